This design comes from an exercise in tuning for small area, a short achievable clock period and few clock cycles on the open sky130 flow, not from production work.
Where RTL was checked, it was by simulation tests only, not by an equivalence proof against the original.
The runs stand in the order in which they began. Some may have run side by side, so a run need not build on the results above it, and the first need not be the original design.
The series may have gaps, and a smaller design here may also do less where the tests do not look.
Function not checked in runs 5 to 10 and 29: the RTL went through the layout flow alone.

<file path="run.sh">
#!/bin/bash
# synth_recipe.tcl (not shown) runs the flow's synth.tcl, then flattens the netlist and writes it again
# the make line also repeats each setting of config.mk as NAME=value (left out here)
make -C /OpenROAD-flow-scripts/flow DESIGN_CONFIG=/design/flow/config.mk WORK_HOME=/design/flow/orfs CLKGATE_MAP_FILE= SYNTH_SCRIPT=/design/flow/synth_recipe.tcl finish
</file>
<file path="design.v">
`default_nettype none
package pn_pkg;
    localparam int result_w     = 16;
    localparam int operand_w    = 3;
    localparam int buf_depth    = 16;
    localparam int buf_idx_w    = 4;
    localparam int stack_depth  = 16;
    localparam int stack_ptr_w  = $clog2(stack_depth);
    localparam int max_results  = 4;
    localparam int result_cnt_w = $clog2(max_results + 1);
    localparam int result_idx_w = $clog2(max_results);
    typedef logic signed [result_w-1:0] result_t;
    localparam result_t result_fill = {1'b0, {(result_w - 1){1'b1}}};
    typedef enum logic [1:0] {
        prefix_burst  = 2'd0,
        postfix_burst = 2'd1,
        prefix        = 2'd2,
        postfix       = 2'd3
    } pn_mode_e;
    typedef enum logic [1:0] {
        op_add     = 2'd0,
        op_sub     = 2'd1,
        op_mul     = 2'd2,
        op_abs_sum = 2'd3
    } pn_op_e;
    typedef enum logic [1:0] {
        idle,
        read,
        evaluate,
        emit
    } main_state_e;
    typedef enum logic [2:0] {
        classify,
        push_operand,
        pop_first,
        pop_second,
        calculate,
        push_result
    } stack_step_e;
    typedef struct packed {
        logic                 is_operator;
        logic [operand_w-1:0] value;
    } token_t;
    typedef struct packed {
        logic start;
        logic step;
        logic reverse;
    } scan_cmd_t;
    typedef struct packed {
        logic    push;
        logic    pop;
        result_t push_data;
    } stack_cmd_t;
    typedef struct packed {
        logic   load_first;
        logic   load_second;
        pn_op_e op;
        logic   postfix;
    } alu_cmd_t;
    typedef struct packed {
        logic clear;
        logic record;
        logic emit_start;
        logic descending;
    } collect_cmd_t;
endpackage
`default_nettype wire
`timescale 1ns/1ps
`default_nettype none
module token_buffer (
    input  wire                     clk,
    input  wire                     rst_n,
    input  wire                     in_valid,
    input  wire pn_pkg::token_t     in_token,
    input  wire pn_pkg::scan_cmd_t  scan,
    output pn_pkg::token_t          token,
    output logic                    at_last
);
    logic [pn_pkg::operand_w:0]   tokens [0:pn_pkg::buf_depth-1];
    logic [pn_pkg::buf_idx_w-1:0] length;
    logic [pn_pkg::buf_idx_w-1:0] idx;
    logic [pn_pkg::buf_idx_w-1:0] end_idx;
    always_ff @(posedge clk) begin
        if (in_valid) begin
            tokens[length] <= in_token;
        end
    end
    always_ff @(posedge clk or negedge rst_n) begin
        if (!rst_n) begin
            length <= '0;
        end else if (scan.start) begin
            length <= '0;
        end else if (in_valid) begin
            length <= length + 1'b1;
        end
    end
    always_ff @(posedge clk or negedge rst_n) begin
        if (!rst_n) begin
            idx     <= '0;
            end_idx <= '0;
        end else if (scan.start) begin
            idx     <= scan.reverse ? length - 1'b1 : '0;
            end_idx <= scan.reverse ? '0 : length - 1'b1;
        end else if (scan.step) begin
            idx <= scan.reverse ? idx - 1'b1 : idx + 1'b1;
        end
    end
    assign token   = tokens[idx];
    assign at_last = (idx == end_idx);
endmodule
`default_nettype wire
`timescale 1ns/1ps
`default_nettype none
module operand_stack (
    input  wire                      clk,
    input  wire                      rst_n,
    input  wire pn_pkg::stack_cmd_t  cmd,
    output pn_pkg::result_t          top
);
    pn_pkg::result_t                mem [0:pn_pkg::stack_depth-1];
    logic [pn_pkg::stack_ptr_w-1:0] sp;
    always_ff @(posedge clk) begin
        if (cmd.push) begin
            mem[sp] <= cmd.push_data;
        end
    end
    always_ff @(posedge clk or negedge rst_n) begin
        if (!rst_n) begin
            sp <= '0;
        end else if (cmd.push) begin
            sp <= sp + 1'b1;
        end else if (cmd.pop) begin
            sp <= sp - 1'b1;
        end
    end
    assign top = mem[sp - 1'b1];
endmodule
`default_nettype wire
`timescale 1ns/1ps
`default_nettype none
module eval_ctrl (
    input  wire                        clk,
    input  wire                        rst_n,
    input  wire                        in_valid,
    input  wire pn_pkg::pn_mode_e      mode,
    input  wire pn_pkg::token_t        token,
    input  wire                        at_last,
    input  wire pn_pkg::result_t       alu_result,
    input  wire                        emit_done,
    output pn_pkg::scan_cmd_t          scan,
    output pn_pkg::stack_cmd_t         stack_cmd,
    output pn_pkg::alu_cmd_t           alu_cmd,
    output pn_pkg::collect_cmd_t       collect
);
    pn_pkg::main_state_e state;
    pn_pkg::main_state_e state_next;
    pn_pkg::stack_step_e step;
    pn_pkg::stack_step_e step_next;
    pn_pkg::pn_mode_e    mode_q;
    logic                emit_started;
    logic                burst;
    logic                postfix_scan;
    logic                final_calc;
    assign burst        = (mode_q == pn_pkg::prefix_burst) || (mode_q == pn_pkg::postfix_burst);
    assign postfix_scan = (mode_q == pn_pkg::postfix) || (mode_q == pn_pkg::postfix_burst);
    assign final_calc   = (state == pn_pkg::evaluate) && (step == pn_pkg::calculate) && at_last;
    always_ff @(posedge clk or negedge rst_n) begin
        if (!rst_n) begin
            state        <= pn_pkg::idle;
            step         <= pn_pkg::classify;
            mode_q       <= pn_pkg::postfix;
            emit_started <= 1'b0;
        end else begin
            state        <= state_next;
            step         <= step_next;
            emit_started <= (state == pn_pkg::emit);
            if (state == pn_pkg::idle && in_valid) begin
                mode_q <= mode;
            end
        end
    end
    always_comb begin
        state_next = state;
        case (state)
            pn_pkg::idle:     if (in_valid) state_next = pn_pkg::read;
            pn_pkg::read:     if (!in_valid) state_next = pn_pkg::evaluate;
            pn_pkg::evaluate: if (final_calc) state_next = pn_pkg::emit;
            pn_pkg::emit:     if (emit_done) state_next = pn_pkg::idle;
            default:          state_next = pn_pkg::idle;
        endcase
    end
    always_comb begin
        step_next = pn_pkg::classify;
        if (state == pn_pkg::evaluate) begin
            case (step)
                pn_pkg::classify: begin
                    step_next = token.is_operator ? pn_pkg::pop_first : pn_pkg::push_operand;
                end
                pn_pkg::pop_first:  step_next = pn_pkg::pop_second;
                pn_pkg::pop_second: step_next = pn_pkg::calculate;
                pn_pkg::calculate: begin
                    if (!burst && !at_last) begin
                        step_next = pn_pkg::push_result;
                    end
                end
                default: step_next = pn_pkg::classify;
            endcase
        end
    end
    always_comb begin
        scan      = '0;
        stack_cmd = '0;
        alu_cmd   = '0;
        collect   = '0;
        scan.reverse       = !postfix_scan;
        scan.start         = (state == pn_pkg::read) && !in_valid;
        collect.clear      = scan.start;
        collect.descending = (mode_q == pn_pkg::prefix_burst);
        collect.emit_start = (state == pn_pkg::emit) && !emit_started;
        alu_cmd.op         = pn_pkg::pn_op_e'(token.value[1:0]);
        alu_cmd.postfix    = postfix_scan;
        if (state == pn_pkg::evaluate) begin
            case (step)
                pn_pkg::push_operand: begin
                    stack_cmd.push      = 1'b1;
                    stack_cmd.push_data = pn_pkg::result_t'(token.value);
                    scan.step           = 1'b1;
                end
                pn_pkg::pop_first: begin
                    stack_cmd.pop      = 1'b1;
                    alu_cmd.load_first = 1'b1;
                end
                pn_pkg::pop_second: begin
                    stack_cmd.pop       = 1'b1;
                    alu_cmd.load_second = 1'b1;
                end
                pn_pkg::calculate: begin
                    scan.step      = 1'b1;
                    collect.record = burst || at_last;
                end
                pn_pkg::push_result: begin
                    stack_cmd.push      = 1'b1;
                    stack_cmd.push_data = alu_result;
                end
                default: ;
            endcase
        end
    end
endmodule
`default_nettype wire
`timescale 1ns/1ps
`default_nettype none
module pn_alu (
    input  wire                    clk,
    input  wire                    rst_n,
    input  wire pn_pkg::alu_cmd_t  cmd,
    input  wire pn_pkg::result_t   stack_top,
    output pn_pkg::result_t        result
);
    pn_pkg::result_t first_q;
    pn_pkg::result_t second_q;
    pn_pkg::result_t sum;
    pn_pkg::pn_op_e  op_q;
    logic            postfix_q;
    always_ff @(posedge clk) begin
        if (cmd.load_first) begin
            first_q <= stack_top;
        end
        if (cmd.load_second) begin
            second_q <= stack_top;
        end
    end
    always_ff @(posedge clk or negedge rst_n) begin
        if (!rst_n) begin
            op_q      <= pn_pkg::op_add;
            postfix_q <= 1'b0;
        end else if (cmd.load_second) begin
            op_q      <= cmd.op;
            postfix_q <= cmd.postfix;
        end
    end
    assign sum = first_q + second_q;
    always_comb begin
        case (op_q)
            pn_pkg::op_add: result = sum;
            pn_pkg::op_sub: result = postfix_q ? second_q - first_q : first_q - second_q;
            pn_pkg::op_mul: result = first_q * second_q;
            default:        result = sum[pn_pkg::result_w-1] ? -sum : sum;
        endcase
    end
endmodule
`default_nettype wire
`timescale 1ns/1ps
`default_nettype none
module sort4_network (
    input  wire [3:0][pn_pkg::result_w-1:0] in_vals,
    output logic [3:0][pn_pkg::result_w-1:0] sorted
);
    logic [3:0][pn_pkg::result_w-1:0] s1;
    logic [3:0][pn_pkg::result_w-1:0] s2;
    function automatic logic [2*pn_pkg::result_w-1:0] exchange(
        input pn_pkg::result_t a,
        input pn_pkg::result_t b
    );
        exchange = (a > b) ? {b, a} : {a, b};
    endfunction
    always_comb begin
        {s1[0], s1[1]} = exchange(in_vals[0], in_vals[1]);
        {s1[2], s1[3]} = exchange(in_vals[2], in_vals[3]);
        {s2[0], s2[2]} = exchange(s1[0], s1[2]);
        {s2[1], s2[3]} = exchange(s1[1], s1[3]);
        {sorted[1], sorted[2]} = exchange(s2[1], s2[2]);
        sorted[0] = s2[0];
        sorted[3] = s2[3];
    end
endmodule
`default_nettype wire
`timescale 1ns/1ps
`default_nettype none
module result_collector (
    input  wire                        clk,
    input  wire                        rst_n,
    input  wire pn_pkg::collect_cmd_t  cmd,
    input  wire pn_pkg::result_t       alu_result,
    output pn_pkg::result_t            out,
    output logic                       out_valid,
    output logic                       emit_done
);
    logic [pn_pkg::max_results-1:0][pn_pkg::result_w-1:0] slots;
    logic [pn_pkg::max_results-1:0][pn_pkg::result_w-1:0] sorted;
    logic [pn_pkg::max_results-1:0][pn_pkg::result_w-1:0] sorted_q;
    logic [pn_pkg::result_cnt_w-1:0] count;
    logic [pn_pkg::result_cnt_w-1:0] last_slot;
    logic [pn_pkg::result_cnt_w-1:0] left;
    logic [pn_pkg::result_idx_w-1:0] rd_idx;
    logic                            active;
    logic                            desc_q;
    assign last_slot = count - 1'b1;
    always_ff @(posedge clk) begin
        if (cmd.clear) begin
            for (int i = 0; i < pn_pkg::max_results; i++) begin
                slots[i] <= pn_pkg::result_fill;
            end
        end else if (cmd.record && count < pn_pkg::max_results) begin
            slots[count[pn_pkg::result_idx_w-1:0]] <= alu_result;
        end
        if (cmd.emit_start) begin
            sorted_q <= sorted;
        end
    end
    always_ff @(posedge clk or negedge rst_n) begin
        if (!rst_n) begin
            count <= '0;
        end else if (cmd.clear) begin
            count <= '0;
        end else if (cmd.record && count < pn_pkg::max_results) begin
            count <= count + 1'b1;
        end
    end
    sort4_network sort4_network_inst (
        .in_vals (slots),
        .sorted  (sorted)
    );
    always_ff @(posedge clk or negedge rst_n) begin
        if (!rst_n) begin
            active <= 1'b0;
            left   <= '0;
            rd_idx <= '0;
            desc_q <= 1'b0;
        end else if (cmd.emit_start) begin
            active <= (count != 0);
            left   <= count;
            desc_q <= cmd.descending;
            rd_idx <= cmd.descending ? last_slot[pn_pkg::result_idx_w-1:0] : '0;
        end else if (active) begin
            left   <= left - 1'b1;
            rd_idx <= desc_q ? rd_idx - 1'b1 : rd_idx + 1'b1;
            if (left == 1) begin
                active <= 1'b0;
            end
        end
    end
    assign out_valid = active;
    assign out       = active ? sorted_q[rd_idx] : '0;
    assign emit_done = active && (left == 1);
endmodule
`default_nettype wire
`timescale 1ns/1ps
`default_nettype none
module pn_evaluator (
    input  wire                         clk,
    input  wire                         rst_n,
    input  wire [1:0]                   mode,
    input  wire                         operator,
    input  wire [pn_pkg::operand_w-1:0] in,
    input  wire                         in_valid,
    output logic                        out_valid,
    output pn_pkg::result_t             out
);
    pn_pkg::token_t       in_token;
    pn_pkg::token_t       token;
    logic                 at_last;
    pn_pkg::scan_cmd_t    scan;
    pn_pkg::stack_cmd_t   stack_cmd;
    pn_pkg::alu_cmd_t     alu_cmd;
    pn_pkg::collect_cmd_t collect;
    pn_pkg::result_t      stack_top;
    pn_pkg::result_t      alu_result;
    logic                 emit_done;
    assign in_token = {operator, in};
    token_buffer token_buffer_inst (
        .clk      (clk),
        .rst_n    (rst_n),
        .in_valid (in_valid),
        .in_token (in_token),
        .scan     (scan),
        .token    (token),
        .at_last  (at_last)
    );
    operand_stack operand_stack_inst (
        .clk   (clk),
        .rst_n (rst_n),
        .cmd   (stack_cmd),
        .top   (stack_top)
    );
    eval_ctrl eval_ctrl_inst (
        .clk        (clk),
        .rst_n      (rst_n),
        .in_valid   (in_valid),
        .mode       (pn_pkg::pn_mode_e'(mode)),
        .token      (token),
        .at_last    (at_last),
        .alu_result (alu_result),
        .emit_done  (emit_done),
        .scan       (scan),
        .stack_cmd  (stack_cmd),
        .alu_cmd    (alu_cmd),
        .collect    (collect)
    );
    pn_alu pn_alu_inst (
        .clk       (clk),
        .rst_n     (rst_n),
        .cmd       (alu_cmd),
        .stack_top (stack_top),
        .result    (alu_result)
    );
    result_collector result_collector_inst (
        .clk        (clk),
        .rst_n      (rst_n),
        .cmd        (collect),
        .alu_result (alu_result),
        .out        (out),
        .out_valid  (out_valid),
        .emit_done  (emit_done)
    );
endmodule
`default_nettype wire
</file>
<file path="constraint.sdc">
create_clock -name core_clock -period 9.0 [get_ports {clk}]
set_input_delay 1.8000 -clock core_clock [delete_from_list [all_inputs] [get_ports {clk}]]
set_output_delay 1.8000 -clock core_clock [all_outputs]
set_load 0.01 [all_outputs]
</file>
<file path="config.mk">
export PLATFORM = sky130hd
export DESIGN_NAME = pn_evaluator
export DESIGN_NICKNAME = pn_evaluator
export VERILOG_FILES = /design/flow/design.v
export SDC_FILE = /design/flow/constraint.sdc
export NUM_CORES = 4
export LEC_CHECK = 0
export CAP_MARGIN = 20
export CORE_MARGIN = 2
export CORE_UTILIZATION = 40
export SLEW_MARGIN = 20
</file>
==> results of run 1 <==
-- stage by stage --
stage | cell area (um2) | std cells | worst slack, ns
2_1_floorplan | 30640 | 2433 | 2.260
3_3_place_gp | 32000 | 3366 | 1.508
3_5_place_dp | 32010 | 3366 | 1.242
4_1_cts | 33720 | 3464 | 1.160
5_1_grt | 33720 | 3464 | 0.5574
6_report | 33720 | 3464 | 1.170
-- cells in the mapped netlist (14+ instances only) --
master | number | share of area [%]
a21o_1 | 18 | 0.44
a21oi_1 | 101 | 1.6
a221o_1 | 63 | 2.1
a31oi_1 | 14 | 0.29
and2_1 | 48 | 0.98
clkbuf_1 | 79 | 0.97
dfrtp_1 | 35 | 2.9
dfxtp_1 | 64 | 4.2
edfxtp_1 | 416 | 41
fa_1 | 83 | 5.4
ha_1 | 205 | 8.4
inv_1 | 267 | 3.3
mux2_2 | 41 | 1.5
mux2i_1 | 114 | 3.7
mux4_2 | 119 | 8.7
nand2_1 | 145 | 1.8
nand2b_1 | 16 | 0.33
nand3_1 | 27 | 0.44
nor2_1 | 164 | 2.0
nor2b_1 | 22 | 0.45
nor3_1 | 31 | 0.51
o21ai_0 | 59 | 0.96
xnor2_1 | 77 | 2.2
xor2_1 | 23 | 0.66
-- state kept, by name, indices dropped and copies added, names as in the netlist, 3 cells and up --
signal	cells
operand_stack_inst.mem	256
result_collector_inst.slots	64
result_collector_inst.sorted_q	64
token_buffer_inst.tokens	64
pn_alu_inst.first_q	16
pn_alu_inst.second_q	16
operand_stack_inst.sp	4
token_buffer_inst.end_idx	4
token_buffer_inst.idx	4
token_buffer_inst.length	4
eval_ctrl_inst.step	3
result_collector_inst.count	3
result_collector_inst.left	3
-- worst max-delay path: cells and delay by family, from the launching register on --
kind / cells / cell delay [ns]
simple gates: 4 / 0.75
mux: 3 / 1.10
fa+ha+maj: 3 / 0.78
compound gates: 12 / 3.51
buf+inv: 6 / 1.11
flops: 1 / 0.39
-- cell type report --
cell class                      count  area, um2  share of cell area [%]
Clock buffer                       64       1388                   4.115
Tap cell                          978       1224                   3.629
Timing Repair Buffer               62      523.0                   1.551
Multi-Input combinational cell   1537      14540                   43.13
Clock inverter                     34      319.1                  0.9461
Sequential cell                   517      14710                   43.61
Inverter                          272       1021                   3.027
-- cells in the final DEF (no fill, tap or decap), types with 27 or more instances in the layout --
cell type	synthesis	final
nor2_1	164	162
clkbuf_16	0	53
nor3_1	31	29
mux2_2	41	41
dfrtp_1	35	34
ha_1	205	204
fa_1	83	83
and2_1	48	47
mux2i_1	114	114
nand3_1	27	27
o21ai_0	59	58
dfxtp_1	64	64
nand2_1	145	145
buf_4	3	37
inv_1	267	267
mux4_2	119	119
edfxtp_1	416	416
a21oi_1	101	101
xnor2_1	77	75
a221o_1	63	63
-- per-layer routing --
metal	wire, um	track usage, %	up-vias
li1	-	-	8906
met1	31820	25.26	9860
met2	37160	32.88	597
met3	4192	2.901	134
met4	2213	6.033	0
met5	0	0	-
-- cells by family (layout without fill, tap and decap cells) --
logic type | count (synthesis) | in the layout | synth area share, %
xor gates and xnor gates | 100 | 100 | 2.859
AOI/OAI and AO/OA | 360 | 360 | 8.360
buffers and inverters | 379 | 432 | 4.827
and+or+nand+nor | 510 | 510 | 7.947
muxes | 279 | 279 | 14.22
DFF | 517 | 517 | 47.99
adders and majority gates | 288 | 288 | 13.80
-- worst max-delay path by stage --
| stage | startpoint | slack (ns) | to |
|---|---|---|---|
| after CTS | result_collector_inst.slots[63] | 1.16 | result_collector_inst.sorted_q[40] |
| after detailed placement | result_collector_inst.slots[63] | 1.24 | result_collector_inst.sorted_q[27] |
| after global routing | result_collector_inst.slots[27] | 0.56 | result_collector_inst.sorted_q[40] |
| final | result_collector_inst.slots[27] | 1.17 | result_collector_inst.sorted_q[40] |
| after global placement | result_collector_inst.slots[26] | 1.51 | result_collector_inst.sorted_q[26] |
| after floorplan | result_collector_inst.slots[27] | 2.26 | result_collector_inst.sorted_q[16] |
==> results.ini, run 1 <==
[status]
outcome = timing/DRC/antenna clean

[route]
wirelength_um = 75390
drtIter0Drc = 1571
vias = 19497
wire_per_inst_um = 21.76
firstDrtPassIters = 5
ant_nets = 0
viasPerCell = 5.628
drc = 0

[setup_path]
crit_slowest_cell = a31oi_4
slowest_delay_ns = 0.56
rr_worst_depth = 28
path_class = reg2reg
critPathArrivalTime_ns = 8.25
reg2reg_slack_ns = 1.17
worstSetupEndpointType = flip-flop
r2r-start = result_collector_inst.slots[27]
critPathMaxFanout = 20
crit_required_ns = 9.42
r2r-end = result_collector_inst.sorted_q[40]
startpoint_type = flip-flop

[timing]
finalSetupViolations = 0
maxSlewHeadroom_pct = 24.28
fin_skew_ns = 0.03234
hold_violations = 0
fin_tns_setup_ns = 0
fin_hold_ws_ns = 0.5016
max_freq_ghz = 0.1277
slew_violations = 0
fin_crit_sh_pct = 87.00
finalWorstPathRequiredPeriod_ns = 7.830
worst_pin_slew_ns = 1.136
rsz0062_at_grt = false

[yosys]
synthCells = 2433
synth_top_flop_cell = edfxtp_1
ys_seq_elements = 517
synth_edf_count = 416
syn-num-nets = 2730
async_flop_share_pct = 7.157
syn-cell-area_um2 = 30640
ys_seq_area_share_pct = 47.99
synth_cell_types = 90
syn_area_per_cell_um2 = 12.59
ys_warn_count = 6

[floorplanning]
row_count = 101
core_um2 = 75820
fp.dieH_um = 280.8
initial_utilization_pct = 40.41
die_area_um2 = 78820
die_w_um = 280.8
io_pins = 26

[final_layout]
utilization_pct = 44.48
diodes = 0
drive_above_1_share_pct = 13.03
nNetsFinal = 2739
fillerInstances = 6877
areaGrowthSynthToFinish_pct = 10.08

[clock_tree]
cts_num_sinks = 517
cts-root-buf = clkbuf_16
cts_tree = built
postCtsSetupRepairBufs = 0
clk_pin_slew_ns = 0.06
cts_buffer_depth = 3
cts_made_buffers = 52
clock_latency_ns = 0.61
cts_resized = 0
holdBufCountCts = 0
htreeDepth = 2

[grt]
grt_util_all_layers_pct = 19.26
first_global_vias = 19953
grt_max_degree = 77
grt_pass1_wl_um = 116600
grt_overflow = 0
grt_antenna_before_repair = 2

[worst_hold_path]
hold_end = result_collector_inst.slots[63]
whs_path_depth = 2
hold_path_class = reg2reg
min-delay-start = result_collector_inst.slots[63]

[placement]
port_buffers = 25
dpl.hpwl_um = 54320
gp_congestion = 0.9222

[job]
maxCapViolCount = 0

Testbench counts, summed over its fixed seeds: cycles 39,790.
Power of run 1 is not shown: the default activity estimate is doubtful for this run.
==> run 2: changes to the inputs <==
==> design.v (replaced) <==
`default_nettype none
package pn_pkg;
    localparam int result_w     = 16;
    localparam int operand_w    = 3;
    localparam int buf_depth    = 16;
    localparam int buf_idx_w    = 4;
    localparam int stack_depth  = 16;
    localparam int stack_ptr_w  = $clog2(stack_depth);
    localparam int max_results  = 4;
    localparam int result_cnt_w = $clog2(max_results + 1);
    localparam int result_idx_w = $clog2(max_results);
    typedef logic signed [result_w-1:0] result_t;
    localparam result_t result_fill = {1'b0, {(result_w - 1){1'b1}}};
    typedef enum logic [1:0] {
        prefix_burst  = 2'd0,
        postfix_burst = 2'd1,
        prefix        = 2'd2,
        postfix       = 2'd3
    } pn_mode_e;
    typedef enum logic [1:0] {
        op_add     = 2'd0,
        op_sub     = 2'd1,
        op_mul     = 2'd2,
        op_abs_sum = 2'd3
    } pn_op_e;
    typedef enum logic [1:0] {
        idle,
        read,
        evaluate,
        emit
    } main_state_e;
    typedef enum logic [2:0] {
        classify,
        push_operand,
        pop_first,
        pop_second,
        calculate,
        push_result
    } stack_step_e;
    typedef struct packed {
        logic                 is_operator;
        logic [operand_w-1:0] value;
    } token_t;
    typedef struct packed {
        logic start;
        logic step;
        logic reverse;
    } scan_cmd_t;
    typedef struct packed {
        logic    push;
        logic    pop;
        result_t push_data;
    } stack_cmd_t;
    typedef struct packed {
        logic   load_first;
        logic   load_second;
        pn_op_e op;
        logic   postfix;
    } alu_cmd_t;
    typedef struct packed {
        logic clear;
        logic record;
        logic emit_start;
        logic descending;
    } collect_cmd_t;
endpackage
`default_nettype wire
`timescale 1ns/1ps
`default_nettype none
module pn_evaluator (
    input  wire                         clk,
    input  wire                         rst_n,
    input  wire [1:0]                   mode,
    input  wire                         operator,
    input  wire [pn_pkg::operand_w-1:0] in,
    input  wire                         in_valid,
    output logic                        out_valid,
    output pn_pkg::result_t             out
);
    localparam int VW  = 7;    
    localparam int VD  = 10;   
    localparam int FD  = 7;    
    localparam int QD  = 6;    
    localparam int BW  = 7;    
    localparam logic [1:0] S_IDLE = 2'd0;
    localparam logic [1:0] S_RECV = 2'd1;
    localparam logic [1:0] S_WAIT = 2'd2;
    localparam logic [1:0] S_EMIT = 2'd3;
    logic [1:0] st;
    logic       pre_q;     
    logic       bur_q;     
    logic       pend;      
    logic       first_pending;
    logic [15:0] vhi [0:VW-1];
    logic [2:0]  vlo [0:VD-1];
    logic [FD-1:0] f_v;
    logic [FD-1:0] f_l;
    logic [1:0]    f_op [0:FD-1];
    logic [3:0]    q [0:QD-1];
    logic [2:0]    qcnt;
    logic [BW-1:0] lv [0:3];
    logic [3:0]    lf;
    logic [3:0]    lval;
    logic [1:0]    idx;
    wire idle  = (st == S_IDLE);
    wire recv  = (st == S_RECV);
    wire waits = (st == S_WAIT);
    wire emit  = (st == S_EMIT);
    logic [15:0] v [0:VD+1];
    always_comb begin
        for (int i = 0; i < VD + 2; i++) begin
            if (i < VW)      v[i] = {vhi[i][15:3], vlo[i]};
            else if (i < VD) v[i] = {13'd0, vlo[i]};
            else             v[i] = '0;
        end
    end
    wire       qnz    = (qcnt != 3'd0);
    wire       cur_v  = qnz | in_valid;
    wire       cur_op = qnz ? q[0][3] : operator;
    wire [2:0] cur_x  = qnz ? q[0][2:0] : in;
    wire casc  = pend & f_v[1] & f_l[1];
    wire take  = cur_v & ~casc;
    wire t_op  = take & cur_op;
    wire t_opd = take & ~cur_op;
    wire fpush  = t_op & (idle | pre_q);
    wire pf_op  = t_op & ~idle & ~pre_q & ~bur_q;
    wire pb_op  = t_op & ~idle & ~pre_q & bur_q;
    wire top_l  = f_v[0] & f_l[0];
    wire qb_red = t_opd & ~idle & pre_q & bur_q & top_l & ~pend;
    wire pend_n = casc | (t_opd & ~idle & pre_q & ~bur_q & (pend | top_l));
    logic [1:0]  alu_op;
    logic [15:0] a, b, sum, r;
    assign alu_op = pre_q ? f_op[0] : cur_x[1:0];
    assign a   = v[1];
    assign b   = v[0];
    assign sum = a + b;
    always_comb begin
        case (alu_op)
            2'd0:    r = sum;
            2'd1:    r = a - b;
            2'd2:    r = a * b;
            default: r = sum[15] ? -sum : sum;
        endcase
    end
    logic [2:0]    bl, br;
    logic [1:0]    bop;
    logic signed [BW-1:0] bres;
    assign bl  = pre_q ? vlo[0] : vlo[1];
    assign br  = pre_q ? cur_x : vlo[0];
    assign bop = pre_q ? f_op[0] : cur_x[1:0];
    always_comb begin
        case (bop)
            2'd1:    bres = {4'd0, bl} - {4'd0, br};
            2'd2:    bres = {4'd0, bl} * {4'd0, br};
            default: bres = {4'd0, bl} + {4'd0, br};
        endcase
    end
    wire red  = pend;
    wire redx = red & t_opd;
    wire push = t_opd & ~red & ~qb_red;
    wire pop1 = (red & ~t_opd) | pf_op | qb_red;
    always_ff @(posedge clk) begin
        for (int i = 0; i < VD; i++) begin
            if (push) begin
                vlo[i] <= (i == 0) ? cur_x : v[i-1][2:0];
            end else if (redx) begin
                if (i == 0) vlo[i] <= cur_x;
                else if (i == 1) vlo[i] <= r[2:0];
            end else if (pop1) begin
                vlo[i] <= (i == 0 && !qb_red) ? r[2:0] : v[i+1][2:0];
            end else if (pb_op) begin
                vlo[i] <= v[i+2][2:0];
            end
        end
        for (int i = 0; i < VW; i++) begin
            if (push) begin
                vhi[i][15:3] <= (i == 0) ? 13'd0 : v[i-1][15:3];
            end else if (redx) begin
                if (i == 0) vhi[i][15:3] <= 13'd0;
                else if (i == 1) vhi[i][15:3] <= r[15:3];
            end else if (pop1 || pb_op) begin
                vhi[i][15:3] <= (i == 0 && !qb_red && !pb_op) ? r[15:3] : v[i+1][15:3];
            end
        end
    end
    always_ff @(posedge clk or negedge rst_n) begin
        if (!rst_n) begin
            f_v <= '0;
        end else if (idle) begin
            if (take) f_v <= {{(FD-1){1'b0}}, cur_op};
        end else if (red) begin
            if (!t_op) f_v <= {1'b0, f_v[FD-1:1]};
        end else if (fpush) begin
            f_v <= {f_v[FD-2:0], 1'b1};
        end else if (qb_red) begin
            f_v <= {1'b0, f_v[FD-1:1]};
        end
    end
    always_ff @(posedge clk) begin
        if (idle) begin
            f_op[0] <= cur_x[1:0];
            f_l[0]  <= 1'b0;
        end else if (red) begin
            if (t_op) begin
                f_op[0] <= cur_x[1:0];
                f_l[0]  <= 1'b0;
                f_l[1]  <= 1'b1;
            end else begin
                for (int i = 0; i < FD - 1; i++) begin
                    f_op[i] <= f_op[i+1];
                    f_l[i]  <= f_l[i+1];
                end
                f_l[0] <= 1'b1;
            end
        end else if (fpush) begin
            for (int i = 1; i < FD; i++) begin
                f_op[i] <= f_op[i-1];
                f_l[i]  <= f_l[i-1];
            end
            f_op[0] <= cur_x[1:0];
            f_l[0]  <= 1'b0;
        end else if (qb_red) begin
            for (int i = 0; i < FD - 1; i++) begin
                f_op[i] <= f_op[i+1];
                f_l[i]  <= f_l[i+1];
            end
        end else if (t_opd && pre_q && !top_l) begin
            f_l[0] <= 1'b1;
        end
    end
    wire q_push = in_valid & (qnz | casc);
    wire q_pop  = qnz & take;
    wire [2:0] q_wr = qcnt - {2'd0, q_pop};
    always_ff @(posedge clk) begin
        for (int i = 0; i < QD; i++) begin
            if (q_push && q_wr == 3'(i)) begin
                q[i] <= {operator, in};
            end else if (q_pop) begin
                q[i] <= (i < QD - 1) ? q[i+1] : q[i];
            end
        end
    end
    always_ff @(posedge clk or negedge rst_n) begin
        if (!rst_n) begin
            qcnt <= '0;
        end else begin
            qcnt <= qcnt + {2'd0, q_push} - {2'd0, q_pop};
        end
    end
    wire flag_new = qb_red & ~f_v[1] & first_pending;
    wire ins      = pb_op | qb_red;
    wire full     = lval[3];
    wire drop     = full & (~pre_q | flag_new);
    wire rm       = full & pre_q & ~flag_new;
    logic signed [BW-1:0] lr [0:3];
    logic [3:0]    lrf;
    logic [3:0]    lrv;
    logic [3:0]    g;
    logic [3:0]    bef;
    logic [BW-1:0] ln [0:3];
    logic [3:0]    lnf;
    always_comb begin
        g[0] = lf[0] & lval[0];
        for (int i = 1; i < 4; i++) g[i] = g[i-1] | (lf[i] & lval[i]);
        for (int i = 0; i < 4; i++) begin
            if (rm && g[i]) begin
                lr[i]  = (i < 3) ? lv[i+1] : lv[i];
                lrf[i] = (i < 3) ? lf[i+1] : 1'b0;
            end else begin
                lr[i]  = lv[i];
                lrf[i] = lf[i];
            end
        end
        lrv = rm ? {1'b0, lval[2:0]} : lval;
        for (int i = 0; i < 4; i++) begin
            bef[i] = ~lrv[i] | (pre_q ? (bres > lr[i]) : (bres < lr[i]));
        end
        for (int i = 0; i < 4; i++) begin
            if (bef[i]) begin
                if (i > 0 && bef[i-1]) begin
                    ln[i]  = lr[i-1];
                    lnf[i] = lrf[i-1];
                end else begin
                    ln[i]  = bres;
                    lnf[i] = flag_new;
                end
            end else begin
                ln[i]  = lr[i];
                lnf[i] = lrf[i];
            end
        end
    end
    always_ff @(posedge clk) begin
        if (ins && !drop) begin
            for (int i = 0; i < 4; i++) begin
                lv[i] <= ln[i];
                lf[i] <= lnf[i];
            end
        end
    end
    always_ff @(posedge clk or negedge rst_n) begin
        if (!rst_n) begin
            lval <= '0;
        end else if (idle) begin
            lval <= '0;
        end else if (ins && !drop) begin
            lval <= {lrv[2:0], 1'b1} | lrv;
        end
    end
    wire done = ~pend & ~qnz;
    wire endc = recv & ~in_valid;
    always_ff @(posedge clk or negedge rst_n) begin
        if (!rst_n) begin
            st            <= S_IDLE;
            pre_q         <= 1'b0;
            bur_q         <= 1'b0;
            pend          <= 1'b0;
            first_pending <= 1'b0;
            idx           <= '0;
        end else begin
            pend <= pend_n;
            if (flag_new) first_pending <= 1'b0;
            case (st)
                S_IDLE: begin
                    idx <= '0;
                    if (in_valid) begin
                        st            <= S_RECV;
                        pre_q         <= ~mode[0];
                        bur_q         <= ~mode[1];
                        first_pending <= operator;
                    end
                end
                S_RECV: begin
                    if (!in_valid) begin
                        if (bur_q) begin
                            idx <= 2'd1;
                            st  <= lval[1] ? S_EMIT : S_IDLE;
                        end else begin
                            st <= done ? S_IDLE : S_WAIT;
                        end
                    end
                end
                S_WAIT: begin
                    if (done) st <= S_IDLE;
                end
                default: begin
                    idx <= idx + 2'd1;
                    if (idx == 2'd3 || !lval[idx + 2'd1]) st <= S_IDLE;
                end
            endcase
        end
    end
    assign out_valid = emit | (waits & done) | (endc & (bur_q | done));
    logic [15:0] res;
    always_comb begin
        if (bur_q) res = {{(16 - BW){lv[idx][BW-1]}}, lv[idx]};
        else       res = v[0];
    end
    assign out = out_valid ? res : 16'd0;
endmodule
`default_nettype wire
==> run 2 against run 1 <==
Against the previous run: non-clock buffer count shrank 11; clock skew shrank 0.0015 ns; maximum frequency grew 6.9%; worst setup slack gained 0.50 ns; utilization shrank 0.65 points; count of clock-buffer cells in the layout shrank 34; first-iteration DRC count shrank 40%; final cell count shrank 29%; critical path depth shrank 6; highest routed layer unchanged; register-to-register slack gained 1.0 ns; via count shrank 29%.
==> results.ini, run 2 <==
[status]
outcome = timing/DRC/antenna clean

[clock_tree]
cts-root-buf = clkbuf_16
cts_buffer_depth = 3
cts_num_sinks = 220
htreeDepth = 1
clock_latency_ns = 0.54
clk_pin_slew_ns = 0.06
cts_tree = built
postCtsSetupRepairBufs = 0
cts_resized = 0
cts_made_buffers = 26
holdBufCountCts = 0

[yosys]
synth_area_leaders = edfxtp_1 (30%), fa_1 (9.4%), ha_1 (8.8%), mux2_2 (6.0%), mux2i_1 (4.6%)
synth_cell_types = 101
synth_top_area_share_pct = 29.68
ys_seq_elements = 220
async_flop_share_pct = 10.00
synth_edf_count = 184
ys_warn_count = 11
synth.most_common_cell = inv_1
synth_area_leader_cell = edfxtp_1
yosys-top-cells-count = inv_1 (192), edfxtp_1 (184), nand2_1 (169)
syn-cell-area_um2 = 18620
synth_top_flop_cell = edfxtp_1
ys_seq_area_share_pct = 34.14
synthCells = 1859
syn_area_per_cell_um2 = 10.01
syn-num-nets = 2086

[job]
maxCapViolCount = 0

[final_layout]
seq_area_um2 = 6356
final_cell_mix = inv_1 (192), edfxtp_1 (184), nand2_1 (169)
diodes = 0
largest_reg_flops = 91
drive_above_1_share_pct = 11.49
utilization_pct = 43.82
nNetsFinal = 2069
top_register = vhi
areaGrowthSynthToFinish_pct = 8.891
final_area_um2 = 20270
final_common_cell = inv_1
top_regs = vhi x91, vlo x30, lv x28
layout.cells.non_filler = 2469
fillerInstances = 4442
multiInputGateArea_um2 = 11160

[setup_path]
startpoint_type = input port
worstSetupEndpointType = flip-flop
r2r-end = vhi[1][15]
critPathMaxFanout = 13
reg2reg_slack_ns = 2.18
critPathArrivalTime_ns = 7.71
rr_worst_depth = 21
r2r-start = vhi[0][3]
crit_required_ns = 9.38
path_class = in2reg

[timing]
finalSetupViolations = 0
fin_tns_setup_ns = 0
worst_pin_slew_ns = 1.085
rsz0062_at_grt = false
slew_violations = 0
max_freq_ghz = 0.1365
finalWorstPathRequiredPeriod_ns = 7.326
fin_crit_sh_pct = 81.40
fin_skew_ns = 0.03087
maxSlewHeadroom_pct = 27.67
hold_violations = 0

[placement]
dp.cells = 2421
port_buffers = 25
placed_area_um2 = 19440
dpl.hpwl_um = 35160
gp_congestion = 0.9216

[worst_hold_path]
hold_path_class = reg2reg
min-delay-start = f_op[5][0]
whs_path_depth = 0
hold_end = f_op[6][0]

[grt]
first_global_vias = 13815
grt_max_degree = 56
grt_pass1_wl_um = 76210
grt_util_all_layers_pct = 19.82
grt_antenna_before_repair = 0
grt_overflow = 0

[floorplanning]
die_w_um = 219.7
fp.dieH_um = 219.7
die_area_um2 = 48280
initial_utilization_pct = 40.24
io_pins = 26
row_count = 79
core_um2 = 46260

[route]
viasPerCell = 5.615
vias = 13863
wire_per_inst_um = 19.42
drtIter0Drc = 939
firstDrtPassIters = 7
drc = 0
wirelength_um = 47940
ant_nets = 0

[run 2: logic make-up (layout without fill, tap and decap cells)]
| group | count (synthesis) | after routing | share of synthesized area, % |
|---|---|---|---|
| AO/OA/AOI/OAI | 387 | 387 | 14.50 |
| XOR/XNOR | 62 | 62 | 2.991 |
| adder cells (fa/ha/maj) | 218 | 218 | 18.16 |
| buffers and inverters | 289 | 292 | 6.129 |
| flip-flops | 220 | 220 | 34.14 |
| multiplexers | 190 | 190 | 11.00 |
| AND/OR/NAND/NOR | 493 | 493 | 13.08 |
[run 2: per-layer routing]
| metal | vias up | global-route usage [%] | routed length, um |
|---|---|---|---|
| li1 | 6586 | - | - |
| met1 | 6842 | 27.77 | 22290 |
| met2 | 366 | 32.24 | 22100 |
| met3 | 69 | 2.650 | 2398 |
| met4 | 0 | 5.190 | 1153 |
| met5 | - | 0 | 0 |
[run 2: how the worst max path moves through the flow]
| stage | start | endpoint | slack (ns) | cells past startpoint |
|---|---|---|---|---|
| finish | in[1] | lv[2][1] | 1.67 | 22 |
| global route | in[1] | lv[2][1] | 1.14 | 22 |
| CTS | in[1] | lv[2][1] | 1.73 | 22 |
| detailed placement | in[1] | lv[2][1] | 1.18 | 22 |
| global placement | in[1] | lf[2] | 1.31 | 22 |
| floorplan | in[1] | lv[1][0] | 2.65 | 21 |
[run 2: metrics by stage]
stage / hold slack, ns / worst slack [ns]
floorplan: 0.4222 / 2.646
global placement: 0.4298 / 1.313
detailed placement: 0.4398 / 1.184
CTS: 0.4538 / 1.732
global route: 0.4613 / 1.141
finish: 0.4515 / 1.674
[run 2: final cells by class]
cell class	count	area share, %
Multi-Input combinational cell	1350	55.03
Sequential cell	220	31.35
Tap cell	607	3.746
Inverter	193	3.574
Clock buffer	30	3.388
Timing Repair Buffer	51	2.173
Clock inverter	18	0.7345
[run 2: critical path: stages]
cell and delay [ns]:
clkdlybuf4s50_1 0.53, nand2_1 0.11, nand2_1 0.12, mux2i_1 0.38
inv_1 0.16, ha_1 0.21, inv_1 0.09, fa_1 0.39
inv_1 0.07, ha_1 0.18, fa_1 0.42, a311oi_1 0.51
inv_1 0.25, ha_1 0.37, o21a_1 0.11, o21a_1 0.16
o21ai_0 0.23, a211oi_1 0.14, a211oi_2 0.61, buf_4 0.35
mux2_1 0.36, mux2i_1 0.14
Testbench counts for the RTL of run 2, summed over its fixed seeds: cycles 11,704.
Power of run 2 is left out: the tool's default activity adds up to more than one toggle a clock period on the data nets, which glitch-free logic cannot reach.
==> run 3: changes to the inputs <==
--- a/config.mk
+++ b/config.mk
@@ -6,6 +6,8 @@
 export NUM_CORES = 4
 export LEC_CHECK = 0
+export ABC_CLOCK_PERIOD_IN_PS = 4000
 export CAP_MARGIN = 20
 export CORE_MARGIN = 2
 export CORE_UTILIZATION = 40
+export SETUP_SLACK_MARGIN = 4.0
 export SLEW_MARGIN = 20
==> run 3 against run 2 <==
Against the previous run: still clean; flip-flop and latch count unchanged; hold slack improved by 0.016 ns; final cell count increased by 4.7%; global-route usage increased by 2.2 points; critical endpoint is now vhi[1][15]; highest routed layer unchanged.
==> results.ini, run 3 <==
[grt]
first_global_vias = 14677
grt_pass1_wl_um = 83320
grt_antenna_before_repair = 0
grt_overflow = 0
grt_max_degree = 66
grt_util_all_layers_pct = 22.04

[final_layout]
final_common_cell = edfxtp_1
nNetsFinal = 2184
layout.cells.non_filler = 2584
drive_above_1_share_pct = 24.58
top_regs = vhi x91, vlo x30, lv x28
diodes = 0
areaGrowthSynthToFinish_pct = 20.25
fillerInstances = 4284
top_register = vhi
multiInputGateArea_um2 = 12080
final_cell_mix = edfxtp_1 (184), inv_1 (174), nand2_1 (157)
utilization_pct = 48.39
seq_area_um2 = 6367
largest_reg_flops = 91

[yosys]
synth_area_leaders = edfxtp_1 (30%), fa_1 (9.4%), ha_1 (8.8%), mux2_2 (6.0%), mux2i_1 (4.6%)
syn-cell-area_um2 = 18620
ys_warn_count = 11
synth_cell_types = 101
syn-num-nets = 2086
yosys-top-cells-count = inv_1 (192), edfxtp_1 (184), nand2_1 (169)
synth_edf_count = 184
synth.most_common_cell = inv_1
ys_seq_area_share_pct = 34.14
synth_area_leader_cell = edfxtp_1
async_flop_share_pct = 10.00
syn_area_per_cell_um2 = 10.01
synth_top_area_share_pct = 29.68
synthCells = 1859
ys_seq_elements = 220
synth_top_flop_cell = edfxtp_1

[timing]
max_freq_ghz = 0.1699
fin_tns_setup_ns = 0
slew_violations = 0
finalWorstPathRequiredPeriod_ns = 5.885
worst_pin_slew_ns = 0.9854
hold_violations = 0
fin_crit_sh_pct = 65.39
finalSetupViolations = 0
maxSlewHeadroom_pct = 34.31
rsz0062_at_grt = true
fin_skew_ns = 0.01624

[floorplanning]
die_w_um = 219.7
io_pins = 26
initial_utilization_pct = 40.24
core_um2 = 46260
row_count = 79
die_area_um2 = 48280
fp.dieH_um = 219.7

[placement]
gp_congestion = 0.8988
port_buffers = 25
dpl.hpwl_um = 36430
dp.cells = 2425

[clock_tree]
holdBufCountCts = 0
clock_latency_ns = 0.54
htreeDepth = 1
clk_pin_slew_ns = 0.06
cts-root-buf = clkbuf_16
cts_made_buffers = 26
cts_tree = built
cts_buffer_depth = 3
cts_num_sinks = 220

[route]
wirelength_um = 53100
firstDrtPassIters = 7
ant_nets = 0
viasPerCell = 5.653
wire_per_inst_um = 20.55
vias = 14607
drtIter0Drc = 1056
drc = 0

[setup_path]
crit_required_ns = 9.29
cpMostUsedCell = fa_1
rr_worst_depth = 20
startpoint_type = flip-flop
crit_chain = buf_4 -> ha_4 -> inv_4 -> fa_1 -> fa_1 -> inv_1 -> fa_1 -> fa_1 -> inv_1 -> fa_1 -> fa_2 -> xor2_2 -> xnor2_1 -> xnor2_1 -> xnor2_1 -> xnor3_2 -> xnor2_4 -> a2111oi_4 -> o21ai_1 -> o221a_2
critPathMaxFanout = 2
crit_slowest_cell = fa_1
worstSetupEndpointType = flip-flop
path_class = reg2reg
slowest_delay_ns = 0.55
critPathArrivalTime_ns = 6.18

[worst_hold_path]
hold_path_class = reg2reg
whs_path_depth = 0

[job]
maxCapViolCount = 0

[status]
outcome = timing/DRC/antenna clean

==> run 3: layout make-up <==
cell class,instances,area share (%)
flip-flops and latches,220,28.44
multi-input cells,1350,53.94
inverters,193,3.270
well taps,607,3.393
clock buffers,39,3.264
repair buffers,166,7.255
clock inverters,9,0.4359
==> run 3: stage by stage <==
stage / hold WS (ns) / worst slack (ns) / instance area (um2)
2_1_floorplan: 0.4222 / 3.289 / 18990
3_3_place_gp: 0.4322 / 1.702 / 19760
3_5_place_dp: 0.4310 / 1.682 / 19760
4_1_cts: 0.4615 / 3.152 / 22050
5_1_grt: 0.4821 / 2.970 / 22390
6_report: 0.4678 / 3.115 / 22390
==> run 3: worst max-delay path: cells and delay by family, from the launching register on <==
kind	cells	cell delay, ns
buf+inv	4	0.34
fa+ha+maj	7	3.03
xor+xnor	6	1.28
compound gates	3	0.60
flops	1	0.40
==> run 3: kinds of logic after synthesis <==
group | share of synthesized area [%]
adders and majority gates | 18.16
xor gates and xnor gates | 2.991
muxes | 11.00
AOI/OAI and AO/OA | 14.50
buffers and inverters | 6.129
and+or+nand+nor | 13.08
DFF | 34.14
==> run 3: path summary, 6_finish.rpt <==
check                           slack (ns)         end  startpoint
worst min-delay path                  0.47  f_op[6][0]  f_op[5][0]
worst max register to register        3.11  vhi[1][15]   vhi[1][7]
min in group asynchronous             1.22       st[0]       rst_n
max in group asynchronous             7.44     lval[2]       rst_n
worst max-delay path                  3.11  vhi[1][15]   vhi[1][7]
worst min register to register        0.47  f_op[6][0]  f_op[5][0]
==> run 3: timing repair <==
item	4_1_cts	5_1_grt
pin swaps	63	33
setup buffers	85	19
setup endpoints to repair	182	61
gates resized for setup	195	65
hold endpoints to repair	0	0
gates cloned	6	0
==> run 3: metal layers <==
metal,wire length [um],track usage [%]
met1,24550,31.93
met3,2764,2.015
met5,0,0
met2,24370,35.26
met4,1418,5.951
Power of run 3 is left out for the same reason.
==> run 4: changes to the inputs <==
--- a/config.mk
+++ b/config.mk
@@ -6,8 +6,9 @@
 export NUM_CORES = 4
 export LEC_CHECK = 0
-export ABC_CLOCK_PERIOD_IN_PS = 4000
+export ABC_CLOCK_PERIOD_IN_PS = 3000
 export CAP_MARGIN = 20
 export CORE_MARGIN = 2
 export CORE_UTILIZATION = 40
-export SETUP_SLACK_MARGIN = 4.0
+export SETUP_SLACK_MARGIN = 4.5
 export SLEW_MARGIN = 20
+export TNS_END_PERCENT = 100
==> run 4 against run 3 <==
Against the previous run: routed wire length increased by 0.23%; critical path depth rose by 1; cell area increased by 1.9%; non-clock buffer count grew 35; via count is 1.9% higher; clock skew increased by 0.0057 ns; flip-flop and latch count is the same; global-route usage fell by 0.33 points; hold slack lost 0.0078 ns; critical path type unchanged; critical endpoint unchanged.
==> results.ini, run 4 <==
[clock_tree]
htreeDepth = 1
cts_made_buffers = 25
cts_tree = built
cts-root-buf = clkbuf_16
cts_buffer_depth = 3
cts_num_sinks = 220
holdBufCountCts = 0
clk_pin_slew_ns = 0.06
clock_latency_ns = 0.54

[placement]
port_buffers = 25
gp_congestion = 0.9112
dpl.hpwl_um = 35660

[yosys]
syn_area_per_cell_um2 = 10.01
syn-num-nets = 2086
async_flop_share_pct = 10.00
yosys-top-cells-count = inv_1 (192), edfxtp_1 (184), nand2_1 (169)
synth_top_area_share_pct = 29.68
ys_seq_area_share_pct = 34.14
synth_top_flop_cell = edfxtp_1
synthSimpleGateAreaFrac_pct = 13.08
synth_edf_count = 184
synth_adder_area_share_pct = 18.16
synthCells = 1859
synthMuxAreaShare_pct = 11.00
synth_comb_area_leader = adder cells
ys_seq_elements = 220
synth_cell_types = 101
synth.most_common_cell = inv_1
synth_xor_xnor_area_share_pct = 2.991
synth_area_leader_cell = edfxtp_1
syn-cell-area_um2 = 18620
synth-compound-area-share_pct = 14.50
synth_area_leaders = edfxtp_1 (30%), fa_1 (9.4%), ha_1 (8.8%), mux2_2 (6.0%), mux2i_1 (4.6%)
ys_warn_count = 11

[setup_path]
path_class = reg2reg
worstSetupEndpointType = flip-flop
crit_chain = buf_6 -> buf_6 -> and2_4 -> fa_1 -> inv_1 -> fa_2 -> fa_2 -> inv_2 -> ha_4 -> fa_1 -> inv_1 -> fa_1 -> inv_2 -> ha_4 -> o2111ai_4 -> and3_4 -> o31ai_4 -> xnor2_4 -> a2111oi_4 -> o21ai_1 -> o221a_2
critPathMaxFanout = 5
crit_required_ns = 9.28
cpMostUsedCell = fa_1
slowest_delay_ns = 0.54
crit_slowest_cell = fa_2
critPathArrivalTime_ns = 6.06
startpoint_type = flip-flop

[final_layout]
top_register = vhi
top_regs = vhi x91, vlo x30, lv x28
diodes = 0
final_cell_mix = edfxtp_1 (184), inv_1 (173), nand2_1 (159)
drive_above_1_share_pct = 27.06
final_common_cell = edfxtp_1
largest_reg_flops = 91
nNetsFinal = 2220
areaGrowthSynthToFinish_pct = 22.51

[timing]
fin_tns_setup_ns = 0
hold_violations = 0
finalSetupViolations = 0
finalWorstPathRequiredPeriod_ns = 5.784
max_freq_ghz = 0.1729
fin_skew_ns = 0.02193
slew_violations = 0
maxSlewHeadroom_pct = 35.22
fin_crit_sh_pct = 64.27
worst_pin_slew_ns = 0.9706
rsz0062_at_grt = true

[floorplanning]
die_w_um = 219.7
io_pins = 26
fp.dieH_um = 219.7
initial_utilization_pct = 40.24
die_area_um2 = 48280
row_count = 79
core_um2 = 46260

[route]
route.top_layer_used = met4
viasPerCell = 5.687
ant_nets = 0
vias = 14882
wl_met3_um = 3426
wirelength_um = 53220
wire_per_inst_um = 20.34
dr_wl_met2_um = 24180
drtIter0Drc = 1116
drc = 0
wl_met1_um = 23900
firstDrtPassIters = 5

[status]
outcome = timing/DRC/antenna clean

[grt]
grt_overflow = 0
grt_max_degree = 66
first_global_vias = 14687
grt_pass1_wl_um = 82070
grt_antenna_before_repair = 0
grt_util_all_layers_pct = 21.72

[worst_hold_path]
hold_path_class = reg2reg

[job]
maxCapViolCount = 0

-- run 4: cell counts after synthesis --
Identical to the previous run, type by type.
-- run 4: per-layer routing --
layer / up-vias / global-route usage (%)
met2: 532 / 34.33
li1: 6891 / -
met1: 7351 / 31.06
met5: - / 0
met3: 108 / 2.319
met4: 0 / 7.226
-- run 4: critical path, delay by kind of cell, from the launching register on --
family,cells,cell delay (ns)
flops,1,0.37
simple gates,2,0.37
fa+ha+maj,7,2.98
buf+inv,6,0.51
xor+xnor,1,0.14
compound gates,5,1.13
-- run 4: cell families after synthesis --
| family | after synthesis |
|---|---|
| flip-flops | 220 |
| multiplexers | 190 |
| XOR/XNOR | 62 |
| adder cells (fa/ha/maj) | 218 |
| AO/OA/AOI/OAI | 387 |
| AND/OR/NAND/NOR | 493 |
| buffers and inverters | 289 |
-- run 4: layout make-up --
type                            instances  area (um2)
Fill cell                            4244       23450
Multi-Input combinational cell       1352       12200
Sequential cell                       220        6371
Timing Repair Buffer                  201        1977
Tap cell                              607       759.5
Inverter                              193       733.2
Clock buffer                           30       644.4
Clock inverter                         14       126.4
-- run 4: path summary, 6_finish.rpt --
path                            from         end  cells past startpoint  slack, ns
max                        vhi[1][4]  vhi[1][15]                     21       3.22
min                           f_l[5]      f_l[6]                      0       0.46
max reg2reg                vhi[1][4]  vhi[1][15]                     21       3.22
min reg2reg                   f_l[5]      f_l[6]                      0       0.46
max in group asynchronous      rst_n     lval[2]                      1       7.42
min in group asynchronous      rst_n      f_v[6]                      1       1.23
-- run 4: repair_timing --
action,CTS,global route
resized for setup,251,86
setup buffers,120,19
pin swaps,69,39
cloned,6,3
endpoints found under the setup margin,237,210
-- run 4: metrics by stage --
step | hold slack [ns] | std cells | utilization [%] | setup WS, ns | cell area, um2
after floorplan | 0.4222 | 1859 | - | 3.289 | 19060
after global placement | 0.4313 | 2425 | 42.83 | 1.856 | 19810
after detailed placement | 0.4542 | 2425 | 42.83 | 1.724 | 19810
after CTS | 0.4591 | 2595 | 48.12 | 3.197 | 22260
after global routing | 0.4707 | 2617 | 49.30 | 3.058 | 22810
final | 0.4600 | 2617 | 49.30 | 3.216 | 22810
Power of run 4 is left out for the same reason.
==> run 5: changes to the inputs <==
--- a/design.v
+++ b/design.v
@@ -66,4 +66,361 @@
 endpackage
 `default_nettype wire
+`default_nettype none
+module mul16lo (
+    input  wire [15:0] a,
+    input  wire [15:0] b,
+    output wire [15:0] p
+);
+    wire pp0_0 = a[0] & b[0];
+    wire pp0_1 = a[1] & b[0];
+    wire pp0_2 = a[2] & b[0];
+    wire pp0_3 = a[3] & b[0];
+    wire pp0_4 = a[4] & b[0];
+    wire pp0_5 = a[5] & b[0];
+    wire pp0_6 = a[6] & b[0];
+    wire pp0_7 = a[7] & b[0];
+    wire pp0_8 = a[8] & b[0];
+    wire pp0_9 = a[9] & b[0];
+    wire pp0_10 = a[10] & b[0];
+    wire pp0_11 = a[11] & b[0];
+    wire pp0_12 = a[12] & b[0];
+    wire pp0_13 = a[13] & b[0];
+    wire pp0_14 = a[14] & b[0];
+    wire pp0_15 = a[15] & b[0];
+    wire pp1_0 = a[0] & b[1];
+    wire pp1_1 = a[1] & b[1];
+    wire pp1_2 = a[2] & b[1];
+    wire pp1_3 = a[3] & b[1];
+    wire pp1_4 = a[4] & b[1];
+    wire pp1_5 = a[5] & b[1];
+    wire pp1_6 = a[6] & b[1];
+    wire pp1_7 = a[7] & b[1];
+    wire pp1_8 = a[8] & b[1];
+    wire pp1_9 = a[9] & b[1];
+    wire pp1_10 = a[10] & b[1];
+    wire pp1_11 = a[11] & b[1];
+    wire pp1_12 = a[12] & b[1];
+    wire pp1_13 = a[13] & b[1];
+    wire pp1_14 = a[14] & b[1];
+    wire pp2_0 = a[0] & b[2];
+    wire pp2_1 = a[1] & b[2];
+    wire pp2_2 = a[2] & b[2];
+    wire pp2_3 = a[3] & b[2];
+    wire pp2_4 = a[4] & b[2];
+    wire pp2_5 = a[5] & b[2];
+    wire pp2_6 = a[6] & b[2];
+    wire pp2_7 = a[7] & b[2];
+    wire pp2_8 = a[8] & b[2];
+    wire pp2_9 = a[9] & b[2];
+    wire pp2_10 = a[10] & b[2];
+    wire pp2_11 = a[11] & b[2];
+    wire pp2_12 = a[12] & b[2];
+    wire pp2_13 = a[13] & b[2];
+    wire pp3_0 = a[0] & b[3];
+    wire pp3_1 = a[1] & b[3];
+    wire pp3_2 = a[2] & b[3];
+    wire pp3_3 = a[3] & b[3];
+    wire pp3_4 = a[4] & b[3];
+    wire pp3_5 = a[5] & b[3];
+    wire pp3_6 = a[6] & b[3];
+    wire pp3_7 = a[7] & b[3];
+    wire pp3_8 = a[8] & b[3];
+    wire pp3_9 = a[9] & b[3];
+    wire pp3_10 = a[10] & b[3];
+    wire pp3_11 = a[11] & b[3];
+    wire pp3_12 = a[12] & b[3];
+    wire pp4_0 = a[0] & b[4];
+    wire pp4_1 = a[1] & b[4];
+    wire pp4_2 = a[2] & b[4];
+    wire pp4_3 = a[3] & b[4];
+    wire pp4_4 = a[4] & b[4];
+    wire pp4_5 = a[5] & b[4];
+    wire pp4_6 = a[6] & b[4];
+    wire pp4_7 = a[7] & b[4];
+    wire pp4_8 = a[8] & b[4];
+    wire pp4_9 = a[9] & b[4];
+    wire pp4_10 = a[10] & b[4];
+    wire pp4_11 = a[11] & b[4];
+    wire pp5_0 = a[0] & b[5];
+    wire pp5_1 = a[1] & b[5];
+    wire pp5_2 = a[2] & b[5];
+    wire pp5_3 = a[3] & b[5];
+    wire pp5_4 = a[4] & b[5];
+    wire pp5_5 = a[5] & b[5];
+    wire pp5_6 = a[6] & b[5];
+    wire pp5_7 = a[7] & b[5];
+    wire pp5_8 = a[8] & b[5];
+    wire pp5_9 = a[9] & b[5];
+    wire pp5_10 = a[10] & b[5];
+    wire pp6_0 = a[0] & b[6];
+    wire pp6_1 = a[1] & b[6];
+    wire pp6_2 = a[2] & b[6];
+    wire pp6_3 = a[3] & b[6];
+    wire pp6_4 = a[4] & b[6];
+    wire pp6_5 = a[5] & b[6];
+    wire pp6_6 = a[6] & b[6];
+    wire pp6_7 = a[7] & b[6];
+    wire pp6_8 = a[8] & b[6];
+    wire pp6_9 = a[9] & b[6];
+    wire pp7_0 = a[0] & b[7];
+    wire pp7_1 = a[1] & b[7];
+    wire pp7_2 = a[2] & b[7];
+    wire pp7_3 = a[3] & b[7];
+    wire pp7_4 = a[4] & b[7];
+    wire pp7_5 = a[5] & b[7];
+    wire pp7_6 = a[6] & b[7];
+    wire pp7_7 = a[7] & b[7];
+    wire pp7_8 = a[8] & b[7];
+    wire pp8_0 = a[0] & b[8];
+    wire pp8_1 = a[1] & b[8];
+    wire pp8_2 = a[2] & b[8];
+    wire pp8_3 = a[3] & b[8];
+    wire pp8_4 = a[4] & b[8];
+    wire pp8_5 = a[5] & b[8];
+    wire pp8_6 = a[6] & b[8];
+    wire pp8_7 = a[7] & b[8];
+    wire pp9_0 = a[0] & b[9];
+    wire pp9_1 = a[1] & b[9];
+    wire pp9_2 = a[2] & b[9];
+    wire pp9_3 = a[3] & b[9];
+    wire pp9_4 = a[4] & b[9];
+    wire pp9_5 = a[5] & b[9];
+    wire pp9_6 = a[6] & b[9];
+    wire pp10_0 = a[0] & b[10];
+    wire pp10_1 = a[1] & b[10];
+    wire pp10_2 = a[2] & b[10];
+    wire pp10_3 = a[3] & b[10];
+    wire pp10_4 = a[4] & b[10];
+    wire pp10_5 = a[5] & b[10];
+    wire pp11_0 = a[0] & b[11];
+    wire pp11_1 = a[1] & b[11];
+    wire pp11_2 = a[2] & b[11];
+    wire pp11_3 = a[3] & b[11];
+    wire pp11_4 = a[4] & b[11];
+    wire pp12_0 = a[0] & b[12];
+    wire pp12_1 = a[1] & b[12];
+    wire pp12_2 = a[2] & b[12];
+    wire pp12_3 = a[3] & b[12];
+    wire pp13_0 = a[0] & b[13];
+    wire pp13_1 = a[1] & b[13];
+    wire pp13_2 = a[2] & b[13];
+    wire pp14_0 = a[0] & b[14];
+    wire pp14_1 = a[1] & b[14];
+    wire pp15_0 = a[0] & b[15];
+    wire s0 = pp0_13 ^ pp1_12;
+    wire k0 = pp0_13 & pp1_12;
+    wire s1 = pp0_14 ^ pp1_13 ^ pp2_12;
+    wire k1 = (pp0_14 & pp1_13) | (pp0_14 & pp2_12) | (pp1_13 & pp2_12);
+    wire s2 = pp3_11 ^ pp4_10;
+    wire k2 = pp3_11 & pp4_10;
+    wire s3 = pp0_15 ^ pp1_14 ^ pp2_13;
+    wire k3 = (pp0_15 & pp1_14) | (pp0_15 & pp2_13) | (pp1_14 & pp2_13);
+    wire s4 = pp3_12 ^ pp4_11 ^ pp5_10;
+    wire k4 = (pp3_12 & pp4_11) | (pp3_12 & pp5_10) | (pp4_11 & pp5_10);
+    wire s5 = pp6_9 ^ pp7_8;
+    wire k5 = pp6_9 & pp7_8;
+    wire s6 = pp0_9 ^ pp1_8;
+    wire k6 = pp0_9 & pp1_8;
+    wire s7 = pp0_10 ^ pp1_9 ^ pp2_8;
+    wire k7 = (pp0_10 & pp1_9) | (pp0_10 & pp2_8) | (pp1_9 & pp2_8);
+    wire s8 = pp3_7 ^ pp4_6;
+    wire k8 = pp3_7 & pp4_6;
+    wire s9 = pp0_11 ^ pp1_10 ^ pp2_9;
+    wire k9 = (pp0_11 & pp1_10) | (pp0_11 & pp2_9) | (pp1_10 & pp2_9);
+    wire s10 = pp3_8 ^ pp4_7 ^ pp5_6;
+    wire k10 = (pp3_8 & pp4_7) | (pp3_8 & pp5_6) | (pp4_7 & pp5_6);
+    wire s11 = pp6_5 ^ pp7_4;
+    wire k11 = pp6_5 & pp7_4;
+    wire s12 = pp0_12 ^ pp1_11 ^ pp2_10;
+    wire k12 = (pp0_12 & pp1_11) | (pp0_12 & pp2_10) | (pp1_11 & pp2_10);
+    wire s13 = pp3_9 ^ pp4_8 ^ pp5_7;
+    wire k13 = (pp3_9 & pp4_8) | (pp3_9 & pp5_7) | (pp4_8 & pp5_7);
+    wire s14 = pp6_6 ^ pp7_5 ^ pp8_4;
+    wire k14 = (pp6_6 & pp7_5) | (pp6_6 & pp8_4) | (pp7_5 & pp8_4);
+    wire s15 = pp9_3 ^ pp10_2;
+    wire k15 = pp9_3 & pp10_2;
+    wire s16 = s0 ^ pp2_11 ^ pp3_10;
+    wire k16 = (s0 & pp2_11) | (s0 & pp3_10) | (pp2_11 & pp3_10);
+    wire s17 = pp4_9 ^ pp5_8 ^ pp6_7;
+    wire k17 = (pp4_9 & pp5_8) | (pp4_9 & pp6_7) | (pp5_8 & pp6_7);
+    wire s18 = pp7_6 ^ pp8_5 ^ pp9_4;
+    wire k18 = (pp7_6 & pp8_5) | (pp7_6 & pp9_4) | (pp8_5 & pp9_4);
+    wire s19 = pp10_3 ^ pp11_2 ^ pp12_1;
+    wire k19 = (pp10_3 & pp11_2) | (pp10_3 & pp12_1) | (pp11_2 & pp12_1);
+    wire s20 = s1 ^ s2 ^ pp5_9;
+    wire k20 = (s1 & s2) | (s1 & pp5_9) | (s2 & pp5_9);
+    wire s21 = pp6_8 ^ pp7_7 ^ pp8_6;
+    wire k21 = (pp6_8 & pp7_7) | (pp6_8 & pp8_6) | (pp7_7 & pp8_6);
+    wire s22 = pp9_5 ^ pp10_4 ^ pp11_3;
+    wire k22 = (pp9_5 & pp10_4) | (pp9_5 & pp11_3) | (pp10_4 & pp11_3);
+    wire s23 = pp12_2 ^ pp13_1 ^ pp14_0;
+    wire k23 = (pp12_2 & pp13_1) | (pp12_2 & pp14_0) | (pp13_1 & pp14_0);
+    wire s24 = s3 ^ s4 ^ s5;
+    wire k24 = (s3 & s4) | (s3 & s5) | (s4 & s5);
+    wire s25 = pp8_7 ^ pp9_6 ^ pp10_5;
+    wire k25 = (pp8_7 & pp9_6) | (pp8_7 & pp10_5) | (pp9_6 & pp10_5);
+    wire s26 = pp11_4 ^ pp12_3 ^ pp13_2;
+    wire k26 = (pp11_4 & pp12_3) | (pp11_4 & pp13_2) | (pp12_3 & pp13_2);
+    wire s27 = pp14_1 ^ pp15_0 ^ k1;
+    wire k27 = (pp14_1 & pp15_0) | (pp14_1 & k1) | (pp15_0 & k1);
+    wire s28 = pp0_6 ^ pp1_5;
+    wire k28 = pp0_6 & pp1_5;
+    wire s29 = pp0_7 ^ pp1_6 ^ pp2_5;
+    wire k29 = (pp0_7 & pp1_6) | (pp0_7 & pp2_5) | (pp1_6 & pp2_5);
+    wire s30 = pp3_4 ^ pp4_3;
+    wire k30 = pp3_4 & pp4_3;
+    wire s31 = pp0_8 ^ pp1_7 ^ pp2_6;
+    wire k31 = (pp0_8 & pp1_7) | (pp0_8 & pp2_6) | (pp1_7 & pp2_6);
+    wire s32 = pp3_5 ^ pp4_4 ^ pp5_3;
+    wire k32 = (pp3_5 & pp4_4) | (pp3_5 & pp5_3) | (pp4_4 & pp5_3);
+    wire s33 = pp6_2 ^ pp7_1;
+    wire k33 = pp6_2 & pp7_1;
+    wire s34 = s6 ^ pp2_7 ^ pp3_6;
+    wire k34 = (s6 & pp2_7) | (s6 & pp3_6) | (pp2_7 & pp3_6);
+    wire s35 = pp4_5 ^ pp5_4 ^ pp6_3;
+    wire k35 = (pp4_5 & pp5_4) | (pp4_5 & pp6_3) | (pp5_4 & pp6_3);
+    wire s36 = pp7_2 ^ pp8_1 ^ pp9_0;
+    wire k36 = (pp7_2 & pp8_1) | (pp7_2 & pp9_0) | (pp8_1 & pp9_0);
+    wire s37 = s7 ^ s8 ^ pp5_5;
+    wire k37 = (s7 & s8) | (s7 & pp5_5) | (s8 & pp5_5);
+    wire s38 = pp6_4 ^ pp7_3 ^ pp8_2;
+    wire k38 = (pp6_4 & pp7_3) | (pp6_4 & pp8_2) | (pp7_3 & pp8_2);
+    wire s39 = pp9_1 ^ pp10_0 ^ k6;
+    wire k39 = (pp9_1 & pp10_0) | (pp9_1 & k6) | (pp10_0 & k6);
+    wire s40 = s9 ^ s10 ^ s11;
+    wire k40 = (s9 & s10) | (s9 & s11) | (s10 & s11);
+    wire s41 = pp8_3 ^ pp9_2 ^ pp10_1;
+    wire k41 = (pp8_3 & pp9_2) | (pp8_3 & pp10_1) | (pp9_2 & pp10_1);
+    wire s42 = pp11_0 ^ k7 ^ k8;
+    wire k42 = (pp11_0 & k7) | (pp11_0 & k8) | (k7 & k8);
+    wire s43 = s12 ^ s13 ^ s14;
+    wire k43 = (s12 & s13) | (s12 & s14) | (s13 & s14);
+    wire s44 = s15 ^ pp11_1 ^ pp12_0;
+    wire k44 = (s15 & pp11_1) | (s15 & pp12_0) | (pp11_1 & pp12_0);
+    wire s45 = k9 ^ k10 ^ k11;
+    wire k45 = (k9 & k10) | (k9 & k11) | (k10 & k11);
+    wire s46 = s16 ^ s17 ^ s18;
+    wire k46 = (s16 & s17) | (s16 & s18) | (s17 & s18);
+    wire s47 = s19 ^ pp13_0 ^ k12;
+    wire k47 = (s19 & pp13_0) | (s19 & k12) | (pp13_0 & k12);
+    wire s48 = k13 ^ k14 ^ k15;
+    wire k48 = (k13 & k14) | (k13 & k15) | (k14 & k15);
+    wire s49 = s20 ^ s21 ^ s22;
+    wire k49 = (s20 & s21) | (s20 & s22) | (s21 & s22);
+    wire s50 = s23 ^ k0 ^ k16;
+    wire k50 = (s23 & k0) | (s23 & k16) | (k0 & k16);
+    wire s51 = k17 ^ k18 ^ k19;
+    wire k51 = (k17 & k18) | (k17 & k19) | (k18 & k19);
+    wire s52 = s24 ^ s25 ^ s26;
+    wire k52 = (s24 & s25) | (s24 & s26) | (s25 & s26);
+    wire s53 = s27 ^ k2 ^ k20;
+    wire k53 = (s27 & k2) | (s27 & k20) | (k2 & k20);
+    wire s54 = k21 ^ k22 ^ k23;
+    wire k54 = (k21 & k22) | (k21 & k23) | (k22 & k23);
+    wire s55 = pp0_4 ^ pp1_3;
+    wire k55 = pp0_4 & pp1_3;
+    wire s56 = pp0_5 ^ pp1_4 ^ pp2_3;
+    wire k56 = (pp0_5 & pp1_4) | (pp0_5 & pp2_3) | (pp1_4 & pp2_3);
+    wire s57 = pp3_2 ^ pp4_1;
+    wire k57 = pp3_2 & pp4_1;
+    wire s58 = s28 ^ pp2_4 ^ pp3_3;
+    wire k58 = (s28 & pp2_4) | (s28 & pp3_3) | (pp2_4 & pp3_3);
+    wire s59 = pp4_2 ^ pp5_1 ^ pp6_0;
+    wire k59 = (pp4_2 & pp5_1) | (pp4_2 & pp6_0) | (pp5_1 & pp6_0);
+    wire s60 = s29 ^ s30 ^ pp5_2;
+    wire k60 = (s29 & s30) | (s29 & pp5_2) | (s30 & pp5_2);
+    wire s61 = pp6_1 ^ pp7_0 ^ k28;
+    wire k61 = (pp6_1 & pp7_0) | (pp6_1 & k28) | (pp7_0 & k28);
+    wire s62 = s31 ^ s32 ^ s33;
+    wire k62 = (s31 & s32) | (s31 & s33) | (s32 & s33);
+    wire s63 = pp8_0 ^ k29 ^ k30;
+    wire k63 = (pp8_0 & k29) | (pp8_0 & k30) | (k29 & k30);
+    wire s64 = s34 ^ s35 ^ s36;
+    wire k64 = (s34 & s35) | (s34 & s36) | (s35 & s36);
+    wire s65 = k31 ^ k32 ^ k33;
+    wire k65 = (k31 & k32) | (k31 & k33) | (k32 & k33);
+    wire s66 = s37 ^ s38 ^ s39;
+    wire k66 = (s37 & s38) | (s37 & s39) | (s38 & s39);
+    wire s67 = k34 ^ k35 ^ k36;
+    wire k67 = (k34 & k35) | (k34 & k36) | (k35 & k36);
+    wire s68 = s40 ^ s41 ^ s42;
+    wire k68 = (s40 & s41) | (s40 & s42) | (s41 & s42);
+    wire s69 = k37 ^ k38 ^ k39;
+    wire k69 = (k37 & k38) | (k37 & k39) | (k38 & k39);
+    wire s70 = s43 ^ s44 ^ s45;
+    wire k70 = (s43 & s44) | (s43 & s45) | (s44 & s45);
+    wire s71 = k40 ^ k41 ^ k42;
+    wire k71 = (k40 & k41) | (k40 & k42) | (k41 & k42);
+    wire s72 = s46 ^ s47 ^ s48;
+    wire k72 = (s46 & s47) | (s46 & s48) | (s47 & s48);
+    wire s73 = k43 ^ k44 ^ k45;
+    wire k73 = (k43 & k44) | (k43 & k45) | (k44 & k45);
+    wire s74 = s49 ^ s50 ^ s51;
+    wire k74 = (s49 & s50) | (s49 & s51) | (s50 & s51);
+    wire s75 = k46 ^ k47 ^ k48;
+    wire k75 = (k46 & k47) | (k46 & k48) | (k47 & k48);
+    wire s76 = s52 ^ s53 ^ s54;
+    wire k76 = (s52 & s53) | (s52 & s54) | (s53 & s54);
+    wire s77 = k49 ^ k50 ^ k51;
+    wire k77 = (k49 & k50) | (k49 & k51) | (k50 & k51);
+    wire s78 = pp0_3 ^ pp1_2;
+    wire k78 = pp0_3 & pp1_2;
+    wire s79 = s55 ^ pp2_2 ^ pp3_1;
+    wire k79 = (s55 & pp2_2) | (s55 & pp3_1) | (pp2_2 & pp3_1);
+    wire s80 = s56 ^ s57 ^ pp5_0;
+    wire k80 = (s56 & s57) | (s56 & pp5_0) | (s57 & pp5_0);
+    wire s81 = s58 ^ s59 ^ k56;
+    wire k81 = (s58 & s59) | (s58 & k56) | (s59 & k56);
+    wire s82 = s60 ^ s61 ^ k58;
+    wire k82 = (s60 & s61) | (s60 & k58) | (s61 & k58);
+    wire s83 = s62 ^ s63 ^ k60;
+    wire k83 = (s62 & s63) | (s62 & k60) | (s63 & k60);
+    wire s84 = s64 ^ s65 ^ k62;
+    wire k84 = (s64 & s65) | (s64 & k62) | (s65 & k62);
+    wire s85 = s66 ^ s67 ^ k64;
+    wire k85 = (s66 & s67) | (s66 & k64) | (s67 & k64);
+    wire s86 = s68 ^ s69 ^ k66;
+    wire k86 = (s68 & s69) | (s68 & k66) | (s69 & k66);
+    wire s87 = s70 ^ s71 ^ k68;
+    wire k87 = (s70 & s71) | (s70 & k68) | (s71 & k68);
+    wire s88 = s72 ^ s73 ^ k70;
+    wire k88 = (s72 & s73) | (s72 & k70) | (s73 & k70);
+    wire s89 = s74 ^ s75 ^ k72;
+    wire k89 = (s74 & s75) | (s74 & k72) | (s75 & k72);
+    wire s90 = s76 ^ s77 ^ k74;
+    wire k90 = (s76 & s77) | (s76 & k74) | (s77 & k74);
+    wire s91 = pp0_2 ^ pp1_1;
+    wire k91 = pp0_2 & pp1_1;
+    wire s92 = s78 ^ pp2_1 ^ pp3_0;
+    wire k92 = (s78 & pp2_1) | (s78 & pp3_0) | (pp2_1 & pp3_0);
+    wire s93 = s79 ^ pp4_0 ^ k78;
+    wire k93 = (s79 & pp4_0) | (s79 & k78) | (pp4_0 & k78);
+    wire s94 = s80 ^ k55 ^ k79;
+    wire k94 = (s80 & k55) | (s80 & k79) | (k55 & k79);
+    wire s95 = s81 ^ k57 ^ k80;
+    wire k95 = (s81 & k57) | (s81 & k80) | (k57 & k80);
+    wire s96 = s82 ^ k59 ^ k81;
+    wire k96 = (s82 & k59) | (s82 & k81) | (k59 & k81);
+    wire s97 = s83 ^ k61 ^ k82;
+    wire k97 = (s83 & k61) | (s83 & k82) | (k61 & k82);
+    wire s98 = s84 ^ k63 ^ k83;
+    wire k98 = (s84 & k63) | (s84 & k83) | (k63 & k83);
+    wire s99 = s85 ^ k65 ^ k84;
+    wire k99 = (s85 & k65) | (s85 & k84) | (k65 & k84);
+    wire s100 = s86 ^ k67 ^ k85;
+    wire k100 = (s86 & k67) | (s86 & k85) | (k67 & k85);
+    wire s101 = s87 ^ k69 ^ k86;
+    wire k101 = (s87 & k69) | (s87 & k86) | (k69 & k86);
+    wire s102 = s88 ^ k71 ^ k87;
+    wire k102 = (s88 & k71) | (s88 & k87) | (k71 & k87);
+    wire s103 = s89 ^ k73 ^ k88;
+    wire k103 = (s89 & k73) | (s89 & k88) | (k73 & k88);
+    wire s104 = s90 ^ k75 ^ k89;
+    wire k104 = (s90 & k75) | (s90 & k89) | (k75 & k89);
+    wire [15:0] x = {s104, s103, s102, s101, s100, s99, s98, s97, s96, s95, s94, s93, s92, s91, pp0_1, pp0_0};
+    wire [15:0] y = {k103, k102, k101, k100, k99, k98, k97, k96, k95, k94, k93, k92, k91, pp2_0, pp1_0, 1'b0};
+    assign p = x + y;
+endmodule
+`default_nettype wire
 `timescale 1ns/1ps
 `default_nettype none
@@ -135,25 +492,31 @@
     assign b   = v[0];
     assign sum = a + b;
+    logic [15:0] prod;
+    mul16lo mul_inst (.a(a), .b(b), .p(prod));
     always_comb begin
         case (alu_op)
             2'd0:    r = sum;
             2'd1:    r = a - b;
-            2'd2:    r = a * b;
+            2'd2:    r = prod;
             default: r = sum[15] ? -sum : sum;
         endcase
     end
-    logic [2:0]    bl, br;
-    logic [1:0]    bop;
+    logic signed [BW-1:0] bpre  [0:7];
+    logic signed [BW-1:0] bpost [0:3];
     logic signed [BW-1:0] bres;
-    assign bl  = pre_q ? vlo[0] : vlo[1];
-    assign br  = pre_q ? cur_x : vlo[0];
-    assign bop = pre_q ? f_op[0] : cur_x[1:0];
     always_comb begin
-        case (bop)
-            2'd1:    bres = {4'd0, bl} - {4'd0, br};
-            2'd2:    bres = {4'd0, bl} * {4'd0, br};
-            default: bres = {4'd0, bl} + {4'd0, br};
-        endcase
+        for (int k = 0; k < 8; k++) begin
+            case (f_op[0])
+                2'd1:    bpre[k] = {4'd0, vlo[0]} - 7'(k);
+                2'd2:    bpre[k] = {4'd0, vlo[0]} * 7'(k);
+                default: bpre[k] = {4'd0, vlo[0]} + 7'(k);
+            endcase
+        end
+        bpost[0] = {4'd0, vlo[1]} + {4'd0, vlo[0]};
+        bpost[1] = {4'd0, vlo[1]} - {4'd0, vlo[0]};
+        bpost[2] = {4'd0, vlo[1]} * {4'd0, vlo[0]};
+        bpost[3] = bpost[0];
     end
+    assign bres = pre_q ? bpre[cur_x] : bpost[cur_x[1:0]];
     wire red  = pend;
     wire redx = red & t_opd;
==> run 5 against run 4 <==
Against the previous run: via count up 4.8%; highest routed layer unchanged; count of clock-buffer cells in the layout up 8; maximum frequency up 5.6%; die area up 1.3%; synthesized area up 1.3%; critical endpoint unchanged.
==> results.ini, run 5 <==
[floorplanning]
row_count = 79
core_um2 = 46560
die_w_um = 221.1
fp.dieH_um = 221.1
io_pins = 26
initial_utilization_pct = 40.51
die_area_um2 = 48900

[route]
vias = 15595
viasPerCell = 5.736
drc = 0
wire_per_inst_um = 20.86
firstDrtPassIters = 9
drtIter0Drc = 1302
ant_nets = 0
wirelength_um = 56730

[yosys]
ys_warn_count = 13
async_flop_share_pct = 10.00
synth_cell_types = 86
ys_seq_area_share_pct = 33.70
synth.most_common_cell = nand2_1
yosys-top-cells-count = nand2_1 (198), edfxtp_1 (184), inv_1 (180)
synth_top_area_share_pct = 29.30
syn-cell-area_um2 = 18860
synth_area_leaders = edfxtp_1 (29%), fa_1 (9.3%), ha_1 (7.8%), mux2_2 (5.8%), mux2i_1 (4.5%)
synth_area_leader_cell = edfxtp_1
ys_seq_elements = 220
synth_top_flop_cell = edfxtp_1
synthCells = 1954
syn-num-nets = 2169
synth_edf_count = 184
syn_area_per_cell_um2 = 9.652

[grt]
grt_antenna_before_repair = 0
grt_util_all_layers_pct = 22.54
first_global_vias = 15500
grt_pass1_wl_um = 88320
grt_max_degree = 74
grt_overflow = 0

[final_layout]
nNetsFinal = 2310
utilization_pct = 49.77
top_regs = vhi x91, vlo x30, lv x28
areaGrowthSynthToFinish_pct = 22.87
diodes = 0
final_cell_mix = nand2_1 (186), edfxtp_1 (184), inv_1 (164)
layout.cells.non_filler = 2719
drive_above_1_share_pct = 25.66
largest_reg_flops = 91
top_register = vhi
final_common_cell = nand2_1

[clock_tree]
cts_num_sinks = 220
clock_latency_ns = 0.57
clk_pin_slew_ns = 0.06
cts_made_buffers = 26
cts_buffer_depth = 3
htreeDepth = 1
cts-root-buf = clkbuf_16
cts_tree = built

[timing]
fin_hold_ws_ns = 0.4480
rsz0062_at_grt = true
maxSlewHeadroom_pct = 31.81
worst_pin_slew_ns = 1.014
fin_tns_setup_ns = 0
finalWorstPathRequiredPeriod_ns = 5.479
fin_crit_sh_pct = 60.88
hold_violations = 0
max_freq_ghz = 0.1825
slew_violations = 0
finalSetupViolations = 0
fin_skew_ns = 0.03960

[setup_path]
crit_required_ns = 9.29
crit_chain = buf_6 -> buf_4 -> buf_6 -> and2_4 -> fa_1 -> fa_1 -> fa_1 -> inv_2 -> fa_1 -> inv_2 -> fa_1 -> ha_4 -> or2_4 -> a21oi_4 -> a31oi_4 -> nand3_1 -> nand2_2 -> xor2_2 -> o21ai_2 -> a31oi_1 -> a221o_1
critPathMaxFanout = 4
path_class = reg2reg
path_buf_inv = 5
path_delay_family = adder cells
cpMostUsedCell = fa_1
worstSetupEndpointType = flip-flop
slowest_delay_ns = 0.52
startpoint_type = flip-flop
crit_slowest_cell = fa_1
critPathArrivalTime_ns = 5.77

[worst_hold_path]
hold_path_class = reg2reg

[placement]
gp_congestion = 0.9083
port_buffers = 25
dp.cells = 2516
dpl.hpwl_um = 37080

[job]
maxCapViolCount = 0

[status]
outcome = timing/DRC/antenna clean

-- run 5: timing repair --
item,in CTS,in global routing
cloned,7,1
pin swaps,90,57
setup buffers,131,19
setup endpoints to repair,295,147
hold buffers,0,0
resized for setup,278,79
-- run 5: final cells by class --
| cell class | count | area, um2 |
|---|---|---|
| fillers | 4161 | 23380 |
| multi-input cells | 1451 | 12530 |
| flip-flops and latches | 220 | 6366 |
| repair buffers | 213 | 1986 |
| well taps | 607 | 759.5 |
| clock buffers | 38 | 726.9 |
| inverters | 183 | 699.4 |
| clock inverters | 7 | 107.6 |
-- run 5: kinds of logic after synthesis --
group | share of synthesized area [%]
XOR/XNOR | 3.529
AO/OA/AOI/OAI | 14.72
buffers and inverters | 5.978
AND/OR/NAND/NOR | 14.24
flip-flops | 33.70
adder cells (fa/ha/maj) | 17.17
multiplexers | 10.66
-- run 5: path summary, 6_finish.rpt --
check / start / end / slack, ns / depth (start not counted)
max in group asynchronous: rst_n / f_v[6] / 7.41 / 1
worst max-delay path: vlo[0][0] / vhi[1][15] / 3.52 / 21
worst max register to register: vlo[0][0] / vhi[1][15] / 3.52 / 21
min in group asynchronous: rst_n / pend / 1.21 / 1
worst min register to register: f_l[5] / f_l[6] / 0.45 / 0
worst min-delay path: f_l[5] / f_l[6] / 0.45 / 0
-- run 5: per-layer routing --
layer | GRT usage (%) | routed length [um] | share of wire [%]
met5 | 0 | 0 | 0
met4 | 8.530 | 2002 | 3.5
met3 | 2.629 | 3593 | 6.3
met2 | 35.36 | 25570 | 45
met1 | 31.97 | 25570 | 45
-- run 5: stage by stage --
step           worst slack [ns]  area (um2)
2_1_floorplan             3.541       19240
3_3_place_gp              1.889       19950
3_5_place_dp              1.764       19950
4_1_cts                   3.577       22750
5_1_grt                   3.349       23170
6_report                  3.521       23170
Power of run 5 is left out for the same reason.
==> run 6: changes to the inputs <==
--- a/config.mk
+++ b/config.mk
@@ -6,9 +6,9 @@
 export NUM_CORES = 4
 export LEC_CHECK = 0
-export ABC_CLOCK_PERIOD_IN_PS = 3000
+export ABC_CLOCK_PERIOD_IN_PS = 2500
 export CAP_MARGIN = 20
 export CORE_MARGIN = 2
 export CORE_UTILIZATION = 40
-export SETUP_SLACK_MARGIN = 4.5
+export SETUP_SLACK_MARGIN = 5.0
 export SLEW_MARGIN = 20
 export TNS_END_PERCENT = 100
==> run 6 against run 5 <==
Against the previous run: sequential share of layout area fell by 0.45 points; count of clock-buffer cells in the layout fell by 4; hold slack improved by 0.0046 ns; via count up 1.1%; flip-flop and latch count did not move; synthesized cell count unchanged.
==> results.ini, run 6 <==
[yosys]
synthCells = 1954
synth_cell_types = 86
synth_edf_count = 184
async_flop_share_pct = 10.00
yosys-top-cells-count = nand2_1 (198), edfxtp_1 (184), inv_1 (180)
synth_top_area_share_pct = 29.30
synth_top_flop_cell = edfxtp_1
synth_area_leaders = edfxtp_1 (29%), fa_1 (9.3%), ha_1 (7.8%), mux2_2 (5.8%), mux2i_1 (4.5%)
ys_seq_area_share_pct = 33.70
synth_area_leader_cell = edfxtp_1
syn_area_per_cell_um2 = 9.652
syn-cell-area_um2 = 18860
ys_seq_elements = 220
ys_warn_count = 13
syn-num-nets = 2169
synth.most_common_cell = nand2_1

[timing]
hold_violations = 0
finalSetupViolations = 0
worst_slack_ns = 3.498
fin_tns_setup_ns = 0
worst_pin_slew_ns = 1.053
fin_crit_sh_pct = 61.14
maxSlewHeadroom_pct = 29.55
slew_violations = 0
finalWorstPathRequiredPeriod_ns = 5.502
rsz0062_at_grt = true
max_freq_ghz = 0.1817
fin_skew_ns = 0.02112
fin_hold_ws_ns = 0.4526

[setup_path]
crit_slowest_cell = fa_1
cpMostUsedCell = fa_1
crit_required_ns = 9.28
crit_chain = buf_6 -> nand2_1 -> fa_1 -> fa_1 -> fa_1 -> fa_1 -> fa_1 -> fa_2 -> xor2_1 -> xnor2_1 -> xnor2_1 -> xnor2_1 -> xnor2_1 -> xor2_2 -> o21ai_2 -> a31oi_1 -> a221o_1
startpoint_type = flip-flop
r2r-end = vhi[1][15]
reg2reg_slack_ns = 3.50
r2r-start = vlo[0][2]
cp-endpoint = vhi[1][15]
path_class = reg2reg
slowest_delay_ns = 0.55
worstSetupEndpointType = flip-flop
critPathMaxFanout = 9
crit_start = vlo[0][2]
critPathArrivalTime_ns = 5.78
rr_worst_depth = 17

[final_layout]
nNetsFinal = 2318
layout.cells.non_filler = 2727
top_register = vhi
fillerInstances = 4101
drive_above_1_share_pct = 27.83
areaGrowthSynthToFinish_pct = 24.93
diodes = 0
final_cell_mix = nand2_1 (184), edfxtp_1 (184), inv_1 (164)
top_regs = vhi x91, vlo x30, lv x28
largest_reg_flops = 91

[route]
firstDrtPassIters = 6
wire_per_inst_um = 21.16
drtIter0Drc = 1495
wirelength_um = 57710
ant_nets = 0
vias = 15761
drc = 0
viasPerCell = 5.780

[grt]
grt_max_degree = 99
first_global_vias = 15233
grt_overflow = 0
grt_pass1_wl_um = 87820
grt_antenna_before_repair = 0
grt_util_all_layers_pct = 22.43

[placement]
place_ws_ns = 1.688
port_buffers = 25
dpl.hpwl_um = 37430
dp.cells = 2512
gp_congestion = 0.9239

[floorplanning]
io_pins = 26
initial_utilization_pct = 40.51
core_um2 = 46560
row_count = 79
die_area_um2 = 48900
fp.dieH_um = 221.1
die_w_um = 221.1

[clock_tree]
clk_pin_slew_ns = 0.06
htreeDepth = 1
cts-root-buf = clkbuf_16
cts_made_buffers = 26
cts_tree = built
cts_num_sinks = 220
clock_latency_ns = 0.55
cts_buffer_depth = 3
holdBufCountCts = 0

[worst_hold_path]
hold_path_class = reg2reg

[job]
maxCapViolCount = 0

[status]
outcome = timing/DRC/antenna clean

==> run 6: repair_timing <==
item                                    CTS  global route
pin swaps                                80            92
gates cloned                             10             3
setup buffers                            98            59
endpoints found under the setup margin  299           221
gates resized for setup                 252           163
==> run 6: cell type report <==
| type | count | area, um2 | share of cell area (%) |
|---|---|---|---|
| multi-input cells | 1453 | 12840 | 54.51 |
| flip-flops and latches | 220 | 6367 | 27.03 |
| repair buffers | 219 | 2091 | 8.874 |
| well taps | 607 | 759.5 | 3.224 |
| inverters | 183 | 713.2 | 3.027 |
| clock buffers | 34 | 701.9 | 2.979 |
| clock inverters | 11 | 83.83 | 0.3558 |
==> run 6: logic make-up (layout without fill, tap and decap cells) <==
group	count (synthesis)	after routing	share of synthesized area, %
simple gates	558	561	14.24
compound gates	421	424	14.72
buf+inv	287	447	5.978
flops	220	220	33.70
fa+ha+maj	206	206	17.17
mux	186	186	10.66
xor+xnor	76	76	3.529
==> run 6: worst max-delay path, delay by kind of cell, from the launching register on <==
family                     cells  cell delay (ns)
adders and majority gates      6             2.81
xor gates and xnor gates       6             1.07
AOI/OAI and AO/OA              3             0.56
DFF                            1             0.48
buffers and inverters          1             0.22
and+or+nand+nor                1             0.10
==> run 6: through the flow <==
step	util, %	area (um2)
floorplan	-	19300
global placement	42.90	19970
detailed placement	42.91	19980
CTS	48.00	22350
global route	50.61	23560
finish	50.61	23560
==> run 6: how the worst min path moves through the flow <==
stage | from | end | slack, ns | cells past startpoint
2_1_floorplan | f_l[5] | f_l[6] | 0.42 | 0
3_3_place_gp | f_l[5] | f_l[6] | 0.44 | 0
3_5_place_dp | f_l[5] | f_l[6] | 0.45 | 0
4_1_cts | f_op[5][0] | f_op[6][0] | 0.46 | 0
5_1_grt | f_l[5] | f_l[6] | 0.46 | 0
6_report | f_op[5][0] | f_op[6][0] | 0.45 | 0
==> run 6: per-layer routing <==
metal / part of all wire [%] / up-vias / GRT usage (%)
met5: 0 / - / 0
met4: 3.2 / 0 / 7.209
met3: 6.4 / 126 / 2.284
met2: 45 / 607 / 35.25
met1: 45 / 7781 / 32.46
li1: - / 7247 / -
Power of run 6 is left out for the same reason.
==> run 7: changes to the inputs <==
==> design.v (replaced) <==
`default_nettype none
package pn_pkg;
    localparam int result_w     = 16;
    localparam int operand_w    = 3;
    localparam int buf_depth    = 16;
    localparam int buf_idx_w    = 4;
    localparam int stack_depth  = 16;
    localparam int stack_ptr_w  = $clog2(stack_depth);
    localparam int max_results  = 4;
    localparam int result_cnt_w = $clog2(max_results + 1);
    localparam int result_idx_w = $clog2(max_results);
    typedef logic signed [result_w-1:0] result_t;
    localparam result_t result_fill = {1'b0, {(result_w - 1){1'b1}}};
    typedef enum logic [1:0] {
        prefix_burst  = 2'd0,
        postfix_burst = 2'd1,
        prefix        = 2'd2,
        postfix       = 2'd3
    } pn_mode_e;
    typedef enum logic [1:0] {
        op_add     = 2'd0,
        op_sub     = 2'd1,
        op_mul     = 2'd2,
        op_abs_sum = 2'd3
    } pn_op_e;
    typedef enum logic [1:0] {
        idle,
        read,
        evaluate,
        emit
    } main_state_e;
    typedef enum logic [2:0] {
        classify,
        push_operand,
        pop_first,
        pop_second,
        calculate,
        push_result
    } stack_step_e;
    typedef struct packed {
        logic                 is_operator;
        logic [operand_w-1:0] value;
    } token_t;
    typedef struct packed {
        logic start;
        logic step;
        logic reverse;
    } scan_cmd_t;
    typedef struct packed {
        logic    push;
        logic    pop;
        result_t push_data;
    } stack_cmd_t;
    typedef struct packed {
        logic   load_first;
        logic   load_second;
        pn_op_e op;
        logic   postfix;
    } alu_cmd_t;
    typedef struct packed {
        logic clear;
        logic record;
        logic emit_start;
        logic descending;
    } collect_cmd_t;
endpackage
`default_nettype wire
`default_nettype none
module mul16lo (
    input  wire [15:0] a,
    input  wire [15:0] b,
    output wire [15:0] p
);
    wire neg0 = b[1];
    wire one0 = b[0] ^ 1'b0;
    wire two0 = (b[1] & ~b[0] & ~1'b0) | (~b[1] & b[0] & 1'b0);
    wire pp0_0 = ((one0 & a[0])) ^ neg0;
    wire pp0_1 = ((one0 & a[1]) | (two0 & a[0])) ^ neg0;
    wire pp0_2 = ((one0 & a[2]) | (two0 & a[1])) ^ neg0;
    wire pp0_3 = ((one0 & a[3]) | (two0 & a[2])) ^ neg0;
    wire pp0_4 = ((one0 & a[4]) | (two0 & a[3])) ^ neg0;
    wire pp0_5 = ((one0 & a[5]) | (two0 & a[4])) ^ neg0;
    wire pp0_6 = ((one0 & a[6]) | (two0 & a[5])) ^ neg0;
    wire pp0_7 = ((one0 & a[7]) | (two0 & a[6])) ^ neg0;
    wire pp0_8 = ((one0 & a[8]) | (two0 & a[7])) ^ neg0;
    wire pp0_9 = ((one0 & a[9]) | (two0 & a[8])) ^ neg0;
    wire pp0_10 = ((one0 & a[10]) | (two0 & a[9])) ^ neg0;
    wire pp0_11 = ((one0 & a[11]) | (two0 & a[10])) ^ neg0;
    wire pp0_12 = ((one0 & a[12]) | (two0 & a[11])) ^ neg0;
    wire pp0_13 = ((one0 & a[13]) | (two0 & a[12])) ^ neg0;
    wire pp0_14 = ((one0 & a[14]) | (two0 & a[13])) ^ neg0;
    wire pp0_15 = ((one0 & a[15]) | (two0 & a[14])) ^ neg0;
    wire neg1 = b[3];
    wire one1 = b[2] ^ b[1];
    wire two1 = (b[3] & ~b[2] & ~b[1]) | (~b[3] & b[2] & b[1]);
    wire pp1_2 = ((one1 & a[0])) ^ neg1;
    wire pp1_3 = ((one1 & a[1]) | (two1 & a[0])) ^ neg1;
    wire pp1_4 = ((one1 & a[2]) | (two1 & a[1])) ^ neg1;
    wire pp1_5 = ((one1 & a[3]) | (two1 & a[2])) ^ neg1;
    wire pp1_6 = ((one1 & a[4]) | (two1 & a[3])) ^ neg1;
    wire pp1_7 = ((one1 & a[5]) | (two1 & a[4])) ^ neg1;
    wire pp1_8 = ((one1 & a[6]) | (two1 & a[5])) ^ neg1;
    wire pp1_9 = ((one1 & a[7]) | (two1 & a[6])) ^ neg1;
    wire pp1_10 = ((one1 & a[8]) | (two1 & a[7])) ^ neg1;
    wire pp1_11 = ((one1 & a[9]) | (two1 & a[8])) ^ neg1;
    wire pp1_12 = ((one1 & a[10]) | (two1 & a[9])) ^ neg1;
    wire pp1_13 = ((one1 & a[11]) | (two1 & a[10])) ^ neg1;
    wire pp1_14 = ((one1 & a[12]) | (two1 & a[11])) ^ neg1;
    wire pp1_15 = ((one1 & a[13]) | (two1 & a[12])) ^ neg1;
    wire neg2 = b[5];
    wire one2 = b[4] ^ b[3];
    wire two2 = (b[5] & ~b[4] & ~b[3]) | (~b[5] & b[4] & b[3]);
    wire pp2_4 = ((one2 & a[0])) ^ neg2;
    wire pp2_5 = ((one2 & a[1]) | (two2 & a[0])) ^ neg2;
    wire pp2_6 = ((one2 & a[2]) | (two2 & a[1])) ^ neg2;
    wire pp2_7 = ((one2 & a[3]) | (two2 & a[2])) ^ neg2;
    wire pp2_8 = ((one2 & a[4]) | (two2 & a[3])) ^ neg2;
    wire pp2_9 = ((one2 & a[5]) | (two2 & a[4])) ^ neg2;
    wire pp2_10 = ((one2 & a[6]) | (two2 & a[5])) ^ neg2;
    wire pp2_11 = ((one2 & a[7]) | (two2 & a[6])) ^ neg2;
    wire pp2_12 = ((one2 & a[8]) | (two2 & a[7])) ^ neg2;
    wire pp2_13 = ((one2 & a[9]) | (two2 & a[8])) ^ neg2;
    wire pp2_14 = ((one2 & a[10]) | (two2 & a[9])) ^ neg2;
    wire pp2_15 = ((one2 & a[11]) | (two2 & a[10])) ^ neg2;
    wire neg3 = b[7];
    wire one3 = b[6] ^ b[5];
    wire two3 = (b[7] & ~b[6] & ~b[5]) | (~b[7] & b[6] & b[5]);
    wire pp3_6 = ((one3 & a[0])) ^ neg3;
    wire pp3_7 = ((one3 & a[1]) | (two3 & a[0])) ^ neg3;
    wire pp3_8 = ((one3 & a[2]) | (two3 & a[1])) ^ neg3;
    wire pp3_9 = ((one3 & a[3]) | (two3 & a[2])) ^ neg3;
    wire pp3_10 = ((one3 & a[4]) | (two3 & a[3])) ^ neg3;
    wire pp3_11 = ((one3 & a[5]) | (two3 & a[4])) ^ neg3;
    wire pp3_12 = ((one3 & a[6]) | (two3 & a[5])) ^ neg3;
    wire pp3_13 = ((one3 & a[7]) | (two3 & a[6])) ^ neg3;
    wire pp3_14 = ((one3 & a[8]) | (two3 & a[7])) ^ neg3;
    wire pp3_15 = ((one3 & a[9]) | (two3 & a[8])) ^ neg3;
    wire neg4 = b[9];
    wire one4 = b[8] ^ b[7];
    wire two4 = (b[9] & ~b[8] & ~b[7]) | (~b[9] & b[8] & b[7]);
    wire pp4_8 = ((one4 & a[0])) ^ neg4;
    wire pp4_9 = ((one4 & a[1]) | (two4 & a[0])) ^ neg4;
    wire pp4_10 = ((one4 & a[2]) | (two4 & a[1])) ^ neg4;
    wire pp4_11 = ((one4 & a[3]) | (two4 & a[2])) ^ neg4;
    wire pp4_12 = ((one4 & a[4]) | (two4 & a[3])) ^ neg4;
    wire pp4_13 = ((one4 & a[5]) | (two4 & a[4])) ^ neg4;
    wire pp4_14 = ((one4 & a[6]) | (two4 & a[5])) ^ neg4;
    wire pp4_15 = ((one4 & a[7]) | (two4 & a[6])) ^ neg4;
    wire neg5 = b[11];
    wire one5 = b[10] ^ b[9];
    wire two5 = (b[11] & ~b[10] & ~b[9]) | (~b[11] & b[10] & b[9]);
    wire pp5_10 = ((one5 & a[0])) ^ neg5;
    wire pp5_11 = ((one5 & a[1]) | (two5 & a[0])) ^ neg5;
    wire pp5_12 = ((one5 & a[2]) | (two5 & a[1])) ^ neg5;
    wire pp5_13 = ((one5 & a[3]) | (two5 & a[2])) ^ neg5;
    wire pp5_14 = ((one5 & a[4]) | (two5 & a[3])) ^ neg5;
    wire pp5_15 = ((one5 & a[5]) | (two5 & a[4])) ^ neg5;
    wire neg6 = b[13];
    wire one6 = b[12] ^ b[11];
    wire two6 = (b[13] & ~b[12] & ~b[11]) | (~b[13] & b[12] & b[11]);
    wire pp6_12 = ((one6 & a[0])) ^ neg6;
    wire pp6_13 = ((one6 & a[1]) | (two6 & a[0])) ^ neg6;
    wire pp6_14 = ((one6 & a[2]) | (two6 & a[1])) ^ neg6;
    wire pp6_15 = ((one6 & a[3]) | (two6 & a[2])) ^ neg6;
    wire neg7 = b[15];
    wire one7 = b[14] ^ b[13];
    wire two7 = (b[15] & ~b[14] & ~b[13]) | (~b[15] & b[14] & b[13]);
    wire pp7_14 = ((one7 & a[0])) ^ neg7;
    wire pp7_15 = ((one7 & a[1]) | (two7 & a[0])) ^ neg7;
    wire s0 = pp0_10 ^ pp1_10;
    wire k0 = pp0_10 & pp1_10;
    wire s1 = pp0_11 ^ pp1_11;
    wire k1 = pp0_11 & pp1_11;
    wire s2 = pp0_12 ^ pp1_12 ^ pp2_12;
    wire k2 = (pp0_12 & pp1_12) | (pp0_12 & pp2_12) | (pp1_12 & pp2_12);
    wire s3 = pp3_12 ^ pp4_12;
    wire k3 = pp3_12 & pp4_12;
    wire s4 = pp0_13 ^ pp1_13 ^ pp2_13;
    wire k4 = (pp0_13 & pp1_13) | (pp0_13 & pp2_13) | (pp1_13 & pp2_13);
    wire s5 = pp3_13 ^ pp4_13;
    wire k5 = pp3_13 & pp4_13;
    wire s6 = pp0_14 ^ pp1_14 ^ pp2_14;
    wire k6 = (pp0_14 & pp1_14) | (pp0_14 & pp2_14) | (pp1_14 & pp2_14);
    wire s7 = pp3_14 ^ pp4_14 ^ pp5_14;
    wire k7 = (pp3_14 & pp4_14) | (pp3_14 & pp5_14) | (pp4_14 & pp5_14);
    wire s8 = pp6_14 ^ pp7_14;
    wire k8 = pp6_14 & pp7_14;
    wire s9 = pp0_15 ^ pp1_15 ^ pp2_15;
    wire k9 = (pp0_15 & pp1_15) | (pp0_15 & pp2_15) | (pp1_15 & pp2_15);
    wire s10 = pp3_15 ^ pp4_15 ^ pp5_15;
    wire k10 = (pp3_15 & pp4_15) | (pp3_15 & pp5_15) | (pp4_15 & pp5_15);
    wire s11 = pp6_15 ^ pp7_15;
    wire k11 = pp6_15 & pp7_15;
    wire s12 = pp0_6 ^ pp1_6;
    wire k12 = pp0_6 & pp1_6;
    wire s13 = pp0_7 ^ pp1_7;
    wire k13 = pp0_7 & pp1_7;
    wire s14 = pp0_8 ^ pp1_8 ^ pp2_8;
    wire k14 = (pp0_8 & pp1_8) | (pp0_8 & pp2_8) | (pp1_8 & pp2_8);
    wire s15 = pp3_8 ^ pp4_8;
    wire k15 = pp3_8 & pp4_8;
    wire s16 = pp0_9 ^ pp1_9 ^ pp2_9;
    wire k16 = (pp0_9 & pp1_9) | (pp0_9 & pp2_9) | (pp1_9 & pp2_9);
    wire s17 = pp3_9 ^ pp4_9;
    wire k17 = pp3_9 & pp4_9;
    wire s18 = s0 ^ pp2_10 ^ pp3_10;
    wire k18 = (s0 & pp2_10) | (s0 & pp3_10) | (pp2_10 & pp3_10);
    wire s19 = pp4_10 ^ pp5_10 ^ neg5;
    wire k19 = (pp4_10 & pp5_10) | (pp4_10 & neg5) | (pp5_10 & neg5);
    wire s20 = s1 ^ pp2_11 ^ pp3_11;
    wire k20 = (s1 & pp2_11) | (s1 & pp3_11) | (pp2_11 & pp3_11);
    wire s21 = pp4_11 ^ pp5_11 ^ k0;
    wire k21 = (pp4_11 & pp5_11) | (pp4_11 & k0) | (pp5_11 & k0);
    wire s22 = s2 ^ s3 ^ pp5_12;
    wire k22 = (s2 & s3) | (s2 & pp5_12) | (s3 & pp5_12);
    wire s23 = pp6_12 ^ neg6 ^ k1;
    wire k23 = (pp6_12 & neg6) | (pp6_12 & k1) | (neg6 & k1);
    wire s24 = s4 ^ s5 ^ pp5_13;
    wire k24 = (s4 & s5) | (s4 & pp5_13) | (s5 & pp5_13);
    wire s25 = pp6_13 ^ k2 ^ k3;
    wire k25 = (pp6_13 & k2) | (pp6_13 & k3) | (k2 & k3);
    wire s26 = s6 ^ s7 ^ s8;
    wire k26 = (s6 & s7) | (s6 & s8) | (s7 & s8);
    wire s27 = neg7 ^ k4 ^ k5;
    wire k27 = (neg7 & k4) | (neg7 & k5) | (k4 & k5);
    wire s28 = s9 ^ s10 ^ s11;
    wire k28 = (s9 & s10) | (s9 & s11) | (s10 & s11);
    wire s29 = k6 ^ k7 ^ k8;
    wire k29 = (k6 & k7) | (k6 & k8) | (k7 & k8);
    wire s30 = pp0_4 ^ pp1_4;
    wire k30 = pp0_4 & pp1_4;
    wire s31 = pp0_5 ^ pp1_5;
    wire k31 = pp0_5 & pp1_5;
    wire s32 = s12 ^ pp2_6 ^ pp3_6;
    wire k32 = (s12 & pp2_6) | (s12 & pp3_6) | (pp2_6 & pp3_6);
    wire s33 = s13 ^ pp2_7 ^ pp3_7;
    wire k33 = (s13 & pp2_7) | (s13 & pp3_7) | (pp2_7 & pp3_7);
    wire s34 = s14 ^ s15 ^ neg4;
    wire k34 = (s14 & s15) | (s14 & neg4) | (s15 & neg4);
    wire s35 = s16 ^ s17 ^ k14;
    wire k35 = (s16 & s17) | (s16 & k14) | (s17 & k14);
    wire s36 = s18 ^ s19 ^ k16;
    wire k36 = (s18 & s19) | (s18 & k16) | (s19 & k16);
    wire s37 = s20 ^ s21 ^ k18;
    wire k37 = (s20 & s21) | (s20 & k18) | (s21 & k18);
    wire s38 = s22 ^ s23 ^ k20;
    wire k38 = (s22 & s23) | (s22 & k20) | (s23 & k20);
    wire s39 = s24 ^ s25 ^ k22;
    wire k39 = (s24 & s25) | (s24 & k22) | (s25 & k22);
    wire s40 = s26 ^ s27 ^ k24;
    wire k40 = (s26 & s27) | (s26 & k24) | (s27 & k24);
    wire s41 = s28 ^ s29 ^ k26;
    wire k41 = (s28 & s29) | (s28 & k26) | (s29 & k26);
    wire s42 = pp0_2 ^ pp1_2;
    wire k42 = pp0_2 & pp1_2;
    wire s43 = pp0_3 ^ pp1_3;
    wire k43 = pp0_3 & pp1_3;
    wire s44 = s30 ^ pp2_4 ^ neg2;
    wire k44 = (s30 & pp2_4) | (s30 & neg2) | (pp2_4 & neg2);
    wire s45 = s31 ^ pp2_5 ^ k30;
    wire k45 = (s31 & pp2_5) | (s31 & k30) | (pp2_5 & k30);
    wire s46 = s32 ^ neg3 ^ k31;
    wire k46 = (s32 & neg3) | (s32 & k31) | (neg3 & k31);
    wire s47 = s33 ^ k12 ^ k32;
    wire k47 = (s33 & k12) | (s33 & k32) | (k12 & k32);
    wire s48 = s34 ^ k13 ^ k33;
    wire k48 = (s34 & k13) | (s34 & k33) | (k13 & k33);
    wire s49 = s35 ^ k15 ^ k34;
    wire k49 = (s35 & k15) | (s35 & k34) | (k15 & k34);
    wire s50 = s36 ^ k17 ^ k35;
    wire k50 = (s36 & k17) | (s36 & k35) | (k17 & k35);
    wire s51 = s37 ^ k19 ^ k36;
    wire k51 = (s37 & k19) | (s37 & k36) | (k19 & k36);
    wire s52 = s38 ^ k21 ^ k37;
    wire k52 = (s38 & k21) | (s38 & k37) | (k21 & k37);
    wire s53 = s39 ^ k23 ^ k38;
    wire k53 = (s39 & k23) | (s39 & k38) | (k23 & k38);
    wire s54 = s40 ^ k25 ^ k39;
    wire k54 = (s40 & k25) | (s40 & k39) | (k25 & k39);
    wire s55 = s41 ^ k27 ^ k40;
    wire k55 = (s41 & k27) | (s41 & k40) | (k27 & k40);
    wire [15:0] x = {s55, s54, s53, s52, s51, s50, s49, s48, s47, s46, s45, s44, s43, s42, pp0_1, pp0_0};
    wire [15:0] y = {k54, k53, k52, k51, k50, k49, k48, k47, k46, k45, k44, k43, k42, neg1, 1'b0, neg0};
    assign p = x + y;
endmodule
`default_nettype wire
`timescale 1ns/1ps
`default_nettype none
module pn_evaluator (
    input  wire                         clk,
    input  wire                         rst_n,
    input  wire [1:0]                   mode,
    input  wire                         operator,
    input  wire [pn_pkg::operand_w-1:0] in,
    input  wire                         in_valid,
    output logic                        out_valid,
    output pn_pkg::result_t             out
);
    localparam int VW  = 7;    
    localparam int VD  = 10;   
    localparam int FD  = 7;    
    localparam int QD  = 6;    
    localparam int BW  = 7;    
    localparam logic [1:0] S_IDLE = 2'd0;
    localparam logic [1:0] S_RECV = 2'd1;
    localparam logic [1:0] S_WAIT = 2'd2;
    localparam logic [1:0] S_EMIT = 2'd3;
    logic [1:0] st;
    logic       pre_q;     
    logic       bur_q;     
    logic       pend;      
    logic       first_pending;
    logic [15:0] vhi [0:VW-1];
    logic [2:0]  vlo [0:VD-1];
    logic [FD-1:0] f_v;
    logic [FD-1:0] f_l;
    logic [1:0]    f_op [0:FD-1];
    logic [3:0]    q [0:QD-1];
    logic [2:0]    qcnt;
    logic [BW-1:0] lv [0:3];
    logic [3:0]    lf;
    logic [3:0]    lval;
    logic [1:0]    idx;
    wire idle  = (st == S_IDLE);
    wire recv  = (st == S_RECV);
    wire waits = (st == S_WAIT);
    wire emit  = (st == S_EMIT);
    logic [15:0] v [0:VD+1];
    always_comb begin
        for (int i = 0; i < VD + 2; i++) begin
            if (i < VW)      v[i] = {vhi[i][15:3], vlo[i]};
            else if (i < VD) v[i] = {13'd0, vlo[i]};
            else             v[i] = '0;
        end
    end
    wire       qnz    = (qcnt != 3'd0);
    wire       cur_v  = qnz | in_valid;
    wire       cur_op = qnz ? q[0][3] : operator;
    wire [2:0] cur_x  = qnz ? q[0][2:0] : in;
    wire casc  = pend & f_v[1] & f_l[1];
    wire take  = cur_v & ~casc;
    wire t_op  = take & cur_op;
    wire t_opd = take & ~cur_op;
    wire fpush  = t_op & (idle | pre_q);
    wire pf_op  = t_op & ~idle & ~pre_q & ~bur_q;
    wire pb_op  = t_op & ~idle & ~pre_q & bur_q;
    wire top_l  = f_v[0] & f_l[0];
    wire qb_red = t_opd & ~idle & pre_q & bur_q & top_l & ~pend;
    wire pend_n = casc | (t_opd & ~idle & pre_q & ~bur_q & (pend | top_l));
    logic [1:0]  alu_op;
    logic [15:0] a, b, sum, r;
    assign alu_op = pre_q ? f_op[0] : cur_x[1:0];
    assign a   = v[1];
    assign b   = v[0];
    assign sum = a + b;
    logic [15:0] prod;
    mul16lo mul_inst (.a(a), .b(b), .p(prod));
    always_comb begin
        case (alu_op)
            2'd0:    r = sum;
            2'd1:    r = a - b;
            2'd2:    r = prod;
            default: r = sum[15] ? -sum : sum;
        endcase
    end
    logic signed [BW-1:0] bpre  [0:7];
    logic signed [BW-1:0] bpost [0:3];
    logic signed [BW-1:0] bres;
    always_comb begin
        for (int k = 0; k < 8; k++) begin
            case (f_op[0])
                2'd1:    bpre[k] = {4'd0, vlo[0]} - 7'(k);
                2'd2:    bpre[k] = {4'd0, vlo[0]} * 7'(k);
                default: bpre[k] = {4'd0, vlo[0]} + 7'(k);
            endcase
        end
        bpost[0] = {4'd0, vlo[1]} + {4'd0, vlo[0]};
        bpost[1] = {4'd0, vlo[1]} - {4'd0, vlo[0]};
        bpost[2] = {4'd0, vlo[1]} * {4'd0, vlo[0]};
        bpost[3] = bpost[0];
    end
    assign bres = pre_q ? bpre[cur_x] : bpost[cur_x[1:0]];
    wire red  = pend;
    wire redx = red & t_opd;
    wire push = t_opd & ~red & ~qb_red;
    wire pop1 = (red & ~t_opd) | pf_op | qb_red;
    always_ff @(posedge clk) begin
        for (int i = 0; i < VD; i++) begin
            if (push) begin
                vlo[i] <= (i == 0) ? cur_x : v[i-1][2:0];
            end else if (redx) begin
                if (i == 0) vlo[i] <= cur_x;
                else if (i == 1) vlo[i] <= r[2:0];
            end else if (pop1) begin
                vlo[i] <= (i == 0 && !qb_red) ? r[2:0] : v[i+1][2:0];
            end else if (pb_op) begin
                vlo[i] <= v[i+2][2:0];
            end
        end
        for (int i = 0; i < VW; i++) begin
            if (push) begin
                vhi[i][15:3] <= (i == 0) ? 13'd0 : v[i-1][15:3];
            end else if (redx) begin
                if (i == 0) vhi[i][15:3] <= 13'd0;
                else if (i == 1) vhi[i][15:3] <= r[15:3];
            end else if (pop1 || pb_op) begin
                vhi[i][15:3] <= (i == 0 && !qb_red && !pb_op) ? r[15:3] : v[i+1][15:3];
            end
        end
    end
    always_ff @(posedge clk or negedge rst_n) begin
        if (!rst_n) begin
            f_v <= '0;
        end else if (idle) begin
            if (take) f_v <= {{(FD-1){1'b0}}, cur_op};
        end else if (red) begin
            if (!t_op) f_v <= {1'b0, f_v[FD-1:1]};
        end else if (fpush) begin
            f_v <= {f_v[FD-2:0], 1'b1};
        end else if (qb_red) begin
            f_v <= {1'b0, f_v[FD-1:1]};
        end
    end
    always_ff @(posedge clk) begin
        if (idle) begin
            f_op[0] <= cur_x[1:0];
            f_l[0]  <= 1'b0;
        end else if (red) begin
            if (t_op) begin
                f_op[0] <= cur_x[1:0];
                f_l[0]  <= 1'b0;
                f_l[1]  <= 1'b1;
            end else begin
                for (int i = 0; i < FD - 1; i++) begin
                    f_op[i] <= f_op[i+1];
                    f_l[i]  <= f_l[i+1];
                end
                f_l[0] <= 1'b1;
            end
        end else if (fpush) begin
            for (int i = 1; i < FD; i++) begin
                f_op[i] <= f_op[i-1];
                f_l[i]  <= f_l[i-1];
            end
            f_op[0] <= cur_x[1:0];
            f_l[0]  <= 1'b0;
        end else if (qb_red) begin
            for (int i = 0; i < FD - 1; i++) begin
                f_op[i] <= f_op[i+1];
                f_l[i]  <= f_l[i+1];
            end
        end else if (t_opd && pre_q && !top_l) begin
            f_l[0] <= 1'b1;
        end
    end
    wire q_push = in_valid & (qnz | casc);
    wire q_pop  = qnz & take;
    wire [2:0] q_wr = qcnt - {2'd0, q_pop};
    always_ff @(posedge clk) begin
        for (int i = 0; i < QD; i++) begin
            if (q_push && q_wr == 3'(i)) begin
                q[i] <= {operator, in};
            end else if (q_pop) begin
                q[i] <= (i < QD - 1) ? q[i+1] : q[i];
            end
        end
    end
    always_ff @(posedge clk or negedge rst_n) begin
        if (!rst_n) begin
            qcnt <= '0;
        end else begin
            qcnt <= qcnt + {2'd0, q_push} - {2'd0, q_pop};
        end
    end
    wire flag_new = qb_red & ~f_v[1] & first_pending;
    wire ins      = pb_op | qb_red;
    wire full     = lval[3];
    wire drop     = full & (~pre_q | flag_new);
    wire rm       = full & pre_q & ~flag_new;
    logic signed [BW-1:0] lr [0:3];
    logic [3:0]    lrf;
    logic [3:0]    lrv;
    logic [3:0]    g;
    logic [3:0]    bef;
    logic [BW-1:0] ln [0:3];
    logic [3:0]    lnf;
    always_comb begin
        g[0] = lf[0] & lval[0];
        for (int i = 1; i < 4; i++) g[i] = g[i-1] | (lf[i] & lval[i]);
        for (int i = 0; i < 4; i++) begin
            if (rm && g[i]) begin
                lr[i]  = (i < 3) ? lv[i+1] : lv[i];
                lrf[i] = (i < 3) ? lf[i+1] : 1'b0;
            end else begin
                lr[i]  = lv[i];
                lrf[i] = lf[i];
            end
        end
        lrv = rm ? {1'b0, lval[2:0]} : lval;
        for (int i = 0; i < 4; i++) begin
            bef[i] = ~lrv[i] | (pre_q ? (bres > lr[i]) : (bres < lr[i]));
        end
        for (int i = 0; i < 4; i++) begin
            if (bef[i]) begin
                if (i > 0 && bef[i-1]) begin
                    ln[i]  = lr[i-1];
                    lnf[i] = lrf[i-1];
                end else begin
                    ln[i]  = bres;
                    lnf[i] = flag_new;
                end
            end else begin
                ln[i]  = lr[i];
                lnf[i] = lrf[i];
            end
        end
    end
    always_ff @(posedge clk) begin
        if (ins && !drop) begin
            for (int i = 0; i < 4; i++) begin
                lv[i] <= ln[i];
                lf[i] <= lnf[i];
            end
        end
    end
    always_ff @(posedge clk or negedge rst_n) begin
        if (!rst_n) begin
            lval <= '0;
        end else if (idle) begin
            lval <= '0;
        end else if (ins && !drop) begin
            lval <= {lrv[2:0], 1'b1} | lrv;
        end
    end
    wire done = ~pend & ~qnz;
    wire endc = recv & ~in_valid;
    always_ff @(posedge clk or negedge rst_n) begin
        if (!rst_n) begin
            st            <= S_IDLE;
            pre_q         <= 1'b0;
            bur_q         <= 1'b0;
            pend          <= 1'b0;
            first_pending <= 1'b0;
            idx           <= '0;
        end else begin
            pend <= pend_n;
            if (flag_new) first_pending <= 1'b0;
            case (st)
                S_IDLE: begin
                    idx <= '0;
                    if (in_valid) begin
                        st            <= S_RECV;
                        pre_q         <= ~mode[0];
                        bur_q         <= ~mode[1];
                        first_pending <= operator;
                    end
                end
                S_RECV: begin
                    if (!in_valid) begin
                        if (bur_q) begin
                            idx <= 2'd1;
                            st  <= lval[1] ? S_EMIT : S_IDLE;
                        end else begin
                            st <= done ? S_IDLE : S_WAIT;
                        end
                    end
                end
                S_WAIT: begin
                    if (done) st <= S_IDLE;
                end
                default: begin
                    idx <= idx + 2'd1;
                    if (idx == 2'd3 || !lval[idx + 2'd1]) st <= S_IDLE;
                end
            endcase
        end
    end
    wire ov_reg = emit | (waits & done);
    wire ov_end = recv & (bur_q | done);
    assign out_valid = ov_reg | (ov_end & ~in_valid);
    logic [15:0] res;
    always_comb begin
        if (bur_q) res = {{(16 - BW){lv[idx][BW-1]}}, lv[idx]};
        else       res = v[0];
    end
    assign out = (res & {16{ov_reg}}) | (res & {16{ov_end & ~in_valid}});
endmodule
`default_nettype wire
--- a/config.mk
+++ b/config.mk
@@ -6,9 +6,9 @@
 export NUM_CORES = 4
 export LEC_CHECK = 0
-export ABC_CLOCK_PERIOD_IN_PS = 2500
+export ABC_CLOCK_PERIOD_IN_PS = 3000
 export CAP_MARGIN = 20
 export CORE_MARGIN = 2
 export CORE_UTILIZATION = 40
-export SETUP_SLACK_MARGIN = 5.0
+export SETUP_SLACK_MARGIN = 4.5
 export SLEW_MARGIN = 20
 export TNS_END_PERCENT = 100
==> run 7 against run 6 <==
Against the previous run: critical path type is now in2reg; critical path depth grew 2; still clean; cell area grew 3.2%; sequential share of layout area shrank 0.81 points; largest cell class unchanged.
==> results.ini, run 7 <==
[floorplanning]
die_area_um2 = 50490
io_pins = 26
core_um2 = 47950
fp.dieH_um = 224.7
die_w_um = 224.7
initial_utilization_pct = 40.64
row_count = 80

[worst_hold_path]
min-delay-start = f_l[5]
whs_path_depth = 0
hold_path_class = reg2reg
hold_end = f_l[6]

[yosys]
synth_top_flop_cell = edfxtp_1
syn_area_per_cell_um2 = 9.238
synth_area_leader_cell = edfxtp_1
ys_seq_elements = 220
syn-cell-area_um2 = 19480
async_flop_share_pct = 10.00
synth_edf_count = 184
yosys-top-cells-count = edfxtp_1 (184), nand2_1 (178), o21ai_0 (158)
synth_top_area_share_pct = 28.36
synthCells = 2109
ys_seq_area_share_pct = 32.62
syn-num-nets = 2280
ys_warn_count = 13
synth_cell_types = 93
synth.most_common_cell = edfxtp_1
synth_area_leaders = edfxtp_1 (28%), ha_1 (7.8%), mux2_2 (6.0%), mux2i_1 (4.4%), fa_1 (4.2%)

[placement]
port_buffers = 25
placed_area_um2 = 20460
place_ws_ns = 1.646
gp_congestion = 0.9137
dpl.hpwl_um = 40540

[timing]
worst_pin_slew_ns = 0.9470
hold_violations = 0
finalWorstPathRequiredPeriod_ns = 5.140
fin_skew_ns = 0.02290
slew_violations = 0
finalSetupViolations = 0
max_freq_ghz = 0.1946
maxSlewHeadroom_pct = 36.63
fin_tns_setup_ns = 0
rsz0062_at_grt = true
worst_slack_ns = 3.860
fin_crit_sh_pct = 57.11

[setup_path]
worstSetupEndpointType = flip-flop
startpoint_type = input port
path_delay_family = compound AO/OA/AOI/OAI gates
critPathArrivalTime_ns = 5.52
reg2reg_slack_ns = 3.87
critPathMaxFanout = 6
slowest_delay_ns = 0.35
cpMostUsedCell = o21a_1
crit_chain = buf_8 -> mux2_4 -> buf_6 -> ha_4 -> nor4_4 -> o21ai_2 -> a41oi_4 -> buf_12 -> ha_4 -> nor2b_1 -> o21a_1 -> o21a_1 -> o21a_1 -> o21ai_1 -> nor4bb_4 -> buf_4 -> o311a_4 -> mux2_4 -> mux2i_1
path_buf_inv = 4
path_class = in2reg
r2r-start = vlo[0][1]
crit_required_ns = 9.38
rr_worst_depth = 21
r2r-end = vhi[1][13]
crit_slowest_cell = nor4_4

[route]
viasPerCell = 6.108
wirelength_um = 63410
wire_per_inst_um = 22.20
ant_nets = 0
firstDrtPassIters = 6
drc = 0
vias = 17445
drtIter0Drc = 1840

[grt]
grt_antenna_before_repair = 0
first_global_vias = 16626
grt_overflow = 0
grt_util_all_layers_pct = 24.37
grt_pass1_wl_um = 96800
grt_max_degree = 95

[final_layout]
final_cell_mix = edfxtp_1 (184), nand2_1 (175), buf_4 (141)
drive_above_1_share_pct = 26.47
fillerInstances = 4234
top_regs = vhi x91, vlo x30, lv x28
final_common_cell = edfxtp_1
nNetsFinal = 2392
areaGrowthSynthToFinish_pct = 24.79
final_area_um2 = 24310
top_register = vhi
largest_reg_flops = 91

[clock_tree]
cts_made_buffers = 26
cts_tree = built
clk_pin_slew_ns = 0.06
cts-root-buf = clkbuf_16
htreeDepth = 1
clock_latency_ns = 0.56
cts_num_sinks = 220
cts_buffer_depth = 3

[job]
maxCapViolCount = 0

[status]
outcome = timing/DRC/antenna clean

==> run 7: cell count changes after synthesis, moves of 13 or more <==
cell / before / now
nand2_1: 198 / 178
inv_1: 180 / 109
nor2_1: 125 / 138
maj3_1: 0 / 27
clkbuf_1: 76 / 120
a22oi_1: 19 / 53
and2_1: 72 / 22
o21ai_1: 36 / 7
xnor2_1: 50 / 82
or3_1: 9 / 31
o22ai_1: 10 / 30
o21ai_0: 74 / 158
fa_1: 88 / 41
a21oi_1: 94 / 141
==> run 7: layout make-up <==
cell class	count	area (um2)	area share (%)
Inverter	112	486.7	2.002
Timing Repair Buffer	236	2467	10.15
Tap cell	615	769.5	3.165
Clock inverter	12	113.9	0.4683
Clock buffer	35	704.4	2.897
Multi-Input combinational cell	1625	13400	55.09
Sequential cell	220	6374	26.21
Antenna cell	1	2.502	0.01029
==> run 7: per-layer routing <==
metal	GRT usage (%)	routed length, um	vias up
met5	0	0	-
met4	8.567	2195	0
met3	3.553	4598	124
met2	38.70	28700	721
met1	33.91	27920	8608
li1	-	-	7992
==> run 7: logic make-up (layout without fill, tap and decap cells) <==
logic type | Yosys count | in the layout | synth area share (%)
adder cells (fa/ha/maj) | 189 | 189 | 13.37
multiplexers | 190 | 190 | 10.49
buffers and inverters | 267 | 395 | 5.317
flip-flops | 220 | 220 | 32.62
XOR/XNOR | 113 | 113 | 5.247
other | 0 | 1 | 0
AO/OA/AOI/OAI | 612 | 615 | 20.46
AND/OR/NAND/NOR | 518 | 518 | 12.49
==> run 7: through the flow <==
step | std cells | hold WS, ns | utilization (%)
final | 2856 | 0.4467 | 50.71
after global routing | 2855 | 0.4556 | 50.70
after CTS | 2826 | 0.4466 | 49.31
after detailed placement | 2631 | 0.4356 | 42.67
after global placement | 2630 | 0.4283 | 42.65
after floorplan | 2109 | 0.4222 | -
==> run 7: how the worst max path moves through the flow <==
stage / from / endpoint / depth (start not counted)
2_1_floorplan: in[0] / lv[2][2] / 18
3_3_place_gp: operator / lf[3] / 19
3_5_place_dp: operator / lf[3] / 19
4_1_cts: in[1] / lv[2][4] / 16
5_1_grt: in[1] / lv[2][3] / 22
6_report: in[1] / lv[2][6] / 19
==> run 7: timing repair <==
action,CTS,global route
hold endpoints to repair,0,0
hold buffers,0,0
setup buffers,137,28
cloned,11,0
endpoints found under the setup margin,273,143
pin swaps,87,79
resized for setup,286,123
Power of run 7 is left out for the same reason.
==> run 8: changes to the inputs <==
--- a/design.v
+++ b/design.v
@@ -72,214 +72,352 @@
     output wire [15:0] p
 );
-    wire neg0 = b[1];
-    wire one0 = b[0] ^ 1'b0;
-    wire two0 = (b[1] & ~b[0] & ~1'b0) | (~b[1] & b[0] & 1'b0);
-    wire pp0_0 = ((one0 & a[0])) ^ neg0;
-    wire pp0_1 = ((one0 & a[1]) | (two0 & a[0])) ^ neg0;
-    wire pp0_2 = ((one0 & a[2]) | (two0 & a[1])) ^ neg0;
-    wire pp0_3 = ((one0 & a[3]) | (two0 & a[2])) ^ neg0;
-    wire pp0_4 = ((one0 & a[4]) | (two0 & a[3])) ^ neg0;
-    wire pp0_5 = ((one0 & a[5]) | (two0 & a[4])) ^ neg0;
-    wire pp0_6 = ((one0 & a[6]) | (two0 & a[5])) ^ neg0;
-    wire pp0_7 = ((one0 & a[7]) | (two0 & a[6])) ^ neg0;
-    wire pp0_8 = ((one0 & a[8]) | (two0 & a[7])) ^ neg0;
-    wire pp0_9 = ((one0 & a[9]) | (two0 & a[8])) ^ neg0;
-    wire pp0_10 = ((one0 & a[10]) | (two0 & a[9])) ^ neg0;
-    wire pp0_11 = ((one0 & a[11]) | (two0 & a[10])) ^ neg0;
-    wire pp0_12 = ((one0 & a[12]) | (two0 & a[11])) ^ neg0;
-    wire pp0_13 = ((one0 & a[13]) | (two0 & a[12])) ^ neg0;
-    wire pp0_14 = ((one0 & a[14]) | (two0 & a[13])) ^ neg0;
-    wire pp0_15 = ((one0 & a[15]) | (two0 & a[14])) ^ neg0;
-    wire neg1 = b[3];
-    wire one1 = b[2] ^ b[1];
-    wire two1 = (b[3] & ~b[2] & ~b[1]) | (~b[3] & b[2] & b[1]);
-    wire pp1_2 = ((one1 & a[0])) ^ neg1;
-    wire pp1_3 = ((one1 & a[1]) | (two1 & a[0])) ^ neg1;
-    wire pp1_4 = ((one1 & a[2]) | (two1 & a[1])) ^ neg1;
-    wire pp1_5 = ((one1 & a[3]) | (two1 & a[2])) ^ neg1;
-    wire pp1_6 = ((one1 & a[4]) | (two1 & a[3])) ^ neg1;
-    wire pp1_7 = ((one1 & a[5]) | (two1 & a[4])) ^ neg1;
-    wire pp1_8 = ((one1 & a[6]) | (two1 & a[5])) ^ neg1;
-    wire pp1_9 = ((one1 & a[7]) | (two1 & a[6])) ^ neg1;
-    wire pp1_10 = ((one1 & a[8]) | (two1 & a[7])) ^ neg1;
-    wire pp1_11 = ((one1 & a[9]) | (two1 & a[8])) ^ neg1;
-    wire pp1_12 = ((one1 & a[10]) | (two1 & a[9])) ^ neg1;
-    wire pp1_13 = ((one1 & a[11]) | (two1 & a[10])) ^ neg1;
-    wire pp1_14 = ((one1 & a[12]) | (two1 & a[11])) ^ neg1;
-    wire pp1_15 = ((one1 & a[13]) | (two1 & a[12])) ^ neg1;
-    wire neg2 = b[5];
-    wire one2 = b[4] ^ b[3];
-    wire two2 = (b[5] & ~b[4] & ~b[3]) | (~b[5] & b[4] & b[3]);
-    wire pp2_4 = ((one2 & a[0])) ^ neg2;
-    wire pp2_5 = ((one2 & a[1]) | (two2 & a[0])) ^ neg2;
-    wire pp2_6 = ((one2 & a[2]) | (two2 & a[1])) ^ neg2;
-    wire pp2_7 = ((one2 & a[3]) | (two2 & a[2])) ^ neg2;
-    wire pp2_8 = ((one2 & a[4]) | (two2 & a[3])) ^ neg2;
-    wire pp2_9 = ((one2 & a[5]) | (two2 & a[4])) ^ neg2;
-    wire pp2_10 = ((one2 & a[6]) | (two2 & a[5])) ^ neg2;
-    wire pp2_11 = ((one2 & a[7]) | (two2 & a[6])) ^ neg2;
-    wire pp2_12 = ((one2 & a[8]) | (two2 & a[7])) ^ neg2;
-    wire pp2_13 = ((one2 & a[9]) | (two2 & a[8])) ^ neg2;
-    wire pp2_14 = ((one2 & a[10]) | (two2 & a[9])) ^ neg2;
-    wire pp2_15 = ((one2 & a[11]) | (two2 & a[10])) ^ neg2;
-    wire neg3 = b[7];
-    wire one3 = b[6] ^ b[5];
-    wire two3 = (b[7] & ~b[6] & ~b[5]) | (~b[7] & b[6] & b[5]);
-    wire pp3_6 = ((one3 & a[0])) ^ neg3;
-    wire pp3_7 = ((one3 & a[1]) | (two3 & a[0])) ^ neg3;
-    wire pp3_8 = ((one3 & a[2]) | (two3 & a[1])) ^ neg3;
-    wire pp3_9 = ((one3 & a[3]) | (two3 & a[2])) ^ neg3;
-    wire pp3_10 = ((one3 & a[4]) | (two3 & a[3])) ^ neg3;
-    wire pp3_11 = ((one3 & a[5]) | (two3 & a[4])) ^ neg3;
-    wire pp3_12 = ((one3 & a[6]) | (two3 & a[5])) ^ neg3;
-    wire pp3_13 = ((one3 & a[7]) | (two3 & a[6])) ^ neg3;
-    wire pp3_14 = ((one3 & a[8]) | (two3 & a[7])) ^ neg3;
-    wire pp3_15 = ((one3 & a[9]) | (two3 & a[8])) ^ neg3;
-    wire neg4 = b[9];
-    wire one4 = b[8] ^ b[7];
-    wire two4 = (b[9] & ~b[8] & ~b[7]) | (~b[9] & b[8] & b[7]);
-    wire pp4_8 = ((one4 & a[0])) ^ neg4;
-    wire pp4_9 = ((one4 & a[1]) | (two4 & a[0])) ^ neg4;
-    wire pp4_10 = ((one4 & a[2]) | (two4 & a[1])) ^ neg4;
-    wire pp4_11 = ((one4 & a[3]) | (two4 & a[2])) ^ neg4;
-    wire pp4_12 = ((one4 & a[4]) | (two4 & a[3])) ^ neg4;
-    wire pp4_13 = ((one4 & a[5]) | (two4 & a[4])) ^ neg4;
-    wire pp4_14 = ((one4 & a[6]) | (two4 & a[5])) ^ neg4;
-    wire pp4_15 = ((one4 & a[7]) | (two4 & a[6])) ^ neg4;
-    wire neg5 = b[11];
-    wire one5 = b[10] ^ b[9];
-    wire two5 = (b[11] & ~b[10] & ~b[9]) | (~b[11] & b[10] & b[9]);
-    wire pp5_10 = ((one5 & a[0])) ^ neg5;
-    wire pp5_11 = ((one5 & a[1]) | (two5 & a[0])) ^ neg5;
-    wire pp5_12 = ((one5 & a[2]) | (two5 & a[1])) ^ neg5;
-    wire pp5_13 = ((one5 & a[3]) | (two5 & a[2])) ^ neg5;
-    wire pp5_14 = ((one5 & a[4]) | (two5 & a[3])) ^ neg5;
-    wire pp5_15 = ((one5 & a[5]) | (two5 & a[4])) ^ neg5;
-    wire neg6 = b[13];
-    wire one6 = b[12] ^ b[11];
-    wire two6 = (b[13] & ~b[12] & ~b[11]) | (~b[13] & b[12] & b[11]);
-    wire pp6_12 = ((one6 & a[0])) ^ neg6;
-    wire pp6_13 = ((one6 & a[1]) | (two6 & a[0])) ^ neg6;
-    wire pp6_14 = ((one6 & a[2]) | (two6 & a[1])) ^ neg6;
-    wire pp6_15 = ((one6 & a[3]) | (two6 & a[2])) ^ neg6;
-    wire neg7 = b[15];
-    wire one7 = b[14] ^ b[13];
-    wire two7 = (b[15] & ~b[14] & ~b[13]) | (~b[15] & b[14] & b[13]);
-    wire pp7_14 = ((one7 & a[0])) ^ neg7;
-    wire pp7_15 = ((one7 & a[1]) | (two7 & a[0])) ^ neg7;
-    wire s0 = pp0_10 ^ pp1_10;
-    wire k0 = pp0_10 & pp1_10;
-    wire s1 = pp0_11 ^ pp1_11;
-    wire k1 = pp0_11 & pp1_11;
-    wire s2 = pp0_12 ^ pp1_12 ^ pp2_12;
-    wire k2 = (pp0_12 & pp1_12) | (pp0_12 & pp2_12) | (pp1_12 & pp2_12);
-    wire s3 = pp3_12 ^ pp4_12;
-    wire k3 = pp3_12 & pp4_12;
-    wire s4 = pp0_13 ^ pp1_13 ^ pp2_13;
-    wire k4 = (pp0_13 & pp1_13) | (pp0_13 & pp2_13) | (pp1_13 & pp2_13);
-    wire s5 = pp3_13 ^ pp4_13;
-    wire k5 = pp3_13 & pp4_13;
-    wire s6 = pp0_14 ^ pp1_14 ^ pp2_14;
-    wire k6 = (pp0_14 & pp1_14) | (pp0_14 & pp2_14) | (pp1_14 & pp2_14);
-    wire s7 = pp3_14 ^ pp4_14 ^ pp5_14;
-    wire k7 = (pp3_14 & pp4_14) | (pp3_14 & pp5_14) | (pp4_14 & pp5_14);
-    wire s8 = pp6_14 ^ pp7_14;
-    wire k8 = pp6_14 & pp7_14;
-    wire s9 = pp0_15 ^ pp1_15 ^ pp2_15;
-    wire k9 = (pp0_15 & pp1_15) | (pp0_15 & pp2_15) | (pp1_15 & pp2_15);
-    wire s10 = pp3_15 ^ pp4_15 ^ pp5_15;
-    wire k10 = (pp3_15 & pp4_15) | (pp3_15 & pp5_15) | (pp4_15 & pp5_15);
-    wire s11 = pp6_15 ^ pp7_15;
-    wire k11 = pp6_15 & pp7_15;
-    wire s12 = pp0_6 ^ pp1_6;
-    wire k12 = pp0_6 & pp1_6;
-    wire s13 = pp0_7 ^ pp1_7;
-    wire k13 = pp0_7 & pp1_7;
-    wire s14 = pp0_8 ^ pp1_8 ^ pp2_8;
-    wire k14 = (pp0_8 & pp1_8) | (pp0_8 & pp2_8) | (pp1_8 & pp2_8);
-    wire s15 = pp3_8 ^ pp4_8;
-    wire k15 = pp3_8 & pp4_8;
-    wire s16 = pp0_9 ^ pp1_9 ^ pp2_9;
-    wire k16 = (pp0_9 & pp1_9) | (pp0_9 & pp2_9) | (pp1_9 & pp2_9);
-    wire s17 = pp3_9 ^ pp4_9;
-    wire k17 = pp3_9 & pp4_9;
-    wire s18 = s0 ^ pp2_10 ^ pp3_10;
-    wire k18 = (s0 & pp2_10) | (s0 & pp3_10) | (pp2_10 & pp3_10);
-    wire s19 = pp4_10 ^ pp5_10 ^ neg5;
-    wire k19 = (pp4_10 & pp5_10) | (pp4_10 & neg5) | (pp5_10 & neg5);
-    wire s20 = s1 ^ pp2_11 ^ pp3_11;
-    wire k20 = (s1 & pp2_11) | (s1 & pp3_11) | (pp2_11 & pp3_11);
-    wire s21 = pp4_11 ^ pp5_11 ^ k0;
-    wire k21 = (pp4_11 & pp5_11) | (pp4_11 & k0) | (pp5_11 & k0);
-    wire s22 = s2 ^ s3 ^ pp5_12;
-    wire k22 = (s2 & s3) | (s2 & pp5_12) | (s3 & pp5_12);
-    wire s23 = pp6_12 ^ neg6 ^ k1;
-    wire k23 = (pp6_12 & neg6) | (pp6_12 & k1) | (neg6 & k1);
-    wire s24 = s4 ^ s5 ^ pp5_13;
-    wire k24 = (s4 & s5) | (s4 & pp5_13) | (s5 & pp5_13);
-    wire s25 = pp6_13 ^ k2 ^ k3;
-    wire k25 = (pp6_13 & k2) | (pp6_13 & k3) | (k2 & k3);
-    wire s26 = s6 ^ s7 ^ s8;
-    wire k26 = (s6 & s7) | (s6 & s8) | (s7 & s8);
-    wire s27 = neg7 ^ k4 ^ k5;
-    wire k27 = (neg7 & k4) | (neg7 & k5) | (k4 & k5);
-    wire s28 = s9 ^ s10 ^ s11;
-    wire k28 = (s9 & s10) | (s9 & s11) | (s10 & s11);
-    wire s29 = k6 ^ k7 ^ k8;
-    wire k29 = (k6 & k7) | (k6 & k8) | (k7 & k8);
-    wire s30 = pp0_4 ^ pp1_4;
-    wire k30 = pp0_4 & pp1_4;
-    wire s31 = pp0_5 ^ pp1_5;
-    wire k31 = pp0_5 & pp1_5;
-    wire s32 = s12 ^ pp2_6 ^ pp3_6;
-    wire k32 = (s12 & pp2_6) | (s12 & pp3_6) | (pp2_6 & pp3_6);
-    wire s33 = s13 ^ pp2_7 ^ pp3_7;
-    wire k33 = (s13 & pp2_7) | (s13 & pp3_7) | (pp2_7 & pp3_7);
-    wire s34 = s14 ^ s15 ^ neg4;
-    wire k34 = (s14 & s15) | (s14 & neg4) | (s15 & neg4);
-    wire s35 = s16 ^ s17 ^ k14;
-    wire k35 = (s16 & s17) | (s16 & k14) | (s17 & k14);
-    wire s36 = s18 ^ s19 ^ k16;
-    wire k36 = (s18 & s19) | (s18 & k16) | (s19 & k16);
-    wire s37 = s20 ^ s21 ^ k18;
-    wire k37 = (s20 & s21) | (s20 & k18) | (s21 & k18);
-    wire s38 = s22 ^ s23 ^ k20;
-    wire k38 = (s22 & s23) | (s22 & k20) | (s23 & k20);
-    wire s39 = s24 ^ s25 ^ k22;
-    wire k39 = (s24 & s25) | (s24 & k22) | (s25 & k22);
-    wire s40 = s26 ^ s27 ^ k24;
-    wire k40 = (s26 & s27) | (s26 & k24) | (s27 & k24);
-    wire s41 = s28 ^ s29 ^ k26;
-    wire k41 = (s28 & s29) | (s28 & k26) | (s29 & k26);
-    wire s42 = pp0_2 ^ pp1_2;
-    wire k42 = pp0_2 & pp1_2;
-    wire s43 = pp0_3 ^ pp1_3;
-    wire k43 = pp0_3 & pp1_3;
-    wire s44 = s30 ^ pp2_4 ^ neg2;
-    wire k44 = (s30 & pp2_4) | (s30 & neg2) | (pp2_4 & neg2);
-    wire s45 = s31 ^ pp2_5 ^ k30;
-    wire k45 = (s31 & pp2_5) | (s31 & k30) | (pp2_5 & k30);
-    wire s46 = s32 ^ neg3 ^ k31;
-    wire k46 = (s32 & neg3) | (s32 & k31) | (neg3 & k31);
-    wire s47 = s33 ^ k12 ^ k32;
-    wire k47 = (s33 & k12) | (s33 & k32) | (k12 & k32);
-    wire s48 = s34 ^ k13 ^ k33;
-    wire k48 = (s34 & k13) | (s34 & k33) | (k13 & k33);
-    wire s49 = s35 ^ k15 ^ k34;
-    wire k49 = (s35 & k15) | (s35 & k34) | (k15 & k34);
-    wire s50 = s36 ^ k17 ^ k35;
-    wire k50 = (s36 & k17) | (s36 & k35) | (k17 & k35);
-    wire s51 = s37 ^ k19 ^ k36;
-    wire k51 = (s37 & k19) | (s37 & k36) | (k19 & k36);
-    wire s52 = s38 ^ k21 ^ k37;
-    wire k52 = (s38 & k21) | (s38 & k37) | (k21 & k37);
-    wire s53 = s39 ^ k23 ^ k38;
-    wire k53 = (s39 & k23) | (s39 & k38) | (k23 & k38);
-    wire s54 = s40 ^ k25 ^ k39;
-    wire k54 = (s40 & k25) | (s40 & k39) | (k25 & k39);
-    wire s55 = s41 ^ k27 ^ k40;
-    wire k55 = (s41 & k27) | (s41 & k40) | (k27 & k40);
-    wire [15:0] x = {s55, s54, s53, s52, s51, s50, s49, s48, s47, s46, s45, s44, s43, s42, pp0_1, pp0_0};
-    wire [15:0] y = {k54, k53, k52, k51, k50, k49, k48, k47, k46, k45, k44, k43, k42, neg1, 1'b0, neg0};
+    wire pp0_0 = a[0] & b[0];
+    wire pp0_1 = a[1] & b[0];
+    wire pp0_2 = a[2] & b[0];
+    wire pp0_3 = a[3] & b[0];
+    wire pp0_4 = a[4] & b[0];
+    wire pp0_5 = a[5] & b[0];
+    wire pp0_6 = a[6] & b[0];
+    wire pp0_7 = a[7] & b[0];
+    wire pp0_8 = a[8] & b[0];
+    wire pp0_9 = a[9] & b[0];
+    wire pp0_10 = a[10] & b[0];
+    wire pp0_11 = a[11] & b[0];
+    wire pp0_12 = a[12] & b[0];
+    wire pp0_13 = a[13] & b[0];
+    wire pp0_14 = a[14] & b[0];
+    wire pp0_15 = a[15] & b[0];
+    wire pp1_0 = a[0] & b[1];
+    wire pp1_1 = a[1] & b[1];
+    wire pp1_2 = a[2] & b[1];
+    wire pp1_3 = a[3] & b[1];
+    wire pp1_4 = a[4] & b[1];
+    wire pp1_5 = a[5] & b[1];
+    wire pp1_6 = a[6] & b[1];
+    wire pp1_7 = a[7] & b[1];
+    wire pp1_8 = a[8] & b[1];
+    wire pp1_9 = a[9] & b[1];
+    wire pp1_10 = a[10] & b[1];
+    wire pp1_11 = a[11] & b[1];
+    wire pp1_12 = a[12] & b[1];
+    wire pp1_13 = a[13] & b[1];
+    wire pp1_14 = a[14] & b[1];
+    wire pp2_0 = a[0] & b[2];
+    wire pp2_1 = a[1] & b[2];
+    wire pp2_2 = a[2] & b[2];
+    wire pp2_3 = a[3] & b[2];
+    wire pp2_4 = a[4] & b[2];
+    wire pp2_5 = a[5] & b[2];
+    wire pp2_6 = a[6] & b[2];
+    wire pp2_7 = a[7] & b[2];
+    wire pp2_8 = a[8] & b[2];
+    wire pp2_9 = a[9] & b[2];
+    wire pp2_10 = a[10] & b[2];
+    wire pp2_11 = a[11] & b[2];
+    wire pp2_12 = a[12] & b[2];
+    wire pp2_13 = a[13] & b[2];
+    wire pp3_0 = a[0] & b[3];
+    wire pp3_1 = a[1] & b[3];
+    wire pp3_2 = a[2] & b[3];
+    wire pp3_3 = a[3] & b[3];
+    wire pp3_4 = a[4] & b[3];
+    wire pp3_5 = a[5] & b[3];
+    wire pp3_6 = a[6] & b[3];
+    wire pp3_7 = a[7] & b[3];
+    wire pp3_8 = a[8] & b[3];
+    wire pp3_9 = a[9] & b[3];
+    wire pp3_10 = a[10] & b[3];
+    wire pp3_11 = a[11] & b[3];
+    wire pp3_12 = a[12] & b[3];
+    wire pp4_0 = a[0] & b[4];
+    wire pp4_1 = a[1] & b[4];
+    wire pp4_2 = a[2] & b[4];
+    wire pp4_3 = a[3] & b[4];
+    wire pp4_4 = a[4] & b[4];
+    wire pp4_5 = a[5] & b[4];
+    wire pp4_6 = a[6] & b[4];
+    wire pp4_7 = a[7] & b[4];
+    wire pp4_8 = a[8] & b[4];
+    wire pp4_9 = a[9] & b[4];
+    wire pp4_10 = a[10] & b[4];
+    wire pp4_11 = a[11] & b[4];
+    wire pp5_0 = a[0] & b[5];
+    wire pp5_1 = a[1] & b[5];
+    wire pp5_2 = a[2] & b[5];
+    wire pp5_3 = a[3] & b[5];
+    wire pp5_4 = a[4] & b[5];
+    wire pp5_5 = a[5] & b[5];
+    wire pp5_6 = a[6] & b[5];
+    wire pp5_7 = a[7] & b[5];
+    wire pp5_8 = a[8] & b[5];
+    wire pp5_9 = a[9] & b[5];
+    wire pp5_10 = a[10] & b[5];
+    wire pp6_0 = a[0] & b[6];
+    wire pp6_1 = a[1] & b[6];
+    wire pp6_2 = a[2] & b[6];
+    wire pp6_3 = a[3] & b[6];
+    wire pp6_4 = a[4] & b[6];
+    wire pp6_5 = a[5] & b[6];
+    wire pp6_6 = a[6] & b[6];
+    wire pp6_7 = a[7] & b[6];
+    wire pp6_8 = a[8] & b[6];
+    wire pp6_9 = a[9] & b[6];
+    wire pp7_0 = a[0] & b[7];
+    wire pp7_1 = a[1] & b[7];
+    wire pp7_2 = a[2] & b[7];
+    wire pp7_3 = a[3] & b[7];
+    wire pp7_4 = a[4] & b[7];
+    wire pp7_5 = a[5] & b[7];
+    wire pp7_6 = a[6] & b[7];
+    wire pp7_7 = a[7] & b[7];
+    wire pp7_8 = a[8] & b[7];
+    wire pp8_0 = a[0] & b[8];
+    wire pp8_1 = a[1] & b[8];
+    wire pp8_2 = a[2] & b[8];
+    wire pp8_3 = a[3] & b[8];
+    wire pp8_4 = a[4] & b[8];
+    wire pp8_5 = a[5] & b[8];
+    wire pp8_6 = a[6] & b[8];
+    wire pp8_7 = a[7] & b[8];
+    wire pp9_0 = a[0] & b[9];
+    wire pp9_1 = a[1] & b[9];
+    wire pp9_2 = a[2] & b[9];
+    wire pp9_3 = a[3] & b[9];
+    wire pp9_4 = a[4] & b[9];
+    wire pp9_5 = a[5] & b[9];
+    wire pp9_6 = a[6] & b[9];
+    wire pp10_0 = a[0] & b[10];
+    wire pp10_1 = a[1] & b[10];
+    wire pp10_2 = a[2] & b[10];
+    wire pp10_3 = a[3] & b[10];
+    wire pp10_4 = a[4] & b[10];
+    wire pp10_5 = a[5] & b[10];
+    wire pp11_0 = a[0] & b[11];
+    wire pp11_1 = a[1] & b[11];
+    wire pp11_2 = a[2] & b[11];
+    wire pp11_3 = a[3] & b[11];
+    wire pp11_4 = a[4] & b[11];
+    wire pp12_0 = a[0] & b[12];
+    wire pp12_1 = a[1] & b[12];
+    wire pp12_2 = a[2] & b[12];
+    wire pp12_3 = a[3] & b[12];
+    wire pp13_0 = a[0] & b[13];
+    wire pp13_1 = a[1] & b[13];
+    wire pp13_2 = a[2] & b[13];
+    wire pp14_0 = a[0] & b[14];
+    wire pp14_1 = a[1] & b[14];
+    wire pp15_0 = a[0] & b[15];
+    wire s0 = pp0_13 ^ pp1_12;
+    wire k0 = pp0_13 & pp1_12;
+    wire s1 = pp0_14 ^ pp1_13 ^ pp2_12;
+    wire k1 = (pp0_14 & pp1_13) | (pp0_14 & pp2_12) | (pp1_13 & pp2_12);
+    wire s2 = pp3_11 ^ pp4_10;
+    wire k2 = pp3_11 & pp4_10;
+    wire s3 = pp0_15 ^ pp1_14 ^ pp2_13;
+    wire k3 = (pp0_15 & pp1_14) | (pp0_15 & pp2_13) | (pp1_14 & pp2_13);
+    wire s4 = pp3_12 ^ pp4_11 ^ pp5_10;
+    wire k4 = (pp3_12 & pp4_11) | (pp3_12 & pp5_10) | (pp4_11 & pp5_10);
+    wire s5 = pp6_9 ^ pp7_8;
+    wire k5 = pp6_9 & pp7_8;
+    wire s6 = pp0_9 ^ pp1_8;
+    wire k6 = pp0_9 & pp1_8;
+    wire s7 = pp0_10 ^ pp1_9 ^ pp2_8;
+    wire k7 = (pp0_10 & pp1_9) | (pp0_10 & pp2_8) | (pp1_9 & pp2_8);
+    wire s8 = pp3_7 ^ pp4_6;
+    wire k8 = pp3_7 & pp4_6;
+    wire s9 = pp0_11 ^ pp1_10 ^ pp2_9;
+    wire k9 = (pp0_11 & pp1_10) | (pp0_11 & pp2_9) | (pp1_10 & pp2_9);
+    wire s10 = pp3_8 ^ pp4_7 ^ pp5_6;
+    wire k10 = (pp3_8 & pp4_7) | (pp3_8 & pp5_6) | (pp4_7 & pp5_6);
+    wire s11 = pp6_5 ^ pp7_4;
+    wire k11 = pp6_5 & pp7_4;
+    wire s12 = pp0_12 ^ pp1_11 ^ pp2_10;
+    wire k12 = (pp0_12 & pp1_11) | (pp0_12 & pp2_10) | (pp1_11 & pp2_10);
+    wire s13 = pp3_9 ^ pp4_8 ^ pp5_7;
+    wire k13 = (pp3_9 & pp4_8) | (pp3_9 & pp5_7) | (pp4_8 & pp5_7);
+    wire s14 = pp6_6 ^ pp7_5 ^ pp8_4;
+    wire k14 = (pp6_6 & pp7_5) | (pp6_6 & pp8_4) | (pp7_5 & pp8_4);
+    wire s15 = pp9_3 ^ pp10_2;
+    wire k15 = pp9_3 & pp10_2;
+    wire s16 = s0 ^ pp2_11 ^ pp3_10;
+    wire k16 = (s0 & pp2_11) | (s0 & pp3_10) | (pp2_11 & pp3_10);
+    wire s17 = pp4_9 ^ pp5_8 ^ pp6_7;
+    wire k17 = (pp4_9 & pp5_8) | (pp4_9 & pp6_7) | (pp5_8 & pp6_7);
+    wire s18 = pp7_6 ^ pp8_5 ^ pp9_4;
+    wire k18 = (pp7_6 & pp8_5) | (pp7_6 & pp9_4) | (pp8_5 & pp9_4);
+    wire s19 = pp10_3 ^ pp11_2 ^ pp12_1;
+    wire k19 = (pp10_3 & pp11_2) | (pp10_3 & pp12_1) | (pp11_2 & pp12_1);
+    wire s20 = s1 ^ s2 ^ pp5_9;
+    wire k20 = (s1 & s2) | (s1 & pp5_9) | (s2 & pp5_9);
+    wire s21 = pp6_8 ^ pp7_7 ^ pp8_6;
+    wire k21 = (pp6_8 & pp7_7) | (pp6_8 & pp8_6) | (pp7_7 & pp8_6);
+    wire s22 = pp9_5 ^ pp10_4 ^ pp11_3;
+    wire k22 = (pp9_5 & pp10_4) | (pp9_5 & pp11_3) | (pp10_4 & pp11_3);
+    wire s23 = pp12_2 ^ pp13_1 ^ pp14_0;
+    wire k23 = (pp12_2 & pp13_1) | (pp12_2 & pp14_0) | (pp13_1 & pp14_0);
+    wire s24 = s3 ^ s4 ^ s5;
+    wire k24 = (s3 & s4) | (s3 & s5) | (s4 & s5);
+    wire s25 = pp8_7 ^ pp9_6 ^ pp10_5;
+    wire k25 = (pp8_7 & pp9_6) | (pp8_7 & pp10_5) | (pp9_6 & pp10_5);
+    wire s26 = pp11_4 ^ pp12_3 ^ pp13_2;
+    wire k26 = (pp11_4 & pp12_3) | (pp11_4 & pp13_2) | (pp12_3 & pp13_2);
+    wire s27 = pp14_1 ^ pp15_0 ^ k1;
+    wire k27 = (pp14_1 & pp15_0) | (pp14_1 & k1) | (pp15_0 & k1);
+    wire s28 = pp0_6 ^ pp1_5;
+    wire k28 = pp0_6 & pp1_5;
+    wire s29 = pp0_7 ^ pp1_6 ^ pp2_5;
+    wire k29 = (pp0_7 & pp1_6) | (pp0_7 & pp2_5) | (pp1_6 & pp2_5);
+    wire s30 = pp3_4 ^ pp4_3;
+    wire k30 = pp3_4 & pp4_3;
+    wire s31 = pp0_8 ^ pp1_7 ^ pp2_6;
+    wire k31 = (pp0_8 & pp1_7) | (pp0_8 & pp2_6) | (pp1_7 & pp2_6);
+    wire s32 = pp3_5 ^ pp4_4 ^ pp5_3;
+    wire k32 = (pp3_5 & pp4_4) | (pp3_5 & pp5_3) | (pp4_4 & pp5_3);
+    wire s33 = pp6_2 ^ pp7_1;
+    wire k33 = pp6_2 & pp7_1;
+    wire s34 = s6 ^ pp2_7 ^ pp3_6;
+    wire k34 = (s6 & pp2_7) | (s6 & pp3_6) | (pp2_7 & pp3_6);
+    wire s35 = pp4_5 ^ pp5_4 ^ pp6_3;
+    wire k35 = (pp4_5 & pp5_4) | (pp4_5 & pp6_3) | (pp5_4 & pp6_3);
+    wire s36 = pp7_2 ^ pp8_1 ^ pp9_0;
+    wire k36 = (pp7_2 & pp8_1) | (pp7_2 & pp9_0) | (pp8_1 & pp9_0);
+    wire s37 = s7 ^ s8 ^ pp5_5;
+    wire k37 = (s7 & s8) | (s7 & pp5_5) | (s8 & pp5_5);
+    wire s38 = pp6_4 ^ pp7_3 ^ pp8_2;
+    wire k38 = (pp6_4 & pp7_3) | (pp6_4 & pp8_2) | (pp7_3 & pp8_2);
+    wire s39 = pp9_1 ^ pp10_0 ^ k6;
+    wire k39 = (pp9_1 & pp10_0) | (pp9_1 & k6) | (pp10_0 & k6);
+    wire s40 = s9 ^ s10 ^ s11;
+    wire k40 = (s9 & s10) | (s9 & s11) | (s10 & s11);
+    wire s41 = pp8_3 ^ pp9_2 ^ pp10_1;
+    wire k41 = (pp8_3 & pp9_2) | (pp8_3 & pp10_1) | (pp9_2 & pp10_1);
+    wire s42 = pp11_0 ^ k7 ^ k8;
+    wire k42 = (pp11_0 & k7) | (pp11_0 & k8) | (k7 & k8);
+    wire s43 = s12 ^ s13 ^ s14;
+    wire k43 = (s12 & s13) | (s12 & s14) | (s13 & s14);
+    wire s44 = s15 ^ pp11_1 ^ pp12_0;
+    wire k44 = (s15 & pp11_1) | (s15 & pp12_0) | (pp11_1 & pp12_0);
+    wire s45 = k9 ^ k10 ^ k11;
+    wire k45 = (k9 & k10) | (k9 & k11) | (k10 & k11);
+    wire s46 = s16 ^ s17 ^ s18;
+    wire k46 = (s16 & s17) | (s16 & s18) | (s17 & s18);
+    wire s47 = s19 ^ pp13_0 ^ k12;
+    wire k47 = (s19 & pp13_0) | (s19 & k12) | (pp13_0 & k12);
+    wire s48 = k13 ^ k14 ^ k15;
+    wire k48 = (k13 & k14) | (k13 & k15) | (k14 & k15);
+    wire s49 = s20 ^ s21 ^ s22;
+    wire k49 = (s20 & s21) | (s20 & s22) | (s21 & s22);
+    wire s50 = s23 ^ k0 ^ k16;
+    wire k50 = (s23 & k0) | (s23 & k16) | (k0 & k16);
+    wire s51 = k17 ^ k18 ^ k19;
+    wire k51 = (k17 & k18) | (k17 & k19) | (k18 & k19);
+    wire s52 = s24 ^ s25 ^ s26;
+    wire k52 = (s24 & s25) | (s24 & s26) | (s25 & s26);
+    wire s53 = s27 ^ k2 ^ k20;
+    wire k53 = (s27 & k2) | (s27 & k20) | (k2 & k20);
+    wire s54 = k21 ^ k22 ^ k23;
+    wire k54 = (k21 & k22) | (k21 & k23) | (k22 & k23);
+    wire s55 = pp0_4 ^ pp1_3;
+    wire k55 = pp0_4 & pp1_3;
+    wire s56 = pp0_5 ^ pp1_4 ^ pp2_3;
+    wire k56 = (pp0_5 & pp1_4) | (pp0_5 & pp2_3) | (pp1_4 & pp2_3);
+    wire s57 = pp3_2 ^ pp4_1;
+    wire k57 = pp3_2 & pp4_1;
+    wire s58 = s28 ^ pp2_4 ^ pp3_3;
+    wire k58 = (s28 & pp2_4) | (s28 & pp3_3) | (pp2_4 & pp3_3);
+    wire s59 = pp4_2 ^ pp5_1 ^ pp6_0;
+    wire k59 = (pp4_2 & pp5_1) | (pp4_2 & pp6_0) | (pp5_1 & pp6_0);
+    wire s60 = s29 ^ s30 ^ pp5_2;
+    wire k60 = (s29 & s30) | (s29 & pp5_2) | (s30 & pp5_2);
+    wire s61 = pp6_1 ^ pp7_0 ^ k28;
+    wire k61 = (pp6_1 & pp7_0) | (pp6_1 & k28) | (pp7_0 & k28);
+    wire s62 = s31 ^ s32 ^ s33;
+    wire k62 = (s31 & s32) | (s31 & s33) | (s32 & s33);
+    wire s63 = pp8_0 ^ k29 ^ k30;
+    wire k63 = (pp8_0 & k29) | (pp8_0 & k30) | (k29 & k30);
+    wire s64 = s34 ^ s35 ^ s36;
+    wire k64 = (s34 & s35) | (s34 & s36) | (s35 & s36);
+    wire s65 = k31 ^ k32 ^ k33;
+    wire k65 = (k31 & k32) | (k31 & k33) | (k32 & k33);
+    wire s66 = s37 ^ s38 ^ s39;
+    wire k66 = (s37 & s38) | (s37 & s39) | (s38 & s39);
+    wire s67 = k34 ^ k35 ^ k36;
+    wire k67 = (k34 & k35) | (k34 & k36) | (k35 & k36);
+    wire s68 = s40 ^ s41 ^ s42;
+    wire k68 = (s40 & s41) | (s40 & s42) | (s41 & s42);
+    wire s69 = k37 ^ k38 ^ k39;
+    wire k69 = (k37 & k38) | (k37 & k39) | (k38 & k39);
+    wire s70 = s43 ^ s44 ^ s45;
+    wire k70 = (s43 & s44) | (s43 & s45) | (s44 & s45);
+    wire s71 = k40 ^ k41 ^ k42;
+    wire k71 = (k40 & k41) | (k40 & k42) | (k41 & k42);
+    wire s72 = s46 ^ s47 ^ s48;
+    wire k72 = (s46 & s47) | (s46 & s48) | (s47 & s48);
+    wire s73 = k43 ^ k44 ^ k45;
+    wire k73 = (k43 & k44) | (k43 & k45) | (k44 & k45);
+    wire s74 = s49 ^ s50 ^ s51;
+    wire k74 = (s49 & s50) | (s49 & s51) | (s50 & s51);
+    wire s75 = k46 ^ k47 ^ k48;
+    wire k75 = (k46 & k47) | (k46 & k48) | (k47 & k48);
+    wire s76 = s52 ^ s53 ^ s54;
+    wire k76 = (s52 & s53) | (s52 & s54) | (s53 & s54);
+    wire s77 = k49 ^ k50 ^ k51;
+    wire k77 = (k49 & k50) | (k49 & k51) | (k50 & k51);
+    wire s78 = pp0_3 ^ pp1_2;
+    wire k78 = pp0_3 & pp1_2;
+    wire s79 = s55 ^ pp2_2 ^ pp3_1;
+    wire k79 = (s55 & pp2_2) | (s55 & pp3_1) | (pp2_2 & pp3_1);
+    wire s80 = s56 ^ s57 ^ pp5_0;
+    wire k80 = (s56 & s57) | (s56 & pp5_0) | (s57 & pp5_0);
+    wire s81 = s58 ^ s59 ^ k56;
+    wire k81 = (s58 & s59) | (s58 & k56) | (s59 & k56);
+    wire s82 = s60 ^ s61 ^ k58;
+    wire k82 = (s60 & s61) | (s60 & k58) | (s61 & k58);
+    wire s83 = s62 ^ s63 ^ k60;
+    wire k83 = (s62 & s63) | (s62 & k60) | (s63 & k60);
+    wire s84 = s64 ^ s65 ^ k62;
+    wire k84 = (s64 & s65) | (s64 & k62) | (s65 & k62);
+    wire s85 = s66 ^ s67 ^ k64;
+    wire k85 = (s66 & s67) | (s66 & k64) | (s67 & k64);
+    wire s86 = s68 ^ s69 ^ k66;
+    wire k86 = (s68 & s69) | (s68 & k66) | (s69 & k66);
+    wire s87 = s70 ^ s71 ^ k68;
+    wire k87 = (s70 & s71) | (s70 & k68) | (s71 & k68);
+    wire s88 = s72 ^ s73 ^ k70;
+    wire k88 = (s72 & s73) | (s72 & k70) | (s73 & k70);
+    wire s89 = s74 ^ s75 ^ k72;
+    wire k89 = (s74 & s75) | (s74 & k72) | (s75 & k72);
+    wire s90 = s76 ^ s77 ^ k74;
+    wire k90 = (s76 & s77) | (s76 & k74) | (s77 & k74);
+    wire s91 = pp0_2 ^ pp1_1;
+    wire k91 = pp0_2 & pp1_1;
+    wire s92 = s78 ^ pp2_1 ^ pp3_0;
+    wire k92 = (s78 & pp2_1) | (s78 & pp3_0) | (pp2_1 & pp3_0);
+    wire s93 = s79 ^ pp4_0 ^ k78;
+    wire k93 = (s79 & pp4_0) | (s79 & k78) | (pp4_0 & k78);
+    wire s94 = s80 ^ k55 ^ k79;
+    wire k94 = (s80 & k55) | (s80 & k79) | (k55 & k79);
+    wire s95 = s81 ^ k57 ^ k80;
+    wire k95 = (s81 & k57) | (s81 & k80) | (k57 & k80);
+    wire s96 = s82 ^ k59 ^ k81;
+    wire k96 = (s82 & k59) | (s82 & k81) | (k59 & k81);
+    wire s97 = s83 ^ k61 ^ k82;
+    wire k97 = (s83 & k61) | (s83 & k82) | (k61 & k82);
+    wire s98 = s84 ^ k63 ^ k83;
+    wire k98 = (s84 & k63) | (s84 & k83) | (k63 & k83);
+    wire s99 = s85 ^ k65 ^ k84;
+    wire k99 = (s85 & k65) | (s85 & k84) | (k65 & k84);
+    wire s100 = s86 ^ k67 ^ k85;
+    wire k100 = (s86 & k67) | (s86 & k85) | (k67 & k85);
+    wire s101 = s87 ^ k69 ^ k86;
+    wire k101 = (s87 & k69) | (s87 & k86) | (k69 & k86);
+    wire s102 = s88 ^ k71 ^ k87;
+    wire k102 = (s88 & k71) | (s88 & k87) | (k71 & k87);
+    wire s103 = s89 ^ k73 ^ k88;
+    wire k103 = (s89 & k73) | (s89 & k88) | (k73 & k88);
+    wire s104 = s90 ^ k75 ^ k89;
+    wire k104 = (s90 & k75) | (s90 & k89) | (k75 & k89);
+    wire [15:0] x = {s104, s103, s102, s101, s100, s99, s98, s97, s96, s95, s94, s93, s92, s91, pp0_1, pp0_0};
+    wire [15:0] y = {k103, k102, k101, k100, k99, k98, k97, k96, k95, k94, k93, k92, k91, pp2_0, pp1_0, 1'b0};
     assign p = x + y;
 endmodule
==> run 8 against run 7 <==
Against the previous run: still clean on timing, DRC and antenna; synthesized cell count is 2.4% lower; routed wire length shrank 7.5%; non-clock buffer count down 37; sequential share of layout area up 0.80 points; first-iteration DRC count down 25%; clock skew is 0.0099 ns higher; count of clock-buffer cells in the layout fell by 3; maximum frequency down 4.7%; hold slack improved by 0.0059 ns.
==> results.ini, run 8 <==
[yosys]
synth_top_flop_cell = edfxtp_1
synth_top_area_share_pct = 28.86
synth.most_common_cell = nand2_1
syn-cell-area_um2 = 19150
syn-num-nets = 2273
syn_area_per_cell_um2 = 9.303
synthMuxAreaShare_pct = 7.548
synth_area_leader_cell = edfxtp_1
yosys-top-cells-count = nand2_1 (339), edfxtp_1 (184), inv_1 (176)
synth_comb_area_leader = adder cells
ys_seq_area_share_pct = 33.20
async_flop_share_pct = 10.00
synthSimpleGateAreaFrac_pct = 16.85
synth_adder_area_share_pct = 16.91
synth_area_leaders = edfxtp_1 (29%), fa_1 (9.2%), ha_1 (7.7%), nand2_1 (6.6%), mux2i_1 (4.7%)
ys_seq_elements = 220
synth_edf_count = 184
synth_cell_types = 103
ys_warn_count = 13
synthCells = 2058
synth_xor_xnor_area_share_pct = 3.411
synth-compound-area-share_pct = 16.07

[worst_hold_path]
hold_path_class = reg2reg
whs_path_depth = 0
min-delay-start = f_op[5][0]

[route]
route.top_layer_used = met4
viasPerCell = 5.760
dr_wl_met2_um = 26340
drtIter0Drc = 1380
wire_per_inst_um = 20.87
wl_met3_um = 3377
wl_met1_um = 26440
firstDrtPassIters = 7
wirelength_um = 58670
drc = 0
ant_nets = 0
vias = 16190

[timing]
fin_skew_ns = 0.03278
finalSetupViolations = 0
worst_pin_slew_ns = 1.198
finalWorstPathRequiredPeriod_ns = 5.393
fin_tns_setup_ns = 0
slew_violations = 0
max_freq_ghz = 0.1854
hold_violations = 0
fin_crit_sh_pct = 59.92
maxSlewHeadroom_pct = 19.13
rsz0062_at_grt = true

[floorplanning]
row_count = 80
core_um2 = 47450
die_w_um = 222.8
initial_utilization_pct = 40.35
die_area_um2 = 49630
io_pins = 26
fp.dieH_um = 222.8

[clock_tree]
cts_made_buffers = 25
clock_latency_ns = 0.55
cts-root-buf = clkbuf_16
cts_num_sinks = 220
htreeDepth = 1
cts_buffer_depth = 3
clk_pin_slew_ns = 0.07
holdBufCountCts = 0
cts_tree = built

[final_layout]
largest_reg_flops = 91
areaGrowthSynthToFinish_pct = 23.02
drive_above_1_share_pct = 23.51
final_common_cell = nand2_1
top_register = vhi
top_regs = vhi x91, vlo x30, lv x28
fillerInstances = 4371
final_area_um2 = 23550
final_cell_mix = nand2_1 (326), edfxtp_1 (184), inv_1 (163)
utilization_pct = 49.64
nNetsFinal = 2391

[job]
maxCapViolCount = 0

[status]
outcome = timing/DRC/antenna clean

[setup_path]
crit_slowest_cell = edfxtp_1
worstSetupEndpointType = flip-flop
critPathArrivalTime_ns = 5.64
critPathMaxFanout = 6
path_delay_family = adder cells
cp_num_cells = 16
startpoint_type = flip-flop
crit_required_ns = 9.24
crit_start = vhi[1][7]
path_buf_inv = 1
slowest_delay_ns = 0.61
crit_chain = ha_1 -> inv_1 -> fa_1 -> fa_1 -> fa_1 -> fa_1 -> fa_2 -> xnor2_2 -> xnor2_1 -> xnor2_1 -> xnor2_1 -> xnor3_1 -> xnor2_2 -> nand2_1 -> and3_4 -> a21oi_1
cpMostUsedCell = fa_1
rr_worst_depth = 16
r2r-start = vhi[1][7]
path_class = reg2reg

[placement]
placed_area_um2 = 20330
gp_congestion = 0.9048
dpl.hpwl_um = 39460
port_buffers = 25

[grt]
grt_max_degree = 92
first_global_vias = 15794
grt_overflow = 0
grt_util_all_layers_pct = 23.16
grt_pass1_wl_um = 90410
grt_antenna_before_repair = 0

## run 8: changes by cell type after synthesis, moves of 29 or more
cell | before | now
o21ai_0 | 158 | 103
mux2_2 | 104 | 46
nor2_1 | 138 | 104
a22oi_1 | 53 | 14
xnor2_1 | 82 | 50
a21oi_1 | 141 | 101
clkbuf_1 | 120 | 85
nand2_1 | 178 | 339
and2_1 | 22 | 51
inv_1 | 109 | 176
fa_1 | 41 | 88
## run 8: layout make-up
class,count,area [um2],share of cell area (%)
inverters,178,689.4,2.927
flip-flops and latches,220,6362,27.01
clock inverters,14,180.2,0.7650
repair buffers,199,1987,8.436
well taps,615,769.5,3.267
diodes,1,2.502,0.01062
clock buffers,32,734.5,3.118
multi-input cells,1552,12830,54.46
## run 8: path summary, 6_finish.rpt
kind / to / slack, ns
hold / removal: f_op[6][0] / 0.45
min in group asynchronous: bur_q / 1.24
setup reg to reg: vhi[1][15] / 3.61
setup / recovery: vhi[1][15] / 3.61
hold reg to reg: f_op[6][0] / 0.45
max in group asynchronous: qcnt[1] / 7.35
## run 8: kinds of logic (layout without fill, tap and decap cells)
| family | Yosys count | count (layout) |
|---|---|---|
| buf+inv | 286 | 423 |
| other cells | 0 | 1 |
| fa+ha+maj | 206 | 206 |
| xor+xnor | 73 | 73 |
| simple gates | 682 | 682 |
| flops | 220 | 220 |
| compound gates | 454 | 454 |
| mux | 137 | 137 |
## run 8: routing by layer
metal	track usage, %	up-vias
met5	0	-
met4	9.374	0
met3	2.023	125
met2	36.32	578
met1	33.05	7978
li1	-	7509
## run 8: per-stage QoR
step / hold WS, ns / std cells / worst slack [ns]
CTS: 0.4607 / 2777 / 3.602
global placement: 0.4373 / 2626 / 1.960
detailed placement: 0.4386 / 2626 / 1.891
floorplan: 0.4222 / 2058 / 3.610
global route: 0.4662 / 2810 / 3.436
finish: 0.4525 / 2811 / 3.607
## run 8: worst register-to-register path: stages (launching register included)
cell and delay (ns):
edfxtp_1 0.61, ha_1 0.40, inv_1 0.17, fa_1 0.58, fa_1 0.44, fa_1 0.53, fa_1 0.44, fa_2 0.40
xnor2_2 0.16, xnor2_1 0.19, xnor2_1 0.16, xnor2_1 0.18, xnor3_1 0.30, xnor2_2 0.18, nand2_1 0.10, and3_4 0.20
a21oi_1 0.06
## run 8: timing repair
action / CTS / global route
hold endpoints to repair: 0 / 0
setup endpoints to repair: 171 / 118
gates resized for setup: 227 / 112
pin swaps: 73 / 51
gates cloned: 5 / 0
setup buffers: 100 / 33
Power of run 8 is left out for the same reason.
==> run 9: changes to the inputs <==
==> design.v (replaced) <==
`default_nettype none
package pn_pkg;
    localparam int result_w     = 16;
    localparam int operand_w    = 3;
    localparam int buf_depth    = 16;
    localparam int buf_idx_w    = 4;
    localparam int stack_depth  = 16;
    localparam int stack_ptr_w  = $clog2(stack_depth);
    localparam int max_results  = 4;
    localparam int result_cnt_w = $clog2(max_results + 1);
    localparam int result_idx_w = $clog2(max_results);
    typedef logic signed [result_w-1:0] result_t;
    localparam result_t result_fill = {1'b0, {(result_w - 1){1'b1}}};
    typedef enum logic [1:0] {
        prefix_burst  = 2'd0,
        postfix_burst = 2'd1,
        prefix        = 2'd2,
        postfix       = 2'd3
    } pn_mode_e;
    typedef enum logic [1:0] {
        op_add     = 2'd0,
        op_sub     = 2'd1,
        op_mul     = 2'd2,
        op_abs_sum = 2'd3
    } pn_op_e;
    typedef enum logic [1:0] {
        idle,
        read,
        evaluate,
        emit
    } main_state_e;
    typedef enum logic [2:0] {
        classify,
        push_operand,
        pop_first,
        pop_second,
        calculate,
        push_result
    } stack_step_e;
    typedef struct packed {
        logic                 is_operator;
        logic [operand_w-1:0] value;
    } token_t;
    typedef struct packed {
        logic start;
        logic step;
        logic reverse;
    } scan_cmd_t;
    typedef struct packed {
        logic    push;
        logic    pop;
        result_t push_data;
    } stack_cmd_t;
    typedef struct packed {
        logic   load_first;
        logic   load_second;
        pn_op_e op;
        logic   postfix;
    } alu_cmd_t;
    typedef struct packed {
        logic clear;
        logic record;
        logic emit_start;
        logic descending;
    } collect_cmd_t;
endpackage
`default_nettype wire
`default_nettype none
module mul16lo (
    input  wire [15:0] a,
    input  wire [15:0] b,
    output wire [15:0] p
);
    wire neg0 = b[1];
    wire one0 = b[0] ^ 1'b0;
    wire two0 = (b[1] & ~b[0] & ~1'b0) | (~b[1] & b[0] & 1'b0);
    wire pp0_0 = ((one0 & a[0])) ^ neg0;
    wire pp0_1 = ((one0 & a[1]) | (two0 & a[0])) ^ neg0;
    wire pp0_2 = ((one0 & a[2]) | (two0 & a[1])) ^ neg0;
    wire pp0_3 = ((one0 & a[3]) | (two0 & a[2])) ^ neg0;
    wire pp0_4 = ((one0 & a[4]) | (two0 & a[3])) ^ neg0;
    wire pp0_5 = ((one0 & a[5]) | (two0 & a[4])) ^ neg0;
    wire pp0_6 = ((one0 & a[6]) | (two0 & a[5])) ^ neg0;
    wire pp0_7 = ((one0 & a[7]) | (two0 & a[6])) ^ neg0;
    wire pp0_8 = ((one0 & a[8]) | (two0 & a[7])) ^ neg0;
    wire pp0_9 = ((one0 & a[9]) | (two0 & a[8])) ^ neg0;
    wire pp0_10 = ((one0 & a[10]) | (two0 & a[9])) ^ neg0;
    wire pp0_11 = ((one0 & a[11]) | (two0 & a[10])) ^ neg0;
    wire pp0_12 = ((one0 & a[12]) | (two0 & a[11])) ^ neg0;
    wire pp0_13 = ((one0 & a[13]) | (two0 & a[12])) ^ neg0;
    wire pp0_14 = ((one0 & a[14]) | (two0 & a[13])) ^ neg0;
    wire pp0_15 = ((one0 & a[15]) | (two0 & a[14])) ^ neg0;
    wire neg1 = b[3];
    wire one1 = b[2] ^ b[1];
    wire two1 = (b[3] & ~b[2] & ~b[1]) | (~b[3] & b[2] & b[1]);
    wire pp1_2 = ((one1 & a[0])) ^ neg1;
    wire pp1_3 = ((one1 & a[1]) | (two1 & a[0])) ^ neg1;
    wire pp1_4 = ((one1 & a[2]) | (two1 & a[1])) ^ neg1;
    wire pp1_5 = ((one1 & a[3]) | (two1 & a[2])) ^ neg1;
    wire pp1_6 = ((one1 & a[4]) | (two1 & a[3])) ^ neg1;
    wire pp1_7 = ((one1 & a[5]) | (two1 & a[4])) ^ neg1;
    wire pp1_8 = ((one1 & a[6]) | (two1 & a[5])) ^ neg1;
    wire pp1_9 = ((one1 & a[7]) | (two1 & a[6])) ^ neg1;
    wire pp1_10 = ((one1 & a[8]) | (two1 & a[7])) ^ neg1;
    wire pp1_11 = ((one1 & a[9]) | (two1 & a[8])) ^ neg1;
    wire pp1_12 = ((one1 & a[10]) | (two1 & a[9])) ^ neg1;
    wire pp1_13 = ((one1 & a[11]) | (two1 & a[10])) ^ neg1;
    wire pp1_14 = ((one1 & a[12]) | (two1 & a[11])) ^ neg1;
    wire pp1_15 = ((one1 & a[13]) | (two1 & a[12])) ^ neg1;
    wire neg2 = b[5];
    wire one2 = b[4] ^ b[3];
    wire two2 = (b[5] & ~b[4] & ~b[3]) | (~b[5] & b[4] & b[3]);
    wire pp2_4 = ((one2 & a[0])) ^ neg2;
    wire pp2_5 = ((one2 & a[1]) | (two2 & a[0])) ^ neg2;
    wire pp2_6 = ((one2 & a[2]) | (two2 & a[1])) ^ neg2;
    wire pp2_7 = ((one2 & a[3]) | (two2 & a[2])) ^ neg2;
    wire pp2_8 = ((one2 & a[4]) | (two2 & a[3])) ^ neg2;
    wire pp2_9 = ((one2 & a[5]) | (two2 & a[4])) ^ neg2;
    wire pp2_10 = ((one2 & a[6]) | (two2 & a[5])) ^ neg2;
    wire pp2_11 = ((one2 & a[7]) | (two2 & a[6])) ^ neg2;
    wire pp2_12 = ((one2 & a[8]) | (two2 & a[7])) ^ neg2;
    wire pp2_13 = ((one2 & a[9]) | (two2 & a[8])) ^ neg2;
    wire pp2_14 = ((one2 & a[10]) | (two2 & a[9])) ^ neg2;
    wire pp2_15 = ((one2 & a[11]) | (two2 & a[10])) ^ neg2;
    wire neg3 = b[7];
    wire one3 = b[6] ^ b[5];
    wire two3 = (b[7] & ~b[6] & ~b[5]) | (~b[7] & b[6] & b[5]);
    wire pp3_6 = ((one3 & a[0])) ^ neg3;
    wire pp3_7 = ((one3 & a[1]) | (two3 & a[0])) ^ neg3;
    wire pp3_8 = ((one3 & a[2]) | (two3 & a[1])) ^ neg3;
    wire pp3_9 = ((one3 & a[3]) | (two3 & a[2])) ^ neg3;
    wire pp3_10 = ((one3 & a[4]) | (two3 & a[3])) ^ neg3;
    wire pp3_11 = ((one3 & a[5]) | (two3 & a[4])) ^ neg3;
    wire pp3_12 = ((one3 & a[6]) | (two3 & a[5])) ^ neg3;
    wire pp3_13 = ((one3 & a[7]) | (two3 & a[6])) ^ neg3;
    wire pp3_14 = ((one3 & a[8]) | (two3 & a[7])) ^ neg3;
    wire pp3_15 = ((one3 & a[9]) | (two3 & a[8])) ^ neg3;
    wire neg4 = b[9];
    wire one4 = b[8] ^ b[7];
    wire two4 = (b[9] & ~b[8] & ~b[7]) | (~b[9] & b[8] & b[7]);
    wire pp4_8 = ((one4 & a[0])) ^ neg4;
    wire pp4_9 = ((one4 & a[1]) | (two4 & a[0])) ^ neg4;
    wire pp4_10 = ((one4 & a[2]) | (two4 & a[1])) ^ neg4;
    wire pp4_11 = ((one4 & a[3]) | (two4 & a[2])) ^ neg4;
    wire pp4_12 = ((one4 & a[4]) | (two4 & a[3])) ^ neg4;
    wire pp4_13 = ((one4 & a[5]) | (two4 & a[4])) ^ neg4;
    wire pp4_14 = ((one4 & a[6]) | (two4 & a[5])) ^ neg4;
    wire pp4_15 = ((one4 & a[7]) | (two4 & a[6])) ^ neg4;
    wire neg5 = b[11];
    wire one5 = b[10] ^ b[9];
    wire two5 = (b[11] & ~b[10] & ~b[9]) | (~b[11] & b[10] & b[9]);
    wire pp5_10 = ((one5 & a[0])) ^ neg5;
    wire pp5_11 = ((one5 & a[1]) | (two5 & a[0])) ^ neg5;
    wire pp5_12 = ((one5 & a[2]) | (two5 & a[1])) ^ neg5;
    wire pp5_13 = ((one5 & a[3]) | (two5 & a[2])) ^ neg5;
    wire pp5_14 = ((one5 & a[4]) | (two5 & a[3])) ^ neg5;
    wire pp5_15 = ((one5 & a[5]) | (two5 & a[4])) ^ neg5;
    wire neg6 = b[13];
    wire one6 = b[12] ^ b[11];
    wire two6 = (b[13] & ~b[12] & ~b[11]) | (~b[13] & b[12] & b[11]);
    wire pp6_12 = ((one6 & a[0])) ^ neg6;
    wire pp6_13 = ((one6 & a[1]) | (two6 & a[0])) ^ neg6;
    wire pp6_14 = ((one6 & a[2]) | (two6 & a[1])) ^ neg6;
    wire pp6_15 = ((one6 & a[3]) | (two6 & a[2])) ^ neg6;
    wire neg7 = b[15];
    wire one7 = b[14] ^ b[13];
    wire two7 = (b[15] & ~b[14] & ~b[13]) | (~b[15] & b[14] & b[13]);
    wire pp7_14 = ((one7 & a[0])) ^ neg7;
    wire pp7_15 = ((one7 & a[1]) | (two7 & a[0])) ^ neg7;
    wire s0 = pp0_10 ^ pp1_10;
    wire k0 = pp0_10 & pp1_10;
    wire s1 = pp0_11 ^ pp1_11;
    wire k1 = pp0_11 & pp1_11;
    wire s2 = pp0_12 ^ pp1_12 ^ pp2_12;
    wire k2 = (pp0_12 & pp1_12) | (pp0_12 & pp2_12) | (pp1_12 & pp2_12);
    wire s3 = pp3_12 ^ pp4_12;
    wire k3 = pp3_12 & pp4_12;
    wire s4 = pp0_13 ^ pp1_13 ^ pp2_13;
    wire k4 = (pp0_13 & pp1_13) | (pp0_13 & pp2_13) | (pp1_13 & pp2_13);
    wire s5 = pp3_13 ^ pp4_13;
    wire k5 = pp3_13 & pp4_13;
    wire s6 = pp0_14 ^ pp1_14 ^ pp2_14;
    wire k6 = (pp0_14 & pp1_14) | (pp0_14 & pp2_14) | (pp1_14 & pp2_14);
    wire s7 = pp3_14 ^ pp4_14 ^ pp5_14;
    wire k7 = (pp3_14 & pp4_14) | (pp3_14 & pp5_14) | (pp4_14 & pp5_14);
    wire s8 = pp6_14 ^ pp7_14;
    wire k8 = pp6_14 & pp7_14;
    wire s9 = pp0_15 ^ pp1_15 ^ pp2_15;
    wire k9 = (pp0_15 & pp1_15) | (pp0_15 & pp2_15) | (pp1_15 & pp2_15);
    wire s10 = pp3_15 ^ pp4_15 ^ pp5_15;
    wire k10 = (pp3_15 & pp4_15) | (pp3_15 & pp5_15) | (pp4_15 & pp5_15);
    wire s11 = pp6_15 ^ pp7_15;
    wire k11 = pp6_15 & pp7_15;
    wire s12 = pp0_6 ^ pp1_6;
    wire k12 = pp0_6 & pp1_6;
    wire s13 = pp0_7 ^ pp1_7;
    wire k13 = pp0_7 & pp1_7;
    wire s14 = pp0_8 ^ pp1_8 ^ pp2_8;
    wire k14 = (pp0_8 & pp1_8) | (pp0_8 & pp2_8) | (pp1_8 & pp2_8);
    wire s15 = pp3_8 ^ pp4_8;
    wire k15 = pp3_8 & pp4_8;
    wire s16 = pp0_9 ^ pp1_9 ^ pp2_9;
    wire k16 = (pp0_9 & pp1_9) | (pp0_9 & pp2_9) | (pp1_9 & pp2_9);
    wire s17 = pp3_9 ^ pp4_9;
    wire k17 = pp3_9 & pp4_9;
    wire s18 = s0 ^ pp2_10 ^ pp3_10;
    wire k18 = (s0 & pp2_10) | (s0 & pp3_10) | (pp2_10 & pp3_10);
    wire s19 = pp4_10 ^ pp5_10 ^ neg5;
    wire k19 = (pp4_10 & pp5_10) | (pp4_10 & neg5) | (pp5_10 & neg5);
    wire s20 = s1 ^ pp2_11 ^ pp3_11;
    wire k20 = (s1 & pp2_11) | (s1 & pp3_11) | (pp2_11 & pp3_11);
    wire s21 = pp4_11 ^ pp5_11 ^ k0;
    wire k21 = (pp4_11 & pp5_11) | (pp4_11 & k0) | (pp5_11 & k0);
    wire s22 = s2 ^ s3 ^ pp5_12;
    wire k22 = (s2 & s3) | (s2 & pp5_12) | (s3 & pp5_12);
    wire s23 = pp6_12 ^ neg6 ^ k1;
    wire k23 = (pp6_12 & neg6) | (pp6_12 & k1) | (neg6 & k1);
    wire s24 = s4 ^ s5 ^ pp5_13;
    wire k24 = (s4 & s5) | (s4 & pp5_13) | (s5 & pp5_13);
    wire s25 = pp6_13 ^ k2 ^ k3;
    wire k25 = (pp6_13 & k2) | (pp6_13 & k3) | (k2 & k3);
    wire s26 = s6 ^ s7 ^ s8;
    wire k26 = (s6 & s7) | (s6 & s8) | (s7 & s8);
    wire s27 = neg7 ^ k4 ^ k5;
    wire k27 = (neg7 & k4) | (neg7 & k5) | (k4 & k5);
    wire s28 = s9 ^ s10 ^ s11;
    wire k28 = (s9 & s10) | (s9 & s11) | (s10 & s11);
    wire s29 = k6 ^ k7 ^ k8;
    wire k29 = (k6 & k7) | (k6 & k8) | (k7 & k8);
    wire s30 = pp0_4 ^ pp1_4;
    wire k30 = pp0_4 & pp1_4;
    wire s31 = pp0_5 ^ pp1_5;
    wire k31 = pp0_5 & pp1_5;
    wire s32 = s12 ^ pp2_6 ^ pp3_6;
    wire k32 = (s12 & pp2_6) | (s12 & pp3_6) | (pp2_6 & pp3_6);
    wire s33 = s13 ^ pp2_7 ^ pp3_7;
    wire k33 = (s13 & pp2_7) | (s13 & pp3_7) | (pp2_7 & pp3_7);
    wire s34 = s14 ^ s15 ^ neg4;
    wire k34 = (s14 & s15) | (s14 & neg4) | (s15 & neg4);
    wire s35 = s16 ^ s17 ^ k14;
    wire k35 = (s16 & s17) | (s16 & k14) | (s17 & k14);
    wire s36 = s18 ^ s19 ^ k16;
    wire k36 = (s18 & s19) | (s18 & k16) | (s19 & k16);
    wire s37 = s20 ^ s21 ^ k18;
    wire k37 = (s20 & s21) | (s20 & k18) | (s21 & k18);
    wire s38 = s22 ^ s23 ^ k20;
    wire k38 = (s22 & s23) | (s22 & k20) | (s23 & k20);
    wire s39 = s24 ^ s25 ^ k22;
    wire k39 = (s24 & s25) | (s24 & k22) | (s25 & k22);
    wire s40 = s26 ^ s27 ^ k24;
    wire k40 = (s26 & s27) | (s26 & k24) | (s27 & k24);
    wire s41 = s28 ^ s29 ^ k26;
    wire k41 = (s28 & s29) | (s28 & k26) | (s29 & k26);
    wire s42 = pp0_2 ^ pp1_2;
    wire k42 = pp0_2 & pp1_2;
    wire s43 = pp0_3 ^ pp1_3;
    wire k43 = pp0_3 & pp1_3;
    wire s44 = s30 ^ pp2_4 ^ neg2;
    wire k44 = (s30 & pp2_4) | (s30 & neg2) | (pp2_4 & neg2);
    wire s45 = s31 ^ pp2_5 ^ k30;
    wire k45 = (s31 & pp2_5) | (s31 & k30) | (pp2_5 & k30);
    wire s46 = s32 ^ neg3 ^ k31;
    wire k46 = (s32 & neg3) | (s32 & k31) | (neg3 & k31);
    wire s47 = s33 ^ k12 ^ k32;
    wire k47 = (s33 & k12) | (s33 & k32) | (k12 & k32);
    wire s48 = s34 ^ k13 ^ k33;
    wire k48 = (s34 & k13) | (s34 & k33) | (k13 & k33);
    wire s49 = s35 ^ k15 ^ k34;
    wire k49 = (s35 & k15) | (s35 & k34) | (k15 & k34);
    wire s50 = s36 ^ k17 ^ k35;
    wire k50 = (s36 & k17) | (s36 & k35) | (k17 & k35);
    wire s51 = s37 ^ k19 ^ k36;
    wire k51 = (s37 & k19) | (s37 & k36) | (k19 & k36);
    wire s52 = s38 ^ k21 ^ k37;
    wire k52 = (s38 & k21) | (s38 & k37) | (k21 & k37);
    wire s53 = s39 ^ k23 ^ k38;
    wire k53 = (s39 & k23) | (s39 & k38) | (k23 & k38);
    wire s54 = s40 ^ k25 ^ k39;
    wire k54 = (s40 & k25) | (s40 & k39) | (k25 & k39);
    wire s55 = s41 ^ k27 ^ k40;
    wire k55 = (s41 & k27) | (s41 & k40) | (k27 & k40);
    wire [15:0] x = {s55, s54, s53, s52, s51, s50, s49, s48, s47, s46, s45, s44, s43, s42, pp0_1, pp0_0};
    wire [15:0] y = {k54, k53, k52, k51, k50, k49, k48, k47, k46, k45, k44, k43, k42, neg1, 1'b0, neg0};
    assign p = x + y;
endmodule
`default_nettype wire
`timescale 1ns/1ps
`default_nettype none
module pn_evaluator (
    input  wire                         clk,
    input  wire                         rst_n,
    input  wire [1:0]                   mode,
    input  wire                         operator,
    input  wire [pn_pkg::operand_w-1:0] in,
    input  wire                         in_valid,
    output logic                        out_valid,
    output pn_pkg::result_t             out
);
    localparam int VW  = 7;    
    localparam int VD  = 10;   
    localparam int FD  = 7;    
    localparam int QD  = 6;    
    localparam int BW  = 7;    
    localparam logic [1:0] S_IDLE = 2'd0;
    localparam logic [1:0] S_RECV = 2'd1;
    localparam logic [1:0] S_WAIT = 2'd2;
    localparam logic [1:0] S_EMIT = 2'd3;
    logic [1:0] st;
    logic       pre_q;     
    logic       bur_q;     
    logic       pend;      
    logic       first_pending;
    logic [15:0] vhi [0:VW-1];
    logic [2:0]  vlo [0:VD-1];
    logic [FD-1:0] f_v;
    logic [FD-1:0] f_l;
    logic [1:0]    f_op [0:FD-1];
    logic [3:0]    q [0:QD-1];
    logic [2:0]    qcnt;
    logic [BW-1:0] lv [0:3];
    logic [3:0]    lf;
    logic [3:0]    lval;
    logic [1:0]    idx;
    wire idle  = (st == S_IDLE);
    wire recv  = (st == S_RECV);
    wire waits = (st == S_WAIT);
    wire emit  = (st == S_EMIT);
    logic [15:0] v [0:VD+1];
    always_comb begin
        for (int i = 0; i < VD + 2; i++) begin
            if (i < VW)      v[i] = {vhi[i][15:3], vlo[i]};
            else if (i < VD) v[i] = {13'd0, vlo[i]};
            else             v[i] = '0;
        end
    end
    wire       qnz    = (qcnt != 3'd0);
    wire       cur_v  = qnz | in_valid;
    wire       cur_op = qnz ? q[0][3] : operator;
    wire [2:0] cur_x  = qnz ? q[0][2:0] : in;
    wire casc  = pend & f_v[1] & f_l[1];
    wire take  = cur_v & ~casc;
    wire t_op  = take & cur_op;
    wire t_opd = take & ~cur_op;
    wire fpush  = t_op & (idle | pre_q);
    wire pf_op  = t_op & ~idle & ~pre_q & ~bur_q;
    wire pb_op  = t_op & ~idle & ~pre_q & bur_q;
    wire top_l  = f_v[0] & f_l[0];
    wire qb_red = t_opd & ~idle & pre_q & bur_q & top_l & ~pend;
    wire pend_n = casc | (t_opd & ~idle & pre_q & ~bur_q & (pend | top_l));
    logic [1:0]  alu_op;
    logic [15:0] a, b, sum, r;
    assign alu_op = pre_q ? f_op[0] : cur_x[1:0];
    assign a   = v[1];
    assign b   = v[0];
    assign sum = a + b;
    logic [15:0] prod;
    mul16lo mul_inst (.a(a), .b(b), .p(prod));
    always_comb begin
        case (alu_op)
            2'd0:    r = sum;
            2'd1:    r = a - b;
            2'd2:    r = prod;
            default: r = sum[15] ? -sum : sum;
        endcase
    end
    logic signed [BW-1:0] bpre  [0:7];
    logic signed [BW-1:0] bpost [0:3];
    logic signed [BW-1:0] bres;
    always_comb begin
        for (int k = 0; k < 8; k++) begin
            case (f_op[0])
                2'd1:    bpre[k] = {4'd0, vlo[0]} - 7'(k);
                2'd2:    bpre[k] = {4'd0, vlo[0]} * 7'(k);
                default: bpre[k] = {4'd0, vlo[0]} + 7'(k);
            endcase
        end
        bpost[0] = {4'd0, vlo[1]} + {4'd0, vlo[0]};
        bpost[1] = {4'd0, vlo[1]} - {4'd0, vlo[0]};
        bpost[2] = {4'd0, vlo[1]} * {4'd0, vlo[0]};
        bpost[3] = bpost[0];
    end
    assign bres = pre_q ? bpre[in] : bpost[in[1:0]];
    wire red  = pend;
    wire redx = red & t_opd;
    wire push = t_opd & ~red & ~qb_red;
    wire pop1 = (red & ~t_opd) | pf_op | qb_red;
    always_ff @(posedge clk) begin
        for (int i = 0; i < VD; i++) begin
            if (push) begin
                vlo[i] <= (i == 0) ? cur_x : v[i-1][2:0];
            end else if (redx) begin
                if (i == 0) vlo[i] <= cur_x;
                else if (i == 1) vlo[i] <= r[2:0];
            end else if (pop1) begin
                vlo[i] <= (i == 0 && !qb_red) ? r[2:0] : v[i+1][2:0];
            end else if (pb_op) begin
                vlo[i] <= v[i+2][2:0];
            end
        end
        for (int i = 0; i < VW; i++) begin
            if (push) begin
                vhi[i][15:3] <= (i == 0) ? 13'd0 : v[i-1][15:3];
            end else if (redx) begin
                if (i == 0) vhi[i][15:3] <= 13'd0;
                else if (i == 1) vhi[i][15:3] <= r[15:3];
            end else if (pop1 || pb_op) begin
                vhi[i][15:3] <= (i == 0 && !qb_red && !pb_op) ? r[15:3] : v[i+1][15:3];
            end
        end
    end
    always_ff @(posedge clk or negedge rst_n) begin
        if (!rst_n) begin
            f_v <= '0;
        end else if (idle) begin
            if (take) f_v <= {{(FD-1){1'b0}}, cur_op};
        end else if (red) begin
            if (!t_op) f_v <= {1'b0, f_v[FD-1:1]};
        end else if (fpush) begin
            f_v <= {f_v[FD-2:0], 1'b1};
        end else if (qb_red) begin
            f_v <= {1'b0, f_v[FD-1:1]};
        end
    end
    always_ff @(posedge clk) begin
        if (idle) begin
            f_op[0] <= cur_x[1:0];
            f_l[0]  <= 1'b0;
        end else if (red) begin
            if (t_op) begin
                f_op[0] <= cur_x[1:0];
                f_l[0]  <= 1'b0;
                f_l[1]  <= 1'b1;
            end else begin
                for (int i = 0; i < FD - 1; i++) begin
                    f_op[i] <= f_op[i+1];
                    f_l[i]  <= f_l[i+1];
                end
                f_l[0] <= 1'b1;
            end
        end else if (fpush) begin
            for (int i = 1; i < FD; i++) begin
                f_op[i] <= f_op[i-1];
                f_l[i]  <= f_l[i-1];
            end
            f_op[0] <= cur_x[1:0];
            f_l[0]  <= 1'b0;
        end else if (qb_red) begin
            for (int i = 0; i < FD - 1; i++) begin
                f_op[i] <= f_op[i+1];
                f_l[i]  <= f_l[i+1];
            end
        end else if (t_opd && pre_q && !top_l) begin
            f_l[0] <= 1'b1;
        end
    end
    wire q_push = in_valid & (qnz | casc);
    wire q_pop  = qnz & take;
    wire [2:0] q_wr = qcnt - {2'd0, q_pop};
    always_ff @(posedge clk) begin
        for (int i = 0; i < QD; i++) begin
            if (q_push && q_wr == 3'(i)) begin
                q[i] <= {operator, in};
            end else if (q_pop) begin
                q[i] <= (i < QD - 1) ? q[i+1] : q[i];
            end
        end
    end
    always_ff @(posedge clk or negedge rst_n) begin
        if (!rst_n) begin
            qcnt <= '0;
        end else begin
            qcnt <= qcnt + {2'd0, q_push} - {2'd0, q_pop};
        end
    end
    wire flag_new = qb_red & ~f_v[1] & first_pending;
    logic signed [BW-1:0] p_val;
    logic                 p_flag;
    logic                 p_v;
    always_ff @(posedge clk) begin
        p_val  <= bres;
        p_flag <= flag_new;
    end
    always_ff @(posedge clk or negedge rst_n) begin
        if (!rst_n) p_v <= 1'b0;
        else        p_v <= pb_op | qb_red;
    end
    wire ins      = p_v;
    wire full     = lval[3];
    wire drop     = full & (~pre_q | p_flag);
    wire rm       = full & pre_q & ~p_flag;
    logic signed [BW-1:0] lr [0:3];
    logic [3:0]    lrf;
    logic [3:0]    lrv;
    logic [3:0]    g;
    logic [3:0]    bef;
    logic [BW-1:0] ln [0:3];
    logic [3:0]    lnf;
    always_comb begin
        g[0] = lf[0] & lval[0];
        for (int i = 1; i < 4; i++) g[i] = g[i-1] | (lf[i] & lval[i]);
        for (int i = 0; i < 4; i++) begin
            if (rm && g[i]) begin
                lr[i]  = (i < 3) ? lv[i+1] : lv[i];
                lrf[i] = (i < 3) ? lf[i+1] : 1'b0;
            end else begin
                lr[i]  = lv[i];
                lrf[i] = lf[i];
            end
        end
        lrv = rm ? {1'b0, lval[2:0]} : lval;
        for (int i = 0; i < 4; i++) begin
            bef[i] = ~lrv[i] | (pre_q ? (p_val > lr[i]) : (p_val < lr[i]));
        end
        for (int i = 0; i < 4; i++) begin
            if (bef[i]) begin
                if (i > 0 && bef[i-1]) begin
                    ln[i]  = lr[i-1];
                    lnf[i] = lrf[i-1];
                end else begin
                    ln[i]  = p_val;
                    lnf[i] = p_flag;
                end
            end else begin
                ln[i]  = lr[i];
                lnf[i] = lrf[i];
            end
        end
    end
    wire [3:0] lval_n = (ins && !drop) ? ({lrv[2:0], 1'b1} | lrv) : lval;
    always_ff @(posedge clk) begin
        if (ins && !drop) begin
            for (int i = 0; i < 4; i++) begin
                lv[i] <= ln[i];
                lf[i] <= lnf[i];
            end
        end
    end
    always_ff @(posedge clk or negedge rst_n) begin
        if (!rst_n) begin
            lval <= '0;
        end else if (idle) begin
            lval <= '0;
        end else begin
            lval <= lval_n;
        end
    end
    wire done = ~pend & ~qnz;
    wire endc = recv & ~in_valid;
    always_ff @(posedge clk or negedge rst_n) begin
        if (!rst_n) begin
            st            <= S_IDLE;
            pre_q         <= 1'b0;
            bur_q         <= 1'b0;
            pend          <= 1'b0;
            first_pending <= 1'b0;
            idx           <= '0;
        end else begin
            pend <= pend_n;
            if (flag_new) first_pending <= 1'b0;
            case (st)
                S_IDLE: begin
                    idx <= '0;
                    if (in_valid) begin
                        st            <= S_RECV;
                        pre_q         <= ~mode[0];
                        bur_q         <= ~mode[1];
                        first_pending <= operator;
                    end
                end
                S_RECV: begin
                    if (!in_valid) begin
                        if (bur_q) begin
                            idx <= 2'd1;
                            st  <= lval_n[1] ? S_EMIT : S_IDLE;
                        end else begin
                            st <= done ? S_IDLE : S_WAIT;
                        end
                    end
                end
                S_WAIT: begin
                    if (done) st <= S_IDLE;
                end
                default: begin
                    idx <= idx + 2'd1;
                    if (idx == 2'd3 || !lval[idx + 2'd1]) st <= S_IDLE;
                end
            endcase
        end
    end
    wire ov_reg = emit | (waits & done);
    wire ov_end = recv & (bur_q | done);
    assign out_valid = ov_reg | (ov_end & ~in_valid);
    logic [15:0] res;
    always_comb begin
        if (bur_q) begin
            if (p_v && !drop) res = {{(16 - BW){ln[0][BW-1]}}, ln[0]};
            else              res = {{(16 - BW){lv[idx][BW-1]}}, lv[idx]};
        end
        else       res = v[0];
    end
    assign out = (res & {16{ov_reg}}) | (res & {16{ov_end & ~in_valid}});
endmodule
`default_nettype wire
==> run 9 against run 8 <==
Against the previous run: hold slack worse by 0.0010 ns; worst setup slack worse by 0.43 ns; via count grew 6.3%; synthesized cell count up 5.9%; maximum frequency decreased by 7.3%; final cell count increased by 2.5%; non-clock buffer count down 57; critical endpoint is now out[13]; critical path depth rose by 5; sequential share of layout area is 1.1 points higher; first-iteration DRC count is 1.0% lower; flip-flop and latch count increased by 9.
==> results.ini, run 9 <==
[final_layout]
seq_area_um2 = 6556
top_register = vhi
final_common_cell = nand2_1
areaGrowthSynthToFinish_pct = 17.21
top_regs = vhi x91, vlo x30, lv x28
nNetsFinal = 2368
fillerInstances = 4671
final_cell_mix = nand2_1 (203), edfxtp_1 (184), o21ai_0 (161)
drive_above_1_share_pct = 20.45
multiInputGateArea_um2 = 13200
largest_reg_flops = 91

[yosys]
syn-cell-area_um2 = 19900
synth_edf_count = 184
syn-num-nets = 2352
synth_cell_types = 99
synth_area_leaders = edfxtp_1 (28%), ha_1 (7.6%), mux2_2 (5.5%), o21ai_0 (4.7%), fa_1 (4.2%)
syn_area_per_cell_um2 = 9.126
async_flop_share_pct = 10.04
synthCells = 2180
ys_warn_count = 13
synth_top_flop_cell = edfxtp_1
ys_seq_elements = 229
yosys-top-cells-count = nand2_1 (217), o21ai_0 (187), edfxtp_1 (184)
synth_top_area_share_pct = 27.77
synth_area_leader_cell = edfxtp_1
synth.most_common_cell = nand2_1
ys_seq_area_share_pct = 32.88

[floorplanning]
io_pins = 26
die_w_um = 227.0
initial_utilization_pct = 40.56
core_um2 = 49050
row_count = 81
die_area_um2 = 51540
fp.dieH_um = 227.0

[clock_tree]
cts_buffer_depth = 3
cts-root-buf = clkbuf_16
htreeDepth = 1
cts_num_sinks = 229
cts_tree = built
cts_made_buffers = 25
clock_latency_ns = 0.55
clk_pin_slew_ns = 0.06
holdBufCountCts = 0

[route]
vias = 17208
drc = 0
viasPerCell = 5.975
ant_nets = 0
wire_per_inst_um = 21.02
drtIter0Drc = 1366
firstDrtPassIters = 5
wirelength_um = 60530

[timing]
hold_violations = 0
max_freq_ghz = 0.1718
worst_pin_slew_ns = 1.000
slew_violations = 0
worst_slack_ns = 3.179
rsz0062_at_grt = true
finalWorstPathRequiredPeriod_ns = 5.821
finalSetupViolations = 0
fin_crit_sh_pct = 64.67
fin_hold_ws_ns = 0.4515
fin_skew_ns = 0.02988
fin_tns_setup_ns = 0
maxSlewHeadroom_pct = 32.92

[setup_path]
path_delay_family = compound AO/OA/AOI/OAI gates
crit_start = pre_q
r2r-start = vlo[0][1]
path_class = reg2out
slowest_delay_ns = 0.40
path_buf_inv = 6
crit_slowest_cell = dfrtp_1
worstSetupEndpointType = primary output
critPathArrivalTime_ns = 4.02
crit_required_ns = 7.20
startpoint_type = flip-flop
crit_chain = buf_12 -> nand2_4 -> nor2_4 -> and3_4 -> buf_6 -> mux2i_1 -> inv_1 -> ha_2 -> nor2b_4 -> o21a_1 -> o21a_1 -> o21ai_2 -> a21oi_2 -> mux2i_4 -> or2_4 -> o21ai_4 -> o2111ai_4 -> buf_12 -> buf_16 -> nand2_4 -> buf_6
critPathMaxFanout = 6

[placement]
gp_congestion = 0.9002
place_ws_ns = 2.354
dpl.hpwl_um = 40570
port_buffers = 25

[worst_hold_path]
hold_path_class = reg2reg
min-delay-start = f_op[5][1]

[grt]
grt_max_degree = 83
grt_pass1_wl_um = 94100
use_met2_pct = 39.17
grt_overflow = 0
grt_antenna_before_repair = 0
grt_util_all_layers_pct = 23.14
grt_use_met3_pct = 3.149
first_global_vias = 16661
grtUsageMet1_pct = 31.11
grt-busiest-layer = met2

[status]
outcome = timing/DRC/antenna clean

[job]
maxCapViolCount = 0

-- run 9: repair_timing --
item	in CTS	in global routing
resized for setup	176	75
setup endpoints to repair	249	236
pin swaps	40	55
setup buffers	48	29
gates cloned	8	1
-- run 9: final timing paths --
check	slack, ns	cells past startpoint	to
worst max-delay path	3.18	21	out[13]
max in group asynchronous	7.36	1	lval[0]
worst min register to register	0.45	0	f_op[6][1]
worst max register to register	3.83	21	vhi[1][15]
min in group asynchronous	1.24	1	bur_q
worst min-delay path	0.45	0	f_op[6][1]
-- run 9: area by class of cell --
cell class                      instances  share of cell area, %
Clock buffer                           26                  2.699
Timing Repair Buffer                  142                  6.235
Antenna cell                            1                0.01073
Inverter                              113                  2.001
Tap cell                              664                  3.563
Multi-Input combinational cell       1685                  56.59
Sequential cell                       229                  28.11
Clock inverter                         20                 0.7887
-- run 9: routing by layer --
layer	vias to the layer above	part of all wire, %	wire [um]
met5	-	0	0
met4	0	2.7	1659
met3	113	5.7	3430
met2	568	48	28860
met1	8489	44	26590
li1	8038	-	-
-- run 9: kinds of logic after synthesis --
group,count (synthesis),share of synthesized area [%]
XOR/XNOR,110,4.912
multiplexers,170,9.232
AO/OA/AOI/OAI,645,20.94
flip-flops,229,32.88
adder cells (fa/ha/maj),187,13.04
buffers and inverters,270,5.396
AND/OR/NAND/NOR,569,13.60
-- run 9: worst reg2reg max path: cells and delay by family (launching register included) --
family                   cells  cell delay (ns)
AO/OA/AOI/OAI                6             0.70
XOR/XNOR                     2             0.35
adder cells (fa/ha/maj)      5             2.28
buffers and inverters        4             0.58
flip-flops                   1             0.50
AND/OR/NAND/NOR              4             0.51
-- run 9: stage by stage --
| step | area (um2) | utilization [%] | cells |
|---|---|---|---|
| 2_1_floorplan | 20290 | - | 2180 |
| 3_3_place_gp | 20900 | 42.60 | 2747 |
| 3_5_place_dp | 20900 | 42.60 | 2747 |
| 4_1_cts | 22750 | 46.39 | 2849 |
| 5_1_grt | 23320 | 47.54 | 2879 |
| 6_report | 23320 | 47.54 | 2880 |
Power of run 9 is left out for the same reason.
==> run 10: changes to the inputs <==
--- a/config.mk
+++ b/config.mk
@@ -9,5 +9,5 @@
 export CAP_MARGIN = 20
 export CORE_MARGIN = 2
-export CORE_UTILIZATION = 40
+export CORE_UTILIZATION = 60
 export SETUP_SLACK_MARGIN = 4.5
 export SLEW_MARGIN = 20
==> run 10 against run 9 <==
Against the previous run: hold slack got worse by 0.011 ns; critical path depth decreased by 2; maximum frequency increased by 1.3%; global-route usage increased by 12 points; clock skew decreased by 0.0075 ns; synthesized cell count unchanged; cell area decreased by 0.92%; flip-flop and latch count unchanged; still clean; register-to-register slack got worse by 0.02 ns; via count increased by 1.7%; sequential share of layout area increased by 0.23 points; routed wire length increased by 1.0%.
==> results.ini, run 10 <==
[status]
outcome = timing/DRC/antenna clean

[timing]
finalSetupViolations = 0
worst_pin_slew_ns = 1.014
rsz0062_at_grt = true
max_freq_ghz = 0.1741
fin_skew_ns = 0.02237
fin_crit_sh_pct = 63.81
fin_tns_setup_ns = 0
finalWorstPathRequiredPeriod_ns = 5.743
hold_violations = 0
slew_violations = 0
maxSlewHeadroom_pct = 32.00

[yosys]
synthSimpleGateAreaFrac_pct = 13.60
syn-cell-area_um2 = 19900
synth_comb_area_leader = compound AO/OA/AOI/OAI gates
ys_seq_area_share_pct = 32.88
yosys-top-cells-count = nand2_1 (217), o21ai_0 (187), edfxtp_1 (184)
synthCells = 2180
ys_seq_elements = 229
ys_warn_count = 13
synth_cell_types = 99
synth_edf_count = 184
synth_adder_area_share_pct = 13.04
synth_area_leaders = edfxtp_1 (28%), ha_1 (7.6%), mux2_2 (5.5%), o21ai_0 (4.7%), fa_1 (4.2%)
async_flop_share_pct = 10.04
synthMuxAreaShare_pct = 9.232
synth_top_flop_cell = edfxtp_1
syn_area_per_cell_um2 = 9.126
synth_top_area_share_pct = 27.77
synth_area_leader_cell = edfxtp_1
synth.most_common_cell = nand2_1
syn-num-nets = 2352
synth-compound-area-share_pct = 20.94
synth_xor_xnor_area_share_pct = 4.912

[final_layout]
drive_above_1_share_pct = 20.84
areaGrowthSynthToFinish_pct = 16.13
top_regs = vhi x91, vlo x30, lv x28
final_common_cell = nand2_1
final_cell_mix = nand2_1 (203), edfxtp_1 (184), o21ai_0 (159)
top_register = vhi
fillerInstances = 2512
nNetsFinal = 2378
largest_reg_flops = 91

[setup_path]
slowest_delay_ns = 0.39
reg2reg_slack_ns = 3.81
crit_chain = buf_12 -> nand2_8 -> nor2_4 -> and3_4 -> mux2i_4 -> ha_4 -> nor2b_4 -> o21a_1 -> o21a_1 -> o21ai_2 -> a21oi_2 -> mux2i_4 -> or2_4 -> o21ai_4 -> o2111ai_4 -> buf_6 -> buf_16 -> nand2_4 -> buf_6
critPathArrivalTime_ns = 3.94
rr_worst_depth = 22
crit_required_ns = 7.20
worstSetupEndpointType = primary output
startpoint_type = flip-flop
r2r-end = vhi[1][15]
path_class = reg2out
r2r-start = vlo[0][1]
critPathMaxFanout = 7
crit_slowest_cell = dfrtp_1

[clock_tree]
cts_buffer_depth = 3
cts-root-buf = clkbuf_16
clock_latency_ns = 0.55
clk_pin_slew_ns = 0.06
cts_num_sinks = 229
htreeDepth = 1
holdBufCountCts = 0
cts_tree = built
cts_made_buffers = 26

[floorplanning]
io_pins = 26
core_um2 = 32620
die_area_um2 = 34630
die_w_um = 186.1
row_count = 66
fp.dieH_um = 186.1
initial_utilization_pct = 60.99

[grt]
first_global_vias = 17011
grt_use_met3_pct = 4.754
grt_pass1_wl_um = 94300
grt_antenna_before_repair = 1
grt_overflow = 0
use_met2_pct = 59.06
grt_max_degree = 70
grt_util_all_layers_pct = 35.15
grt-busiest-layer = met2
grtUsageMet1_pct = 44.25

[placement]
gp_congestion = 0.9710
port_buffers = 25
dpl.hpwl_um = 40640

[route]
ant_nets = 0
wirelength_um = 61160
drtIter0Drc = 1552
vias = 17508
viasPerCell = 6.557
firstDrtPassIters = 9
drc = 0
wire_per_inst_um = 22.91

[worst_hold_path]
hold_end = f_op[6][1]
whs_path_depth = 0
min-delay-start = f_op[5][1]
hold_path_class = reg2reg

[job]
maxCapViolCount = 0

run 10: routing by layer:
| layer | vias to the layer above | wire [um] |
|---|---|---|
| met5 | - | 0 |
| li1 | 8069 | - |
| met1 | 8487 | 24180 |
| met3 | 191 | 4284 |
| met2 | 761 | 29190 |
| met4 | 0 | 3499 |
run 10: kinds of logic (layout without fill, tap and decap cells):
group           after synthesis  in the layout
xor+xnor                    110            110
flops                       229            229
buf+inv                     270            312
mux                         170            170
other cells                   0              2
simple gates                569            573
fa+ha+maj                   187            187
compound gates              645            645
run 10: worst max-delay path: cells and delay by family, from the launching register on:
kind | cells | cell delay (ns)
AND/OR/NAND/NOR | 6 | 0.84
buffers and inverters | 4 | 0.55
flip-flops | 1 | 0.39
AO/OA/AOI/OAI | 6 | 0.88
multiplexers | 2 | 0.49
adder cells (fa/ha/maj) | 1 | 0.23
run 10: how the worst max path moves through the flow:
stage | slack [ns] | depth (start not counted) | start | to
global placement | 2.56 | 17 | pre_q | out[10]
floorplan | 3.71 | 22 | vlo[0][1] | vhi[1][15]
global route | 3.13 | 19 | pre_q | out[9]
detailed placement | 2.47 | 17 | pre_q | out[12]
finish | 3.26 | 19 | pre_q | out[12]
CTS | 3.31 | 19 | pre_q | out[12]
run 10: timing repair:
item,CTS,global route
cloned,8,0
setup buffers,65,19
endpoints found under the setup margin,265,210
resized for setup,197,77
pin swaps,57,58
run 10: area by class of cell:
| type | instances | area, um2 | area share (%) |
|---|---|---|---|
| Inverter | 113 | 454.2 | 1.966 |
| Clock buffer | 35 | 745.7 | 3.228 |
| Timing Repair Buffer | 151 | 1436 | 6.217 |
| Antenna cell | 2 | 5.005 | 0.02166 |
| Clock inverter | 13 | 100.1 | 0.4332 |
| Sequential cell | 229 | 6550 | 28.35 |
| Multi-Input combinational cell | 1685 | 13260 | 57.39 |
| Tap cell | 442 | 553.0 | 2.394 |
run 10: per-stage QoR:
step	util (%)	hold slack, ns	instance area (um2)	setup WS (ns)	cells
finish	70.83	0.4409	23100	3.257	2670
global route	70.82	0.4495	23100	3.128	2668
CTS	69.34	0.4451	22620	3.311	2649
detailed placement	63.28	0.4465	20640	2.470	2528
global placement	63.28	0.4266	20640	2.556	2528
floorplan	-	0.4222	20290	3.710	2180
Power of run 10 is left out for the same reason.
==> run 11: changes to the inputs <==
--- a/design.v
+++ b/design.v
@@ -318,8 +318,7 @@
     logic [3:0]    q [0:QD-1];
     logic [2:0]    qcnt;
-    logic [BW-1:0] lv [0:3];
+    logic signed [BW-1:0] lv [0:3];
     logic [3:0]    lf;
     logic [3:0]    lval;
-    logic [1:0]    idx;
     wire idle  = (st == S_IDLE);
     wire recv  = (st == S_RECV);
@@ -350,8 +349,9 @@
     logic [1:0]  alu_op;
     logic [15:0] a, b, sum, r;
+    wire         sub = (alu_op == 2'd1);
     assign alu_op = pre_q ? f_op[0] : cur_x[1:0];
     assign a   = v[1];
     assign b   = v[0];
-    assign sum = a + b;
+    assign sum = a + (b ^ {16{sub}}) + {15'd0, sub};
     logic [15:0] prod;
     mul16lo mul_inst (.a(a), .b(b), .p(prod));
@@ -359,26 +359,22 @@
         case (alu_op)
             2'd0:    r = sum;
-            2'd1:    r = a - b;
+            2'd1:    r = sum;
             2'd2:    r = prod;
             default: r = sum[15] ? -sum : sum;
         endcase
     end
-    logic signed [BW-1:0] bpre  [0:7];
-    logic signed [BW-1:0] bpost [0:3];
+    logic [2:0]    bl, br;
+    logic [1:0]    bop;
     logic signed [BW-1:0] bres;
+    assign bl  = pre_q ? vlo[0] : vlo[1];
+    assign br  = pre_q ? in : vlo[0];
+    assign bop = pre_q ? f_op[0] : in[1:0];
     always_comb begin
-        for (int k = 0; k < 8; k++) begin
-            case (f_op[0])
-                2'd1:    bpre[k] = {4'd0, vlo[0]} - 7'(k);
-                2'd2:    bpre[k] = {4'd0, vlo[0]} * 7'(k);
-                default: bpre[k] = {4'd0, vlo[0]} + 7'(k);
-            endcase
-        end
-        bpost[0] = {4'd0, vlo[1]} + {4'd0, vlo[0]};
-        bpost[1] = {4'd0, vlo[1]} - {4'd0, vlo[0]};
-        bpost[2] = {4'd0, vlo[1]} * {4'd0, vlo[0]};
-        bpost[3] = bpost[0];
+        case (bop)
+            2'd1:    bres = {4'd0, bl} - {4'd0, br};
+            2'd2:    bres = {4'd0, bl} * {4'd0, br};
+            default: bres = {4'd0, bl} + {4'd0, br};
+        endcase
     end
-    assign bres = pre_q ? bpre[in] : bpost[in[1:0]];
     wire red  = pend;
     wire redx = red & t_opd;
@@ -473,67 +469,62 @@
         end
     end
-    wire flag_new = qb_red & ~f_v[1] & first_pending;
-    logic signed [BW-1:0] p_val;
-    logic                 p_flag;
-    logic                 p_v;
-    always_ff @(posedge clk) begin
-        p_val  <= bres;
-        p_flag <= flag_new;
-    end
-    always_ff @(posedge clk or negedge rst_n) begin
-        if (!rst_n) p_v <= 1'b0;
-        else        p_v <= pb_op | qb_red;
-    end
-    wire ins      = p_v;
-    wire full     = lval[3];
-    wire drop     = full & (~pre_q | p_flag);
-    wire rm       = full & pre_q & ~p_flag;
-    logic signed [BW-1:0] lr [0:3];
-    logic [3:0]    lrf;
-    logic [3:0]    lrv;
-    logic [3:0]    g;
-    logic [3:0]    bef;
-    logic [BW-1:0] ln [0:3];
-    logic [3:0]    lnf;
+    wire       flag_new = qb_red & ~f_v[1] & first_pending;
+    wire       ins      = pb_op | qb_red;
+    wire       full     = &lval;
+    logic [3:0] wr;
     always_comb begin
-        g[0] = lf[0] & lval[0];
-        for (int i = 1; i < 4; i++) g[i] = g[i-1] | (lf[i] & lval[i]);
+        wr = '0;
+        if (!full) begin
+            if (!lval[0])      wr[0] = 1'b1;
+            else if (!lval[1]) wr[1] = 1'b1;
+            else if (!lval[2]) wr[2] = 1'b1;
+            else               wr[3] = 1'b1;
+        end else if (pre_q && !flag_new) begin
+            wr = lf;
+        end
+        if (!ins) wr = '0;
+    end
+    always_ff @(posedge clk) begin
         for (int i = 0; i < 4; i++) begin
-            if (rm && g[i]) begin
-                lr[i]  = (i < 3) ? lv[i+1] : lv[i];
-                lrf[i] = (i < 3) ? lf[i+1] : 1'b0;
-            end else begin
-                lr[i]  = lv[i];
-                lrf[i] = lf[i];
+            if (wr[i]) begin
+                lv[i] <= bres;
+                lf[i] <= flag_new;
             end
         end
-        lrv = rm ? {1'b0, lval[2:0]} : lval;
-        for (int i = 0; i < 4; i++) begin
-            bef[i] = ~lrv[i] | (pre_q ? (p_val > lr[i]) : (p_val < lr[i]));
+    end
+    logic bf [0:3][0:3];
+    logic lt [0:3];
+    logic gt [0:3];
+    always_comb begin
+        for (int j = 0; j < 4; j++) begin
+            lt[j] = bres < lv[j];
+            gt[j] = bres > lv[j];
         end
+    end
+    always_ff @(posedge clk) begin
         for (int i = 0; i < 4; i++) begin
-            if (bef[i]) begin
-                if (i > 0 && bef[i-1]) begin
-                    ln[i]  = lr[i-1];
-                    lnf[i] = lrf[i-1];
-                end else begin
-                    ln[i]  = p_val;
-                    lnf[i] = p_flag;
-                end
-            end else begin
-                ln[i]  = lr[i];
-                lnf[i] = lrf[i];
+            for (int j = i + 1; j < 4; j++) begin
+                if (wr[i])      bf[i][j] <= pre_q ? !lt[j] : !gt[j];
+                else if (wr[j]) bf[i][j] <= pre_q ? !gt[i] : !lt[i];
             end
         end
     end
-    wire [3:0] lval_n = (ins && !drop) ? ({lrv[2:0], 1'b1} | lrv) : lval;
-    always_ff @(posedge clk) begin
-        if (ins && !drop) begin
-            for (int i = 0; i < 4; i++) begin
-                lv[i] <= ln[i];
-                lf[i] <= lnf[i];
+    logic [3:0] sel;
+    always_comb begin
+        for (int i = 0; i < 4; i++) begin
+            sel[i] = lval[i];
+            for (int j = 0; j < 4; j++) begin
+                if (j > i) sel[i] = sel[i] & (~lval[j] | bf[i][j]);
+                if (j < i) sel[i] = sel[i] & (~lval[j] | ~bf[j][i]);
             end
         end
     end
+    logic signed [BW-1:0] pick;
+    always_comb begin
+        pick = '0;
+        for (int i = 0; i < 4; i++) pick = pick | (lv[i] & {BW{sel[i]}});
+    end
+    wire present = emit | (recv & ~in_valid & bur_q);
+    wire last_res = ((lval & ~sel) == 4'd0);
     always_ff @(posedge clk or negedge rst_n) begin
         if (!rst_n) begin
@@ -541,6 +532,8 @@
         end else if (idle) begin
             lval <= '0;
+        end else if (present) begin
+            lval <= lval & ~sel;
         end else begin
-            lval <= lval_n;
+            lval <= lval | wr;
         end
     end
@@ -554,5 +547,4 @@
             pend          <= 1'b0;
             first_pending <= 1'b0;
-            idx           <= '0;
         end else begin
             pend <= pend_n;
@@ -560,5 +552,4 @@
             case (st)
                 S_IDLE: begin
-                    idx <= '0;
                     if (in_valid) begin
                         st            <= S_RECV;
@@ -571,6 +562,5 @@
                     if (!in_valid) begin
                         if (bur_q) begin
-                            idx <= 2'd1;
-                            st  <= lval_n[1] ? S_EMIT : S_IDLE;
+                            st <= last_res ? S_IDLE : S_EMIT;
                         end else begin
                             st <= done ? S_IDLE : S_WAIT;
@@ -582,6 +572,5 @@
                 end
                 default: begin
-                    idx <= idx + 2'd1;
-                    if (idx == 2'd3 || !lval[idx + 2'd1]) st <= S_IDLE;
+                    if (last_res) st <= S_IDLE;
                 end
             endcase
@@ -593,8 +582,5 @@
     logic [15:0] res;
     always_comb begin
-        if (bur_q) begin
-            if (p_v && !drop) res = {{(16 - BW){ln[0][BW-1]}}, ln[0]};
-            else              res = {{(16 - BW){lv[idx][BW-1]}}, lv[idx]};
-        end
+        if (bur_q) res = {{(16 - BW){pick[BW-1]}}, pick};
         else       res = v[0];
     end
--- a/config.mk
+++ b/config.mk
@@ -9,5 +9,5 @@
 export CAP_MARGIN = 20
 export CORE_MARGIN = 2
-export CORE_UTILIZATION = 60
+export CORE_UTILIZATION = 40
 export SETUP_SLACK_MARGIN = 4.5
 export SLEW_MARGIN = 20
==> run 11 against run 10 <==
Against the previous run: cell area decreased by 3.9%; via count decreased by 9.9%; worst setup slack improved by 0.52 ns; highest routed layer unchanged.
==> results.ini, run 11 <==
[setup_path]
critPathMaxFanout = 4
critPathArrivalTime_ns = 5.59
slowest_delay_ns = 0.55
r2r-end = vhi[1][15]
crit_required_ns = 9.37
path_class = in2reg
path_buf_inv = 3
r2r-start = vhi[1][6]
path_delay_family = simple AND/OR/NAND/NOR gates
crit_slowest_cell = or4b_4
startpoint_type = input port
reg2reg_slack_ns = 3.98
worstSetupEndpointType = flip-flop
rr_worst_depth = 17
crit_chain = buf_12 -> nor2b_4 -> mux2_4 -> o21ai_4 -> buf_6 -> xnor2_4 -> fa_2 -> a211oi_4 -> o21bai_1 -> a21oi_1 -> xor2_1 -> nand2_2 -> or4b_4 -> or4_4 -> o221ai_4 -> inv_2 -> a221oi_2

[final_layout]
final_cell_mix = nand2_1 (346), edfxtp_1 (190), nor2_1 (148)
final_area_um2 = 22200
fillerInstances = 4126
diodes = 0
nNetsFinal = 2256
top_register = vhi
largest_reg_flops = 91
final_common_cell = nand2_1
top_regs = vhi x91, vlo x30, lv x28
layout.cells.non_filler = 2731
areaGrowthSynthToFinish_pct = 24.51
drive_above_1_share_pct = 23.94

[clock_tree]
cts-root-buf = clkbuf_16
cts_buffer_depth = 3
cts_num_sinks = 224
htreeDepth = 1
cts_tree = built
clk_pin_slew_ns = 0.06
clock_latency_ns = 0.54
holdBufCountCts = 0
cts_made_buffers = 26

[floorplanning]
io_pins = 26
row_count = 77
die_area_um2 = 46270
initial_utilization_pct = 40.40
core_um2 = 44120
die_w_um = 215.1
fp.dieH_um = 215.1

[grt]
grt_pass1_wl_um = 82630
grt_max_degree = 107
grt_antenna_before_repair = 0
first_global_vias = 15208
grt_util_all_layers_pct = 22.06
grt_overflow = 0

[timing]
maxSlewHeadroom_pct = 33.86
fin_crit_sh_pct = 57.99
worst_pin_slew_ns = 0.9890
fin_tns_setup_ns = 0
slew_violations = 0
finalSetupViolations = 0
fin_skew_ns = 0.01162
hold_violations = 0
finalWorstPathRequiredPeriod_ns = 5.219
rsz0062_at_grt = true
max_freq_ghz = 0.1916

[yosys]
syn_area_per_cell_um2 = 8.726
synth_cell_types = 83
synth_area_leaders = edfxtp_1 (32%), nand2_1 (7.6%), ha_1 (6.2%), o21ai_0 (4.5%), fa_1 (4.4%)
ys_seq_elements = 224
ys_warn_count = 10
synth.most_common_cell = nand2_1
syn-cell-area_um2 = 17830
synthCells = 2043
ys_seq_area_share_pct = 36.38
synth_top_flop_cell = edfxtp_1
yosys-top-cells-count = nand2_1 (360), edfxtp_1 (190), nor2_1 (160)
synth_area_leader_cell = edfxtp_1
syn-num-nets = 2180
async_flop_share_pct = 8.929
synth_edf_count = 190
synth_top_area_share_pct = 32.00

[placement]
gp_congestion = 0.8951
dp.cells = 2540
dpl.hpwl_um = 33840
port_buffers = 25
placed_area_um2 = 18790

[route]
wl_met3_um = 3386
drc = 0
viasPerCell = 5.776
ant_nets = 0
drtIter0Drc = 1461
vias = 15775
wirelength_um = 53320
firstDrtPassIters = 5
route.top_layer_used = met4
wire_per_inst_um = 19.52
dr_wl_met2_um = 24700
wl_met1_um = 23410

[worst_hold_path]
hold_path_class = reg2reg
whs_path_depth = 0
hold_end = f_op[6][1]
min-delay-start = f_op[5][1]

[status]
outcome = timing/DRC/antenna clean

[job]
maxCapViolCount = 0

run 11: changes by cell type after synthesis, sizes merged, moves of 29 or more:
cell	delta
o21ai	-35
ha	-32
a22oi	-30
mux2	-54
nor2	+38
a21oi	-38
xnor2	-29
nand2	+144
run 11: worst max-delay path by stage:
stage | endpoint | startpoint | slack (ns) | depth (start not counted)
final | vhi[1][15] | in[0] | 3.78 | 17
after global routing | vhi[1][15] | in[0] | 3.74 | 17
after CTS | vhi[1][15] | vlo[0][2] | 3.89 | 21
after detailed placement | vhi[1][15] | in[1] | 1.97 | 16
after global placement | vhi[1][15] | in[1] | 2.06 | 16
after floorplan | vhi[1][15] | in[0] | 3.39 | 16
run 11: kinds of logic (layout without fill, tap and decap cells):
group / after synthesis / count (layout) / synth area share, %
AO/OA/AOI/OAI: 526 / 527 / 19.06
multiplexers: 92 / 92 / 5.495
adder cells (fa/ha/maj): 151 / 151 / 11.92
XOR/XNOR: 84 / 84 / 4.204
flip-flops: 224 / 224 / 36.38
AND/OR/NAND/NOR: 712 / 714 / 17.50
buffers and inverters: 254 / 347 / 5.446
run 11: layout make-up:
class                   instances  area (um2)  area share [%]
multi-input cells            1568       11940           53.77
well taps                     592       740.7           3.337
clock buffers                  40       764.5           3.444
clock inverters                 8       67.56          0.3044
inverters                      99       384.1           1.731
flip-flops and latches        224        6509           29.32
repair buffers                200        1795           8.089
run 11: through the flow:
stage	setup WS [ns]	hold slack (ns)	utilization, %
finish	3.781	0.4523	50.30
global route	3.737	0.4667	50.30
CTS	3.889	0.4522	48.74
detailed placement	1.974	0.4492	42.59
global placement	2.059	0.4270	42.59
floorplan	3.389	0.4222	-
run 11: worst register-to-register path, cell delays in order, from the launching register on:
cell and delay (ns):
edfxtp_1 0.47, buf_4 0.29, maj3_1 0.39, o21ai_1 0.18, fa_1 0.46, fa_1 0.53
fa_1 0.43, fa_2 0.37, xnor2_2 0.16, xnor2_2 0.15, xnor2_1 0.14, xnor2_1 0.23
xnor2_1 0.12, xnor2_1 0.28, xnor2_2 0.13, o221ai_4 0.24, inv_2 0.05, a221oi_2 0.23
run 11: layer usage:
metal	vias up	track usage [%]
li1	7484	-
met1	7678	29.82
met2	515	35.48
met3	98	3.609
met4	0	8.483
met5	-	0
run 11: what timing repair did:
item / in CTS / in global routing
pin swaps: 127 / 69
setup buffers: 106 / 34
gates resized for setup: 308 / 101
cloned: 1 / 2
setup endpoints to repair: 253 / 223
Testbench counts for the RTL of run 11, summed over its fixed seeds: cycles 11,704.
Power of run 11 is left out for the same reason.
==> run 12: changes to the inputs <==
--- a/design.v
+++ b/design.v
@@ -72,214 +72,352 @@
     output wire [15:0] p
 );
-    wire neg0 = b[1];
-    wire one0 = b[0] ^ 1'b0;
-    wire two0 = (b[1] & ~b[0] & ~1'b0) | (~b[1] & b[0] & 1'b0);
-    wire pp0_0 = ((one0 & a[0])) ^ neg0;
-    wire pp0_1 = ((one0 & a[1]) | (two0 & a[0])) ^ neg0;
-    wire pp0_2 = ((one0 & a[2]) | (two0 & a[1])) ^ neg0;
-    wire pp0_3 = ((one0 & a[3]) | (two0 & a[2])) ^ neg0;
-    wire pp0_4 = ((one0 & a[4]) | (two0 & a[3])) ^ neg0;
-    wire pp0_5 = ((one0 & a[5]) | (two0 & a[4])) ^ neg0;
-    wire pp0_6 = ((one0 & a[6]) | (two0 & a[5])) ^ neg0;
-    wire pp0_7 = ((one0 & a[7]) | (two0 & a[6])) ^ neg0;
-    wire pp0_8 = ((one0 & a[8]) | (two0 & a[7])) ^ neg0;
-    wire pp0_9 = ((one0 & a[9]) | (two0 & a[8])) ^ neg0;
-    wire pp0_10 = ((one0 & a[10]) | (two0 & a[9])) ^ neg0;
-    wire pp0_11 = ((one0 & a[11]) | (two0 & a[10])) ^ neg0;
-    wire pp0_12 = ((one0 & a[12]) | (two0 & a[11])) ^ neg0;
-    wire pp0_13 = ((one0 & a[13]) | (two0 & a[12])) ^ neg0;
-    wire pp0_14 = ((one0 & a[14]) | (two0 & a[13])) ^ neg0;
-    wire pp0_15 = ((one0 & a[15]) | (two0 & a[14])) ^ neg0;
-    wire neg1 = b[3];
-    wire one1 = b[2] ^ b[1];
-    wire two1 = (b[3] & ~b[2] & ~b[1]) | (~b[3] & b[2] & b[1]);
-    wire pp1_2 = ((one1 & a[0])) ^ neg1;
-    wire pp1_3 = ((one1 & a[1]) | (two1 & a[0])) ^ neg1;
-    wire pp1_4 = ((one1 & a[2]) | (two1 & a[1])) ^ neg1;
-    wire pp1_5 = ((one1 & a[3]) | (two1 & a[2])) ^ neg1;
-    wire pp1_6 = ((one1 & a[4]) | (two1 & a[3])) ^ neg1;
-    wire pp1_7 = ((one1 & a[5]) | (two1 & a[4])) ^ neg1;
-    wire pp1_8 = ((one1 & a[6]) | (two1 & a[5])) ^ neg1;
-    wire pp1_9 = ((one1 & a[7]) | (two1 & a[6])) ^ neg1;
-    wire pp1_10 = ((one1 & a[8]) | (two1 & a[7])) ^ neg1;
-    wire pp1_11 = ((one1 & a[9]) | (two1 & a[8])) ^ neg1;
-    wire pp1_12 = ((one1 & a[10]) | (two1 & a[9])) ^ neg1;
-    wire pp1_13 = ((one1 & a[11]) | (two1 & a[10])) ^ neg1;
-    wire pp1_14 = ((one1 & a[12]) | (two1 & a[11])) ^ neg1;
-    wire pp1_15 = ((one1 & a[13]) | (two1 & a[12])) ^ neg1;
-    wire neg2 = b[5];
-    wire one2 = b[4] ^ b[3];
-    wire two2 = (b[5] & ~b[4] & ~b[3]) | (~b[5] & b[4] & b[3]);
-    wire pp2_4 = ((one2 & a[0])) ^ neg2;
-    wire pp2_5 = ((one2 & a[1]) | (two2 & a[0])) ^ neg2;
-    wire pp2_6 = ((one2 & a[2]) | (two2 & a[1])) ^ neg2;
-    wire pp2_7 = ((one2 & a[3]) | (two2 & a[2])) ^ neg2;
-    wire pp2_8 = ((one2 & a[4]) | (two2 & a[3])) ^ neg2;
-    wire pp2_9 = ((one2 & a[5]) | (two2 & a[4])) ^ neg2;
-    wire pp2_10 = ((one2 & a[6]) | (two2 & a[5])) ^ neg2;
-    wire pp2_11 = ((one2 & a[7]) | (two2 & a[6])) ^ neg2;
-    wire pp2_12 = ((one2 & a[8]) | (two2 & a[7])) ^ neg2;
-    wire pp2_13 = ((one2 & a[9]) | (two2 & a[8])) ^ neg2;
-    wire pp2_14 = ((one2 & a[10]) | (two2 & a[9])) ^ neg2;
-    wire pp2_15 = ((one2 & a[11]) | (two2 & a[10])) ^ neg2;
-    wire neg3 = b[7];
-    wire one3 = b[6] ^ b[5];
-    wire two3 = (b[7] & ~b[6] & ~b[5]) | (~b[7] & b[6] & b[5]);
-    wire pp3_6 = ((one3 & a[0])) ^ neg3;
-    wire pp3_7 = ((one3 & a[1]) | (two3 & a[0])) ^ neg3;
-    wire pp3_8 = ((one3 & a[2]) | (two3 & a[1])) ^ neg3;
-    wire pp3_9 = ((one3 & a[3]) | (two3 & a[2])) ^ neg3;
-    wire pp3_10 = ((one3 & a[4]) | (two3 & a[3])) ^ neg3;
-    wire pp3_11 = ((one3 & a[5]) | (two3 & a[4])) ^ neg3;
-    wire pp3_12 = ((one3 & a[6]) | (two3 & a[5])) ^ neg3;
-    wire pp3_13 = ((one3 & a[7]) | (two3 & a[6])) ^ neg3;
-    wire pp3_14 = ((one3 & a[8]) | (two3 & a[7])) ^ neg3;
-    wire pp3_15 = ((one3 & a[9]) | (two3 & a[8])) ^ neg3;
-    wire neg4 = b[9];
-    wire one4 = b[8] ^ b[7];
-    wire two4 = (b[9] & ~b[8] & ~b[7]) | (~b[9] & b[8] & b[7]);
-    wire pp4_8 = ((one4 & a[0])) ^ neg4;
-    wire pp4_9 = ((one4 & a[1]) | (two4 & a[0])) ^ neg4;
-    wire pp4_10 = ((one4 & a[2]) | (two4 & a[1])) ^ neg4;
-    wire pp4_11 = ((one4 & a[3]) | (two4 & a[2])) ^ neg4;
-    wire pp4_12 = ((one4 & a[4]) | (two4 & a[3])) ^ neg4;
-    wire pp4_13 = ((one4 & a[5]) | (two4 & a[4])) ^ neg4;
-    wire pp4_14 = ((one4 & a[6]) | (two4 & a[5])) ^ neg4;
-    wire pp4_15 = ((one4 & a[7]) | (two4 & a[6])) ^ neg4;
-    wire neg5 = b[11];
-    wire one5 = b[10] ^ b[9];
-    wire two5 = (b[11] & ~b[10] & ~b[9]) | (~b[11] & b[10] & b[9]);
-    wire pp5_10 = ((one5 & a[0])) ^ neg5;
-    wire pp5_11 = ((one5 & a[1]) | (two5 & a[0])) ^ neg5;
-    wire pp5_12 = ((one5 & a[2]) | (two5 & a[1])) ^ neg5;
-    wire pp5_13 = ((one5 & a[3]) | (two5 & a[2])) ^ neg5;
-    wire pp5_14 = ((one5 & a[4]) | (two5 & a[3])) ^ neg5;
-    wire pp5_15 = ((one5 & a[5]) | (two5 & a[4])) ^ neg5;
-    wire neg6 = b[13];
-    wire one6 = b[12] ^ b[11];
-    wire two6 = (b[13] & ~b[12] & ~b[11]) | (~b[13] & b[12] & b[11]);
-    wire pp6_12 = ((one6 & a[0])) ^ neg6;
-    wire pp6_13 = ((one6 & a[1]) | (two6 & a[0])) ^ neg6;
-    wire pp6_14 = ((one6 & a[2]) | (two6 & a[1])) ^ neg6;
-    wire pp6_15 = ((one6 & a[3]) | (two6 & a[2])) ^ neg6;
-    wire neg7 = b[15];
-    wire one7 = b[14] ^ b[13];
-    wire two7 = (b[15] & ~b[14] & ~b[13]) | (~b[15] & b[14] & b[13]);
-    wire pp7_14 = ((one7 & a[0])) ^ neg7;
-    wire pp7_15 = ((one7 & a[1]) | (two7 & a[0])) ^ neg7;
-    wire s0 = pp0_10 ^ pp1_10;
-    wire k0 = pp0_10 & pp1_10;
-    wire s1 = pp0_11 ^ pp1_11;
-    wire k1 = pp0_11 & pp1_11;
-    wire s2 = pp0_12 ^ pp1_12 ^ pp2_12;
-    wire k2 = (pp0_12 & pp1_12) | (pp0_12 & pp2_12) | (pp1_12 & pp2_12);
-    wire s3 = pp3_12 ^ pp4_12;
-    wire k3 = pp3_12 & pp4_12;
-    wire s4 = pp0_13 ^ pp1_13 ^ pp2_13;
-    wire k4 = (pp0_13 & pp1_13) | (pp0_13 & pp2_13) | (pp1_13 & pp2_13);
-    wire s5 = pp3_13 ^ pp4_13;
-    wire k5 = pp3_13 & pp4_13;
-    wire s6 = pp0_14 ^ pp1_14 ^ pp2_14;
-    wire k6 = (pp0_14 & pp1_14) | (pp0_14 & pp2_14) | (pp1_14 & pp2_14);
-    wire s7 = pp3_14 ^ pp4_14 ^ pp5_14;
-    wire k7 = (pp3_14 & pp4_14) | (pp3_14 & pp5_14) | (pp4_14 & pp5_14);
-    wire s8 = pp6_14 ^ pp7_14;
-    wire k8 = pp6_14 & pp7_14;
-    wire s9 = pp0_15 ^ pp1_15 ^ pp2_15;
-    wire k9 = (pp0_15 & pp1_15) | (pp0_15 & pp2_15) | (pp1_15 & pp2_15);
-    wire s10 = pp3_15 ^ pp4_15 ^ pp5_15;
-    wire k10 = (pp3_15 & pp4_15) | (pp3_15 & pp5_15) | (pp4_15 & pp5_15);
-    wire s11 = pp6_15 ^ pp7_15;
-    wire k11 = pp6_15 & pp7_15;
-    wire s12 = pp0_6 ^ pp1_6;
-    wire k12 = pp0_6 & pp1_6;
-    wire s13 = pp0_7 ^ pp1_7;
-    wire k13 = pp0_7 & pp1_7;
-    wire s14 = pp0_8 ^ pp1_8 ^ pp2_8;
-    wire k14 = (pp0_8 & pp1_8) | (pp0_8 & pp2_8) | (pp1_8 & pp2_8);
-    wire s15 = pp3_8 ^ pp4_8;
-    wire k15 = pp3_8 & pp4_8;
-    wire s16 = pp0_9 ^ pp1_9 ^ pp2_9;
-    wire k16 = (pp0_9 & pp1_9) | (pp0_9 & pp2_9) | (pp1_9 & pp2_9);
-    wire s17 = pp3_9 ^ pp4_9;
-    wire k17 = pp3_9 & pp4_9;
-    wire s18 = s0 ^ pp2_10 ^ pp3_10;
-    wire k18 = (s0 & pp2_10) | (s0 & pp3_10) | (pp2_10 & pp3_10);
-    wire s19 = pp4_10 ^ pp5_10 ^ neg5;
-    wire k19 = (pp4_10 & pp5_10) | (pp4_10 & neg5) | (pp5_10 & neg5);
-    wire s20 = s1 ^ pp2_11 ^ pp3_11;
-    wire k20 = (s1 & pp2_11) | (s1 & pp3_11) | (pp2_11 & pp3_11);
-    wire s21 = pp4_11 ^ pp5_11 ^ k0;
-    wire k21 = (pp4_11 & pp5_11) | (pp4_11 & k0) | (pp5_11 & k0);
-    wire s22 = s2 ^ s3 ^ pp5_12;
-    wire k22 = (s2 & s3) | (s2 & pp5_12) | (s3 & pp5_12);
-    wire s23 = pp6_12 ^ neg6 ^ k1;
-    wire k23 = (pp6_12 & neg6) | (pp6_12 & k1) | (neg6 & k1);
-    wire s24 = s4 ^ s5 ^ pp5_13;
-    wire k24 = (s4 & s5) | (s4 & pp5_13) | (s5 & pp5_13);
-    wire s25 = pp6_13 ^ k2 ^ k3;
-    wire k25 = (pp6_13 & k2) | (pp6_13 & k3) | (k2 & k3);
-    wire s26 = s6 ^ s7 ^ s8;
-    wire k26 = (s6 & s7) | (s6 & s8) | (s7 & s8);
-    wire s27 = neg7 ^ k4 ^ k5;
-    wire k27 = (neg7 & k4) | (neg7 & k5) | (k4 & k5);
-    wire s28 = s9 ^ s10 ^ s11;
-    wire k28 = (s9 & s10) | (s9 & s11) | (s10 & s11);
-    wire s29 = k6 ^ k7 ^ k8;
-    wire k29 = (k6 & k7) | (k6 & k8) | (k7 & k8);
-    wire s30 = pp0_4 ^ pp1_4;
-    wire k30 = pp0_4 & pp1_4;
-    wire s31 = pp0_5 ^ pp1_5;
-    wire k31 = pp0_5 & pp1_5;
-    wire s32 = s12 ^ pp2_6 ^ pp3_6;
-    wire k32 = (s12 & pp2_6) | (s12 & pp3_6) | (pp2_6 & pp3_6);
-    wire s33 = s13 ^ pp2_7 ^ pp3_7;
-    wire k33 = (s13 & pp2_7) | (s13 & pp3_7) | (pp2_7 & pp3_7);
-    wire s34 = s14 ^ s15 ^ neg4;
-    wire k34 = (s14 & s15) | (s14 & neg4) | (s15 & neg4);
-    wire s35 = s16 ^ s17 ^ k14;
-    wire k35 = (s16 & s17) | (s16 & k14) | (s17 & k14);
-    wire s36 = s18 ^ s19 ^ k16;
-    wire k36 = (s18 & s19) | (s18 & k16) | (s19 & k16);
-    wire s37 = s20 ^ s21 ^ k18;
-    wire k37 = (s20 & s21) | (s20 & k18) | (s21 & k18);
-    wire s38 = s22 ^ s23 ^ k20;
-    wire k38 = (s22 & s23) | (s22 & k20) | (s23 & k20);
-    wire s39 = s24 ^ s25 ^ k22;
-    wire k39 = (s24 & s25) | (s24 & k22) | (s25 & k22);
-    wire s40 = s26 ^ s27 ^ k24;
-    wire k40 = (s26 & s27) | (s26 & k24) | (s27 & k24);
-    wire s41 = s28 ^ s29 ^ k26;
-    wire k41 = (s28 & s29) | (s28 & k26) | (s29 & k26);
-    wire s42 = pp0_2 ^ pp1_2;
-    wire k42 = pp0_2 & pp1_2;
-    wire s43 = pp0_3 ^ pp1_3;
-    wire k43 = pp0_3 & pp1_3;
-    wire s44 = s30 ^ pp2_4 ^ neg2;
-    wire k44 = (s30 & pp2_4) | (s30 & neg2) | (pp2_4 & neg2);
-    wire s45 = s31 ^ pp2_5 ^ k30;
-    wire k45 = (s31 & pp2_5) | (s31 & k30) | (pp2_5 & k30);
-    wire s46 = s32 ^ neg3 ^ k31;
-    wire k46 = (s32 & neg3) | (s32 & k31) | (neg3 & k31);
-    wire s47 = s33 ^ k12 ^ k32;
-    wire k47 = (s33 & k12) | (s33 & k32) | (k12 & k32);
-    wire s48 = s34 ^ k13 ^ k33;
-    wire k48 = (s34 & k13) | (s34 & k33) | (k13 & k33);
-    wire s49 = s35 ^ k15 ^ k34;
-    wire k49 = (s35 & k15) | (s35 & k34) | (k15 & k34);
-    wire s50 = s36 ^ k17 ^ k35;
-    wire k50 = (s36 & k17) | (s36 & k35) | (k17 & k35);
-    wire s51 = s37 ^ k19 ^ k36;
-    wire k51 = (s37 & k19) | (s37 & k36) | (k19 & k36);
-    wire s52 = s38 ^ k21 ^ k37;
-    wire k52 = (s38 & k21) | (s38 & k37) | (k21 & k37);
-    wire s53 = s39 ^ k23 ^ k38;
-    wire k53 = (s39 & k23) | (s39 & k38) | (k23 & k38);
-    wire s54 = s40 ^ k25 ^ k39;
-    wire k54 = (s40 & k25) | (s40 & k39) | (k25 & k39);
-    wire s55 = s41 ^ k27 ^ k40;
-    wire k55 = (s41 & k27) | (s41 & k40) | (k27 & k40);
-    wire [15:0] x = {s55, s54, s53, s52, s51, s50, s49, s48, s47, s46, s45, s44, s43, s42, pp0_1, pp0_0};
-    wire [15:0] y = {k54, k53, k52, k51, k50, k49, k48, k47, k46, k45, k44, k43, k42, neg1, 1'b0, neg0};
+    wire pp0_0 = a[0] & b[0];
+    wire pp0_1 = a[1] & b[0];
+    wire pp0_2 = a[2] & b[0];
+    wire pp0_3 = a[3] & b[0];
+    wire pp0_4 = a[4] & b[0];
+    wire pp0_5 = a[5] & b[0];
+    wire pp0_6 = a[6] & b[0];
+    wire pp0_7 = a[7] & b[0];
+    wire pp0_8 = a[8] & b[0];
+    wire pp0_9 = a[9] & b[0];
+    wire pp0_10 = a[10] & b[0];
+    wire pp0_11 = a[11] & b[0];
+    wire pp0_12 = a[12] & b[0];
+    wire pp0_13 = a[13] & b[0];
+    wire pp0_14 = a[14] & b[0];
+    wire pp0_15 = a[15] & b[0];
+    wire pp1_0 = a[0] & b[1];
+    wire pp1_1 = a[1] & b[1];
+    wire pp1_2 = a[2] & b[1];
+    wire pp1_3 = a[3] & b[1];
+    wire pp1_4 = a[4] & b[1];
+    wire pp1_5 = a[5] & b[1];
+    wire pp1_6 = a[6] & b[1];
+    wire pp1_7 = a[7] & b[1];
+    wire pp1_8 = a[8] & b[1];
+    wire pp1_9 = a[9] & b[1];
+    wire pp1_10 = a[10] & b[1];
+    wire pp1_11 = a[11] & b[1];
+    wire pp1_12 = a[12] & b[1];
+    wire pp1_13 = a[13] & b[1];
+    wire pp1_14 = a[14] & b[1];
+    wire pp2_0 = a[0] & b[2];
+    wire pp2_1 = a[1] & b[2];
+    wire pp2_2 = a[2] & b[2];
+    wire pp2_3 = a[3] & b[2];
+    wire pp2_4 = a[4] & b[2];
+    wire pp2_5 = a[5] & b[2];
+    wire pp2_6 = a[6] & b[2];
+    wire pp2_7 = a[7] & b[2];
+    wire pp2_8 = a[8] & b[2];
+    wire pp2_9 = a[9] & b[2];
+    wire pp2_10 = a[10] & b[2];
+    wire pp2_11 = a[11] & b[2];
+    wire pp2_12 = a[12] & b[2];
+    wire pp2_13 = a[13] & b[2];
+    wire pp3_0 = a[0] & b[3];
+    wire pp3_1 = a[1] & b[3];
+    wire pp3_2 = a[2] & b[3];
+    wire pp3_3 = a[3] & b[3];
+    wire pp3_4 = a[4] & b[3];
+    wire pp3_5 = a[5] & b[3];
+    wire pp3_6 = a[6] & b[3];
+    wire pp3_7 = a[7] & b[3];
+    wire pp3_8 = a[8] & b[3];
+    wire pp3_9 = a[9] & b[3];
+    wire pp3_10 = a[10] & b[3];
+    wire pp3_11 = a[11] & b[3];
+    wire pp3_12 = a[12] & b[3];
+    wire pp4_0 = a[0] & b[4];
+    wire pp4_1 = a[1] & b[4];
+    wire pp4_2 = a[2] & b[4];
+    wire pp4_3 = a[3] & b[4];
+    wire pp4_4 = a[4] & b[4];
+    wire pp4_5 = a[5] & b[4];
+    wire pp4_6 = a[6] & b[4];
+    wire pp4_7 = a[7] & b[4];
+    wire pp4_8 = a[8] & b[4];
+    wire pp4_9 = a[9] & b[4];
+    wire pp4_10 = a[10] & b[4];
+    wire pp4_11 = a[11] & b[4];
+    wire pp5_0 = a[0] & b[5];
+    wire pp5_1 = a[1] & b[5];
+    wire pp5_2 = a[2] & b[5];
+    wire pp5_3 = a[3] & b[5];
+    wire pp5_4 = a[4] & b[5];
+    wire pp5_5 = a[5] & b[5];
+    wire pp5_6 = a[6] & b[5];
+    wire pp5_7 = a[7] & b[5];
+    wire pp5_8 = a[8] & b[5];
+    wire pp5_9 = a[9] & b[5];
+    wire pp5_10 = a[10] & b[5];
+    wire pp6_0 = a[0] & b[6];
+    wire pp6_1 = a[1] & b[6];
+    wire pp6_2 = a[2] & b[6];
+    wire pp6_3 = a[3] & b[6];
+    wire pp6_4 = a[4] & b[6];
+    wire pp6_5 = a[5] & b[6];
+    wire pp6_6 = a[6] & b[6];
+    wire pp6_7 = a[7] & b[6];
+    wire pp6_8 = a[8] & b[6];
+    wire pp6_9 = a[9] & b[6];
+    wire pp7_0 = a[0] & b[7];
+    wire pp7_1 = a[1] & b[7];
+    wire pp7_2 = a[2] & b[7];
+    wire pp7_3 = a[3] & b[7];
+    wire pp7_4 = a[4] & b[7];
+    wire pp7_5 = a[5] & b[7];
+    wire pp7_6 = a[6] & b[7];
+    wire pp7_7 = a[7] & b[7];
+    wire pp7_8 = a[8] & b[7];
+    wire pp8_0 = a[0] & b[8];
+    wire pp8_1 = a[1] & b[8];
+    wire pp8_2 = a[2] & b[8];
+    wire pp8_3 = a[3] & b[8];
+    wire pp8_4 = a[4] & b[8];
+    wire pp8_5 = a[5] & b[8];
+    wire pp8_6 = a[6] & b[8];
+    wire pp8_7 = a[7] & b[8];
+    wire pp9_0 = a[0] & b[9];
+    wire pp9_1 = a[1] & b[9];
+    wire pp9_2 = a[2] & b[9];
+    wire pp9_3 = a[3] & b[9];
+    wire pp9_4 = a[4] & b[9];
+    wire pp9_5 = a[5] & b[9];
+    wire pp9_6 = a[6] & b[9];
+    wire pp10_0 = a[0] & b[10];
+    wire pp10_1 = a[1] & b[10];
+    wire pp10_2 = a[2] & b[10];
+    wire pp10_3 = a[3] & b[10];
+    wire pp10_4 = a[4] & b[10];
+    wire pp10_5 = a[5] & b[10];
+    wire pp11_0 = a[0] & b[11];
+    wire pp11_1 = a[1] & b[11];
+    wire pp11_2 = a[2] & b[11];
+    wire pp11_3 = a[3] & b[11];
+    wire pp11_4 = a[4] & b[11];
+    wire pp12_0 = a[0] & b[12];
+    wire pp12_1 = a[1] & b[12];
+    wire pp12_2 = a[2] & b[12];
+    wire pp12_3 = a[3] & b[12];
+    wire pp13_0 = a[0] & b[13];
+    wire pp13_1 = a[1] & b[13];
+    wire pp13_2 = a[2] & b[13];
+    wire pp14_0 = a[0] & b[14];
+    wire pp14_1 = a[1] & b[14];
+    wire pp15_0 = a[0] & b[15];
+    wire s0 = pp0_13 ^ pp1_12;
+    wire k0 = pp0_13 & pp1_12;
+    wire s1 = pp0_14 ^ pp1_13 ^ pp2_12;
+    wire k1 = (pp0_14 & pp1_13) | (pp0_14 & pp2_12) | (pp1_13 & pp2_12);
+    wire s2 = pp3_11 ^ pp4_10;
+    wire k2 = pp3_11 & pp4_10;
+    wire s3 = pp0_15 ^ pp1_14 ^ pp2_13;
+    wire k3 = (pp0_15 & pp1_14) | (pp0_15 & pp2_13) | (pp1_14 & pp2_13);
+    wire s4 = pp3_12 ^ pp4_11 ^ pp5_10;
+    wire k4 = (pp3_12 & pp4_11) | (pp3_12 & pp5_10) | (pp4_11 & pp5_10);
+    wire s5 = pp6_9 ^ pp7_8;
+    wire k5 = pp6_9 & pp7_8;
+    wire s6 = pp0_9 ^ pp1_8;
+    wire k6 = pp0_9 & pp1_8;
+    wire s7 = pp0_10 ^ pp1_9 ^ pp2_8;
+    wire k7 = (pp0_10 & pp1_9) | (pp0_10 & pp2_8) | (pp1_9 & pp2_8);
+    wire s8 = pp3_7 ^ pp4_6;
+    wire k8 = pp3_7 & pp4_6;
+    wire s9 = pp0_11 ^ pp1_10 ^ pp2_9;
+    wire k9 = (pp0_11 & pp1_10) | (pp0_11 & pp2_9) | (pp1_10 & pp2_9);
+    wire s10 = pp3_8 ^ pp4_7 ^ pp5_6;
+    wire k10 = (pp3_8 & pp4_7) | (pp3_8 & pp5_6) | (pp4_7 & pp5_6);
+    wire s11 = pp6_5 ^ pp7_4;
+    wire k11 = pp6_5 & pp7_4;
+    wire s12 = pp0_12 ^ pp1_11 ^ pp2_10;
+    wire k12 = (pp0_12 & pp1_11) | (pp0_12 & pp2_10) | (pp1_11 & pp2_10);
+    wire s13 = pp3_9 ^ pp4_8 ^ pp5_7;
+    wire k13 = (pp3_9 & pp4_8) | (pp3_9 & pp5_7) | (pp4_8 & pp5_7);
+    wire s14 = pp6_6 ^ pp7_5 ^ pp8_4;
+    wire k14 = (pp6_6 & pp7_5) | (pp6_6 & pp8_4) | (pp7_5 & pp8_4);
+    wire s15 = pp9_3 ^ pp10_2;
+    wire k15 = pp9_3 & pp10_2;
+    wire s16 = s0 ^ pp2_11 ^ pp3_10;
+    wire k16 = (s0 & pp2_11) | (s0 & pp3_10) | (pp2_11 & pp3_10);
+    wire s17 = pp4_9 ^ pp5_8 ^ pp6_7;
+    wire k17 = (pp4_9 & pp5_8) | (pp4_9 & pp6_7) | (pp5_8 & pp6_7);
+    wire s18 = pp7_6 ^ pp8_5 ^ pp9_4;
+    wire k18 = (pp7_6 & pp8_5) | (pp7_6 & pp9_4) | (pp8_5 & pp9_4);
+    wire s19 = pp10_3 ^ pp11_2 ^ pp12_1;
+    wire k19 = (pp10_3 & pp11_2) | (pp10_3 & pp12_1) | (pp11_2 & pp12_1);
+    wire s20 = s1 ^ s2 ^ pp5_9;
+    wire k20 = (s1 & s2) | (s1 & pp5_9) | (s2 & pp5_9);
+    wire s21 = pp6_8 ^ pp7_7 ^ pp8_6;
+    wire k21 = (pp6_8 & pp7_7) | (pp6_8 & pp8_6) | (pp7_7 & pp8_6);
+    wire s22 = pp9_5 ^ pp10_4 ^ pp11_3;
+    wire k22 = (pp9_5 & pp10_4) | (pp9_5 & pp11_3) | (pp10_4 & pp11_3);
+    wire s23 = pp12_2 ^ pp13_1 ^ pp14_0;
+    wire k23 = (pp12_2 & pp13_1) | (pp12_2 & pp14_0) | (pp13_1 & pp14_0);
+    wire s24 = s3 ^ s4 ^ s5;
+    wire k24 = (s3 & s4) | (s3 & s5) | (s4 & s5);
+    wire s25 = pp8_7 ^ pp9_6 ^ pp10_5;
+    wire k25 = (pp8_7 & pp9_6) | (pp8_7 & pp10_5) | (pp9_6 & pp10_5);
+    wire s26 = pp11_4 ^ pp12_3 ^ pp13_2;
+    wire k26 = (pp11_4 & pp12_3) | (pp11_4 & pp13_2) | (pp12_3 & pp13_2);
+    wire s27 = pp14_1 ^ pp15_0 ^ k1;
+    wire k27 = (pp14_1 & pp15_0) | (pp14_1 & k1) | (pp15_0 & k1);
+    wire s28 = pp0_6 ^ pp1_5;
+    wire k28 = pp0_6 & pp1_5;
+    wire s29 = pp0_7 ^ pp1_6 ^ pp2_5;
+    wire k29 = (pp0_7 & pp1_6) | (pp0_7 & pp2_5) | (pp1_6 & pp2_5);
+    wire s30 = pp3_4 ^ pp4_3;
+    wire k30 = pp3_4 & pp4_3;
+    wire s31 = pp0_8 ^ pp1_7 ^ pp2_6;
+    wire k31 = (pp0_8 & pp1_7) | (pp0_8 & pp2_6) | (pp1_7 & pp2_6);
+    wire s32 = pp3_5 ^ pp4_4 ^ pp5_3;
+    wire k32 = (pp3_5 & pp4_4) | (pp3_5 & pp5_3) | (pp4_4 & pp5_3);
+    wire s33 = pp6_2 ^ pp7_1;
+    wire k33 = pp6_2 & pp7_1;
+    wire s34 = s6 ^ pp2_7 ^ pp3_6;
+    wire k34 = (s6 & pp2_7) | (s6 & pp3_6) | (pp2_7 & pp3_6);
+    wire s35 = pp4_5 ^ pp5_4 ^ pp6_3;
+    wire k35 = (pp4_5 & pp5_4) | (pp4_5 & pp6_3) | (pp5_4 & pp6_3);
+    wire s36 = pp7_2 ^ pp8_1 ^ pp9_0;
+    wire k36 = (pp7_2 & pp8_1) | (pp7_2 & pp9_0) | (pp8_1 & pp9_0);
+    wire s37 = s7 ^ s8 ^ pp5_5;
+    wire k37 = (s7 & s8) | (s7 & pp5_5) | (s8 & pp5_5);
+    wire s38 = pp6_4 ^ pp7_3 ^ pp8_2;
+    wire k38 = (pp6_4 & pp7_3) | (pp6_4 & pp8_2) | (pp7_3 & pp8_2);
+    wire s39 = pp9_1 ^ pp10_0 ^ k6;
+    wire k39 = (pp9_1 & pp10_0) | (pp9_1 & k6) | (pp10_0 & k6);
+    wire s40 = s9 ^ s10 ^ s11;
+    wire k40 = (s9 & s10) | (s9 & s11) | (s10 & s11);
+    wire s41 = pp8_3 ^ pp9_2 ^ pp10_1;
+    wire k41 = (pp8_3 & pp9_2) | (pp8_3 & pp10_1) | (pp9_2 & pp10_1);
+    wire s42 = pp11_0 ^ k7 ^ k8;
+    wire k42 = (pp11_0 & k7) | (pp11_0 & k8) | (k7 & k8);
+    wire s43 = s12 ^ s13 ^ s14;
+    wire k43 = (s12 & s13) | (s12 & s14) | (s13 & s14);
+    wire s44 = s15 ^ pp11_1 ^ pp12_0;
+    wire k44 = (s15 & pp11_1) | (s15 & pp12_0) | (pp11_1 & pp12_0);
+    wire s45 = k9 ^ k10 ^ k11;
+    wire k45 = (k9 & k10) | (k9 & k11) | (k10 & k11);
+    wire s46 = s16 ^ s17 ^ s18;
+    wire k46 = (s16 & s17) | (s16 & s18) | (s17 & s18);
+    wire s47 = s19 ^ pp13_0 ^ k12;
+    wire k47 = (s19 & pp13_0) | (s19 & k12) | (pp13_0 & k12);
+    wire s48 = k13 ^ k14 ^ k15;
+    wire k48 = (k13 & k14) | (k13 & k15) | (k14 & k15);
+    wire s49 = s20 ^ s21 ^ s22;
+    wire k49 = (s20 & s21) | (s20 & s22) | (s21 & s22);
+    wire s50 = s23 ^ k0 ^ k16;
+    wire k50 = (s23 & k0) | (s23 & k16) | (k0 & k16);
+    wire s51 = k17 ^ k18 ^ k19;
+    wire k51 = (k17 & k18) | (k17 & k19) | (k18 & k19);
+    wire s52 = s24 ^ s25 ^ s26;
+    wire k52 = (s24 & s25) | (s24 & s26) | (s25 & s26);
+    wire s53 = s27 ^ k2 ^ k20;
+    wire k53 = (s27 & k2) | (s27 & k20) | (k2 & k20);
+    wire s54 = k21 ^ k22 ^ k23;
+    wire k54 = (k21 & k22) | (k21 & k23) | (k22 & k23);
+    wire s55 = pp0_4 ^ pp1_3;
+    wire k55 = pp0_4 & pp1_3;
+    wire s56 = pp0_5 ^ pp1_4 ^ pp2_3;
+    wire k56 = (pp0_5 & pp1_4) | (pp0_5 & pp2_3) | (pp1_4 & pp2_3);
+    wire s57 = pp3_2 ^ pp4_1;
+    wire k57 = pp3_2 & pp4_1;
+    wire s58 = s28 ^ pp2_4 ^ pp3_3;
+    wire k58 = (s28 & pp2_4) | (s28 & pp3_3) | (pp2_4 & pp3_3);
+    wire s59 = pp4_2 ^ pp5_1 ^ pp6_0;
+    wire k59 = (pp4_2 & pp5_1) | (pp4_2 & pp6_0) | (pp5_1 & pp6_0);
+    wire s60 = s29 ^ s30 ^ pp5_2;
+    wire k60 = (s29 & s30) | (s29 & pp5_2) | (s30 & pp5_2);
+    wire s61 = pp6_1 ^ pp7_0 ^ k28;
+    wire k61 = (pp6_1 & pp7_0) | (pp6_1 & k28) | (pp7_0 & k28);
+    wire s62 = s31 ^ s32 ^ s33;
+    wire k62 = (s31 & s32) | (s31 & s33) | (s32 & s33);
+    wire s63 = pp8_0 ^ k29 ^ k30;
+    wire k63 = (pp8_0 & k29) | (pp8_0 & k30) | (k29 & k30);
+    wire s64 = s34 ^ s35 ^ s36;
+    wire k64 = (s34 & s35) | (s34 & s36) | (s35 & s36);
+    wire s65 = k31 ^ k32 ^ k33;
+    wire k65 = (k31 & k32) | (k31 & k33) | (k32 & k33);
+    wire s66 = s37 ^ s38 ^ s39;
+    wire k66 = (s37 & s38) | (s37 & s39) | (s38 & s39);
+    wire s67 = k34 ^ k35 ^ k36;
+    wire k67 = (k34 & k35) | (k34 & k36) | (k35 & k36);
+    wire s68 = s40 ^ s41 ^ s42;
+    wire k68 = (s40 & s41) | (s40 & s42) | (s41 & s42);
+    wire s69 = k37 ^ k38 ^ k39;
+    wire k69 = (k37 & k38) | (k37 & k39) | (k38 & k39);
+    wire s70 = s43 ^ s44 ^ s45;
+    wire k70 = (s43 & s44) | (s43 & s45) | (s44 & s45);
+    wire s71 = k40 ^ k41 ^ k42;
+    wire k71 = (k40 & k41) | (k40 & k42) | (k41 & k42);
+    wire s72 = s46 ^ s47 ^ s48;
+    wire k72 = (s46 & s47) | (s46 & s48) | (s47 & s48);
+    wire s73 = k43 ^ k44 ^ k45;
+    wire k73 = (k43 & k44) | (k43 & k45) | (k44 & k45);
+    wire s74 = s49 ^ s50 ^ s51;
+    wire k74 = (s49 & s50) | (s49 & s51) | (s50 & s51);
+    wire s75 = k46 ^ k47 ^ k48;
+    wire k75 = (k46 & k47) | (k46 & k48) | (k47 & k48);
+    wire s76 = s52 ^ s53 ^ s54;
+    wire k76 = (s52 & s53) | (s52 & s54) | (s53 & s54);
+    wire s77 = k49 ^ k50 ^ k51;
+    wire k77 = (k49 & k50) | (k49 & k51) | (k50 & k51);
+    wire s78 = pp0_3 ^ pp1_2;
+    wire k78 = pp0_3 & pp1_2;
+    wire s79 = s55 ^ pp2_2 ^ pp3_1;
+    wire k79 = (s55 & pp2_2) | (s55 & pp3_1) | (pp2_2 & pp3_1);
+    wire s80 = s56 ^ s57 ^ pp5_0;
+    wire k80 = (s56 & s57) | (s56 & pp5_0) | (s57 & pp5_0);
+    wire s81 = s58 ^ s59 ^ k56;
+    wire k81 = (s58 & s59) | (s58 & k56) | (s59 & k56);
+    wire s82 = s60 ^ s61 ^ k58;
+    wire k82 = (s60 & s61) | (s60 & k58) | (s61 & k58);
+    wire s83 = s62 ^ s63 ^ k60;
+    wire k83 = (s62 & s63) | (s62 & k60) | (s63 & k60);
+    wire s84 = s64 ^ s65 ^ k62;
+    wire k84 = (s64 & s65) | (s64 & k62) | (s65 & k62);
+    wire s85 = s66 ^ s67 ^ k64;
+    wire k85 = (s66 & s67) | (s66 & k64) | (s67 & k64);
+    wire s86 = s68 ^ s69 ^ k66;
+    wire k86 = (s68 & s69) | (s68 & k66) | (s69 & k66);
+    wire s87 = s70 ^ s71 ^ k68;
+    wire k87 = (s70 & s71) | (s70 & k68) | (s71 & k68);
+    wire s88 = s72 ^ s73 ^ k70;
+    wire k88 = (s72 & s73) | (s72 & k70) | (s73 & k70);
+    wire s89 = s74 ^ s75 ^ k72;
+    wire k89 = (s74 & s75) | (s74 & k72) | (s75 & k72);
+    wire s90 = s76 ^ s77 ^ k74;
+    wire k90 = (s76 & s77) | (s76 & k74) | (s77 & k74);
+    wire s91 = pp0_2 ^ pp1_1;
+    wire k91 = pp0_2 & pp1_1;
+    wire s92 = s78 ^ pp2_1 ^ pp3_0;
+    wire k92 = (s78 & pp2_1) | (s78 & pp3_0) | (pp2_1 & pp3_0);
+    wire s93 = s79 ^ pp4_0 ^ k78;
+    wire k93 = (s79 & pp4_0) | (s79 & k78) | (pp4_0 & k78);
+    wire s94 = s80 ^ k55 ^ k79;
+    wire k94 = (s80 & k55) | (s80 & k79) | (k55 & k79);
+    wire s95 = s81 ^ k57 ^ k80;
+    wire k95 = (s81 & k57) | (s81 & k80) | (k57 & k80);
+    wire s96 = s82 ^ k59 ^ k81;
+    wire k96 = (s82 & k59) | (s82 & k81) | (k59 & k81);
+    wire s97 = s83 ^ k61 ^ k82;
+    wire k97 = (s83 & k61) | (s83 & k82) | (k61 & k82);
+    wire s98 = s84 ^ k63 ^ k83;
+    wire k98 = (s84 & k63) | (s84 & k83) | (k63 & k83);
+    wire s99 = s85 ^ k65 ^ k84;
+    wire k99 = (s85 & k65) | (s85 & k84) | (k65 & k84);
+    wire s100 = s86 ^ k67 ^ k85;
+    wire k100 = (s86 & k67) | (s86 & k85) | (k67 & k85);
+    wire s101 = s87 ^ k69 ^ k86;
+    wire k101 = (s87 & k69) | (s87 & k86) | (k69 & k86);
+    wire s102 = s88 ^ k71 ^ k87;
+    wire k102 = (s88 & k71) | (s88 & k87) | (k71 & k87);
+    wire s103 = s89 ^ k73 ^ k88;
+    wire k103 = (s89 & k73) | (s89 & k88) | (k73 & k88);
+    wire s104 = s90 ^ k75 ^ k89;
+    wire k104 = (s90 & k75) | (s90 & k89) | (k75 & k89);
+    wire [15:0] x = {s104, s103, s102, s101, s100, s99, s98, s97, s96, s95, s94, s93, s92, s91, pp0_1, pp0_0};
+    wire [15:0] y = {k103, k102, k101, k100, k99, k98, k97, k96, k95, k94, k93, k92, k91, pp2_0, pp1_0, 1'b0};
     assign p = x + y;
 endmodule
==> run 12 against run 11 <==
Against the previous run: still clean; cell area down 4.8%; first-iteration DRC count shrank 12%; via count shrank 12%; critical path depth is 3 higher; global-route usage down 0.23 points; count of clock-buffer cells in the layout fell by 8; register-to-register slack lost 0.37 ns; final cell count is 9.0% lower; routed wire length is 8.9% lower; critical endpoint is now vhi[1][14]; largest cell class unchanged.
==> results.ini, run 12 <==
[worst_hold_path]
whs_path_depth = 0
min-delay-start = f_l[5]
hold_path_class = reg2reg
hold_end = f_l[6]

[status]
outcome = timing/DRC/antenna clean

[setup_path]
crit_required_ns = 9.39
reg2reg_slack_ns = 3.61
r2r-start = vhi[1][12]
rr_worst_depth = 18
startpoint_type = input port
path_buf_inv = 5
slowest_delay_ns = 0.52
crit_chain = buf_12 -> nor3b_4 -> mux2i_4 -> buf_12 -> buf_6 -> nand2_4 -> and2_4 -> fa_2 -> a211oi_2 -> buf_4 -> o21a_1 -> o31a_1 -> xnor2_2 -> a211o_1 -> a2111oi_4 -> or4b_4 -> buf_6 -> a211oi_4 -> nor4_4 -> a21oi_1
crit_slowest_cell = or4b_4
worstSetupEndpointType = flip-flop
path_delay_family = compound AO/OA/AOI/OAI gates
r2r-end = vhi[1][14]
critPathArrivalTime_ns = 5.86
critPathMaxFanout = 3
path_class = in2reg

[yosys]
synthSimpleGateAreaFrac_pct = 18.37
async_flop_share_pct = 8.929
yosys-top-cells-count = nand2_1 (360), edfxtp_1 (190), inv_1 (165)
synth_area_leaders = edfxtp_1 (34%), fa_1 (10%), nand2_1 (8.0%), ha_1 (6.5%), inv_1 (3.6%)
synth_top_area_share_pct = 33.62
synth_xor_xnor_area_share_pct = 3.819
synth_adder_area_share_pct = 16.51
synth_edf_count = 190
synth-compound-area-share_pct = 13.10
syn-num-nets = 1975
synth.most_common_cell = nand2_1
syn_area_per_cell_um2 = 9.465
synth_comb_area_leader = simple AND/OR/NAND/NOR gates
synthCells = 1793
ys_warn_count = 10
synthMuxAreaShare_pct = 4.121
synth_cell_types = 90
ys_seq_elements = 224
syn-cell-area_um2 = 16970
ys_seq_area_share_pct = 38.22
synth_top_flop_cell = edfxtp_1
synth_area_leader_cell = edfxtp_1

[timing]
worst_pin_slew_ns = 0.9662
fin_crit_sh_pct = 60.79
slew_violations = 0
finalSetupViolations = 0
max_freq_ghz = 0.1828
fin_skew_ns = 0.01818
rsz0062_at_grt = true
finalWorstPathRequiredPeriod_ns = 5.471
maxSlewHeadroom_pct = 35.55
hold_violations = 0
fin_tns_setup_ns = 0

[grt]
grt_antenna_before_repair = 1
grt_util_all_layers_pct = 21.82
grt_pass1_wl_um = 76120
first_global_vias = 13593
grt_overflow = 0
grt_max_degree = 74

[final_layout]
top_regs = vhi x91, vlo x30, lv x28
top_register = vhi
largest_reg_flops = 91
drive_above_1_share_pct = 23.90
layout.cells.non_filler = 2485
final_cell_mix = nand2_1 (346), edfxtp_1 (190), inv_1 (159)
final_area_um2 = 21140
diodes = 0
seq_area_um2 = 6496
multiInputGateArea_um2 = 10760
areaGrowthSynthToFinish_pct = 24.54
fillerInstances = 3781
final_common_cell = nand2_1
nNetsFinal = 2108

[clock_tree]
cts_num_sinks = 224
cts_tree = built
cts_made_buffers = 27
clock_latency_ns = 0.55
cts_buffer_depth = 3
clk_pin_slew_ns = 0.06
cts-root-buf = clkbuf_16
htreeDepth = 1

[placement]
gp_congestion = 0.8818
dp.cells = 2293
placed_area_um2 = 17850
dpl.hpwl_um = 31330
port_buffers = 25

[route]
drtIter0Drc = 1285
drc = 0
viasPerCell = 5.617
ant_nets = 0
vias = 13958
wirelength_um = 48560
wire_per_inst_um = 19.54
firstDrtPassIters = 6

[floorplanning]
die_w_um = 210.0
die_area_um2 = 44090
fp.dieH_um = 210.0
io_pins = 26
row_count = 75
core_um2 = 41950
initial_utilization_pct = 40.46

[job]
maxCapViolCount = 0

-- run 12: cell count changes after synthesis, sizes merged, moves of 21 or more --
| cell | previous run | this run |
|---|---|---|
| nand3 | 44 | 23 |
| and2 | 20 | 78 |
| buf | 33 | 9 |
| o21ai | 165 | 69 |
| fa | 39 | 85 |
| mux2i | 48 | 20 |
| clkbuf | 122 | 79 |
| nor2 | 160 | 104 |
| maj3 | 23 | 0 |
| inv | 99 | 165 |
| a21oi | 102 | 53 |
| o22ai | 51 | 20 |
-- run 12: logic make-up (layout without fill, tap and decap cells) --
logic type | count (synthesis) | in the layout
AO/OA/AOI/OAI | 322 | 323
XOR/XNOR | 74 | 74
adder cells (fa/ha/maj) | 173 | 173
buffers and inverters | 256 | 405
flip-flops | 224 | 224
multiplexers | 64 | 64
AND/OR/NAND/NOR | 680 | 683
-- run 12: routing by layer --
metal	vias to the layer above	track usage [%]	wire length, um
met2	449	35.35	22360
met4	2	6.701	1552
met1	6917	30.53	21850
li1	6474	-	-
met3	116	2.935	2783
met5	-	0	13
-- run 12: final cells by class --
type	instances	area share, %
clock buffer	32	3.286
multi-input combinational	1317	50.92
sequential	224	30.74
clock inverter	17	0.9946
inverter	165	2.954
timing repair buffer	191	7.915
tap	539	3.191
-- run 12: how the worst max path moves through the flow --
stage | slack (ns) | start | cells past startpoint | endpoint
5_1_grt | 3.38 | in[0] | 20 | vhi[1][14]
6_report | 3.53 | in[0] | 20 | vhi[1][14]
2_1_floorplan | 3.22 | in[0] | 16 | vhi[1][14]
3_3_place_gp | 1.98 | in[0] | 16 | vhi[1][3]
4_1_cts | 3.56 | in[0] | 18 | vhi[1][14]
3_5_place_dp | 1.78 | in[0] | 16 | vhi[1][3]
-- run 12: repair_timing --
action | CTS | global route
endpoints found under the setup margin | 289 | 184
hold buffers | 0 | 0
gates cloned | 2 | 2
resized for setup | 264 | 102
pin swaps | 62 | 95
setup buffers | 106 | 33
-- run 12: through the flow --
| step | utilization, % | hold WS [ns] | setup WS (ns) |
|---|---|---|---|
| 4_1_cts | 48.47 | 0.4467 | 3.556 |
| 2_1_floorplan | - | 0.4222 | 3.216 |
| 3_5_place_dp | 42.54 | 0.4334 | 1.775 |
| 3_3_place_gp | 42.54 | 0.4255 | 1.985 |
| 6_report | 50.39 | 0.4439 | 3.529 |
| 5_1_grt | 50.39 | 0.4662 | 3.379 |
-- run 12: worst register-to-register path, cell delays in order, from the launching register on --
cell and delay (ns):
edfxtp_1 0.50, and2_1 0.22, ha_1 0.30, fa_1 0.48
inv_1 0.05, fa_1 0.47, inv_1 0.04, fa_1 0.49
inv_1 0.07, fa_2 0.57, inv_1 0.07, fa_1 0.54
ha_2 0.33, a21oi_1 0.14, o21ai_1 0.09, xnor2_1 0.22
nor2_1 0.10, nor4_4 0.31, a21oi_1 0.09
Testbench counts for the RTL of run 12, summed over its fixed seeds: cycles 11,704.
Power of run 12 is left out for the same reason.
==> run 13: changes to the inputs <==
--- a/design.v
+++ b/design.v
@@ -435,8 +435,9 @@
     output pn_pkg::result_t             out
 );
-    localparam int VW  = 7;    
+    localparam int VW  = 3;    
+    localparam int VT  = 7;    
     localparam int VD  = 10;   
     localparam int FD  = 7;    
-    localparam int QD  = 6;    
+    localparam int QD  = 3;    
     localparam int BW  = 7;    
     localparam logic [1:0] S_IDLE = 2'd0;
@@ -455,5 +456,5 @@
     logic [1:0]    f_op [0:FD-1];
     logic [3:0]    q [0:QD-1];
-    logic [2:0]    qcnt;
+    logic [1:0]    qcnt;
     logic signed [BW-1:0] lv [0:3];
     logic [3:0]    lf;
@@ -463,13 +464,17 @@
     wire waits = (st == S_WAIT);
     wire emit  = (st == S_EMIT);
+    logic [15:3]    hs [0:1];
+    logic [VT-1:VW] vt;
+    wire            wide_up = |vhi[VW-1][15:3];
     logic [15:0] v [0:VD+1];
     always_comb begin
         for (int i = 0; i < VD + 2; i++) begin
-            if (i < VW)      v[i] = {vhi[i][15:3], vlo[i]};
-            else if (i < VD) v[i] = {13'd0, vlo[i]};
-            else             v[i] = '0;
+            if (i < VW)       v[i] = {vhi[i][15:3], vlo[i]};
+            else if (i == VW) v[i] = {vt[VW] ? hs[0] : 13'd0, vlo[i]};
+            else if (i < VD)  v[i] = {13'd0, vlo[i]};
+            else              v[i] = '0;
         end
     end
-    wire       qnz    = (qcnt != 3'd0);
+    wire       qnz    = (qcnt != 2'd0);
     wire       cur_v  = qnz | in_valid;
     wire       cur_op = qnz ? q[0][3] : operator;
@@ -542,4 +547,14 @@
             end
         end
+        if (push) begin
+            if (wide_up) begin
+                hs[0] <= vhi[VW-1][15:3];
+                hs[1] <= hs[0];
+            end
+            vt <= {vt[VT-2:VW], wide_up};
+        end else if (!redx && (pop1 || pb_op)) begin
+            if (vt[VW]) hs[0] <= hs[1];
+            vt <= {1'b0, vt[VT-1:VW+1]};
+        end
     end
     always_ff @(posedge clk or negedge rst_n) begin
@@ -590,8 +605,8 @@
     wire q_push = in_valid & (qnz | casc);
     wire q_pop  = qnz & take;
-    wire [2:0] q_wr = qcnt - {2'd0, q_pop};
+    wire [1:0] q_wr = qcnt - {1'b0, q_pop};
     always_ff @(posedge clk) begin
         for (int i = 0; i < QD; i++) begin
-            if (q_push && q_wr == 3'(i)) begin
+            if (q_push && q_wr == 2'(i)) begin
                 q[i] <= {operator, in};
             end else if (q_pop) begin
@@ -604,5 +619,5 @@
             qcnt <= '0;
         end else begin
-            qcnt <= qcnt + {2'd0, q_push} - {2'd0, q_pop};
+            qcnt <= qcnt + {1'b0, q_push} - {1'b0, q_pop};
         end
     end
==> run 13 against run 12 <==
Against the previous run: worst setup slack better by 0.089 ns; global-route usage increased by 0.69 points; first-iteration DRC count is 22% lower; flip-flop and latch count down 35; synthesized cell count fell by 7.5%; final cell count is 7.4% lower; utilization grew 0.26 points; critical path depth fell by 3; routed wire length fell by 7.2%; cell area shrank 9.3%; synthesized area down 9.1%; count of clock-buffer cells in the layout decreased by 15; critical path type unchanged.
==> results.ini, run 13 <==
[status]
outcome = timing/DRC/antenna clean

[setup_path]
critPathArrivalTime_ns = 5.74
path_class = in2reg
crit_slowest_cell = or3b_4
critPathMaxFanout = 7
cp_num_cells = 17
path_delay_family = compound AO/OA/AOI/OAI gates
startpoint_type = input port
path_buf_inv = 2
rr_worst_depth = 21
crit_required_ns = 9.35
crit_chain = buf_12 -> nor4b_4 -> a211o_4 -> nor2_4 -> buf_12 -> xor2_1 -> ha_2 -> a21o_1 -> a21o_1 -> nor3_1 -> or3b_4 -> nand2_1 -> xor2_2 -> nand4_1 -> a41o_1 -> o32a_1 -> a21bo_1
worstSetupEndpointType = flip-flop
slowest_delay_ns = 0.40

[route]
drc = 0
wire_per_inst_um = 19.57
ant_nets = 0
firstDrtPassIters = 8
viasPerCell = 5.601
drtIter0Drc = 998
wirelength_um = 45040
vias = 12889

[floorplanning]
die_area_um2 = 40150
fp.dieH_um = 200.4
initial_utilization_pct = 40.76
row_count = 71
io_pins = 26
die_w_um = 200.4
core_um2 = 37840

[grt]
first_global_vias = 13105
grt_max_degree = 71
grt_pass1_wl_um = 71830
grt_antenna_before_repair = 0
grt_overflow = 0
grt_util_all_layers_pct = 22.51

[timing]
fin_skew_ns = 0.01874
slew_violations = 0
worst_pin_slew_ns = 0.9089
maxSlewHeadroom_pct = 39.22
rsz0062_at_grt = true
hold_violations = 0
finalSetupViolations = 0
max_freq_ghz = 0.1858
finalWorstPathRequiredPeriod_ns = 5.382
fin_tns_setup_ns = 0
fin_crit_sh_pct = 59.81

[clock_tree]
htreeDepth = 4
cts_num_sinks = 189
cts_made_buffers = 17
cts-root-buf = clkbuf_16
clock_latency_ns = 0.45
holdBufCountCts = 0
cts_buffer_depth = 2
cts_tree = built
clk_pin_slew_ns = 0.08

[yosys]
synth_cell_types = 84
synth.most_common_cell = nand2_1
synth_edf_count = 156
synth_area_leader_cell = edfxtp_1
yosys-top-cells-count = nand2_1 (261), inv_1 (157), edfxtp_1 (156)
async_flop_share_pct = 10.05
synth_area_leaders = edfxtp_1 (30%), fa_1 (11%), ha_1 (7.1%), nand2_1 (6.4%), inv_1 (3.8%)
synth_top_area_share_pct = 30.37
syn-num-nets = 1839
syn_area_per_cell_um2 = 9.297
ys_seq_elements = 189
ys_seq_area_share_pct = 35.27
ys_warn_count = 11
synth_top_flop_cell = edfxtp_1
synthCells = 1659
syn-cell-area_um2 = 15420

[placement]
port_buffers = 25
dpl.hpwl_um = 30170
gp_congestion = 0.9520

[final_layout]
final_cell_mix = nand2_1 (248), edfxtp_1 (156), inv_1 (144)
top_register = vhi
final_common_cell = nand2_1
areaGrowthSynthToFinish_pct = 24.27
largest_reg_flops = 39
top_regs = vhi x39, vlo x30, lv x28
fillerInstances = 3513
drive_above_1_share_pct = 24.80
nNetsFinal = 1957
diodes = 0

[job]
maxCapViolCount = 0

[worst_hold_path]
hold_path_class = reg2reg
whs_path_depth = 0

==> run 13: area by class of cell <==
type | instances | area, um2 | share of cell area (%)
timing repair buffer | 189 | 1704 | 8.891
clock buffer | 17 | 425.4 | 2.219
inverter | 158 | 598.1 | 3.120
clock inverter | 15 | 236.5 | 1.234
tap | 511 | 639.4 | 3.336
multi-input combinational | 1222 | 10120 | 52.79
sequential | 189 | 5445 | 28.41
==> run 13: cell families after synthesis <==
logic type / share of synthesized area (%)
XOR/XNOR: 4.324
buffers and inverters: 6.198
AO/OA/AOI/OAI: 15.22
AND/OR/NAND/NOR: 17.47
adder cells (fa/ha/maj): 17.96
flip-flops: 35.27
multiplexers: 3.561
==> run 13: final timing paths <==
kind | from | to | slack, ns
worst max-delay path | in[1] | vhi[0][14] | 3.62
worst min-delay path | hs[0][9] | hs[1][9] | 0.45
worst max register to register | vlo[0][0] | vhi[1][15] | 3.65
worst min register to register | hs[0][9] | hs[1][9] | 0.45
max in group asynchronous | rst_n | lval[1] | 6.58
min in group asynchronous | rst_n | f_v[0] | 1.86
==> run 13: stage by stage <==
stage	utilization, %	hold WS (ns)	cells	instance area, um2	worst slack [ns]
5_1_grt	50.65	0.4663	2301	19170	3.491
6_report	50.65	0.4522	2301	19170	3.618
3_3_place_gp	43.30	0.4268	2136	16380	2.263
2_1_floorplan	-	0.4222	1659	15660	3.423
4_1_cts	49.52	0.4506	2281	18740	3.627
3_5_place_dp	43.31	0.4339	2136	16390	2.066
==> run 13: repair_timing <==
| item | in CTS | in global routing |
|---|---|---|
| cloned | 5 | 0 |
| pin swaps | 113 | 68 |
| setup buffers | 108 | 20 |
| resized for setup | 248 | 79 |
| endpoints found under the setup margin | 164 | 87 |
==> run 13: metal layers <==
layer,vias to the layer above,track usage (%),part of all wire (%)
met4,0,7.698,3.4
li1,5990,-,-
met3,93,4.523,6.5
met1,6407,29.89,43
met2,399,36.73,47
met5,-,0,0
Testbench counts for the RTL of run 13, summed over its fixed seeds: cycles 11,704.
Power of run 13 is left out for the same reason.
==> run 14: changes to the inputs <==
--- a/design.v
+++ b/design.v
@@ -457,6 +457,4 @@
     logic [3:0]    q [0:QD-1];
     logic [1:0]    qcnt;
-    logic signed [BW-1:0] lv [0:3];
-    logic [3:0]    lf;
     logic [3:0]    lval;
     wire idle  = (st == S_IDLE);
@@ -557,4 +555,7 @@
             vt <= {1'b0, vt[VT-1:VW+1]};
         end
+        if (bur_q && !idle) begin
+            {vhi[VW-1][14:3], hs[1], hs[0]} <= bx_n;
+        end
     end
     always_ff @(posedge clk or negedge rst_n) begin
@@ -638,26 +639,35 @@
         if (!ins) wr = '0;
     end
-    always_ff @(posedge clk) begin
-        for (int i = 0; i < 4; i++) begin
-            if (wr[i]) begin
-                lv[i] <= bres;
-                lf[i] <= flag_new;
-            end
-        end
-    end
+    logic [37:0] bx, bx_n;
+    assign bx = {vhi[VW-1][14:3], hs[1], hs[0]};
+    logic signed [BW-1:0] lv [0:3];
+    logic [3:0] lf;
     logic bf [0:3][0:3];
-    logic lt [0:3];
-    logic gt [0:3];
+    function automatic int bf_bit(input int i, input int j);
+        bf_bit = (i == 0) ? 31 + j : (i == 1) ? 33 + j : 37;
+    endfunction
     always_comb begin
         for (int j = 0; j < 4; j++) begin
-            lt[j] = bres < lv[j];
-            gt[j] = bres > lv[j];
+            lv[j] = bx[7*j +: BW];
+            lf[j] = bx[28 + j];
+        end
+        for (int i = 0; i < 4; i++) begin
+            for (int j = 0; j < 4; j++) begin
+                bf[i][j] = (i < j) ? bx[bf_bit(i, j)] : 1'b0;
+            end
         end
     end
-    always_ff @(posedge clk) begin
+    logic first [0:3];    
+    always_comb begin
+        for (int j = 0; j < 4; j++) first[j] = pre_q ? (bres > lv[j]) : (bres < lv[j]);
+        bx_n = bx;
         for (int i = 0; i < 4; i++) begin
+            if (wr[i]) begin
+                bx_n[7*i +: BW] = bres;
+                bx_n[28 + i]    = flag_new;
+            end
             for (int j = i + 1; j < 4; j++) begin
-                if (wr[i])      bf[i][j] <= pre_q ? !lt[j] : !gt[j];
-                else if (wr[j]) bf[i][j] <= pre_q ? !gt[i] : !lt[i];
+                if (wr[i])      bx_n[bf_bit(i, j)] = first[j];
+                else if (wr[j]) bx_n[bf_bit(i, j)] = !first[i];
             end
         end
==> run 14 against run 13 <==
Against the previous run: still clean; die area decreased by 4.4%; sequential share of layout area decreased by 6.2 points; register-to-register slack improved by 0.11 ns; clock skew decreased by 0.0055 ns; routed wire length increased by 17%; first-iteration DRC count increased by 50%; synthesized cell count increased by 3.1%; critical path type unchanged.
==> results.ini, run 14 <==
[status]
outcome = timing/DRC/antenna clean

[timing]
rsz0062_at_grt = true
fin_tns_setup_ns = 0
maxSlewHeadroom_pct = 37.23
max_freq_ghz = 0.1878
hold_violations = 0
slew_violations = 0
fin_skew_ns = 0.01329
fin_crit_sh_pct = 59.16
finalSetupViolations = 0
worst_pin_slew_ns = 0.9386
finalWorstPathRequiredPeriod_ns = 5.324

[clock_tree]
htreeDepth = 4
clk_pin_slew_ns = 0.08
cts-root-buf = clkbuf_16
cts_made_buffers = 17
clock_latency_ns = 0.45
cts_num_sinks = 151
cts_tree = built
cts_buffer_depth = 2
holdBufCountCts = 0

[setup_path]
worstSetupEndpointType = flip-flop
path_delay_family = compound AO/OA/AOI/OAI gates
slowest_delay_ns = 0.34
path_class = in2reg
critPathArrivalTime_ns = 5.53
critPathMaxFanout = 8
crit_required_ns = 9.20
crit_chain = buf_12 -> nor4b_4 -> a221o_1 -> buf_12 -> nor2_4 -> xor2_1 -> ha_4 -> nor3_4 -> a211oi_2 -> buf_4 -> a32o_2 -> o211ai_1 -> o211ai_4 -> a31oi_4 -> mux2i_1 -> o221ai_2 -> a221o_1
path_buf_inv = 3
startpoint_type = input port
crit_slowest_cell = a221o_1

[floorplanning]
die_w_um = 195.9
row_count = 70
io_pins = 26
die_area_um2 = 38390
fp.dieH_um = 195.9
initial_utilization_pct = 40.44
core_um2 = 36430

[route]
viasPerCell = 6.008
route.top_layer_used = met4
firstDrtPassIters = 6
ant_nets = 0
wire_per_inst_um = 22.51
vias = 14107
wl_met1_um = 20610
dr_wl_met2_um = 24740
drtIter0Drc = 1495
wirelength_um = 52860
drc = 0
wl_met3_um = 4659

[grt]
grt_max_degree = 70
grt_overflow = 0
grt_pass1_wl_um = 79520
grt_antenna_before_repair = 0
grt_util_all_layers_pct = 26.76
first_global_vias = 13965

[final_layout]
final_cell_mix = nand2_1 (225), buf_4 (161), inv_1 (147)
drive_above_1_share_pct = 28.03
fillerInstances = 3239
seq_area_um2 = 4303
top_register = vhi
multiInputGateArea_um2 = 11100
areaGrowthSynthToFinish_pct = 31.21
final_common_cell = nand2_1
nNetsFinal = 2047
top_regs = vhi x39, vlo x30, hs x26
largest_reg_flops = 39
diodes = 0

[yosys]
synth_area_leaders = edfxtp_1 (24%), fa_1 (11%), ha_1 (7.4%), nand2_1 (6.2%), inv_1 (4.2%)
synthCells = 1710
synth_edf_count = 118
synth_top_area_share_pct = 24.05
synth_top_flop_cell = edfxtp_1
synth_cell_types = 85
syn-cell-area_um2 = 14740
syn-num-nets = 1890
ys_seq_elements = 151
async_flop_share_pct = 12.58
synth.most_common_cell = nand2_1
yosys-top-cells-count = nand2_1 (243), inv_1 (163), nor2_1 (144)
ys_seq_area_share_pct = 29.18
ys_warn_count = 10
synth_area_leader_cell = edfxtp_1
syn_area_per_cell_um2 = 8.617

[placement]
dpl.hpwl_um = 34260
gp_congestion = 0.9218
port_buffers = 25

[worst_hold_path]
hold_path_class = reg2reg

[job]
maxCapViolCount = 0

-- run 14: cell types whose count changed after synthesis, sizes merged, moves of 7 or more --
cell,change
nor2,+34
mux2,-7
a31oi,+16
o31a,+7
edfxtp,-38
o21a,+10
nand2,-18
a21oi,+18
-- run 14: timing repair --
item	in CTS	in global routing
setup endpoints to repair	179	134
setup buffers	123	45
resized for setup	289	146
pin swaps	127	99
gates cloned	4	2
-- run 14: through the flow --
| step | instance area (um2) | std cells | utilization [%] | worst slack, ns | hold slack (ns) |
|---|---|---|---|---|---|
| 2_1_floorplan | 14930 | 1710 | - | 3.625 | 0.4222 |
| 5_1_grt | 19330 | 2348 | 53.07 | 3.591 | 0.4643 |
| 4_1_cts | 18250 | 2301 | 50.10 | 3.767 | 0.4582 |
| 3_3_place_gp | 15620 | 2142 | 42.87 | 2.376 | 0.4318 |
| 6_report | 19330 | 2348 | 53.07 | 3.676 | 0.4542 |
| 3_5_place_dp | 15620 | 2142 | 42.87 | 2.308 | 0.4377 |
-- run 14: cell type report --
type / count / share of cell area [%]
sequential: 151 / 22.25
clock inverter: 15 / 1.035
tap: 468 / 3.029
multi-input combinational: 1303 / 57.42
clock buffer: 17 / 2.200
timing repair buffer: 231 / 10.82
inverter: 163 / 3.242
-- run 14: cells by family (layout without fill, tap and decap cells) --
kind of cell | count (synthesis) | in the layout | share of synthesized area, %
xor gates and xnor gates | 71 | 71 | 4.220
and+or+nand+nor | 606 | 607 | 19.08
buffers and inverters | 258 | 426 | 6.649
DFF | 151 | 151 | 29.18
adders and majority gates | 171 | 171 | 18.80
muxes | 45 | 45 | 3.261
AOI/OAI and AO/OA | 408 | 409 | 18.82
-- run 14: metal layers --
layer	vias up	global-route usage, %
li1	6309	-
met1	6814	34.58
met2	777	44.67
met3	207	4.057
met4	0	11.56
met5	-	0
-- run 14: worst paths after layout --
kind,from,to,slack (ns),depth (start not counted)
hold / removal,f_l[5],f_l[6],0.45,0
setup / recovery,in[1],vhi[1][7],3.68,17
setup reg to reg,vhi[1][3],vhi[1][15],3.76,18
max in group asynchronous,rst_n,bur_q,6.55,1
min in group asynchronous,rst_n,f_v[5],1.88,1
hold reg to reg,f_l[5],f_l[6],0.45,0
Testbench counts for the RTL of run 14, summed over its fixed seeds: cycles 11,704.
Power of run 14 is left out for the same reason.
==> run 15: changes to the inputs <==
--- a/config.mk
+++ b/config.mk
@@ -6,9 +6,9 @@
 export NUM_CORES = 4
 export LEC_CHECK = 0
-export ABC_CLOCK_PERIOD_IN_PS = 3000
+export ABC_CLOCK_PERIOD_IN_PS = 2500
 export CAP_MARGIN = 20
 export CORE_MARGIN = 2
-export CORE_UTILIZATION = 40
-export SETUP_SLACK_MARGIN = 4.5
+export CORE_UTILIZATION = 50
+export SETUP_SLACK_MARGIN = 5.0
 export SLEW_MARGIN = 20
 export TNS_END_PERCENT = 100
==> run 15 against run 14 <==
Against the previous run: sequential share of layout area is 0.071 points lower; count of clock-buffer cells in the layout is the same; via count up 0.40%; routed wire length down 1.7%.
==> results.ini, run 15 <==
[grt]
first_global_vias = 13629
grt_pass1_wl_um = 78520
grt_overflow = 0
grt_antenna_before_repair = 1
grt_max_degree = 49
grt_util_all_layers_pct = 33.24

[clock_tree]
cts_num_sinks = 151
holdBufCountCts = 0
cts_buffer_depth = 2
htreeDepth = 4
clk_pin_slew_ns = 0.07
cts_tree = built
cts_made_buffers = 17
clock_latency_ns = 0.44
cts-root-buf = clkbuf_16

[setup_path]
worstSetupEndpointType = flip-flop
startpoint_type = input port
critPathMaxFanout = 6
path_class = in2reg
critPathArrivalTime_ns = 5.58
crit_required_ns = 9.20

[route]
drc = 0
dr_wl_met2_um = 24190
wirelength_um = 51970
firstDrtPassIters = 5
ant_nets = 0
wl_met1_um = 20780
wl_met3_um = 4163
wire_per_inst_um = 22.93
vias = 14164
route.top_layer_used = met5
drtIter0Drc = 1306
viasPerCell = 6.251

[floorplanning]
die_area_um2 = 30860
row_count = 62
fp.dieH_um = 175.7
die_w_um = 175.7
initial_utilization_pct = 51.06
core_um2 = 28860
io_pins = 26

[yosys]
synth_top_area_share_pct = 24.05
synth_top_flop_cell = edfxtp_1
ys_warn_count = 10
synthCells = 1710
synth_cell_types = 85
yosys-top-cells-count = nand2_1 (243), inv_1 (163), nor2_1 (144)
synth_edf_count = 118
synth_area_leaders = edfxtp_1 (24%), fa_1 (11%), ha_1 (7.4%), nand2_1 (6.2%), inv_1 (4.2%)
synth_area_leader_cell = edfxtp_1
ys_seq_area_share_pct = 29.18
syn-num-nets = 1890
async_flop_share_pct = 12.58
ys_seq_elements = 151
synth.most_common_cell = nand2_1
syn_area_per_cell_um2 = 8.617
syn-cell-area_um2 = 14740

[final_layout]
areaGrowthSynthToFinish_pct = 31.90
top_regs = vhi x39, vlo x30, hs x26
final_area_um2 = 19440
final_cell_mix = nand2_1 (222), buf_4 (151), inv_1 (149)
drive_above_1_share_pct = 29.28
largest_reg_flops = 39
top_register = vhi
nNetsFinal = 2049
diodes = 0
final_common_cell = nand2_1

[timing]
rsz0062_at_grt = true
worst_pin_slew_ns = 0.9997
fin_hold_ws_ns = 0.4426
finalSetupViolations = 0
max_freq_ghz = 0.1858
hold_violations = 0
worst_slack_ns = 3.618
maxSlewHeadroom_pct = 33.15
slew_violations = 0
fin_crit_sh_pct = 59.79
finalWorstPathRequiredPeriod_ns = 5.382
fin_tns_setup_ns = 0
fin_skew_ns = 0.009681

[job]
maxCapViolCount = 0

[status]
outcome = timing/DRC/antenna clean

[worst_hold_path]
hold_path_class = reg2reg

[placement]
placed_area_um2 = 15740
dpl.hpwl_um = 33450
place_ws_ns = 2.311
gp_congestion = 0.9006
port_buffers = 25

[run 15: cell count changes in the layout (fill, tap and decap cells not counted), moves of 5 or more]
cell / before / now
buf_6: 36 / 49
nor2_1: 122 / 114
nor2_4: 11 / 21
clkinv_8: 5 / 0
a21oi_2: 13 / 19
o21ai_1: 12 / 17
buf_4: 161 / 151
[run 15: path summary, 6_finish.rpt]
kind / start / end / slack [ns] / cells past startpoint
setup / recovery: in[1] / vhi[1][6] / 3.62 / 20
hold / removal: f_op[5][1] / f_op[6][1] / 0.44 / 0
setup reg to reg: vlo[0][1] / vhi[1][15] / 3.82 / 19
hold reg to reg: f_op[5][1] / f_op[6][1] / 0.44 / 0
max in group asynchronous: rst_n / pre_q / 6.41 / 1
min in group asynchronous: rst_n / f_v[6] / 1.91 / 1
[run 15: timing repair]
action,in CTS,in global routing
gates cloned,4,2
pin swaps,140,53
resized for setup,340,105
setup endpoints to repair,201,112
setup buffers,137,34
hold endpoints to repair,0,0
[run 15: through the flow]
step | utilization (%) | instances
after floorplan | - | 1710
after global placement | 54.55 | 2057
after detailed placement | 54.55 | 2057
after CTS | 64.58 | 2230
after global routing | 67.35 | 2266
final | 67.35 | 2266
[run 15: cell type report]
cell class                      instances  area (um2)
Tap cell                              384       480.5
Clock inverter                         15       142.6
Fill cell                            2287        9422
Multi-Input combinational cell       1302       11200
Timing Repair Buffer                  234        2248
Inverter                              163       626.9
Clock buffer                           17       425.4
Sequential cell                       151        4312
[run 15: cell families after synthesis]
kind of cell	share of synthesized area [%]
AOI/OAI and AO/OA	18.82
xor gates and xnor gates	4.220
adders and majority gates	18.80
buffers and inverters	6.649
DFF	29.18
muxes	3.261
and+or+nand+nor	19.08
[run 15: routing by layer]
layer | vias to the layer above | GRT usage (%)
met5 | - | 0
met4 | 2 | 14.19
met1 | 6937 | 43.92
li1 | 6304 | -
met3 | 196 | 5.173
met2 | 725 | 54.48
[run 15: worst max-delay path, stage by stage]
cell	delay, ns
buf_8	0.10
nor4b_4	0.12
a221o_1	0.33
buf_12	0.15
nor2_4	0.17
buf_6	0.15
buf_12	0.11
buf_16	0.11
xor2_1	0.08
ha_2	0.44
nand2_4	0.08
nor3_4	0.24
and4_1	0.27
o211ai_1	0.13
buf_4	0.18
o211ai_4	0.14
nor2_2	0.10
and3_1	0.16
or3_4	0.39
a221o_1	0.32
Power of run 15 is left out for the same reason.
==> run 16: changes to the inputs <==
--- a/config.mk
+++ b/config.mk
@@ -6,9 +6,9 @@
 export NUM_CORES = 4
 export LEC_CHECK = 0
-export ABC_CLOCK_PERIOD_IN_PS = 2500
+export ABC_CLOCK_PERIOD_IN_PS = 3000
 export CAP_MARGIN = 20
 export CORE_MARGIN = 2
-export CORE_UTILIZATION = 50
-export SETUP_SLACK_MARGIN = 5.0
+export CORE_UTILIZATION = 40
+export CTS_BUF_LIST = sky130_fd_sc_hd__clkbuf_4 sky130_fd_sc_hd__clkbuf_8
+export SETUP_SLACK_MARGIN = 4.5
 export SLEW_MARGIN = 20
-export TNS_END_PERCENT = 100
==> run 16 against run 15 <==
Against the previous run: final cell count increased by 3.7%; sequential share of layout area increased by 0.099 points; non-clock buffer count decreased by 2; count of clock-buffer cells in the layout unchanged; routed wire length increased by 2.5%; worst setup slack improved by 0.10 ns; still clean; flip-flop and latch count unchanged; synthesized cell count unchanged; global-route usage decreased by 6.3 points; hold slack improved by 0.018 ns.
==> results.ini, run 16 <==
[timing]
finalSetupViolations = 0
worst_pin_slew_ns = 0.9469
slew_violations = 0
fin_crit_sh_pct = 58.67
fin_tns_setup_ns = 0
maxSlewHeadroom_pct = 36.67
rsz0062_at_grt = true
finalWorstPathRequiredPeriod_ns = 5.281
fin_skew_ns = 0.02162
max_freq_ghz = 0.1894
hold_violations = 0
worst_slack_ns = 3.719

[yosys]
synth_top_flop_cell = edfxtp_1
synth_cell_types = 85
synth.most_common_cell = nand2_1
syn-num-nets = 1890
synth_area_leaders = edfxtp_1 (24%), fa_1 (11%), ha_1 (7.4%), nand2_1 (6.2%), inv_1 (4.2%)
synth_top_area_share_pct = 24.05
ys_seq_elements = 151
syn_area_per_cell_um2 = 8.617
synthCells = 1710
async_flop_share_pct = 12.58
synth_edf_count = 118
yosys-top-cells-count = nand2_1 (243), inv_1 (163), nor2_1 (144)
syn-cell-area_um2 = 14740
synth_area_leader_cell = edfxtp_1
ys_warn_count = 10
ys_seq_area_share_pct = 29.18

[final_layout]
top_register = vhi
drive_above_1_share_pct = 28.50
seq_area_um2 = 4302
final_area_um2 = 19300
nNetsFinal = 2048
areaGrowthSynthToFinish_pct = 31.01
final_cell_mix = nand2_1 (226), buf_4 (150), inv_1 (145)
largest_reg_flops = 39
top_regs = vhi x39, vlo x30, hs x26
multiInputGateArea_um2 = 11180
fillerInstances = 3226
final_common_cell = nand2_1
layout.cells.non_filler = 2349
diodes = 0

[setup_path]
slowest_delay_ns = 0.42
critPathMaxFanout = 5
crit_required_ns = 9.34
crit_slowest_cell = a2111oi_4
worstSetupEndpointType = flip-flop
startpoint_type = input port
path_class = in2reg
cpMostUsedCell = buf_12
crit_chain = buf_12 -> nor4b_4 -> a221o_1 -> buf_12 -> nor2_4 -> buf_12 -> buf_12 -> xor2_4 -> inv_2 -> fa_2 -> nand2b_4 -> a21oi_4 -> xnor2_2 -> nand4_1 -> buf_6 -> a2111oi_4 -> o21ai_4 -> buf_6 -> o41ai_4 -> a21oi_1 -> a21oi_1
critPathArrivalTime_ns = 5.62

[clock_tree]
cts_made_buffers = 17
clk_pin_slew_ns = 0.11
cts_buffer_depth = 2
clock_latency_ns = 0.48
cts-root-buf = clkbuf_8
cts_num_sinks = 151
cts_tree = built
htreeDepth = 4

[floorplanning]
die_area_um2 = 38390
initial_utilization_pct = 40.44
row_count = 70
die_w_um = 195.9
fp.dieH_um = 195.9
core_um2 = 36430
io_pins = 26

[route]
wire_per_inst_um = 22.67
drc = 0
viasPerCell = 5.992
firstDrtPassIters = 6
dr_wl_met2_um = 25000
wl_met3_um = 4439
wirelength_um = 53260
drtIter0Drc = 1570
ant_nets = 0
route.top_layer_used = met4
wl_met1_um = 21000
vias = 14076

[placement]
dpl.hpwl_um = 34260
port_buffers = 25
gp_congestion = 0.9218
dp.cells = 2142
placed_area_um2 = 15620
place_ws_ns = 2.308

[job]
maxCapViolCount = 0

[worst_hold_path]
hold_path_class = reg2reg

[grt]
first_global_vias = 13957
grt_antenna_before_repair = 0
grt_max_degree = 70
grt_overflow = 0
grt_pass1_wl_um = 79940
grt_util_all_layers_pct = 26.91

[status]
outcome = timing/DRC/antenna clean

-- run 16: path summary, 6_finish.rpt --
| path | startpoint | to | slack (ns) | cells past startpoint |
|---|---|---|---|---|
| max | in[1] | vhi[1][12] | 3.72 | 21 |
| min in group asynchronous | rst_n | f_v[3] | 1.84 | 1 |
| min reg2reg | f_op[5][1] | f_op[6][1] | 0.46 | 0 |
| max reg2reg | vlo[0][2] | vhi[1][15] | 3.81 | 16 |
| max in group asynchronous | rst_n | bur_q | 6.58 | 1 |
| min | f_op[5][1] | f_op[6][1] | 0.46 | 0 |
-- run 16: critical path, delay by kind of cell --
kind,cells,cell delay (ns)
compound gates,7,1.69
buf+inv,7,0.85
simple gates,4,0.59
fa+ha+maj,1,0.35
xor+xnor,2,0.32
-- run 16: layout make-up --
type	count	area share [%]
clock buffers	17	1.212
clock inverters	15	1.037
inverters	163	3.247
multi-input cells	1303	57.92
flip-flops and latches	151	22.28
well taps	468	3.033
repair buffers	232	11.27
-- run 16: stage by stage --
step	hold WS, ns	utilization (%)
after floorplan	0.4222	-
after global placement	0.4318	42.87
after detailed placement	0.4377	42.87
after CTS	0.4683	50.02
after global routing	0.4734	52.98
final	0.4605	52.98
-- run 16: cell families (layout without fill, tap and decap cells) --
| kind of cell | after synthesis | in the layout | synth area share, % |
|---|---|---|---|
| xor gates and xnor gates | 71 | 71 | 4.220 |
| AOI/OAI and AO/OA | 408 | 409 | 18.82 |
| DFF | 151 | 151 | 29.18 |
| adders and majority gates | 171 | 171 | 18.80 |
| and+or+nand+nor | 606 | 607 | 19.08 |
| muxes | 45 | 45 | 3.261 |
| buffers and inverters | 258 | 427 | 6.649 |
-- run 16: repair_timing --
action,in CTS,in global routing
cloned,4,1
endpoints found under the hold margin,0,0
gates resized for setup,313,151
pin swaps,152,105
hold buffers,0,0
setup buffers,123,47
setup endpoints to repair,173,94
-- run 16: per-layer routing --
layer	vias up	GRT usage, %
met5	-	0
met4	0	11.36
met3	195	4.298
met2	720	44.63
met1	6854	35.01
li1	6307	-
Power of run 16 is left out for the same reason.
==> run 17: changes to the inputs <==
--- a/config.mk
+++ b/config.mk
@@ -10,5 +10,5 @@
 export CORE_MARGIN = 2
 export CORE_UTILIZATION = 40
-export CTS_BUF_LIST = sky130_fd_sc_hd__clkbuf_4 sky130_fd_sc_hd__clkbuf_8
-export SETUP_SLACK_MARGIN = 4.5
+export SETUP_SLACK_MARGIN = 3.8
 export SLEW_MARGIN = 20
+export TNS_END_PERCENT = 100
==> run 17 against run 16 <==
Against the previous run: still clean on timing, DRC and antenna; count of clock-buffer cells in the layout up 1; synthesized area stayed put; maximum frequency rose by 1.2%; die area did not move; first-iteration DRC count shrank 18%; flip-flop and latch count stayed put; synthesized cell count unchanged; routed wire length fell by 4.3%; clock skew decreased by 0.0088 ns; critical path type unchanged; critical endpoint is now vhi[0][14]; highest routed layer unchanged.
==> results.ini, run 17 <==
[timing]
finalSetupViolations = 0
max_freq_ghz = 0.1916
fin_skew_ns = 0.01282
fin_tns_setup_ns = 0
fin_crit_sh_pct = 57.98
rsz0062_at_grt = true
worst_pin_slew_ns = 1.136
slew_violations = 0
hold_violations = 0
maxSlewHeadroom_pct = 24.12
finalWorstPathRequiredPeriod_ns = 5.219

[yosys]
syn-num-nets = 1890
synth_area_leaders = edfxtp_1 (24%), fa_1 (11%), ha_1 (7.4%), nand2_1 (6.2%), inv_1 (4.2%)
synth_edf_count = 118
yosys-top-cells-count = nand2_1 (243), inv_1 (163), nor2_1 (144)
synthCells = 1710
ys_seq_elements = 151
syn-cell-area_um2 = 14740
synth_top_area_share_pct = 24.05
syn_area_per_cell_um2 = 8.617
ys_seq_area_share_pct = 29.18
synth_top_flop_cell = edfxtp_1
synth_cell_types = 85
async_flop_share_pct = 12.58
synth.most_common_cell = nand2_1
ys_warn_count = 10
synth_area_leader_cell = edfxtp_1

[floorplanning]
die_area_um2 = 38390
die_w_um = 195.9
row_count = 70
io_pins = 26
fp.dieH_um = 195.9
initial_utilization_pct = 40.44
core_um2 = 36430

[setup_path]
crit_required_ns = 9.31
rr_worst_depth = 19
critPathMaxFanout = 6
crit_chain = clkbuf_4 -> nor3b_4 -> o31ai_4 -> buf_6 -> nor2_4 -> buf_12 -> buf_12 -> xor2_2 -> ha_4 -> dlymetal6s2s_1 -> nand3b_1 -> nand3_1 -> a211oi_4 -> nand3_2 -> a2111oi_4 -> o21ai_2 -> o31a_1 -> buf_4 -> o31ai_2 -> a31oi_1
cpMostUsedCell = buf_12
path_class = in2reg
critPathArrivalTime_ns = 5.53
startpoint_type = input port
worstSetupEndpointType = flip-flop
crit_slowest_cell = ha_4
slowest_delay_ns = 0.36

[placement]
dpl.hpwl_um = 34390
gp_congestion = 0.9234
port_buffers = 25

[grt]
grt_util_all_layers_pct = 26.10
grt-busiest-layer = met2
grt_overflow = 0
grt_antenna_before_repair = 0
grt_use_met3_pct = 4.281
use_met2_pct = 42.06
grtUsageMet1_pct = 34.91
grt_max_degree = 69
grt_pass1_wl_um = 77020
first_global_vias = 13159

[clock_tree]
cts_tree = built
cts_buffer_depth = 2
clock_latency_ns = 0.44
cts_made_buffers = 17
cts-root-buf = clkbuf_16
cts_num_sinks = 151
htreeDepth = 4
clk_pin_slew_ns = 0.08

[final_layout]
final_cell_mix = nand2_1 (233), inv_1 (150), nor2_1 (134)
final_common_cell = nand2_1
largest_reg_flops = 39
top_regs = vhi x39, vlo x30, hs x26
drive_above_1_share_pct = 20.72
nNetsFinal = 1972
top_register = vhi
areaGrowthSynthToFinish_pct = 23.02
diodes = 0

[status]
outcome = timing/DRC/antenna clean

[route]
ant_nets = 0
vias = 13497
viasPerCell = 5.938
firstDrtPassIters = 6
drtIter0Drc = 1291
drc = 0
wire_per_inst_um = 22.42
wirelength_um = 50960

[worst_hold_path]
whs_path_depth = 0
hold_path_class = reg2reg

[job]
maxCapViolCount = 0

[run 17: metrics by stage]
stage / utilization, % / setup slack, ns / area, um2 / hold WS, ns / std cells
floorplan: - / 3.625 / 14900 / 0.4222 / 1710
finish: 49.75 / 3.781 / 18130 / 0.4468 / 2273
CTS: 47.03 / 3.798 / 17140 / 0.4484 / 2241
global placement: 42.76 / 2.402 / 15580 / 0.4304 / 2139
global route: 49.75 / 3.626 / 18130 / 0.4655 / 2273
detailed placement: 42.78 / 2.274 / 15590 / 0.4327 / 2139
[run 17: kinds of logic (layout without fill, tap and decap cells)]
group	count (synthesis)	after routing	synth area share [%]
xor+xnor	71	71	4.220
simple gates	606	606	19.08
flops	151	151	29.18
mux	45	45	3.261
compound gates	408	408	18.82
fa+ha+maj	171	171	18.80
buf+inv	258	353	6.649
[run 17: critical path, delay by kind of cell]
family,cells,cell delay (ns)
AOI/OAI and AO/OA,7,1.70
buffers and inverters,6,0.89
adders and majority gates,1,0.36
and+or+nand+nor,5,0.62
xor gates and xnor gates,1,0.15
[run 17: path summary, 6_finish.rpt]
path / to / slack (ns) / from
max: vhi[0][14] / 3.78 / in[0]
min: f_l[6] / 0.45 / f_l[5]
max reg2reg: vhi[1][15] / 3.78 / vhi[1][13]
min reg2reg: f_l[6] / 0.45 / f_l[5]
max in group asynchronous: st[0] / 6.54 / rst_n
min in group asynchronous: qcnt[0] / 1.88 / rst_n
[run 17: cell type report]
class / count / area [um2]
clock buffer: 18 / 439.2
clock inverter: 14 / 141.4
fill: 3425 / 18310
inverter: 163 / 611.8
multi-input combinational: 1301 / 10600
sequential: 151 / 4309
tap: 468 / 585.6
timing repair buffer: 158 / 1445
[run 17: routing by layer]
layer,routed length [um],share of wire [%]
met5,0,0
met1,21140,41
met3,3884,7.6
met2,23680,46
met4,2254,4.4
[run 17: what timing repair did]
action	in CTS	in global routing
pin swaps	43	68
gates resized for setup	92	151
cloned	3	0
setup buffers	67	32
hold buffers	0	0
endpoints found under the setup margin	90	82
Power of run 17 is left out for the same reason.
==> run 18: changes to the inputs <==
--- a/config.mk
+++ b/config.mk
@@ -10,4 +10,5 @@
 export CORE_MARGIN = 2
 export CORE_UTILIZATION = 40
+export CTS_BUF_LIST = sky130_fd_sc_hd__clkbuf_8
 export SETUP_SLACK_MARGIN = 3.8
 export SLEW_MARGIN = 20
==> run 18 against run 17 <==
Against the previous run: synthesized area unchanged; utilization about the same; maximum frequency up 0.17%; routed wire length down 0.19%.
==> results.ini, run 18 <==
[status]
outcome = timing/DRC/antenna clean

[placement]
dp.cells = 2139
dpl.hpwl_um = 34390
port_buffers = 25
gp_congestion = 0.9234

[grt]
grt_antenna_before_repair = 2
grt_util_all_layers_pct = 25.83
grt_pass1_wl_um = 76240
grt_max_degree = 69
first_global_vias = 13053
grt_overflow = 0

[yosys]
synth.most_common_cell = nand2_1
ys_seq_elements = 151
synth_area_leader_cell = edfxtp_1
synth_area_leaders = edfxtp_1 (24%), fa_1 (11%), ha_1 (7.4%), nand2_1 (6.2%), inv_1 (4.2%)
synth_top_flop_cell = edfxtp_1
synth_edf_count = 118
synthCells = 1710
ys_seq_area_share_pct = 29.18
async_flop_share_pct = 12.58
syn-num-nets = 1890
synth_top_area_share_pct = 24.05
syn-cell-area_um2 = 14740
syn_area_per_cell_um2 = 8.617
yosys-top-cells-count = nand2_1 (243), inv_1 (163), nor2_1 (144)
ys_warn_count = 10
synth_cell_types = 85

[setup_path]
critPathArrivalTime_ns = 5.46
path_class = in2reg
critPathMaxFanout = 8
rr_worst_depth = 17
worstSetupEndpointType = flip-flop
crit_required_ns = 9.25
startpoint_type = input port

[final_layout]
utilization_pct = 49.71
areaGrowthSynthToFinish_pct = 22.91
final_cell_mix = nand2_1 (236), inv_1 (156), nor2_1 (136)
layout.cells.non_filler = 2282
top_register = vhi
fillerInstances = 3375
largest_reg_flops = 39
drive_above_1_share_pct = 21.07
nNetsFinal = 1980
top_regs = vhi x39, vlo x30, hs x26
final_common_cell = nand2_1

[floorplanning]
fp.dieH_um = 195.9
row_count = 70
die_area_um2 = 38390
core_um2 = 36430
die_w_um = 195.9
io_pins = 26
initial_utilization_pct = 40.44

[route]
ant_nets = 0
drtIter0Drc = 1424
drc = 0
route.top_layer_used = met4
wirelength_um = 50860
wire_per_inst_um = 22.29
dr_wl_met2_um = 23860
firstDrtPassIters = 8
vias = 13643
wl_met1_um = 20660
wl_met3_um = 4230
viasPerCell = 5.979

[timing]
finalWorstPathRequiredPeriod_ns = 5.210
rsz0062_at_grt = true
hold_violations = 0
finalSetupViolations = 0
max_freq_ghz = 0.1919
fin_skew_ns = 0.02132
maxSlewHeadroom_pct = 30.62
worst_pin_slew_ns = 1.039
fin_tns_setup_ns = 0
slew_violations = 0
fin_crit_sh_pct = 57.89

[job]
maxCapViolCount = 0

[worst_hold_path]
whs_path_depth = 0
hold_path_class = reg2reg

[clock_tree]
clock_latency_ns = 0.49
cts_buffer_depth = 2
cts-root-buf = clkbuf_8
holdBufCountCts = 0
cts_num_sinks = 151
htreeDepth = 4
clk_pin_slew_ns = 0.10
cts_made_buffers = 17
cts_tree = built

[run 18: cell counts after synthesis]
No cell type changed its count.
[run 18: timing repair]
| action | 4_1_cts | 5_1_grt |
|---|---|---|
| resized for setup | 84 | 165 |
| setup endpoints to repair | 90 | 58 |
| setup buffers | 61 | 46 |
| cloned | 2 | 1 |
| hold endpoints to repair | 0 | 0 |
| pin swaps | 40 | 73 |
[run 18: logic make-up after synthesis]
logic type | after synthesis | synth area share [%]
buffers and inverters | 258 | 6.649
DFF | 151 | 29.18
xor gates and xnor gates | 71 | 4.220
AOI/OAI and AO/OA | 408 | 18.82
muxes | 45 | 3.261
and+or+nand+nor | 606 | 19.08
adders and majority gates | 171 | 18.80
[run 18: area by class of cell]
type                            instances  area [um2]  share of cell area, %
Multi-Input combinational cell       1301       10720                  59.20
Tap cell                              468       585.6                  3.233
Sequential cell                       151        4310                  23.80
Antenna cell                            1       2.502                0.01382
Clock inverter                         14       141.4                 0.7807
Timing Repair Buffer                  166        1486                  8.207
Clock buffer                           18       247.7                  1.368
Inverter                              163       615.6                  3.399
[run 18: per-layer routing]
layer / global-route usage (%) / vias up
li1: - / 6150
met1: 34.58 / 6716
met2: 41.83 / 631
met3: 4.040 / 146
met4: 10.66 / 0
met5: 0 / -
[run 18: through the flow]
stage               hold WS (ns)  setup WS [ns]  cell area, um2
detailed placement        0.4327          2.274           15590
floorplan                 0.4222          3.625           14900
CTS                       0.4544          3.694           16850
global route              0.4725          3.658           18110
finish                    0.4509          3.790           18110
global placement          0.4304          2.402           15580
[run 18: final timing paths]
path	slack (ns)	endpoint	start
setup / recovery	3.79	vhi[1][6]	in[1]
hold / removal	0.45	f_l[6]	f_l[5]
setup reg to reg	3.79	vhi[1][15]	vlo[0][2]
hold reg to reg	0.45	f_l[6]	f_l[5]
max in group asynchronous	6.59	f_v[1]	rst_n
min in group asynchronous	1.83	qcnt[0]	rst_n
[run 18: worst max-delay path, cell delays in order]
cell	delay (ns)
buf_12	0.11
nor4b_4	0.13
a221o_2	0.36
buf_12	0.15
nor2_4	0.12
buf_12	0.14
xor2_4	0.06
ha_1	0.26
a211oi_4	0.33
nand2_2	0.19
a211oi_1	0.54
nor3_4	0.07
nor3_2	0.26
nor2_2	0.06
and3_1	0.16
or3_4	0.39
a221o_1	0.32
Power of run 18 is left out for the same reason.
==> run 19: changes to the inputs <==
--- a/config.mk
+++ b/config.mk
@@ -10,6 +10,5 @@
 export CORE_MARGIN = 2
 export CORE_UTILIZATION = 40
-export CTS_BUF_LIST = sky130_fd_sc_hd__clkbuf_8
-export SETUP_SLACK_MARGIN = 3.8
+export SETUP_SLACK_MARGIN = 3.5
 export SLEW_MARGIN = 20
 export TNS_END_PERCENT = 100
==> run 19 against run 18 <==
Against the previous run: still clean; count of clock-buffer cells in the layout up 5; global-route usage shrank 1.6 points; synthesized area stayed put; worst setup slack got worse by 0.21 ns; maximum frequency fell by 3.9%; final cell count down 2.5%; via count is 3.5% lower; cell area down 5.3%; critical path depth up 1; routed wire length decreased by 5.9%; flip-flop and latch count unchanged; register-to-register slack worse by 0.14 ns; critical endpoint unchanged.
==> results.ini, run 19 <==
[setup_path]
critPathMaxFanout = 22
path_delay_family = simple AND/OR/NAND/NOR gates
path_buf_inv = 4
slowest_delay_ns = 0.39
crit_slowest_cell = or3_1
r2r-start = vhi[1][8]
worstSetupEndpointType = flip-flop
r2r-end = vhi[1][15]
cp_num_cells = 18
reg2reg_slack_ns = 3.65
startpoint_type = input port
rr_worst_depth = 19
path_class = in2reg
crit_required_ns = 9.19
critPathArrivalTime_ns = 5.61
crit_chain = buf_2 -> nor4b_4 -> a221o_1 -> buf_8 -> nor2_4 -> buf_4 -> xor2_2 -> ha_2 -> o21ai_2 -> nand2b_1 -> mux2i_1 -> nand4_1 -> buf_4 -> nor3_2 -> nor2_2 -> and3_1 -> or3_1 -> a221o_1

[yosys]
ys_warn_count = 10
yosys-top-cells-count = nand2_1 (243), inv_1 (163), nor2_1 (144)
synth_edf_count = 118
syn-cell-area_um2 = 14740
synth_cell_types = 85
ys_seq_area_share_pct = 29.18
synthCells = 1710
syn-num-nets = 1890
synth_adder_area_share_pct = 18.80
synth-compound-area-share_pct = 18.82
synth_top_area_share_pct = 24.05
synth_top_flop_cell = edfxtp_1
synth_area_leader_cell = edfxtp_1
synth_comb_area_leader = simple AND/OR/NAND/NOR gates
async_flop_share_pct = 12.58
synth_area_leaders = edfxtp_1 (24%), fa_1 (11%), ha_1 (7.4%), nand2_1 (6.2%), inv_1 (4.2%)
ys_seq_elements = 151
synth.most_common_cell = nand2_1
synthMuxAreaShare_pct = 3.261
synthSimpleGateAreaFrac_pct = 19.08
synth_xor_xnor_area_share_pct = 4.220
syn_area_per_cell_um2 = 8.617

[grt]
grt_pass1_wl_um = 72510
grt_util_all_layers_pct = 24.27
grt_antenna_before_repair = 0
grt_max_degree = 49
grt_overflow = 0
first_global_vias = 12776

[timing]
finalSetupViolations = 0
worst_pin_slew_ns = 0.9322
fin_skew_ns = 0.008933
fin_tns_setup_ns = 0
maxSlewHeadroom_pct = 37.20
max_freq_ghz = 0.1845
rsz0062_at_grt = true
hold_violations = 0
fin_crit_sh_pct = 60.22
finalWorstPathRequiredPeriod_ns = 5.420
slew_violations = 0

[clock_tree]
cts_tree = built
holdBufCountCts = 0
cts_num_sinks = 151
clk_pin_slew_ns = 0.06
cts_made_buffers = 17
cts-root-buf = clkbuf_16
cts_buffer_depth = 2
clock_latency_ns = 0.44
htreeDepth = 4

[final_layout]
multiInputGateArea_um2 = 10010
areaGrowthSynthToFinish_pct = 16.39
diodes = 0
top_regs = vhi x39, vlo x30, hs x26
seq_area_um2 = 4312
nNetsFinal = 1925
drive_above_1_share_pct = 14.11
final_common_cell = nand2_1
final_cell_mix = nand2_1 (238), inv_1 (159), nor2_1 (139)
fillerInstances = 3474
top_register = vhi
final_area_um2 = 17150
largest_reg_flops = 39

[route]
wirelength_um = 47860
wire_per_inst_um = 21.50
ant_nets = 0
drc = 0
firstDrtPassIters = 7
vias = 13170
drtIter0Drc = 1168
viasPerCell = 5.916

[floorplanning]
io_pins = 26
die_area_um2 = 38390
die_w_um = 195.9
core_um2 = 36430
fp.dieH_um = 195.9
row_count = 70
initial_utilization_pct = 40.44

[placement]
port_buffers = 25
placed_area_um2 = 15510
gp_congestion = 0.9482
dpl.hpwl_um = 33050

[worst_hold_path]
hold_end = f_op[6][0]
min-delay-start = f_op[5][0]
hold_path_class = reg2reg
whs_path_depth = 0

[job]
maxCapViolCount = 0

[status]
outcome = timing/DRC/antenna clean

## run 19: cell counts after synthesis
No cell type changed its count.
## run 19: worst max path at each step
stage	startpoint	endpoint	slack [ns]
2_1_floorplan	in[0]	vhi[1][6]	3.49
3_3_place_gp	in[0]	vhi[1][8]	2.35
3_5_place_dp	in[0]	vhi[1][6]	2.26
4_1_cts	in[1]	vhi[1][14]	3.48
5_1_grt	in[1]	vhi[1][13]	3.38
6_report	in[1]	vhi[1][6]	3.58
## run 19: what timing repair did
action | CTS | global route
resized for setup | 52 | 86
pin swaps | 9 | 34
endpoints found under the setup margin | 76 | 82
cloned | 0 | 4
setup buffers | 18 | 32
## run 19: logic make-up after synthesis
group                    Yosys count
buffers and inverters            258
adder cells (fa/ha/maj)          171
XOR/XNOR                          71
flip-flops                       151
AND/OR/NAND/NOR                  606
AO/OA/AOI/OAI                    408
multiplexers                      45
## run 19: metrics by stage
step                      hold WS (ns)  worst slack, ns  cells  utilization [%]
final                           0.4473            3.580   2226            47.07
after global routing            0.4510            3.379   2226            47.07
after CTS                       0.4465            3.481   2190            45.11
after detailed placement        0.4322            2.258   2140            42.57
after global placement          0.4279            2.354   2140            42.57
after floorplan                 0.4222            3.488   1710                -
## run 19: final cells by class
| class | count | share of cell area [%] |
|---|---|---|
| clock buffers | 23 | 2.918 |
| clock inverters | 9 | 0.6566 |
| inverters | 163 | 3.568 |
| multi-input cells | 1301 | 58.39 |
| flip-flops and latches | 151 | 25.14 |
| well taps | 468 | 3.414 |
| repair buffers | 111 | 5.917 |
## run 19: per-layer routing
| layer | global-route usage [%] | vias up | routed length (um) | share of wire (%) |
|---|---|---|---|---|
| met3 | 3.129 | 109 | 3118 | 6.5 |
| met5 | 0 | - | 0 | 0 |
| met4 | 9.877 | 0 | 1894 | 4.0 |
| met1 | 32.80 | 6446 | 20380 | 43 |
| met2 | 39.51 | 553 | 22470 | 47 |
| li1 | - | 6062 | - | - |
Power of run 19 is left out for the same reason.
==> run 20: changes to the inputs <==
--- a/config.mk
+++ b/config.mk
@@ -10,5 +10,5 @@
 export CORE_MARGIN = 2
 export CORE_UTILIZATION = 40
-export SETUP_SLACK_MARGIN = 3.5
+export SETUP_SLACK_MARGIN = 3.0
 export SLEW_MARGIN = 20
 export TNS_END_PERCENT = 100
==> run 20 against run 19 <==
Against the previous run: cell area is 5.2% lower; critical endpoint is now out[9]; critical path depth is 11 lower; sequential share of layout area is 1.3 points higher.
==> results.ini, run 20 <==
[yosys]
syn-cell-area_um2 = 14740
synth_area_leader_cell = edfxtp_1
yosys-top-cells-count = nand2_1 (243), inv_1 (163), nor2_1 (144)
ys_warn_count = 10
syn-num-nets = 1890
synth_area_leaders = edfxtp_1 (24%), fa_1 (11%), ha_1 (7.4%), nand2_1 (6.2%), inv_1 (4.2%)
synth_top_area_share_pct = 24.05
synth_cell_types = 85
synth_edf_count = 118
ys_seq_elements = 151
synth.most_common_cell = nand2_1
synth_top_flop_cell = edfxtp_1
ys_seq_area_share_pct = 29.18
async_flop_share_pct = 12.58
synthCells = 1710
syn_area_per_cell_um2 = 8.617

[placement]
dp.cells = 2140
dpl.hpwl_um = 32820
port_buffers = 25
gp_congestion = 0.9468

[final_layout]
utilization_pct = 44.62
drive_above_1_share_pct = 8.406
final_common_cell = nand2_1
fillerInstances = 3570
top_register = vhi
layout.cells.non_filler = 2181
nNetsFinal = 1880
seq_area_um2 = 4302
final_cell_mix = nand2_1 (242), inv_1 (163), nor2_1 (141)
areaGrowthSynthToFinish_pct = 10.32
diodes = 0
largest_reg_flops = 39
top_regs = vhi x39, vlo x30, hs x26
multiInputGateArea_um2 = 9599

[setup_path]
worstSetupEndpointType = primary output
crit_chain = clkdlybuf4s50_1 -> nor2_1 -> o21ai_2 -> inv_1 -> nand2_1 -> nor2_1 -> clkdlybuf4s50_1
r2r-start = vlo[0][0]
crit_start = in_valid
cp-endpoint = out[9]
critPathMaxFanout = 10
startpoint_type = input port
path_class = in2out
rr_worst_depth = 16
reg2reg_slack_ns = 3.34
crit_slowest_cell = clkdlybuf4s50_1
slowest_delay_ns = 0.69
critPathArrivalTime_ns = 4.00
r2r-end = vhi[1][15]
crit_required_ns = 7.20

[floorplanning]
row_count = 70
fp.dieH_um = 195.9
core_um2 = 36430
die_area_um2 = 38390
initial_utilization_pct = 40.44
io_pins = 26
die_w_um = 195.9

[timing]
maxSlewHeadroom_pct = 28.25
max_freq_ghz = 0.1723
finalWorstPathRequiredPeriod_ns = 5.804
fin_skew_ns = 0.008634
rsz0062_at_grt = false
hold_violations = 0
worst_pin_slew_ns = 1.076
fin_tns_setup_ns = 0
slew_violations = 0
finalSetupViolations = 0
fin_crit_sh_pct = 64.49

[route]
wire_per_inst_um = 20.61
firstDrtPassIters = 6
drtIter0Drc = 1154
wirelength_um = 44950
ant_nets = 0
vias = 12814
drc = 0
viasPerCell = 5.875

[status]
outcome = timing/DRC/antenna clean

[clock_tree]
cts_tree = built
cts-root-buf = clkbuf_16
cts_buffer_depth = 2
clock_latency_ns = 0.44
clk_pin_slew_ns = 0.07
holdBufCountCts = 0
cts_made_buffers = 17
htreeDepth = 4
cts_num_sinks = 151

[worst_hold_path]
hold_path_class = reg2reg

[grt]
grt_util_all_layers_pct = 23.83
grt_overflow = 0
grt_max_degree = 49
grt_antenna_before_repair = 0
grt_pass1_wl_um = 71170
first_global_vias = 12527

[job]
maxCapViolCount = 0

[run 20: worst max-delay path: cells and delay by family]
family,cells,cell delay (ns)
AOI/OAI and AO/OA,1,0.32
buffers and inverters,3,1.34
and+or+nand+nor,3,0.53
[run 20: layout make-up]
| class | count | share of cell area, % |
|---|---|---|
| flip-flops and latches | 151 | 26.46 |
| multi-input cells | 1301 | 59.05 |
| clock inverters | 14 | 0.8544 |
| inverters | 163 | 3.764 |
| clock buffers | 18 | 2.640 |
| well taps | 468 | 3.602 |
| repair buffers | 66 | 3.625 |
[run 20: how the worst min path moves through the flow]
stage               startpoint    endpoint  slack [ns]  cells past startpoint
floorplan               f_l[5]      f_l[6]        0.42                      0
global placement        f_l[5]      f_l[6]        0.43                      0
detailed placement  f_op[5][1]  f_op[6][1]        0.45                      0
CTS                 f_op[5][1]  f_op[6][1]        0.46                      0
global route        f_op[5][1]  f_op[6][1]        0.47                      0
finish              f_op[5][1]  f_op[6][1]        0.47                      0
[run 20: metal layers]
| metal | GRT usage [%] | share of wire [%] |
|---|---|---|
| met1 | 32.41 | 44 |
| met4 | 7.941 | 2.8 |
| met3 | 3.593 | 6.5 |
| met5 | 0 | 0 |
| met2 | 38.97 | 47 |
[run 20: what timing repair did]
action	4_1_cts	5_1_grt
resized for setup	11	24
endpoints found under the setup margin	46	36
pin swaps	4	2
setup buffers	5	3
[run 20: cells by family after synthesis]
group	Yosys count	share of synthesized area (%)
simple gates	606	19.08
compound gates	408	18.82
buf+inv	258	6.649
fa+ha+maj	171	18.80
flops	151	29.18
xor+xnor	71	4.220
mux	45	3.261
[run 20: through the flow]
step | worst slack, ns | instance area (um2) | hold WS, ns
2_1_floorplan | 3.068 | 14740 | 0.4222
3_3_place_gp | 1.857 | 15460 | 0.4298
3_5_place_dp | 1.660 | 15460 | 0.4464
4_1_cts | 3.034 | 16120 | 0.4638
5_1_grt | 2.956 | 16260 | 0.4741
6_report | 3.196 | 16260 | 0.4661
Power of run 20 is left out for the same reason.
==> run 21: changes to the inputs <==
--- a/config.mk
+++ b/config.mk
@@ -10,5 +10,5 @@
 export CORE_MARGIN = 2
 export CORE_UTILIZATION = 40
-export SETUP_SLACK_MARGIN = 3.0
+export SETUP_SLACK_MARGIN = 2.5
 export SLEW_MARGIN = 20
 export TNS_END_PERCENT = 100
==> run 21 against run 20 <==
Against the previous run: final cell count down 0.32%; first-iteration DRC count down 3.1%; utilization down 0.41 points; synthesized cell count unchanged; routed wire length down 0.31%; critical path depth up 11; still clean on timing, DRC and antenna; global-route usage down 0.21 points; maximum frequency down 8.8%; critical path type is now in2reg; highest routed layer unchanged; worst setup slack worse by 0.56 ns; register-to-register slack worse by 0.21 ns.
==> results.ini, run 21 <==
[setup_path]
r2r-start = vhi[1][8]
cp-endpoint = vhi[1][13]
critPathArrivalTime_ns = 6.52
path_buf_inv = 4
slowest_delay_ns = 0.59
startpoint_type = input port
path_class = in2reg
crit_slowest_cell = clkdlybuf4s50_1
path_delay_family = compound AO/OA/AOI/OAI gates
cp_num_cells = 18
rr_worst_depth = 18
crit_required_ns = 9.15
crit_chain = clkdlybuf4s50_1 -> nor3b_4 -> o31ai_2 -> buf_4 -> nor2_1 -> buf_4 -> xor2_1 -> inv_1 -> fa_1 -> nand2b_1 -> a21oi_1 -> o211ai_1 -> a21oi_1 -> xor2_1 -> or3_1 -> o2111a_1 -> a211oi_1 -> a21oi_1
worstSetupEndpointType = flip-flop
critPathMaxFanout = 20
r2r-end = vhi[1][15]
reg2reg_slack_ns = 3.13
cpMostUsedCell = a21oi_1
crit_start = in[0]

[route]
drtIter0Drc = 1118
viasPerCell = 5.915
drc = 0
vias = 12859
ant_nets = 0
wirelength_um = 44820
firstDrtPassIters = 6
wire_per_inst_um = 20.61

[grt]
grt_max_degree = 49
first_global_vias = 12601
grt_antenna_before_repair = 0
grt_overflow = 0
grt_util_all_layers_pct = 23.62
grt_pass1_wl_um = 70610

[yosys]
synth_edf_count = 118
ys_seq_elements = 151
syn_area_per_cell_um2 = 8.617
synth_top_area_share_pct = 24.05
ys_warn_count = 10
yosys-top-cells-count = nand2_1 (243), inv_1 (163), nor2_1 (144)
synth.most_common_cell = nand2_1
synth_area_leaders = edfxtp_1 (24%), fa_1 (11%), ha_1 (7.4%), nand2_1 (6.2%), inv_1 (4.2%)
async_flop_share_pct = 12.58
ys_seq_area_share_pct = 29.18
synth_cell_types = 85
syn-cell-area_um2 = 14740
synthCells = 1710
syn-num-nets = 1890
synth_area_leader_cell = edfxtp_1
synth_top_flop_cell = edfxtp_1

[clock_tree]
cts_num_sinks = 151
cts_buffer_depth = 2
clock_latency_ns = 0.44
cts_tree = built
htreeDepth = 4
cts_made_buffers = 17
holdBufCountCts = 0
clk_pin_slew_ns = 0.06
cts-root-buf = clkbuf_16

[floorplanning]
initial_utilization_pct = 40.44
row_count = 70
fp.dieH_um = 195.9
core_um2 = 36430
die_w_um = 195.9
io_pins = 26
die_area_um2 = 38390

[timing]
slew_violations = 0
worst_slack_ns = 2.635
fin_skew_ns = 0.008636
maxSlewHeadroom_pct = 26.07
fin_crit_sh_pct = 70.72
worst_pin_slew_ns = 1.100
finalSetupViolations = 0
fin_tns_setup_ns = 0
finalWorstPathRequiredPeriod_ns = 6.365
max_freq_ghz = 0.1571
hold_violations = 0
rsz0062_at_grt = true

[final_layout]
top_register = vhi
multiInputGateArea_um2 = 9502
diodes = 0
nNetsFinal = 1873
drive_above_1_share_pct = 6.858
final_common_cell = nand2_1
final_cell_mix = nand2_1 (242), inv_1 (163), nor2_1 (142)
largest_reg_flops = 39
top_regs = vhi x39, vlo x30, hs x26
utilization_pct = 44.20
areaGrowthSynthToFinish_pct = 9.297
fillerInstances = 3592
final_area_um2 = 16110
seq_area_um2 = 4299

[placement]
port_buffers = 25
gp_congestion = 0.9166
placed_area_um2 = 15470
dpl.hpwl_um = 32920
place_ws_ns = 2.043

[worst_hold_path]
hold_path_class = reg2reg

[status]
outcome = timing/DRC/antenna clean

[job]
maxCapViolCount = 0

[run 21: kinds of logic (layout without fill, tap and decap cells)]
| family | count (synthesis) | count (layout) | share of synthesized area (%) |
|---|---|---|---|
| mux | 45 | 45 | 3.261 |
| buf+inv | 258 | 254 | 6.649 |
| compound gates | 408 | 408 | 18.82 |
| simple gates | 606 | 606 | 19.08 |
| fa+ha+maj | 171 | 171 | 18.80 |
| flops | 151 | 151 | 29.18 |
| xor+xnor | 71 | 71 | 4.220 |
[run 21: layout make-up]
class | count | area share, %
Sequential cell | 151 | 26.69
Clock inverter | 11 | 0.9400
Inverter | 163 | 3.799
Tap cell | 468 | 3.636
Multi-Input combinational cell | 1301 | 59.00
Timing Repair Buffer | 59 | 3.139
Clock buffer | 21 | 2.797
[run 21: metrics by stage]
stage,hold slack (ns),cells
floorplan,0.4222,1710
global placement,0.4365,2141
detailed placement,0.4458,2141
CTS,0.4555,2173
global route,0.4659,2174
finish,0.4510,2174
[run 21: how the worst min path moves through the flow]
stage / endpoint / slack [ns] / depth (start not counted) / from
after floorplan: f_l[6] / 0.42 / 0 / f_l[5]
after global placement: f_op[6][1] / 0.44 / 0 / f_op[5][1]
after detailed placement: f_op[6][1] / 0.45 / 0 / f_op[5][1]
after CTS: f_op[6][0] / 0.46 / 0 / f_op[5][0]
after global routing: f_op[6][0] / 0.47 / 0 / f_op[5][0]
final: f_op[6][1] / 0.45 / 0 / f_op[5][1]
[run 21: metal layers]
layer  part of all wire (%)  GRT usage, %  vias to the layer above
met5                      0             0                        -
met2                     46         38.49                      490
met4                    3.4         9.400                        0
met3                    6.4         3.094                       87
met1                     44         31.95                     6322
li1                       -             -                     5960
[run 21: what timing repair did]
action                     4_1_cts  5_1_grt
setup endpoints to repair        3       24
gates resized for setup          2        5
setup buffers                    0        1
pin swaps                        0        2
Power of run 21 is left out for the same reason.
==> run 22: changes to the inputs <==
--- a/design.v
+++ b/design.v
@@ -452,5 +452,7 @@
     logic [15:0] vhi [0:VW-1];
     logic [2:0]  vlo [0:VD-1];
-    logic [FD-1:0] f_v;
+    logic [2:0]    f_n;    
+    logic [1:0]    f_v;    
+    assign f_v = {f_n[2] | f_n[1], f_n != 3'd0};
     logic [FD-1:0] f_l;
     logic [1:0]    f_op [0:FD-1];
@@ -561,13 +563,13 @@
     always_ff @(posedge clk or negedge rst_n) begin
         if (!rst_n) begin
-            f_v <= '0;
+            f_n <= '0;
         end else if (idle) begin
-            if (take) f_v <= {{(FD-1){1'b0}}, cur_op};
+            if (take) f_n <= {2'd0, cur_op};
         end else if (red) begin
-            if (!t_op) f_v <= {1'b0, f_v[FD-1:1]};
+            if (!t_op) f_n <= f_n - 3'd1;
         end else if (fpush) begin
-            f_v <= {f_v[FD-2:0], 1'b1};
+            f_n <= f_n + 3'd1;
         end else if (qb_red) begin
-            f_v <= {1'b0, f_v[FD-1:1]};
+            f_n <= f_n - 3'd1;
         end
     end
--- a/config.mk
+++ b/config.mk
@@ -10,5 +10,5 @@
 export CORE_MARGIN = 2
 export CORE_UTILIZATION = 40
-export SETUP_SLACK_MARGIN = 2.5
+export SETUP_SLACK_MARGIN = 3.5
 export SLEW_MARGIN = 20
 export TNS_END_PERCENT = 100
==> run 22 against run 21 <==
Against the previous run: still clean on timing, DRC and antenna; first-iteration DRC count fell by 1.5%; register-to-register slack improved by 0.35 ns; non-clock buffer count rose by 71; cell area rose by 7.9%; final cell count rose by 2.5%; largest cell class unchanged.
==> results.ini, run 22 <==
[status]
outcome = timing/DRC/antenna clean

[setup_path]
r2r-start = vlo[0][0]
path_buf_inv = 5
critPathArrivalTime_ns = 5.85
startpoint_type = flip-flop
crit_required_ns = 9.33
reg2reg_slack_ns = 3.48
r2r-end = vhi[0][15]
crit_start = vlo[0][0]
rr_worst_depth = 21
crit_slowest_cell = fa_1
crit_chain = buf_6 -> buf_6 -> and2_1 -> ha_4 -> fa_1 -> inv_1 -> fa_1 -> inv_1 -> fa_1 -> inv_1 -> fa_2 -> fa_2 -> xnor2_2 -> xnor2_1 -> xnor2_1 -> xnor2_1 -> xnor3_1 -> and3_1 -> o21ai_2 -> o211ai_1 -> a22o_1
slowest_delay_ns = 0.53
path_class = reg2reg
critPathMaxFanout = 3
path_delay_family = adder cells
worstSetupEndpointType = flip-flop

[final_layout]
drive_above_1_share_pct = 16.99
final_cell_mix = nand2_1 (247), inv_1 (154), nor2_1 (123)
nNetsFinal = 1930
seq_area_um2 = 4205
largest_reg_flops = 39
top_register = vhi
top_regs = vhi x39, vlo x30, hs x26
multiInputGateArea_um2 = 10260
final_common_cell = nand2_1
fillerInstances = 3442
areaGrowthSynthToFinish_pct = 18.28
diodes = 0
final_area_um2 = 17370

[yosys]
synth_cell_types = 85
synth_top_area_share_pct = 24.12
syn-cell-area_um2 = 14690
synthSimpleGateAreaFrac_pct = 19.40
synthMuxAreaShare_pct = 3.092
async_flop_share_pct = 10.20
synth_edf_count = 118
ys_seq_area_share_pct = 28.59
synthCells = 1695
synth_adder_area_share_pct = 19.11
syn_area_per_cell_um2 = 8.666
syn-num-nets = 1878
synth_comb_area_leader = simple AND/OR/NAND/NOR gates
synth_area_leaders = edfxtp_1 (24%), fa_1 (11%), ha_1 (7.7%), nand2_1 (6.4%), inv_1 (4.1%)
synth_xor_xnor_area_share_pct = 3.969
synth_top_flop_cell = edfxtp_1
ys_warn_count = 10
synth_area_leader_cell = edfxtp_1
synth-compound-area-share_pct = 19.05
yosys-top-cells-count = nand2_1 (252), inv_1 (159), nor2_1 (130)
ys_seq_elements = 147
synth.most_common_cell = nand2_1

[worst_hold_path]
hold_end = f_op[6][0]
whs_path_depth = 0
hold_path_class = reg2reg
min-delay-start = f_op[5][0]

[timing]
finalWorstPathRequiredPeriod_ns = 5.516
fin_tns_setup_ns = 0
max_freq_ghz = 0.1813
finalSetupViolations = 0
hold_violations = 0
maxSlewHeadroom_pct = 32.50
rsz0062_at_grt = true
fin_skew_ns = 0.007847
fin_crit_sh_pct = 61.29
slew_violations = 0
worst_pin_slew_ns = 1.012
worst_slack_ns = 3.484

[route]
firstDrtPassIters = 5
wire_per_inst_um = 21.18
ant_nets = 0
viasPerCell = 5.890
drc = 0
drtIter0Drc = 1101
vias = 13124
wirelength_um = 47180

[grt]
first_global_vias = 12971
grt_overflow = 0
grt_pass1_wl_um = 72810
grt_max_degree = 48
grt_antenna_before_repair = 0
grt_util_all_layers_pct = 24.50

[placement]
gp_congestion = 0.9227
port_buffers = 25
dpl.hpwl_um = 32680
place_ws_ns = 2.084
placed_area_um2 = 15450

[clock_tree]
holdBufCountCts = 0
cts_tree = built
cts_buffer_depth = 2
clock_latency_ns = 0.44
cts_made_buffers = 17
htreeDepth = 4
cts_num_sinks = 147
clk_pin_slew_ns = 0.07
cts-root-buf = clkbuf_16

[floorplanning]
core_um2 = 36350
io_pins = 26
die_area_um2 = 38270
row_count = 70
die_w_um = 195.6
initial_utilization_pct = 40.41
fp.dieH_um = 195.6

[job]
maxCapViolCount = 0

==> run 22: cell count changes in the layout (fill, tap and decap cells not counted), moves of 8 or more <==
cell	before	now
buf_12	0	8
o31ai_1	15	5
a22oi_1	18	9
ha_4	0	13
buf_4	34	90
inv_1	163	154
nor2_1	142	123
mux2i_1	21	13
o21ai_0	72	53
ha_1	87	70
==> run 22: worst max-delay path by stage <==
stage	slack (ns)	to	cells after the start
after CTS	3.36	vhi[1][13]	20
after floorplan	3.42	vhi[1][14]	16
final	3.48	vhi[0][15]	21
after global routing	3.34	vhi[1][15]	18
after global placement	2.23	vhi[1][14]	17
after detailed placement	2.08	vhi[1][8]	16
==> run 22: stage by stage <==
step / hold WS [ns] / instances / utilization (%)
finish: 0.4501 / 2228 / 47.80
global route: 0.4749 / 2228 / 47.80
CTS: 0.4546 / 2202 / 46.33
detailed placement: 0.4399 / 2120 / 42.51
global placement: 0.4304 / 2120 / 42.51
floorplan: 0.4222 / 1695 / -
==> run 22: layer usage <==
metal | track usage (%) | share of wire (%) | wire, um
met1 | 32.15 | 43 | 20090
met2 | 40.01 | 47 | 22340
met5 | 0 | 0 | 0
met3 | 3.834 | 6.2 | 2914
met4 | 10.91 | 3.9 | 1833
==> run 22: what timing repair did <==
item | in CTS | in global routing
pin swaps | 44 | 68
cloned | 0 | 1
hold endpoints to repair | 0 | 0
setup buffers | 50 | 25
endpoints found under the setup margin | 91 | 77
gates resized for setup | 89 | 72
==> run 22: logic make-up (layout without fill, tap and decap cells) <==
family	Yosys count	count (layout)
simple gates	612	612
compound gates	398	399
buf+inv	257	321
fa+ha+maj	174	174
flops	147	147
xor+xnor	65	65
mux	42	42
==> run 22: final cells by class <==
class / count / share of cell area, %
clock buffers: 18 / 2.470
clock inverters: 14 / 0.8282
inverters: 159 / 3.435
multi-input cells: 1292 / 59.07
flip-flops and latches: 147 / 24.20
well taps: 468 / 3.370
repair buffers: 130 / 6.625
Testbench counts for the RTL of run 22, summed over its fixed seeds: cycles 11,704.
Power of run 22 is left out for the same reason.
==> run 23: changes to the inputs <==
--- a/design.v
+++ b/design.v
@@ -492,9 +492,8 @@
     logic [1:0]  alu_op;
     logic [15:0] a, b, sum, r;
-    wire         sub = (alu_op == 2'd1);
     assign alu_op = pre_q ? f_op[0] : cur_x[1:0];
     assign a   = v[1];
     assign b   = v[0];
-    assign sum = a + (b ^ {16{sub}}) + {15'd0, sub};
+    assign sum = a + b;
     logic [15:0] prod;
     mul16lo mul_inst (.a(a), .b(b), .p(prod));
@@ -502,5 +501,5 @@
         case (alu_op)
             2'd0:    r = sum;
-            2'd1:    r = sum;
+            2'd1:    r = a - b;
             2'd2:    r = prod;
             default: r = sum[15] ? -sum : sum;
==> run 23 against run 22 <==
Against the previous run: sequential share of layout area grew 0.91 points; non-clock buffer count decreased by 50; register-to-register slack worse by 0.096 ns; die area is 1.6% higher; via count is 1.4% higher; count of clock-buffer cells in the layout increased by 4; highest routed layer unchanged; largest cell class unchanged; utilization is 2.1 points lower; worst setup slack worse by 0.096 ns; final cell count grew 0.63%; critical path depth down 2.
==> results.ini, run 23 <==
[timing]
max_freq_ghz = 0.1782
slew_violations = 0
worst_slack_ns = 3.388
finalSetupViolations = 0
worst_pin_slew_ns = 1.173
hold_violations = 0
fin_tns_setup_ns = 0
maxSlewHeadroom_pct = 21.34
fin_crit_sh_pct = 62.36
fin_skew_ns = 0.01159
finalWorstPathRequiredPeriod_ns = 5.612
rsz0062_at_grt = true

[floorplanning]
core_um2 = 36700
fp.dieH_um = 197.2
row_count = 70
die_area_um2 = 38870
initial_utilization_pct = 40.67
io_pins = 26
die_w_um = 197.2

[grt]
grtUsageMet1_pct = 35.37
grt_antenna_before_repair = 0
first_global_vias = 12798
grt-busiest-layer = met2
grt_max_degree = 52
grt_util_all_layers_pct = 25.21
grt_use_met3_pct = 2.681
use_met2_pct = 40.36
grt_pass1_wl_um = 75090
grt_overflow = 0

[route]
wirelength_um = 48820
wire_per_inst_um = 21.77
ant_nets = 0
vias = 13306
viasPerCell = 5.935
firstDrtPassIters = 6
drc = 0
drtIter0Drc = 1443

[clock_tree]
clk_pin_slew_ns = 0.07
cts_buffer_depth = 2
cts-root-buf = clkbuf_16
holdBufCountCts = 0
cts_num_sinks = 147
clock_latency_ns = 0.43
cts_made_buffers = 17
htreeDepth = 4
cts_tree = built

[final_layout]
final_common_cell = nand2_1
drive_above_1_share_pct = 10.60
fillerInstances = 3582
diodes = 0
nNetsFinal = 1960
final_cell_mix = nand2_1 (225), inv_1 (180), nor2_1 (146)
top_regs = vhi x39, vlo x30, hs x26
top_register = vhi
utilization_pct = 45.66
largest_reg_flops = 39
areaGrowthSynthToFinish_pct = 12.27
layout.cells.non_filler = 2242

[setup_path]
startpoint_type = flip-flop
r2r-end = vhi[1][14]
path_buf_inv = 3
slowest_delay_ns = 0.58
worstSetupEndpointType = flip-flop
reg2reg_slack_ns = 3.39
crit_chain = nand2_1 -> fa_1 -> fa_1 -> inv_2 -> fa_1 -> inv_1 -> fa_1 -> inv_2 -> fa_1 -> ha_4 -> and3_4 -> a21oi_4 -> o311ai_2 -> a21o_1 -> a31oi_4 -> xnor2_2 -> nor2_1 -> or4_4 -> o21ai_2
path_class = reg2reg
crit_slowest_cell = fa_1
cpMostUsedCell = fa_1
path_delay_family = adder cells
rr_worst_depth = 19
critPathArrivalTime_ns = 5.88
crit_required_ns = 9.26
r2r-start = vhi[1][8]
critPathMaxFanout = 4

[placement]
place_ws_ns = 2.205
port_buffers = 25
gp_congestion = 0.9811
dpl.hpwl_um = 35170
dp.cells = 2174

[yosys]
synth.most_common_cell = nand2_1
syn_area_per_cell_um2 = 8.499
synth_top_area_share_pct = 23.74
yosys-top-cells-count = nand2_1 (227), inv_1 (183), nor2_1 (147)
synth_cell_types = 78
synth_edf_count = 118
syn-num-nets = 1955
synthCells = 1756
synth_area_leader_cell = edfxtp_1
ys_seq_elements = 147
ys_seq_area_share_pct = 28.14
synth_area_leaders = edfxtp_1 (24%), fa_1 (11%), ha_1 (8.8%), nand2_1 (5.7%), inv_1 (4.6%)
ys_warn_count = 10
synth_top_flop_cell = edfxtp_1
async_flop_share_pct = 10.20
syn-cell-area_um2 = 14920

[worst_hold_path]
whs_path_depth = 0
hold_path_class = reg2reg
min-delay-start = f_op[5][0]
hold_end = f_op[6][0]

[job]
maxCapViolCount = 0

[status]
outcome = timing/DRC/antenna clean

[run 23: cell families after synthesis]
logic type                 Yosys count  share of synthesized area, %
and+or+nand+nor                    622                         19.54
AOI/OAI and AO/OA                  398                         17.23
buffers and inverters              278                         7.134
adders and majority gates          190                         20.20
DFF                                147                         28.14
xor gates and xnor gates            74                         4.343
muxes                               47                         3.412
[run 23: cell type report]
cell class | count | area (um2) | area share (%)
Tap cell | 468 | 585.6 | 3.495
Inverter | 184 | 690.7 | 4.122
Multi-Input combinational cell | 1331 | 9884 | 58.99
Timing Repair Buffer | 80 | 738.2 | 4.406
Clock inverter | 10 | 131.4 | 0.7840
Clock buffer | 22 | 518.0 | 3.091
Sequential cell | 147 | 4208 | 25.11
[run 23: layer usage]
layer | up-vias | wire (um)
li1 | 6079 | -
met3 | 95 | 3426
met4 | 0 | 1607
met5 | - | 0
met2 | 595 | 22330
met1 | 6537 | 21450
[run 23: worst reg2reg max path: cells and delay by family (launching register included)]
kind | cells | cell delay, ns
adders and majority gates | 6 | 2.88
and+or+nand+nor | 4 | 0.92
buffers and inverters | 3 | 0.15
xor gates and xnor gates | 1 | 0.15
AOI/OAI and AO/OA | 5 | 0.82
DFF | 1 | 0.54
[run 23: through the flow]
stage	hold slack [ns]	cell area [um2]
finish	0.4513	16760
global route	0.4682	16760
CTS	0.4525	16610
detailed placement	0.4391	15560
global placement	0.4384	15560
floorplan	0.4222	14960
[run 23: repair_timing]
item,4_1_cts,5_1_grt
gates resized for setup,27,39
pin swaps,15,30
cloned,1,0
setup buffers,34,1
setup endpoints to repair,44,37
endpoints found under the hold margin,0,0
[run 23: how the worst max path moves through the flow]
stage | startpoint | to | slack (ns) | cells after the start
after floorplan | in[1] | vhi[2][9] | 3.52 | 19
after global placement | in[1] | vhi[2][11] | 2.32 | 20
after detailed placement | in[1] | vhi[2][10] | 2.21 | 20
after CTS | operator | hs[0][10] | 3.51 | 10
after global routing | vhi[1][8] | vhi[1][14] | 3.23 | 19
final | vhi[1][8] | vhi[1][14] | 3.39 | 19
Testbench counts for the RTL of run 23, summed over its fixed seeds: cycles 11,704.
Power of run 23 is left out for the same reason.
==> run 24: changes to the inputs <==
--- a/design.v
+++ b/design.v
@@ -492,8 +492,9 @@
     logic [1:0]  alu_op;
     logic [15:0] a, b, sum, r;
+    wire         sub = (alu_op == 2'd1);
     assign alu_op = pre_q ? f_op[0] : cur_x[1:0];
     assign a   = v[1];
     assign b   = v[0];
-    assign sum = a + b;
+    assign sum = a + (b ^ {16{sub}}) + {15'd0, sub};
     logic [15:0] prod;
     mul16lo mul_inst (.a(a), .b(b), .p(prod));
@@ -501,5 +502,5 @@
         case (alu_op)
             2'd0:    r = sum;
-            2'd1:    r = a - b;
+            2'd1:    r = sum;
             2'd2:    r = prod;
             default: r = sum[15] ? -sum : sum;
--- a/config.mk
+++ b/config.mk
@@ -12,3 +12,3 @@
 export SETUP_SLACK_MARGIN = 3.5
 export SLEW_MARGIN = 20
-export TNS_END_PERCENT = 100
+export TNS_END_PERCENT = 0
==> run 24 against run 23 <==
Against the previous run: synthesized cell count down 3.5%; highest routed layer unchanged; still clean; critical endpoint is now vhi[1][3]; sequential share of layout area is 0.45 points lower; synthesized area shrank 1.6%.
==> results.ini, run 24 <==
[yosys]
ys_seq_area_share_pct = 28.59
synth_edf_count = 118
synth_area_leaders = edfxtp_1 (24%), fa_1 (11%), ha_1 (7.7%), nand2_1 (6.4%), inv_1 (4.1%)
syn-cell-area_um2 = 14690
synthCells = 1695
yosys-top-cells-count = nand2_1 (252), inv_1 (159), nor2_1 (130)
async_flop_share_pct = 10.20
synth_cell_types = 85
ys_seq_elements = 147
synth_top_area_share_pct = 24.12
ys_warn_count = 10
syn_area_per_cell_um2 = 8.666
synth_top_flop_cell = edfxtp_1
syn-num-nets = 1878
synth_area_leader_cell = edfxtp_1
synth.most_common_cell = nand2_1

[grt]
first_global_vias = 12476
grt_util_all_layers_pct = 23.74
grt_pass1_wl_um = 70540
grt_antenna_before_repair = 0
grt_max_degree = 48
grt_overflow = 0

[setup_path]
reg2reg_slack_ns = 3.54
path_buf_inv = 4
crit_slowest_cell = or3_1
r2r-end = vhi[1][14]
crit_start = in[1]
crit_required_ns = 9.19
crit_chain = buf_2 -> nor4b_4 -> a211o_1 -> buf_6 -> nor2_4 -> buf_12 -> xor2_1 -> ha_2 -> a21o_1 -> a32o_2 -> a31oi_2 -> a211oi_2 -> buf_4 -> o22a_4 -> and4_1 -> or3_1 -> a221o_1
path_class = in2reg
rr_worst_depth = 20
startpoint_type = input port
critPathArrivalTime_ns = 5.72
slowest_delay_ns = 0.42
critPathMaxFanout = 19
r2r-start = vlo[0][1]
path_delay_family = compound AO/OA/AOI/OAI gates
worstSetupEndpointType = flip-flop

[timing]
hold_violations = 0
fin_crit_sh_pct = 61.49
finalWorstPathRequiredPeriod_ns = 5.534
worst_pin_slew_ns = 0.9764
fin_skew_ns = 0.008520
max_freq_ghz = 0.1807
worst_slack_ns = 3.466
fin_tns_setup_ns = 0
slew_violations = 0
rsz0062_at_grt = true
maxSlewHeadroom_pct = 34.90
finalSetupViolations = 0

[clock_tree]
cts_num_sinks = 147
holdBufCountCts = 0
cts_tree = built
cts_buffer_depth = 2
cts-root-buf = clkbuf_16
clk_pin_slew_ns = 0.07
htreeDepth = 4
clock_latency_ns = 0.43
cts_made_buffers = 17

[placement]
port_buffers = 25
place_ws_ns = 2.123
gp_congestion = 0.9344
dp.cells = 2118
dpl.hpwl_um = 32060

[job]
maxCapViolCount = 0

[final_layout]
layout.cells.non_filler = 2225
top_register = vhi
top_regs = vhi x39, vlo x30, hs x26
drive_above_1_share_pct = 14.68
areaGrowthSynthToFinish_pct = 16.01
largest_reg_flops = 39
nNetsFinal = 1927
diodes = 0
final_cell_mix = nand2_1 (249), inv_1 (159), nor2_1 (125)
final_common_cell = nand2_1

[route]
drtIter0Drc = 1304
wire_per_inst_um = 20.65
firstDrtPassIters = 6
vias = 13125
ant_nets = 0
drc = 0
viasPerCell = 5.899
wirelength_um = 45940

[worst_hold_path]
whs_path_depth = 0
hold_path_class = reg2reg
min-delay-start = f_op[5][0]
hold_end = f_op[6][0]

[floorplanning]
die_w_um = 195.6
die_area_um2 = 38270
io_pins = 26
initial_utilization_pct = 40.41
row_count = 70
core_um2 = 36350
fp.dieH_um = 195.6

[status]
outcome = timing/DRC/antenna clean

## run 24: layout make-up
class                   count  area (um2)
fillers                  3482       19310
flip-flops and latches    147        4203
inverters                 159       596.8
clock buffers              17       425.4
multi-input cells        1292        9965
well taps                 468       585.6
clock inverters            15       168.9
repair buffers            127        1097
## run 24: worst max-delay path by stage
stage | slack [ns] | cells past startpoint | to
final | 3.47 | 17 | vhi[1][3]
after global routing | 3.34 | 16 | vhi[1][14]
after CTS | 3.18 | 7 | out[7]
after detailed placement | 2.12 | 15 | vhi[1][6]
after global placement | 2.19 | 15 | vhi[1][6]
after floorplan | 3.42 | 15 | vhi[1][10]
## run 24: per-stage QoR
stage	cell area, um2	hold slack [ns]	util [%]
floorplan	14810	0.4222	-
global placement	15420	0.4311	42.44
detailed placement	15430	0.4451	42.45
CTS	16280	0.4668	44.78
global route	17040	0.4785	46.88
finish	17040	0.4601	46.88
## run 24: metal layers
layer	up-vias	GRT usage, %	share of wire (%)
met4	0	7.860	3.0
met3	93	3.247	6.7
met2	535	39.47	47
li1	6035	-	-
met5	-	0	0
met1	6462	31.94	43
## run 24: cell families after synthesis
group                      after synthesis  share of synthesized area [%]
AOI/OAI and AO/OA                      398                          19.05
DFF                                    147                          28.59
muxes                                   42                          3.092
and+or+nand+nor                        612                          19.40
buffers and inverters                  257                          6.789
xor gates and xnor gates                65                          3.969
adders and majority gates              174                          19.11
## run 24: timing repair
action                     4_1_cts  5_1_grt
setup endpoints to repair       91       95
pin swaps                        6       24
cloned                           0        1
setup buffers                   12       62
gates resized for setup         29       66
Testbench counts for the RTL of run 24, summed over its fixed seeds: cycles 11,704.
Power of run 24 is left out for the same reason.
==> run 25: changes to the inputs <==
--- a/design.v
+++ b/design.v
@@ -460,4 +460,6 @@
     logic [1:0]    qcnt;
     logic [3:0]    lval;
+    logic [37:0]   bx, bx_n;
+    logic [3:0]    lf;
     wire idle  = (st == S_IDLE);
     wire recv  = (st == S_RECV);
@@ -492,9 +494,8 @@
     logic [1:0]  alu_op;
     logic [15:0] a, b, sum, r;
-    wire         sub = (alu_op == 2'd1);
     assign alu_op = pre_q ? f_op[0] : cur_x[1:0];
     assign a   = v[1];
     assign b   = v[0];
-    assign sum = a + (b ^ {16{sub}}) + {15'd0, sub};
+    assign sum = a + b;
     logic [15:0] prod;
     mul16lo mul_inst (.a(a), .b(b), .p(prod));
@@ -502,5 +503,5 @@
         case (alu_op)
             2'd0:    r = sum;
-            2'd1:    r = sum;
+            2'd1:    r = a - b;
             2'd2:    r = prod;
             default: r = sum[15] ? -sum : sum;
@@ -641,8 +642,6 @@
         if (!ins) wr = '0;
     end
-    logic [37:0] bx, bx_n;
     assign bx = {vhi[VW-1][14:3], hs[1], hs[0]};
     logic signed [BW-1:0] lv [0:3];
-    logic [3:0] lf;
     logic bf [0:3][0:3];
     function automatic int bf_bit(input int i, input int j);
@@ -704,5 +703,4 @@
     end
     wire done = ~pend & ~qnz;
-    wire endc = recv & ~in_valid;
     always_ff @(posedge clk or negedge rst_n) begin
         if (!rst_n) begin
--- a/config.mk
+++ b/config.mk
@@ -12,3 +12,3 @@
 export SETUP_SLACK_MARGIN = 3.5
 export SLEW_MARGIN = 20
-export TNS_END_PERCENT = 0
+export TNS_END_PERCENT = 100
==> run 25 against run 24 <==
Against the previous run: worst setup slack better by 0.019 ns; final cell count grew 3.4%; die area rose by 2.5%; cell area grew 0.58%; critical path type is now reg2reg; sequential share of layout area down 0.13 points; critical path depth up 3; critical endpoint is now vhi[1][15]; utilization is 1.1 points lower; synthesized area grew 2.5%.
==> results.ini, run 25 <==
[worst_hold_path]
hold_path_class = reg2reg

[yosys]
synth_top_flop_cell = edfxtp_1
yosys-top-cells-count = nand2_1 (222), inv_1 (179), nor2_1 (125)
syn-cell-area_um2 = 15060
async_flop_share_pct = 10.20
synth_area_leader_cell = edfxtp_1
synth_top_area_share_pct = 23.53
synthCells = 1738
ys_seq_elements = 147
ys_seq_area_share_pct = 27.88
synth_cell_types = 83
synth_edf_count = 118
syn-num-nets = 1937
syn_area_per_cell_um2 = 8.665
ys_warn_count = 10
synth_area_leaders = edfxtp_1 (24%), fa_1 (11%), ha_1 (8.7%), nand2_1 (5.5%), inv_1 (4.5%)
synth.most_common_cell = nand2_1

[clock_tree]
cts_buffer_depth = 2
cts-root-buf = clkbuf_16
cts_num_sinks = 147
clk_pin_slew_ns = 0.07
htreeDepth = 4
cts_made_buffers = 17
clock_latency_ns = 0.44
cts_tree = built

[route]
ant_nets = 0
viasPerCell = 5.809
firstDrtPassIters = 8
drc = 0
vias = 13367
wirelength_um = 49560
drtIter0Drc = 1433
wire_per_inst_um = 21.54

[floorplanning]
row_count = 71
die_w_um = 198.0
initial_utilization_pct = 40.27
io_pins = 26
die_area_um2 = 39220
core_um2 = 37400
fp.dieH_um = 198.0

[setup_path]
critPathMaxFanout = 9
crit_required_ns = 9.27
critPathArrivalTime_ns = 5.78
startpoint_type = flip-flop
worstSetupEndpointType = flip-flop
path_class = reg2reg

[status]
outcome = timing/DRC/antenna clean

[final_layout]
areaGrowthSynthToFinish_pct = 13.82
top_register = vhi
final_common_cell = nand2_1
diodes = 0
top_regs = vhi x39, vlo x30, hs x26
nNetsFinal = 1976
final_cell_mix = nand2_1 (216), inv_1 (171), nor2_1 (125)
drive_above_1_share_pct = 12.74
largest_reg_flops = 39

[timing]
fin_crit_sh_pct = 61.28
worst_pin_slew_ns = 1.105
hold_violations = 0
finalSetupViolations = 0
maxSlewHeadroom_pct = 26.06
fin_tns_setup_ns = 0
slew_violations = 0
rsz0062_at_grt = true
fin_skew_ns = 0.009049
finalWorstPathRequiredPeriod_ns = 5.515
max_freq_ghz = 0.1813

[placement]
dpl.hpwl_um = 35490
gp_congestion = 0.9277
port_buffers = 25

[grt]
grt_antenna_before_repair = 0
grt_util_all_layers_pct = 25.60
first_global_vias = 12958
grt_pass1_wl_um = 76250
grt_max_degree = 70
grt_overflow = 0

[job]
maxCapViolCount = 0

[run 25: cell types whose count changed after synthesis, sizes merged, moves of 11 or more]
cell | before | now
o21ai | 64 | 112
clkbuf | 88 | 66
mux2i | 15 | 34
xor2 | 34 | 21
a31oi | 42 | 31
o22a | 13 | 0
ha | 90 | 105
nand2 | 252 | 223
a21oi | 81 | 102
xnor2 | 30 | 59
a211oi | 19 | 30
inv | 159 | 180
o21a | 25 | 12
[run 25: cell type report]
class / count / area, um2
sequential: 147 / 4205
inverter: 182 / 684.4
multi-input combinational: 1323 / 10100
tap: 511 / 639.4
clock buffer: 17 / 425.4
fill: 3613 / 20260
timing repair buffer: 106 / 918.4
clock inverter: 15 / 170.2
[run 25: per-stage QoR]
step	cell area (um2)	std cells	hold slack, ns	util (%)	setup WS, ns
floorplan	15070	1738	0.4222	-	3.499
global placement	15830	2214	0.4387	42.31	2.597
detailed placement	15830	2214	0.4456	42.31	2.479
CTS	16840	2284	0.4741	45.02	3.467
global route	17140	2301	0.4920	45.83	3.336
finish	17140	2301	0.4642	45.83	3.485
[run 25: per-layer routing]
layer,global-route usage [%],part of all wire [%],vias to the layer above
li1,-,-,6129
met1,34.92,43,6608
met2,41.72,46,553
met3,3.338,7.3,77
met4,9.078,3.1,0
met5,0,0,-
[run 25: timing repair]
| action | in CTS | in global routing |
|---|---|---|
| pin swaps | 14 | 34 |
| setup buffers | 38 | 17 |
| hold buffers | 0 | 0 |
| resized for setup | 30 | 51 |
| endpoints found under the setup margin | 26 | 32 |
[run 25: worst paths after layout]
path,slack [ns],to,cells past startpoint,from
min in group asynchronous,1.80,qcnt[0],1,rst_n
hold / removal,0.46,f_l[6],0,f_l[5]
setup reg to reg,3.48,vhi[1][15],20,vlo[0][0]
max in group asynchronous,6.73,pend,1,rst_n
setup / recovery,3.48,vhi[1][15],20,vlo[0][0]
hold reg to reg,0.46,f_l[6],0,f_l[5]
[run 25: critical path: stages, from the launching register on]
cell	delay, ns
edfxtp_1	0.45
buf_12	0.18
buf_6	0.13
buf_4	0.17
and2_1	0.15
ha_1	0.27
inv_1	0.05
fa_1	0.54
inv_1	0.06
fa_1	0.50
fa_1	0.52
ha_2	0.22
or4_4	0.48
o21ai_1	0.14
nand2_1	0.09
o31a_1	0.33
a31o_4	0.25
xor2_2	0.17
a211oi_2	0.25
a211oi_2	0.08
a221oi_2	0.29
[run 25: cells by family after synthesis]
kind of cell | after synthesis | synth area share [%]
and+or+nand+nor | 570 | 18.00
AOI/OAI and AO/OA | 420 | 18.12
DFF | 147 | 27.88
buffers and inverters | 268 | 6.896
adders and majority gates | 190 | 20.02
muxes | 63 | 4.428
xor gates and xnor gates | 80 | 4.653
Testbench counts for the RTL of run 25, summed over its fixed seeds: cycles 11,704.
Power of run 25 is left out for the same reason.
==> run 26: changes to the inputs <==
--- a/config.mk
+++ b/config.mk
@@ -12,3 +12,3 @@
 export SETUP_SLACK_MARGIN = 3.5
 export SLEW_MARGIN = 20
-export TNS_END_PERCENT = 100
+export TNS_END_PERCENT = 0
==> run 26 against run 25 <==
Against the previous run: utilization is 0.10 points lower; hold slack hardly changed; routed wire length is 0.19% lower; via count hardly changed; flip-flop and latch count stayed put; final cell count hardly changed; critical path type unchanged; critical endpoint unchanged; largest cell class unchanged.
==> results.ini, run 26 <==
[status]
outcome = timing/DRC/antenna clean

[floorplanning]
core_um2 = 37400
fp.dieH_um = 198.0
row_count = 71
die_area_um2 = 39220
io_pins = 26
initial_utilization_pct = 40.27
die_w_um = 198.0

[yosys]
async_flop_share_pct = 10.20
synth_area_leader_cell = edfxtp_1
ys_seq_area_share_pct = 27.88
synth_area_leaders = edfxtp_1 (24%), fa_1 (11%), ha_1 (8.7%), nand2_1 (5.5%), inv_1 (4.5%)
syn-num-nets = 1937
ys_warn_count = 10
synth_cell_types = 83
ys_seq_elements = 147
synth_top_flop_cell = edfxtp_1
synthCells = 1738
syn_area_per_cell_um2 = 8.665
synth_top_area_share_pct = 23.53
syn-cell-area_um2 = 15060
synth_edf_count = 118
yosys-top-cells-count = nand2_1 (222), inv_1 (179), nor2_1 (125)
synth.most_common_cell = nand2_1

[route]
route.top_layer_used = met4
firstDrtPassIters = 8
wl_met3_um = 3675
dr_wl_met2_um = 22790
wirelength_um = 49460
wl_met1_um = 21360
drtIter0Drc = 1516
ant_nets = 0
viasPerCell = 5.816
vias = 13377
wire_per_inst_um = 21.51
drc = 0

[timing]
fin_hold_ws_ns = 0.4642
slew_violations = 0
maxSlewHeadroom_pct = 25.66
fin_crit_sh_pct = 61.23
max_freq_ghz = 0.1815
fin_tns_setup_ns = 0
worst_pin_slew_ns = 1.111
rsz0062_at_grt = true
hold_violations = 0
worst_slack_ns = 3.489
fin_skew_ns = 0.009161
finalWorstPathRequiredPeriod_ns = 5.511
finalSetupViolations = 0

[final_layout]
areaGrowthSynthToFinish_pct = 13.56
drive_above_1_share_pct = 12.35
final_cell_mix = nand2_1 (217), inv_1 (172), nor2_1 (125)
top_regs = vhi x39, vlo x30, hs x26
diodes = 0
largest_reg_flops = 39
top_register = vhi
final_common_cell = nand2_1
nNetsFinal = 1975

[setup_path]
critPathMaxFanout = 9
crit_required_ns = 9.27
crit_slowest_cell = fa_1
critPathArrivalTime_ns = 5.78
crit_chain = buf_12 -> buf_6 -> buf_4 -> and2_1 -> ha_1 -> inv_1 -> fa_1 -> inv_1 -> fa_1 -> fa_1 -> ha_2 -> or4_4 -> o21ai_1 -> nand2_1 -> o31a_1 -> a31o_4 -> xor2_2 -> a211oi_2 -> a211oi_2 -> a221oi_2
path_class = reg2reg
slowest_delay_ns = 0.54
startpoint_type = flip-flop
crit_start = vlo[0][0]
r2r-start = vlo[0][0]
worstSetupEndpointType = flip-flop
cpMostUsedCell = fa_1

[placement]
dpl.hpwl_um = 35490
place_ws_ns = 2.479
port_buffers = 25
gp_congestion = 0.9277

[grt]
grt_pass1_wl_um = 76170
grt_overflow = 0
grt_antenna_before_repair = 0
grt_util_all_layers_pct = 25.57
grt_max_degree = 70
first_global_vias = 12934

[clock_tree]
cts-root-buf = clkbuf_16
holdBufCountCts = 0
clock_latency_ns = 0.44
cts_buffer_depth = 2
cts_tree = built
clk_pin_slew_ns = 0.07
htreeDepth = 4
cts_made_buffers = 17
cts_num_sinks = 147

[job]
maxCapViolCount = 0

[worst_hold_path]
min-delay-start = f_l[5]
hold_path_class = reg2reg

[run 26: cell counts after synthesis]
Identical to the previous run, type by type.
[run 26: cell families after synthesis]
logic type,share of synthesized area [%]
adder cells (fa/ha/maj),20.02
XOR/XNOR,4.653
flip-flops,27.88
buffers and inverters,6.896
AND/OR/NAND/NOR,18.00
AO/OA/AOI/OAI,18.12
multiplexers,4.428
[run 26: cell type report]
type,instances,area (um2)
inverters,182,684.4
flip-flops and latches,147,4205
clock buffers,17,425.4
fillers,3612,20300
well taps,511,639.4
repair buffers,105,910.9
clock inverters,15,170.2
multi-input cells,1323,10070
[run 26: worst paths after layout]
path,to,depth (start not counted),slack (ns)
min in group asynchronous,qcnt[0],1,1.80
max in group asynchronous,pend,1,6.73
worst max register to register,vhi[1][15],20,3.49
worst min-delay path,f_l[6],0,0.46
worst max-delay path,vhi[1][15],20,3.49
worst min register to register,f_l[6],0,0.46
[run 26: layer usage]
layer  track usage (%)  up-vias
li1                  -     6134
met1             35.00     6597
met2             41.69      549
met3             3.168       97
met4             9.050        0
met5                 0        -
[run 26: worst max-delay path: cells and delay by family (launching register included)]
family / cells / cell delay [ns]
fa+ha+maj: 5 / 2.04
buf+inv: 5 / 0.59
compound gates: 6 / 1.34
simple gates: 3 / 0.73
flops: 1 / 0.45
xor+xnor: 1 / 0.17
[run 26: metrics by stage]
stage | cell area [um2] | std cells | utilization [%]
after global routing | 17100 | 2300 | 45.73
after global placement | 15830 | 2214 | 42.31
after CTS | 16830 | 2284 | 45.00
final | 17100 | 2300 | 45.73
after floorplan | 15070 | 1738 | -
after detailed placement | 15830 | 2214 | 42.31
[run 26: repair_timing]
| item | 4_1_cts | 5_1_grt |
|---|---|---|
| endpoints found under the setup margin | 26 | 32 |
| endpoints found under the hold margin | 0 | 0 |
| pin swaps | 14 | 33 |
| resized for setup | 29 | 44 |
| setup buffers | 38 | 16 |
Power of run 26 is left out for the same reason.
==> run 27: changes to the inputs <==
--- a/config.mk
+++ b/config.mk
@@ -9,6 +9,6 @@
 export CAP_MARGIN = 20
 export CORE_MARGIN = 2
-export CORE_UTILIZATION = 40
+export CORE_UTILIZATION = 30
 export SETUP_SLACK_MARGIN = 3.5
 export SLEW_MARGIN = 20
-export TNS_END_PERCENT = 0
+export TNS_END_PERCENT = 100
==> run 27 against run 26 <==
Against the previous run: still clean on timing, DRC and antenna; sequential share of layout area fell by 0.22 points; non-clock buffer count fell by 18; routed wire length fell by 0.87%; cell area rose by 1.0%; hold slack got worse by 0.0020 ns; critical path type unchanged.
==> results.ini, run 27 <==
[route]
vias = 13229
ant_nets = 0
wire_per_inst_um = 20.07
firstDrtPassIters = 6
viasPerCell = 5.415
drtIter0Drc = 1330
wirelength_um = 49030
drc = 0

[yosys]
ys_seq_area_share_pct = 27.88
synth_cell_types = 83
synth_edf_count = 118
synth.most_common_cell = nand2_1
syn-num-nets = 1937
synth_area_leader_cell = edfxtp_1
synth_top_area_share_pct = 23.53
syn_area_per_cell_um2 = 8.665
ys_warn_count = 10
syn-cell-area_um2 = 15060
synthCells = 1738
synth_top_flop_cell = edfxtp_1
async_flop_share_pct = 10.20
synth_area_leaders = edfxtp_1 (24%), fa_1 (11%), ha_1 (8.7%), nand2_1 (5.5%), inv_1 (4.5%)
ys_seq_elements = 147
yosys-top-cells-count = nand2_1 (222), inv_1 (179), nor2_1 (125)

[floorplanning]
initial_utilization_pct = 30.20
io_pins = 26
fp.dieH_um = 228.1
die_area_um2 = 52010
row_count = 82
core_um2 = 49860
die_w_um = 228.1

[timing]
fin_crit_sh_pct = 61.70
fin_tns_setup_ns = 0
hold_violations = 0
fin_skew_ns = 0.01044
worst_pin_slew_ns = 1.110
max_freq_ghz = 0.1801
slew_violations = 0
worst_slack_ns = 3.447
finalWorstPathRequiredPeriod_ns = 5.553
maxSlewHeadroom_pct = 25.75
rsz0062_at_grt = true
finalSetupViolations = 0

[grt]
first_global_vias = 12951
grt_pass1_wl_um = 76090
grt_util_all_layers_pct = 18.70
grt_overflow = 0
grt_max_degree = 60
grt_antenna_before_repair = 0

[setup_path]
critPathArrivalTime_ns = 5.72
reg2reg_slack_ns = 3.45
path_class = reg2reg
rr_worst_depth = 18
critPathMaxFanout = 3
worstSetupEndpointType = flip-flop
cpMostUsedCell = fa_1
path_buf_inv = 1
r2r-end = vhi[1][15]
path_delay_family = adder cells
crit_slowest_cell = fa_1
crit_chain = buf_6 -> nand2_1 -> fa_1 -> fa_1 -> fa_1 -> fa_1 -> fa_1 -> fa_2 -> xor2_2 -> xnor2_1 -> xnor2_1 -> xnor2_1 -> xnor2_1 -> xnor2_2 -> xor2_2 -> a211oi_2 -> a211oi_2 -> a221oi_2
crit_required_ns = 9.16
r2r-start = vlo[0][1]
slowest_delay_ns = 0.57
startpoint_type = flip-flop

[placement]
dp.cells = 2374
dpl.hpwl_um = 36180
gp_congestion = 0.9581
port_buffers = 25
place_ws_ns = 2.372
placed_area_um2 = 16030

[final_layout]
final_cell_mix = nand2_1 (220), inv_1 (178), nor2_1 (124)
diodes = 0
top_register = vhi
top_regs = vhi x39, vlo x30, hs x26
largest_reg_flops = 39
final_area_um2 = 17270
layout.cells.non_filler = 2443
drive_above_1_share_pct = 11.74
nNetsFinal = 1957
areaGrowthSynthToFinish_pct = 14.70
final_common_cell = nand2_1

[job]
maxCapViolCount = 0

[worst_hold_path]
hold_path_class = reg2reg
hold_end = f_l[6]
whs_path_depth = 0
min-delay-start = f_l[5]

[clock_tree]
cts_buffer_depth = 2
clk_pin_slew_ns = 0.06
holdBufCountCts = 0
clock_latency_ns = 0.44
cts_num_sinks = 147
cts_made_buffers = 17
cts-root-buf = clkbuf_16
cts_tree = built
htreeDepth = 4

[status]
outcome = timing/DRC/antenna clean

run 27: changes by cell type in the layout (fill, tap and decap cells not counted), sizes merged:
| cell | delta |
|---|---|
| buf | -20 |
| clkbuf | +1 |
| bufinv | +1 |
| bufbuf | +2 |
| dlymetal6s2s | +1 |
| inv | -3 |
| clkdlybuf4s50 | -2 |
| clkinvlp | +2 |
run 27: repair_timing:
action,4_1_cts,5_1_grt
endpoints found under the setup margin,64,45
setup buffers,28,7
gates cloned,2,0
pin swaps,14,20
resized for setup,33,47
run 27: through the flow:
step / hold WS (ns) / util [%]
6_report: 0.4621 / 34.64
5_1_grt: 0.4856 / 34.64
4_1_cts: 0.4668 / 34.15
3_5_place_dp: 0.4524 / 32.14
3_3_place_gp: 0.4400 / 32.14
2_1_floorplan: 0.4222 / -
run 27: cell families (layout without fill, tap and decap cells):
group,count (synthesis),in the layout,share of synthesized area [%]
AO/OA/AOI/OAI,420,420,18.12
multiplexers,63,63,4.428
flip-flops,147,147,27.88
adder cells (fa/ha/maj),190,190,20.02
AND/OR/NAND/NOR,570,570,18.00
XOR/XNOR,80,80,4.653
buffers and inverters,268,301,6.896
run 27: layer usage:
layer / vias to the layer above / routed length (um) / global-route usage [%]
li1: 6091 / - / -
met1: 6460 / 21430 / 25.87
met2: 580 / 22130 / 29.99
met3: 98 / 3877 / 2.450
met4: 0 / 1597 / 6.536
met5: - / 0 / 0
run 27: layout make-up:
class,instances,area [um2]
repair buffers,87,803.3
clock inverters,15,177.7
well taps,672,840.8
clock buffers,17,425.4
fillers,5206,32590
inverters,182,683.2
flip-flops and latches,147,4210
multi-input cells,1323,10130
run 27: worst max path at each step:
stage                  to       from  cells past startpoint
6_report       vhi[1][15]  vlo[0][1]                     18
5_1_grt        vhi[1][15]  vlo[0][1]                     18
3_3_place_gp   vhi[2][11]      in[1]                     20
4_1_cts        vhi[1][15]  vlo[0][1]                     18
3_5_place_dp   vhi[2][13]      in[1]                     20
2_1_floorplan  vhi[1][15]  vlo[0][0]                     19
Power of run 27 is left out for the same reason.
==> run 28: changes to the inputs <==
--- a/config.mk
+++ b/config.mk
@@ -9,5 +9,5 @@
 export CAP_MARGIN = 20
 export CORE_MARGIN = 2
-export CORE_UTILIZATION = 30
+export CORE_UTILIZATION = 55
 export SETUP_SLACK_MARGIN = 3.5
 export SLEW_MARGIN = 20
==> run 28 against run 27 <==
Against the previous run: non-clock buffer count grew 12; sequential share of layout area is 0.58 points higher; critical path depth is the same; highest routed layer unchanged; worst setup slack better by 0.039 ns; still clean on timing, DRC and antenna; maximum frequency grew 0.70%.
==> results.ini, run 28 <==
[status]
outcome = timing/DRC/antenna clean

[timing]
finalSetupViolations = 0
finalWorstPathRequiredPeriod_ns = 5.515
fin_crit_sh_pct = 61.27
fin_tns_setup_ns = 0
fin_skew_ns = 0.01471
rsz0062_at_grt = true
hold_violations = 0
worst_pin_slew_ns = 1.168
slew_violations = 0
max_freq_ghz = 0.1813
maxSlewHeadroom_pct = 21.53

[final_layout]
final_area_um2 = 16880
final_common_cell = nand2_1
drive_above_1_share_pct = 12.06
diodes = 0
top_register = vhi
nNetsFinal = 1969
top_regs = vhi x39, vlo x30, hs x26
areaGrowthSynthToFinish_pct = 12.11
largest_reg_flops = 39
final_cell_mix = nand2_1 (218), inv_1 (178), nor2_1 (124)

[yosys]
syn-cell-area_um2 = 15060
syn-num-nets = 1937
yosys-top-cells-count = nand2_1 (222), inv_1 (179), nor2_1 (125)
synth_area_leaders = edfxtp_1 (24%), fa_1 (11%), ha_1 (8.7%), nand2_1 (5.5%), inv_1 (4.5%)
synth_cell_types = 83
ys_seq_elements = 147
ys_seq_area_share_pct = 27.88
synth_top_flop_cell = edfxtp_1
synth.most_common_cell = nand2_1
synthCells = 1738
synth_area_leader_cell = edfxtp_1
ys_warn_count = 10
synth_top_area_share_pct = 23.53
syn_area_per_cell_um2 = 8.665
async_flop_share_pct = 10.20
synth_edf_count = 118

[setup_path]
crit_slowest_cell = fa_1
reg2reg_slack_ns = 3.49
cp-endpoint = vhi[1][15]
critPathArrivalTime_ns = 5.69
worstSetupEndpointType = flip-flop
slowest_delay_ns = 0.57
crit_chain = buf_4 -> ha_1 -> inv_1 -> fa_1 -> fa_1 -> fa_1 -> fa_1 -> fa_2 -> xor2_1 -> xnor2_1 -> xnor2_1 -> xnor2_1 -> xnor2_1 -> xnor2_1 -> xor2_2 -> a211oi_2 -> a211oi_2 -> a221oi_2
crit_start = vhi[1][7]
path_class = reg2reg
critPathMaxFanout = 5
cpMostUsedCell = xnor2_1
crit_required_ns = 9.17
r2r-end = vhi[1][15]
r2r-start = vhi[1][7]
rr_worst_depth = 18
startpoint_type = flip-flop

[grt]
grt_overflow = 0
grt_antenna_before_repair = 0
grt_max_degree = 63
grt_pass1_wl_um = 74900
grt_util_all_layers_pct = 34.38
first_global_vias = 13137

[clock_tree]
cts_made_buffers = 17
clk_pin_slew_ns = 0.07
htreeDepth = 4
cts-root-buf = clkbuf_16
cts_num_sinks = 147
cts_buffer_depth = 2
holdBufCountCts = 0
clock_latency_ns = 0.43
cts_tree = built

[route]
wirelength_um = 48420
drc = 0
ant_nets = 0
vias = 13307
wire_per_inst_um = 22.80
viasPerCell = 6.265
firstDrtPassIters = 7
drtIter0Drc = 1294

[worst_hold_path]
hold_path_class = reg2reg

[floorplanning]
row_count = 60
initial_utilization_pct = 55.88
die_area_um2 = 28720
die_w_um = 169.5
fp.dieH_um = 169.5
core_um2 = 26950
io_pins = 26

[job]
maxCapViolCount = 0

[placement]
port_buffers = 25
placed_area_um2 = 15660
gp_congestion = 0.9785
dpl.hpwl_um = 35780

[run 28: worst min path at each step]
stage                      end  cells past startpoint  slack [ns]       start
global route            f_l[6]                      0        0.49      f_l[5]
CTS                 f_op[6][1]                      0        0.47  f_op[5][1]
floorplan               f_l[6]                      0        0.42      f_l[5]
global placement    f_op[6][0]                      0        0.44  f_op[5][0]
detailed placement  f_op[6][1]                      0        0.44  f_op[5][1]
finish              f_op[6][1]                      0        0.46  f_op[5][1]
[run 28: worst max-delay path: cells and delay by family (launching register included)]
kind	cells	cell delay (ns)
flip-flops	1	0.51
buffers and inverters	2	0.42
XOR/XNOR	7	1.29
adder cells (fa/ha/maj)	6	2.59
AO/OA/AOI/OAI	3	0.45
[run 28: routing by layer]
metal,routed length [um],up-vias,GRT usage [%]
met3,3808,128,5.201
li1,-,6110,-
met1,20380,6463,46.99
met4,2154,0,14.98
met2,22080,606,54.50
met5,0,-,0
[run 28: repair_timing]
item,in CTS,in global routing
gates cloned,1,1
setup endpoints to repair,28,34
pin swaps,13,7
setup buffers,29,12
gates resized for setup,37,35
[run 28: logic make-up (layout without fill, tap and decap cells)]
kind of cell | after synthesis | count (layout) | synth area share (%)
AOI/OAI and AO/OA | 420 | 420 | 18.12
xor gates and xnor gates | 80 | 80 | 4.653
adders and majority gates | 190 | 190 | 20.02
buffers and inverters | 268 | 313 | 6.896
DFF | 147 | 147 | 27.88
muxes | 63 | 63 | 4.428
and+or+nand+nor | 570 | 570 | 18.00
[run 28: per-stage QoR]
stage / instances / hold slack [ns] / setup slack [ns] / util [%]
2_1_floorplan: 1738 / 0.4222 / 3.499 / -
4_1_cts: 2111 / 0.4707 / 3.468 / 61.82
5_1_grt: 2124 / 0.4859 / 3.281 / 62.64
3_5_place_dp: 2049 / 0.4414 / 2.558 / 58.12
3_3_place_gp: 2049 / 0.4415 / 2.627 / 58.10
6_report: 2124 / 0.4606 / 3.485 / 62.64
[run 28: cell type report]
type | instances | area (um2)
clock buffer | 17 | 425.4
clock inverter | 15 | 181.4
fill | 2358 | 10070
inverter | 182 | 683.2
multi-input combinational | 1323 | 10070
sequential | 147 | 4213
tap | 341 | 426.7
timing repair buffer | 99 | 879.6
Power of run 28 is left out for the same reason.
==> run 29: changes to the inputs <==
==> design.v (replaced) <==
`default_nettype none
package pn_pkg;
    localparam int result_w     = 16;
    localparam int operand_w    = 3;
    localparam int buf_depth    = 16;
    localparam int buf_idx_w    = 4;
    localparam int stack_depth  = 16;
    localparam int stack_ptr_w  = $clog2(stack_depth);
    localparam int max_results  = 4;
    localparam int result_cnt_w = $clog2(max_results + 1);
    localparam int result_idx_w = $clog2(max_results);
    typedef logic signed [result_w-1:0] result_t;
    localparam result_t result_fill = {1'b0, {(result_w - 1){1'b1}}};
    typedef enum logic [1:0] {
        prefix_burst  = 2'd0,
        postfix_burst = 2'd1,
        prefix        = 2'd2,
        postfix       = 2'd3
    } pn_mode_e;
    typedef enum logic [1:0] {
        op_add     = 2'd0,
        op_sub     = 2'd1,
        op_mul     = 2'd2,
        op_abs_sum = 2'd3
    } pn_op_e;
    typedef enum logic [1:0] {
        idle,
        read,
        evaluate,
        emit
    } main_state_e;
    typedef enum logic [2:0] {
        classify,
        push_operand,
        pop_first,
        pop_second,
        calculate,
        push_result
    } stack_step_e;
    typedef struct packed {
        logic                 is_operator;
        logic [operand_w-1:0] value;
    } token_t;
    typedef struct packed {
        logic start;
        logic step;
        logic reverse;
    } scan_cmd_t;
    typedef struct packed {
        logic    push;
        logic    pop;
        result_t push_data;
    } stack_cmd_t;
    typedef struct packed {
        logic   load_first;
        logic   load_second;
        pn_op_e op;
        logic   postfix;
    } alu_cmd_t;
    typedef struct packed {
        logic clear;
        logic record;
        logic emit_start;
        logic descending;
    } collect_cmd_t;
endpackage
`default_nettype wire
`default_nettype none
module mul16lo (
    input  wire [15:0] a,
    input  wire [15:0] b,
    output wire [15:0] p
);
    wire neg0 = b[1];
    wire one0 = b[0] ^ 1'b0;
    wire two0 = (b[1] & ~b[0] & ~1'b0) | (~b[1] & b[0] & 1'b0);
    wire pp0_0 = ((one0 & a[0])) ^ neg0;
    wire pp0_1 = ((one0 & a[1]) | (two0 & a[0])) ^ neg0;
    wire pp0_2 = ((one0 & a[2]) | (two0 & a[1])) ^ neg0;
    wire pp0_3 = ((one0 & a[3]) | (two0 & a[2])) ^ neg0;
    wire pp0_4 = ((one0 & a[4]) | (two0 & a[3])) ^ neg0;
    wire pp0_5 = ((one0 & a[5]) | (two0 & a[4])) ^ neg0;
    wire pp0_6 = ((one0 & a[6]) | (two0 & a[5])) ^ neg0;
    wire pp0_7 = ((one0 & a[7]) | (two0 & a[6])) ^ neg0;
    wire pp0_8 = ((one0 & a[8]) | (two0 & a[7])) ^ neg0;
    wire pp0_9 = ((one0 & a[9]) | (two0 & a[8])) ^ neg0;
    wire pp0_10 = ((one0 & a[10]) | (two0 & a[9])) ^ neg0;
    wire pp0_11 = ((one0 & a[11]) | (two0 & a[10])) ^ neg0;
    wire pp0_12 = ((one0 & a[12]) | (two0 & a[11])) ^ neg0;
    wire pp0_13 = ((one0 & a[13]) | (two0 & a[12])) ^ neg0;
    wire pp0_14 = ((one0 & a[14]) | (two0 & a[13])) ^ neg0;
    wire pp0_15 = ((one0 & a[15]) | (two0 & a[14])) ^ neg0;
    wire neg1 = b[3];
    wire one1 = b[2] ^ b[1];
    wire two1 = (b[3] & ~b[2] & ~b[1]) | (~b[3] & b[2] & b[1]);
    wire pp1_2 = ((one1 & a[0])) ^ neg1;
    wire pp1_3 = ((one1 & a[1]) | (two1 & a[0])) ^ neg1;
    wire pp1_4 = ((one1 & a[2]) | (two1 & a[1])) ^ neg1;
    wire pp1_5 = ((one1 & a[3]) | (two1 & a[2])) ^ neg1;
    wire pp1_6 = ((one1 & a[4]) | (two1 & a[3])) ^ neg1;
    wire pp1_7 = ((one1 & a[5]) | (two1 & a[4])) ^ neg1;
    wire pp1_8 = ((one1 & a[6]) | (two1 & a[5])) ^ neg1;
    wire pp1_9 = ((one1 & a[7]) | (two1 & a[6])) ^ neg1;
    wire pp1_10 = ((one1 & a[8]) | (two1 & a[7])) ^ neg1;
    wire pp1_11 = ((one1 & a[9]) | (two1 & a[8])) ^ neg1;
    wire pp1_12 = ((one1 & a[10]) | (two1 & a[9])) ^ neg1;
    wire pp1_13 = ((one1 & a[11]) | (two1 & a[10])) ^ neg1;
    wire pp1_14 = ((one1 & a[12]) | (two1 & a[11])) ^ neg1;
    wire pp1_15 = ((one1 & a[13]) | (two1 & a[12])) ^ neg1;
    wire neg2 = b[5];
    wire one2 = b[4] ^ b[3];
    wire two2 = (b[5] & ~b[4] & ~b[3]) | (~b[5] & b[4] & b[3]);
    wire pp2_4 = ((one2 & a[0])) ^ neg2;
    wire pp2_5 = ((one2 & a[1]) | (two2 & a[0])) ^ neg2;
    wire pp2_6 = ((one2 & a[2]) | (two2 & a[1])) ^ neg2;
    wire pp2_7 = ((one2 & a[3]) | (two2 & a[2])) ^ neg2;
    wire pp2_8 = ((one2 & a[4]) | (two2 & a[3])) ^ neg2;
    wire pp2_9 = ((one2 & a[5]) | (two2 & a[4])) ^ neg2;
    wire pp2_10 = ((one2 & a[6]) | (two2 & a[5])) ^ neg2;
    wire pp2_11 = ((one2 & a[7]) | (two2 & a[6])) ^ neg2;
    wire pp2_12 = ((one2 & a[8]) | (two2 & a[7])) ^ neg2;
    wire pp2_13 = ((one2 & a[9]) | (two2 & a[8])) ^ neg2;
    wire pp2_14 = ((one2 & a[10]) | (two2 & a[9])) ^ neg2;
    wire pp2_15 = ((one2 & a[11]) | (two2 & a[10])) ^ neg2;
    wire neg3 = b[7];
    wire one3 = b[6] ^ b[5];
    wire two3 = (b[7] & ~b[6] & ~b[5]) | (~b[7] & b[6] & b[5]);
    wire pp3_6 = ((one3 & a[0])) ^ neg3;
    wire pp3_7 = ((one3 & a[1]) | (two3 & a[0])) ^ neg3;
    wire pp3_8 = ((one3 & a[2]) | (two3 & a[1])) ^ neg3;
    wire pp3_9 = ((one3 & a[3]) | (two3 & a[2])) ^ neg3;
    wire pp3_10 = ((one3 & a[4]) | (two3 & a[3])) ^ neg3;
    wire pp3_11 = ((one3 & a[5]) | (two3 & a[4])) ^ neg3;
    wire pp3_12 = ((one3 & a[6]) | (two3 & a[5])) ^ neg3;
    wire pp3_13 = ((one3 & a[7]) | (two3 & a[6])) ^ neg3;
    wire pp3_14 = ((one3 & a[8]) | (two3 & a[7])) ^ neg3;
    wire pp3_15 = ((one3 & a[9]) | (two3 & a[8])) ^ neg3;
    wire neg4 = b[9];
    wire one4 = b[8] ^ b[7];
    wire two4 = (b[9] & ~b[8] & ~b[7]) | (~b[9] & b[8] & b[7]);
    wire pp4_8 = ((one4 & a[0])) ^ neg4;
    wire pp4_9 = ((one4 & a[1]) | (two4 & a[0])) ^ neg4;
    wire pp4_10 = ((one4 & a[2]) | (two4 & a[1])) ^ neg4;
    wire pp4_11 = ((one4 & a[3]) | (two4 & a[2])) ^ neg4;
    wire pp4_12 = ((one4 & a[4]) | (two4 & a[3])) ^ neg4;
    wire pp4_13 = ((one4 & a[5]) | (two4 & a[4])) ^ neg4;
    wire pp4_14 = ((one4 & a[6]) | (two4 & a[5])) ^ neg4;
    wire pp4_15 = ((one4 & a[7]) | (two4 & a[6])) ^ neg4;
    wire neg5 = b[11];
    wire one5 = b[10] ^ b[9];
    wire two5 = (b[11] & ~b[10] & ~b[9]) | (~b[11] & b[10] & b[9]);
    wire pp5_10 = ((one5 & a[0])) ^ neg5;
    wire pp5_11 = ((one5 & a[1]) | (two5 & a[0])) ^ neg5;
    wire pp5_12 = ((one5 & a[2]) | (two5 & a[1])) ^ neg5;
    wire pp5_13 = ((one5 & a[3]) | (two5 & a[2])) ^ neg5;
    wire pp5_14 = ((one5 & a[4]) | (two5 & a[3])) ^ neg5;
    wire pp5_15 = ((one5 & a[5]) | (two5 & a[4])) ^ neg5;
    wire neg6 = b[13];
    wire one6 = b[12] ^ b[11];
    wire two6 = (b[13] & ~b[12] & ~b[11]) | (~b[13] & b[12] & b[11]);
    wire pp6_12 = ((one6 & a[0])) ^ neg6;
    wire pp6_13 = ((one6 & a[1]) | (two6 & a[0])) ^ neg6;
    wire pp6_14 = ((one6 & a[2]) | (two6 & a[1])) ^ neg6;
    wire pp6_15 = ((one6 & a[3]) | (two6 & a[2])) ^ neg6;
    wire neg7 = b[15];
    wire one7 = b[14] ^ b[13];
    wire two7 = (b[15] & ~b[14] & ~b[13]) | (~b[15] & b[14] & b[13]);
    wire pp7_14 = ((one7 & a[0])) ^ neg7;
    wire pp7_15 = ((one7 & a[1]) | (two7 & a[0])) ^ neg7;
    wire s0 = pp0_10 ^ pp1_10;
    wire k0 = pp0_10 & pp1_10;
    wire s1 = pp0_11 ^ pp1_11;
    wire k1 = pp0_11 & pp1_11;
    wire s2 = pp0_12 ^ pp1_12 ^ pp2_12;
    wire k2 = (pp0_12 & pp1_12) | (pp0_12 & pp2_12) | (pp1_12 & pp2_12);
    wire s3 = pp3_12 ^ pp4_12;
    wire k3 = pp3_12 & pp4_12;
    wire s4 = pp0_13 ^ pp1_13 ^ pp2_13;
    wire k4 = (pp0_13 & pp1_13) | (pp0_13 & pp2_13) | (pp1_13 & pp2_13);
    wire s5 = pp3_13 ^ pp4_13;
    wire k5 = pp3_13 & pp4_13;
    wire s6 = pp0_14 ^ pp1_14 ^ pp2_14;
    wire k6 = (pp0_14 & pp1_14) | (pp0_14 & pp2_14) | (pp1_14 & pp2_14);
    wire s7 = pp3_14 ^ pp4_14 ^ pp5_14;
    wire k7 = (pp3_14 & pp4_14) | (pp3_14 & pp5_14) | (pp4_14 & pp5_14);
    wire s8 = pp6_14 ^ pp7_14;
    wire k8 = pp6_14 & pp7_14;
    wire s9 = pp0_15 ^ pp1_15 ^ pp2_15;
    wire k9 = (pp0_15 & pp1_15) | (pp0_15 & pp2_15) | (pp1_15 & pp2_15);
    wire s10 = pp3_15 ^ pp4_15 ^ pp5_15;
    wire k10 = (pp3_15 & pp4_15) | (pp3_15 & pp5_15) | (pp4_15 & pp5_15);
    wire s11 = pp6_15 ^ pp7_15;
    wire k11 = pp6_15 & pp7_15;
    wire s12 = pp0_6 ^ pp1_6;
    wire k12 = pp0_6 & pp1_6;
    wire s13 = pp0_7 ^ pp1_7;
    wire k13 = pp0_7 & pp1_7;
    wire s14 = pp0_8 ^ pp1_8 ^ pp2_8;
    wire k14 = (pp0_8 & pp1_8) | (pp0_8 & pp2_8) | (pp1_8 & pp2_8);
    wire s15 = pp3_8 ^ pp4_8;
    wire k15 = pp3_8 & pp4_8;
    wire s16 = pp0_9 ^ pp1_9 ^ pp2_9;
    wire k16 = (pp0_9 & pp1_9) | (pp0_9 & pp2_9) | (pp1_9 & pp2_9);
    wire s17 = pp3_9 ^ pp4_9;
    wire k17 = pp3_9 & pp4_9;
    wire s18 = s0 ^ pp2_10 ^ pp3_10;
    wire k18 = (s0 & pp2_10) | (s0 & pp3_10) | (pp2_10 & pp3_10);
    wire s19 = pp4_10 ^ pp5_10 ^ neg5;
    wire k19 = (pp4_10 & pp5_10) | (pp4_10 & neg5) | (pp5_10 & neg5);
    wire s20 = s1 ^ pp2_11 ^ pp3_11;
    wire k20 = (s1 & pp2_11) | (s1 & pp3_11) | (pp2_11 & pp3_11);
    wire s21 = pp4_11 ^ pp5_11 ^ k0;
    wire k21 = (pp4_11 & pp5_11) | (pp4_11 & k0) | (pp5_11 & k0);
    wire s22 = s2 ^ s3 ^ pp5_12;
    wire k22 = (s2 & s3) | (s2 & pp5_12) | (s3 & pp5_12);
    wire s23 = pp6_12 ^ neg6 ^ k1;
    wire k23 = (pp6_12 & neg6) | (pp6_12 & k1) | (neg6 & k1);
    wire s24 = s4 ^ s5 ^ pp5_13;
    wire k24 = (s4 & s5) | (s4 & pp5_13) | (s5 & pp5_13);
    wire s25 = pp6_13 ^ k2 ^ k3;
    wire k25 = (pp6_13 & k2) | (pp6_13 & k3) | (k2 & k3);
    wire s26 = s6 ^ s7 ^ s8;
    wire k26 = (s6 & s7) | (s6 & s8) | (s7 & s8);
    wire s27 = neg7 ^ k4 ^ k5;
    wire k27 = (neg7 & k4) | (neg7 & k5) | (k4 & k5);
    wire s28 = s9 ^ s10 ^ s11;
    wire k28 = (s9 & s10) | (s9 & s11) | (s10 & s11);
    wire s29 = k6 ^ k7 ^ k8;
    wire k29 = (k6 & k7) | (k6 & k8) | (k7 & k8);
    wire s30 = pp0_4 ^ pp1_4;
    wire k30 = pp0_4 & pp1_4;
    wire s31 = pp0_5 ^ pp1_5;
    wire k31 = pp0_5 & pp1_5;
    wire s32 = s12 ^ pp2_6 ^ pp3_6;
    wire k32 = (s12 & pp2_6) | (s12 & pp3_6) | (pp2_6 & pp3_6);
    wire s33 = s13 ^ pp2_7 ^ pp3_7;
    wire k33 = (s13 & pp2_7) | (s13 & pp3_7) | (pp2_7 & pp3_7);
    wire s34 = s14 ^ s15 ^ neg4;
    wire k34 = (s14 & s15) | (s14 & neg4) | (s15 & neg4);
    wire s35 = s16 ^ s17 ^ k14;
    wire k35 = (s16 & s17) | (s16 & k14) | (s17 & k14);
    wire s36 = s18 ^ s19 ^ k16;
    wire k36 = (s18 & s19) | (s18 & k16) | (s19 & k16);
    wire s37 = s20 ^ s21 ^ k18;
    wire k37 = (s20 & s21) | (s20 & k18) | (s21 & k18);
    wire s38 = s22 ^ s23 ^ k20;
    wire k38 = (s22 & s23) | (s22 & k20) | (s23 & k20);
    wire s39 = s24 ^ s25 ^ k22;
    wire k39 = (s24 & s25) | (s24 & k22) | (s25 & k22);
    wire s40 = s26 ^ s27 ^ k24;
    wire k40 = (s26 & s27) | (s26 & k24) | (s27 & k24);
    wire s41 = s28 ^ s29 ^ k26;
    wire k41 = (s28 & s29) | (s28 & k26) | (s29 & k26);
    wire s42 = pp0_2 ^ pp1_2;
    wire k42 = pp0_2 & pp1_2;
    wire s43 = pp0_3 ^ pp1_3;
    wire k43 = pp0_3 & pp1_3;
    wire s44 = s30 ^ pp2_4 ^ neg2;
    wire k44 = (s30 & pp2_4) | (s30 & neg2) | (pp2_4 & neg2);
    wire s45 = s31 ^ pp2_5 ^ k30;
    wire k45 = (s31 & pp2_5) | (s31 & k30) | (pp2_5 & k30);
    wire s46 = s32 ^ neg3 ^ k31;
    wire k46 = (s32 & neg3) | (s32 & k31) | (neg3 & k31);
    wire s47 = s33 ^ k12 ^ k32;
    wire k47 = (s33 & k12) | (s33 & k32) | (k12 & k32);
    wire s48 = s34 ^ k13 ^ k33;
    wire k48 = (s34 & k13) | (s34 & k33) | (k13 & k33);
    wire s49 = s35 ^ k15 ^ k34;
    wire k49 = (s35 & k15) | (s35 & k34) | (k15 & k34);
    wire s50 = s36 ^ k17 ^ k35;
    wire k50 = (s36 & k17) | (s36 & k35) | (k17 & k35);
    wire s51 = s37 ^ k19 ^ k36;
    wire k51 = (s37 & k19) | (s37 & k36) | (k19 & k36);
    wire s52 = s38 ^ k21 ^ k37;
    wire k52 = (s38 & k21) | (s38 & k37) | (k21 & k37);
    wire s53 = s39 ^ k23 ^ k38;
    wire k53 = (s39 & k23) | (s39 & k38) | (k23 & k38);
    wire s54 = s40 ^ k25 ^ k39;
    wire k54 = (s40 & k25) | (s40 & k39) | (k25 & k39);
    wire s55 = s41 ^ k27 ^ k40;
    wire k55 = (s41 & k27) | (s41 & k40) | (k27 & k40);
    wire [15:0] x = {s55, s54, s53, s52, s51, s50, s49, s48, s47, s46, s45, s44, s43, s42, pp0_1, pp0_0};
    wire [15:0] y = {k54, k53, k52, k51, k50, k49, k48, k47, k46, k45, k44, k43, k42, neg1, 1'b0, neg0};
    assign p = x + y;
endmodule
`default_nettype wire
`timescale 1ns/1ps
`default_nettype none
module pn_evaluator (
    input  wire                         clk,
    input  wire                         rst_n,
    input  wire [1:0]                   mode,
    input  wire                         operator,
    input  wire [pn_pkg::operand_w-1:0] in,
    input  wire                         in_valid,
    output logic                        out_valid,
    output pn_pkg::result_t             out
);
    localparam int VW  = 3;    
    localparam int VT  = 7;    
    localparam int VD  = 10;   
    localparam int FD  = 7;    
    localparam int QD  = 3;    
    localparam int BW  = 7;    
    localparam logic [1:0] S_IDLE = 2'd0;
    localparam logic [1:0] S_RECV = 2'd1;
    localparam logic [1:0] S_WAIT = 2'd2;
    localparam logic [1:0] S_EMIT = 2'd3;
    logic [1:0] st;
    logic       pre_q;     
    logic       bur_q;     
    logic       pend;      
    logic       first_pending;
    logic [15:0] vhi [0:VW-1];
    logic [2:0]  vlo [0:VD-1];
    logic [2:0]    f_n;    
    logic [1:0]    f_v;    
    assign f_v = {f_n[2] | f_n[1], f_n != 3'd0};
    logic [FD-1:0] f_l;
    logic [1:0]    f_op [0:FD-1];
    logic [3:0]    q [0:QD-1];
    logic [1:0]    qcnt;
    logic [3:0]    lval;
    logic [37:0]   bx, bx_n;
    logic [3:0]    lf;
    wire idle  = (st == S_IDLE);
    wire recv  = (st == S_RECV);
    wire waits = (st == S_WAIT);
    wire emit  = (st == S_EMIT);
    logic [15:3]    hs [0:1];
    logic [VT-1:VW] vt;
    wire            wide_up = |vhi[VW-1][15:3];
    logic [15:0] v [0:VD+1];
    always_comb begin
        for (int i = 0; i < VD + 2; i++) begin
            if (i < VW)       v[i] = {vhi[i][15:3], vlo[i]};
            else if (i == VW) v[i] = {vt[VW] ? hs[0] : 13'd0, vlo[i]};
            else if (i < VD)  v[i] = {13'd0, vlo[i]};
            else              v[i] = '0;
        end
    end
    wire       qnz    = (qcnt != 2'd0);
    wire       cur_v  = qnz | in_valid;
    wire       cur_op = qnz ? q[0][3] : operator;
    wire [2:0] cur_x  = qnz ? q[0][2:0] : in;
    wire casc  = pend & f_v[1] & f_l[1];
    wire take  = cur_v & ~casc;
    wire t_op  = take & cur_op;
    wire t_opd = take & ~cur_op;
    wire fpush  = t_op & (idle | pre_q);
    wire pf_op  = t_op & ~idle & ~pre_q & ~bur_q;
    wire pb_op  = t_op & ~idle & ~pre_q & bur_q;
    wire top_l  = f_v[0] & f_l[0];
    wire qb_red = t_opd & ~idle & pre_q & bur_q & top_l & ~pend;
    wire pend_n = casc | (t_opd & ~idle & pre_q & ~bur_q & (pend | top_l));
    logic [1:0]  alu_op;
    logic [15:0] a, b, sum, r;
    assign alu_op = pre_q ? f_op[0] : cur_x[1:0];
    assign a   = v[1];
    assign b   = v[0];
    assign sum = a + b;
    logic [15:0] prod;
    mul16lo mul_inst (.a(a), .b(b), .p(prod));
    always_comb begin
        case (alu_op)
            2'd0:    r = sum;
            2'd1:    r = a - b;
            2'd2:    r = prod;
            default: r = sum[15] ? -sum : sum;
        endcase
    end
    logic [2:0]    bl, br;
    logic [1:0]    bop;
    logic signed [BW-1:0] bres;
    assign bl  = pre_q ? vlo[0] : vlo[1];
    assign br  = pre_q ? in : vlo[0];
    assign bop = pre_q ? f_op[0] : in[1:0];
    always_comb begin
        case (bop)
            2'd1:    bres = {4'd0, bl} - {4'd0, br};
            2'd2:    bres = {4'd0, bl} * {4'd0, br};
            default: bres = {4'd0, bl} + {4'd0, br};
        endcase
    end
    wire red  = pend;
    wire redx = red & t_opd;
    wire push = t_opd & ~red & ~qb_red;
    wire pop1 = (red & ~t_opd) | pf_op | qb_red;
    always_ff @(posedge clk) begin
        for (int i = 0; i < VD; i++) begin
            if (push) begin
                vlo[i] <= (i == 0) ? cur_x : v[i-1][2:0];
            end else if (redx) begin
                if (i == 0) vlo[i] <= cur_x;
                else if (i == 1) vlo[i] <= r[2:0];
            end else if (pop1) begin
                vlo[i] <= (i == 0 && !qb_red) ? r[2:0] : v[i+1][2:0];
            end else if (pb_op) begin
                vlo[i] <= v[i+2][2:0];
            end
        end
        for (int i = 0; i < VW; i++) begin
            if (push) begin
                vhi[i][15:3] <= (i == 0) ? 13'd0 : v[i-1][15:3];
            end else if (redx) begin
                if (i == 0) vhi[i][15:3] <= 13'd0;
                else if (i == 1) vhi[i][15:3] <= r[15:3];
            end else if (pop1 || pb_op) begin
                vhi[i][15:3] <= (i == 0 && !qb_red && !pb_op) ? r[15:3] : v[i+1][15:3];
            end
        end
        if (push) begin
            if (wide_up) begin
                hs[0] <= vhi[VW-1][15:3];
                hs[1] <= hs[0];
            end
            vt <= {vt[VT-2:VW], wide_up};
        end else if (!redx && (pop1 || pb_op)) begin
            if (vt[VW]) hs[0] <= hs[1];
            vt <= {1'b0, vt[VT-1:VW+1]};
        end
        if (bur_q && !idle) begin
            {vhi[VW-1][14:3], hs[1], hs[0]} <= bx_n;
        end
    end
    always_ff @(posedge clk or negedge rst_n) begin
        if (!rst_n) begin
            f_n <= '0;
        end else if (idle) begin
            if (take) f_n <= {2'd0, cur_op};
        end else if (red) begin
            if (!t_op) f_n <= f_n - 3'd1;
        end else if (fpush) begin
            f_n <= f_n + 3'd1;
        end else if (qb_red) begin
            f_n <= f_n - 3'd1;
        end
    end
    always_ff @(posedge clk) begin
        if (idle) begin
            f_op[0] <= cur_x[1:0];
            f_l[0]  <= 1'b0;
        end else if (red) begin
            if (t_op) begin
                f_op[0] <= cur_x[1:0];
                f_l[0]  <= 1'b0;
                f_l[1]  <= 1'b1;
            end else begin
                for (int i = 0; i < FD - 1; i++) begin
                    f_op[i] <= f_op[i+1];
                    f_l[i]  <= f_l[i+1];
                end
                f_l[0] <= 1'b1;
            end
        end else if (fpush) begin
            for (int i = 1; i < FD; i++) begin
                f_op[i] <= f_op[i-1];
                f_l[i]  <= f_l[i-1];
            end
            f_op[0] <= cur_x[1:0];
            f_l[0]  <= 1'b0;
        end else if (qb_red) begin
            for (int i = 0; i < FD - 1; i++) begin
                f_op[i] <= f_op[i+1];
                f_l[i]  <= f_l[i+1];
            end
        end else if (t_opd && pre_q && !top_l) begin
            f_l[0] <= 1'b1;
        end
    end
    wire q_push = in_valid & (qnz | casc);
    wire q_pop  = qnz & take;
    wire [1:0] q_wr = qcnt - {1'b0, q_pop};
    always_ff @(posedge clk) begin
        for (int i = 0; i < QD; i++) begin
            if (q_push && q_wr == 2'(i)) begin
                q[i] <= {operator, in};
            end else if (q_pop) begin
                q[i] <= (i < QD - 1) ? q[i+1] : q[i];
            end
        end
    end
    always_ff @(posedge clk or negedge rst_n) begin
        if (!rst_n) begin
            qcnt <= '0;
        end else begin
            qcnt <= qcnt + {1'b0, q_push} - {1'b0, q_pop};
        end
    end
    wire       flag_new = qb_red & ~f_v[1] & first_pending;
    wire       ins      = pb_op | qb_red;
    wire       full     = &lval;
    logic [3:0] wr;
    always_comb begin
        wr = '0;
        if (!full) begin
            if (!lval[0])      wr[0] = 1'b1;
            else if (!lval[1]) wr[1] = 1'b1;
            else if (!lval[2]) wr[2] = 1'b1;
            else               wr[3] = 1'b1;
        end else if (pre_q && !flag_new) begin
            wr = lf;
        end
        if (!ins) wr = '0;
    end
    assign bx = {vhi[VW-1][14:3], hs[1], hs[0]};
    logic signed [BW-1:0] lv [0:3];
    logic bf [0:3][0:3];
    function automatic int bf_bit(input int i, input int j);
        bf_bit = (i == 0) ? 31 + j : (i == 1) ? 33 + j : 37;
    endfunction
    always_comb begin
        for (int j = 0; j < 4; j++) begin
            lv[j] = bx[7*j +: BW];
            lf[j] = bx[28 + j];
        end
        for (int i = 0; i < 4; i++) begin
            for (int j = 0; j < 4; j++) begin
                bf[i][j] = (i < j) ? bx[bf_bit(i, j)] : 1'b0;
            end
        end
    end
    logic first [0:3];    
    always_comb begin
        for (int j = 0; j < 4; j++) first[j] = pre_q ? (bres > lv[j]) : (bres < lv[j]);
        bx_n = bx;
        for (int i = 0; i < 4; i++) begin
            if (wr[i]) begin
                bx_n[7*i +: BW] = bres;
                bx_n[28 + i]    = flag_new;
            end
            for (int j = i + 1; j < 4; j++) begin
                if (wr[i])      bx_n[bf_bit(i, j)] = first[j];
                else if (wr[j]) bx_n[bf_bit(i, j)] = !first[i];
            end
        end
    end
    logic [3:0] sel;
    always_comb begin
        for (int i = 0; i < 4; i++) begin
            sel[i] = lval[i];
            for (int j = 0; j < 4; j++) begin
                if (j > i) sel[i] = sel[i] & (~lval[j] | bf[i][j]);
                if (j < i) sel[i] = sel[i] & (~lval[j] | ~bf[j][i]);
            end
        end
    end
    logic signed [BW-1:0] pick;
    always_comb begin
        pick = '0;
        for (int i = 0; i < 4; i++) pick = pick | (lv[i] & {BW{sel[i]}});
    end
    wire present = emit | (recv & ~in_valid & bur_q);
    wire last_res = ((lval & ~sel) == 4'd0);
    always_ff @(posedge clk or negedge rst_n) begin
        if (!rst_n) begin
            lval <= '0;
        end else if (idle) begin
            lval <= '0;
        end else if (present) begin
            lval <= lval & ~sel;
        end else begin
            lval <= lval | wr;
        end
    end
    wire done = ~pend & ~qnz;
    always_ff @(posedge clk or negedge rst_n) begin
        if (!rst_n) begin
            st            <= S_IDLE;
            pre_q         <= 1'b0;
            bur_q         <= 1'b0;
            pend          <= 1'b0;
            first_pending <= 1'b0;
        end else begin
            pend <= pend_n;
            if (flag_new) first_pending <= 1'b0;
            case (st)
                S_IDLE: begin
                    if (in_valid) begin
                        st            <= S_RECV;
                        pre_q         <= ~mode[0];
                        bur_q         <= ~mode[1];
                        first_pending <= operator;
                    end
                end
                S_RECV: begin
                    if (!in_valid) begin
                        if (bur_q) begin
                            st <= last_res ? S_IDLE : S_EMIT;
                        end else begin
                            st <= done ? S_IDLE : S_WAIT;
                        end
                    end
                end
                S_WAIT: begin
                    if (done) st <= S_IDLE;
                end
                default: begin
                    if (last_res) st <= S_IDLE;
                end
            endcase
        end
    end
    wire ov_reg = emit | (waits & done);
    wire ov_end = recv & (bur_q | done);
    assign out_valid = ov_reg | (ov_end & ~in_valid);
    logic [15:0] res;
    always_comb begin
        if (bur_q) res = {{(16 - BW){pick[BW-1]}}, pick};
        else       res = v[0];
    end
    assign out = (res & {16{ov_reg}}) | (res & {16{ov_end & ~in_valid}});
endmodule
`default_nettype wire
--- a/config.mk
+++ b/config.mk
@@ -9,5 +9,5 @@
 export CAP_MARGIN = 20
 export CORE_MARGIN = 2
-export CORE_UTILIZATION = 55
+export CORE_UTILIZATION = 40
 export SETUP_SLACK_MARGIN = 3.5
 export SLEW_MARGIN = 20
==> run 29 against run 28 <==
Against the previous run: global-route usage decreased by 9.7 points; critical path type unchanged; still clean; maximum frequency increased by 3.0%; via count grew 11%.
==> results.ini, run 29 <==
[floorplanning]
fp.dieH_um = 201.7
row_count = 72
die_area_um2 = 40670
initial_utilization_pct = 40.44
die_w_um = 201.7
core_um2 = 38650
io_pins = 26

[status]
outcome = timing/DRC/antenna clean

[yosys]
ys_seq_area_share_pct = 26.87
ys_seq_elements = 147
synth_cell_types = 91
syn_area_per_cell_um2 = 8.031
syn-cell-area_um2 = 15630
synth_top_area_share_pct = 22.67
synth.most_common_cell = nand2_1
synth_top_flop_cell = edfxtp_1
synth_area_leaders = edfxtp_1 (23%), ha_1 (8.5%), nand2_1 (5.7%), a21oi_1 (5.2%), fa_1 (5.0%)
yosys-top-cells-count = nand2_1 (236), nor2_1 (182), a21oi_1 (163)
ys_warn_count = 10
synth_edf_count = 118
async_flop_share_pct = 10.20
syn-num-nets = 2100
synth_area_leader_cell = edfxtp_1
synthCells = 1946

[timing]
fin_tns_setup_ns = 0
finalSetupViolations = 0
finalWorstPathRequiredPeriod_ns = 5.354
worst_pin_slew_ns = 0.8818
max_freq_ghz = 0.1868
slew_violations = 0
fin_skew_ns = 0.008224
hold_violations = 0
worst_slack_ns = 3.646
fin_hold_ws_ns = 0.4490
maxSlewHeadroom_pct = 41.21
fin_crit_sh_pct = 59.48
rsz0062_at_grt = true

[final_layout]
top_regs = vhi x39, vlo x30, hs x26
layout.cells.non_filler = 2479
nNetsFinal = 2102
diodes = 0
largest_reg_flops = 39
top_register = vhi
final_cell_mix = nand2_1 (233), nor2_1 (180), a21oi_1 (161)
fillerInstances = 3749
final_common_cell = nand2_1
areaGrowthSynthToFinish_pct = 13.58
drive_above_1_share_pct = 12.85

[worst_hold_path]
min-delay-start = f_op[5][1]
whs_path_depth = 0
hold_end = f_op[6][1]
hold_path_class = reg2reg

[route]
drc = 0
wire_per_inst_um = 20.95
wirelength_um = 51940
drtIter0Drc = 1495
vias = 14819
firstDrtPassIters = 7
ant_nets = 0
viasPerCell = 5.978

[setup_path]
r2r-end = vhi[1][14]
reg2reg_slack_ns = 3.65
critPathArrivalTime_ns = 5.52
startpoint_type = flip-flop
crit_required_ns = 9.17
rr_worst_depth = 17
r2r-start = vlo[0][1]
worstSetupEndpointType = flip-flop
path_class = reg2reg
critPathMaxFanout = 7

[clock_tree]
cts_buffer_depth = 2
htreeDepth = 4
cts_tree = built
clock_latency_ns = 0.43
holdBufCountCts = 0
cts_made_buffers = 17
clk_pin_slew_ns = 0.06
cts_num_sinks = 147
cts-root-buf = clkbuf_16

[placement]
dp.cells = 2377
gp_congestion = 0.9417
place_ws_ns = 2.581
port_buffers = 25
dpl.hpwl_um = 36600

[grt]
grt_pass1_wl_um = 78800
grt_antenna_before_repair = 0
first_global_vias = 13746
grt_max_degree = 57
grt_util_all_layers_pct = 24.66
grt_overflow = 0

[job]
maxCapViolCount = 0

-- run 29: cells by family (layout without fill, tap and decap cells) --
group / Yosys count / count (layout) / synth area share [%]
AND/OR/NAND/NOR: 616 / 617 / 17.75
AO/OA/AOI/OAI: 595 / 595 / 24.04
buffers and inverters: 268 / 282 / 6.581
adder cells (fa/ha/maj): 161 / 161 / 14.51
flip-flops: 147 / 147 / 26.87
XOR/XNOR: 105 / 105 / 6.357
multiplexers: 54 / 54 / 3.891
-- run 29: what timing repair did --
action	CTS	global route
gates cloned	0	4
pin swaps	1	16
endpoints found under the setup margin	29	25
setup buffers	20	46
gates resized for setup	28	60
-- run 29: per-layer routing --
metal / routed length, um / track usage, %
met5: 0 / 0
met4: 1994 / 9.716
met3: 3553 / 2.899
met2: 23880 / 39.89
met1: 22510 / 33.67
-- run 29: critical path, stage by stage (launching register included) --
cell	delay, ns
edfxtp_1	0.46
buf_12	0.19
xor2_4	0.20
and2_4	0.22
a22oi_1	0.13
o21ai_0	0.15
fa_1	0.52
fa_2	0.55
inv_1	0.05
fa_1	0.52
fa_1	0.43
ha_1	0.36
a21o_1	0.17
o32ai_1	0.32
xor2_1	0.27
nor2_1	0.12
a2111oi_2	0.31
o21ai_1	0.09
-- run 29: final cells by class --
cell class | instances | area (um2) | share of cell area (%)
tap | 518 | 648.1 | 3.651
clock buffer | 25 | 528.0 | 2.975
inverter | 121 | 469.2 | 2.643
timing repair inverter | 1 | 5.005 | 0.02820
multi-input combinational | 1532 | 10660 | 60.03
clock inverter | 7 | 41.29 | 0.2326
sequential | 147 | 4219 | 23.77
timing repair buffer | 128 | 1184 | 6.669
-- run 29: worst max path at each step --
| stage | from | endpoint | slack [ns] | depth (start not counted) |
|---|---|---|---|---|
| floorplan | vhi[0][9] | vhi[1][15] | 3.49 | 20 |
| global placement | in[1] | vhi[2][13] | 2.67 | 20 |
| detailed placement | in[1] | vhi[2][13] | 2.58 | 20 |
| CTS | vlo[0][1] | vhi[1][15] | 3.44 | 19 |
| global route | in[1] | vhi[2][11] | 3.47 | 21 |
| finish | vlo[0][1] | vhi[1][14] | 3.65 | 17 |
-- run 29: per-stage QoR --
| step | cell area [um2] | utilization (%) |
|---|---|---|
| 5_1_grt | 17750 | 45.93 |
| 3_5_place_dp | 16250 | 42.05 |
| 4_1_cts | 17080 | 44.20 |
| 3_3_place_gp | 16230 | 42.01 |
| 2_1_floorplan | 15630 | - |
| 6_report | 17750 | 45.93 |
Power of run 29 is left out for the same reason.

## what the ideal ports hide
The results above use ideal ports. As a check the final layouts listed here were re-extracted and re-timed, cells and wires unchanged.
Step 1 (the two cells are an assumption about what drives the block):
set clk [get_ports {clk}]
set_driving_cell -lib_cell sky130_fd_sc_hd__clkbuf_16 $clk
set_driving_cell -lib_cell sky130_fd_sc_hd__buf_2 [delete_from_list [all_inputs] $clk]
Step 2 moves the port delays by t, midway between the first and last clock arrival at a register: inputs arrive t later, outputs are due t later. That takes back most of the time a late clock gives input paths.
Three values: ideal ports, drivers, drivers and shift; two values: the first two.
run | shift t [ns] | setup WS [ns] | hold WS [ns] | slew at the worst register clock pin (ns)
run 1 | 0.655 | 1.170 / 1.170 / 1.170 | 0.502 / 0.502 / 0.502 | 0.07 / 0.07
run 2 | 0.572 | 1.674 / 1.702 / 1.130 | 0.452 / 0.452 / 0.452 | 0.07 / 0.07
run 3 | 0.591 | 3.115 / 3.115 / 2.905 | 0.468 / 0.468 / 0.468 | 0.06 / 0.06
run 4 | 0.585 | 3.216 / 3.216 / 2.908 | 0.460 / 0.460 / 0.460 | 0.07 / 0.07
run 5 | 0.609 | 3.521 / 3.521 / 3.286 | 0.448 / 0.448 / 0.448 | 0.07 / 0.07
run 6 | 0.589 | 3.498 / 3.498 / 3.230 | 0.453 / 0.453 / 0.453 | 0.06 / 0.06
run 7 | 0.600 | 3.860 / 3.866 / 3.274 | 0.447 / 0.447 / 0.447 | 0.06 / 0.06
run 8 | 0.594 | 3.607 / 3.607 / 3.225 | 0.453 / 0.453 / 0.453 | 0.07 / 0.07
run 9 | 0.583 | 3.179 / 3.130 / 3.713 | 0.452 / 0.452 / 0.452 | 0.07 / 0.07
run 10 | 0.591 | 3.257 / 3.204 / 3.795 | 0.441 / 0.441 / 0.441 | 0.07 / 0.07
run 11 | 0.591 | 3.781 / 3.784 / 3.193 | 0.452 / 0.452 / 0.452 | 0.07 / 0.07
run 12 | 0.595 | 3.529 / 3.534 / 2.939 | 0.444 / 0.444 / 0.444 | 0.07 / 0.07
run 13 | 0.492 | 3.618 / 3.620 / 3.128 | 0.452 / 0.452 / 0.452 | 0.09 / 0.09
run 14 | 0.489 | 3.676 / 3.678 / 3.189 | 0.454 / 0.454 / 0.454 | 0.08 / 0.08
run 15 | 0.486 | 3.618 / 3.630 / 3.144 | 0.443 / 0.443 / 0.443 | 0.07 / 0.07
run 16 | 0.517 | 3.719 / 3.716 / 3.199 | 0.461 / 0.461 / 0.461 | 0.11 / 0.11
run 17 | 0.485 | 3.781 / 3.782 / 3.314 | 0.447 / 0.447 / 0.447 | 0.08 / 0.08
run 18 | 0.523 | 3.790 / 3.788 / 3.265 | 0.451 / 0.451 / 0.451 | 0.11 / 0.11
run 19 | 0.486 | 3.580 / 3.609 / 3.123 | 0.447 / 0.447 / 0.447 | 0.07 / 0.07
run 20 | 0.487 | 3.196 / 3.168 / 2.758 | 0.466 / 0.466 / 0.466 | 0.07 / 0.07
run 21 | 0.491 | 2.635 / 2.647 / 2.156 | 0.451 / 0.451 / 0.451 | 0.07 / 0.07
run 22 | 0.484 | 3.484 / 3.484 / 3.105 | 0.450 / 0.450 / 0.450 | 0.07 / 0.07
run 23 | 0.478 | 3.388 / 3.388 / 3.237 | 0.451 / 0.451 / 0.451 | 0.07 / 0.07
run 24 | 0.473 | 3.466 / 3.486 / 3.012 | 0.460 / 0.460 / 0.460 | 0.07 / 0.07
run 25 | 0.481 | 3.485 / 3.483 / 3.247 | 0.464 / 0.464 / 0.464 | 0.07 / 0.07
run 26 | 0.482 | 3.489 / 3.489 / 3.135 | 0.464 / 0.464 / 0.464 | 0.07 / 0.07
run 27 | 0.483 | 3.447 / 3.447 / 3.169 | 0.462 / 0.462 / 0.462 | 0.07 / 0.07
run 28 | 0.483 | 3.485 / 3.485 / 3.277 | 0.461 / 0.461 / 0.461 | 0.07 / 0.07
run 29 | 0.473 | 3.646 / 3.646 / 3.326 | 0.449 / 0.449 / 0.449 | 0.06 / 0.06
After both steps every run listed still meets setup and hold. The setup slack of run 12, which loses most, moves by +0.005 ns with the drivers and by -0.590 ns with both steps.
